What follows belongs to an exercise in optimizing a design on an open flow for small area, a short achievable clock period and few clock cycles per item; a production flow would make more cautious choices. RTL that was checked went through simulation tests only; none was proved equivalent to the original. The runs stand in the order in which they began. Some may have run side by side, so a run need not build on the results above it, and the first need not be the original design. Some runs may be left out. An edit can pass the tests and still lose a function that they never use. Function not checked in runs 11 to 13, 24 and 26: the RTL went through the layout flow alone.

==> flow/design.v <==
package valu_pkg;
  typedef enum logic [1:0] {
    OP_ADD  = 2'd0,
    OP_SUB  = 2'd1,
    OP_MUL  = 2'd2,
    OP_RSVD = 2'd3
  } valu_op_e;
  typedef enum logic [1:0] {
    ST_IDLE  = 2'd0,
    ST_RUN   = 2'd1,
    ST_DRAIN = 2'd2,
    ST_DONE  = 2'd3
  } valu_state_e;
  localparam int unsigned DRAIN_CYCLES = 2;
  typedef struct packed {
    logic overflow;
    logic zero;
    logic negative;
  } valu_flags_t;
  function automatic logic add_overflow(input logic a_msb, input logic b_msb,
                                        input logic r_msb);
    add_overflow = (a_msb == b_msb) && (r_msb != a_msb);
  endfunction
endpackage
module alu
#(
  parameter int vdw_p    = 32,
  parameter int op_len_p = 2
) (
  input  logic                clk_i,
  input  logic                reset_i,
  input  logic                en_i,
  input  logic [op_len_p-1:0] op_i,
  input  logic [vdw_p-1:0]    a_i,
  input  logic [vdw_p-1:0]    b_i,
  output logic [vdw_p-1:0]    result_o,
  output logic                overflow_o
);
  localparam logic [op_len_p-1:0] OPC_SUB = op_len_p'(valu_pkg::OP_SUB);
  localparam logic [op_len_p-1:0] OPC_MUL = op_len_p'(valu_pkg::OP_MUL);
  logic [vdw_p-1:0]   sum;
  logic [vdw_p-1:0]   diff;
  logic [2*vdw_p-1:0] a_ext;
  logic [2*vdw_p-1:0] b_ext;
  logic [2*vdw_p-1:0] prod;
  logic [vdw_p:0]     prod_hi;
  logic [vdw_p-1:0]   res;
  logic               ovf;
  always_comb begin
    sum   = a_i + b_i;
    diff  = a_i - b_i;
    a_ext = {{vdw_p{a_i[vdw_p-1]}}, a_i};
    b_ext = {{vdw_p{b_i[vdw_p-1]}}, b_i};
    prod  = a_ext * b_ext;
    prod_hi = prod[2*vdw_p-1:vdw_p-1];
    res = sum;
    ovf = valu_pkg::add_overflow(a_i[vdw_p-1], b_i[vdw_p-1], sum[vdw_p-1]);
    if (op_i == OPC_SUB) begin
      res = diff;
      ovf = valu_pkg::add_overflow(a_i[vdw_p-1], ~b_i[vdw_p-1], diff[vdw_p-1]);
    end else if (op_i == OPC_MUL) begin
      res = prod[vdw_p-1:0];
      ovf = !((&prod_hi) || (~|prod_hi));
    end
  end
  always_ff @(posedge clk_i or posedge reset_i) begin
    if (reset_i) begin
      result_o   <= '0;
      overflow_o <= 1'b0;
    end else if (en_i) begin
      result_o   <= res;
      overflow_o <= ovf;
    end
  end
endmodule
module valu_seq
#(
  parameter int vdw_p    = 32,
  parameter int op_len_p = 2,
  parameter int vlen_p   = 16,
  parameter int vregs_p  = 8
) (
  input  logic                         clk_i,
  input  logic                         reset_n_i,
  input  logic                         cmd_v_i,
  output logic                         cmd_ready_o,
  input  logic [op_len_p-1:0]          cmd_op_i,
  input  logic [$clog2(vlen_p+1)-1:0]  cmd_len_i,
  input  logic [$clog2(vregs_p)-1:0]   cmd_vd_i,
  input  logic [$clog2(vregs_p)-1:0]   cmd_vs1_i,
  input  logic [$clog2(vregs_p)-1:0]   cmd_vs2_i,
  output logic                         rd_v_o,
  output logic [$clog2(vregs_p)-1:0]   rd_reg_a_o,
  output logic [$clog2(vregs_p)-1:0]   rd_reg_b_o,
  output logic [$clog2(vlen_p)-1:0]    rd_el_o,
  input  logic [vdw_p-1:0]             rd_a_i,
  input  logic [vdw_p-1:0]             rd_b_i,
  output logic                         wr_v_o,
  output logic [$clog2(vregs_p)-1:0]   wr_reg_o,
  output logic [$clog2(vlen_p)-1:0]    wr_el_o,
  output logic [vdw_p-1:0]             wr_data_o,
  output logic                         done_o,
  output logic                         flag_overflow_o,
  output logic                         flag_zero_o,
  output logic                         flag_negative_o
);
  localparam int LW = $clog2(vlen_p+1);
  localparam int EW = $clog2(vlen_p);
  localparam int RW = $clog2(vregs_p);
  localparam int DW = $clog2(valu_pkg::DRAIN_CYCLES);
  localparam logic [1:0] S_IDLE  = valu_pkg::ST_IDLE;
  localparam logic [1:0] S_RUN   = valu_pkg::ST_RUN;
  localparam logic [1:0] S_DRAIN = valu_pkg::ST_DRAIN;
  localparam logic [1:0] S_DONE  = valu_pkg::ST_DONE;
  logic [1:0]          state_q;
  logic [op_len_p-1:0] op_q;
  logic [LW-1:0]       len_q;
  logic [RW-1:0]       vd_q;
  logic [RW-1:0]       vs1_q;
  logic [RW-1:0]       vs2_q;
  logic [EW-1:0]       el_cnt_q;
  logic [DW-1:0]       drain_cnt_q;
  logic                v_s1_q;
  logic                v_s2_q;
  logic [EW-1:0]       el_s1_q;
  logic [EW-1:0]       el_s2_q;
  valu_pkg::valu_flags_t         flags_q;
  logic [vdw_p-1:0]    alu_res;
  logic                alu_ovf;
  logic                accept;
  logic                last_el;
  assign cmd_ready_o = (state_q == S_IDLE);
  assign accept      = cmd_v_i & cmd_ready_o;
  assign last_el     = ((LW'(el_cnt_q) + LW'(1)) == len_q);
  assign rd_v_o      = (state_q == S_RUN);
  assign rd_reg_a_o  = vs1_q;
  assign rd_reg_b_o  = vs2_q;
  assign rd_el_o     = el_cnt_q;
  assign wr_v_o      = v_s2_q;
  assign wr_reg_o    = vd_q;
  assign wr_el_o     = el_s2_q;
  assign wr_data_o   = alu_res;
  assign done_o          = (state_q == S_DONE);
  assign flag_overflow_o = flags_q.overflow;
  assign flag_zero_o     = flags_q.zero;
  assign flag_negative_o = flags_q.negative;
  always_ff @(posedge clk_i or negedge reset_n_i) begin
    if (!reset_n_i) begin
      state_q     <= S_IDLE;
      el_cnt_q    <= '0;
      drain_cnt_q <= '0;
    end else begin
      case (state_q)
        S_IDLE: begin
          if (accept) begin
            el_cnt_q <= '0;
            state_q  <= (cmd_len_i == '0) ? S_DONE : S_RUN;
          end
        end
        S_RUN: begin
          if (last_el) begin
            state_q     <= S_DRAIN;
            drain_cnt_q <= DW'(valu_pkg::DRAIN_CYCLES - 1);
          end else begin
            el_cnt_q <= el_cnt_q + EW'(1);
          end
        end
        S_DRAIN: begin
          if (drain_cnt_q == '0) begin
            state_q <= S_DONE;
          end else begin
            drain_cnt_q <= drain_cnt_q - DW'(1);
          end
        end
        S_DONE:  state_q <= S_IDLE;
        default: state_q <= S_IDLE;
      endcase
    end
  end
  always_ff @(posedge clk_i or negedge reset_n_i) begin
    if (!reset_n_i) begin
      op_q  <= '0;
      len_q <= '0;
      vd_q  <= '0;
      vs1_q <= '0;
      vs2_q <= '0;
    end else if (accept) begin
      op_q  <= cmd_op_i;
      len_q <= cmd_len_i;
      vd_q  <= cmd_vd_i;
      vs1_q <= cmd_vs1_i;
      vs2_q <= cmd_vs2_i;
    end
  end
  always_ff @(posedge clk_i or negedge reset_n_i) begin
    if (!reset_n_i) begin
      v_s1_q  <= 1'b0;
      v_s2_q  <= 1'b0;
      el_s1_q <= '0;
      el_s2_q <= '0;
    end else begin
      v_s1_q  <= rd_v_o;
      el_s1_q <= rd_el_o;
      v_s2_q  <= v_s1_q;
      el_s2_q <= el_s1_q;
    end
  end
  always_ff @(posedge clk_i or negedge reset_n_i) begin
    if (!reset_n_i) begin
      flags_q <= '0;
    end else if (accept) begin
      flags_q.overflow <= 1'b0;
      flags_q.zero     <= 1'b1;
      flags_q.negative <= 1'b0;
    end else if (v_s2_q) begin
      flags_q.overflow <= flags_q.overflow | alu_ovf;
      flags_q.zero     <= flags_q.zero & (alu_res == '0);
      flags_q.negative <= flags_q.negative | alu_res[vdw_p-1];
    end
  end
  alu #(
    .vdw_p    (vdw_p),
    .op_len_p (op_len_p)
  ) u_alu (
    .clk_i      (clk_i),
    .reset_i    (~reset_n_i),
    .en_i       (v_s1_q),
    .op_i       (op_q),
    .a_i        (rd_a_i),
    .b_i        (rd_b_i),
    .result_o   (alu_res),
    .overflow_o (alu_ovf)
  );
endmodule
==> flow/run.sh <==
#!/bin/bash
# synth_recipe.tcl (not shown) runs the flow's synth.tcl, then flattens the netlist and writes it again
# the make line also repeats each setting of config.mk as NAME=value (left out here)
make -C /OpenROAD-flow-scripts/flow DESIGN_CONFIG=/design/flow/config.mk WORK_HOME=/design/flow/orfs CLKGATE_MAP_FILE= SYNTH_SCRIPT=/design/flow/synth_recipe.tcl finish
==> flow/config.mk <==
export PLATFORM = sky130hd
export DESIGN_NAME = valu_seq
export DESIGN_NICKNAME = valu_seq
export VERILOG_FILES = /design/flow/design.v
export SDC_FILE = /design/flow/constraint.sdc
export NUM_CORES = 4
export LEC_CHECK = 0
export CAP_MARGIN = 20
export CORE_MARGIN = 2
export CORE_UTILIZATION = 45
export SLEW_MARGIN = 20
==> flow/constraint.sdc <==
create_clock -name core_clock -period 11.5 [get_ports {clk_i}]
set_input_delay 2.3000 -clock core_clock [delete_from_list [all_inputs] [get_ports {clk_i}]]
set_output_delay 2.3000 -clock core_clock [all_outputs]
set_load 0.01 [all_outputs]
==> impl_metrics.ini, run 1 <==
[final_layout]
multiInputGateArea_mm2 = 0.0361
final-seq-area_mm2 = 0.00173
final_cell_mix = fa_1, inv_1, nand2_1
nFillCells = 8704
layout_commonest_cell = fa_1
antenna_cells = 0
area_growth_pct = 10.6
final_layout_size_suffix_gt1_frac = 0.0579
finalNetCount = 6026

[synthesis]
synth_fp_nets = 5921
syn_area_mm2 = 0.0418
yosysSeqAreaShare = 0.0413
yosysUniqueCellTypes = 78
synth_area_per_cell_um2 = 9.29
synth-main-ff-cell = dfrtp_1
synth_edf_count = 0
ys_seq_elements = 69
ys_async_sr_fraction = 1.00
yosys_warnings = 2
syn_inst = 4502

[clocking]
cts-root-buf = clkbuf_16
cts_buffers = 9
cts_tree = built
hold_buffers = 0
insertion_delay_ns = 0.34
post_cts_buffers = 0
htreeDepth = 3
path_clk_slew_ns = 0.06
post_cts_resized = 0
clkSinkCount = 69
cts.path.max_buffers = 2

[worst_setup_path]
end_kind = flop
slowest_stage = fa_1
path_class = in -> reg
worstPathRequired_ns = 11.73
reg2regPathDepth = 9
max_stage_delay_ns = 0.57
crit_fanout = 30
cpMostUsedCell = fa_1
worstSetupStartpointType = input port
arrival_ns = 11.31

[timing]
worst_slack_ns = 0.415
drv_slew = 0
tns_ns = 0
hold_viol_final = 0
setup_viol = 0
fin_crit_ns = 11.09
period_share = 0.964
rsz0062_at_grt = no
worst_pin_slew_ns = 1.08
fmax_mhz = 90.2
fin_worst_skew_ns = 0.00787
relSlewSlack = 0.263

[floorplanning]
ios = 139
die_y_um = 309
num_rows = 111
die_area_mm2 = 0.0954
die_w_um = 309
coreArea_mm2 = 0.0919
start_util = 0.455

[placed_design]
port_buffers = 138
pre_cts_ws_ns = 0.0760
place.gp.congestion = 0.944
dpl.hpwl_um = 104000

[detailed_routing]
routedWlPerCell_um = 21.3
drc = 0
dr.pass1.iters = 5
routed_wl_um = 124000
dr_total_vias = 31797
viasPerCell = 5.43
final_antenna_net_count = 0
drt_iter0_drc = 2235

[flow_run]
maxCapViolations = 0

[global_routing]
grt_pass1_vias = 34887
grt_use_total = 0.274
antenna_found_initial = 0
grt_max_degree = 70
grt_pass1_wl_um = 201000
grt_overflow = 0

[worst_hold_path]
min_path_cells = 0
hp-class = reg -> reg

[outcome]
status = timing/DRC/antenna clean
-- final timing paths --
check | end | start | slack, ns
hold / removal | el_s2_q[2]$_DFF_PN0_ | el_s1_q[2]$_DFF_PN0_ | 0.34
max in group asynchronous | v_s1_q$_DFF_PN0_ | reset_n_i | 8.74
min in group asynchronous | u_alu.result_o[4]$_DFFE_PN0P_ | reset_n_i | 2.09
setup / recovery | u_alu.overflow_o$_DFFE_PN0P_ | rd_b_i[12] | 0.41
setup reg to reg | u_alu.overflow_o$_DFFE_PN0P_ | op_q[0]$_DFFE_PN0P_ | 8.40
hold reg to reg | el_s2_q[2]$_DFF_PN0_ | el_s1_q[2]$_DFF_PN0_ | 0.34
-- cells by family (layout without fill, tap and decap cells) --
logic type	Yosys count	count (layout)	share of synthesized area
muxes	29	29	0.00763
adders and majority gates	1336	1336	0.594
DFF	69	69	0.0413
AOI/OAI and AO/OA	481	481	0.0742
and+or+nand+nor	1392	1392	0.161
xor gates and xnor gates	122	122	0.0255
buffers and inverters	1073	1182	0.0965
-- layer usage --
metal,GRT usage,vias to the layer above,part of all wire
met5,0,-,0
met2,0.465,984,0.49
li1,-,13873,-
met3,0.0259,182,0.054
met4,0.0723,0,0.031
met1,0.377,16758,0.43
-- flip-flops by register name (all words and copies together), names as in the netlist, 4 cells and up --
register and cells:
el_cnt_q 4, el_s1_q 4, el_s2_q 4, len_q 5
u_alu.result_o 32
-- layout make-up --
type	count	area share
clock buffers	9	0.00487
well taps	1243	0.0336
repair buffers	348	0.0755
flip-flops and latches	69	0.0374
multi-input cells	3360	0.780
inverters	819	0.0665
clock inverters	6	0.00243
-- synth_stat cells, types with 5 or more instances --
library cell,instances,share of area
and2_1,380,0.057
o211ai_1,8,0.0014
clkbuf_1,244,0.022
nor2b_1,16,0.0024
o31ai_1,13,0.0023
a311oi_1,5,0.0010
o21ai_0,77,0.0092
nand2b_1,42,0.0063
xnor2_1,95,0.020
o21ai_1,6,0.00072
xor2_1,27,0.0057
a211oi_1,21,0.0038
a21oi_1,157,0.019
or4_1,6,0.0011
a211o_1,6,0.0013
o21a_1,16,0.0029
a21o_1,48,0.0086
nor3_1,24,0.0029
nor4_1,20,0.0030
inv_1,816,0.073
a31oi_1,23,0.0034
nand3_1,24,0.0029
o41ai_1,6,0.0013
fa_1,1084,0.52
nand4_1,27,0.0040
o21bai_1,18,0.0032
o22ai_1,11,0.0016
nor2_1,172,0.015
ha_1,252,0.075
nand2_1,634,0.057
and4_1,7,0.0015
or3_1,6,0.00090
mux2_2,23,0.0062
dfrtp_1,69,0.041
o221ai_1,9,0.0019
buf_2,6,0.00072
and3_1,12,0.0018
mux2i_1,6,0.0014
-- worst max-delay path: cells and delay by family --
kind	cells	cell delay (ns)
AOI/OAI and AO/OA	10	2.51
buffers and inverters	5	1.18
and+or+nand+nor	3	0.75
adders and majority gates	10	4.52
-- stage by stage --
step	cell area [um^2]	utilization	cells	hold WS (ns)
detailed placement	45900	0.499	5839	0.338
floorplan	41800	-	4502	0.331
CTS	46300	0.503	5854	0.346
finish	46300	0.503	5854	0.343
global placement	45900	0.499	5839	0.334
global route	46300	0.503	5854	0.351
Testbench counts, summed over its fixed seeds: cycles 6,944, items 5,408.
Power of run 1 is not shown: default switching activity piles up to over one toggle a cycle in this logic, so the estimate is an artifact.
==> inputs of run 2 (changes only) <==
==> flow/design.v (replaced) <==
package valu_pkg;
  typedef enum logic [1:0] {
    OP_ADD  = 2'd0,
    OP_SUB  = 2'd1,
    OP_MUL  = 2'd2,
    OP_RSVD = 2'd3
  } valu_op_e;
  typedef enum logic [1:0] {
    ST_IDLE  = 2'd0,
    ST_RUN   = 2'd1,
    ST_DRAIN = 2'd2,
    ST_DONE  = 2'd3
  } valu_state_e;
  localparam int unsigned DRAIN_CYCLES = 2;
  typedef struct packed {
    logic overflow;
    logic zero;
    logic negative;
  } valu_flags_t;
  function automatic logic add_overflow(input logic a_msb, input logic b_msb,
                                        input logic r_msb);
    add_overflow = (a_msb == b_msb) && (r_msb != a_msb);
  endfunction
endpackage
module alu
#(
  parameter int vdw_p    = 32,
  parameter int op_len_p = 2
) (
  input  logic             mul_i,
  input  logic             sub_i,
  input  logic             hinit_i,
  input  logic [31:0]      a_i,
  input  logic [31:0]      b_i,
  input  logic [8:0]       dig_i,
  input  logic [31:0]      h_i,
  output logic [39:0]      s_o
);
  localparam int W = 40;
  logic [W-1:0] row [6];
  logic [3:0]   one, two, neg;
  logic [32:0]  a2;
  logic [31:0]  hrow;
  always_comb begin
    for (int k = 0; k < 4; k++) begin
      if (mul_i) begin
        one[k] = dig_i[2*k+1] ^ dig_i[2*k];
        two[k] = (dig_i[2*k+2] & ~dig_i[2*k+1] & ~dig_i[2*k]) |
                 (~dig_i[2*k+2] & dig_i[2*k+1] & dig_i[2*k]);
        neg[k] = dig_i[2*k+2];
      end else begin
        one[k] = (k == 0);
        two[k] = 1'b0;
        neg[k] = 1'b0;
      end
    end
  end
  assign a2 = {a_i[31], a_i};
  always_comb begin
    hrow = mul_i ? (hinit_i ? 32'd0 : h_i) : (b_i ^ {32{sub_i}});
    for (int r = 0; r < 6; r++) row[r] = '0;
    row[0][31:0] = {~hrow[31], hrow[30:0]};
    for (int k = 0; k < 4; k++) begin
      for (int i = 0; i < 33; i++) begin
        logic sel;
        sel = (one[k] & a2[i]) | (two[k] & ((i == 0) ? 1'b0 : a2[i-1]));
        row[k+1][2*k+i] = (i == 32) ? ~(sel ^ neg[k]) : (sel ^ neg[k]);
      end
    end
    row[5] = 40'hAA_8000_0000;
    row[5][0] = mul_i ? neg[0] : sub_i;
    row[5][2] = neg[1];
    row[5][4] = neg[2];
    row[5][6] = neg[3];
  end
  function automatic logic [2*W-1:0] csa(input logic [W-1:0] x,
                                         input logic [W-1:0] y,
                                         input logic [W-1:0] z);
    logic [W-1:0] s, c;
    s = x ^ y ^ z;
    c = ((x & y) | (x & z) | (y & z)) << 1;
    csa = {c, s};
  endfunction
  logic [W-1:0] s1, c1, s2, c2, s3, c3, s4, c4;
  always_comb begin
    {c1, s1} = csa(row[0], row[1], row[2]);
    {c2, s2} = csa(row[3], row[4], row[5]);
    {c3, s3} = csa(s1, c1, s2);
    {c4, s4} = csa(s3, c3, c2);
  end
  assign s_o = s4 + c4;
endmodule
module valu_seq
#(
  parameter int vdw_p    = 32,
  parameter int op_len_p = 2,
  parameter int vlen_p   = 16,
  parameter int vregs_p  = 8
) (
  input  logic                         clk_i,
  input  logic                         reset_n_i,
  input  logic                         cmd_v_i,
  output logic                         cmd_ready_o,
  input  logic [op_len_p-1:0]          cmd_op_i,
  input  logic [$clog2(vlen_p+1)-1:0]  cmd_len_i,
  input  logic [$clog2(vregs_p)-1:0]   cmd_vd_i,
  input  logic [$clog2(vregs_p)-1:0]   cmd_vs1_i,
  input  logic [$clog2(vregs_p)-1:0]   cmd_vs2_i,
  output logic                         rd_v_o,
  output logic [$clog2(vregs_p)-1:0]   rd_reg_a_o,
  output logic [$clog2(vregs_p)-1:0]   rd_reg_b_o,
  output logic [$clog2(vlen_p)-1:0]    rd_el_o,
  input  logic [vdw_p-1:0]             rd_a_i,
  input  logic [vdw_p-1:0]             rd_b_i,
  output logic                         wr_v_o,
  output logic [$clog2(vregs_p)-1:0]   wr_reg_o,
  output logic [$clog2(vlen_p)-1:0]    wr_el_o,
  output logic [vdw_p-1:0]             wr_data_o,
  output logic                         done_o,
  output logic                         flag_overflow_o,
  output logic                         flag_zero_o,
  output logic                         flag_negative_o
);
  localparam int LW = $clog2(vlen_p+1);
  localparam int EW = $clog2(vlen_p);
  localparam int RW = $clog2(vregs_p);
  logic          busy_q, rdv_q, nrdy_q, l0_q, mul_q, sub_q;
  logic [1:0]    bub_q, j_q;
  logic [EW-1:0] el_q;
  logic [RW-1:0] vd_q, vs1_q, vs2_q;
  logic          accept, go, fin_it, finish;
  logic          busy_n, l0_n, mul_n;
  logic [1:0]    bub_n, j_n;
  logic [EW-1:0] el_n;
  assign cmd_ready_o = ~nrdy_q;
  assign accept      = cmd_v_i & ~nrdy_q;
  assign rd_v_o      = rdv_q;
  assign rd_reg_a_o  = vs1_q;
  assign rd_reg_b_o  = vs2_q;
  assign rd_el_o     = el_q;
  assign go     = busy_q & (bub_q == 2'd0);
  assign fin_it = ~mul_q | (j_q == 2'd3);
  assign finish = go & (l0_q | ((el_q == '0) & fin_it));
  always_comb begin
    busy_n = busy_q;
    bub_n  = bub_q;
    el_n   = el_q;
    j_n    = j_q;
    l0_n   = l0_q;
    mul_n  = mul_q;
    if (busy_q && bub_q != 2'd0) begin
      bub_n = bub_q - 2'd1;
    end else if (go) begin
      if (finish) busy_n = 1'b0;
      if (fin_it) begin
        el_n = el_q - EW'(1);
        j_n  = 2'd0;
      end else begin
        j_n  = j_q + 2'd1;
      end
    end
    if (accept) begin
      busy_n = 1'b1;
      l0_n   = (cmd_len_i == '0);
      mul_n  = (cmd_op_i == 2'd2);
      el_n   = EW'(cmd_len_i - LW'(1));
      j_n    = 2'd0;
      bub_n  = (cmd_len_i == LW'(1)) ? 2'd2 :
               (cmd_len_i == LW'(2)) ? 2'd1 : 2'd0;
    end
  end
  always_ff @(posedge clk_i or negedge reset_n_i) begin
    if (!reset_n_i) begin
      busy_q <= 1'b0;
      rdv_q  <= 1'b0;
      nrdy_q <= 1'b0;
    end else begin
      busy_q <= busy_n;
      rdv_q  <= busy_n & (bub_n == 2'd0) & ~l0_n;
      nrdy_q <= ~(~busy_n | ((bub_n == 2'd0) &
                 (l0_n | ((el_n == '0) & (~mul_n | (j_n == 2'd3))))));
    end
  end
  always_ff @(posedge clk_i) begin
    bub_q <= bub_n;
    el_q  <= el_n;
    j_q   <= j_n;
    l0_q  <= l0_n;
    mul_q <= mul_n;
    if (accept) begin
      sub_q <= (cmd_op_i == 2'd1);
      vd_q  <= cmd_vd_i;
      vs1_q <= cmd_vs1_i;
      vs2_q <= cmd_vs2_i;
    end
  end
  logic          c_wv, c_last, c_mul, c_sub;
  logic [1:0]    c_j;
  logic [EW-1:0] c_el;
  logic [RW-1:0] c_vd;
  always_ff @(posedge clk_i or negedge reset_n_i) begin
    if (!reset_n_i) begin
      c_wv   <= 1'b0;
      c_last <= 1'b0;
    end else begin
      c_wv   <= go & ~l0_q & fin_it;
      c_last <= finish & busy_q;
    end
  end
  always_ff @(posedge clk_i) begin
    c_mul <= mul_q;
    c_sub <= sub_q;
    c_j   <= j_q;
    c_el  <= el_q;
    c_vd  <= vd_q;
  end
  logic          x_wv, x_last, x_mul, x_sub, x_hinit;
  logic [EW-1:0] x_el;
  logic [RW-1:0] x_vd;
  logic [31:0]   a_q, b_q;
  logic [8:0]    dig;
  always_comb begin
    case (c_j)
      2'd0:    dig = {rd_b_i[7:0], 1'b0};
      2'd1:    dig = rd_b_i[15:7];
      2'd2:    dig = rd_b_i[23:15];
      default: dig = rd_b_i[31:23];
    endcase
  end
  always_ff @(posedge clk_i or negedge reset_n_i) begin
    if (!reset_n_i) begin
      x_wv   <= 1'b0;
      x_last <= 1'b0;
    end else begin
      x_wv   <= c_wv;
      x_last <= c_last;
    end
  end
  always_ff @(posedge clk_i) begin
    a_q     <= rd_a_i;
    b_q     <= {rd_b_i[31:9], c_mul ? dig : rd_b_i[8:0]};
    x_mul   <= c_mul;
    x_sub   <= c_sub;
    x_hinit <= (c_j == 2'd0);
    x_el    <= c_el;
    x_vd    <= c_vd;
  end
  logic [39:0] s;
  logic [31:0] h_q, r_q;
  alu #(
    .vdw_p    (vdw_p),
    .op_len_p (op_len_p)
  ) u_alu (
    .mul_i   (x_mul),
    .sub_i   (x_sub),
    .hinit_i (x_hinit),
    .a_i     (a_q),
    .b_i     (b_q),
    .dig_i   (b_q[8:0]),
    .h_i     (h_q),
    .s_o     (s)
  );
  logic          w_wv, w_last, w_mul, done_q;
  logic [EW-1:0] w_el;
  logic [RW-1:0] w_vd;
  logic          acc_ovf_q, acc_zero_q, acc_neg_q;
  always_ff @(posedge clk_i or negedge reset_n_i) begin
    if (!reset_n_i) begin
      w_wv   <= 1'b0;
      w_last <= 1'b0;
    end else begin
      w_wv   <= x_wv;
      w_last <= x_last;
    end
  end
  always_ff @(posedge clk_i) begin
    h_q   <= s[39:8];
    r_q   <= x_mul ? {s[7:0], r_q[31:8]} : s[31:0];
    w_mul <= x_mul;
    w_el  <= x_el;
    w_vd  <= x_vd;
  end
  assign wr_v_o    = w_wv;
  assign wr_reg_o  = w_vd;
  assign wr_el_o   = w_el;
  assign wr_data_o = r_q;
  logic e_ovf, e_zero, e_neg;
  logic b_ovf, b_zero, b_neg;
  assign e_ovf  = w_mul ? ~((&h_q & r_q[31]) | ~(|h_q | r_q[31]))
                        : (h_q[24] ^ r_q[31]);
  assign e_zero = (r_q == '0);
  assign e_neg  = r_q[31];
  assign b_ovf  = done_q ? 1'b0 : acc_ovf_q;
  assign b_zero = done_q ? 1'b1 : acc_zero_q;
  assign b_neg  = done_q ? 1'b0 : acc_neg_q;
  always_ff @(posedge clk_i or negedge reset_n_i) begin
    if (!reset_n_i) begin
      done_q     <= 1'b0;
      acc_ovf_q  <= 1'b0;
      acc_zero_q <= 1'b1;
      acc_neg_q  <= 1'b0;
    end else begin
      done_q     <= w_last;
      acc_ovf_q  <= b_ovf  | (w_wv & e_ovf);
      acc_zero_q <= b_zero & (~w_wv | e_zero);
      acc_neg_q  <= b_neg  | (w_wv & e_neg);
    end
  end
  assign done_o          = done_q;
  assign flag_overflow_o = acc_ovf_q;
  assign flag_zero_o     = acc_zero_q;
  assign flag_negative_o = acc_neg_q;
endmodule
==> run 2 against run 1 <==
Setup slack improved by 4.4 ns. Sequential share of layout area grew 21 points. Synthesized cell count down 67%. Global-route usage is 2.6 points lower. Flip-flop and latch count rose by 121. Count of clock-buffer cells in the layout increased by 9. Fmax increased by 66%. Core utilization grew 2.3 points.
==> impl_metrics.ini, run 2 <==
[clocking]
path_clk_slew_ns = 0.08
hold_buffers = 0
cts_tree = built
cts_buffers = 17
cts-root-buf = clkbuf_16
post_cts_buffers = 0
post_cts_resized = 0
cts.path.max_buffers = 2
clkSinkCount = 190
insertion_delay_ns = 0.45
htreeDepth = 4

[placed_design]
post_dp_cell_area_mm2 = 0.0155
pre_cts_ws_ns = 4.88
dpl.hpwl_um = 30800
place.gp.congestion = 0.932
port_buffers = 138

[timing]
relSlewSlack = 0.235
hold_viol_final = 0
worst_slack_ns = 4.82
fin_crit_ns = 6.68
period_share = 0.581
rsz0062_at_grt = no
worst_pin_slew_ns = 1.15
fmax_mhz = 150
tns_ns = 0
fin_worst_skew_ns = 0.0140
setup_viol = 0
drv_slew = 0

[floorplanning]
start_util = 0.456
ios = 139
die_area_mm2 = 0.0324
die_y_um = 180
coreArea_mm2 = 0.0306
die_w_um = 180
num_rows = 64

[worst_setup_path]
slowest_stage = a21oi_4
end_kind = flop
crit_fanout = 59
worstPathRequired_ns = 11.82
crit_chain = buf_4 -> clkinv_1 -> buf_4 -> a21oi_4 -> a22oi_1 -> xor2_1 -> ha_1 -> inv_1 -> fa_1 -> fa_1 -> inv_1 -> ha_1 -> a21oi_1 -> o21ai_0 -> a31oi_1 -> o21ai_0 -> a31oi_4 -> o21ai_2 -> a311oi_1 -> o31ai_1
worstSetupStartpointType = flop
max_stage_delay_ns = 0.80
path_class = reg -> reg
arrival_ns = 7.00

[synthesis]
syn_inst = 1485
yosys.area.top_type = dfxtp_1
ys_seq_elements = 190
syn_area_mm2 = 0.0139
synth_compound_area_frac = 0.161
synth_xor_area_frac = 0.126
synth-main-ff-cell = dfxtp_1
yosys_warnings = 3
synth.most_common_cell = inv_1
yosys-mux-area-fraction = 0.0402
yosysUniqueCellTypes = 77
yosysSeqAreaShare = 0.285
yosys.area_share.simple = 0.0861
synth_area_leaders = dfxtp_1, fa_1, ha_1
synth_area_per_cell_um2 = 9.39
synth_comb_area_leader = adder cells
synth_edf_count = 10
ys_async_sr_fraction = 0.0684
synthAdderAreaFrac = 0.213
yosys.area.top_type_share = 0.240
synth_top_cells_by_count = inv_1, dfxtp_1, a22oi_1
synth_fp_nets = 1750

[detailed_routing]
routedWlPerCell_um = 20.3
routed_wl_um = 39800
viasPerCell = 5.60
drc = 0
final_antenna_net_count = 0
dr_total_vias = 10951
dr.pass1.iters = 5
drt_iter0_drc = 835

[final_layout]
layout_commonest_cell = inv_1
design_area_mm2 = 0.0161
finalNetCount = 1812
final_layout_size_suffix_gt1_frac = 0.0731
area_growth_pct = 15.5
nFillCells = 2851
final_cell_mix = inv_1, dfxtp_1, clkdlybuf4s50_1
antenna_cells = 0

[global_routing]
grt_use_total = 0.248
grt_pass1_wl_um = 62500
grt_overflow = 0
grt_pass1_vias = 11174
grt_max_degree = 60
antenna_found_initial = 0

[outcome]
status = timing/DRC/antenna clean

[flow_run]
maxCapViolations = 0

[worst_hold_path]
hp-class = reg -> reg
run 2: cell types whose count changed after synthesis, moves of 167 or more:
cell	change
fa_1	-992
inv_1	-611
nand2_1	-559
and2_1	-376
clkbuf_1	-198
dfxtp_1	+167
run 2: stage by stage:
step	hold slack (ns)	util	instances
2_1_floorplan	0.310	-	1485
3_3_place_gp	0.310	0.506	1924
3_5_place_dp	0.312	0.506	1924
4_1_cts	0.327	0.526	1956
5_1_grt	0.334	0.527	1956
6_report	0.325	0.527	1956
run 2: final cells by class:
class / instances / area (um^2) / share of cell area
clock inverters: 14 / 196 / 0.0122
flip-flops and latches: 190 / 3970 / 0.247
well taps: 396 / 495 / 0.0308
inverters: 207 / 777 / 0.0482
repair buffers: 147 / 1450 / 0.0899
clock buffers: 18 / 433 / 0.0269
multi-input cells: 984 / 8790 / 0.545
run 2: path summary, 6_finish.rpt:
kind	startpoint	to	slack [ns]	cells after the start
min in group asynchronous	reset_n_i	x_wv$_DFF_PN0_	2.25	1
max in group asynchronous	reset_n_i	c_last$_DFF_PN0_	8.83	1
max	x_mul$_DFF_P_	r_q[27]$_DFF_P_	4.82	20
min reg2reg	x_el[3]$_DFF_P_	w_el[3]$_DFF_P_	0.32	0
min	x_el[3]$_DFF_P_	w_el[3]$_DFF_P_	0.32	0
max reg2reg	x_mul$_DFF_P_	r_q[27]$_DFF_P_	4.82	20
run 2: routing by layer:
layer / GRT usage / part of all wire
met5: 0 / 0
met4: 0.106 / 0.037
met3: 0.0493 / 0.058
met2: 0.415 / 0.49
met1: 0.312 / 0.42
run 2: kinds of logic (layout without fill, tap and decap cells):
group                      count (synthesis)  in the layout
xor gates and xnor gates                 200            200
adders and majority gates                182            182
and+or+nand+nor                          235            235
buffers and inverters                    311            386
AOI/OAI and AO/OA                        325            325
muxes                                     42             42
DFF                                      190            190
run 2: worst max-delay path: cells and delay by family (launching register included):
kind / cells / cell delay, ns
DFF: 1 / 0.32
adders and majority gates: 4 / 1.69
xor gates and xnor gates: 1 / 0.19
buffers and inverters: 5 / 1.41
AOI/OAI and AO/OA: 10 / 2.85
Testbench counts for the RTL of run 2, summed over its fixed seeds: cycles 8,665, items 5,408.
Power of run 2 is left out for the same reason.
==> inputs of run 3 (changes only) <==
--- a/flow/design.v
+++ b/flow/design.v
@@ -29,35 +29,32 @@
 ) (
-  input  logic             mul_i,
-  input  logic             sub_i,
-  input  logic             hinit_i,
-  input  logic [31:0]      a_i,
-  input  logic [31:0]      b_i,
-  input  logic [8:0]       dig_i,
-  input  logic [31:0]      h_i,
-  output logic [39:0]      s_o
+  input  logic        sub_i,
+  input  logic        hinit_i,
+  input  logic [31:0] a_i,
+  input  logic [31:0] b_i,
+  input  logic [3:0]  one_i,
+  input  logic [3:0]  two_i,
+  input  logic [3:0]  neg_i,
+  input  logic [31:0] hv_i,
+  input  logic [3:0]  hc_i,
+  output logic [31:0] sum_o,
+  output logic        ovf_o,
+  output logic [7:0]  lo_o,
+  output logic [31:0] hv_o,
+  output logic [3:0]  hc_o
 );
   localparam int W = 40;
+  logic [31:0] bx;
+  assign bx    = b_i ^ {32{sub_i}};
+  assign sum_o = a_i + bx + {31'd0, sub_i};
+  assign ovf_o = (a_i[31] == bx[31]) & (sum_o[31] != a_i[31]);
   logic [W-1:0] row [6];
-  logic [3:0]   one, two, neg;
   logic [32:0]  a2;
-  logic [31:0]  hrow;
-  always_comb begin
-    for (int k = 0; k < 4; k++) begin
-      if (mul_i) begin
-        one[k] = dig_i[2*k+1] ^ dig_i[2*k];
-        two[k] = (dig_i[2*k+2] & ~dig_i[2*k+1] & ~dig_i[2*k]) |
-                 (~dig_i[2*k+2] & dig_i[2*k+1] & dig_i[2*k]);
-        neg[k] = dig_i[2*k+2];
-      end else begin
-        one[k] = (k == 0);
-        two[k] = 1'b0;
-        neg[k] = 1'b0;
-      end
-    end
-  end
+  logic [31:0]  hv;
+  logic [3:0]   hc;
   assign a2 = {a_i[31], a_i};
+  assign hv = hinit_i ? 32'd0 : hv_i;
+  assign hc = hinit_i ? 4'd0  : hc_i;
   always_comb begin
-    hrow = mul_i ? (hinit_i ? 32'd0 : h_i) : (b_i ^ {32{sub_i}});
     for (int r = 0; r < 6; r++) row[r] = '0;
-    row[0][31:0] = {~hrow[31], hrow[30:0]};
+    row[0][31:0] = {~hv[31], hv[30:0]};
     for (int k = 0; k < 4; k++) begin
@@ -65,11 +62,15 @@
         logic sel;
-        sel = (one[k] & a2[i]) | (two[k] & ((i == 0) ? 1'b0 : a2[i-1]));
-        row[k+1][2*k+i] = (i == 32) ? ~(sel ^ neg[k]) : (sel ^ neg[k]);
+        sel = (one_i[k] & a2[i]) | (two_i[k] & ((i == 0) ? 1'b0 : a2[i-1]));
+        row[k+1][2*k+i] = (i == 32) ? ~(sel ^ neg_i[k]) : (sel ^ neg_i[k]);
       end
     end
+    row[2][0] = neg_i[0];
+    row[3][2] = neg_i[1];
+    row[4][4] = neg_i[2];
     row[5] = 40'hAA_8000_0000;
-    row[5][0] = mul_i ? neg[0] : sub_i;
-    row[5][2] = neg[1];
-    row[5][4] = neg[2];
-    row[5][6] = neg[3];
+    row[5][6]  = neg_i[3];
+    row[5][0]  = hc[0];
+    row[5][8]  = hc[1];
+    row[5][16] = hc[2];
+    row[5][24] = hc[3];
   end
@@ -90,3 +91,10 @@
   end
-  assign s_o = s4 + c4;
+  logic [8:0] blk [5];
+  always_comb begin
+    for (int b = 0; b < 5; b++)
+      blk[b] = {1'b0, s4[8*b +: 8]} + {1'b0, c4[8*b +: 8]};
+  end
+  assign lo_o = blk[0][7:0];
+  assign hv_o = {blk[4][7:0], blk[3][7:0], blk[2][7:0], blk[1][7:0]};
+  assign hc_o = {blk[3][8], blk[2][8], blk[1][8], blk[0][8]};
 endmodule
@@ -221,2 +229,3 @@
   logic [8:0]    dig;
+  logic [3:0]    one_d, two_d, neg_d, one_q, two_q, neg_q;
   always_comb begin
@@ -228,2 +237,8 @@
     endcase
+    for (int k = 0; k < 4; k++) begin
+      one_d[k] = dig[2*k+1] ^ dig[2*k];
+      two_d[k] = (dig[2*k+2] & ~dig[2*k+1] & ~dig[2*k]) |
+                 (~dig[2*k+2] & dig[2*k+1] & dig[2*k]);
+      neg_d[k] = dig[2*k+2];
+    end
   end
@@ -240,3 +255,6 @@
     a_q     <= rd_a_i;
-    b_q     <= {rd_b_i[31:9], c_mul ? dig : rd_b_i[8:0]};
+    b_q     <= rd_b_i;
+    one_q   <= one_d;
+    two_q   <= two_d;
+    neg_q   <= neg_d;
     x_mul   <= c_mul;
@@ -247,4 +265,7 @@
   end
-  logic [39:0] s;
-  logic [31:0] h_q, r_q;
+  logic [31:0] sum, hv, h_q;
+  logic [7:0]  lo;
+  logic [3:0]  hc, hc_q;
+  logic        sum_ovf;
+  logic [31:0] r_q;
   alu #(
@@ -253,3 +274,2 @@
   ) u_alu (
-    .mul_i   (x_mul),
     .sub_i   (x_sub),
@@ -258,7 +278,14 @@
     .b_i     (b_q),
-    .dig_i   (b_q[8:0]),
-    .h_i     (h_q),
-    .s_o     (s)
+    .one_i   (one_q),
+    .two_i   (two_q),
+    .neg_i   (neg_q),
+    .hv_i    (h_q),
+    .hc_i    (hc_q),
+    .sum_o   (sum),
+    .ovf_o   (sum_ovf),
+    .lo_o    (lo),
+    .hv_o    (hv),
+    .hc_o    (hc)
   );
-  logic          w_wv, w_last, w_mul, done_q;
+  logic          w_wv, w_last, w_mul, w_aovf, done_q;
   logic [EW-1:0] w_el;
@@ -276,7 +303,9 @@
   always_ff @(posedge clk_i) begin
-    h_q   <= s[39:8];
-    r_q   <= x_mul ? {s[7:0], r_q[31:8]} : s[31:0];
-    w_mul <= x_mul;
-    w_el  <= x_el;
-    w_vd  <= x_vd;
+    h_q    <= hv;
+    hc_q   <= hc;
+    r_q    <= x_mul ? {lo, r_q[31:8]} : sum;
+    w_aovf <= sum_ovf;
+    w_mul  <= x_mul;
+    w_el   <= x_el;
+    w_vd   <= x_vd;
   end
@@ -286,6 +315,7 @@
   assign wr_data_o = r_q;
+  logic [31:0] hi;
   logic e_ovf, e_zero, e_neg;
   logic b_ovf, b_zero, b_neg;
-  assign e_ovf  = w_mul ? ~((&h_q & r_q[31]) | ~(|h_q | r_q[31]))
-                        : (h_q[24] ^ r_q[31]);
+  assign hi     = h_q + {7'd0, hc_q[3], 7'd0, hc_q[2], 7'd0, hc_q[1], 7'd0, hc_q[0]};
+  assign e_ovf  = w_mul ? ~((&hi & r_q[31]) | ~(|hi | r_q[31])) : w_aovf;
   assign e_zero = (r_q == '0);
==> run 3 against run 2 <==
Still clean. Die area rose by 8.8%. Wire length up 0.19%. Setup slack improved by 2.3 ns. Global-route usage decreased by 2.0 points. Flip-flop and latch count is 17 higher. Critical path type unchanged.
==> impl_metrics.ini, run 3 <==
[clocking]
insertion_delay_ns = 0.54
path_clk_slew_ns = 0.06
cts_tree = built
post_cts_resized = 0
cts.path.max_buffers = 3
cts_buffers = 24
post_cts_buffers = 0
cts-root-buf = clkbuf_16
hold_buffers = 0
htreeDepth = 1
clkSinkCount = 207

[synthesis]
yosys.area.top_type_share = 0.242
synth-main-ff-cell = dfxtp_1
synth.most_common_cell = inv_1
yosysSeqAreaShare = 0.284
yosys.area.top_type = dfxtp_1
syn_area_mm2 = 0.0152
synth_edf_count = 10
synth_fp_nets = 1924
ys_seq_elements = 207
yosysUniqueCellTypes = 77
synth_area_leaders = dfxtp_1, fa_1, ha_1
yosys_warnings = 4
synth_area_per_cell_um2 = 9.39
ys_async_sr_fraction = 0.0628
syn_inst = 1619
synth_top_cells_by_count = inv_1, dfxtp_1, xnor2_1

[global_routing]
grt_use_met1 = 0.319
grt_use_total = 0.228
grt_pass1_vias = 11523
grt_pass1_wl_um = 63200
antenna_found_initial = 0
grt_max_degree = 66
met3_usage = 0.0419
grt_use_met2 = 0.363
grt_overflow = 0
globalRoute.busiestLayer = met2

[floorplanning]
die_area_mm2 = 0.0353
num_rows = 67
ios = 139
die_w_um = 188
coreArea_mm2 = 0.0334
die_y_um = 188
start_util = 0.456

[worst_setup_path]
path_class = reg -> reg
startpoint = neg_q[0]$_DFF_P_
endpoint = hc_q[1]$_DFF_P_
r2r-end = hc_q[1]$_DFF_P_
reg2reg_from = neg_q[0]$_DFF_P_
crit_fanout = 33
rrSetupSlack_ns = 7.08
reg2regPathDepth = 17
worstSetupStartpointType = flop
worstPathRequired_ns = 11.98
arrival_ns = 4.90
end_kind = flop

[final_layout]
stdcell_count = 2162
antenna_cells = 0
finalNetCount = 2003
final_util = 0.528
layout_commonest_cell = inv_1
final_layout_size_suffix_gt1_frac = 0.0537
area_growth_pct = 15.8
final_cell_mix = inv_1, dfxtp_1, xnor2_1

[timing]
fmax_mhz = 226
hold_viol_final = 0
hold_ws_ns = 0.323
fin_crit_ns = 4.42
period_share = 0.384
relSlewSlack = 0.303
setup_viol = 0
rsz0062_at_grt = no
tns_ns = 0
worst_pin_slew_ns = 1.05
fin_worst_skew_ns = 0.0137
drv_slew = 0

[detailed_routing]
final_antenna_net_count = 0
routedWlPerCell_um = 18.4
dr_total_vias = 11581
drc = 0
routed_wl_um = 39800
viasPerCell = 5.36
dr.pass1.iters = 5
drt_iter0_drc = 747

[outcome]
status = timing/DRC/antenna clean

[placed_design]
port_buffers = 138
place_inst = 2120
place.gp.congestion = 0.890
dpl.hpwl_um = 30800

[worst_hold_path]
hp-class = reg -> reg

[flow_run]
maxCapViolations = 0
run 3: changes by cell type after synthesis, moves of 12 or more:
cell      change
xnor2_1      +57
ha_1         +32
mux2_2       -26
nor2b_1      +22
dfxtp_1      +17
xor2_1       -16
nand2b_1     +12
run 3: logic make-up (layout without fill, tap and decap cells):
logic type | after synthesis | count (layout) | synth area share
AO/OA/AOI/OAI | 346 | 346 | 0.155
buffers and inverters | 312 | 407 | 0.0794
AND/OR/NAND/NOR | 272 | 272 | 0.0913
XOR/XNOR | 241 | 241 | 0.139
adder cells (fa/ha/maj) | 222 | 222 | 0.232
flip-flops | 207 | 207 | 0.284
multiplexers | 19 | 19 | 0.0196
run 3: layout make-up:
cell class	count	area, um^2
multi-input combinational	1100	9680
clock inverter	10	92.6
timing repair buffer	149	1460
fill	3082	15800
tap	448	561
sequential	207	4320
inverter	216	811
clock buffer	32	671
run 3: critical path, stage by stage, from the launching register on:
cell and delay [ns]:
dfxtp_2 0.99, xnor2_1 0.23, fa_1 0.56, inv_1 0.05, fa_1 0.49, fa_1 0.41, inv_1 0.07, ha_1 0.19
inv_1 0.07, fa_1 0.46, inv_1 0.07, a21oi_1 0.05, o21bai_1 0.20, a21oi_1 0.10, nor2_1 0.11, o21ai_0 0.10
nand2b_1 0.08, a21o_1 0.10
run 3: worst min-delay path by stage:
stage	startpoint	to	cells after the start
after detailed placement	x_vd[1]$_DFF_P_	w_vd[1]$_DFF_P_	0
after global routing	c_sub$_DFF_P_	x_sub$_DFF_P_	0
after global placement	c_vd[1]$_DFF_P_	x_vd[1]$_DFF_P_	0
after floorplan	x_el[0]$_DFF_P_	w_el[0]$_DFF_P_	0
final	x_vd[0]$_DFF_P_	w_vd[0]$_DFF_P_	0
after CTS	x_vd[1]$_DFF_P_	w_vd[1]$_DFF_P_	0
run 3: metrics by stage:
stage / instance area, um^2 / setup WS [ns]
final: 17600 / 7.08
after global routing: 17600 / 6.82
after CTS: 17600 / 6.77
after detailed placement: 16800 / 6.76
after global placement: 16800 / 6.91
after floorplan: 15200 / 7.34
run 3: metal layers:
metal,up-vias,wire length [um]
li1,5576,-
met1,5563,18400
met2,399,17800
met3,43,2810
met4,0,788
met5,-,0
Testbench counts for the RTL of run 3, summed over its fixed seeds: cycles 8,665, items 5,408.
Power of run 3 is left out for the same reason.
==> inputs of run 4 (changes only) <==
==> flow/flow/run.sh (new file) <==
#!/bin/bash
set -euo pipefail
export SETUP_SLACK_MARGIN=7.5
bash standard.sh > standard_finish.log 2>&1
==> flow/standard.sh (new file) <==
#!/bin/bash
# synth_recipe.tcl (not shown) runs the flow's synth.tcl, then flattens the netlist and writes it again
# the make line also repeats each setting of config.mk as NAME=value (left out here)
make -C /OpenROAD-flow-scripts/flow DESIGN_CONFIG=/design/flow/config.mk WORK_HOME=/design/flow/orfs CLKGATE_MAP_FILE= SYNTH_SCRIPT=/design/flow/synth_recipe.tcl "${@:-finish}"
removed: flow/run.sh
==> run 4 against run 3 <==
Clock skew is 0.010 ns higher. Global-route usage increased by 0.51 points. Setup slack improved by 0.47 ns. Non-clock buffer count increased by 27. Fmax grew 12%. Synthesized cell count did not move. Worst hold slack better by 0.0029 ns. Die area unchanged. Final area increased by 5.3%. Cell count grew 1.4%. Count of clock-buffer cells in the layout shrank 3. Sequential share of layout area decreased by 0.92 points. Highest routed layer unchanged.
==> impl_metrics.ini, run 4 <==
[worst_hold_path]
hp-start = c_mul$_DFF_P_
min_path_cells = 0
hp-class = reg -> reg
holdPathEnd = x_mul$_DFF_P_

[synthesis]
synth_compound_area_frac = 0.155
syn_inst = 1619
yosys.area.top_type = dfxtp_1
synth_top_cells_by_count = inv_1, dfxtp_1, xnor2_1
yosys.area.top_type_share = 0.242
syn_area_mm2 = 0.0152
synth_xor_area_frac = 0.139
synth_edf_count = 10
synth.most_common_cell = inv_1
synth-main-ff-cell = dfxtp_1
yosysSeqAreaShare = 0.284
synth_fp_nets = 1924
synth_comb_area_leader = adder cells
yosys.area_share.simple = 0.0913
synth_area_per_cell_um2 = 9.39
ys_seq_elements = 207
ys_async_sr_fraction = 0.0628
synthAdderAreaFrac = 0.232
yosys_warnings = 4
yosysUniqueCellTypes = 77
yosys-mux-area-fraction = 0.0196
synth_area_leaders = dfxtp_1, fa_1, ha_1

[placed_design]
port_buffers = 138
pre_cts_ws_ns = 6.82
dpl.hpwl_um = 30700
place.gp.congestion = 0.885

[timing]
worst_pin_slew_ns = 0.732
setup_viol = 0
fmax_mhz = 254
rsz0062_at_grt = yes
drv_slew = 0
relSlewSlack = 0.511
fin_worst_skew_ns = 0.0237
tns_ns = 0
period_share = 0.343
worst_slack_ns = 7.56
fin_crit_ns = 3.94
hold_viol_final = 0

[clocking]
htreeDepth = 1
cts_buffers = 25
hold_buffers = 0
insertion_delay_ns = 0.54
cts.path.max_buffers = 3
cts-root-buf = clkbuf_16
path_clk_slew_ns = 0.06
clkSinkCount = 207
cts_tree = built

[global_routing]
grt_max_degree = 66
grt_overflow = 0
grt_use_total = 0.233
grt_pass1_wl_um = 65100
grt_pass1_vias = 11745
antenna_found_initial = 0

[worst_setup_path]
crit_fanout = 6
reg2regPathDepth = 20
crit_chain = buf_12 -> clkbuf_4 -> a22oi_2 -> xnor2_2 -> fa_2 -> fa_1 -> inv_1 -> fa_1 -> inv_1 -> ha_2 -> inv_2 -> fa_2 -> inv_2 -> a21oi_2 -> o21bai_1 -> a21oi_1 -> nor2_1 -> o21ai_1 -> nand2b_1 -> a21o_1
crit_family = adder cells
slowest_stage = fa_1
max_stage_delay_ns = 0.49
cp.buffers_inverters = 6
arrival_ns = 4.42
rrSetupSlack_ns = 7.56
worstPathRequired_ns = 11.98
worstSetupStartpointType = flop
end_kind = flop
r2r-end = hc_q[1]$_DFF_P_
reg2reg_from = one_q[0]$_DFF_P_
path_class = reg -> reg

[detailed_routing]
routed_wl_um = 42200
dr.pass1.iters = 5
drt_iter0_drc = 796
dr_total_vias = 11834
final_antenna_net_count = 0
drc = 0
viasPerCell = 5.40
routedWlPerCell_um = 19.2

[floorplanning]
die_w_um = 188
ios = 139
start_util = 0.456
die_y_um = 188
die_area_mm2 = 0.0353
num_rows = 67
coreArea_mm2 = 0.0334

[outcome]
status = timing/DRC/antenna clean

[final_layout]
antenna_cells = 0
layout_commonest_cell = inv_1
area_growth_pct = 22.0
nFillCells = 3080
final_cell_mix = inv_1, xnor2_1, dfxtp_1
final_layout_size_suffix_gt1_frac = 0.121
finalNetCount = 2031

[flow_run]
maxCapViolations = 0
==> run 4: cell counts after synthesis <==
No cell type changed its count.
==> run 4: worst reg2reg max path: cells and delay by family (launching register included) <==
family | cells | cell delay, ns
compound gates | 6 | 0.72
flops | 1 | 0.38
fa+ha+maj | 5 | 1.87
simple gates | 2 | 0.22
xor+xnor | 1 | 0.16
buf+inv | 6 | 0.53
==> run 4: area by class of cell <==
cell class / instances / area, um^2 / share of cell area
clock buffers: 29 / 661 / 0.0356
well taps: 448 / 561 / 0.0302
multi-input cells: 1100 / 9900 / 0.534
flip-flops and latches: 207 / 4380 / 0.236
inverters: 216 / 813 / 0.0439
repair buffers: 176 / 2010 / 0.109
clock inverters: 17 / 209 / 0.0113
==> run 4: cell families after synthesis <==
group	count (synthesis)
compound gates	346
xor+xnor	241
fa+ha+maj	222
buf+inv	312
flops	207
mux	19
simple gates	272
==> run 4: worst max path at each step <==
stage | from | endpoint | slack (ns) | cells past startpoint
final | one_q[0]$_DFF_P_ | hc_q[1]$_DFF_P_ | 7.56 | 20
after global routing | one_q[0]$_DFF_P_ | hc_q[1]$_DFF_P_ | 7.33 | 19
after CTS | two_q[0]$_DFF_P_ | h_q[15]$_DFF_P_ | 7.48 | 15
after detailed placement | one_q[0]$_DFF_P_ | h_q[15]$_DFF_P_ | 6.82 | 15
after global placement | cmd_v_i | nrdy_q$_DFF_PN0_ | 6.90 | 8
after floorplan | one_q[0]$_DFF_P_ | h_q[15]$_DFF_P_ | 7.50 | 17
==> run 4: repair_timing <==
| action | in CTS | in global routing |
|---|---|---|
| setup endpoints to repair | 33 | 19 |
| gates cloned | 1 | 3 |
| endpoints found under the hold margin | 0 | 0 |
| pin swaps | 4 | 44 |
| setup buffers | 7 | 16 |
| gates resized for setup | 48 | 81 |
==> run 4: layer usage <==
metal | vias to the layer above | wire [um] | global-route usage
met5 | - | 0 | 0
met4 | 0 | 1070 | 0.0594
met3 | 69 | 2870 | 0.0389
met2 | 415 | 19300 | 0.374
met1 | 5711 | 18900 | 0.326
li1 | 5639 | - | -
==> run 4: per-stage QoR <==
stage           util  area [um^2]  std cells  hold slack (ns)
4_1_cts        0.538        17900       2173            0.325
3_5_place_dp   0.504        16800       2119            0.312
2_1_floorplan      -        15200       1619            0.310
5_1_grt        0.556        18500       2193            0.330
3_3_place_gp   0.504        16800       2119            0.311
6_report       0.556        18500       2193            0.326
Power of run 4 is left out for the same reason.
==> inputs of run 5 (changes only) <==
==> flow/flow/run.sh (replaced) <==
#!/bin/bash
set -euo pipefail
export SETUP_SLACK_MARGIN=8.0
bash standard.sh > standard_finish.log 2>&1
==> run 5 against run 4 <==
Cell count increased by 2.3%. Highest routed layer is now met5. Area after synthesis unchanged. Fmax increased by 1.5%. Largest cell class unchanged.
==> impl_metrics.ini, run 5 <==
[global_routing]
grt_pass1_vias = 12551
grt_max_degree = 66
grt_pass1_wl_um = 69100
grt_overflow = 0
antenna_found_initial = 3
grt_use_total = 0.251

[timing]
drv_slew = 0
rsz0062_at_grt = yes
relSlewSlack = 0.278
fin_worst_skew_ns = 0.0181
setup_viol = 0
period_share = 0.338
hold_viol_final = 0
worst_pin_slew_ns = 1.08
fin_crit_ns = 3.89
fmax_mhz = 257
tns_ns = 0

[synthesis]
ys_async_sr_fraction = 0.0628
synth.most_common_cell = inv_1
yosys.area.top_type = dfxtp_1
synth_top_cells_by_count = inv_1, dfxtp_1, xnor2_1
synth-main-ff-cell = dfxtp_1
syn_inst = 1619
synth_fp_nets = 1924
yosys.area.top_type_share = 0.242
yosysSeqAreaShare = 0.284
synth_area_leaders = dfxtp_1, fa_1, ha_1
yosysUniqueCellTypes = 77
syn_area_mm2 = 0.0152
yosys_warnings = 4
ys_seq_elements = 207
synth_area_per_cell_um2 = 9.39
synth_edf_count = 10

[worst_setup_path]
crit_fanout = 9
max_stage_delay_ns = 0.56
cp.buffers_inverters = 4
slowest_stage = fa_1
arrival_ns = 4.36
crit_family = adder cells
cpMostUsedCell = fa_1
path_class = reg -> reg
worstSetupStartpointType = flop
end_kind = flop
rrSetupSlack_ns = 7.61
crit_chain = a22oi_2 -> xnor2_1 -> fa_1 -> inv_1 -> fa_1 -> fa_1 -> inv_1 -> ha_2 -> inv_2 -> fa_2 -> inv_2 -> a21oi_2 -> o21bai_1 -> a21oi_1 -> nor2_1 -> o21ai_1 -> nand2b_1 -> a21o_1
worstPathRequired_ns = 11.97

[clocking]
path_clk_slew_ns = 0.07
hold_buffers = 0
cts_buffers = 24
cts_tree = built
clkSinkCount = 207
insertion_delay_ns = 0.53
htreeDepth = 1
cts-root-buf = clkbuf_16
cts.path.max_buffers = 3

[detailed_routing]
routed_wl_um = 44600
final_antenna_net_count = 0
dr_total_vias = 12335
drt_iter0_drc = 969
dr.pass1.iters = 5
drc = 0
viasPerCell = 5.50
routedWlPerCell_um = 19.9

[outcome]
status = timing/DRC/antenna clean

[final_layout]
final_cell_mix = inv_1, xnor2_1, dfxtp_1
design_area_mm2 = 0.0194
finalNetCount = 2081
area_growth_pct = 27.8
final_layout_size_suffix_gt1_frac = 0.201
nFillCells = 2953
layout_commonest_cell = inv_1
stdcell_count = 2243

[placed_design]
post_dp_cell_area_mm2 = 0.0170
port_buffers = 138
place_inst = 2122
place.gp.congestion = 0.860
dpl.hpwl_um = 30800

[floorplanning]
die_w_um = 188
coreArea_mm2 = 0.0334
die_y_um = 188
start_util = 0.456
die_area_mm2 = 0.0353
ios = 139
num_rows = 67

[flow_run]
maxCapViolations = 0

[worst_hold_path]
hp-class = reg -> reg
[run 5: cell counts after synthesis]
No cell type changed its count.
[run 5: cell type report]
class                           instances  area, um^2  area share
Antenna cell                            1        2.50    0.000129
Clock buffer                           31         679      0.0350
Clock inverter                         13         145     0.00747
Inverter                              216         818      0.0421
Multi-Input combinational cell       1100       10300       0.528
Sequential cell                       207        4430       0.228
Tap cell                              448         561      0.0289
Timing Repair Buffer                  227        2530       0.130
[run 5: logic make-up (layout without fill, tap and decap cells)]
family,after synthesis,after routing,synth area share
compound gates,346,346,0.155
xor+xnor,241,241,0.139
fa+ha+maj,222,222,0.232
buf+inv,312,487,0.0794
flops,207,207,0.284
mux,19,19,0.0196
other cells,0,1,0
simple gates,272,272,0.0913
[run 5: metrics by stage]
step                 util  setup slack [ns]  hold WS (ns)
finish              0.582              7.61         0.323
floorplan               -              7.74         0.310
detailed placement  0.509              7.14         0.312
CTS                 0.572              7.68         0.322
global route        0.582              7.47         0.327
global placement    0.509              7.19         0.310
[run 5: final timing paths]
check                      cells past startpoint            start              end
hold / removal                                 0    c_mul$_DFF_P_    x_mul$_DFF_P_
min in group asynchronous                      1        reset_n_i  rdv_q$_DFF_PN0_
hold reg to reg                                0    c_mul$_DFF_P_    x_mul$_DFF_P_
setup / recovery                              18  a_q[16]$_DFF_P_  hc_q[2]$_DFF_P_
setup reg to reg                              18  a_q[16]$_DFF_P_  hc_q[2]$_DFF_P_
max in group asynchronous                      1        reset_n_i   w_wv$_DFF_PN0_
[run 5: metal layers]
layer / vias to the layer above / global-route usage / share of wire
met2: 527 / 0.416 / 0.46
met1: 5982 / 0.331 / 0.43
met3: 88 / 0.0464 / 0.083
li1: 5736 / - / -
met5: - / 0 / 0.00022
met4: 2 / 0.0812 / 0.029
[run 5: what timing repair did]
action                     4_1_cts  5_1_grt
resized for setup              253       82
setup endpoints to repair       97       69
setup buffers                   47       18
pin swaps                       70       38
cloned                          11        0
Power of run 5 is left out for the same reason.
==> inputs of run 6 (changes only) <==
--- a/flow/design.v
+++ b/flow/design.v
@@ -37,3 +37,3 @@
   input  logic [31:0] hv_i,
-  input  logic [3:0]  hc_i,
+  input  logic [7:0]  hc_i,
   output logic [31:0] sum_o,
@@ -42,3 +42,3 @@
   output logic [31:0] hv_o,
-  output logic [3:0]  hc_o
+  output logic [7:0]  hc_o
 );
@@ -52,6 +52,6 @@
   logic [31:0]  hv;
-  logic [3:0]   hc;
+  logic [7:0]   hc;
   assign a2 = {a_i[31], a_i};
   assign hv = hinit_i ? 32'd0 : hv_i;
-  assign hc = hinit_i ? 4'd0  : hc_i;
+  assign hc = hinit_i ? 8'd0  : hc_i;
   always_comb begin
@@ -71,6 +71,3 @@
     row[5][6]  = neg_i[3];
-    row[5][0]  = hc[0];
-    row[5][8]  = hc[1];
-    row[5][16] = hc[2];
-    row[5][24] = hc[3];
+    for (int m = 0; m < 8; m++) row[5][4*m] = hc[m];
   end
@@ -91,10 +88,21 @@
   end
-  logic [8:0] blk [5];
+  logic [4:0] n0, n1a, n1b;
+  logic [4:0] blk [8];
+  assign n0  = {1'b0, s4[3:0]} + {1'b0, c4[3:0]};
+  assign n1a = {1'b0, s4[7:4]} + {1'b0, c4[7:4]};
+  assign n1b = {1'b0, s4[7:4]} + {1'b0, c4[7:4]} + 5'd1;
   always_comb begin
-    for (int b = 0; b < 5; b++)
-      blk[b] = {1'b0, s4[8*b +: 8]} + {1'b0, c4[8*b +: 8]};
+    for (int b = 0; b < 8; b++)
+      blk[b] = {1'b0, s4[8+4*b +: 4]} + {1'b0, c4[8+4*b +: 4]};
+  end
+  logic [4:0] n1;
+  assign n1   = n0[4] ? n1b : n1a;
+  assign lo_o = {n1[3:0], n0[3:0]};
+  always_comb begin
+    hc_o[0] = n1[4];
+    for (int b = 0; b < 8; b++) begin
+      hv_o[4*b +: 4] = blk[b][3:0];
+      if (b < 7) hc_o[b+1] = blk[b][4];
+    end
   end
-  assign lo_o = blk[0][7:0];
-  assign hv_o = {blk[4][7:0], blk[3][7:0], blk[2][7:0], blk[1][7:0]};
-  assign hc_o = {blk[3][8], blk[2][8], blk[1][8], blk[0][8]};
 endmodule
@@ -267,3 +275,3 @@
   logic [7:0]  lo;
-  logic [3:0]  hc, hc_q;
+  logic [7:0]  hc, hc_q;
   logic        sum_ovf;
@@ -318,3 +326,8 @@
   logic b_ovf, b_zero, b_neg;
-  assign hi     = h_q + {7'd0, hc_q[3], 7'd0, hc_q[2], 7'd0, hc_q[1], 7'd0, hc_q[0]};
+  logic [31:0] hcw;
+  always_comb begin
+    hcw = '0;
+    for (int m = 0; m < 8; m++) hcw[4*m] = hc_q[m];
+  end
+  assign hi = h_q + hcw;
   assign e_ovf  = w_mul ? ~((&hi & r_q[31]) | ~(|hi | r_q[31])) : w_aovf;
==> flow/flow/run.sh (replaced) <==
#!/bin/bash
# The standard layout (standard.sh), with ORFS's repair_timing asked
# for extra setup slack beyond the clock constraint (SETUP_SLACK_MARGIN,
# in ns). Constraints, clock and steps are the standard flow's.
set -euo pipefail
export SETUP_SLACK_MARGIN=7.5
bash standard.sh > standard_finish.log 2>&1
==> run 6 against run 5 <==
Still clean on timing, DRC and antenna. Fmax is 0.67% lower. Clock skew is 0.0079 ns higher. Setup slack worse by 0.026 ns. First-iteration DRC count is 13% lower. Critical path depth is 17 lower. Largest cell class unchanged. Highest routed layer is now met4.
==> impl_metrics.ini, run 6 <==
[clocking]
cts_buffers = 24
cts_tree = built
htreeDepth = 1
hold_buffers = 0
insertion_delay_ns = 0.53
path_clk_slew_ns = 0.06
cts-root-buf = clkbuf_16
clkSinkCount = 211
cts.path.max_buffers = 3

[timing]
drv_slew = 0
fin_crit_ns = 3.91
hold_viol_final = 0
period_share = 0.340
setup_viol = 0
relSlewSlack = 0.341
tns_ns = 0
fmax_mhz = 256
rsz0062_at_grt = no
fin_worst_skew_ns = 0.0260
worst_pin_slew_ns = 0.988

[flow_run]
maxCapViolations = 0

[worst_setup_path]
worstPathRequired_ns = 9.20
r2r-end = r_q[29]$_DFF_P_
max_stage_delay_ns = 0.55
path_class = reg -> out
slowest_stage = dfstp_2
worstSetupStartpointType = flop
cp.buffers_inverters = 1
reg2reg_from = h_q[5]$_DFF_P_
crit_family = flip-flops
crit_chain = clkdlybuf4s50_1
rrSetupSlack_ns = 7.64
arrival_ns = 1.61
reg2regPathDepth = 11
end_kind = output port
crit_fanout = 2

[synthesis]
yosys.area_share.simple = 0.105
yosys.area.top_type = dfxtp_1
synth.most_common_cell = dfxtp_1
syn_area_mm2 = 0.0156
synth_xor_area_frac = 0.132
synth_area_per_cell_um2 = 9.69
ys_seq_elements = 211
synth_compound_area_frac = 0.152
synth-main-ff-cell = dfxtp_1
synth_fp_nets = 1922
yosysUniqueCellTypes = 85
synth_edf_count = 10
synth_area_leaders = dfxtp_1, fa_1, ha_1
yosys.area.top_type_share = 0.241
yosys-mux-area-fraction = 0.0238
ys_async_sr_fraction = 0.0616
yosys_warnings = 4
yosysSeqAreaShare = 0.282
synth_top_cells_by_count = dfxtp_1, inv_1, a22oi_1
syn_inst = 1609
synth_comb_area_leader = adder cells
synthAdderAreaFrac = 0.237

[final_layout]
layout_commonest_cell = dfxtp_1
final_cell_mix = dfxtp_1, inv_1, clkdlybuf4s50_1
finalNetCount = 1997
nFillCells = 3079
final_layout_size_suffix_gt1_frac = 0.0682
area_growth_pct = 16.6

[detailed_routing]
drc = 0
routed_wl_um = 41400
routedWlPerCell_um = 19.2
viasPerCell = 5.46
final_antenna_net_count = 0
dr_total_vias = 11788
drt_iter0_drc = 846
dr.pass1.iters = 5

[floorplanning]
die_area_mm2 = 0.0361
ios = 139
die_w_um = 190
coreArea_mm2 = 0.0343
die_y_um = 190
start_util = 0.455
num_rows = 68

[placed_design]
place.gp.congestion = 0.863
dpl.hpwl_um = 31700
port_buffers = 138

[worst_hold_path]
hp-class = reg -> reg
min_path_cells = 0
hp-start = c_el[2]$_DFF_P_
holdPathEnd = x_el[2]$_DFF_P_

[global_routing]
antenna_found_initial = 0
grt_use_total = 0.228
grt_pass1_vias = 11961
grt_max_degree = 63
grt_overflow = 0
grt_pass1_wl_um = 64900

[outcome]
status = timing/DRC/antenna clean
## run 6: layout make-up
cell class	instances	area (um^2)	share of cell area
antenna	1	2.50	0.000138
multi-input combinational	1133	10100	0.558
sequential	211	4420	0.243
inverter	160	602	0.0331
clock inverter	7	75.1	0.00413
clock buffer	36	747	0.0411
timing repair buffer	154	1630	0.0894
tap	455	569	0.0313
## run 6: logic make-up after synthesis
family / count (synthesis)
AND/OR/NAND/NOR: 301
multiplexers: 26
XOR/XNOR: 235
adder cells (fa/ha/maj): 230
AO/OA/AOI/OAI: 341
flip-flops: 211
buffers and inverters: 265
## run 6: how the worst max path moves through the flow
stage,startpoint,endpoint,slack (ns),cells past startpoint
floorplan,one_q[1]$_DFF_P_,r_q[29]$_DFF_P_,7.52,14
global placement,two_q[1]$_DFF_P_,r_q[29]$_DFF_P_,6.94,12
detailed placement,two_q[1]$_DFF_P_,r_q[29]$_DFF_P_,6.87,12
CTS,neg_q[0]$_DFF_P_,r_q[29]$_DFF_P_,7.47,11
global route,two_q[2]$_DFF_P_,hc_q[5]$_DFF_P_,7.50,14
finish,acc_zero_q$_DFF_PN1_,flag_zero_o,7.59,1
## run 6: timing repair
action,4_1_cts,5_1_grt
gates cloned,0,2
setup buffers,2,1
pin swaps,0,7
setup endpoints to repair,14,5
resized for setup,14,17
## run 6: per-layer routing
metal	vias to the layer above	share of wire	track usage
met5	-	0	0
met4	0	0.029	0.0680
met3	69	0.065	0.0354
met2	390	0.46	0.369
met1	5700	0.45	0.315
li1	5629	-	-
## run 6: per-stage QoR
step                      instances  area, um^2  hold WS, ns  setup slack [ns]   util
after floorplan                1609       15600        0.310              7.52      -
after global placement         2108       17200        0.311              6.94  0.500
after detailed placement       2108       17200        0.313              6.87  0.500
after CTS                      2153       18000        0.323              7.47  0.526
after global routing           2156       18200        0.329              7.50  0.530
final                          2157       18200        0.322              7.59  0.530
Testbench counts for the RTL of run 6, summed over its fixed seeds: cycles 8,665, items 5,408.
Power of run 6 is left out for the same reason.
==> inputs of run 7 (changes only) <==
--- a/flow/flow/run.sh
+++ b/flow/flow/run.sh
@@ -5,3 +5,3 @@
 set -euo pipefail
-export SETUP_SLACK_MARGIN=7.5
+export SETUP_SLACK_MARGIN=8.0
 bash standard.sh > standard_finish.log 2>&1
==> run 7 against run 6 <==
Worst hold slack barely moved. Final area rose by 5.4%. Clock skew fell by 0.010 ns. Critical path depth rose by 11. Setup slack improved by 0.23 ns. Cell count rose by 2.3%. Critical endpoint is now r_q[29]$_DFF_P_. Largest cell class unchanged. Highest routed layer unchanged.
==> impl_metrics.ini, run 7 <==
[floorplanning]
coreArea_mm2 = 0.0343
start_util = 0.455
ios = 139
num_rows = 68
die_y_um = 190
die_w_um = 190
die_area_mm2 = 0.0361

[timing]
period_share = 0.320
relSlewSlack = 0.319
drv_slew = 0
fmax_mhz = 272
setup_viol = 0
tns_ns = 0
worst_pin_slew_ns = 1.02
fin_crit_ns = 3.68
rsz0062_at_grt = yes
hold_ws_ns = 0.322
fin_worst_skew_ns = 0.0155
hold_viol_final = 0

[global_routing]
grt_use_total = 0.233
grt_overflow = 0
grt_pass1_wl_um = 65800
grt_max_degree = 63
antenna_found_initial = 1
grt_pass1_vias = 11956

[clocking]
cts_buffers = 25
hold_buffers = 0
cts_tree = built
htreeDepth = 1
path_clk_slew_ns = 0.06
insertion_delay_ns = 0.55
cts-root-buf = clkbuf_16
cts.path.max_buffers = 3
clkSinkCount = 211

[detailed_routing]
viasPerCell = 5.40
met2WireLength_um = 19600
final_antenna_net_count = 0
dr_total_vias = 11909
met1_length_um = 19100
dr.pass1.iters = 6
routed_wl_um = 42600
routedWlPerCell_um = 19.3
drc = 0
drt_iter0_drc = 827
top_layer_used = met4
route.met3.wl_um = 2900

[worst_setup_path]
max_stage_delay_ns = 0.57
slowest_stage = fa_2
end_kind = flop
path_class = reg -> reg
worstSetupStartpointType = flop
reg2regPathDepth = 12
crit_family = adder cells
crit_fanout = 20
cpMostUsedCell = fa_1
reg2reg_from = x_hinit$_DFF_P_
rrSetupSlack_ns = 7.82
r2r-end = r_q[29]$_DFF_P_
cp.buffers_inverters = 3
arrival_ns = 4.08
crit_chain = buf_12 -> nor2b_2 -> fa_1 -> inv_2 -> fa_1 -> fa_1 -> inv_2 -> fa_2 -> ha_4 -> mux2_2 -> nand2_1 -> o21ai_1
worstPathRequired_ns = 11.89

[final_layout]
area_growth_pct = 23.0
multiInputGateArea_mm2 = 0.0107
final-seq-area_mm2 = 0.00450
final_cell_mix = inv_1, dfxtp_1, ha_1
finalNetCount = 2045
final_util = 0.559
nFillCells = 3012
final_layout_size_suffix_gt1_frac = 0.199
layout_commonest_cell = inv_1

[synthesis]
yosysSeqAreaShare = 0.282
yosys.area.top_type = dfxtp_1
syn_area_mm2 = 0.0156
ys_async_sr_fraction = 0.0616
synth_edf_count = 10
synth_top_cells_by_count = dfxtp_1, inv_1, a22oi_1
synth_area_per_cell_um2 = 9.69
ys_seq_elements = 211
yosysUniqueCellTypes = 85
synth.most_common_cell = dfxtp_1
syn_inst = 1609
yosys.area.top_type_share = 0.241
synth_area_leaders = dfxtp_1, fa_1, ha_1
synth_fp_nets = 1922
yosys_warnings = 4
synth-main-ff-cell = dfxtp_1

[placed_design]
port_buffers = 138
place.gp.congestion = 0.888
dpl.hpwl_um = 31200

[worst_hold_path]
min_path_cells = 0
hp-start = x_vd[1]$_DFF_P_
hp-class = reg -> reg
holdPathEnd = w_vd[1]$_DFF_P_

[flow_run]
maxCapViolations = 0

[outcome]
status = timing/DRC/antenna clean
## run 7: kinds of logic (layout without fill, tap and decap cells)
| group | count (synthesis) | after routing | synth area share |
|---|---|---|---|
| AO/OA/AOI/OAI | 341 | 341 | 0.152 |
| flip-flops | 211 | 211 | 0.282 |
| AND/OR/NAND/NOR | 301 | 301 | 0.105 |
| multiplexers | 26 | 26 | 0.0238 |
| buffers and inverters | 265 | 407 | 0.0692 |
| adder cells (fa/ha/maj) | 230 | 230 | 0.237 |
| XOR/XNOR | 235 | 235 | 0.132 |
| other | 0 | 1 | 0 |
## run 7: per-layer routing
layer	vias to the layer above	global-route usage
li1	5714	-
met1	5769	0.320
met2	367	0.383
met3	59	0.0387
met4	0	0.0602
met5	-	0
## run 7: area by class of cell
type                    instances  share of cell area
multi-input cells            1133               0.556
inverters                     160              0.0317
clock buffers                  31              0.0343
repair buffers                201               0.103
well taps                     455              0.0297
diodes                          1            0.000131
flip-flops and latches        211               0.235
clock inverters                15              0.0101
## run 7: worst max path at each step
stage,end,slack (ns),startpoint,cells after the start
finish,r_q[29]$_DFF_P_,7.82,x_hinit$_DFF_P_,12
global placement,r_q[29]$_DFF_P_,7.10,one_q[1]$_DFF_P_,12
global route,r_q[29]$_DFF_P_,7.68,two_q[0]$_DFF_P_,13
detailed placement,r_q[29]$_DFF_P_,6.99,one_q[1]$_DFF_P_,12
floorplan,r_q[29]$_DFF_P_,7.90,one_q[1]$_DFF_P_,14
CTS,r_q[29]$_DFF_P_,7.78,two_q[0]$_DFF_P_,13
## run 7: what timing repair did
item	CTS	global route
gates resized for setup	220	144
setup buffers	29	23
pin swaps	28	52
cloned	1	1
endpoints found under the setup margin	107	67
## run 7: through the flow
step	setup slack, ns	instance area [um^2]	std cells
finish	7.82	19200	2207
detailed placement	6.99	17200	2106
floorplan	7.90	15700	1609
global route	7.68	19200	2206
CTS	7.78	18600	2182
global placement	7.10	17200	2106
Power of run 7 is left out for the same reason.
==> inputs of run 8 (changes only) <==
==> flow/flow/run.sh (replaced) <==
#!/bin/bash
# The standard layout (standard.sh) with two changes to how it is made:
#  - ORFS's repair_timing is asked for extra setup slack beyond the clock
#    constraint (SETUP_SLACK_MARGIN, ns), so it keeps improving paths that
#    already meet the constraint;
#  - the port buffers that ORFS's buffer_ports puts on every input and
#    output use a plain buffer cell (buf_2) instead of its default choice.
# Constraints, clock period and all steps are the standard flow's.
set -euo pipefail
export SETUP_SLACK_MARGIN=8.0
export BUFFER_PORTS_ARGS="-buffer_cell sky130_fd_sc_hd__buf_2"
bash standard.sh > standard_finish.log 2>&1
==> run 8 against run 7 <==
Via count grew 0.97%. Die area is the same. Flip-flop and latch count is the same. Wire length grew 0.98%. Sequential share of layout area grew 0.63 points. Setup slack lost 0.046 ns. Non-clock buffer count shrank 2. Final area shrank 3.3%. Critical endpoint unchanged.
==> impl_metrics.ini, run 8 <==
[timing]
relSlewSlack = 0.309
hold_viol_final = 0
setup_viol = 0
drv_slew = 0
worst_pin_slew_ns = 1.04
fin_crit_ns = 3.73
fmax_mhz = 268
fin_worst_skew_ns = 0.00812
rsz0062_at_grt = yes
period_share = 0.324
tns_ns = 0

[worst_setup_path]
rrSetupSlack_ns = 7.77
r2r-end = r_q[29]$_DFF_P_
reg2regPathDepth = 12
max_stage_delay_ns = 0.60
reg2reg_from = one_q[0]$_DFF_P_
crit_chain = buf_12 -> a22oi_2 -> xnor2_1 -> fa_1 -> fa_1 -> ha_1 -> ha_1 -> fa_2 -> ha_4 -> mux2_2 -> nand2_1 -> o21ai_1
startpoint = one_q[0]$_DFF_P_
path_class = reg -> reg
crit_fanout = 6
worstPathRequired_ns = 11.88
arrival_ns = 4.10
end_kind = flop
worstSetupStartpointType = flop
slowest_stage = fa_2

[clocking]
cts_buffers = 23
cts_tree = built
htreeDepth = 1
hold_buffers = 0
insertion_delay_ns = 0.53
path_clk_slew_ns = 0.06
cts-root-buf = clkbuf_16
clkSinkCount = 211
cts.path.max_buffers = 3

[worst_hold_path]
hp-start = c_vd[2]$_DFF_P_
holdPathEnd = x_vd[2]$_DFF_P_
min_path_cells = 0
hp-class = reg -> reg

[synthesis]
synth_edf_count = 10
yosys_warnings = 4
synth_area_per_cell_um2 = 9.69
yosys.area.top_type_share = 0.241
yosysSeqAreaShare = 0.282
syn_area_mm2 = 0.0156
synth-main-ff-cell = dfxtp_1
ys_async_sr_fraction = 0.0616
synth_area_leaders = dfxtp_1, fa_1, ha_1
yosysUniqueCellTypes = 85
ys_seq_elements = 211
synth_fp_nets = 1922
synth_top_cells_by_count = dfxtp_1, inv_1, a22oi_1
synth.most_common_cell = dfxtp_1
syn_inst = 1609
yosys.area.top_type = dfxtp_1

[floorplanning]
die_area_mm2 = 0.0361
die_w_um = 190
coreArea_mm2 = 0.0343
num_rows = 68
die_y_um = 190
start_util = 0.455
ios = 139

[final_layout]
nFillCells = 3032
final_cell_mix = inv_1, dfxtp_1, buf_2
final_layout_size_suffix_gt1_frac = 0.257
antenna_cells = 0
layout_commonest_cell = inv_1
area_growth_pct = 18.9
finalNetCount = 2041

[global_routing]
grt_pass1_wl_um = 66600
grt_use_total = 0.234
grt_overflow = 0
grt_max_degree = 63
antenna_found_initial = 0
grt_pass1_vias = 12125

[detailed_routing]
dr.pass1.iters = 6
drt_iter0_drc = 822
viasPerCell = 5.47
drc = 0
routedWlPerCell_um = 19.6
routed_wl_um = 43000
dr_total_vias = 12024
final_antenna_net_count = 0

[placed_design]
dpl.hpwl_um = 31000
port_buffers = 138
place.gp.congestion = 0.905

[outcome]
status = timing/DRC/antenna clean

[flow_run]
maxCapViolations = 0
## run 8: cell counts after synthesis
No cell type changed its count.
## run 8: area by class of cell
class	count	area (um^2)	area share
multi-input cells	1133	10700	0.576
flip-flops and latches	211	4470	0.241
repair buffers	199	1460	0.0787
clock buffers	31	656	0.0354
inverters	160	606	0.0327
well taps	455	569	0.0307
clock inverters	11	103	0.00553
## run 8: kinds of logic after synthesis
family	Yosys count	share of synthesized area
buffers and inverters	265	0.0692
AND/OR/NAND/NOR	301	0.105
AO/OA/AOI/OAI	341	0.152
adder cells (fa/ha/maj)	230	0.237
flip-flops	211	0.282
XOR/XNOR	235	0.132
multiplexers	26	0.0238
## run 8: repair_timing
item / in CTS / in global routing
endpoints found under the setup margin: 42 / 35
resized for setup: 103 / 123
setup buffers: 19 / 28
gates cloned: 3 / 1
pin swaps: 40 / 79
## run 8: worst max path at each step
stage                           end  slack, ns
finish              r_q[29]$_DFF_P_       7.77
global route        r_q[31]$_DFF_P_       7.55
CTS                 r_q[29]$_DFF_P_       7.81
detailed placement  r_q[29]$_DFF_P_       7.13
global placement    r_q[29]$_DFF_P_       7.18
floorplan           r_q[29]$_DFF_P_       7.90
## run 8: through the flow
stage	std cells	hold slack [ns]	util	area (um^2)	worst slack (ns)
2_1_floorplan	1609	0.310	-	15700	7.90
3_3_place_gp	2107	0.310	0.480	16500	7.18
3_5_place_dp	2107	0.312	0.480	16500	7.13
4_1_cts	2171	0.326	0.521	17900	7.81
5_1_grt	2200	0.330	0.541	18500	7.55
6_report	2200	0.326	0.541	18500	7.77
## run 8: worst max-delay path: cells and delay by family, from the launching register on
family	cells	cell delay (ns)
simple gates	1	0.06
compound gates	2	0.25
flops	1	0.36
buf+inv	1	0.14
fa+ha+maj	6	2.32
xor+xnor	1	0.19
mux	1	0.25
## run 8: layer usage
layer,share of wire,vias to the layer above,global-route usage
met5,0,-,0
met4,0.030,0,0.0662
met3,0.057,93,0.0282
met2,0.47,406,0.386
met1,0.45,5799,0.324
li1,-,5726,-
Power of run 8 is left out for the same reason.
==> inputs of run 9 (changes only) <==
--- a/flow/flow/run.sh
+++ b/flow/flow/run.sh
@@ -6,3 +6,3 @@
 #  - the port buffers that ORFS's buffer_ports puts on every input and
-#    output use a plain buffer cell (buf_2) instead of its default choice.
+#    output use a plain buffer cell (buf_1) instead of its default choice.
 # Constraints, clock period and all steps are the standard flow's.
@@ -10,3 +10,3 @@
 export SETUP_SLACK_MARGIN=8.0
-export BUFFER_PORTS_ARGS="-buffer_cell sky130_fd_sc_hd__buf_2"
+export BUFFER_PORTS_ARGS="-buffer_cell sky130_fd_sc_hd__buf_1"
 bash standard.sh > standard_finish.log 2>&1
==> run 9 against run 8 <==
Clock skew is 0.021 ns higher. Core utilization decreased by 0.97 points. Sequential share of layout area grew 0.45 points. First-iteration DRC count down 0.73%. Flip-flop and latch count is the same. Global-route usage shrank 0.86 points. Synthesized cell count is the same. Fmax rose by 0.33%. Worst hold slack is essentially flat. Critical path type unchanged. Largest cell class unchanged.
==> impl_metrics.ini, run 9 <==
[timing]
tns_ns = 0
period_share = 0.323
fin_crit_ns = 3.72
fin_worst_skew_ns = 0.0286
setup_viol = 0
drv_slew = 0
rsz0062_at_grt = yes
hold_viol_final = 0
fmax_mhz = 269
worst_pin_slew_ns = 1.04
relSlewSlack = 0.310

[floorplanning]
coreArea_mm2 = 0.0343
start_util = 0.455
num_rows = 68
die_area_mm2 = 0.0361
ios = 139
die_w_um = 190
die_y_um = 190

[worst_hold_path]
hp-start = c_vd[2]$_DFF_P_
hp-class = reg -> reg
min_path_cells = 0
holdPathEnd = x_vd[2]$_DFF_P_

[placed_design]
post_dp_cell_area_mm2 = 0.0163
port_buffers = 138
place.gp.congestion = 0.893
dpl.hpwl_um = 30500

[detailed_routing]
final_antenna_net_count = 0
drc = 0
viasPerCell = 5.46
drt_iter0_drc = 816
routedWlPerCell_um = 19.1
dr.pass1.iters = 5
dr_total_vias = 12012
routed_wl_um = 42000

[worst_setup_path]
crit_chain = buf_12 -> a22oi_2 -> xnor2_2 -> fa_1 -> inv_2 -> fa_1 -> fa_1 -> inv_2 -> fa_2 -> ha_4 -> mux2_2 -> nand2_1 -> o21ai_1
crit_fanout = 6
slowest_stage = fa_2
worstSetupStartpointType = flop
reg2reg_from = two_q[0]$_DFF_P_
arrival_ns = 4.10
end_kind = flop
max_stage_delay_ns = 0.58
reg2regPathDepth = 13
worstPathRequired_ns = 11.88
path_class = reg -> reg
rrSetupSlack_ns = 7.78
r2r-end = r_q[29]$_DFF_P_
cpMostUsedCell = fa_1

[final_layout]
design_area_mm2 = 0.0182
finalNetCount = 2040
final_cell_mix = dfxtp_1, inv_1, buf_1
final_util = 0.531
area_growth_pct = 16.8
final_layout_size_suffix_gt1_frac = 0.169
layout_commonest_cell = dfxtp_1
antenna_cells = 0

[synthesis]
yosys-mux-area-fraction = 0.0238
yosys.area_share.simple = 0.105
syn_area_mm2 = 0.0156
synth_edf_count = 10
synth.most_common_cell = dfxtp_1
synth_comb_area_leader = adder cells
yosysUniqueCellTypes = 85
synth_xor_area_frac = 0.132
synth-main-ff-cell = dfxtp_1
yosys.area.top_type = dfxtp_1
synth_top_cells_by_count = dfxtp_1, inv_1, a22oi_1
synth_area_leaders = dfxtp_1, fa_1, ha_1
synth_compound_area_frac = 0.152
yosys_warnings = 4
synth_area_per_cell_um2 = 9.69
synthAdderAreaFrac = 0.237
yosys.area.top_type_share = 0.241
yosysSeqAreaShare = 0.282
syn_inst = 1609
synth_fp_nets = 1922
ys_async_sr_fraction = 0.0616
ys_seq_elements = 211

[clocking]
cts_tree = built
cts_buffers = 23
htreeDepth = 1
cts-root-buf = clkbuf_16
cts.path.max_buffers = 3
hold_buffers = 0
clkSinkCount = 211
insertion_delay_ns = 0.53
path_clk_slew_ns = 0.07

[global_routing]
grt_use_total = 0.226
grt_max_degree = 63
grt_overflow = 0
grt_pass1_wl_um = 64400
antenna_found_initial = 0
grt_pass1_vias = 11823

[flow_run]
maxCapViolations = 0

[outcome]
status = timing/DRC/antenna clean
==> run 9: cell counts after synthesis <==
Identical to the previous run, type by type.
==> run 9: worst max-delay path by stage <==
stage	from	endpoint	slack [ns]	cells after the start
2_1_floorplan	one_q[1]$_DFF_P_	r_q[29]$_DFF_P_	7.90	14
3_3_place_gp	one_q[1]$_DFF_P_	r_q[29]$_DFF_P_	7.12	12
3_5_place_dp	two_q[1]$_DFF_P_	r_q[29]$_DFF_P_	7.06	11
4_1_cts	two_q[0]$_DFF_P_	r_q[29]$_DFF_P_	7.80	13
5_1_grt	two_q[0]$_DFF_P_	r_q[29]$_DFF_P_	7.67	13
6_report	two_q[0]$_DFF_P_	r_q[29]$_DFF_P_	7.78	13
==> run 9: final cells by class <==
cell class              count  area (um^2)
fillers                  3069        16100
multi-input cells        1133        10600
flip-flops and latches    211         4480
repair buffers            198         1200
clock buffers              30          652
inverters                 160          606
well taps                 455          569
clock inverters            12          116
==> run 9: critical path: cells and delay by family (launching register included) <==
family / cells / cell delay (ns)
adder cells (fa/ha/maj): 5 / 2.33
flip-flops: 1 / 0.35
AO/OA/AOI/OAI: 2 / 0.27
multiplexers: 1 / 0.25
buffers and inverters: 3 / 0.22
XOR/XNOR: 1 / 0.09
AND/OR/NAND/NOR: 1 / 0.06
==> run 9: metrics by stage <==
| step | worst slack, ns | cells | hold slack, ns |
|---|---|---|---|
| floorplan | 7.90 | 1609 | 0.310 |
| global placement | 7.12 | 2106 | 0.310 |
| detailed placement | 7.06 | 2106 | 0.312 |
| CTS | 7.80 | 2165 | 0.326 |
| global route | 7.67 | 2199 | 0.331 |
| finish | 7.78 | 2199 | 0.325 |
==> run 9: metal layers <==
metal	vias up	share of wire	global-route usage
li1	5712	-	-
met3	62	0.061	0.0332
met5	-	0	0
met4	0	0.024	0.0596
met2	379	0.47	0.377
met1	5859	0.44	0.306
==> run 9: timing repair <==
item	4_1_cts	5_1_grt
pin swaps	24	80
resized for setup	76	126
gates cloned	2	1
setup endpoints to repair	45	38
setup buffers	15	33
==> run 9: logic make-up after synthesis <==
group,after synthesis
flip-flops,211
buffers and inverters,265
multiplexers,26
AO/OA/AOI/OAI,341
AND/OR/NAND/NOR,301
XOR/XNOR,235
adder cells (fa/ha/maj),230
Power of run 9 is left out for the same reason.
==> inputs of run 10 (changes only) <==
--- a/flow/config.mk
+++ b/flow/config.mk
@@ -9,3 +9,3 @@
 export CORE_MARGIN = 2
-export CORE_UTILIZATION = 45
+export CORE_UTILIZATION = 60
 export SLEW_MARGIN = 20
==> run 10 against run 9 <==
Largest cell class unchanged. Core utilization rose by 19 points. Die area fell by 25%. Register-to-register slack got worse by 0.02 ns. Final area barely moved. Synthesized cell count did not move. Non-clock buffer count fell by 2. Worst hold slack improved by 0.00062 ns. Via count rose by 2.0%. Flip-flop and latch count did not move. Fmax fell by 0.44%. Area after synthesis did not move.
==> impl_metrics.ini, run 10 <==
[outcome]
status = timing/DRC/antenna clean

[detailed_routing]
routedWlPerCell_um = 20.3
final_antenna_net_count = 0
routed_wl_um = 42100
dr.pass1.iters = 6
drt_iter0_drc = 1054
drc = 0
viasPerCell = 5.91
dr_total_vias = 12254

[timing]
rsz0062_at_grt = yes
tns_ns = 0
fmax_mhz = 268
relSlewSlack = 0.333
worst_pin_slew_ns = 1.00
fin_crit_ns = 3.73
drv_slew = 0
period_share = 0.325
setup_viol = 0
hold_viol_final = 0
fin_worst_skew_ns = 0.0156

[placed_design]
place.gp.congestion = 0.939
place_inst = 1982
dpl.hpwl_um = 29800
post_dp_cell_area_mm2 = 0.0161
port_buffers = 138

[final_layout]
nFillCells = 1900
finalNetCount = 2038
design_area_mm2 = 0.0182
final_layout_size_suffix_gt1_frac = 0.162
area_growth_pct = 16.8
stdcell_count = 2072
layout_commonest_cell = dfxtp_1
final_cell_mix = dfxtp_1, inv_1, buf_1
antenna_cells = 0

[synthesis]
synth-main-ff-cell = dfxtp_1
yosysUniqueCellTypes = 85
ys_async_sr_fraction = 0.0616
ys_seq_elements = 211
yosysSeqAreaShare = 0.282
synth_area_leaders = dfxtp_1, fa_1, ha_1
synth_top_cells_by_count = dfxtp_1, inv_1, a22oi_1
synth_area_per_cell_um2 = 9.69
synth_fp_nets = 1922
synth.most_common_cell = dfxtp_1
syn_area_mm2 = 0.0156
yosys.area.top_type = dfxtp_1
yosys_warnings = 4
synth_edf_count = 10
syn_inst = 1609
yosys.area.top_type_share = 0.241

[flow_run]
maxCapViolations = 0

[clocking]
insertion_delay_ns = 0.53
clkSinkCount = 211
htreeDepth = 1
cts_tree = built
cts-root-buf = clkbuf_16
cts_buffers = 23
path_clk_slew_ns = 0.06
hold_buffers = 0
cts.path.max_buffers = 3

[global_routing]
grt_pass1_wl_um = 64700
grt_overflow = 0
antenna_found_initial = 0
grt_pass1_vias = 12032
grt_max_degree = 63
grt_use_total = 0.306

[worst_setup_path]
path_class = reg -> reg
reg2regPathDepth = 11
arrival_ns = 4.10
crit_fanout = 8
rrSetupSlack_ns = 7.77
end_kind = flop
worstSetupStartpointType = flop
worstPathRequired_ns = 11.86

[floorplanning]
die_y_um = 165
ios = 139
num_rows = 58
die_area_mm2 = 0.0273
coreArea_mm2 = 0.0253
start_util = 0.616
die_w_um = 165

[worst_hold_path]
hp-class = reg -> reg
min_path_cells = 0
run 10: through the flow:
stage                     setup slack (ns)  hold WS (ns)  utilization
after floorplan                       7.90         0.310            -
after global placement                7.14         0.310        0.637
after detailed placement              7.11         0.312        0.637
after CTS                             7.79         0.326        0.691
after global routing                  7.60         0.330        0.719
final                                 7.77         0.326        0.719
run 10: area by class of cell:
| class | instances | area [um^2] | share of cell area |
|---|---|---|---|
| multi-input combinational | 1133 | 10600 | 0.581 |
| tap | 330 | 413 | 0.0227 |
| inverter | 160 | 606 | 0.0333 |
| clock inverter | 12 | 204 | 0.0112 |
| clock buffer | 30 | 652 | 0.0358 |
| timing repair buffer | 196 | 1280 | 0.0704 |
| sequential | 211 | 4460 | 0.245 |
run 10: cells by family after synthesis:
family / synth area share
fa+ha+maj: 0.237
xor+xnor: 0.132
mux: 0.0238
flops: 0.282
compound gates: 0.152
buf+inv: 0.0692
simple gates: 0.105
run 10: final timing paths:
check                           startpoint               end
max                         h_q[3]$_DFF_P_   r_q[29]$_DFF_P_
min                        x_el[1]$_DFF_P_   w_el[1]$_DFF_P_
max reg2reg                 h_q[3]$_DFF_P_   r_q[29]$_DFF_P_
min reg2reg                x_el[1]$_DFF_P_   w_el[1]$_DFF_P_
max in group asynchronous        reset_n_i  busy_q$_DFF_PN0_
min in group asynchronous        reset_n_i  c_last$_DFF_PN0_
run 10: repair_timing:
item                       in CTS  in global routing
setup endpoints to repair      43                 39
resized for setup              80                122
gates cloned                    2                  1
pin swaps                      25                 79
setup buffers                  20                 25
run 10: critical path, cell delays in order, from the launching register on:
cell and delay (ns):
dfxtp_1 0.53, or2b_1 0.33, fa_1 0.43, inv_1 0.09, fa_1 0.43, ha_1 0.33, ha_1 0.23, fa_2 0.60
ha_4 0.21, mux2_2 0.25, nand2_1 0.06, o21ai_1 0.08
run 10: per-layer routing:
metal / global-route usage / share of wire
met1: 0.417 / 0.42
met2: 0.508 / 0.47
met3: 0.0457 / 0.074
met4: 0.0885 / 0.027
met5: 0 / 0
Power of run 10 is left out for the same reason.
==> inputs of run 11 (changes only) <==
--- a/flow/design.v
+++ b/flow/design.v
@@ -187,2 +187,25 @@
   end
+  logic busy_na, rdv_na, rdy_na;
+  logic [1:0]    bub_na, j_na;
+  logic [EW-1:0] el_na;
+  always_comb begin
+    busy_na = busy_q;
+    bub_na  = bub_q;
+    el_na   = el_q;
+    j_na    = j_q;
+    if (busy_q && bub_q != 2'd0) begin
+      bub_na = bub_q - 2'd1;
+    end else if (go) begin
+      if (finish) busy_na = 1'b0;
+      if (fin_it) begin
+        el_na = el_q - EW'(1);
+        j_na  = 2'd0;
+      end else begin
+        j_na  = j_q + 2'd1;
+      end
+    end
+    rdv_na = busy_na & (bub_na == 2'd0) & ~l0_q;
+    rdy_na = ~busy_na | ((bub_na == 2'd0) &
+             (l0_q | ((el_na == '0) & (~mul_q | (j_na == 2'd3)))));
+  end
   always_ff @(posedge clk_i or negedge reset_n_i) begin
@@ -194,5 +217,9 @@
       busy_q <= busy_n;
-      rdv_q  <= busy_n & (bub_n == 2'd0) & ~l0_n;
-      nrdy_q <= ~(~busy_n | ((bub_n == 2'd0) &
-                 (l0_n | ((el_n == '0) & (~mul_n | (j_n == 2'd3))))));
+      if (accept) begin
+        rdv_q  <= (cmd_len_i >= LW'(3));
+        nrdy_q <= (cmd_len_i != '0);
+      end else begin
+        rdv_q  <= rdv_na;
+        nrdy_q <= ~rdy_na;
+      end
     end
--- a/flow/config.mk
+++ b/flow/config.mk
@@ -9,3 +9,3 @@
 export CORE_MARGIN = 2
-export CORE_UTILIZATION = 60
+export CORE_UTILIZATION = 45
 export SLEW_MARGIN = 20
==> run 11 against run 10 <==
Critical path depth is 2 higher. Area after synthesis is 0.51% higher. Count of clock-buffer cells in the layout is 1 higher. Via count is 0.62% higher. Wire length is 1.6% higher. Register-to-register slack worse by 0.30 ns. Final area is 1.5% higher.
==> impl_metrics.ini, run 11 <==
[worst_setup_path]
end_kind = flop
crit_fanout = 5
crit_chain = buf_12 -> a22oi_2 -> xnor2_1 -> fa_1 -> inv_2 -> fa_1 -> fa_1 -> inv_2 -> fa_2 -> ha_4 -> mux2_4 -> a211o_1 -> a211o_1
reg2regPathDepth = 13
slowest_stage = fa_2
max_stage_delay_ns = 0.58
worstPathRequired_ns = 11.93
cpMostUsedCell = fa_1
path_class = reg -> reg
worstSetupStartpointType = flop
arrival_ns = 4.45

[synthesis]
syn_inst = 1632
synth_fp_nets = 1946
synth_xor_area_frac = 0.130
synth-main-ff-cell = dfxtp_1
yosys.area_share.simple = 0.102
yosysUniqueCellTypes = 80
yosys.area.top_type = dfxtp_1
synthAdderAreaFrac = 0.236
yosys_warnings = 4
synth.most_common_cell = dfxtp_1
synth_area_per_cell_um2 = 9.60
yosysSeqAreaShare = 0.281
synth_compound_area_frac = 0.162
ys_seq_elements = 211
ys_async_sr_fraction = 0.0616
synth_top_cells_by_count = dfxtp_1, inv_1, xor2_1
synth_edf_count = 12
yosys-mux-area-fraction = 0.0228
syn_area_mm2 = 0.0157
yosys.area.top_type_share = 0.238
synth_area_leaders = dfxtp_1, fa_1, ha_1
synth_comb_area_leader = adder cells

[clocking]
path_clk_slew_ns = 0.07
cts_buffers = 24
htreeDepth = 1
cts_tree = built
insertion_delay_ns = 0.53
clkSinkCount = 211
cts.path.max_buffers = 3
cts-root-buf = clkbuf_16

[timing]
fin_worst_skew_ns = 0.00929
period_share = 0.350
tns_ns = 0
hold_viol_final = 0
hold_ws_ns = 0.320
worst_pin_slew_ns = 0.784
setup_viol = 0
worst_slack_ns = 7.47
fmax_mhz = 248
drv_slew = 0
rsz0062_at_grt = yes
relSlewSlack = 0.477
fin_crit_ns = 4.03

[detailed_routing]
routedWlPerCell_um = 19.3
dr.pass1.iters = 5
drc = 0
routed_wl_um = 42800
viasPerCell = 5.57
dr_total_vias = 12330
final_antenna_net_count = 0
drt_iter0_drc = 776

[placed_design]
pre_cts_ws_ns = 7.08
port_buffers = 138
place.gp.congestion = 0.914
place_inst = 2128
dpl.hpwl_um = 31400

[floorplanning]
start_util = 0.455
num_rows = 68
coreArea_mm2 = 0.0345
die_area_mm2 = 0.0363
ios = 139
die_w_um = 191
die_y_um = 191

[global_routing]
grt_max_degree = 65
antenna_found_initial = 1
grt_pass1_wl_um = 65900
grt_pass1_vias = 12083
grt_use_total = 0.231
grt_overflow = 0

[final_layout]
stdcell_count = 2214
final_layout_size_suffix_gt1_frac = 0.160
layout_commonest_cell = dfxtp_1
antenna_cells = 0
area_growth_pct = 18.0
finalNetCount = 2055
final_cell_mix = dfxtp_1, inv_1, buf_1

[outcome]
status = timing/DRC/antenna clean

[worst_hold_path]
hp-class = reg -> reg
min_path_cells = 0

[flow_run]
maxCapViolations = 0
run 11: cell count changes in the layout (fill, tap and decap cells not counted), moves of 6 or more:
cell | before | now
a211oi_1 | 5 | 11
a21o_1 | 19 | 32
a21oi_1 | 44 | 51
buf_12 | 13 | 7
dfxtp_4 | 11 | 4
inv_2 | 13 | 7
o21ai_0 | 59 | 65
o21ai_1 | 11 | 3
xnor2_1 | 111 | 101
run 11: through the flow:
stage	util	cell area, um^2
floorplan	-	15800
global placement	0.477	16400
detailed placement	0.477	16400
CTS	0.519	17900
global route	0.537	18500
finish	0.537	18500
run 11: routing by layer:
metal | GRT usage | share of wire | wire length [um]
met5 | 0 | 0 | 0
met4 | 0.0733 | 0.029 | 1230
met1 | 0.315 | 0.44 | 18900
met3 | 0.0353 | 0.061 | 2630
met2 | 0.377 | 0.47 | 20000
run 11: cell type report:
| class | count | area, um^2 |
|---|---|---|
| clock inverter | 13 | 149 |
| multi-input combinational | 1157 | 10800 |
| timing repair buffer | 193 | 1240 |
| sequential | 211 | 4460 |
| fill | 3085 | 16000 |
| clock buffer | 31 | 709 |
| tap | 455 | 569 |
| inverter | 154 | 578 |
run 11: logic make-up (layout without fill, tap and decap cells):
| family | Yosys count | count (layout) |
|---|---|---|
| AOI/OAI and AO/OA | 368 | 368 |
| and+or+nand+nor | 302 | 302 |
| buffers and inverters | 264 | 391 |
| xor gates and xnor gates | 232 | 232 |
| adders and majority gates | 231 | 231 |
| DFF | 211 | 211 |
| muxes | 24 | 24 |
run 11: critical path, delay by kind of cell, from the launching register on:
kind            cells  cell delay [ns]
compound gates      3             0.67
xor+xnor            1             0.11
fa+ha+maj           5             2.29
buf+inv             3             0.24
flops               1             0.36
mux                 1             0.26
run 11: final timing paths:
| kind | slack [ns] | endpoint | startpoint |
|---|---|---|---|
| min in group asynchronous | 1.80 | busy_q$_DFF_PN0_ | reset_n_i |
| max in group asynchronous | 9.24 | w_wv$_DFF_PN0_ | reset_n_i |
| worst max register to register | 7.47 | r_q[29]$_DFF_P_ | one_q[1]$_DFF_P_ |
| worst min register to register | 0.32 | w_el[1]$_DFF_P_ | x_el[1]$_DFF_P_ |
| worst max-delay path | 7.47 | r_q[29]$_DFF_P_ | one_q[1]$_DFF_P_ |
| worst min-delay path | 0.32 | w_el[1]$_DFF_P_ | x_el[1]$_DFF_P_ |
run 11: timing repair:
action	in CTS	in global routing
cloned	4	3
resized for setup	100	92
hold buffers	0	0
pin swaps	52	66
setup buffers	11	24
setup endpoints to repair	42	40
Power of run 11 is left out for the same reason.
==> inputs of run 12 (changes only) <==
--- a/flow/flow/run.sh
+++ b/flow/flow/run.sh
@@ -9,3 +9,3 @@
 set -euo pipefail
-export SETUP_SLACK_MARGIN=8.0
+export SETUP_SLACK_MARGIN=7.7
 export BUFFER_PORTS_ARGS="-buffer_cell sky130_fd_sc_hd__buf_1"
==> run 12 against run 11 <==
Synthesized cell count unchanged. Wire length down 3.6%. Largest cell class unchanged. First-iteration DRC count down 7.2%. Critical path depth shrank 1. Count of clock-buffer cells in the layout did not move. Worst hold slack improved by 0.0030 ns. Via count down 2.7%. Core utilization is 2.4 points lower. Highest routed layer is now met5. Register-to-register slack about the same.
==> impl_metrics.ini, run 12 <==
[outcome]
status = timing/DRC/antenna clean

[final_layout]
final_util = 0.512
final_layout_size_suffix_gt1_frac = 0.0816
area_growth_pct = 12.7
final_cell_mix = dfxtp_1, inv_1, buf_1
stdcell_count = 2183
layout_commonest_cell = dfxtp_1
finalNetCount = 2025
antenna_cells = 0

[timing]
drv_slew = 0
fin_crit_ns = 4.04
fmax_mhz = 248
worst_pin_slew_ns = 1.09
rsz0062_at_grt = yes
setup_viol = 0
relSlewSlack = 0.271
fin_worst_skew_ns = 0.0176
tns_ns = 0
hold_viol_final = 0
period_share = 0.351

[worst_setup_path]
worstSetupStartpointType = flop
slowest_stage = fa_1
crit_fanout = 9
worstPathRequired_ns = 11.92
end_kind = flop
path_class = reg -> reg
r2r-end = r_q[29]$_DFF_P_
cpMostUsedCell = fa_1
reg2reg_from = a_q[5]$_DFF_P_
max_stage_delay_ns = 0.55
arrival_ns = 4.46
crit_chain = a22oi_2 -> xnor2_1 -> fa_1 -> inv_2 -> fa_1 -> fa_1 -> inv_2 -> fa_1 -> ha_1 -> mux2_4 -> a211o_1 -> a211o_1
reg2regPathDepth = 12
rrSetupSlack_ns = 7.46

[worst_hold_path]
hp-start = c_el[2]$_DFF_P_
hp-class = reg -> reg
min_path_cells = 0
holdPathEnd = x_el[2]$_DFF_P_

[synthesis]
ys_async_sr_fraction = 0.0616
synth_edf_count = 12
yosysUniqueCellTypes = 80
syn_area_mm2 = 0.0157
yosys.area.top_type = dfxtp_1
ys_seq_elements = 211
yosys_warnings = 4
synth-main-ff-cell = dfxtp_1
yosysSeqAreaShare = 0.281
synth_top_cells_by_count = dfxtp_1, inv_1, xor2_1
synth.most_common_cell = dfxtp_1
synth_area_per_cell_um2 = 9.60
yosys.area.top_type_share = 0.238
synth_fp_nets = 1946
synth_area_leaders = dfxtp_1, fa_1, ha_1
syn_inst = 1632

[placed_design]
port_buffers = 138
dpl.hpwl_um = 31300
place.gp.congestion = 0.866
place_inst = 2126

[clocking]
hold_buffers = 0
cts-root-buf = clkbuf_16
cts_tree = built
cts.path.max_buffers = 3
insertion_delay_ns = 0.53
cts_buffers = 24
path_clk_slew_ns = 0.06
clkSinkCount = 211
htreeDepth = 1

[floorplanning]
start_util = 0.455
coreArea_mm2 = 0.0345
num_rows = 68
die_area_mm2 = 0.0363
die_y_um = 191
die_w_um = 191
ios = 139

[detailed_routing]
routed_wl_um = 41300
dr_total_vias = 12003
routedWlPerCell_um = 18.9
drc = 0
final_antenna_net_count = 0
drt_iter0_drc = 720
dr.pass1.iters = 5
viasPerCell = 5.50

[global_routing]
grt_overflow = 0
grt_max_degree = 66
grt_pass1_vias = 11876
grt_use_total = 0.227
antenna_found_initial = 2
grt_pass1_wl_um = 64400

[flow_run]
maxCapViolations = 0
## run 12: changes by cell type in the layout (fill, tap and decap cells not counted), sizes merged
cell      change
buf          -28
clkbuf        -4
bufbuf        +2
bufinv        -1
clkinv        +1
clkinvlp      -1
## run 12: stage by stage
stage | worst slack, ns | cell area [um^2] | hold slack [ns]
4_1_cts | 7.47 | 17500 | 0.323
3_3_place_gp | 7.10 | 16400 | 0.310
6_report | 7.46 | 17700 | 0.323
3_5_place_dp | 7.01 | 16400 | 0.312
5_1_grt | 7.33 | 17700 | 0.332
2_1_floorplan | 7.53 | 15700 | 0.310
## run 12: cells by family after synthesis
family                     Yosys count  synth area share
AOI/OAI and AO/OA                  368             0.162
adders and majority gates          231             0.236
DFF                                211             0.281
and+or+nand+nor                    302             0.102
muxes                               24            0.0228
buffers and inverters              264            0.0659
xor gates and xnor gates           232             0.130
## run 12: layout make-up
cell class | instances | area [um^2]
Fill cell | 3201 | 16800
Inverter | 154 | 578
Multi-Input combinational cell | 1157 | 10400
Timing Repair Buffer | 163 | 901
Clock buffer | 31 | 668
Clock inverter | 12 | 116
Tap cell | 455 | 569
Sequential cell | 211 | 4440
## run 12: repair_timing
item,4_1_cts,5_1_grt
cloned,3,0
gates resized for setup,27,34
endpoints found under the setup margin,22,23
setup buffers,10,1
pin swaps,9,16
## run 12: worst max-delay path by stage
stage	startpoint	end
6_report	a_q[5]$_DFF_P_	r_q[29]$_DFF_P_
5_1_grt	one_q[0]$_DFF_P_	r_q[31]$_DFF_P_
4_1_cts	one_q[0]$_DFF_P_	r_q[29]$_DFF_P_
3_5_place_dp	neg_q[1]$_DFF_P_	r_q[29]$_DFF_P_
3_3_place_gp	neg_q[1]$_DFF_P_	r_q[29]$_DFF_P_
2_1_floorplan	one_q[0]$_DFF_P_	r_q[29]$_DFF_P_
## run 12: worst max-delay path: cells and delay by family, from the launching register on
family          cells  cell delay (ns)
compound gates      3             0.60
buf+inv             2             0.10
xor+xnor            1             0.15
fa+ha+maj           5             2.33
flops               1             0.48
mux                 1             0.27
## run 12: per-layer routing
layer | routed length [um] | GRT usage | share of wire | up-vias
li1 | - | - | - | 5776
met2 | 18900 | 0.372 | 0.46 | 390
met1 | 18400 | 0.310 | 0.45 | 5758
met3 | 2520 | 0.0267 | 0.061 | 77
met4 | 1440 | 0.0778 | 0.035 | 2
met5 | 16 | 0 | 0.00039 | -
Power of run 12 is left out for the same reason.
==> inputs of run 13 (changes only) <==
==> flow/design.v (replaced) <==
package valu_pkg;
  typedef enum logic [1:0] {
    OP_ADD  = 2'd0,
    OP_SUB  = 2'd1,
    OP_MUL  = 2'd2,
    OP_RSVD = 2'd3
  } valu_op_e;
  typedef enum logic [1:0] {
    ST_IDLE  = 2'd0,
    ST_RUN   = 2'd1,
    ST_DRAIN = 2'd2,
    ST_DONE  = 2'd3
  } valu_state_e;
  localparam int unsigned DRAIN_CYCLES = 2;
  typedef struct packed {
    logic overflow;
    logic zero;
    logic negative;
  } valu_flags_t;
  function automatic logic add_overflow(input logic a_msb, input logic b_msb,
                                        input logic r_msb);
    add_overflow = (a_msb == b_msb) && (r_msb != a_msb);
  endfunction
endpackage
module alu
#(
  parameter int vdw_p    = 32,
  parameter int op_len_p = 2
) (
  input  logic        sub_i,
  input  logic [31:0] a_i,
  input  logic [31:0] b_i,
  input  logic [7:0]  one_i,
  input  logic [7:0]  two_i,
  input  logic [7:0]  neg_i,
  output logic [31:0] sum_o,
  output logic        ovf_o,
  output logic [47:0] vs_o,
  output logic [47:0] vc_o
);
  logic [31:0] bx;
  assign bx    = b_i ^ {32{sub_i}};
  assign sum_o = a_i + bx + {31'd0, sub_i};
  assign ovf_o = (a_i[31] == bx[31]) & (sum_o[31] != a_i[31]);
  logic [32:0] a2;
  logic [32:0] pp [8];
  assign a2 = {a_i[31], a_i};
  always_comb begin
    for (int k = 0; k < 8; k++) begin
      for (int i = 0; i < 33; i++) begin
        logic sel;
        sel = (one_i[k] & a2[i]) | (two_i[k] & ((i == 0) ? 1'b0 : a2[i-1]));
        pp[k][i] = (i == 32) ? ~(sel ^ neg_i[k]) : (sel ^ neg_i[k]);
      end
    end
  end
  logic p_s1, p_c1, p_s2, p_c2, p_s3, p_c3, p_s4, p_c4, p_s5, p_c5, p_s6, p_c6, p_s7, p_c7, p_s8, p_c8, p_s9, p_c9, p_s10, p_c10, p_s11, p_c11, p_s12, p_c12, p_s13, p_c13, p_s14, p_c14, p_s15, p_c15, p_s16, p_c16, p_s17, p_c17, p_s18, p_c18, p_s19, p_c19, p_s20, p_c20, p_s21, p_c21, p_s22, p_c22, p_s23, p_c23, p_s24, p_c24, p_s25, p_c25, p_s26, p_c26, p_s27, p_c27, p_s28, p_c28, p_s29, p_c29, p_s30, p_c30, p_s31, p_c31, p_s32, p_c32, p_s33, p_c33, p_s34, p_c34, p_s35, p_c35, p_s36, p_c36, p_s37, p_c37, p_s38, p_c38, p_s39, p_c39, p_s40, p_c40, p_s41, p_c41, p_s42, p_c42, p_s43, p_c43, p_s44, p_c44, p_s45, p_c45, p_s46, p_c46, p_s47, p_c47, p_s48, p_c48, p_s49, p_c49, p_s50, p_c50, p_s51, p_c51, p_s52, p_c52, p_s53, p_c53, p_s54, p_c54, p_s55, p_c55, p_s56, p_c56, p_s57, p_c57, p_s58, p_c58, p_s59, p_c59, p_s60, p_c60, p_s61, p_c61, p_s62, p_c62, p_s63, p_c63, p_s64, p_c64, p_s65, p_c65, p_s66, p_c66, p_s67, p_c67, p_s68, p_c68, p_s69, p_c69, p_s70, p_c70, p_s71, p_c71, p_s72, p_c72, p_s73, p_c73, p_s74, p_c74, p_s75, p_c75, p_s76, p_c76, p_s77, p_c77, p_s78, p_c78, p_s79, p_c79, p_s80, p_c80, p_s81, p_c81, p_s82, p_c82, p_s83, p_c83, p_s84, p_c84, p_s85, p_c85, p_s86, p_c86, p_s87, p_c87, p_s88, p_c88, p_s89, p_c89, p_s90, p_c90, p_s91, p_c91, p_s92, p_c92, p_s93, p_c93, p_s94, p_c94, p_s95, p_c95, p_s96, p_c96, p_s97, p_c97, p_s98, p_c98, p_s99, p_c99, p_s100, p_c100, p_s101, p_c101, p_s102, p_c102, p_s103, p_c103, p_s104, p_c104, p_s105, p_c105, p_s106, p_c106, p_s107, p_c107, p_s108, p_c108, p_s109, p_c109, p_s110, p_c110, p_s111, p_c111, p_s112, p_c112, p_s113, p_c113, p_s114, p_c114, p_s115, p_c115, p_s116, p_c116, p_s117, p_c117, p_s118, p_c118, p_s119, p_c119, p_s120, p_c120, p_s121, p_c121, p_s122, p_c122, p_s123, p_c123, p_s124, p_c124, p_s125, p_c125, p_s126, p_c126, p_s127, p_c127, p_s128, p_c128, p_s129, p_c129, p_s130, p_c130, p_s131, p_c131, p_s132, p_c132, p_s133, p_c133, p_s134, p_c134, p_s135, p_c135, p_s136, p_c136, p_s137, p_c137, p_s138, p_c138, p_s139, p_c139, p_s140, p_c140, p_s141, p_c141, p_s142, p_c142, p_s143, p_c143, p_s144, p_c144, p_s145, p_c145, p_s146, p_c146, p_s147, p_c147, p_s148, p_c148, p_s149, p_c149, p_s150, p_c150, p_s151, p_c151, p_s152, p_c152, p_s153, p_c153, p_s154, p_c154, p_s155, p_c155, p_s156, p_c156, p_s157, p_c157, p_s158, p_c158, p_s159, p_c159, p_s160, p_c160, p_s161, p_c161, p_s162, p_c162, p_s163, p_c163, p_s164, p_c164, p_s165, p_c165, p_s166, p_c166, p_s167, p_c167, p_s168, p_c168, p_s169, p_c169, p_s170, p_c170, p_s171, p_c171, p_s172, p_c172, p_s173, p_c173, p_s174, p_c174, p_s175, p_c175, p_s176, p_c176, p_s177, p_c177, p_s178, p_c178, p_s179, p_c179, p_s180, p_c180, p_s181, p_c181, p_s182, p_c182, p_s183, p_c183, p_s184, p_c184, p_s185, p_c185, p_s186, p_c186, p_s187, p_c187, p_s188, p_c188, p_s189, p_c189, p_s190, p_c190, p_s191, p_c191, p_s192, p_c192, p_s193, p_c193, p_s194, p_c194, p_s195, p_c195, p_s196, p_c196, p_s197, p_c197, p_s198, p_c198, p_s199, p_c199, p_s200, p_c200, p_s201, p_c201, p_s202, p_c202, p_s203, p_c203, p_s204, p_c204, p_s205, p_c205, p_s206, p_c206, p_s207, p_c207, p_s208, p_c208, p_s209, p_c209, p_s210, p_c210, p_s211, p_c211, p_s212, p_c212, p_s213, p_c213, p_s214, p_c214, p_s215, p_c215, p_s216, p_c216, p_s217, p_c217;
  assign vs_o[0] = neg_i[0];
  assign vc_o[0] = pp[0][0];
  assign vs_o[1] = pp[0][1];
  assign vc_o[1] = 1'b0;
  assign p_s1 = neg_i[1] ^ pp[0][2];
  assign p_c1 = neg_i[1] & pp[0][2];
  assign vs_o[2] = pp[1][0];
  assign vc_o[2] = p_s1;
  assign p_s2 = pp[0][3] ^ pp[1][1];
  assign p_c2 = pp[0][3] & pp[1][1];
  assign vs_o[3] = p_c1;
  assign vc_o[3] = p_s2;
  assign p_s3 = neg_i[2] ^ pp[0][4] ^ pp[1][2];
  assign p_c3 = (neg_i[2] & pp[0][4]) | (neg_i[2] & pp[1][2]) | (pp[0][4] & pp[1][2]);
  assign p_s4 = pp[2][0] ^ p_c2;
  assign p_c4 = pp[2][0] & p_c2;
  assign vs_o[4] = p_s4;
  assign vc_o[4] = p_s3;
  assign p_s5 = pp[0][5] ^ pp[1][3] ^ pp[2][1];
  assign p_c5 = (pp[0][5] & pp[1][3]) | (pp[0][5] & pp[2][1]) | (pp[1][3] & pp[2][1]);
  assign p_s6 = p_c3 ^ p_c4;
  assign p_c6 = p_c3 & p_c4;
  assign vs_o[5] = p_s5;
  assign vc_o[5] = p_s6;
  assign p_s7 = neg_i[3] ^ pp[0][6] ^ pp[1][4];
  assign p_c7 = (neg_i[3] & pp[0][6]) | (neg_i[3] & pp[1][4]) | (pp[0][6] & pp[1][4]);
  assign p_s8 = pp[2][2] ^ pp[3][0] ^ p_c5;
  assign p_c8 = (pp[2][2] & pp[3][0]) | (pp[2][2] & p_c5) | (pp[3][0] & p_c5);
  assign p_s9 = p_s7 ^ p_c6;
  assign p_c9 = p_s7 & p_c6;
  assign vs_o[6] = p_s9;
  assign vc_o[6] = p_s8;
  assign p_s10 = pp[0][7] ^ pp[1][5] ^ pp[2][3];
  assign p_c10 = (pp[0][7] & pp[1][5]) | (pp[0][7] & pp[2][3]) | (pp[1][5] & pp[2][3]);
  assign p_s11 = pp[3][1] ^ p_c7 ^ p_s10;
  assign p_c11 = (pp[3][1] & p_c7) | (pp[3][1] & p_s10) | (p_c7 & p_s10);
  assign p_s12 = p_c8 ^ p_c9;
  assign p_c12 = p_c8 & p_c9;
  assign vs_o[7] = p_s11;
  assign vc_o[7] = p_s12;
  assign p_s13 = neg_i[4] ^ pp[0][8] ^ pp[1][6];
  assign p_c13 = (neg_i[4] & pp[0][8]) | (neg_i[4] & pp[1][6]) | (pp[0][8] & pp[1][6]);
  assign p_s14 = pp[2][4] ^ pp[3][2] ^ pp[4][0];
  assign p_c14 = (pp[2][4] & pp[3][2]) | (pp[2][4] & pp[4][0]) | (pp[3][2] & pp[4][0]);
  assign p_s15 = p_c10 ^ p_s13 ^ p_s14;
  assign p_c15 = (p_c10 & p_s13) | (p_c10 & p_s14) | (p_s13 & p_s14);
  assign p_s16 = p_c11 ^ p_c12;
  assign p_c16 = p_c11 & p_c12;
  assign vs_o[8] = p_s15;
  assign vc_o[8] = p_s16;
  assign p_s17 = pp[0][9] ^ pp[1][7] ^ pp[2][5];
  assign p_c17 = (pp[0][9] & pp[1][7]) | (pp[0][9] & pp[2][5]) | (pp[1][7] & pp[2][5]);
  assign p_s18 = pp[3][3] ^ pp[4][1] ^ p_c13;
  assign p_c18 = (pp[3][3] & pp[4][1]) | (pp[3][3] & p_c13) | (pp[4][1] & p_c13);
  assign p_s19 = p_c14 ^ p_s17 ^ p_c15;
  assign p_c19 = (p_c14 & p_s17) | (p_c14 & p_c15) | (p_s17 & p_c15);
  assign p_s20 = p_s18 ^ p_c16;
  assign p_c20 = p_s18 & p_c16;
  assign vs_o[9] = p_s19;
  assign vc_o[9] = p_s20;
  assign p_s21 = neg_i[5] ^ pp[0][10] ^ pp[1][8];
  assign p_c21 = (neg_i[5] & pp[0][10]) | (neg_i[5] & pp[1][8]) | (pp[0][10] & pp[1][8]);
  assign p_s22 = pp[2][6] ^ pp[3][4] ^ pp[4][2];
  assign p_c22 = (pp[2][6] & pp[3][4]) | (pp[2][6] & pp[4][2]) | (pp[3][4] & pp[4][2]);
  assign p_s23 = pp[5][0] ^ p_c17 ^ p_s21;
  assign p_c23 = (pp[5][0] & p_c17) | (pp[5][0] & p_s21) | (p_c17 & p_s21);
  assign p_s24 = p_s22 ^ p_c18 ^ p_s23;
  assign p_c24 = (p_s22 & p_c18) | (p_s22 & p_s23) | (p_c18 & p_s23);
  assign p_s25 = p_c19 ^ p_c20;
  assign p_c25 = p_c19 & p_c20;
  assign vs_o[10] = p_s24;
  assign vc_o[10] = p_s25;
  assign p_s26 = pp[0][11] ^ pp[1][9] ^ pp[2][7];
  assign p_c26 = (pp[0][11] & pp[1][9]) | (pp[0][11] & pp[2][7]) | (pp[1][9] & pp[2][7]);
  assign p_s27 = pp[3][5] ^ pp[4][3] ^ pp[5][1];
  assign p_c27 = (pp[3][5] & pp[4][3]) | (pp[3][5] & pp[5][1]) | (pp[4][3] & pp[5][1]);
  assign p_s28 = p_c21 ^ p_c22 ^ p_s26;
  assign p_c28 = (p_c21 & p_c22) | (p_c21 & p_s26) | (p_c22 & p_s26);
  assign p_s29 = p_s27 ^ p_c23 ^ p_s28;
  assign p_c29 = (p_s27 & p_c23) | (p_s27 & p_s28) | (p_c23 & p_s28);
  assign p_s30 = p_c24 ^ p_s29;
  assign p_c30 = p_c24 & p_s29;
  assign vs_o[11] = p_c25;
  assign vc_o[11] = p_s30;
  assign p_s31 = neg_i[6] ^ pp[0][12] ^ pp[1][10];
  assign p_c31 = (neg_i[6] & pp[0][12]) | (neg_i[6] & pp[1][10]) | (pp[0][12] & pp[1][10]);
  assign p_s32 = pp[2][8] ^ pp[3][6] ^ pp[4][4];
  assign p_c32 = (pp[2][8] & pp[3][6]) | (pp[2][8] & pp[4][4]) | (pp[3][6] & pp[4][4]);
  assign p_s33 = pp[5][2] ^ pp[6][0] ^ p_c26;
  assign p_c33 = (pp[5][2] & pp[6][0]) | (pp[5][2] & p_c26) | (pp[6][0] & p_c26);
  assign p_s34 = p_c27 ^ p_s31 ^ p_s32;
  assign p_c34 = (p_c27 & p_s31) | (p_c27 & p_s32) | (p_s31 & p_s32);
  assign p_s35 = p_c28 ^ p_s33 ^ p_s34;
  assign p_c35 = (p_c28 & p_s33) | (p_c28 & p_s34) | (p_s33 & p_s34);
  assign p_s36 = p_c29 ^ p_s35;
  assign p_c36 = p_c29 & p_s35;
  assign vs_o[12] = p_c30;
  assign vc_o[12] = p_s36;
  assign p_s37 = pp[0][13] ^ pp[1][11] ^ pp[2][9];
  assign p_c37 = (pp[0][13] & pp[1][11]) | (pp[0][13] & pp[2][9]) | (pp[1][11] & pp[2][9]);
  assign p_s38 = pp[3][7] ^ pp[4][5] ^ pp[5][3];
  assign p_c38 = (pp[3][7] & pp[4][5]) | (pp[3][7] & pp[5][3]) | (pp[4][5] & pp[5][3]);
  assign p_s39 = pp[6][1] ^ p_c31 ^ p_c32;
  assign p_c39 = (pp[6][1] & p_c31) | (pp[6][1] & p_c32) | (p_c31 & p_c32);
  assign p_s40 = p_s37 ^ p_s38 ^ p_c33;
  assign p_c40 = (p_s37 & p_s38) | (p_s37 & p_c33) | (p_s38 & p_c33);
  assign p_s41 = p_c34 ^ p_s39 ^ p_s40;
  assign p_c41 = (p_c34 & p_s39) | (p_c34 & p_s40) | (p_s39 & p_s40);
  assign p_s42 = p_c35 ^ p_c36;
  assign p_c42 = p_c35 & p_c36;
  assign vs_o[13] = p_s41;
  assign vc_o[13] = p_s42;
  assign p_s43 = neg_i[7] ^ pp[0][14] ^ pp[1][12];
  assign p_c43 = (neg_i[7] & pp[0][14]) | (neg_i[7] & pp[1][12]) | (pp[0][14] & pp[1][12]);
  assign p_s44 = pp[2][10] ^ pp[3][8] ^ pp[4][6];
  assign p_c44 = (pp[2][10] & pp[3][8]) | (pp[2][10] & pp[4][6]) | (pp[3][8] & pp[4][6]);
  assign p_s45 = pp[5][4] ^ pp[6][2] ^ pp[7][0];
  assign p_c45 = (pp[5][4] & pp[6][2]) | (pp[5][4] & pp[7][0]) | (pp[6][2] & pp[7][0]);
  assign p_s46 = p_c37 ^ p_c38 ^ p_s43;
  assign p_c46 = (p_c37 & p_c38) | (p_c37 & p_s43) | (p_c38 & p_s43);
  assign p_s47 = p_s44 ^ p_s45 ^ p_c39;
  assign p_c47 = (p_s44 & p_s45) | (p_s44 & p_c39) | (p_s45 & p_c39);
  assign p_s48 = p_s46 ^ p_c40 ^ p_s47;
  assign p_c48 = (p_s46 & p_c40) | (p_s46 & p_s47) | (p_c40 & p_s47);
  assign p_s49 = p_c41 ^ p_s48;
  assign p_c49 = p_c41 & p_s48;
  assign vs_o[14] = p_c42;
  assign vc_o[14] = p_s49;
  assign p_s50 = pp[0][15] ^ pp[1][13] ^ pp[2][11];
  assign p_c50 = (pp[0][15] & pp[1][13]) | (pp[0][15] & pp[2][11]) | (pp[1][13] & pp[2][11]);
  assign p_s51 = pp[3][9] ^ pp[4][7] ^ pp[5][5];
  assign p_c51 = (pp[3][9] & pp[4][7]) | (pp[3][9] & pp[5][5]) | (pp[4][7] & pp[5][5]);
  assign p_s52 = pp[6][3] ^ pp[7][1] ^ p_c43;
  assign p_c52 = (pp[6][3] & pp[7][1]) | (pp[6][3] & p_c43) | (pp[7][1] & p_c43);
  assign p_s53 = p_c44 ^ p_c45 ^ p_s50;
  assign p_c53 = (p_c44 & p_c45) | (p_c44 & p_s50) | (p_c45 & p_s50);
  assign p_s54 = p_s51 ^ p_c46 ^ p_s52;
  assign p_c54 = (p_s51 & p_c46) | (p_s51 & p_s52) | (p_c46 & p_s52);
  assign p_s55 = p_s53 ^ p_c47 ^ p_s54;
  assign p_c55 = (p_s53 & p_c47) | (p_s53 & p_s54) | (p_c47 & p_s54);
  assign p_s56 = p_c48 ^ p_s55;
  assign p_c56 = p_c48 & p_s55;
  assign vs_o[15] = p_c49;
  assign vc_o[15] = p_s56;
  assign p_s57 = pp[0][16] ^ pp[1][14] ^ pp[2][12];
  assign p_c57 = (pp[0][16] & pp[1][14]) | (pp[0][16] & pp[2][12]) | (pp[1][14] & pp[2][12]);
  assign p_s58 = pp[3][10] ^ pp[4][8] ^ pp[5][6];
  assign p_c58 = (pp[3][10] & pp[4][8]) | (pp[3][10] & pp[5][6]) | (pp[4][8] & pp[5][6]);
  assign p_s59 = pp[6][4] ^ pp[7][2] ^ p_c50;
  assign p_c59 = (pp[6][4] & pp[7][2]) | (pp[6][4] & p_c50) | (pp[7][2] & p_c50);
  assign p_s60 = p_c51 ^ p_s57 ^ p_s58;
  assign p_c60 = (p_c51 & p_s57) | (p_c51 & p_s58) | (p_s57 & p_s58);
  assign p_s61 = p_c52 ^ p_c53 ^ p_s59;
  assign p_c61 = (p_c52 & p_c53) | (p_c52 & p_s59) | (p_c53 & p_s59);
  assign p_s62 = p_s60 ^ p_c54 ^ p_s61;
  assign p_c62 = (p_s60 & p_c54) | (p_s60 & p_s61) | (p_c54 & p_s61);
  assign p_s63 = p_c55 ^ p_s62;
  assign p_c63 = p_c55 & p_s62;
  assign vs_o[16] = p_c56;
  assign vc_o[16] = p_s63;
  assign p_s64 = pp[0][17] ^ pp[1][15] ^ pp[2][13];
  assign p_c64 = (pp[0][17] & pp[1][15]) | (pp[0][17] & pp[2][13]) | (pp[1][15] & pp[2][13]);
  assign p_s65 = pp[3][11] ^ pp[4][9] ^ pp[5][7];
  assign p_c65 = (pp[3][11] & pp[4][9]) | (pp[3][11] & pp[5][7]) | (pp[4][9] & pp[5][7]);
  assign p_s66 = pp[6][5] ^ pp[7][3] ^ p_c57;
  assign p_c66 = (pp[6][5] & pp[7][3]) | (pp[6][5] & p_c57) | (pp[7][3] & p_c57);
  assign p_s67 = p_c58 ^ p_s64 ^ p_s65;
  assign p_c67 = (p_c58 & p_s64) | (p_c58 & p_s65) | (p_s64 & p_s65);
  assign p_s68 = p_c59 ^ p_c60 ^ p_s66;
  assign p_c68 = (p_c59 & p_c60) | (p_c59 & p_s66) | (p_c60 & p_s66);
  assign p_s69 = p_s67 ^ p_c61 ^ p_s68;
  assign p_c69 = (p_s67 & p_c61) | (p_s67 & p_s68) | (p_c61 & p_s68);
  assign p_s70 = p_c62 ^ p_s69;
  assign p_c70 = p_c62 & p_s69;
  assign vs_o[17] = p_c63;
  assign vc_o[17] = p_s70;
  assign p_s71 = pp[0][18] ^ pp[1][16] ^ pp[2][14];
  assign p_c71 = (pp[0][18] & pp[1][16]) | (pp[0][18] & pp[2][14]) | (pp[1][16] & pp[2][14]);
  assign p_s72 = pp[3][12] ^ pp[4][10] ^ pp[5][8];
  assign p_c72 = (pp[3][12] & pp[4][10]) | (pp[3][12] & pp[5][8]) | (pp[4][10] & pp[5][8]);
  assign p_s73 = pp[6][6] ^ pp[7][4] ^ p_c64;
  assign p_c73 = (pp[6][6] & pp[7][4]) | (pp[6][6] & p_c64) | (pp[7][4] & p_c64);
  assign p_s74 = p_c65 ^ p_s71 ^ p_s72;
  assign p_c74 = (p_c65 & p_s71) | (p_c65 & p_s72) | (p_s71 & p_s72);
  assign p_s75 = p_c66 ^ p_c67 ^ p_s73;
  assign p_c75 = (p_c66 & p_c67) | (p_c66 & p_s73) | (p_c67 & p_s73);
  assign p_s76 = p_s74 ^ p_c68 ^ p_s75;
  assign p_c76 = (p_s74 & p_c68) | (p_s74 & p_s75) | (p_c68 & p_s75);
  assign p_s77 = p_c69 ^ p_s76;
  assign p_c77 = p_c69 & p_s76;
  assign vs_o[18] = p_c70;
  assign vc_o[18] = p_s77;
  assign p_s78 = pp[0][19] ^ pp[1][17] ^ pp[2][15];
  assign p_c78 = (pp[0][19] & pp[1][17]) | (pp[0][19] & pp[2][15]) | (pp[1][17] & pp[2][15]);
  assign p_s79 = pp[3][13] ^ pp[4][11] ^ pp[5][9];
  assign p_c79 = (pp[3][13] & pp[4][11]) | (pp[3][13] & pp[5][9]) | (pp[4][11] & pp[5][9]);
  assign p_s80 = pp[6][7] ^ pp[7][5] ^ p_c71;
  assign p_c80 = (pp[6][7] & pp[7][5]) | (pp[6][7] & p_c71) | (pp[7][5] & p_c71);
  assign p_s81 = p_c72 ^ p_s78 ^ p_s79;
  assign p_c81 = (p_c72 & p_s78) | (p_c72 & p_s79) | (p_s78 & p_s79);
  assign p_s82 = p_c73 ^ p_c74 ^ p_s80;
  assign p_c82 = (p_c73 & p_c74) | (p_c73 & p_s80) | (p_c74 & p_s80);
  assign p_s83 = p_s81 ^ p_c75 ^ p_s82;
  assign p_c83 = (p_s81 & p_c75) | (p_s81 & p_s82) | (p_c75 & p_s82);
  assign p_s84 = p_c76 ^ p_s83;
  assign p_c84 = p_c76 & p_s83;
  assign vs_o[19] = p_c77;
  assign vc_o[19] = p_s84;
  assign p_s85 = pp[0][20] ^ pp[1][18] ^ pp[2][16];
  assign p_c85 = (pp[0][20] & pp[1][18]) | (pp[0][20] & pp[2][16]) | (pp[1][18] & pp[2][16]);
  assign p_s86 = pp[3][14] ^ pp[4][12] ^ pp[5][10];
  assign p_c86 = (pp[3][14] & pp[4][12]) | (pp[3][14] & pp[5][10]) | (pp[4][12] & pp[5][10]);
  assign p_s87 = pp[6][8] ^ pp[7][6] ^ p_c78;
  assign p_c87 = (pp[6][8] & pp[7][6]) | (pp[6][8] & p_c78) | (pp[7][6] & p_c78);
  assign p_s88 = p_c79 ^ p_s85 ^ p_s86;
  assign p_c88 = (p_c79 & p_s85) | (p_c79 & p_s86) | (p_s85 & p_s86);
  assign p_s89 = p_c80 ^ p_c81 ^ p_s87;
  assign p_c89 = (p_c80 & p_c81) | (p_c80 & p_s87) | (p_c81 & p_s87);
  assign p_s90 = p_s88 ^ p_c82 ^ p_s89;
  assign p_c90 = (p_s88 & p_c82) | (p_s88 & p_s89) | (p_c82 & p_s89);
  assign p_s91 = p_c83 ^ p_s90;
  assign p_c91 = p_c83 & p_s90;
  assign vs_o[20] = p_c84;
  assign vc_o[20] = p_s91;
  assign p_s92 = pp[0][21] ^ pp[1][19] ^ pp[2][17];
  assign p_c92 = (pp[0][21] & pp[1][19]) | (pp[0][21] & pp[2][17]) | (pp[1][19] & pp[2][17]);
  assign p_s93 = pp[3][15] ^ pp[4][13] ^ pp[5][11];
  assign p_c93 = (pp[3][15] & pp[4][13]) | (pp[3][15] & pp[5][11]) | (pp[4][13] & pp[5][11]);
  assign p_s94 = pp[6][9] ^ pp[7][7] ^ p_c85;
  assign p_c94 = (pp[6][9] & pp[7][7]) | (pp[6][9] & p_c85) | (pp[7][7] & p_c85);
  assign p_s95 = p_c86 ^ p_s92 ^ p_s93;
  assign p_c95 = (p_c86 & p_s92) | (p_c86 & p_s93) | (p_s92 & p_s93);
  assign p_s96 = p_c87 ^ p_c88 ^ p_s94;
  assign p_c96 = (p_c87 & p_c88) | (p_c87 & p_s94) | (p_c88 & p_s94);
  assign p_s97 = p_s95 ^ p_c89 ^ p_s96;
  assign p_c97 = (p_s95 & p_c89) | (p_s95 & p_s96) | (p_c89 & p_s96);
  assign p_s98 = p_c90 ^ p_s97;
  assign p_c98 = p_c90 & p_s97;
  assign vs_o[21] = p_c91;
  assign vc_o[21] = p_s98;
  assign p_s99 = pp[0][22] ^ pp[1][20] ^ pp[2][18];
  assign p_c99 = (pp[0][22] & pp[1][20]) | (pp[0][22] & pp[2][18]) | (pp[1][20] & pp[2][18]);
  assign p_s100 = pp[3][16] ^ pp[4][14] ^ pp[5][12];
  assign p_c100 = (pp[3][16] & pp[4][14]) | (pp[3][16] & pp[5][12]) | (pp[4][14] & pp[5][12]);
  assign p_s101 = pp[6][10] ^ pp[7][8] ^ p_c92;
  assign p_c101 = (pp[6][10] & pp[7][8]) | (pp[6][10] & p_c92) | (pp[7][8] & p_c92);
  assign p_s102 = p_c93 ^ p_s99 ^ p_s100;
  assign p_c102 = (p_c93 & p_s99) | (p_c93 & p_s100) | (p_s99 & p_s100);
  assign p_s103 = p_c94 ^ p_c95 ^ p_s101;
  assign p_c103 = (p_c94 & p_c95) | (p_c94 & p_s101) | (p_c95 & p_s101);
  assign p_s104 = p_s102 ^ p_c96 ^ p_s103;
  assign p_c104 = (p_s102 & p_c96) | (p_s102 & p_s103) | (p_c96 & p_s103);
  assign p_s105 = p_c97 ^ p_s104;
  assign p_c105 = p_c97 & p_s104;
  assign vs_o[22] = p_c98;
  assign vc_o[22] = p_s105;
  assign p_s106 = pp[0][23] ^ pp[1][21] ^ pp[2][19];
  assign p_c106 = (pp[0][23] & pp[1][21]) | (pp[0][23] & pp[2][19]) | (pp[1][21] & pp[2][19]);
  assign p_s107 = pp[3][17] ^ pp[4][15] ^ pp[5][13];
  assign p_c107 = (pp[3][17] & pp[4][15]) | (pp[3][17] & pp[5][13]) | (pp[4][15] & pp[5][13]);
  assign p_s108 = pp[6][11] ^ pp[7][9] ^ p_c99;
  assign p_c108 = (pp[6][11] & pp[7][9]) | (pp[6][11] & p_c99) | (pp[7][9] & p_c99);
  assign p_s109 = p_c100 ^ p_s106 ^ p_s107;
  assign p_c109 = (p_c100 & p_s106) | (p_c100 & p_s107) | (p_s106 & p_s107);
  assign p_s110 = p_c101 ^ p_c102 ^ p_s108;
  assign p_c110 = (p_c101 & p_c102) | (p_c101 & p_s108) | (p_c102 & p_s108);
  assign p_s111 = p_s109 ^ p_c103 ^ p_s110;
  assign p_c111 = (p_s109 & p_c103) | (p_s109 & p_s110) | (p_c103 & p_s110);
  assign p_s112 = p_c104 ^ p_s111;
  assign p_c112 = p_c104 & p_s111;
  assign vs_o[23] = p_c105;
  assign vc_o[23] = p_s112;
  assign p_s113 = pp[0][24] ^ pp[1][22] ^ pp[2][20];
  assign p_c113 = (pp[0][24] & pp[1][22]) | (pp[0][24] & pp[2][20]) | (pp[1][22] & pp[2][20]);
  assign p_s114 = pp[3][18] ^ pp[4][16] ^ pp[5][14];
  assign p_c114 = (pp[3][18] & pp[4][16]) | (pp[3][18] & pp[5][14]) | (pp[4][16] & pp[5][14]);
  assign p_s115 = pp[6][12] ^ pp[7][10] ^ p_c106;
  assign p_c115 = (pp[6][12] & pp[7][10]) | (pp[6][12] & p_c106) | (pp[7][10] & p_c106);
  assign p_s116 = p_c107 ^ p_s113 ^ p_s114;
  assign p_c116 = (p_c107 & p_s113) | (p_c107 & p_s114) | (p_s113 & p_s114);
  assign p_s117 = p_c108 ^ p_c109 ^ p_s115;
  assign p_c117 = (p_c108 & p_c109) | (p_c108 & p_s115) | (p_c109 & p_s115);
  assign p_s118 = p_s116 ^ p_c110 ^ p_s117;
  assign p_c118 = (p_s116 & p_c110) | (p_s116 & p_s117) | (p_c110 & p_s117);
  assign p_s119 = p_c111 ^ p_s118;
  assign p_c119 = p_c111 & p_s118;
  assign vs_o[24] = p_c112;
  assign vc_o[24] = p_s119;
  assign p_s120 = pp[0][25] ^ pp[1][23] ^ pp[2][21];
  assign p_c120 = (pp[0][25] & pp[1][23]) | (pp[0][25] & pp[2][21]) | (pp[1][23] & pp[2][21]);
  assign p_s121 = pp[3][19] ^ pp[4][17] ^ pp[5][15];
  assign p_c121 = (pp[3][19] & pp[4][17]) | (pp[3][19] & pp[5][15]) | (pp[4][17] & pp[5][15]);
  assign p_s122 = pp[6][13] ^ pp[7][11] ^ p_c113;
  assign p_c122 = (pp[6][13] & pp[7][11]) | (pp[6][13] & p_c113) | (pp[7][11] & p_c113);
  assign p_s123 = p_c114 ^ p_s120 ^ p_s121;
  assign p_c123 = (p_c114 & p_s120) | (p_c114 & p_s121) | (p_s120 & p_s121);
  assign p_s124 = p_c115 ^ p_c116 ^ p_s122;
  assign p_c124 = (p_c115 & p_c116) | (p_c115 & p_s122) | (p_c116 & p_s122);
  assign p_s125 = p_s123 ^ p_c117 ^ p_s124;
  assign p_c125 = (p_s123 & p_c117) | (p_s123 & p_s124) | (p_c117 & p_s124);
  assign p_s126 = p_c118 ^ p_s125;
  assign p_c126 = p_c118 & p_s125;
  assign vs_o[25] = p_c119;
  assign vc_o[25] = p_s126;
  assign p_s127 = pp[0][26] ^ pp[1][24] ^ pp[2][22];
  assign p_c127 = (pp[0][26] & pp[1][24]) | (pp[0][26] & pp[2][22]) | (pp[1][24] & pp[2][22]);
  assign p_s128 = pp[3][20] ^ pp[4][18] ^ pp[5][16];
  assign p_c128 = (pp[3][20] & pp[4][18]) | (pp[3][20] & pp[5][16]) | (pp[4][18] & pp[5][16]);
  assign p_s129 = pp[6][14] ^ pp[7][12] ^ p_c120;
  assign p_c129 = (pp[6][14] & pp[7][12]) | (pp[6][14] & p_c120) | (pp[7][12] & p_c120);
  assign p_s130 = p_c121 ^ p_s127 ^ p_s128;
  assign p_c130 = (p_c121 & p_s127) | (p_c121 & p_s128) | (p_s127 & p_s128);
  assign p_s131 = p_c122 ^ p_c123 ^ p_s129;
  assign p_c131 = (p_c122 & p_c123) | (p_c122 & p_s129) | (p_c123 & p_s129);
  assign p_s132 = p_s130 ^ p_c124 ^ p_s131;
  assign p_c132 = (p_s130 & p_c124) | (p_s130 & p_s131) | (p_c124 & p_s131);
  assign p_s133 = p_c125 ^ p_s132;
  assign p_c133 = p_c125 & p_s132;
  assign vs_o[26] = p_c126;
  assign vc_o[26] = p_s133;
  assign p_s134 = pp[0][27] ^ pp[1][25] ^ pp[2][23];
  assign p_c134 = (pp[0][27] & pp[1][25]) | (pp[0][27] & pp[2][23]) | (pp[1][25] & pp[2][23]);
  assign p_s135 = pp[3][21] ^ pp[4][19] ^ pp[5][17];
  assign p_c135 = (pp[3][21] & pp[4][19]) | (pp[3][21] & pp[5][17]) | (pp[4][19] & pp[5][17]);
  assign p_s136 = pp[6][15] ^ pp[7][13] ^ p_c127;
  assign p_c136 = (pp[6][15] & pp[7][13]) | (pp[6][15] & p_c127) | (pp[7][13] & p_c127);
  assign p_s137 = p_c128 ^ p_s134 ^ p_s135;
  assign p_c137 = (p_c128 & p_s134) | (p_c128 & p_s135) | (p_s134 & p_s135);
  assign p_s138 = p_c129 ^ p_c130 ^ p_s136;
  assign p_c138 = (p_c129 & p_c130) | (p_c129 & p_s136) | (p_c130 & p_s136);
  assign p_s139 = p_s137 ^ p_c131 ^ p_s138;
  assign p_c139 = (p_s137 & p_c131) | (p_s137 & p_s138) | (p_c131 & p_s138);
  assign p_s140 = p_c132 ^ p_s139;
  assign p_c140 = p_c132 & p_s139;
  assign vs_o[27] = p_c133;
  assign vc_o[27] = p_s140;
  assign p_s141 = pp[0][28] ^ pp[1][26] ^ pp[2][24];
  assign p_c141 = (pp[0][28] & pp[1][26]) | (pp[0][28] & pp[2][24]) | (pp[1][26] & pp[2][24]);
  assign p_s142 = pp[3][22] ^ pp[4][20] ^ pp[5][18];
  assign p_c142 = (pp[3][22] & pp[4][20]) | (pp[3][22] & pp[5][18]) | (pp[4][20] & pp[5][18]);
  assign p_s143 = pp[6][16] ^ pp[7][14] ^ p_c134;
  assign p_c143 = (pp[6][16] & pp[7][14]) | (pp[6][16] & p_c134) | (pp[7][14] & p_c134);
  assign p_s144 = p_c135 ^ p_s141 ^ p_s142;
  assign p_c144 = (p_c135 & p_s141) | (p_c135 & p_s142) | (p_s141 & p_s142);
  assign p_s145 = p_c136 ^ p_c137 ^ p_s143;
  assign p_c145 = (p_c136 & p_c137) | (p_c136 & p_s143) | (p_c137 & p_s143);
  assign p_s146 = p_s144 ^ p_c138 ^ p_s145;
  assign p_c146 = (p_s144 & p_c138) | (p_s144 & p_s145) | (p_c138 & p_s145);
  assign p_s147 = p_c139 ^ p_s146;
  assign p_c147 = p_c139 & p_s146;
  assign vs_o[28] = p_c140;
  assign vc_o[28] = p_s147;
  assign p_s148 = pp[0][29] ^ pp[1][27] ^ pp[2][25];
  assign p_c148 = (pp[0][29] & pp[1][27]) | (pp[0][29] & pp[2][25]) | (pp[1][27] & pp[2][25]);
  assign p_s149 = pp[3][23] ^ pp[4][21] ^ pp[5][19];
  assign p_c149 = (pp[3][23] & pp[4][21]) | (pp[3][23] & pp[5][19]) | (pp[4][21] & pp[5][19]);
  assign p_s150 = pp[6][17] ^ pp[7][15] ^ p_c141;
  assign p_c150 = (pp[6][17] & pp[7][15]) | (pp[6][17] & p_c141) | (pp[7][15] & p_c141);
  assign p_s151 = p_c142 ^ p_s148 ^ p_s149;
  assign p_c151 = (p_c142 & p_s148) | (p_c142 & p_s149) | (p_s148 & p_s149);
  assign p_s152 = p_c143 ^ p_c144 ^ p_s150;
  assign p_c152 = (p_c143 & p_c144) | (p_c143 & p_s150) | (p_c144 & p_s150);
  assign p_s153 = p_s151 ^ p_c145 ^ p_s152;
  assign p_c153 = (p_s151 & p_c145) | (p_s151 & p_s152) | (p_c145 & p_s152);
  assign p_s154 = p_c146 ^ p_s153;
  assign p_c154 = p_c146 & p_s153;
  assign vs_o[29] = p_c147;
  assign vc_o[29] = p_s154;
  assign p_s155 = pp[0][30] ^ pp[1][28] ^ pp[2][26];
  assign p_c155 = (pp[0][30] & pp[1][28]) | (pp[0][30] & pp[2][26]) | (pp[1][28] & pp[2][26]);
  assign p_s156 = pp[3][24] ^ pp[4][22] ^ pp[5][20];
  assign p_c156 = (pp[3][24] & pp[4][22]) | (pp[3][24] & pp[5][20]) | (pp[4][22] & pp[5][20]);
  assign p_s157 = pp[6][18] ^ pp[7][16] ^ p_c148;
  assign p_c157 = (pp[6][18] & pp[7][16]) | (pp[6][18] & p_c148) | (pp[7][16] & p_c148);
  assign p_s158 = p_c149 ^ p_s155 ^ p_s156;
  assign p_c158 = (p_c149 & p_s155) | (p_c149 & p_s156) | (p_s155 & p_s156);
  assign p_s159 = p_c150 ^ p_c151 ^ p_s157;
  assign p_c159 = (p_c150 & p_c151) | (p_c150 & p_s157) | (p_c151 & p_s157);
  assign p_s160 = p_s158 ^ p_c152 ^ p_s159;
  assign p_c160 = (p_s158 & p_c152) | (p_s158 & p_s159) | (p_c152 & p_s159);
  assign p_s161 = p_c153 ^ p_s160;
  assign p_c161 = p_c153 & p_s160;
  assign vs_o[30] = p_c154;
  assign vc_o[30] = p_s161;
  assign p_s162 = pp[0][31] ^ pp[1][29] ^ pp[2][27];
  assign p_c162 = (pp[0][31] & pp[1][29]) | (pp[0][31] & pp[2][27]) | (pp[1][29] & pp[2][27]);
  assign p_s163 = pp[3][25] ^ pp[4][23] ^ pp[5][21];
  assign p_c163 = (pp[3][25] & pp[4][23]) | (pp[3][25] & pp[5][21]) | (pp[4][23] & pp[5][21]);
  assign p_s164 = pp[6][19] ^ pp[7][17] ^ p_c155;
  assign p_c164 = (pp[6][19] & pp[7][17]) | (pp[6][19] & p_c155) | (pp[7][17] & p_c155);
  assign p_s165 = p_c156 ^ p_s162 ^ p_s163;
  assign p_c165 = (p_c156 & p_s162) | (p_c156 & p_s163) | (p_s162 & p_s163);
  assign p_s166 = p_c157 ^ p_c158 ^ p_s164;
  assign p_c166 = (p_c157 & p_c158) | (p_c157 & p_s164) | (p_c158 & p_s164);
  assign p_s167 = p_s165 ^ p_c159 ^ p_s166;
  assign p_c167 = (p_s165 & p_c159) | (p_s165 & p_s166) | (p_c159 & p_s166);
  assign p_s168 = p_c160 ^ p_s167;
  assign p_c168 = p_c160 & p_s167;
  assign vs_o[31] = p_c161;
  assign vc_o[31] = p_s168;
  assign p_s169 = pp[0][32] ^ pp[1][30] ^ pp[2][28];
  assign p_c169 = (pp[0][32] & pp[1][30]) | (pp[0][32] & pp[2][28]) | (pp[1][30] & pp[2][28]);
  assign p_s170 = pp[3][26] ^ pp[4][24] ^ pp[5][22];
  assign p_c170 = (pp[3][26] & pp[4][24]) | (pp[3][26] & pp[5][22]) | (pp[4][24] & pp[5][22]);
  assign p_s171 = pp[6][20] ^ pp[7][18] ^ p_c162;
  assign p_c171 = (pp[6][20] & pp[7][18]) | (pp[6][20] & p_c162) | (pp[7][18] & p_c162);
  assign p_s172 = p_c163 ^ p_s169 ^ p_s170;
  assign p_c172 = (p_c163 & p_s169) | (p_c163 & p_s170) | (p_s169 & p_s170);
  assign p_s173 = p_c164 ^ p_c165 ^ p_s171;
  assign p_c173 = (p_c164 & p_c165) | (p_c164 & p_s171) | (p_c165 & p_s171);
  assign p_s174 = p_s172 ^ p_c166 ^ p_s173;
  assign p_c174 = (p_s172 & p_c166) | (p_s172 & p_s173) | (p_c166 & p_s173);
  assign p_s175 = p_c167 ^ p_s174;
  assign p_c175 = p_c167 & p_s174;
  assign vs_o[32] = p_c168;
  assign vc_o[32] = p_s175;
  assign p_s176 = pp[1][31] ^ pp[2][29] ^ pp[3][27];
  assign p_c176 = (pp[1][31] & pp[2][29]) | (pp[1][31] & pp[3][27]) | (pp[2][29] & pp[3][27]);
  assign p_s177 = pp[4][25] ^ pp[5][23] ^ pp[6][21];
  assign p_c177 = (pp[4][25] & pp[5][23]) | (pp[4][25] & pp[6][21]) | (pp[5][23] & pp[6][21]);
  assign p_s178 = pp[7][19] ^ p_c169 ^ p_c170;
  assign p_c178 = (pp[7][19] & p_c169) | (pp[7][19] & p_c170) | (p_c169 & p_c170);
  assign p_s179 = p_s176 ^ p_s177 ^ p_c171;
  assign p_c179 = (p_s176 & p_s177) | (p_s176 & p_c171) | (p_s177 & p_c171);
  assign p_s180 = p_c172 ^ p_s178 ^ p_c173;
  assign p_c180 = (p_c172 & p_s178) | (p_c172 & p_c173) | (p_s178 & p_c173);
  assign p_s181 = p_s179 ^ p_c174 ^ p_s180;
  assign p_c181 = (p_s179 & p_c174) | (p_s179 & p_s180) | (p_c174 & p_s180);
  assign vs_o[33] = p_c175;
  assign vc_o[33] = p_s181;
  assign p_s182 = pp[1][32] ^ pp[2][30] ^ pp[3][28];
  assign p_c182 = (pp[1][32] & pp[2][30]) | (pp[1][32] & pp[3][28]) | (pp[2][30] & pp[3][28]);
  assign p_s183 = pp[4][26] ^ pp[5][24] ^ pp[6][22];
  assign p_c183 = (pp[4][26] & pp[5][24]) | (pp[4][26] & pp[6][22]) | (pp[5][24] & pp[6][22]);
  assign p_s184 = pp[7][20] ^ p_c176 ^ p_c177;
  assign p_c184 = (pp[7][20] & p_c176) | (pp[7][20] & p_c177) | (p_c176 & p_c177);
  assign p_s185 = p_s182 ^ p_s183 ^ p_c178;
  assign p_c185 = (p_s182 & p_s183) | (p_s182 & p_c178) | (p_s183 & p_c178);
  assign p_s186 = p_s184 ^ p_c179 ^ p_s185;
  assign p_c186 = (p_s184 & p_c179) | (p_s184 & p_s185) | (p_c179 & p_s185);
  assign p_s187 = p_c180 ^ p_s186;
  assign p_c187 = p_c180 & p_s186;
  assign vs_o[34] = p_s187;
  assign vc_o[34] = p_c181;
  assign p_s188 = pp[2][31] ^ pp[3][29] ^ pp[4][27];
  assign p_c188 = (pp[2][31] & pp[3][29]) | (pp[2][31] & pp[4][27]) | (pp[3][29] & pp[4][27]);
  assign p_s189 = pp[5][25] ^ pp[6][23] ^ pp[7][21];
  assign p_c189 = (pp[5][25] & pp[6][23]) | (pp[5][25] & pp[7][21]) | (pp[6][23] & pp[7][21]);
  assign p_s190 = p_c182 ^ p_c183 ^ p_s188;
  assign p_c190 = (p_c182 & p_c183) | (p_c182 & p_s188) | (p_c183 & p_s188);
  assign p_s191 = p_s189 ^ p_c184 ^ p_s190;
  assign p_c191 = (p_s189 & p_c184) | (p_s189 & p_s190) | (p_c184 & p_s190);
  assign p_s192 = p_c185 ^ p_s191 ^ p_c186;
  assign p_c192 = (p_c185 & p_s191) | (p_c185 & p_c186) | (p_s191 & p_c186);
  assign vs_o[35] = p_c187;
  assign vc_o[35] = p_s192;
  assign p_s193 = pp[2][32] ^ pp[3][30] ^ pp[4][28];
  assign p_c193 = (pp[2][32] & pp[3][30]) | (pp[2][32] & pp[4][28]) | (pp[3][30] & pp[4][28]);
  assign p_s194 = pp[5][26] ^ pp[6][24] ^ pp[7][22];
  assign p_c194 = (pp[5][26] & pp[6][24]) | (pp[5][26] & pp[7][22]) | (pp[6][24] & pp[7][22]);
  assign p_s195 = p_c188 ^ p_c189 ^ p_s193;
  assign p_c195 = (p_c188 & p_c189) | (p_c188 & p_s193) | (p_c189 & p_s193);
  assign p_s196 = p_s194 ^ p_c190 ^ p_s195;
  assign p_c196 = (p_s194 & p_c190) | (p_s194 & p_s195) | (p_c190 & p_s195);
  assign p_s197 = p_c191 ^ p_s196;
  assign p_c197 = p_c191 & p_s196;
  assign vs_o[36] = p_s197;
  assign vc_o[36] = p_c192;
  assign p_s198 = pp[3][31] ^ pp[4][29] ^ pp[5][27];
  assign p_c198 = (pp[3][31] & pp[4][29]) | (pp[3][31] & pp[5][27]) | (pp[4][29] & pp[5][27]);
  assign p_s199 = pp[6][25] ^ pp[7][23] ^ p_c193;
  assign p_c199 = (pp[6][25] & pp[7][23]) | (pp[6][25] & p_c193) | (pp[7][23] & p_c193);
  assign p_s200 = p_c194 ^ p_s198 ^ p_c195;
  assign p_c200 = (p_c194 & p_s198) | (p_c194 & p_c195) | (p_s198 & p_c195);
  assign p_s201 = p_s199 ^ p_c196 ^ p_s200;
  assign p_c201 = (p_s199 & p_c196) | (p_s199 & p_s200) | (p_c196 & p_s200);
  assign vs_o[37] = p_c197;
  assign vc_o[37] = p_s201;
  assign p_s202 = pp[3][32] ^ pp[4][30] ^ pp[5][28];
  assign p_c202 = (pp[3][32] & pp[4][30]) | (pp[3][32] & pp[5][28]) | (pp[4][30] & pp[5][28]);
  assign p_s203 = pp[6][26] ^ pp[7][24] ^ p_c198;
  assign p_c203 = (pp[6][26] & pp[7][24]) | (pp[6][26] & p_c198) | (pp[7][24] & p_c198);
  assign p_s204 = p_s202 ^ p_c199 ^ p_s203;
  assign p_c204 = (p_s202 & p_c199) | (p_s202 & p_s203) | (p_c199 & p_s203);
  assign p_s205 = p_c200 ^ p_s204;
  assign p_c205 = p_c200 & p_s204;
  assign vs_o[38] = p_s205;
  assign vc_o[38] = p_c201;
  assign p_s206 = pp[4][31] ^ pp[5][29] ^ pp[6][27];
  assign p_c206 = (pp[4][31] & pp[5][29]) | (pp[4][31] & pp[6][27]) | (pp[5][29] & pp[6][27]);
  assign p_s207 = pp[7][25] ^ p_c202 ^ p_s206;
  assign p_c207 = (pp[7][25] & p_c202) | (pp[7][25] & p_s206) | (p_c202 & p_s206);
  assign p_s208 = p_c203 ^ p_s207 ^ p_c204;
  assign p_c208 = (p_c203 & p_s207) | (p_c203 & p_c204) | (p_s207 & p_c204);
  assign vs_o[39] = p_c205;
  assign vc_o[39] = p_s208;
  assign p_s209 = pp[4][32] ^ pp[5][30] ^ pp[6][28];
  assign p_c209 = (pp[4][32] & pp[5][30]) | (pp[4][32] & pp[6][28]) | (pp[5][30] & pp[6][28]);
  assign p_s210 = pp[7][26] ^ p_c206 ^ p_s209;
  assign p_c210 = (pp[7][26] & p_c206) | (pp[7][26] & p_s209) | (p_c206 & p_s209);
  assign p_s211 = p_c207 ^ p_s210;
  assign p_c211 = p_c207 & p_s210;
  assign vs_o[40] = p_s211;
  assign vc_o[40] = p_c208;
  assign p_s212 = pp[5][31] ^ pp[6][29] ^ pp[7][27];
  assign p_c212 = (pp[5][31] & pp[6][29]) | (pp[5][31] & pp[7][27]) | (pp[6][29] & pp[7][27]);
  assign p_s213 = p_c209 ^ p_s212 ^ p_c210;
  assign p_c213 = (p_c209 & p_s212) | (p_c209 & p_c210) | (p_s212 & p_c210);
  assign vs_o[41] = p_c211;
  assign vc_o[41] = p_s213;
  assign p_s214 = pp[5][32] ^ pp[6][30] ^ pp[7][28];
  assign p_c214 = (pp[5][32] & pp[6][30]) | (pp[5][32] & pp[7][28]) | (pp[6][30] & pp[7][28]);
  assign p_s215 = p_c212 ^ p_s214;
  assign p_c215 = p_c212 & p_s214;
  assign vs_o[42] = p_s215;
  assign vc_o[42] = p_c213;
  assign p_s216 = pp[6][31] ^ pp[7][29] ^ p_c214;
  assign p_c216 = (pp[6][31] & pp[7][29]) | (pp[6][31] & p_c214) | (pp[7][29] & p_c214);
  assign vs_o[43] = p_c215;
  assign vc_o[43] = p_s216;
  assign p_s217 = pp[6][32] ^ pp[7][30];
  assign p_c217 = pp[6][32] & pp[7][30];
  assign vs_o[44] = p_s217;
  assign vc_o[44] = p_c216;
  assign vs_o[45] = pp[7][31];
  assign vc_o[45] = p_c217;
  assign vs_o[46] = pp[7][32];
  assign vc_o[46] = 1'b0;
  assign vs_o[47] = 1'b0;
  assign vc_o[47] = 1'b0;
endmodule
module alu_acc (
  input  logic        hinit_i,
  input  logic [47:0] vs_i,
  input  logic [47:0] vc_i,
  input  logic [31:0] hv_i,
  input  logic [7:0]  hc_i,
  output logic [15:0] lo_o,
  output logic [31:0] hv_o,
  output logic [7:0]  hc_o
);
  logic [31:0] hv;
  logic [7:0]  hc;
  assign hv = hinit_i ? 32'd0 : hv_i;
  assign hc = hinit_i ? 8'd0  : hc_i;
  logic [47:0] s, c;
  logic x_s1, x_c1, x_s2, x_c2, x_s3, x_c3, x_s4, x_c4, x_s5, x_c5, x_s6, x_c6, x_s7, x_c7, x_s8, x_c8, x_s9, x_c9, x_s10, x_c10, x_s11, x_c11, x_s12, x_c12, x_s13, x_c13, x_s14, x_c14, x_s15, x_c15, x_s16, x_c16, x_s17, x_c17, x_s18, x_c18, x_s19, x_c19, x_s20, x_c20, x_s21, x_c21, x_s22, x_c22, x_s23, x_c23, x_s24, x_c24, x_s25, x_c25, x_s26, x_c26, x_s27, x_c27, x_s28, x_c28, x_s29, x_c29, x_s30, x_c30, x_s31, x_c31, x_s32, x_c32, x_s33, x_c33, x_s34, x_c34, x_s35, x_c35, x_s36, x_c36, x_s37, x_c37, x_s38, x_c38, x_s39, x_c39, x_s40, x_c40, x_s41, x_c41, x_s42, x_c42, x_s43, x_c43, x_s44, x_c44, x_s45, x_c45, x_s46, x_c46, x_s47, x_c47, x_s48, x_c48, x_s49, x_c49, x_s50, x_c50, x_s51, x_c51, x_s52, x_c52, x_s53, x_c53, x_s54, x_c54, x_s55, x_c55, x_s56, x_c56, x_s57, x_c57, x_s58, x_c58, x_s59, x_c59, x_s60, x_c60, x_s61, x_c61, x_s62, x_c62, x_s63, x_c63, x_s64, x_c64, x_s65, x_c65, x_s66, x_c66, x_s67, x_c67, x_s68, x_c68, x_s69, x_c69, x_s70, x_c70, x_s71, x_c71, x_s72, x_c72, x_s73, x_c73, x_s74, x_c74, x_s75, x_c75, x_s76, x_c76, x_s77, x_c77, x_s78, x_c78;
  assign x_s1 = vs_i[0] ^ vc_i[0] ^ hv[0];
  assign x_c1 = (vs_i[0] & vc_i[0]) | (vs_i[0] & hv[0]) | (vc_i[0] & hv[0]);
  assign s[0] = hc[0];
  assign c[0] = x_s1;
  assign x_s2 = vs_i[1] ^ vc_i[1] ^ hv[1];
  assign x_c2 = (vs_i[1] & vc_i[1]) | (vs_i[1] & hv[1]) | (vc_i[1] & hv[1]);
  assign s[1] = x_c1;
  assign c[1] = x_s2;
  assign x_s3 = vs_i[2] ^ vc_i[2] ^ hv[2];
  assign x_c3 = (vs_i[2] & vc_i[2]) | (vs_i[2] & hv[2]) | (vc_i[2] & hv[2]);
  assign s[2] = x_c2;
  assign c[2] = x_s3;
  assign x_s4 = vs_i[3] ^ vc_i[3] ^ hv[3];
  assign x_c4 = (vs_i[3] & vc_i[3]) | (vs_i[3] & hv[3]) | (vc_i[3] & hv[3]);
  assign s[3] = x_c3;
  assign c[3] = x_s4;
  assign x_s5 = vs_i[4] ^ vc_i[4] ^ hv[4];
  assign x_c5 = (vs_i[4] & vc_i[4]) | (vs_i[4] & hv[4]) | (vc_i[4] & hv[4]);
  assign x_s6 = hc[1] ^ x_c4;
  assign x_c6 = hc[1] & x_c4;
  assign s[4] = x_s5;
  assign c[4] = x_s6;
  assign x_s7 = vs_i[5] ^ vc_i[5] ^ hv[5];
  assign x_c7 = (vs_i[5] & vc_i[5]) | (vs_i[5] & hv[5]) | (vc_i[5] & hv[5]);
  assign x_s8 = x_c5 ^ x_s7;
  assign x_c8 = x_c5 & x_s7;
  assign s[5] = x_c6;
  assign c[5] = x_s8;
  assign x_s9 = vs_i[6] ^ vc_i[6] ^ hv[6];
  assign x_c9 = (vs_i[6] & vc_i[6]) | (vs_i[6] & hv[6]) | (vc_i[6] & hv[6]);
  assign x_s10 = x_c7 ^ x_s9;
  assign x_c10 = x_c7 & x_s9;
  assign s[6] = x_c8;
  assign c[6] = x_s10;
  assign x_s11 = vs_i[7] ^ vc_i[7] ^ hv[7];
  assign x_c11 = (vs_i[7] & vc_i[7]) | (vs_i[7] & hv[7]) | (vc_i[7] & hv[7]);
  assign x_s12 = x_c9 ^ x_s11;
  assign x_c12 = x_c9 & x_s11;
  assign s[7] = x_c10;
  assign c[7] = x_s12;
  assign x_s13 = vs_i[8] ^ vc_i[8] ^ hv[8];
  assign x_c13 = (vs_i[8] & vc_i[8]) | (vs_i[8] & hv[8]) | (vc_i[8] & hv[8]);
  assign x_s14 = hc[2] ^ x_c11 ^ x_s13;
  assign x_c14 = (hc[2] & x_c11) | (hc[2] & x_s13) | (x_c11 & x_s13);
  assign s[8] = x_c12;
  assign c[8] = x_s14;
  assign x_s15 = vs_i[9] ^ vc_i[9] ^ hv[9];
  assign x_c15 = (vs_i[9] & vc_i[9]) | (vs_i[9] & hv[9]) | (vc_i[9] & hv[9]);
  assign x_s16 = x_c13 ^ x_s15;
  assign x_c16 = x_c13 & x_s15;
  assign s[9] = x_s16;
  assign c[9] = x_c14;
  assign x_s17 = vs_i[10] ^ vc_i[10] ^ hv[10];
  assign x_c17 = (vs_i[10] & vc_i[10]) | (vs_i[10] & hv[10]) | (vc_i[10] & hv[10]);
  assign x_s18 = x_c15 ^ x_s17;
  assign x_c18 = x_c15 & x_s17;
  assign s[10] = x_c16;
  assign c[10] = x_s18;
  assign x_s19 = vs_i[11] ^ vc_i[11] ^ hv[11];
  assign x_c19 = (vs_i[11] & vc_i[11]) | (vs_i[11] & hv[11]) | (vc_i[11] & hv[11]);
  assign x_s20 = x_c17 ^ x_s19;
  assign x_c20 = x_c17 & x_s19;
  assign s[11] = x_c18;
  assign c[11] = x_s20;
  assign x_s21 = vs_i[12] ^ vc_i[12] ^ hv[12];
  assign x_c21 = (vs_i[12] & vc_i[12]) | (vs_i[12] & hv[12]) | (vc_i[12] & hv[12]);
  assign x_s22 = hc[3] ^ x_c19 ^ x_s21;
  assign x_c22 = (hc[3] & x_c19) | (hc[3] & x_s21) | (x_c19 & x_s21);
  assign s[12] = x_c20;
  assign c[12] = x_s22;
  assign x_s23 = vs_i[13] ^ vc_i[13] ^ hv[13];
  assign x_c23 = (vs_i[13] & vc_i[13]) | (vs_i[13] & hv[13]) | (vc_i[13] & hv[13]);
  assign x_s24 = x_c21 ^ x_s23;
  assign x_c24 = x_c21 & x_s23;
  assign s[13] = x_s24;
  assign c[13] = x_c22;
  assign x_s25 = vs_i[14] ^ vc_i[14] ^ hv[14];
  assign x_c25 = (vs_i[14] & vc_i[14]) | (vs_i[14] & hv[14]) | (vc_i[14] & hv[14]);
  assign x_s26 = x_c23 ^ x_s25;
  assign x_c26 = x_c23 & x_s25;
  assign s[14] = x_c24;
  assign c[14] = x_s26;
  assign x_s27 = vs_i[15] ^ vc_i[15] ^ hv[15];
  assign x_c27 = (vs_i[15] & vc_i[15]) | (vs_i[15] & hv[15]) | (vc_i[15] & hv[15]);
  assign x_s28 = x_c25 ^ x_s27;
  assign x_c28 = x_c25 & x_s27;
  assign s[15] = x_c26;
  assign c[15] = x_s28;
  assign x_s29 = vs_i[16] ^ vc_i[16] ^ hv[16];
  assign x_c29 = (vs_i[16] & vc_i[16]) | (vs_i[16] & hv[16]) | (vc_i[16] & hv[16]);
  assign x_s30 = hc[4] ^ x_c27 ^ x_s29;
  assign x_c30 = (hc[4] & x_c27) | (hc[4] & x_s29) | (x_c27 & x_s29);
  assign s[16] = x_c28;
  assign c[16] = x_s30;
  assign x_s31 = vs_i[17] ^ vc_i[17] ^ hv[17];
  assign x_c31 = (vs_i[17] & vc_i[17]) | (vs_i[17] & hv[17]) | (vc_i[17] & hv[17]);
  assign x_s32 = x_c29 ^ x_s31;
  assign x_c32 = x_c29 & x_s31;
  assign s[17] = x_s32;
  assign c[17] = x_c30;
  assign x_s33 = vs_i[18] ^ vc_i[18] ^ hv[18];
  assign x_c33 = (vs_i[18] & vc_i[18]) | (vs_i[18] & hv[18]) | (vc_i[18] & hv[18]);
  assign x_s34 = x_c31 ^ x_s33;
  assign x_c34 = x_c31 & x_s33;
  assign s[18] = x_c32;
  assign c[18] = x_s34;
  assign x_s35 = vs_i[19] ^ vc_i[19] ^ hv[19];
  assign x_c35 = (vs_i[19] & vc_i[19]) | (vs_i[19] & hv[19]) | (vc_i[19] & hv[19]);
  assign x_s36 = x_c33 ^ x_s35;
  assign x_c36 = x_c33 & x_s35;
  assign s[19] = x_c34;
  assign c[19] = x_s36;
  assign x_s37 = vs_i[20] ^ vc_i[20] ^ hv[20];
  assign x_c37 = (vs_i[20] & vc_i[20]) | (vs_i[20] & hv[20]) | (vc_i[20] & hv[20]);
  assign x_s38 = hc[5] ^ x_c35 ^ x_s37;
  assign x_c38 = (hc[5] & x_c35) | (hc[5] & x_s37) | (x_c35 & x_s37);
  assign s[20] = x_c36;
  assign c[20] = x_s38;
  assign x_s39 = vs_i[21] ^ vc_i[21] ^ hv[21];
  assign x_c39 = (vs_i[21] & vc_i[21]) | (vs_i[21] & hv[21]) | (vc_i[21] & hv[21]);
  assign x_s40 = x_c37 ^ x_s39;
  assign x_c40 = x_c37 & x_s39;
  assign s[21] = x_s40;
  assign c[21] = x_c38;
  assign x_s41 = vs_i[22] ^ vc_i[22] ^ hv[22];
  assign x_c41 = (vs_i[22] & vc_i[22]) | (vs_i[22] & hv[22]) | (vc_i[22] & hv[22]);
  assign x_s42 = x_c39 ^ x_s41;
  assign x_c42 = x_c39 & x_s41;
  assign s[22] = x_c40;
  assign c[22] = x_s42;
  assign x_s43 = vs_i[23] ^ vc_i[23] ^ hv[23];
  assign x_c43 = (vs_i[23] & vc_i[23]) | (vs_i[23] & hv[23]) | (vc_i[23] & hv[23]);
  assign x_s44 = x_c41 ^ x_s43;
  assign x_c44 = x_c41 & x_s43;
  assign s[23] = x_c42;
  assign c[23] = x_s44;
  assign x_s45 = vs_i[24] ^ vc_i[24] ^ hv[24];
  assign x_c45 = (vs_i[24] & vc_i[24]) | (vs_i[24] & hv[24]) | (vc_i[24] & hv[24]);
  assign x_s46 = hc[6] ^ x_c43 ^ x_s45;
  assign x_c46 = (hc[6] & x_c43) | (hc[6] & x_s45) | (x_c43 & x_s45);
  assign s[24] = x_c44;
  assign c[24] = x_s46;
  assign x_s47 = vs_i[25] ^ vc_i[25] ^ hv[25];
  assign x_c47 = (vs_i[25] & vc_i[25]) | (vs_i[25] & hv[25]) | (vc_i[25] & hv[25]);
  assign x_s48 = x_c45 ^ x_s47;
  assign x_c48 = x_c45 & x_s47;
  assign s[25] = x_s48;
  assign c[25] = x_c46;
  assign x_s49 = vs_i[26] ^ vc_i[26] ^ hv[26];
  assign x_c49 = (vs_i[26] & vc_i[26]) | (vs_i[26] & hv[26]) | (vc_i[26] & hv[26]);
  assign x_s50 = x_c47 ^ x_s49;
  assign x_c50 = x_c47 & x_s49;
  assign s[26] = x_c48;
  assign c[26] = x_s50;
  assign x_s51 = vs_i[27] ^ vc_i[27] ^ hv[27];
  assign x_c51 = (vs_i[27] & vc_i[27]) | (vs_i[27] & hv[27]) | (vc_i[27] & hv[27]);
  assign x_s52 = x_c49 ^ x_s51;
  assign x_c52 = x_c49 & x_s51;
  assign s[27] = x_c50;
  assign c[27] = x_s52;
  assign x_s53 = vs_i[28] ^ vc_i[28] ^ hv[28];
  assign x_c53 = (vs_i[28] & vc_i[28]) | (vs_i[28] & hv[28]) | (vc_i[28] & hv[28]);
  assign x_s54 = hc[7] ^ x_c51 ^ x_s53;
  assign x_c54 = (hc[7] & x_c51) | (hc[7] & x_s53) | (x_c51 & x_s53);
  assign s[28] = x_c52;
  assign c[28] = x_s54;
  assign x_s55 = vs_i[29] ^ vc_i[29] ^ hv[29];
  assign x_c55 = (vs_i[29] & vc_i[29]) | (vs_i[29] & hv[29]) | (vc_i[29] & hv[29]);
  assign x_s56 = x_c53 ^ x_s55;
  assign x_c56 = x_c53 & x_s55;
  assign s[29] = x_s56;
  assign c[29] = x_c54;
  assign x_s57 = vs_i[30] ^ vc_i[30] ^ hv[30];
  assign x_c57 = (vs_i[30] & vc_i[30]) | (vs_i[30] & hv[30]) | (vc_i[30] & hv[30]);
  assign x_s58 = x_c55 ^ x_s57;
  assign x_c58 = x_c55 & x_s57;
  assign s[30] = x_c56;
  assign c[30] = x_s58;
  assign x_s59 = vs_i[31] ^ vc_i[31] ^ hv[31];
  assign x_c59 = (vs_i[31] & vc_i[31]) | (vs_i[31] & hv[31]) | (vc_i[31] & hv[31]);
  assign x_s60 = x_c57 ^ x_s59;
  assign x_c60 = x_c57 & x_s59;
  assign s[31] = x_c58;
  assign c[31] = x_s60;
  assign x_s61 = vs_i[32] ^ vc_i[32] ^ ~hv[31];
  assign x_c61 = (vs_i[32] & vc_i[32]) | (vs_i[32] & ~hv[31]) | (vc_i[32] & ~hv[31]);
  assign x_s62 = x_c59 ^ x_s61;
  assign x_c62 = x_c59 & x_s61;
  assign s[32] = x_c60;
  assign c[32] = x_s62;
  assign x_s63 = 1'b1 ^ vs_i[33] ^ vc_i[33];
  assign x_c63 = (1'b1 & vs_i[33]) | (1'b1 & vc_i[33]) | (vs_i[33] & vc_i[33]);
  assign x_s64 = x_s63 ^ x_c61;
  assign x_c64 = x_s63 & x_c61;
  assign s[33] = x_s64;
  assign c[33] = x_c62;
  assign x_s65 = vs_i[34] ^ vc_i[34] ^ x_c63;
  assign x_c65 = (vs_i[34] & vc_i[34]) | (vs_i[34] & x_c63) | (vc_i[34] & x_c63);
  assign s[34] = x_c64;
  assign c[34] = x_s65;
  assign x_s66 = 1'b1 ^ vs_i[35] ^ vc_i[35];
  assign x_c66 = (1'b1 & vs_i[35]) | (1'b1 & vc_i[35]) | (vs_i[35] & vc_i[35]);
  assign s[35] = x_s66;
  assign c[35] = x_c65;
  assign x_s67 = vs_i[36] ^ vc_i[36];
  assign x_c67 = vs_i[36] & vc_i[36];
  assign s[36] = x_s67;
  assign c[36] = x_c66;
  assign x_s68 = 1'b1 ^ vs_i[37] ^ vc_i[37];
  assign x_c68 = (1'b1 & vs_i[37]) | (1'b1 & vc_i[37]) | (vs_i[37] & vc_i[37]);
  assign s[37] = x_c67;
  assign c[37] = x_s68;
  assign x_s69 = vs_i[38] ^ vc_i[38];
  assign x_c69 = vs_i[38] & vc_i[38];
  assign s[38] = x_s69;
  assign c[38] = x_c68;
  assign x_s70 = 1'b1 ^ vs_i[39] ^ vc_i[39];
  assign x_c70 = (1'b1 & vs_i[39]) | (1'b1 & vc_i[39]) | (vs_i[39] & vc_i[39]);
  assign s[39] = x_c69;
  assign c[39] = x_s70;
  assign x_s71 = vs_i[40] ^ vc_i[40];
  assign x_c71 = vs_i[40] & vc_i[40];
  assign s[40] = x_s71;
  assign c[40] = x_c70;
  assign x_s72 = 1'b1 ^ vs_i[41] ^ vc_i[41];
  assign x_c72 = (1'b1 & vs_i[41]) | (1'b1 & vc_i[41]) | (vs_i[41] & vc_i[41]);
  assign s[41] = x_c71;
  assign c[41] = x_s72;
  assign x_s73 = vs_i[42] ^ vc_i[42];
  assign x_c73 = vs_i[42] & vc_i[42];
  assign s[42] = x_s73;
  assign c[42] = x_c72;
  assign x_s74 = 1'b1 ^ vs_i[43] ^ vc_i[43];
  assign x_c74 = (1'b1 & vs_i[43]) | (1'b1 & vc_i[43]) | (vs_i[43] & vc_i[43]);
  assign s[43] = x_c73;
  assign c[43] = x_s74;
  assign x_s75 = vs_i[44] ^ vc_i[44];
  assign x_c75 = vs_i[44] & vc_i[44];
  assign s[44] = x_s75;
  assign c[44] = x_c74;
  assign x_s76 = 1'b1 ^ vs_i[45] ^ vc_i[45];
  assign x_c76 = (1'b1 & vs_i[45]) | (1'b1 & vc_i[45]) | (vs_i[45] & vc_i[45]);
  assign s[45] = x_c75;
  assign c[45] = x_s76;
  assign x_s77 = vs_i[46] ^ vc_i[46];
  assign x_c77 = vs_i[46] & vc_i[46];
  assign s[46] = x_s77;
  assign c[46] = x_c76;
  assign x_s78 = 1'b1 ^ vs_i[47] ^ vc_i[47];
  assign x_c78 = (1'b1 & vs_i[47]) | (1'b1 & vc_i[47]) | (vs_i[47] & vc_i[47]);
  assign s[47] = x_c77;
  assign c[47] = x_s78;
  logic [16:0] lo;
  logic [4:0]  blk [8];
  assign lo   = {1'b0, s[15:0]} + {1'b0, c[15:0]};
  assign lo_o = lo[15:0];
  always_comb begin
    hc_o[0] = lo[16];
    for (int b = 0; b < 8; b++) begin
      blk[b] = {1'b0, s[16+4*b +: 4]} + {1'b0, c[16+4*b +: 4]};
      hv_o[4*b +: 4] = blk[b][3:0];
      if (b < 7) hc_o[b+1] = blk[b][4];
    end
  end
endmodule
module valu_seq
#(
  parameter int vdw_p    = 32,
  parameter int op_len_p = 2,
  parameter int vlen_p   = 16,
  parameter int vregs_p  = 8
) (
  input  logic                         clk_i,
  input  logic                         reset_n_i,
  input  logic                         cmd_v_i,
  output logic                         cmd_ready_o,
  input  logic [op_len_p-1:0]          cmd_op_i,
  input  logic [$clog2(vlen_p+1)-1:0]  cmd_len_i,
  input  logic [$clog2(vregs_p)-1:0]   cmd_vd_i,
  input  logic [$clog2(vregs_p)-1:0]   cmd_vs1_i,
  input  logic [$clog2(vregs_p)-1:0]   cmd_vs2_i,
  output logic                         rd_v_o,
  output logic [$clog2(vregs_p)-1:0]   rd_reg_a_o,
  output logic [$clog2(vregs_p)-1:0]   rd_reg_b_o,
  output logic [$clog2(vlen_p)-1:0]    rd_el_o,
  input  logic [vdw_p-1:0]             rd_a_i,
  input  logic [vdw_p-1:0]             rd_b_i,
  output logic                         wr_v_o,
  output logic [$clog2(vregs_p)-1:0]   wr_reg_o,
  output logic [$clog2(vlen_p)-1:0]    wr_el_o,
  output logic [vdw_p-1:0]             wr_data_o,
  output logic                         done_o,
  output logic                         flag_overflow_o,
  output logic                         flag_zero_o,
  output logic                         flag_negative_o
);
  localparam int LW = $clog2(vlen_p+1);
  localparam int EW = $clog2(vlen_p);
  localparam int RW = $clog2(vregs_p);
  logic          busy_q, rdv_q, nrdy_q, l0_q, mul_q, sub_q, j_q;
  logic [1:0]    bub_q;
  logic [EW-1:0] el_q;
  logic [RW-1:0] vd_q, vs1_q, vs2_q;
  logic          accept, go, fin_it, finish;
  logic          busy_na, j_na, rdv_na, rdy_na;
  logic [1:0]    bub_na;
  logic [EW-1:0] el_na;
  assign cmd_ready_o = ~nrdy_q;
  assign accept      = cmd_v_i & ~nrdy_q;
  assign rd_v_o      = rdv_q;
  assign rd_reg_a_o  = vs1_q;
  assign rd_reg_b_o  = vs2_q;
  assign rd_el_o     = el_q;
  assign go     = busy_q & (bub_q == 2'd0);
  assign fin_it = ~mul_q | j_q;
  assign finish = go & (l0_q | ((el_q == '0) & fin_it));
  always_comb begin
    busy_na = busy_q;
    bub_na  = bub_q;
    el_na   = el_q;
    j_na    = j_q;
    if (busy_q && bub_q != 2'd0) begin
      bub_na = bub_q - 2'd1;
    end else if (go) begin
      if (finish) busy_na = 1'b0;
      if (fin_it) begin
        el_na = el_q - EW'(1);
        j_na  = 1'b0;
      end else begin
        j_na  = 1'b1;
      end
    end
    rdv_na = busy_na & (bub_na == 2'd0) & ~l0_q;
    rdy_na = ~busy_na | ((bub_na == 2'd0) &
             (l0_q | ((el_na == '0) & (~mul_q | j_na))));
  end
  always_ff @(posedge clk_i or negedge reset_n_i) begin
    if (!reset_n_i) begin
      busy_q <= 1'b0;
      rdv_q  <= 1'b0;
      nrdy_q <= 1'b0;
    end else if (accept) begin
      busy_q <= 1'b1;
      rdv_q  <= (cmd_len_i >= LW'(4));
      nrdy_q <= (cmd_len_i != '0);
    end else begin
      busy_q <= busy_na;
      rdv_q  <= rdv_na;
      nrdy_q <= ~rdy_na;
    end
  end
  always_ff @(posedge clk_i) begin
    if (accept) begin
      l0_q  <= (cmd_len_i == '0);
      mul_q <= (cmd_op_i == 2'd2);
      sub_q <= (cmd_op_i == 2'd1);
      el_q  <= EW'(cmd_len_i - LW'(1));
      j_q   <= 1'b0;
      bub_q <= (cmd_len_i == LW'(1)) ? 2'd3 :
               (cmd_len_i == LW'(2)) ? 2'd2 :
               (cmd_len_i == LW'(3)) ? 2'd1 : 2'd0;
      vd_q  <= cmd_vd_i;
      vs1_q <= cmd_vs1_i;
      vs2_q <= cmd_vs2_i;
    end else begin
      el_q  <= el_na;
      j_q   <= j_na;
      bub_q <= bub_na;
    end
  end
  logic          c_wv, c_last, c_mul, c_sub, c_j;
  logic [EW-1:0] c_el;
  logic [RW-1:0] c_vd;
  always_ff @(posedge clk_i or negedge reset_n_i) begin
    if (!reset_n_i) begin
      c_wv   <= 1'b0;
      c_last <= 1'b0;
    end else begin
      c_wv   <= go & ~l0_q & fin_it;
      c_last <= finish;
    end
  end
  always_ff @(posedge clk_i) begin
    c_mul <= mul_q;
    c_sub <= sub_q;
    c_j   <= j_q;
    c_el  <= el_q;
    c_vd  <= vd_q;
  end
  logic [16:0] dig;
  logic [7:0]  one_d, two_d, neg_d;
  always_comb begin
    dig = c_j ? rd_b_i[31:15] : {rd_b_i[15:0], 1'b0};
    for (int k = 0; k < 8; k++) begin
      one_d[k] = dig[2*k+1] ^ dig[2*k];
      two_d[k] = (dig[2*k+2] & ~dig[2*k+1] & ~dig[2*k]) |
                 (~dig[2*k+2] & dig[2*k+1] & dig[2*k]);
      neg_d[k] = dig[2*k+2];
    end
  end
  logic          p_wv, p_last, p_mul, p_sub, p_hinit;
  logic [EW-1:0] p_el;
  logic [RW-1:0] p_vd;
  logic [31:0]   a_q, b_q;
  logic [7:0]    one_q, two_q, neg_q;
  always_ff @(posedge clk_i or negedge reset_n_i) begin
    if (!reset_n_i) begin
      p_wv   <= 1'b0;
      p_last <= 1'b0;
    end else begin
      p_wv   <= c_wv;
      p_last <= c_last;
    end
  end
  always_ff @(posedge clk_i) begin
    a_q     <= rd_a_i;
    b_q     <= rd_b_i;
    one_q   <= one_d;
    two_q   <= two_d;
    neg_q   <= neg_d;
    p_mul   <= c_mul;
    p_sub   <= c_sub;
    p_hinit <= ~c_j;
    p_el    <= c_el;
    p_vd    <= c_vd;
  end
  logic [31:0] sum;
  logic        sum_ovf;
  logic [47:0] vs, vc;
  alu #(
    .vdw_p    (vdw_p),
    .op_len_p (op_len_p)
  ) u_alu (
    .sub_i (p_sub),
    .a_i   (a_q),
    .b_i   (b_q),
    .one_i (one_q),
    .two_i (two_q),
    .neg_i (neg_q),
    .sum_o (sum),
    .ovf_o (sum_ovf),
    .vs_o  (vs),
    .vc_o  (vc)
  );
  logic          x_wv, x_last, x_mul, x_hinit, x_aovf;
  logic [EW-1:0] x_el;
  logic [RW-1:0] x_vd;
  logic [47:0]   vs_q, vc_q;
  always_ff @(posedge clk_i or negedge reset_n_i) begin
    if (!reset_n_i) begin
      x_wv   <= 1'b0;
      x_last <= 1'b0;
    end else begin
      x_wv   <= p_wv;
      x_last <= p_last;
    end
  end
  always_ff @(posedge clk_i) begin
    vs_q    <= p_mul ? vs : {vs[47:32], sum};
    vc_q    <= vc;
    x_mul   <= p_mul;
    x_hinit <= p_hinit;
    x_aovf  <= sum_ovf;
    x_el    <= p_el;
    x_vd    <= p_vd;
  end
  logic [15:0] lo;
  logic [31:0] hv, h_q;
  logic [7:0]  hc, hc_q;
  logic [31:0] r_q;
  alu_acc u_acc (
    .hinit_i (x_hinit),
    .vs_i    (vs_q),
    .vc_i    (vc_q),
    .hv_i    (h_q),
    .hc_i    (hc_q),
    .lo_o    (lo),
    .hv_o    (hv),
    .hc_o    (hc)
  );
  logic          w_wv, w_last, w_mul, w_aovf, done_q;
  logic [EW-1:0] w_el;
  logic [RW-1:0] w_vd;
  logic          acc_ovf_q, acc_zero_q, acc_neg_q;
  always_ff @(posedge clk_i or negedge reset_n_i) begin
    if (!reset_n_i) begin
      w_wv   <= 1'b0;
      w_last <= 1'b0;
    end else begin
      w_wv   <= x_wv;
      w_last <= x_last;
    end
  end
  always_ff @(posedge clk_i) begin
    h_q    <= hv;
    hc_q   <= hc;
    r_q    <= x_mul ? {lo, r_q[31:16]} : vs_q[31:0];
    w_aovf <= x_aovf;
    w_mul  <= x_mul;
    w_el   <= x_el;
    w_vd   <= x_vd;
  end
  assign wr_v_o    = w_wv;
  assign wr_reg_o  = w_vd;
  assign wr_el_o   = w_el;
  assign wr_data_o = r_q;
  logic [31:0] hi, hcw;
  logic e_ovf, e_zero, e_neg;
  logic b_ovf, b_zero, b_neg;
  always_comb begin
    hcw = '0;
    for (int m = 0; m < 8; m++) hcw[4*m] = hc_q[m];
  end
  assign hi     = h_q + hcw;
  assign e_ovf  = w_mul ? ~((&hi & r_q[31]) | ~(|hi | r_q[31])) : w_aovf;
  assign e_zero = (r_q == '0);
  assign e_neg  = r_q[31];
  assign b_ovf  = done_q ? 1'b0 : acc_ovf_q;
  assign b_zero = done_q ? 1'b1 : acc_zero_q;
  assign b_neg  = done_q ? 1'b0 : acc_neg_q;
  always_ff @(posedge clk_i or negedge reset_n_i) begin
    if (!reset_n_i) begin
      done_q     <= 1'b0;
      acc_ovf_q  <= 1'b0;
      acc_zero_q <= 1'b1;
      acc_neg_q  <= 1'b0;
    end else begin
      done_q     <= w_last;
      acc_ovf_q  <= b_ovf  | (w_wv & e_ovf);
      acc_zero_q <= b_zero & (~w_wv | e_zero);
      acc_neg_q  <= b_neg  | (w_wv & e_neg);
    end
  end
  assign done_o          = done_q;
  assign flag_overflow_o = acc_ovf_q;
  assign flag_zero_o     = acc_zero_q;
  assign flag_negative_o = acc_neg_q;
endmodule
--- a/flow/flow/run.sh
+++ b/flow/flow/run.sh
@@ -9,3 +9,3 @@
 set -euo pipefail
-export SETUP_SLACK_MARGIN=7.7
+export SETUP_SLACK_MARGIN=8.0
 export BUFFER_PORTS_ARGS="-buffer_cell sky130_fd_sc_hd__buf_1"
==> run 13 against run 12 <==
Still clean on timing, DRC and antenna. Count of clock-buffer cells in the layout up 18. First-iteration DRC count up 130%. Cell count up 47%. Critical path type unchanged. Critical endpoint is now r_q[31]$_DFF_P_. Largest cell class unchanged.
==> impl_metrics.ini, run 13 <==
[worst_setup_path]
reg2regPathDepth = 11
startpoint = x_hinit$_DFF_P_
endpoint = r_q[31]$_DFF_P_
crit_cells = 11
crit_fanout = 10
worstPathRequired_ns = 11.93
worstSetupStartpointType = flop
rrSetupSlack_ns = 7.88
r2r-end = r_q[31]$_DFF_P_
cp.buffers_inverters = 2
cpMostUsedCell = fa_1
path_class = reg -> reg
max_stage_delay_ns = 0.52
arrival_ns = 4.05
crit_family = adder cells
slowest_stage = fa_1
reg2reg_from = x_hinit$_DFF_P_
end_kind = flop
crit_chain = bufbuf_16 -> nand2b_1 -> fa_1 -> fa_1 -> inv_1 -> ha_1 -> and3_1 -> or4_1 -> a21oi_2 -> xnor2_1 -> mux2_2

[timing]
period_share = 0.315
fin_worst_skew_ns = 0.0271
fmax_mhz = 276
tns_ns = 0
fin_crit_ns = 3.62
drv_slew = 0
hold_viol_final = 0
setup_viol = 0
rsz0062_at_grt = yes
relSlewSlack = 0.303
worst_pin_slew_ns = 1.04

[final_layout]
regMostFlops = vs_q
layout_commonest_cell = inv_1
largest_reg_flops = 47
antenna_cells = 0
final_layout_size_suffix_gt1_frac = 0.136
final_cell_mix = inv_1, dfxtp_1, a22oi_1
finalNetCount = 2975
area_growth_pct = 15.9
nFillCells = 4626

[placed_design]
dpl.hpwl_um = 52400
place.gp.congestion = 0.906
port_buffers = 138

[floorplanning]
coreArea_mm2 = 0.0527
die_y_um = 235
die_w_um = 235
die_area_mm2 = 0.0552
ios = 139
start_util = 0.456
num_rows = 84

[synthesis]
synth.most_common_cell = dfxtp_1
syn_inst = 2409
synth-main-ff-cell = dfxtp_1
yosysUniqueCellTypes = 73
synth_top_cells_by_count = dfxtp_1, inv_1, a22oi_1
synth_edf_count = 12
ys_async_sr_fraction = 0.0462
syn_area_mm2 = 0.0240
yosys.area.top_type = dfxtp_1
yosys.area.top_type_share = 0.248
synth_area_leaders = dfxtp_1, fa_1, ha_1
yosysSeqAreaShare = 0.279
ys_seq_elements = 325
yosys_warnings = 5
synth_area_per_cell_um2 = 9.97
synth_fp_nets = 2890

[clocking]
insertion_delay_ns = 0.56
cts.path.max_buffers = 3
cts-root-buf = clkbuf_16
cts_tree = built
path_clk_slew_ns = 0.06
clkSinkCount = 325
htreeDepth = 2
hold_buffers = 0
cts_buffers = 38

[global_routing]
antenna_found_initial = 1
grt_pass1_wl_um = 114000
grt_use_total = 0.268
grt_pass1_vias = 18697
grt_max_degree = 66
grt_overflow = 0

[worst_hold_path]
hp-class = reg -> reg

[detailed_routing]
routedWlPerCell_um = 23.9
dr_total_vias = 18241
dr.pass1.iters = 6
viasPerCell = 5.69
final_antenna_net_count = 0
drc = 0
routed_wl_um = 76800
drt_iter0_drc = 1648

[outcome]
status = timing/DRC/antenna clean

[flow_run]
maxCapViolations = 0
-- run 13: cell type report --
type	instances	area [um^2]	share of cell area
clock inverter	16	184	0.00661
multi-input combinational	1635	16100	0.580
clock buffer	49	1020	0.0367
sequential	325	6840	0.246
timing repair buffer	229	1780	0.0640
tap	688	861	0.0309
inverter	265	1000	0.0360
-- run 13: logic make-up after synthesis --
| kind of cell | Yosys count | synth area share |
|---|---|---|
| buf+inv | 449 | 0.0708 |
| simple gates | 309 | 0.0661 |
| fa+ha+maj | 398 | 0.279 |
| mux | 41 | 0.0183 |
| xor+xnor | 379 | 0.138 |
| flops | 325 | 0.279 |
| compound gates | 508 | 0.148 |
-- run 13: worst min-delay path by stage --
stage,from,depth (start not counted),end,slack (ns)
6_report,c_vd[0]$_DFF_P_,0,p_vd[0]$_DFF_P_,0.32
5_1_grt,c_vd[0]$_DFF_P_,0,p_vd[0]$_DFF_P_,0.33
4_1_cts,x_el[1]$_DFF_P_,0,w_el[1]$_DFF_P_,0.32
3_5_place_dp,c_vd[2]$_DFF_P_,0,p_vd[2]$_DFF_P_,0.31
3_3_place_gp,c_vd[2]$_DFF_P_,0,p_vd[2]$_DFF_P_,0.31
2_1_floorplan,c_el[0]$_DFF_P_,0,p_el[0]$_DFF_P_,0.31
-- run 13: repair_timing --
item | in CTS | in global routing
setup buffers | 5 | 36
resized for setup | 113 | 142
endpoints found under the setup margin | 65 | 39
gates cloned | 3 | 8
pin swaps | 7 | 46
-- run 13: layer usage --
layer / track usage / wire length, um
met1: 0.344 / 30800
met2: 0.435 / 35600
met3: 0.0525 / 5970
met4: 0.129 / 4410
met5: 0 / 17
-- run 13: through the flow --
| stage | setup WS, ns | std cells | hold slack (ns) | util | instance area [um^2] |
|---|---|---|---|---|---|
| floorplan | 7.97 | 2409 | 0.310 | - | 24100 |
| global placement | 7.47 | 3090 | 0.310 | 0.475 | 25000 |
| detailed placement | 7.40 | 3090 | 0.312 | 0.475 | 25000 |
| CTS | 7.88 | 3163 | 0.321 | 0.509 | 26800 |
| global route | 7.79 | 3207 | 0.330 | 0.529 | 27800 |
| finish | 7.88 | 3207 | 0.318 | 0.529 | 27800 |
-- run 13: worst register-to-register path, delay by kind of cell (launching register included) --
kind | cells | cell delay (ns)
xor gates and xnor gates | 1 | 0.08
and+or+nand+nor | 3 | 0.94
DFF | 1 | 0.36
adders and majority gates | 3 | 1.38
buffers and inverters | 2 | 0.32
muxes | 1 | 0.26
AOI/OAI and AO/OA | 1 | 0.18
Power of run 13 is left out for the same reason.
==> inputs of run 14 (changes only) <==
==> flow/design.v: back to that of run 6 <==
--- a/flow/flow/run.sh
+++ b/flow/flow/run.sh
@@ -9,3 +9,3 @@
 set -euo pipefail
-export SETUP_SLACK_MARGIN=8.0
+export SETUP_SLACK_MARGIN=8.5
 export BUFFER_PORTS_ARGS="-buffer_cell sky130_fd_sc_hd__buf_1"
==> run 14 against run 13 <==
Via count down 31%. Final area down 27%. Global-route usage shrank 2.2 points. Area after synthesis shrank 35%. Still clean on timing, DRC and antenna. First-iteration DRC count fell by 47%. Clock skew decreased by 0.013 ns. Critical endpoint unchanged. Wire length fell by 42%.
==> impl_metrics.ini, run 14 <==
[outcome]
status = timing/DRC/antenna clean

[clocking]
cts.path.max_buffers = 3
insertion_delay_ns = 0.54
path_clk_slew_ns = 0.06
hold_buffers = 0
cts-root-buf = clkbuf_16
htreeDepth = 1
cts_buffers = 24
cts_tree = built
clkSinkCount = 211

[synthesis]
yosysSeqAreaShare = 0.282
syn_inst = 1609
yosys.area.top_type_share = 0.241
synth_area_leaders = dfxtp_1, fa_1, ha_1
synth.most_common_cell = dfxtp_1
synth-main-ff-cell = dfxtp_1
ys_seq_elements = 211
yosys_warnings = 4
synth_area_per_cell_um2 = 9.69
ys_async_sr_fraction = 0.0616
yosys.area.top_type = dfxtp_1
syn_area_mm2 = 0.0156
synth_fp_nets = 1922
synth_edf_count = 10
yosysUniqueCellTypes = 85
synth_top_cells_by_count = dfxtp_1, inv_1, a22oi_1

[worst_setup_path]
reg2regPathDepth = 15
rrSetupSlack_ns = 7.76
crit_fanout = 5
max_stage_delay_ns = 0.57
slowest_stage = fa_2
worstPathRequired_ns = 11.96
r2r-end = r_q[31]$_DFF_P_
cpMostUsedCell = fa_1
path_class = reg -> reg
worstSetupStartpointType = flop
end_kind = flop
arrival_ns = 4.20
reg2reg_from = two_q[0]$_DFF_P_
crit_chain = buf_12 -> a22oi_2 -> xnor2_1 -> fa_1 -> inv_2 -> fa_1 -> fa_1 -> inv_2 -> fa_2 -> buf_4 -> nand2_1 -> nor3_2 -> xor2_1 -> nand2_1 -> o21ai_1

[timing]
fin_worst_skew_ns = 0.0140
fin_crit_ns = 3.74
period_share = 0.325
rsz0062_at_grt = yes
tns_ns = 0
drv_slew = 0
fmax_mhz = 268
hold_viol_final = 0
setup_viol = 0
relSlewSlack = 0.300
worst_pin_slew_ns = 1.05

[global_routing]
grt_max_degree = 63
grt_use_total = 0.246
grt_use_met2 = 0.411
grt_overflow = 0
globalRoute.busiestLayer = met2
grt_pass1_wl_um = 69400
grt_use_met1 = 0.324
antenna_found_initial = 0
grt_pass1_vias = 12727
met3_usage = 0.0387

[final_layout]
antenna_cells = 0
final_cell_mix = inv_1, buf_4, xnor2_1, dfxtp_1, xor2_1
layout_commonest_cell = inv_1
finalNetCount = 2142
area_growth_pct = 30.7
nFillCells = 2799
final_layout_size_suffix_gt1_frac = 0.323

[detailed_routing]
dr_total_vias = 12535
final_antenna_net_count = 0
viasPerCell = 5.45
routedWlPerCell_um = 19.4
drc = 0
dr.pass1.iters = 5
routed_wl_um = 44800
drt_iter0_drc = 872

[placed_design]
port_buffers = 138
place.gp.congestion = 0.876
dpl.hpwl_um = 30400

[flow_run]
maxCapViolations = 0

[floorplanning]
die_w_um = 190
start_util = 0.455
die_area_mm2 = 0.0361
ios = 139
coreArea_mm2 = 0.0343
num_rows = 68
die_y_um = 190

[worst_hold_path]
hp-start = x_vd[0]$_DFF_P_
holdPathEnd = w_vd[0]$_DFF_P_
hp-class = reg -> reg
min_path_cells = 0
run 14: changes by cell type in the layout (fill, tap and decap cells not counted), moves of 41 or more:
cell	change
xor2_1	-100
dfxtp_2	+51
dfxtp_1	-143
ha_1	-65
buf_4	+79
inv_1	-125
buf_6	+41
xnor2_1	-64
fa_1	-130
buf_1	-56
a22oi_1	-139
run 14: metrics by stage:
stage | area, um^2 | utilization | setup slack [ns] | std cells | hold WS (ns)
CTS | 19600 | 0.570 | 7.78 | 2262 | 0.323
finish | 20400 | 0.594 | 7.76 | 2302 | 0.322
floorplan | 16000 | - | 7.90 | 1609 | 0.310
global placement | 16500 | 0.481 | 7.07 | 2107 | 0.310
detailed placement | 16500 | 0.481 | 7.33 | 2107 | 0.312
global route | 20400 | 0.594 | 7.63 | 2302 | 0.331
run 14: cell type report:
type / count / area, um^2 / share of cell area
Multi-Input combinational cell: 1133 / 11400 / 0.557
Timing Repair Buffer: 299 / 2510 / 0.123
Sequential cell: 211 / 4520 / 0.222
Tap cell: 455 / 569 / 0.0279
Clock inverter: 14 / 135 / 0.00663
Inverter: 160 / 633 / 0.0311
Clock buffer: 30 / 653 / 0.0321
run 14: worst max path at each step:
stage	slack, ns	depth (start not counted)	end	start
4_1_cts	7.78	13	r_q[29]$_DFF_P_	one_q[1]$_DFF_P_
6_report	7.76	15	r_q[31]$_DFF_P_	two_q[0]$_DFF_P_
2_1_floorplan	7.90	14	r_q[29]$_DFF_P_	one_q[1]$_DFF_P_
5_1_grt	7.63	13	r_q[31]$_DFF_P_	a_q[2]$_DFF_P_
3_3_place_gp	7.07	11	r_q[29]$_DFF_P_	two_q[1]$_DFF_P_
3_5_place_dp	7.33	11	r_q[29]$_DFF_P_	neg_q[1]$_DFF_P_
run 14: kinds of logic after synthesis:
group | count (synthesis) | share of synthesized area
mux | 26 | 0.0238
flops | 211 | 0.282
fa+ha+maj | 230 | 0.237
buf+inv | 265 | 0.0692
simple gates | 301 | 0.105
xor+xnor | 235 | 0.132
compound gates | 341 | 0.152
run 14: timing repair:
action | 4_1_cts | 5_1_grt
setup buffers | 104 | 39
setup endpoints to repair | 117 | 108
gates resized for setup | 366 | 109
pin swaps | 136 | 112
cloned | 7 | 1
endpoints found under the hold margin | 0 | 0
run 14: worst max-delay path: cells and delay by family, from the launching register on:
family	cells	cell delay, ns
buf+inv	4	0.36
compound gates	2	0.26
flops	1	0.34
simple gates	3	0.33
xor+xnor	2	0.28
fa+ha+maj	4	2.11
run 14: routing by layer:
metal	vias up	wire (um)
li1	5914	-
met1	6108	19200
met4	0	1560
met2	423	21200
met3	90	2750
met5	-	0
Testbench counts for the RTL of run 14, summed over its fixed seeds: cycles 8,665, items 5,408.
Power of run 14 is left out for the same reason.
==> inputs of run 15 (changes only) <==
--- a/flow/flow/run.sh
+++ b/flow/flow/run.sh
@@ -9,3 +9,3 @@
 set -euo pipefail
-export SETUP_SLACK_MARGIN=8.5
+export SETUP_SLACK_MARGIN=8.0
 export BUFFER_PORTS_ARGS="-buffer_cell sky130_fd_sc_hd__buf_1"
--- a/flow/config.mk
+++ b/flow/config.mk
@@ -10,2 +10,3 @@
 export CORE_UTILIZATION = 45
+export CTS_BUF_LIST = sky130_fd_sc_hd__clkbuf_4 sky130_fd_sc_hd__clkbuf_8
 export SLEW_MARGIN = 20
==> run 15 against run 14 <==
Still clean. First-iteration DRC count fell by 9.3%. Final area fell by 10%. Fmax fell by 1.5%. Register-to-register slack got worse by 0.06 ns. Via count fell by 3.3%. Sequential share of layout area rose by 2.3 points. Die area did not move. Non-clock buffer count fell by 108. Count of clock-buffer cells in the layout rose by 25. Critical path depth fell by 3. Clock skew rose by 0.011 ns. Setup slack got worse by 0.058 ns. Critical path type unchanged. Highest routed layer unchanged.
==> impl_metrics.ini, run 15 <==
[floorplanning]
die_y_um = 190
coreArea_mm2 = 0.0343
start_util = 0.455
num_rows = 68
die_w_um = 190
die_area_mm2 = 0.0361
ios = 139

[detailed_routing]
drc = 0
final_antenna_net_count = 0
dr_total_vias = 12119
drt_iter0_drc = 791
viasPerCell = 5.47
routedWlPerCell_um = 19.2
routed_wl_um = 42500
dr.pass1.iters = 5

[synthesis]
synth_area_leaders = dfxtp_1, fa_1, ha_1
synth_top_cells_by_count = dfxtp_1, inv_1, a22oi_1
yosys.area.top_type_share = 0.241
ys_seq_elements = 211
yosysSeqAreaShare = 0.282
synth_fp_nets = 1922
synth-main-ff-cell = dfxtp_1
yosys.area.top_type = dfxtp_1
yosysUniqueCellTypes = 85
synth_area_per_cell_um2 = 9.69
syn_inst = 1609
syn_area_mm2 = 0.0156
yosys_warnings = 4
synth.most_common_cell = dfxtp_1
synth_edf_count = 10
ys_async_sr_fraction = 0.0616

[timing]
setup_viol = 0
fin_worst_skew_ns = 0.0252
relSlewSlack = 0.304
tns_ns = 0
period_share = 0.330
rsz0062_at_grt = yes
fin_crit_ns = 3.80
drv_slew = 0
hold_viol_final = 0
worst_pin_slew_ns = 1.04
fmax_mhz = 263

[clocking]
hold_buffers = 0
path_clk_slew_ns = 0.07
cts-root-buf = clkbuf_8
cts.path.max_buffers = 3
insertion_delay_ns = 0.57
cts_buffers = 36
htreeDepth = 2
cts_tree = built
clkSinkCount = 211

[global_routing]
grt_pass1_vias = 12094
grt_use_total = 0.230
grt_max_degree = 63
grt_pass1_wl_um = 64800
grt_overflow = 0
antenna_found_initial = 0

[worst_setup_path]
reg2regPathDepth = 12
crit_fanout = 9
crit_family = adder cells
worstSetupStartpointType = flop
reg2reg_from = a_q[5]$_DFF_P_
endpoint = r_q[29]$_DFF_P_
worstPathRequired_ns = 11.91
arrival_ns = 4.21
startpoint = a_q[5]$_DFF_P_
rrSetupSlack_ns = 7.70
path_class = reg -> reg
r2r-end = r_q[29]$_DFF_P_
cpMostUsedCell = fa_1
slowest_stage = fa_2
crit_chain = a22oi_2 -> xnor2_2 -> fa_1 -> inv_2 -> fa_1 -> fa_1 -> inv_2 -> fa_2 -> ha_4 -> mux2_2 -> nand2_1 -> o21ai_1
end_kind = flop
crit_cells = 12
max_stage_delay_ns = 0.58
cp.buffers_inverters = 2

[final_layout]
layout_commonest_cell = inv_1
final_layout_size_suffix_gt1_frac = 0.193
final_cell_mix = inv_1, buf_1, dfxtp_1
area_growth_pct = 17.5
finalNetCount = 2046

[placed_design]
dpl.hpwl_um = 30500
place.gp.congestion = 0.893
port_buffers = 138

[worst_hold_path]
hp-class = reg -> reg

[outcome]
status = timing/DRC/antenna clean

[flow_run]
maxCapViolations = 0
-- run 15: cell counts after synthesis --
Identical to the previous run, type by type.
-- run 15: logic make-up after synthesis --
group | synth area share
AOI/OAI and AO/OA | 0.152
xor gates and xnor gates | 0.132
adders and majority gates | 0.237
buffers and inverters | 0.0692
DFF | 0.282
muxes | 0.0238
and+or+nand+nor | 0.105
-- run 15: worst min-delay path by stage --
| stage | end | depth (start not counted) | from |
|---|---|---|---|
| 6_report | x_vd[2]$_DFF_P_ | 0 | c_vd[2]$_DFF_P_ |
| 5_1_grt | x_el[2]$_DFF_P_ | 0 | c_el[2]$_DFF_P_ |
| 4_1_cts | x_vd[2]$_DFF_P_ | 0 | c_vd[2]$_DFF_P_ |
| 3_5_place_dp | x_el[0]$_DFF_P_ | 0 | c_el[0]$_DFF_P_ |
| 3_3_place_gp | w_vd[0]$_DFF_P_ | 0 | x_vd[0]$_DFF_P_ |
| 2_1_floorplan | w_el[0]$_DFF_P_ | 0 | x_el[0]$_DFF_P_ |
-- run 15: final cells by class --
class,count,area (um^2)
multi-input combinational,1133,10700
sequential,211,4490
timing repair buffer,191,1200
tap,455,569
antenna,1,2.50
clock inverter,11,96.3
clock buffer,55,688
inverter,160,606
fill,3088,16000
-- run 15: what timing repair did --
action | CTS | global route
setup endpoints to repair | 52 | 41
setup buffers | 25 | 15
gates resized for setup | 96 | 135
gates cloned | 2 | 2
pin swaps | 34 | 94
-- run 15: through the flow --
stage / util / cell area (um^2) / hold WS, ns / std cells / worst slack [ns]
finish: 0.534 / 18300 / 0.324 / 2217 / 7.70
detailed placement: 0.475 / 16300 / 0.312 / 2106 / 7.06
CTS: 0.515 / 17700 / 0.317 / 2199 / 7.81
floorplan: - / 15700 / 0.310 / 1609 / 7.90
global route: 0.534 / 18300 / 0.331 / 2216 / 7.60
global placement: 0.475 / 16300 / 0.310 / 2106 / 7.12
-- run 15: routing by layer --
metal | share of wire | GRT usage | wire, um
met1 | 0.43 | 0.296 | 18400
met5 | 0 | 0 | 0
met2 | 0.47 | 0.377 | 19900
met4 | 0.030 | 0.0874 | 1270
met3 | 0.070 | 0.0502 | 3000
Power of run 15 is left out for the same reason.
==> inputs of run 16 (changes only) <==
--- a/flow/config.mk
+++ b/flow/config.mk
@@ -10,3 +10,3 @@
 export CORE_UTILIZATION = 45
-export CTS_BUF_LIST = sky130_fd_sc_hd__clkbuf_4 sky130_fd_sc_hd__clkbuf_8
 export SLEW_MARGIN = 20
+export TNS_END_PERCENT = 30
==> run 16 against run 15 <==
Still clean. Count of clock-buffer cells in the layout shrank 29. Clock skew shrank 0.015 ns. Worst hold slack gained 0.0011 ns. Die area is the same. Fmax grew 1.8%. Critical path depth is the same. Non-clock buffer count grew 2. Global-route usage shrank 0.051 points. First-iteration DRC count grew 2.9%. Critical endpoint unchanged. Largest cell class unchanged.
==> impl_metrics.ini, run 16 <==
[timing]
fin_worst_skew_ns = 0.0104
fin_crit_ns = 3.73
setup_viol = 0
rsz0062_at_grt = yes
relSlewSlack = 0.332
hold_viol_final = 0
tns_ns = 0
worst_pin_slew_ns = 1.00
fmax_mhz = 268
drv_slew = 0
period_share = 0.324

[worst_setup_path]
reg2regPathDepth = 12
arrival_ns = 4.11
crit_fanout = 7
worstSetupStartpointType = flop
r2r-end = r_q[29]$_DFF_P_
worstPathRequired_ns = 11.88
reg2reg_from = two_q[0]$_DFF_P_
rrSetupSlack_ns = 7.77
end_kind = flop
path_class = reg -> reg

[worst_hold_path]
holdPathEnd = w_el[2]$_DFF_P_
hp-class = reg -> reg
min_path_cells = 0
hp-start = x_el[2]$_DFF_P_

[synthesis]
syn_inst = 1609
syn_area_mm2 = 0.0156
yosysSeqAreaShare = 0.282
synth_top_cells_by_count = dfxtp_1, inv_1, a22oi_1
ys_async_sr_fraction = 0.0616
synth_area_per_cell_um2 = 9.69
synth-main-ff-cell = dfxtp_1
synth_fp_nets = 1922
synth.most_common_cell = dfxtp_1
ys_seq_elements = 211
yosys.area.top_type_share = 0.241
synth_edf_count = 10
yosys.area.top_type = dfxtp_1
yosys_warnings = 4
synth_area_leaders = dfxtp_1, fa_1, ha_1
yosysUniqueCellTypes = 85

[outcome]
status = timing/DRC/antenna clean

[floorplanning]
num_rows = 68
ios = 139
die_area_mm2 = 0.0361
die_y_um = 190
die_w_um = 190
coreArea_mm2 = 0.0343
start_util = 0.455

[clocking]
htreeDepth = 1
cts.path.max_buffers = 3
cts_tree = built
clkSinkCount = 211
path_clk_slew_ns = 0.06
cts-root-buf = clkbuf_16
insertion_delay_ns = 0.53
hold_buffers = 0
cts_buffers = 23

[final_layout]
final_cell_mix = inv_1, dfxtp_1, buf_1
final_layout_size_suffix_gt1_frac = 0.129
area_growth_pct = 15.0
finalNetCount = 2035
stdcell_count = 2195
layout_commonest_cell = inv_1

[global_routing]
grt_overflow = 0
grt_pass1_vias = 11852
grt_use_total = 0.229
grt_pass1_wl_um = 64700
grt_max_degree = 63
antenna_found_initial = 0

[detailed_routing]
viasPerCell = 5.42
routedWlPerCell_um = 18.9
dr_total_vias = 11896
final_antenna_net_count = 0
routed_wl_um = 41600
drc = 0
drt_iter0_drc = 814
dr.pass1.iters = 6

[flow_run]
maxCapViolations = 0

[placed_design]
place.gp.congestion = 0.889
place_inst = 2106
dpl.hpwl_um = 30900
port_buffers = 138
run 16: final cells by class:
class	count	area [um^2]
Sequential cell	211	4470
Clock inverter	16	184
Antenna cell	1	2.50
Multi-Input combinational cell	1133	10300
Fill cell	3142	16400
Inverter	160	606
Tap cell	455	569
Clock buffer	26	639
Timing Repair Buffer	193	1140
run 16: what timing repair did:
action,4_1_cts,5_1_grt
pin swaps,31,27
endpoints found under the setup margin,47,42
cloned,2,0
setup buffers,20,24
endpoints found under the hold margin,0,0
resized for setup,79,38
run 16: logic make-up after synthesis:
group / share of synthesized area
flops: 0.282
xor+xnor: 0.132
compound gates: 0.152
buf+inv: 0.0692
fa+ha+maj: 0.237
simple gates: 0.105
mux: 0.0238
run 16: metal layers:
metal / wire (um) / track usage
met5: 0 / 0
met4: 1050 / 0.0733
met1: 18300 / 0.305
met3: 2650 / 0.0374
met2: 19500 / 0.381
run 16: through the flow:
stage | util | setup WS (ns) | instance area, um^2 | hold slack [ns]
after global placement | 0.475 | 7.12 | 16300 | 0.310
after CTS | 0.514 | 7.76 | 17600 | 0.325
final | 0.523 | 7.77 | 17900 | 0.325
after global routing | 0.523 | 7.65 | 17900 | 0.328
after detailed placement | 0.475 | 7.06 | 16300 | 0.312
after floorplan | - | 7.90 | 15700 | 0.310
run 16: worst max path at each step:
| stage | depth (start not counted) | slack [ns] | from | to |
|---|---|---|---|---|
| after floorplan | 14 | 7.90 | one_q[1]$_DFF_P_ | r_q[29]$_DFF_P_ |
| after global placement | 12 | 7.12 | one_q[1]$_DFF_P_ | r_q[29]$_DFF_P_ |
| after detailed placement | 12 | 7.06 | one_q[1]$_DFF_P_ | r_q[29]$_DFF_P_ |
| after CTS | 13 | 7.76 | two_q[0]$_DFF_P_ | r_q[29]$_DFF_P_ |
| after global routing | 13 | 7.65 | two_q[0]$_DFF_P_ | r_q[29]$_DFF_P_ |
| final | 12 | 7.77 | two_q[0]$_DFF_P_ | r_q[29]$_DFF_P_ |
run 16: critical path, cell delays in order (launching register included):
cell and delay (ns):
dfxtp_4 0.35, buf_12 0.13, a22oi_1 0.20, xnor2_1 0.16
fa_1 0.47, fa_1 0.50, ha_1 0.30, ha_1 0.22
fa_1 0.57, ha_2 0.28, mux2_2 0.25, nand2_1 0.07
o21ai_1 0.07
Power of run 16 is left out for the same reason.
==> inputs of run 17 (changes only) <==
--- a/flow/config.mk
+++ b/flow/config.mk
@@ -11,2 +11,2 @@
 export SLEW_MARGIN = 20
-export TNS_END_PERCENT = 30
+export TNS_END_PERCENT = 10
==> run 17 against run 16 <==
Wire length is 0.51% lower. Area after synthesis stayed put. Via count fell by 0.17%. Count of clock-buffer cells in the layout increased by 2. Still clean on timing, DRC and antenna. Setup slack got worse by 0.0085 ns. Largest cell class unchanged. Critical endpoint unchanged. Global-route usage down 0.13 points. Register-to-register slack is essentially flat. Fmax shrank 0.23%. First-iteration DRC count shrank 17%. Non-clock buffer count is 14 lower.
==> impl_metrics.ini, run 17 <==
[synthesis]
synth_comb_area_leader = adder cells
syn_area_mm2 = 0.0156
synth_area_leaders = dfxtp_1, fa_1, ha_1
yosysUniqueCellTypes = 85
synth_fp_nets = 1922
synth_xor_area_frac = 0.132
yosysSeqAreaShare = 0.282
synth_compound_area_frac = 0.152
synth_top_cells_by_count = dfxtp_1, inv_1, a22oi_1
ys_seq_elements = 211
ys_async_sr_fraction = 0.0616
syn_inst = 1609
yosys.area_share.simple = 0.105
yosys.area.top_type = dfxtp_1
synth_area_per_cell_um2 = 9.69
yosys.area.top_type_share = 0.241
synth_edf_count = 10
synth.most_common_cell = dfxtp_1
yosys_warnings = 4
synth-main-ff-cell = dfxtp_1
yosys-mux-area-fraction = 0.0238
synthAdderAreaFrac = 0.237

[global_routing]
globalRoute.busiestLayer = met2
met3_usage = 0.0347
grt_use_met1 = 0.310
grt_use_met2 = 0.377
antenna_found_initial = 0
grt_use_total = 0.228
grt_overflow = 0
grt_pass1_wl_um = 64500
grt_pass1_vias = 11773
grt_max_degree = 63

[floorplanning]
die_area_mm2 = 0.0361
ios = 139
die_w_um = 190
num_rows = 68
start_util = 0.455
die_y_um = 190
coreArea_mm2 = 0.0343

[clocking]
cts-root-buf = clkbuf_16
path_clk_slew_ns = 0.07
cts_buffers = 23
htreeDepth = 1
clkSinkCount = 211
insertion_delay_ns = 0.53
cts.path.max_buffers = 3
cts_tree = built

[placed_design]
place.gp.congestion = 0.888
dpl.hpwl_um = 30500
port_buffers = 138

[outcome]
status = timing/DRC/antenna clean

[worst_hold_path]
hp-class = reg -> reg
min_path_cells = 0
hp-start = x_el[0]$_DFF_P_
holdPathEnd = w_el[0]$_DFF_P_

[timing]
fin_crit_ns = 3.74
rsz0062_at_grt = yes
drv_slew = 0
tns_ns = 0
hold_viol_final = 0
period_share = 0.325
fmax_mhz = 268
worst_pin_slew_ns = 1.04
setup_viol = 0
fin_worst_skew_ns = 0.0175
relSlewSlack = 0.306

[detailed_routing]
final_antenna_net_count = 0
routed_wl_um = 41400
dr_total_vias = 11876
routedWlPerCell_um = 19.0
dr.pass1.iters = 5
drt_iter0_drc = 672
viasPerCell = 5.45
drc = 0

[final_layout]
final_layout_size_suffix_gt1_frac = 0.108
final_cell_mix = dfxtp_1, inv_1, buf_1
finalNetCount = 2021
multiInputGateArea_mm2 = 0.0103
area_growth_pct = 13.9
final-seq-area_mm2 = 0.00446
nFillCells = 3136
layout_commonest_cell = dfxtp_1

[worst_setup_path]
crit_fanout = 5
end_kind = flop
reg2regPathDepth = 13
arrival_ns = 4.12
reg2reg_from = two_q[0]$_DFF_P_
worstPathRequired_ns = 11.88
path_class = reg -> reg
rrSetupSlack_ns = 7.76
worstSetupStartpointType = flop
r2r-end = r_q[29]$_DFF_P_

[flow_run]
maxCapViolations = 0
## run 17: cell count changes in the layout (fill, tap and decap cells not counted), sizes merged
cell / previous run / this run
buf: 192 / 176
clkbuf: 26 / 30
clkinv: 5 / 9
clkinvlp: 5 / 1
bufinv: 3 / 2
inv: 163 / 162
## run 17: layer usage
layer | share of wire | vias to the layer above
li1 | - | 5687
met1 | 0.45 | 5748
met2 | 0.47 | 382
met3 | 0.059 | 59
met4 | 0.023 | 0
met5 | 0 | -
## run 17: final cells by class
type	count	share of cell area
Antenna cell	1	0.000141
Clock buffer	28	0.0358
Inverter	160	0.0341
Tap cell	455	0.0321
Sequential cell	211	0.251
Multi-Input combinational cell	1133	0.578
Timing Repair Buffer	179	0.0611
Clock inverter	14	0.00817
## run 17: per-stage QoR
stage,utilization,hold WS (ns),area [um^2],setup WS [ns],cells
6_report,0.518,0.324,17800,7.76,2181
5_1_grt,0.518,0.330,17800,7.65,2180
4_1_cts,0.508,0.326,17400,7.73,2163
3_5_place_dp,0.475,0.312,16300,7.06,2106
3_3_place_gp,0.475,0.310,16300,7.12,2106
2_1_floorplan,-,0.310,15600,7.90,1609
## run 17: kinds of logic (layout without fill, tap and decap cells)
kind of cell / count (synthesis) / count (layout)
AO/OA/AOI/OAI: 341 / 341
XOR/XNOR: 235 / 235
adder cells (fa/ha/maj): 230 / 230
buffers and inverters: 265 / 381
flip-flops: 211 / 211
multiplexers: 26 / 26
other: 0 / 1
AND/OR/NAND/NOR: 301 / 301
## run 17: repair_timing
action                                  CTS  global route
endpoints found under the setup margin   48            40
hold buffers                              0             0
cloned                                    2             1
gates resized for setup                  39            60
pin swaps                                 4            19
setup buffers                            13            16
## run 17: how the worst max path moves through the flow
stage                startpoint              end  slack, ns  depth (start not counted)
5_1_grt        two_q[0]$_DFF_P_  hc_q[2]$_DFF_P_       7.65                         15
3_5_place_dp   one_q[1]$_DFF_P_  r_q[29]$_DFF_P_       7.06                         12
2_1_floorplan  one_q[1]$_DFF_P_  r_q[29]$_DFF_P_       7.90                         14
6_report       two_q[0]$_DFF_P_  r_q[29]$_DFF_P_       7.76                         13
4_1_cts        two_q[2]$_DFF_P_  hc_q[3]$_DFF_P_       7.73                         14
3_3_place_gp   one_q[1]$_DFF_P_  r_q[29]$_DFF_P_       7.12                         12
## run 17: worst max-delay path, stage by stage (launching register included)
cell and delay (ns):
dfxtp_4 0.35, buf_12 0.13, a22oi_2 0.17, xnor2_1 0.12
fa_1 0.55, inv_2 0.04, fa_1 0.47, fa_1 0.53
inv_2 0.05, fa_2 0.57, ha_4 0.20, mux2_2 0.26
nand2_2 0.07, o21ai_2 0.07
Power of run 17 is left out for the same reason.
==> inputs of run 18 (changes only) <==
--- a/flow/flow/run.sh
+++ b/flow/flow/run.sh
@@ -9,3 +9,3 @@
 set -euo pipefail
-export SETUP_SLACK_MARGIN=8.0
+export SETUP_SLACK_MARGIN=8.3
 export BUFFER_PORTS_ARGS="-buffer_cell sky130_fd_sc_hd__buf_1"
==> run 18 against run 17 <==
Die area stayed put. Wire length is 2.1% higher. Core utilization is 1.6 points higher. Via count is 1.7% higher. Sequential share of layout area is 0.69 points lower. Register-to-register slack hardly changed. Cell count is 1.5% higher. Worst hold slack hardly changed.
==> impl_metrics.ini, run 18 <==
[outcome]
status = timing/DRC/antenna clean

[synthesis]
yosys_warnings = 4
synth_edf_count = 10
synth_area_leaders = dfxtp_1, fa_1, ha_1
synth-main-ff-cell = dfxtp_1
syn_inst = 1609
synth_top_cells_by_count = dfxtp_1, inv_1, a22oi_1
synth_area_per_cell_um2 = 9.69
yosysSeqAreaShare = 0.282
yosysUniqueCellTypes = 85
synth_xor_area_frac = 0.132
syn_area_mm2 = 0.0156
synthAdderAreaFrac = 0.237
synth_fp_nets = 1922
ys_async_sr_fraction = 0.0616
yosys.area.top_type_share = 0.241
yosys-mux-area-fraction = 0.0238
synth_comb_area_leader = adder cells
synth_compound_area_frac = 0.152
yosys.area.top_type = dfxtp_1
yosys.area_share.simple = 0.105
synth.most_common_cell = dfxtp_1
ys_seq_elements = 211

[worst_setup_path]
arrival_ns = 4.12
max_stage_delay_ns = 0.55
worstSetupStartpointType = flop
crit_chain = buf_12 -> a22oi_2 -> xnor2_1 -> fa_1 -> inv_1 -> fa_1 -> fa_1 -> inv_2 -> fa_1 -> ha_2 -> mux2_2 -> nand2_1 -> o21ai_1
crit_fanout = 5
worstPathRequired_ns = 11.90
cp.buffers_inverters = 3
slowest_stage = fa_1
cpMostUsedCell = fa_1
path_class = reg -> reg
end_kind = flop
crit_family = adder cells

[clocking]
htreeDepth = 1
clkSinkCount = 211
hold_buffers = 0
cts_buffers = 24
insertion_delay_ns = 0.54
cts-root-buf = clkbuf_16
path_clk_slew_ns = 0.06
cts.path.max_buffers = 3
cts_tree = built

[detailed_routing]
dr_total_vias = 12073
drt_iter0_drc = 923
drc = 0
final_antenna_net_count = 0
routed_wl_um = 42200
routedWlPerCell_um = 19.1
viasPerCell = 5.46
dr.pass1.iters = 6

[timing]
rsz0062_at_grt = yes
hold_viol_final = 0
period_share = 0.324
fin_crit_ns = 3.72
worst_pin_slew_ns = 0.702
fin_worst_skew_ns = 0.0110
drv_slew = 0
relSlewSlack = 0.532
setup_viol = 0
tns_ns = 0
fmax_mhz = 269

[final_layout]
antenna_cells = 0
final_cell_mix = inv_1, dfxtp_1, buf_1
finalNetCount = 2055
area_growth_pct = 17.4
final_layout_size_suffix_gt1_frac = 0.150

[global_routing]
grt_overflow = 0
antenna_found_initial = 0
grt_max_degree = 63
grt_pass1_wl_um = 65500
grt_use_total = 0.232
grt_pass1_vias = 11930

[floorplanning]
coreArea_mm2 = 0.0343
die_area_mm2 = 0.0361
die_y_um = 190
die_w_um = 190
num_rows = 68
ios = 139
start_util = 0.455

[flow_run]
maxCapViolations = 0

[placed_design]
port_buffers = 138
place.gp.congestion = 0.901
dpl.hpwl_um = 30800

[worst_hold_path]
hp-class = reg -> reg
## run 18: cell counts after synthesis
No cell type changed its count.
## run 18: path summary, 6_finish.rpt
check,depth (start not counted),slack [ns],to,from
worst max register to register,13,7.78,r_q[29]$_DFF_P_,two_q[0]$_DFF_P_
worst max-delay path,13,7.78,r_q[29]$_DFF_P_,two_q[0]$_DFF_P_
worst min register to register,0,0.32,x_el[0]$_DFF_P_,c_el[0]$_DFF_P_
worst min-delay path,0,0.32,x_el[0]$_DFF_P_,c_el[0]$_DFF_P_
max in group asynchronous,1,9.28,c_last$_DFF_PN0_,reset_n_i
min in group asynchronous,1,1.78,rdv_q$_DFF_PN0_,reset_n_i
## run 18: layer usage
metal	vias up	wire, um	share of wire	GRT usage
met5	-	0	0	0
met4	0	1180	0.028	0.0787
met3	74	2750	0.065	0.0402
met2	412	19900	0.47	0.385
met1	5832	18400	0.43	0.306
li1	5755	-	-	-
## run 18: kinds of logic after synthesis
logic type                 after synthesis
AOI/OAI and AO/OA                      341
buffers and inverters                  265
adders and majority gates              230
muxes                                   26
DFF                                    211
xor gates and xnor gates               235
and+or+nand+nor                        301
## run 18: area by class of cell
type	instances	area, um^2
flip-flops and latches	211	4470
clock buffers	29	639
well taps	455	569
fillers	3021	16000
inverters	160	626
multi-input cells	1133	10500
clock inverters	13	141
repair buffers	212	1390
## run 18: repair_timing
item / 4_1_cts / 5_1_grt
gates cloned: 5 / 0
endpoints found under the hold margin: 0 / 0
setup buffers: 33 / 25
pin swaps: 38 / 34
resized for setup: 105 / 57
endpoints found under the setup margin: 110 / 103
## run 18: worst reg2reg max path: cells and delay by family, from the launching register on
kind | cells | cell delay (ns)
DFF | 1 | 0.35
muxes | 1 | 0.25
AOI/OAI and AO/OA | 2 | 0.23
adders and majority gates | 5 | 2.35
and+or+nand+nor | 1 | 0.06
buffers and inverters | 3 | 0.24
xor gates and xnor gates | 1 | 0.10
## run 18: per-stage QoR
step	util	worst slack (ns)	cells	hold slack, ns	cell area (um^2)
global placement	0.477	7.25	2108	0.310	16400
CTS	0.521	7.76	2188	0.324	17900
floorplan	-	7.90	1609	0.310	15700
finish	0.534	7.78	2213	0.324	18300
global route	0.534	7.64	2213	0.332	18300
detailed placement	0.477	7.17	2108	0.312	16400
Power of run 18 is left out for the same reason.
==> inputs of run 19 (changes only) <==
--- a/flow/flow/run.sh
+++ b/flow/flow/run.sh
@@ -9,3 +9,3 @@
 set -euo pipefail
-export SETUP_SLACK_MARGIN=8.3
+export SETUP_SLACK_MARGIN=8.0
 export BUFFER_PORTS_ARGS="-buffer_cell sky130_fd_sc_hd__buf_1"
--- a/flow/config.mk
+++ b/flow/config.mk
@@ -11,2 +11,2 @@
 export SLEW_MARGIN = 20
-export TNS_END_PERCENT = 10
+export TNS_END_PERCENT = 1
==> run 19 against run 18 <==
Worst hold slack about the same. Global-route usage fell by 0.53 points. Register-to-register slack lost 0.04 ns. Still clean. Wire length fell by 4.0%. First-iteration DRC count fell by 23%. Sequential share of layout area is 1.2 points higher. Area after synthesis did not move. Final area down 5.3%.
==> impl_metrics.ini, run 19 <==
[outcome]
status = timing/DRC/antenna clean

[detailed_routing]
drc = 0
drt_iter0_drc = 714
routedWlPerCell_um = 18.8
routed_wl_um = 40500
viasPerCell = 5.45
final_antenna_net_count = 0
dr.pass1.iters = 5
dr_total_vias = 11747

[timing]
fin_crit_ns = 3.77
relSlewSlack = 0.336
tns_ns = 0
hold_viol_final = 0
drv_slew = 0
fmax_mhz = 266
worst_pin_slew_ns = 0.996
hold_ws_ns = 0.324
rsz0062_at_grt = yes
fin_worst_skew_ns = 0.0162
period_share = 0.327
setup_viol = 0

[final_layout]
final_layout_size_suffix_gt1_frac = 0.0718
layout_commonest_cell = dfxtp_1
area_growth_pct = 11.2
final_cell_mix = dfxtp_1, inv_1, buf_1
nFillCells = 3172
finalNetCount = 1996
design_area_mm2 = 0.0173
stdcell_count = 2156

[worst_setup_path]
reg2regPathDepth = 13
worstPathRequired_ns = 11.87
slowest_stage = fa_1
max_stage_delay_ns = 0.53
cpMostUsedCell = fa_1
crit_fanout = 16
worstSetupStartpointType = flop
rrSetupSlack_ns = 7.73
crit_cells = 13
end_kind = flop
r2r-end = r_q[29]$_DFF_P_
startpoint = two_q[0]$_DFF_P_
crit_family = adder cells
reg2reg_from = two_q[0]$_DFF_P_
arrival_ns = 4.13
endpoint = r_q[29]$_DFF_P_
path_class = reg -> reg
crit_chain = buf_12 -> a22oi_2 -> xnor2_1 -> fa_1 -> inv_1 -> fa_1 -> fa_1 -> inv_1 -> fa_1 -> ha_1 -> mux2_2 -> nand2_1 -> o21ai_1
cp.buffers_inverters = 3

[worst_hold_path]
hp-class = reg -> reg
hp-start = x_el[0]$_DFF_P_

[clocking]
clkSinkCount = 211
cts-root-buf = clkbuf_16
path_clk_slew_ns = 0.07
cts.path.max_buffers = 3
cts_tree = built
hold_buffers = 0
htreeDepth = 1
insertion_delay_ns = 0.53
cts_buffers = 23

[synthesis]
synth_compound_area_frac = 0.152
yosysSeqAreaShare = 0.282
yosysUniqueCellTypes = 85
synth_area_leaders = dfxtp_1, fa_1, ha_1
synth_edf_count = 10
yosys-mux-area-fraction = 0.0238
yosys.area.top_type_share = 0.241
synth_xor_area_frac = 0.132
ys_seq_elements = 211
yosys.area_share.simple = 0.105
synth_top_cells_by_count = dfxtp_1, inv_1, a22oi_1
ys_async_sr_fraction = 0.0616
yosys.area.top_type = dfxtp_1
syn_area_mm2 = 0.0156
synthAdderAreaFrac = 0.237
yosys_warnings = 4
synth_fp_nets = 1922
synth_area_per_cell_um2 = 9.69
synth-main-ff-cell = dfxtp_1
synth.most_common_cell = dfxtp_1
synth_comb_area_leader = adder cells
syn_inst = 1609

[floorplanning]
start_util = 0.455
coreArea_mm2 = 0.0343
die_w_um = 190
die_area_mm2 = 0.0361
num_rows = 68
ios = 139
die_y_um = 190

[placed_design]
post_dp_cell_area_mm2 = 0.0163
place.gp.congestion = 0.888
place_inst = 2106
dpl.hpwl_um = 30500
port_buffers = 138

[flow_run]
maxCapViolations = 0

[global_routing]
grt_pass1_wl_um = 64200
grt_pass1_vias = 11743
grt_use_total = 0.227
grt_overflow = 0
grt_max_degree = 63
antenna_found_initial = 0
run 19: changes by cell type in the layout (fill, tap and decap cells not counted), sizes merged:
cell,change
buf,-58
clkbuf,-1
clkinv,+1
clkinvlp,-2
diode,+1
inv,+2
run 19: layout make-up:
| class | count | area, um^2 | share of cell area |
|---|---|---|---|
| clock inverters | 14 | 145 | 0.00837 |
| diodes | 1 | 2.50 | 0.000144 |
| well taps | 455 | 569 | 0.0328 |
| clock buffers | 28 | 636 | 0.0367 |
| inverters | 160 | 606 | 0.0349 |
| repair buffers | 154 | 801 | 0.0462 |
| flip-flops and latches | 211 | 4430 | 0.256 |
| multi-input cells | 1133 | 10100 | 0.585 |
run 19: how the worst min path moves through the flow:
stage / endpoint / slack, ns / depth (start not counted)
finish: w_el[0]$_DFF_P_ / 0.32 / 0
global route: w_el[3]$_DFF_P_ / 0.33 / 0
CTS: x_sub$_DFF_P_ / 0.33 / 0
detailed placement: w_el[0]$_DFF_P_ / 0.31 / 0
global placement: w_vd[1]$_DFF_P_ / 0.31 / 0
floorplan: w_el[0]$_DFF_P_ / 0.31 / 0
run 19: through the flow:
stage,util,worst slack [ns]
after global routing,0.505,7.59
final,0.506,7.73
after global placement,0.475,7.12
after floorplan,-,7.90
after detailed placement,0.475,7.06
after CTS,0.505,7.73
run 19: kinds of logic (layout without fill, tap and decap cells):
logic type	count (synthesis)	in the layout
DFF	211	211
adders and majority gates	230	230
xor gates and xnor gates	235	235
other	0	1
muxes	26	26
AOI/OAI and AO/OA	341	341
and+or+nand+nor	301	301
buffers and inverters	265	356
run 19: what timing repair did:
action | in CTS | in global routing
endpoints found under the setup margin | 48 | 40
gates cloned | 2 | 0
resized for setup | 28 | 7
pin swaps | 0 | 1
setup buffers | 5 | 0
run 19: per-layer routing:
| layer | GRT usage | up-vias | share of wire |
|---|---|---|---|
| li1 | - | 5638 | - |
| met1 | 0.307 | 5691 | 0.45 |
| met2 | 0.375 | 358 | 0.47 |
| met3 | 0.0367 | 60 | 0.061 |
| met4 | 0.0656 | 0 | 0.024 |
| met5 | 0 | - | 0 |
Power of run 19 is left out for the same reason.
==> inputs of run 20 (changes only) <==
--- a/flow/config.mk
+++ b/flow/config.mk
@@ -11,2 +11,2 @@
 export SLEW_MARGIN = 20
-export TNS_END_PERCENT = 1
+export TNS_END_PERCENT = 0
==> run 20 against run 19 <==
Global-route usage unchanged. Cell count unchanged. Critical path type unchanged. Largest cell class unchanged. Area after synthesis stayed put. Register-to-register slack barely moved. Core utilization is the same. Wire length is the same. Count of clock-buffer cells in the layout unchanged. Clock skew unchanged. Die area did not move. Setup slack unchanged.
==> impl_metrics.ini, run 20 <==
[floorplanning]
ios = 139
start_util = 0.455
num_rows = 68
die_y_um = 190
die_area_mm2 = 0.0361
die_w_um = 190
coreArea_mm2 = 0.0343

[worst_setup_path]
crit_fanout = 16
arrival_ns = 4.13
worstSetupStartpointType = flop
worstPathRequired_ns = 11.87
path_class = reg -> reg
end_kind = flop

[clocking]
htreeDepth = 1
insertion_delay_ns = 0.53
path_clk_slew_ns = 0.07
clkSinkCount = 211
cts_buffers = 23
cts_tree = built
cts-root-buf = clkbuf_16
cts.path.max_buffers = 3

[timing]
fin_crit_ns = 3.77
hold_viol_final = 0
rsz0062_at_grt = yes
fmax_mhz = 266
setup_viol = 0
period_share = 0.327
tns_ns = 0
worst_pin_slew_ns = 0.996
fin_worst_skew_ns = 0.0162
drv_slew = 0
relSlewSlack = 0.336

[synthesis]
synth_area_leaders = dfxtp_1, fa_1, ha_1
synth_fp_nets = 1922
syn_inst = 1609
yosys_warnings = 4
yosysUniqueCellTypes = 85
yosysSeqAreaShare = 0.282
yosys.area.top_type = dfxtp_1
yosys.area.top_type_share = 0.241
synth-main-ff-cell = dfxtp_1
synth_top_cells_by_count = dfxtp_1, inv_1, a22oi_1
syn_area_mm2 = 0.0156
synth_edf_count = 10
ys_seq_elements = 211
ys_async_sr_fraction = 0.0616
synth_area_per_cell_um2 = 9.69
synth.most_common_cell = dfxtp_1

[outcome]
status = timing/DRC/antenna clean

[global_routing]
grt_overflow = 0
antenna_found_initial = 0
grt_use_total = 0.227
grt_pass1_wl_um = 64200
grt_pass1_vias = 11743
grt_max_degree = 63

[final_layout]
final_layout_size_suffix_gt1_frac = 0.0718
finalNetCount = 1996
final_cell_mix = dfxtp_1, inv_1, buf_1
area_growth_pct = 11.2
layout_commonest_cell = dfxtp_1

[detailed_routing]
drc = 0
dr_total_vias = 11747
final_antenna_net_count = 0
drt_iter0_drc = 714
dr.pass1.iters = 5
viasPerCell = 5.45
routedWlPerCell_um = 18.8
routed_wl_um = 40500

[worst_hold_path]
hp-class = reg -> reg

[placed_design]
place.gp.congestion = 0.888
port_buffers = 138
dpl.hpwl_um = 30500

[flow_run]
maxCapViolations = 0
## run 20: stage by stage
step                      hold WS [ns]  std cells  area [um^2]   util  worst slack (ns)
after floorplan                  0.310       1609        15600      -              7.90
after global placement           0.310       2106        16300  0.475              7.12
after detailed placement         0.312       2106        16300  0.475              7.06
after CTS                        0.326       2155        17300  0.505              7.73
after global routing             0.330       2155        17300  0.505              7.59
final                            0.324       2156        17300  0.506              7.73
## run 20: repair_timing
item / CTS / global route
hold buffers: 0 / 0
endpoints found under the setup margin: 48 / 40
resized for setup: 28 / 7
cloned: 2 / 0
pin swaps: 0 / 1
setup buffers: 5 / 0
## run 20: worst paths after layout
path / cells after the start / slack [ns] / endpoint / from
worst max-delay path: 13 / 7.73 / r_q[29]$_DFF_P_ / two_q[0]$_DFF_P_
worst min-delay path: 0 / 0.32 / w_el[0]$_DFF_P_ / x_el[0]$_DFF_P_
worst max register to register: 13 / 7.73 / r_q[29]$_DFF_P_ / two_q[0]$_DFF_P_
worst min register to register: 0 / 0.32 / w_el[0]$_DFF_P_ / x_el[0]$_DFF_P_
max in group asynchronous: 1 / 9.24 / acc_neg_q$_DFF_PN0_ / reset_n_i
min in group asynchronous: 1 / 1.80 / rdv_q$_DFF_PN0_ / reset_n_i
## run 20: final cells by class
type                       count  area (um^2)
clock buffer                  28          636
sequential                   211         4430
multi-input combinational   1133        10100
tap                          455          569
timing repair buffer         154          801
clock inverter                14          145
antenna                        1         2.50
fill                        3172        17000
inverter                     160          606
## run 20: per-layer routing
layer / track usage / vias up / share of wire
li1: - / 5638 / -
met1: 0.307 / 5691 / 0.45
met2: 0.375 / 358 / 0.47
met3: 0.0367 / 60 / 0.061
met4: 0.0656 / 0 / 0.024
met5: 0 / - / 0
## run 20: worst max-delay path, cell delays in order (launching register included)
cell,delay (ns)
dfxtp_2,0.35
buf_12,0.16
a22oi_2,0.16
xnor2_1,0.11
fa_1,0.53
inv_1,0.06
fa_1,0.48
fa_1,0.51
inv_1,0.06
fa_1,0.48
ha_1,0.29
mux2_2,0.26
nand2_1,0.06
o21ai_1,0.09
## run 20: logic make-up after synthesis
family	Yosys count	synth area share
xor+xnor	235	0.132
fa+ha+maj	230	0.237
simple gates	301	0.105
compound gates	341	0.152
mux	26	0.0238
flops	211	0.282
buf+inv	265	0.0692
Power of run 20 is left out for the same reason.
==> inputs of run 21 (changes only) <==
--- a/flow/flow/run.sh
+++ b/flow/flow/run.sh
@@ -9,3 +9,3 @@
 set -euo pipefail
-export SETUP_SLACK_MARGIN=8.0
+export SETUP_SLACK_MARGIN=9.0
 export BUFFER_PORTS_ARGS="-buffer_cell sky130_fd_sc_hd__buf_1"
--- a/flow/config.mk
+++ b/flow/config.mk
@@ -11,2 +11,2 @@
 export SLEW_MARGIN = 20
-export TNS_END_PERCENT = 0
+export TNS_END_PERCENT = 3
==> run 21 against run 20 <==
Final area is 2.2% higher. Cell count is 1.1% higher. Clock skew is 0.00089 ns higher. Area after synthesis stayed put. Die area stayed put. Core utilization is 1.1 points higher. Register-to-register slack better by 0.06 ns. Count of clock-buffer cells in the layout is 1 higher. Sequential share of layout area is 0.34 points lower. Largest cell class unchanged.
==> impl_metrics.ini, run 21 <==
[worst_setup_path]
end_kind = flop
max_stage_delay_ns = 0.54
crit_chain = buf_12 -> a22oi_2 -> xnor2_1 -> fa_1 -> inv_1 -> fa_1 -> fa_1 -> inv_2 -> fa_1 -> ha_2 -> mux2_2 -> nand2_1 -> o21ai_1
worstSetupStartpointType = flop
cpMostUsedCell = fa_1
worstPathRequired_ns = 11.90
slowest_stage = fa_1
arrival_ns = 4.11
path_class = reg -> reg
crit_fanout = 6

[detailed_routing]
routedWlPerCell_um = 19.0
drt_iter0_drc = 757
drc = 0
final_antenna_net_count = 0
viasPerCell = 5.45
routed_wl_um = 41400
dr_total_vias = 11872
dr.pass1.iters = 5

[synthesis]
synth_compound_area_frac = 0.152
synth_area_per_cell_um2 = 9.69
synth_edf_count = 10
syn_inst = 1609
synth-main-ff-cell = dfxtp_1
yosysSeqAreaShare = 0.282
ys_seq_elements = 211
synth_xor_area_frac = 0.132
synth_fp_nets = 1922
synth_area_leaders = dfxtp_1, fa_1, ha_1
yosysUniqueCellTypes = 85
synthAdderAreaFrac = 0.237
yosys_warnings = 4
synth_comb_area_leader = adder cells
yosys-mux-area-fraction = 0.0238
synth.most_common_cell = dfxtp_1
yosys.area.top_type = dfxtp_1
yosys.area_share.simple = 0.105
yosys.area.top_type_share = 0.241
synth_top_cells_by_count = dfxtp_1, inv_1, a22oi_1
syn_area_mm2 = 0.0156
ys_async_sr_fraction = 0.0616

[clocking]
cts_tree = built
path_clk_slew_ns = 0.06
cts_buffers = 24
hold_buffers = 0
insertion_delay_ns = 0.54
htreeDepth = 1
clkSinkCount = 211
cts-root-buf = clkbuf_16
cts.path.max_buffers = 3

[final_layout]
finalNetCount = 2020
area_growth_pct = 13.7
layout_commonest_cell = inv_1
antenna_cells = 0
final_layout_size_suffix_gt1_frac = 0.107
final_cell_mix = inv_1, dfxtp_1, buf_1

[global_routing]
antenna_found_initial = 0
grt_max_degree = 63
grt_overflow = 0
grt_pass1_wl_um = 65000
grt_use_total = 0.230
grt_pass1_vias = 11817

[timing]
drv_slew = 0
hold_viol_final = 0
fin_worst_skew_ns = 0.0171
relSlewSlack = 0.464
tns_ns = 0
rsz0062_at_grt = yes
period_share = 0.322
fin_crit_ns = 3.71
worst_pin_slew_ns = 0.797
fmax_mhz = 270
setup_viol = 0

[floorplanning]
coreArea_mm2 = 0.0343
die_w_um = 190
ios = 139
num_rows = 68
die_area_mm2 = 0.0361
start_util = 0.455
die_y_um = 190

[placed_design]
port_buffers = 138
dpl.hpwl_um = 30600
place.gp.congestion = 0.893

[outcome]
status = timing/DRC/antenna clean

[flow_run]
maxCapViolations = 0

[worst_hold_path]
hp-class = reg -> reg
run 21: path summary, 6_finish.rpt:
check                                            to  slack [ns]        startpoint  cells after the start
min in group asynchronous           rdv_q$_DFF_PN0_        1.78         reset_n_i                      1
worst min register to register        x_sub$_DFF_P_        0.33     c_sub$_DFF_P_                      0
worst min-delay path                  x_sub$_DFF_P_        0.33     c_sub$_DFF_P_                      0
worst max-delay path                r_q[29]$_DFF_P_        7.79  two_q[0]$_DFF_P_                     13
worst max register to register      r_q[29]$_DFF_P_        7.79  two_q[0]$_DFF_P_                     13
max in group asynchronous       acc_neg_q$_DFF_PN0_        9.28         reset_n_i                      1
run 21: through the flow:
stage          cells   util  hold WS (ns)  setup WS (ns)  instance area [um^2]
2_1_floorplan   1609      -         0.310           7.90                 15700
3_3_place_gp    2107  0.476         0.311           7.15                 16300
3_5_place_dp    2107  0.476         0.312           7.08                 16300
4_1_cts         2173  0.511         0.326           7.80                 17500
5_1_grt         2180  0.517         0.330           7.68                 17700
6_report        2180  0.517         0.325           7.79                 17700
run 21: final cells by class:
cell class,instances,area (um^2)
Inverter,160,606
Fill cell,3123,16600
Clock inverter,15,173
Tap cell,455,569
Clock buffer,29,651
Timing Repair Buffer,177,1010
Multi-Input combinational cell,1133,10200
Sequential cell,211,4470
run 21: layer usage:
| layer | routed length (um) | global-route usage | vias up |
|---|---|---|---|
| met1 | 18700 | 0.319 | 5737 |
| li1 | - | - | 5681 |
| met4 | 1170 | 0.0727 | 0 |
| met3 | 2380 | 0.0304 | 74 |
| met2 | 19100 | 0.373 | 380 |
| met5 | 0 | 0 | - |
run 21: timing repair:
action	4_1_cts	5_1_grt
resized for setup	41	57
cloned	2	0
setup buffers	20	7
endpoints found under the setup margin	158	159
pin swaps	5	19
run 21: cells by family after synthesis:
kind of cell | after synthesis
XOR/XNOR | 235
AND/OR/NAND/NOR | 301
AO/OA/AOI/OAI | 341
flip-flops | 211
multiplexers | 26
adder cells (fa/ha/maj) | 230
buffers and inverters | 265
run 21: worst max-delay path: cells and delay by family (launching register included):
family | cells | cell delay [ns]
AO/OA/AOI/OAI | 2 | 0.23
XOR/XNOR | 1 | 0.12
adder cells (fa/ha/maj) | 5 | 2.34
buffers and inverters | 3 | 0.23
flip-flops | 1 | 0.35
multiplexers | 1 | 0.26
AND/OR/NAND/NOR | 1 | 0.06
Power of run 21 is left out for the same reason.
==> inputs of run 22 (changes only) <==
--- a/flow/flow/run.sh
+++ b/flow/flow/run.sh
@@ -9,3 +9,3 @@
 set -euo pipefail
-export SETUP_SLACK_MARGIN=9.0
+export SETUP_SLACK_MARGIN=8.5
 export BUFFER_PORTS_ARGS="-buffer_cell sky130_fd_sc_hd__buf_1"
==> run 22 against run 21 <==
Critical path depth unchanged. First-iteration DRC count decreased by 4.5%. Die area unchanged. Setup slack got worse by 0.010 ns. Largest cell class unchanged. Fmax decreased by 0.28%. Worst hold slack about the same. Via count decreased by 0.30%. Count of clock-buffer cells in the layout decreased by 1. Still clean. Global-route usage decreased by 0.20 points. Highest routed layer unchanged.
==> impl_metrics.ini, run 22 <==
[global_routing]
grt_pass1_wl_um = 64500
grt_pass1_vias = 11773
met3_usage = 0.0347
grt_max_degree = 63
grt_use_met2 = 0.377
globalRoute.busiestLayer = met2
grt_use_met1 = 0.310
antenna_found_initial = 0
grt_overflow = 0
grt_use_total = 0.228

[worst_setup_path]
worstSetupStartpointType = flop
path_class = reg -> reg
crit_family = adder cells
crit_chain = buf_12 -> a22oi_2 -> xnor2_1 -> fa_1 -> inv_2 -> fa_1 -> fa_1 -> inv_2 -> fa_2 -> ha_4 -> mux2_2 -> nand2_2 -> o21ai_2
end_kind = flop
worstPathRequired_ns = 11.88
cpMostUsedCell = fa_1
reg2regPathDepth = 13
max_stage_delay_ns = 0.57
arrival_ns = 4.09
slowest_stage = fa_2
crit_cells = 13
cp.buffers_inverters = 3
crit_fanout = 5

[synthesis]
yosys.area.top_type = dfxtp_1
ys_seq_elements = 211
syn_area_mm2 = 0.0156
synth_area_leaders = dfxtp_1, fa_1, ha_1
syn_inst = 1609
synth.most_common_cell = dfxtp_1
yosysUniqueCellTypes = 85
synth_top_cells_by_count = dfxtp_1, inv_1, a22oi_1
synth_fp_nets = 1922
synth-main-ff-cell = dfxtp_1
synth_area_per_cell_um2 = 9.69
yosysSeqAreaShare = 0.282
yosys.area.top_type_share = 0.241
synth_edf_count = 10
ys_async_sr_fraction = 0.0616
yosys_warnings = 4

[detailed_routing]
dr.pass1.iters = 5
final_antenna_net_count = 0
drc = 0
dr_total_vias = 11836
routed_wl_um = 41100
viasPerCell = 5.44
drt_iter0_drc = 723
routedWlPerCell_um = 18.9

[clocking]
htreeDepth = 1
cts_tree = built
cts-root-buf = clkbuf_16
clkSinkCount = 211
cts.path.max_buffers = 3
insertion_delay_ns = 0.53
hold_buffers = 0
path_clk_slew_ns = 0.06
cts_buffers = 23

[timing]
drv_slew = 0
fin_worst_skew_ns = 0.0150
rsz0062_at_grt = yes
worst_pin_slew_ns = 1.03
period_share = 0.323
fin_crit_ns = 3.72
hold_viol_final = 0
relSlewSlack = 0.313
tns_ns = 0
fmax_mhz = 269
setup_viol = 0
hold_ws_ns = 0.325

[floorplanning]
die_w_um = 190
die_area_mm2 = 0.0361
ios = 139
coreArea_mm2 = 0.0343
die_y_um = 190
num_rows = 68
start_util = 0.455

[final_layout]
design_area_mm2 = 0.0176
final-seq-area_mm2 = 0.00445
final_cell_mix = dfxtp_1, inv_1, buf_1
finalNetCount = 2015
multiInputGateArea_mm2 = 0.0102
layout_commonest_cell = dfxtp_1
area_growth_pct = 12.9
nFillCells = 3147
final_layout_size_suffix_gt1_frac = 0.0931
antenna_cells = 0

[placed_design]
dpl.hpwl_um = 30500
port_buffers = 138
place.gp.congestion = 0.888
post_dp_cell_area_mm2 = 0.0163

[worst_hold_path]
min_path_cells = 0
hp-class = reg -> reg

[flow_run]
maxCapViolations = 0

[outcome]
status = timing/DRC/antenna clean
[run 22: cell types whose count changed in the layout (fill, tap and decap cells not counted), moves of 4 or more]
cell / previous run / this run
a22oi_1: 113 / 122
a22oi_2: 13 / 4
buf_4: 22 / 18
dfxtp_1: 151 / 166
dfxtp_2: 23 / 11
[run 22: repair_timing]
action | in CTS | in global routing
pin swaps | 3 | 5
gates cloned | 2 | 1
gates resized for setup | 39 | 30
setup buffers | 13 | 10
setup endpoints to repair | 122 | 120
[run 22: final timing paths]
path / startpoint / to / slack, ns
max in group asynchronous: reset_n_i / acc_neg_q$_DFF_PN0_ / 9.23
worst min register to register: x_el[1]$_DFF_P_ / w_el[1]$_DFF_P_ / 0.32
worst min-delay path: x_el[1]$_DFF_P_ / w_el[1]$_DFF_P_ / 0.32
min in group asynchronous: reset_n_i / rdv_q$_DFF_PN0_ / 1.81
worst max register to register: two_q[0]$_DFF_P_ / r_q[29]$_DFF_P_ / 7.78
worst max-delay path: two_q[0]$_DFF_P_ / r_q[29]$_DFF_P_ / 7.78
[run 22: worst reg2reg max path, stage by stage (launching register included)]
cell	delay, ns
dfxtp_4	0.35
buf_12	0.13
a22oi_2	0.16
xnor2_1	0.11
fa_1	0.55
inv_2	0.04
fa_1	0.47
fa_1	0.53
inv_2	0.05
fa_2	0.57
ha_4	0.20
mux2_2	0.27
nand2_2	0.07
o21ai_2	0.07
[run 22: stage by stage]
stage,cells,worst slack [ns],util
floorplan,1609,7.90,-
global placement,2106,7.12,0.475
detailed placement,2106,7.06,0.475
CTS,2163,7.73,0.508
global route,2174,7.65,0.514
finish,2174,7.78,0.514
[run 22: cell type report]
class,instances,share of cell area
multi-input combinational,1133,0.580
sequential,211,0.252
timing repair buffer,173,0.0564
clock buffer,28,0.0361
inverter,160,0.0344
tap,455,0.0323
clock inverter,14,0.00824
[run 22: kinds of logic (layout without fill, tap and decap cells)]
logic type               after synthesis  in the layout  synth area share
AO/OA/AOI/OAI                        341            341             0.152
buffers and inverters                265            375            0.0692
flip-flops                           211            211             0.282
multiplexers                          26             26            0.0238
XOR/XNOR                             235            235             0.132
adder cells (fa/ha/maj)              230            230             0.237
AND/OR/NAND/NOR                      301            301             0.105
[run 22: layer usage]
metal  vias to the layer above  wire (um)
met3                        66       2510
met1                      5724      18500
met4                         0        982
met5                         -          0
li1                       5674          -
met2                       372      19100
Power of run 22 is left out for the same reason.
==> inputs of run 23 (changes only) <==
--- a/flow/flow/run.sh
+++ b/flow/flow/run.sh
@@ -9,3 +9,3 @@
 set -euo pipefail
-export SETUP_SLACK_MARGIN=8.5
+export SETUP_SLACK_MARGIN=8.0
 export BUFFER_PORTS_ARGS="-buffer_cell sky130_fd_sc_hd__buf_1"
==> run 23 against run 22 <==
Fmax decreased by 1.3%. Register-to-register slack got worse by 0.05 ns. Critical path depth unchanged. Die area unchanged. Worst hold slack got worse by 0.0010 ns. Critical path type unchanged. Critical endpoint unchanged. Highest routed layer unchanged.
==> impl_metrics.ini, run 23 <==
[outcome]
status = timing/DRC/antenna clean

[synthesis]
synth.most_common_cell = dfxtp_1
ys_seq_elements = 211
synth_comb_area_leader = adder cells
synth_area_per_cell_um2 = 9.69
syn_area_mm2 = 0.0156
synth_compound_area_frac = 0.152
ys_async_sr_fraction = 0.0616
yosysSeqAreaShare = 0.282
synth_edf_count = 10
synth-main-ff-cell = dfxtp_1
yosys.area.top_type = dfxtp_1
yosys-mux-area-fraction = 0.0238
synth_xor_area_frac = 0.132
yosys.area.top_type_share = 0.241
synth_area_leaders = dfxtp_1, fa_1, ha_1
syn_inst = 1609
synth_fp_nets = 1922
yosys_warnings = 4
yosys.area_share.simple = 0.105
synth_top_cells_by_count = dfxtp_1, inv_1, a22oi_1
yosysUniqueCellTypes = 85
synthAdderAreaFrac = 0.237

[global_routing]
grt_use_total = 0.227
grt_max_degree = 63
grt_pass1_vias = 11743
grt_pass1_wl_um = 64200
grt_overflow = 0
antenna_found_initial = 0

[worst_setup_path]
arrival_ns = 4.13
crit_fanout = 16
max_stage_delay_ns = 0.53
end_kind = flop
cpMostUsedCell = fa_1
worstSetupStartpointType = flop
worstPathRequired_ns = 11.87
path_class = reg -> reg
slowest_stage = fa_1
crit_chain = buf_12 -> a22oi_2 -> xnor2_1 -> fa_1 -> inv_1 -> fa_1 -> fa_1 -> inv_1 -> fa_1 -> ha_1 -> mux2_2 -> nand2_1 -> o21ai_1

[timing]
fin_crit_ns = 3.77
fin_worst_skew_ns = 0.0162
rsz0062_at_grt = yes
fmax_mhz = 266
drv_slew = 0
period_share = 0.327
hold_viol_final = 0
relSlewSlack = 0.336
tns_ns = 0
setup_viol = 0
worst_pin_slew_ns = 0.996

[clocking]
cts-root-buf = clkbuf_16
hold_buffers = 0
cts_tree = built
insertion_delay_ns = 0.53
htreeDepth = 1
cts_buffers = 23
clkSinkCount = 211
cts.path.max_buffers = 3
path_clk_slew_ns = 0.07

[detailed_routing]
routedWlPerCell_um = 18.8
dr.pass1.iters = 5
viasPerCell = 5.45
routed_wl_um = 40500
final_antenna_net_count = 0
drt_iter0_drc = 714
drc = 0
dr_total_vias = 11747

[final_layout]
final_cell_mix = dfxtp_1, inv_1, buf_1
layout_commonest_cell = dfxtp_1
final_layout_size_suffix_gt1_frac = 0.0718
area_growth_pct = 11.2
finalNetCount = 1996
nFillCells = 3172

[floorplanning]
coreArea_mm2 = 0.0343
start_util = 0.455
num_rows = 68
ios = 139
die_area_mm2 = 0.0361
die_w_um = 190
die_y_um = 190

[worst_hold_path]
hp-class = reg -> reg

[placed_design]
dpl.hpwl_um = 30500
place.gp.congestion = 0.888
port_buffers = 138

[flow_run]
maxCapViolations = 0
==> run 23: area by class of cell <==
class / instances / area [um^2] / share of cell area
flip-flops and latches: 211 / 4430 / 0.256
clock inverters: 14 / 145 / 0.00837
diodes: 1 / 2.50 / 0.000144
multi-input cells: 1133 / 10100 / 0.585
repair buffers: 154 / 801 / 0.0462
clock buffers: 28 / 636 / 0.0367
inverters: 160 / 606 / 0.0349
well taps: 455 / 569 / 0.0328
==> run 23: cells by family after synthesis <==
logic type,count (synthesis)
and+or+nand+nor,301
muxes,26
buffers and inverters,265
adders and majority gates,230
DFF,211
AOI/OAI and AO/OA,341
xor gates and xnor gates,235
==> run 23: metrics by stage <==
| step | util | setup slack (ns) | std cells | hold WS, ns | cell area, um^2 |
|---|---|---|---|---|---|
| after floorplan | - | 7.90 | 1609 | 0.310 | 15600 |
| after global placement | 0.475 | 7.12 | 2106 | 0.310 | 16300 |
| after detailed placement | 0.475 | 7.06 | 2106 | 0.312 | 16300 |
| after CTS | 0.505 | 7.73 | 2155 | 0.326 | 17300 |
| after global routing | 0.505 | 7.59 | 2155 | 0.330 | 17300 |
| final | 0.506 | 7.73 | 2156 | 0.324 | 17300 |
==> run 23: path summary, 6_finish.rpt <==
| path | from | endpoint | slack [ns] | cells after the start |
|---|---|---|---|---|
| worst max-delay path | two_q[0]$_DFF_P_ | r_q[29]$_DFF_P_ | 7.73 | 13 |
| max in group asynchronous | reset_n_i | acc_neg_q$_DFF_PN0_ | 9.24 | 1 |
| worst max register to register | two_q[0]$_DFF_P_ | r_q[29]$_DFF_P_ | 7.73 | 13 |
| worst min-delay path | x_el[0]$_DFF_P_ | w_el[0]$_DFF_P_ | 0.32 | 0 |
| min in group asynchronous | reset_n_i | rdv_q$_DFF_PN0_ | 1.80 | 1 |
| worst min register to register | x_el[0]$_DFF_P_ | w_el[0]$_DFF_P_ | 0.32 | 0 |
==> run 23: metal layers <==
metal / global-route usage / up-vias / wire length [um]
met5: 0 / - / 0
met1: 0.307 / 5691 / 18200
li1: - / 5638 / -
met3: 0.0367 / 60 / 2470
met4: 0.0656 / 0 / 954
met2: 0.375 / 358 / 18900
==> run 23: timing repair <==
| item | in CTS | in global routing |
|---|---|---|
| setup endpoints to repair | 48 | 40 |
| resized for setup | 28 | 7 |
| gates cloned | 2 | 0 |
| setup buffers | 5 | 0 |
| pin swaps | 0 | 1 |
==> run 23: worst max-delay path: cells and delay by family (launching register included) <==
family	cells	cell delay (ns)
compound gates	2	0.25
fa+ha+maj	5	2.29
simple gates	1	0.06
xor+xnor	1	0.11
flops	1	0.35
buf+inv	3	0.28
mux	1	0.26
Power of run 23 is left out for the same reason.
==> inputs of run 24 (changes only) <==
==> flow/design.v: back to that of run 13 <==
==> run 24 against run 23 <==
Sequential share of layout area fell by 0.59 points. Setup slack got worse by 0.011 ns. Final area rose by 57%. First-iteration DRC count rose by 140%. Critical path depth did not move. Global-route usage rose by 3.6 points. Cell count rose by 47%. Flip-flop and latch count rose by 114. Count of clock-buffer cells in the layout rose by 21. Area after synthesis rose by 54%. Synthesized cell count rose by 50%. Via count rose by 53%. Largest cell class unchanged.
==> impl_metrics.ini, run 24 <==
[outcome]
status = timing/DRC/antenna clean

[timing]
hold_viol_final = 0
rsz0062_at_grt = yes
period_share = 0.328
fin_worst_skew_ns = 0.0262
fmax_mhz = 265
worst_slack_ns = 7.72
tns_ns = 0
setup_viol = 0
fin_crit_ns = 3.78
worst_pin_slew_ns = 1.07
drv_slew = 0
relSlewSlack = 0.288

[synthesis]
synth-main-ff-cell = dfxtp_1
syn_area_mm2 = 0.0240
ys_seq_elements = 325
synth_area_per_cell_um2 = 9.97
yosys_warnings = 5
synth_top_cells_by_count = dfxtp_1, inv_1, a22oi_1
yosys.area.top_type_share = 0.248
yosysUniqueCellTypes = 73
ys_async_sr_fraction = 0.0462
synth_edf_count = 12
yosys.area.top_type = dfxtp_1
yosysSeqAreaShare = 0.279
synth_area_leaders = dfxtp_1, fa_1, ha_1
synth_fp_nets = 2890
synth.most_common_cell = dfxtp_1
syn_inst = 2409

[final_layout]
largest_reg_flops = 47
nFillCells = 4687
finalNetCount = 2942
design_area_mm2 = 0.0271
antenna_cells = 0
layout_commonest_cell = inv_1
final_layout_size_suffix_gt1_frac = 0.0968
regMostFlops = vs_q
final_util = 0.516
area_growth_pct = 13.0
final_cell_mix = inv_1, dfxtp_1, a22oi_1

[worst_setup_path]
slowest_stage = or4_4
path_class = reg -> reg
crit_fanout = 6
worstPathRequired_ns = 11.94
crit_chain = buf_12 -> clkbuf_4 -> nor2_1 -> fa_1 -> ha_1 -> ha_1 -> or3_4 -> a2111oi_4 -> nor3_2 -> or4_4 -> a21oi_2 -> xnor2_1 -> mux2_2
worstSetupStartpointType = flop
cp.buffers_inverters = 2
crit_family = simple AND/OR/NAND/NOR gates
rrSetupSlack_ns = 7.72
arrival_ns = 4.22
cpMostUsedCell = ha_1
max_stage_delay_ns = 0.50
end_kind = flop

[global_routing]
grt_pass1_wl_um = 112000
grt_pass1_vias = 18636
grt_overflow = 0
grt_use_total = 0.263
antenna_found_initial = 0
grt_max_degree = 66

[clocking]
cts.path.max_buffers = 3
insertion_delay_ns = 0.56
clkSinkCount = 325
cts_tree = built
cts_buffers = 38
path_clk_slew_ns = 0.06
htreeDepth = 2
cts-root-buf = clkbuf_16

[detailed_routing]
final_antenna_net_count = 0
dr.pass1.iters = 5
drc = 0
drt_iter0_drc = 1720
routed_wl_um = 75000
routedWlPerCell_um = 23.6
viasPerCell = 5.65
dr_total_vias = 17946

[placed_design]
port_buffers = 138
dpl.hpwl_um = 52800
place.gp.congestion = 0.923
post_dp_cell_area_mm2 = 0.0250
pre_cts_ws_ns = 7.42

[floorplanning]
ios = 139
die_y_um = 235
num_rows = 84
start_util = 0.456
die_w_um = 235
coreArea_mm2 = 0.0527
die_area_mm2 = 0.0552

[worst_hold_path]
hp-class = reg -> reg

[flow_run]
maxCapViolations = 0
==> run 24: final cells by class <==
type | instances | area [um^2] | area share
Clock buffer | 49 | 1080 | 0.0399
Clock inverter | 19 | 290 | 0.0107
Inverter | 265 | 1010 | 0.0372
Multi-Input combinational cell | 1635 | 15800 | 0.582
Sequential cell | 325 | 6780 | 0.250
Tap cell | 688 | 861 | 0.0317
Timing Repair Buffer | 196 | 1310 | 0.0483
==> run 24: per-layer routing <==
metal / vias up / track usage / routed length, um
li1: 8172 / - / -
met1: 8850 / 0.336 / 30700
met2: 748 / 0.433 / 35200
met3: 176 / 0.0537 / 5700
met4: 0 / 0.113 / 3370
met5: - / 0 / 0
==> run 24: final timing paths <==
path	from	to	cells after the start
max	x_hinit$_DFF_P_	r_q[31]$_DFF_P_	13
min	c_mul$_DFF_P_	p_mul$_DFF_P_	0
max reg2reg	x_hinit$_DFF_P_	r_q[31]$_DFF_P_	13
min reg2reg	c_mul$_DFF_P_	p_mul$_DFF_P_	0
max in group asynchronous	reset_n_i	rdv_q$_DFF_PN0_	1
min in group asynchronous	reset_n_i	p_last$_DFF_PN0_	1
==> run 24: metrics by stage <==
stage,hold WS [ns],instances
floorplan,0.310,2409
global route,0.328,3177
detailed placement,0.312,3091
finish,0.325,3177
CTS,0.325,3159
global placement,0.310,3091
==> run 24: kinds of logic (layout without fill, tap and decap cells) <==
family	count (synthesis)	count (layout)	synth area share
multiplexers	41	41	0.0183
XOR/XNOR	379	379	0.138
AND/OR/NAND/NOR	309	309	0.0661
adder cells (fa/ha/maj)	398	398	0.279
buffers and inverters	449	529	0.0708
AO/OA/AOI/OAI	508	508	0.148
flip-flops	325	325	0.279
==> run 24: timing repair <==
action	in CTS	in global routing
gates resized for setup	15	132
setup buffers	0	12
pin swaps	0	17
setup endpoints to repair	66	68
gates cloned	0	6
hold buffers	0	0
Power of run 24 is left out for the same reason.
==> inputs of run 25 (changes only) <==
==> flow/design.v: back to that of run 6 <==
==> flow/run.sh (new file) <==
#!/bin/bash
# synth_recipe.tcl (not shown) runs the flow's synth.tcl, then flattens the netlist and writes it again
# the make line also repeats each setting of config.mk as NAME=value (left out here)
make -C /OpenROAD-flow-scripts/flow DESIGN_CONFIG=/design/flow/config.mk WORK_HOME=/design/flow/orfs CLKGATE_MAP_FILE= SYNTH_SCRIPT=/design/flow/synth_recipe.tcl finish
--- a/flow/config.mk
+++ b/flow/config.mk
@@ -10,2 +10,3 @@
 export CORE_UTILIZATION = 45
+export SETUP_SLACK_MARGIN = 5
 export SLEW_MARGIN = 20
removed: flow/flow/run.sh
removed: flow/standard.sh
==> run 25 against run 24 <==
Wire length fell by 47%. Core utilization rose by 0.59 points. Final area decreased by 34%. First-iteration DRC count shrank 54%. Area after synthesis decreased by 35%. Fmax down 12%. Sequential share of layout area down 0.38 points. Non-clock buffer count is 46 lower. Register-to-register slack worse by 0.51 ns. Die area fell by 35%.
==> impl_metrics.ini, run 25 <==
[floorplanning]
die_area_mm2 = 0.0361
die_w_um = 190
ios = 139
coreArea_mm2 = 0.0343
num_rows = 68
start_util = 0.455
die_y_um = 190

[worst_setup_path]
worstPathRequired_ns = 11.86
reg2regPathDepth = 11
startpoint = neg_q[0]$_DFF_P_
end_kind = flop
reg2reg_from = neg_q[0]$_DFF_P_
worstSetupStartpointType = flop
rrSetupSlack_ns = 7.21
path_class = reg -> reg
crit_fanout = 33
arrival_ns = 4.65

[synthesis]
yosys_warnings = 4
syn_inst = 1609
yosysUniqueCellTypes = 85
synth_area_leaders = dfxtp_1, fa_1, ha_1
synth_top_cells_by_count = dfxtp_1, inv_1, a22oi_1
yosys.area.top_type_share = 0.241
ys_async_sr_fraction = 0.0616
synth-main-ff-cell = dfxtp_1
synth_edf_count = 10
synth_fp_nets = 1922
syn_area_mm2 = 0.0156
yosys.area.top_type = dfxtp_1
synth.most_common_cell = dfxtp_1
ys_seq_elements = 211
yosysSeqAreaShare = 0.282
synth_area_per_cell_um2 = 9.69

[final_layout]
antenna_cells = 0
finalNetCount = 1992
layout_commonest_cell = dfxtp_1
area_growth_pct = 14.7
final_cell_mix = dfxtp_1, inv_1, clkdlybuf4s50_1
final_layout_size_suffix_gt1_frac = 0.0555
design_area_mm2 = 0.0179
stdcell_count = 2150

[clocking]
insertion_delay_ns = 0.52
clkSinkCount = 211
cts-root-buf = clkbuf_16
cts_tree = built
post_cts_buffers = 0
hold_buffers = 0
cts_buffers = 23
path_clk_slew_ns = 0.06
cts.path.max_buffers = 3
post_cts_resized = 0
htreeDepth = 1

[detailed_routing]
routed_wl_um = 39900
dr_total_vias = 11613
routedWlPerCell_um = 18.6
drc = 0
dr.pass1.iters = 5
viasPerCell = 5.40
final_antenna_net_count = 0
drt_iter0_drc = 787

[timing]
drv_slew = 0
worst_pin_slew_ns = 1.00
fin_crit_ns = 4.29
rsz0062_at_grt = no
fin_worst_skew_ns = 0.0110
setup_viol = 0
period_share = 0.373
tns_ns = 0
relSlewSlack = 0.332
fmax_mhz = 233
hold_viol_final = 0

[global_routing]
grt_pass1_vias = 11674
antenna_found_initial = 0
grt_overflow = 0
grt_max_degree = 63
grt_use_total = 0.223
grt_pass1_wl_um = 63900

[worst_hold_path]
hp-start = x_vd[1]$_DFF_P_
hp-class = reg -> reg
min_path_cells = 0

[outcome]
status = timing/DRC/antenna clean

[placed_design]
place.gp.congestion = 0.872
port_buffers = 138
place_inst = 2109
dpl.hpwl_um = 31300
post_dp_cell_area_mm2 = 0.0172

[flow_run]
maxCapViolations = 0
## run 25: cell count changes after synthesis, sizes merged, moves of 47 or more
cell | before | now
dfxtp | 298 | 188
xnor2 | 176 | 117
a22oi | 249 | 126
xor2 | 203 | 118
inv | 263 | 159
fa | 229 | 108
clkbuf | 156 | 81
ha | 169 | 122
## run 25: cell families after synthesis
| family | count (synthesis) | share of synthesized area |
|---|---|---|
| buffers and inverters | 265 | 0.0692 |
| muxes | 26 | 0.0238 |
| and+or+nand+nor | 301 | 0.105 |
| adders and majority gates | 230 | 0.237 |
| DFF | 211 | 0.282 |
| AOI/OAI and AO/OA | 341 | 0.152 |
| xor gates and xnor gates | 235 | 0.132 |
## run 25: path summary, 6_finish.rpt
path	end
worst max-delay path	r_q[29]$_DFF_P_
worst min-delay path	w_vd[1]$_DFF_P_
worst max register to register	r_q[29]$_DFF_P_
worst min register to register	w_vd[1]$_DFF_P_
max in group asynchronous	c_last$_DFF_PN0_
min in group asynchronous	rdv_q$_DFF_PN0_
## run 25: layout make-up
type / count / area, um^2
clock buffers: 30 / 622
fillers: 3136 / 16400
repair buffers: 150 / 1470
inverters: 160 / 601
multi-input cells: 1133 / 10100
well taps: 455 / 569
clock inverters: 11 / 96.3
flip-flops and latches: 211 / 4400
## run 25: per-layer routing
metal / wire, um / vias up / track usage
li1: - / 5619 / -
met1: 18600 / 5608 / 0.319
met4: 924 / 0 / 0.0546
met2: 18100 / 339 / 0.359
met3: 2340 / 47 / 0.0286
met5: 0 / - / 0
## run 25: critical path, cell delays in order (launching register included)
cell     delay [ns]
dfxtp_2        0.94
xnor2_1        0.22
fa_1           0.56
inv_1          0.06
fa_1           0.50
fa_1           0.55
inv_1          0.07
fa_1           0.51
ha_1           0.31
mux2_2         0.25
nand2_1        0.06
o21ai_0        0.09
## run 25: metrics by stage
| step | setup slack (ns) | util | hold WS [ns] |
|---|---|---|---|
| final | 7.21 | 0.521 | 0.325 |
| after global routing | 6.92 | 0.521 | 0.326 |
| after CTS | 6.91 | 0.521 | 0.326 |
| after detailed placement | 6.90 | 0.500 | 0.312 |
| after global placement | 6.99 | 0.500 | 0.310 |
| after floorplan | 7.34 | - | 0.310 |
Testbench counts for the RTL of run 25, summed over its fixed seeds: cycles 8,665, items 5,408.
Power of run 25 is left out for the same reason.
==> inputs of run 26 (changes only) <==
--- a/flow/design.v
+++ b/flow/design.v
@@ -49,3 +49,2 @@
   assign ovf_o = (a_i[31] == bx[31]) & (sum_o[31] != a_i[31]);
-  logic [W-1:0] row [6];
   logic [32:0]  a2;
@@ -56,5 +55,5 @@
   assign hc = hinit_i ? 8'd0  : hc_i;
+  logic [32:0] pp0, pp1, pp2, pp3;
+  logic [32:0] pp [4];
   always_comb begin
-    for (int r = 0; r < 6; r++) row[r] = '0;
-    row[0][31:0] = {~hv[31], hv[30:0]};
     for (int k = 0; k < 4; k++) begin
@@ -63,27 +62,350 @@
         sel = (one_i[k] & a2[i]) | (two_i[k] & ((i == 0) ? 1'b0 : a2[i-1]));
-        row[k+1][2*k+i] = (i == 32) ? ~(sel ^ neg_i[k]) : (sel ^ neg_i[k]);
+        pp[k][i] = (i == 32) ? ~(sel ^ neg_i[k]) : (sel ^ neg_i[k]);
       end
     end
-    row[2][0] = neg_i[0];
-    row[3][2] = neg_i[1];
-    row[4][4] = neg_i[2];
-    row[5] = 40'hAA_8000_0000;
-    row[5][6]  = neg_i[3];
-    for (int m = 0; m < 8; m++) row[5][4*m] = hc[m];
-  end
-  function automatic logic [2*W-1:0] csa(input logic [W-1:0] x,
-                                         input logic [W-1:0] y,
-                                         input logic [W-1:0] z);
-    logic [W-1:0] s, c;
-    s = x ^ y ^ z;
-    c = ((x & y) | (x & z) | (y & z)) << 1;
-    csa = {c, s};
-  endfunction
-  logic [W-1:0] s1, c1, s2, c2, s3, c3, s4, c4;
-  always_comb begin
-    {c1, s1} = csa(row[0], row[1], row[2]);
-    {c2, s2} = csa(row[3], row[4], row[5]);
-    {c3, s3} = csa(s1, c1, s2);
-    {c4, s4} = csa(s3, c3, c2);
   end
+  assign pp0 = pp[0];
+  assign pp1 = pp[1];
+  assign pp2 = pp[2];
+  assign pp3 = pp[3];
+  logic [W-1:0] s4, c4;
+  logic t1, t2, t3, t4, t5, t6, t7, t8, t9, t10, t11, t12, t13, t14, t15, t16, t17, t18, t19, t20, t21, t22, t23, t24, t25, t26, t27, t28, t29, t30, t31, t32, t33, t34, t35, t36, t37, t38, t39, t40, t41, t42, t43, t44, t45, t46, t47, t48, t49, t50, t51, t52, t53, t54, t55, t56, t57, t58, t59, t60, t61, t62, t63, t64, t65, t66, t67, t68, t69, t70, t71, t72, t73, t74, t75, t76, t77, t78, t79, t80, t81, t82, t83, t84, t85, t86, t87, t88, t89, t90, t91, t92, t93, t94, t95, t96, t97, t98, t99, t100, t101, t102, t103, t104, t105, t106, t107, t108, t109, t110, t111, t112, t113, t114, t115, t116, t117, t118, t119, t120, t121, t122, t123, t124, t125, t126, t127, t128, t129, t130, t131, t132, t133, t134, t135, t136, t137, t138, t139, t140, t141, t142, t143, t144, t145, t146, t147, t148, t149, t150, t151, t152, t153, t154, t155, t156, t157, t158, t159, t160, t161, t162, t163, t164, t165, t166, t167, t168, t169, t170, t171, t172, t173, t174, t175, t176, t177, t178, t179, t180, t181, t182, t183, t184, t185, t186, t187, t188, t189, t190, t191, t192, t193, t194, t195, t196, t197, t198, t199, t200, t201, t202, t203, t204, t205, t206, t207, t208, t209, t210, t211, t212, t213, t214, t215, t216, t217, t218, t219, t220, t221, t222, t223, t224, t225, t226, t227, t228, t229, t230, t231, t232, t233, t234, t235, t236, t237, t238, t239, t240, t241, t242, t243, t244, t245, t246, t247, t248, t249, t250, t251, t252, t253, t254, t255, t256, t257, t258;
+  assign t1 = hv[0] ^ neg_i[0] ^ hc[0];
+  assign t2 = (hv[0] & neg_i[0]) | (hv[0] & hc[0]) | (neg_i[0] & hc[0]);
+  assign s4[0] = t1;
+  assign c4[0] = pp0[0];
+  assign t3 = hv[1] ^ t2;
+  assign t4 = hv[1] & t2;
+  assign s4[1] = t3;
+  assign c4[1] = pp0[1];
+  assign t5 = hv[2] ^ neg_i[1] ^ t4;
+  assign t6 = (hv[2] & neg_i[1]) | (hv[2] & t4) | (neg_i[1] & t4);
+  assign t7 = pp0[2] ^ pp1[0];
+  assign t8 = pp0[2] & pp1[0];
+  assign s4[2] = t7;
+  assign c4[2] = t5;
+  assign t9 = hv[3] ^ pp0[3] ^ pp1[1];
+  assign t10 = (hv[3] & pp0[3]) | (hv[3] & pp1[1]) | (pp0[3] & pp1[1]);
+  assign t11 = t8 ^ t6;
+  assign t12 = t8 & t6;
+  assign s4[3] = t9;
+  assign c4[3] = t11;
+  assign t13 = hv[4] ^ neg_i[2] ^ hc[1];
+  assign t14 = (hv[4] & neg_i[2]) | (hv[4] & hc[1]) | (neg_i[2] & hc[1]);
+  assign t15 = t13 ^ pp0[4] ^ pp1[2];
+  assign t16 = (t13 & pp0[4]) | (t13 & pp1[2]) | (pp0[4] & pp1[2]);
+  assign t17 = pp2[0] ^ t10 ^ t12;
+  assign t18 = (pp2[0] & t10) | (pp2[0] & t12) | (t10 & t12);
+  assign s4[4] = t15;
+  assign c4[4] = t17;
+  assign t19 = hv[5] ^ t14 ^ pp0[5];
+  assign t20 = (hv[5] & t14) | (hv[5] & pp0[5]) | (t14 & pp0[5]);
+  assign t21 = pp1[3] ^ pp2[1] ^ t16;
+  assign t22 = (pp1[3] & pp2[1]) | (pp1[3] & t16) | (pp2[1] & t16);
+  assign t23 = t19 ^ t18;
+  assign t24 = t19 & t18;
+  assign s4[5] = t21;
+  assign c4[5] = t23;
+  assign t25 = hv[6] ^ neg_i[3] ^ pp0[6];
+  assign t26 = (hv[6] & neg_i[3]) | (hv[6] & pp0[6]) | (neg_i[3] & pp0[6]);
+  assign t27 = pp1[4] ^ pp2[2] ^ pp3[0];
+  assign t28 = (pp1[4] & pp2[2]) | (pp1[4] & pp3[0]) | (pp2[2] & pp3[0]);
+  assign t29 = t20 ^ t25 ^ t27;
+  assign t30 = (t20 & t25) | (t20 & t27) | (t25 & t27);
+  assign t31 = t22 ^ t29;
+  assign t32 = t22 & t29;
+  assign s4[6] = t24;
+  assign c4[6] = t31;
+  assign t33 = hv[7] ^ pp0[7] ^ pp1[5];
+  assign t34 = (hv[7] & pp0[7]) | (hv[7] & pp1[5]) | (pp0[7] & pp1[5]);
+  assign t35 = pp2[3] ^ pp3[1] ^ t26;
+  assign t36 = (pp2[3] & pp3[1]) | (pp2[3] & t26) | (pp3[1] & t26);
+  assign t37 = t28 ^ t33 ^ t30;
+  assign t38 = (t28 & t33) | (t28 & t30) | (t33 & t30);
+  assign t39 = t35 ^ t32;
+  assign t40 = t35 & t32;
+  assign s4[7] = t37;
+  assign c4[7] = t39;
+  assign t41 = hv[8] ^ hc[2] ^ pp0[8];
+  assign t42 = (hv[8] & hc[2]) | (hv[8] & pp0[8]) | (hc[2] & pp0[8]);
+  assign t43 = pp1[6] ^ pp2[4] ^ pp3[2];
+  assign t44 = (pp1[6] & pp2[4]) | (pp1[6] & pp3[2]) | (pp2[4] & pp3[2]);
+  assign t45 = t34 ^ t41 ^ t43;
+  assign t46 = (t34 & t41) | (t34 & t43) | (t41 & t43);
+  assign t47 = t36 ^ t45 ^ t38;
+  assign t48 = (t36 & t45) | (t36 & t38) | (t45 & t38);
+  assign s4[8] = t40;
+  assign c4[8] = t47;
+  assign t49 = hv[9] ^ pp0[9] ^ pp1[7];
+  assign t50 = (hv[9] & pp0[9]) | (hv[9] & pp1[7]) | (pp0[9] & pp1[7]);
+  assign t51 = pp2[5] ^ pp3[3] ^ t42;
+  assign t52 = (pp2[5] & pp3[3]) | (pp2[5] & t42) | (pp3[3] & t42);
+  assign t53 = t44 ^ t49 ^ t46;
+  assign t54 = (t44 & t49) | (t44 & t46) | (t49 & t46);
+  assign t55 = t51 ^ t53;
+  assign t56 = t51 & t53;
+  assign s4[9] = t55;
+  assign c4[9] = t48;
+  assign t57 = hv[10] ^ pp0[10] ^ pp1[8];
+  assign t58 = (hv[10] & pp0[10]) | (hv[10] & pp1[8]) | (pp0[10] & pp1[8]);
+  assign t59 = pp2[6] ^ pp3[4] ^ t50;
+  assign t60 = (pp2[6] & pp3[4]) | (pp2[6] & t50) | (pp3[4] & t50);
+  assign t61 = t57 ^ t52 ^ t59;
+  assign t62 = (t57 & t52) | (t57 & t59) | (t52 & t59);
+  assign t63 = t54 ^ t61;
+  assign t64 = t54 & t61;
+  assign s4[10] = t56;
+  assign c4[10] = t63;
+  assign t65 = hv[11] ^ pp0[11] ^ pp1[9];
+  assign t66 = (hv[11] & pp0[11]) | (hv[11] & pp1[9]) | (pp0[11] & pp1[9]);
+  assign t67 = pp2[7] ^ pp3[5] ^ t58;
+  assign t68 = (pp2[7] & pp3[5]) | (pp2[7] & t58) | (pp3[5] & t58);
+  assign t69 = t65 ^ t60 ^ t67;
+  assign t70 = (t65 & t60) | (t65 & t67) | (t60 & t67);
+  assign t71 = t62 ^ t69;
+  assign t72 = t62 & t69;
+  assign s4[11] = t64;
+  assign c4[11] = t71;
+  assign t73 = hv[12] ^ hc[3] ^ pp0[12];
+  assign t74 = (hv[12] & hc[3]) | (hv[12] & pp0[12]) | (hc[3] & pp0[12]);
+  assign t75 = pp1[10] ^ pp2[8] ^ pp3[6];
+  assign t76 = (pp1[10] & pp2[8]) | (pp1[10] & pp3[6]) | (pp2[8] & pp3[6]);
+  assign t77 = t66 ^ t73 ^ t75;
+  assign t78 = (t66 & t73) | (t66 & t75) | (t73 & t75);
+  assign t79 = t68 ^ t77 ^ t70;
+  assign t80 = (t68 & t77) | (t68 & t70) | (t77 & t70);
+  assign s4[12] = t72;
+  assign c4[12] = t79;
+  assign t81 = hv[13] ^ pp0[13] ^ pp1[11];
+  assign t82 = (hv[13] & pp0[13]) | (hv[13] & pp1[11]) | (pp0[13] & pp1[11]);
+  assign t83 = pp2[9] ^ pp3[7] ^ t74;
+  assign t84 = (pp2[9] & pp3[7]) | (pp2[9] & t74) | (pp3[7] & t74);
+  assign t85 = t76 ^ t81 ^ t78;
+  assign t86 = (t76 & t81) | (t76 & t78) | (t81 & t78);
+  assign t87 = t83 ^ t85;
+  assign t88 = t83 & t85;
+  assign s4[13] = t87;
+  assign c4[13] = t80;
+  assign t89 = hv[14] ^ pp0[14] ^ pp1[12];
+  assign t90 = (hv[14] & pp0[14]) | (hv[14] & pp1[12]) | (pp0[14] & pp1[12]);
+  assign t91 = pp2[10] ^ pp3[8] ^ t82;
+  assign t92 = (pp2[10] & pp3[8]) | (pp2[10] & t82) | (pp3[8] & t82);
+  assign t93 = t89 ^ t84 ^ t91;
+  assign t94 = (t89 & t84) | (t89 & t91) | (t84 & t91);
+  assign t95 = t86 ^ t93;
+  assign t96 = t86 & t93;
+  assign s4[14] = t88;
+  assign c4[14] = t95;
+  assign t97 = hv[15] ^ pp0[15] ^ pp1[13];
+  assign t98 = (hv[15] & pp0[15]) | (hv[15] & pp1[13]) | (pp0[15] & pp1[13]);
+  assign t99 = pp2[11] ^ pp3[9] ^ t90;
+  assign t100 = (pp2[11] & pp3[9]) | (pp2[11] & t90) | (pp3[9] & t90);
+  assign t101 = t97 ^ t92 ^ t99;
+  assign t102 = (t97 & t92) | (t97 & t99) | (t92 & t99);
+  assign t103 = t94 ^ t101;
+  assign t104 = t94 & t101;
+  assign s4[15] = t96;
+  assign c4[15] = t103;
+  assign t105 = hv[16] ^ hc[4] ^ pp0[16];
+  assign t106 = (hv[16] & hc[4]) | (hv[16] & pp0[16]) | (hc[4] & pp0[16]);
+  assign t107 = pp1[14] ^ pp2[12] ^ pp3[10];
+  assign t108 = (pp1[14] & pp2[12]) | (pp1[14] & pp3[10]) | (pp2[12] & pp3[10]);
+  assign t109 = t98 ^ t105 ^ t107;
+  assign t110 = (t98 & t105) | (t98 & t107) | (t105 & t107);
+  assign t111 = t100 ^ t109 ^ t102;
+  assign t112 = (t100 & t109) | (t100 & t102) | (t109 & t102);
+  assign s4[16] = t104;
+  assign c4[16] = t111;
+  assign t113 = hv[17] ^ pp0[17] ^ pp1[15];
+  assign t114 = (hv[17] & pp0[17]) | (hv[17] & pp1[15]) | (pp0[17] & pp1[15]);
+  assign t115 = pp2[13] ^ pp3[11] ^ t106;
+  assign t116 = (pp2[13] & pp3[11]) | (pp2[13] & t106) | (pp3[11] & t106);
+  assign t117 = t108 ^ t113 ^ t110;
+  assign t118 = (t108 & t113) | (t108 & t110) | (t113 & t110);
+  assign t119 = t115 ^ t117;
+  assign t120 = t115 & t117;
+  assign s4[17] = t119;
+  assign c4[17] = t112;
+  assign t121 = hv[18] ^ pp0[18] ^ pp1[16];
+  assign t122 = (hv[18] & pp0[18]) | (hv[18] & pp1[16]) | (pp0[18] & pp1[16]);
+  assign t123 = pp2[14] ^ pp3[12] ^ t114;
+  assign t124 = (pp2[14] & pp3[12]) | (pp2[14] & t114) | (pp3[12] & t114);
+  assign t125 = t121 ^ t116 ^ t123;
+  assign t126 = (t121 & t116) | (t121 & t123) | (t116 & t123);
+  assign t127 = t118 ^ t125;
+  assign t128 = t118 & t125;
+  assign s4[18] = t120;
+  assign c4[18] = t127;
+  assign t129 = hv[19] ^ pp0[19] ^ pp1[17];
+  assign t130 = (hv[19] & pp0[19]) | (hv[19] & pp1[17]) | (pp0[19] & pp1[17]);
+  assign t131 = pp2[15] ^ pp3[13] ^ t122;
+  assign t132 = (pp2[15] & pp3[13]) | (pp2[15] & t122) | (pp3[13] & t122);
+  assign t133 = t129 ^ t124 ^ t131;
+  assign t134 = (t129 & t124) | (t129 & t131) | (t124 & t131);
+  assign t135 = t126 ^ t133;
+  assign t136 = t126 & t133;
+  assign s4[19] = t128;
+  assign c4[19] = t135;
+  assign t137 = hv[20] ^ hc[5] ^ pp0[20];
+  assign t138 = (hv[20] & hc[5]) | (hv[20] & pp0[20]) | (hc[5] & pp0[20]);
+  assign t139 = pp1[18] ^ pp2[16] ^ pp3[14];
+  assign t140 = (pp1[18] & pp2[16]) | (pp1[18] & pp3[14]) | (pp2[16] & pp3[14]);
+  assign t141 = t130 ^ t137 ^ t139;
+  assign t142 = (t130 & t137) | (t130 & t139) | (t137 & t139);
+  assign t143 = t132 ^ t141 ^ t134;
+  assign t144 = (t132 & t141) | (t132 & t134) | (t141 & t134);
+  assign s4[20] = t136;
+  assign c4[20] = t143;
+  assign t145 = hv[21] ^ pp0[21] ^ pp1[19];
+  assign t146 = (hv[21] & pp0[21]) | (hv[21] & pp1[19]) | (pp0[21] & pp1[19]);
+  assign t147 = pp2[17] ^ pp3[15] ^ t138;
+  assign t148 = (pp2[17] & pp3[15]) | (pp2[17] & t138) | (pp3[15] & t138);
+  assign t149 = t140 ^ t145 ^ t142;
+  assign t150 = (t140 & t145) | (t140 & t142) | (t145 & t142);
+  assign t151 = t147 ^ t149;
+  assign t152 = t147 & t149;
+  assign s4[21] = t151;
+  assign c4[21] = t144;
+  assign t153 = hv[22] ^ pp0[22] ^ pp1[20];
+  assign t154 = (hv[22] & pp0[22]) | (hv[22] & pp1[20]) | (pp0[22] & pp1[20]);
+  assign t155 = pp2[18] ^ pp3[16] ^ t146;
+  assign t156 = (pp2[18] & pp3[16]) | (pp2[18] & t146) | (pp3[16] & t146);
+  assign t157 = t153 ^ t148 ^ t155;
+  assign t158 = (t153 & t148) | (t153 & t155) | (t148 & t155);
+  assign t159 = t150 ^ t157;
+  assign t160 = t150 & t157;
+  assign s4[22] = t152;
+  assign c4[22] = t159;
+  assign t161 = hv[23] ^ pp0[23] ^ pp1[21];
+  assign t162 = (hv[23] & pp0[23]) | (hv[23] & pp1[21]) | (pp0[23] & pp1[21]);
+  assign t163 = pp2[19] ^ pp3[17] ^ t154;
+  assign t164 = (pp2[19] & pp3[17]) | (pp2[19] & t154) | (pp3[17] & t154);
+  assign t165 = t161 ^ t156 ^ t163;
+  assign t166 = (t161 & t156) | (t161 & t163) | (t156 & t163);
+  assign t167 = t158 ^ t165;
+  assign t168 = t158 & t165;
+  assign s4[23] = t160;
+  assign c4[23] = t167;
+  assign t169 = hv[24] ^ hc[6] ^ pp0[24];
+  assign t170 = (hv[24] & hc[6]) | (hv[24] & pp0[24]) | (hc[6] & pp0[24]);
+  assign t171 = pp1[22] ^ pp2[20] ^ pp3[18];
+  assign t172 = (pp1[22] & pp2[20]) | (pp1[22] & pp3[18]) | (pp2[20] & pp3[18]);
+  assign t173 = t162 ^ t169 ^ t171;
+  assign t174 = (t162 & t169) | (t162 & t171) | (t169 & t171);
+  assign t175 = t164 ^ t173 ^ t166;
+  assign t176 = (t164 & t173) | (t164 & t166) | (t173 & t166);
+  assign s4[24] = t168;
+  assign c4[24] = t175;
+  assign t177 = hv[25] ^ pp0[25] ^ pp1[23];
+  assign t178 = (hv[25] & pp0[25]) | (hv[25] & pp1[23]) | (pp0[25] & pp1[23]);
+  assign t179 = pp2[21] ^ pp3[19] ^ t170;
+  assign t180 = (pp2[21] & pp3[19]) | (pp2[21] & t170) | (pp3[19] & t170);
+  assign t181 = t172 ^ t177 ^ t174;
+  assign t182 = (t172 & t177) | (t172 & t174) | (t177 & t174);
+  assign t183 = t179 ^ t181;
+  assign t184 = t179 & t181;
+  assign s4[25] = t183;
+  assign c4[25] = t176;
+  assign t185 = hv[26] ^ pp0[26] ^ pp1[24];
+  assign t186 = (hv[26] & pp0[26]) | (hv[26] & pp1[24]) | (pp0[26] & pp1[24]);
+  assign t187 = pp2[22] ^ pp3[20] ^ t178;
+  assign t188 = (pp2[22] & pp3[20]) | (pp2[22] & t178) | (pp3[20] & t178);
+  assign t189 = t185 ^ t180 ^ t187;
+  assign t190 = (t185 & t180) | (t185 & t187) | (t180 & t187);
+  assign t191 = t182 ^ t189;
+  assign t192 = t182 & t189;
+  assign s4[26] = t184;
+  assign c4[26] = t191;
+  assign t193 = hv[27] ^ pp0[27] ^ pp1[25];
+  assign t194 = (hv[27] & pp0[27]) | (hv[27] & pp1[25]) | (pp0[27] & pp1[25]);
+  assign t195 = pp2[23] ^ pp3[21] ^ t186;
+  assign t196 = (pp2[23] & pp3[21]) | (pp2[23] & t186) | (pp3[21] & t186);
+  assign t197 = t193 ^ t188 ^ t195;
+  assign t198 = (t193 & t188) | (t193 & t195) | (t188 & t195);
+  assign t199 = t190 ^ t197;
+  assign t200 = t190 & t197;
+  assign s4[27] = t192;
+  assign c4[27] = t199;
+  assign t201 = hv[28] ^ hc[7] ^ pp0[28];
+  assign t202 = (hv[28] & hc[7]) | (hv[28] & pp0[28]) | (hc[7] & pp0[28]);
+  assign t203 = pp1[26] ^ pp2[24] ^ pp3[22];
+  assign t204 = (pp1[26] & pp2[24]) | (pp1[26] & pp3[22]) | (pp2[24] & pp3[22]);
+  assign t205 = t194 ^ t201 ^ t203;
+  assign t206 = (t194 & t201) | (t194 & t203) | (t201 & t203);
+  assign t207 = t196 ^ t205 ^ t198;
+  assign t208 = (t196 & t205) | (t196 & t198) | (t205 & t198);
+  assign s4[28] = t200;
+  assign c4[28] = t207;
+  assign t209 = hv[29] ^ pp0[29] ^ pp1[27];
+  assign t210 = (hv[29] & pp0[29]) | (hv[29] & pp1[27]) | (pp0[29] & pp1[27]);
+  assign t211 = pp2[25] ^ pp3[23] ^ t202;
+  assign t212 = (pp2[25] & pp3[23]) | (pp2[25] & t202) | (pp3[23] & t202);
+  assign t213 = t204 ^ t209 ^ t206;
+  assign t214 = (t204 & t209) | (t204 & t206) | (t209 & t206);
+  assign t215 = t211 ^ t213;
+  assign t216 = t211 & t213;
+  assign s4[29] = t215;
+  assign c4[29] = t208;
+  assign t217 = hv[30] ^ pp0[30] ^ pp1[28];
+  assign t218 = (hv[30] & pp0[30]) | (hv[30] & pp1[28]) | (pp0[30] & pp1[28]);
+  assign t219 = pp2[26] ^ pp3[24] ^ t210;
+  assign t220 = (pp2[26] & pp3[24]) | (pp2[26] & t210) | (pp3[24] & t210);
+  assign t221 = t217 ^ t212 ^ t219;
+  assign t222 = (t217 & t212) | (t217 & t219) | (t212 & t219);
+  assign t223 = t214 ^ t221;
+  assign t224 = t214 & t221;
+  assign s4[30] = t216;
+  assign c4[30] = t223;
+  assign t225 = hv[31] ^ pp0[31] ^ pp1[29];
+  assign t226 = (hv[31] & pp0[31]) | (hv[31] & pp1[29]) | (pp0[31] & pp1[29]);
+  assign t227 = pp2[27] ^ pp3[25] ^ t218;
+  assign t228 = (pp2[27] & pp3[25]) | (pp2[27] & t218) | (pp3[25] & t218);
+  assign t229 = t225 ^ t220 ^ t227;
+  assign t230 = (t225 & t220) | (t225 & t227) | (t220 & t227);
+  assign t231 = t222 ^ t229;
+  assign t232 = t222 & t229;
+  assign s4[31] = t224;
+  assign c4[31] = t231;
+  assign t233 = ~hv[31] ^ pp0[32] ^ pp1[30];
+  assign t234 = (~hv[31] & pp0[32]) | (~hv[31] & pp1[30]) | (pp0[32] & pp1[30]);
+  assign t235 = pp2[28] ^ pp3[26] ^ t226;
+  assign t236 = (pp2[28] & pp3[26]) | (pp2[28] & t226) | (pp3[26] & t226);
+  assign t237 = t233 ^ t228 ^ t235;
+  assign t238 = (t233 & t228) | (t233 & t235) | (t228 & t235);
+  assign t239 = t230 ^ t237;
+  assign t240 = t230 & t237;
+  assign s4[32] = t232;
+  assign c4[32] = t239;
+  assign t241 = 1'b1 ^ pp1[31] ^ pp2[29];
+  assign t242 = (1'b1 & pp1[31]) | (1'b1 & pp2[29]) | (pp1[31] & pp2[29]);
+  assign t243 = pp3[27] ^ t234 ^ t241;
+  assign t244 = (pp3[27] & t234) | (pp3[27] & t241) | (t234 & t241);
+  assign t245 = t236 ^ t243 ^ t238;
+  assign t246 = (t236 & t243) | (t236 & t238) | (t243 & t238);
+  assign s4[33] = t240;
+  assign c4[33] = t245;
+  assign t247 = pp1[32] ^ pp2[30] ^ pp3[28];
+  assign t248 = (pp1[32] & pp2[30]) | (pp1[32] & pp3[28]) | (pp2[30] & pp3[28]);
+  assign t249 = t242 ^ t247 ^ t244;
+  assign t250 = (t242 & t247) | (t242 & t244) | (t247 & t244);
+  assign s4[34] = t249;
+  assign c4[34] = t246;
+  assign t251 = 1'b1 ^ pp2[31] ^ pp3[29];
+  assign t252 = (1'b1 & pp2[31]) | (1'b1 & pp3[29]) | (pp2[31] & pp3[29]);
+  assign t253 = t248 ^ t251;
+  assign t254 = t248 & t251;
+  assign s4[35] = t253;
+  assign c4[35] = t250;
+  assign t255 = pp2[32] ^ pp3[30] ^ t252;
+  assign t256 = (pp2[32] & pp3[30]) | (pp2[32] & t252) | (pp3[30] & t252);
+  assign s4[36] = t254;
+  assign c4[36] = t255;
+  assign t257 = 1'b1 ^ pp3[31];
+  assign t258 = 1'b1 & pp3[31];
+  assign s4[37] = t257;
+  assign c4[37] = t256;
+  assign s4[38] = pp3[32];
+  assign c4[38] = t258;
+  assign s4[39] = 1'b1;
+  assign c4[39] = 1'b0;
   logic [4:0] n0, n1a, n1b;
==> flow/flow/run.sh (new file) <==
#!/bin/bash
# The standard layout (standard.sh) with two changes to how it is made:
#  - ORFS's repair_timing is asked for extra setup slack beyond the clock
#    constraint (SETUP_SLACK_MARGIN, ns), so it keeps improving paths that
#    already meet the constraint;
#  - the port buffers that ORFS's buffer_ports puts on every input and
#    output use a plain buffer cell (buf_1) instead of its default choice.
# Constraints, clock period and all steps are the standard flow's.
set -euo pipefail
export SETUP_SLACK_MARGIN=8.0
export BUFFER_PORTS_ARGS="-buffer_cell sky130_fd_sc_hd__buf_1"
bash standard.sh > standard_finish.log 2>&1
==> flow/standard.sh (new file) <==
#!/bin/bash
# synth_recipe.tcl (not shown) runs the flow's synth.tcl, then flattens the netlist and writes it again
# the make line also repeats each setting of config.mk as NAME=value (left out here)
make -C /OpenROAD-flow-scripts/flow DESIGN_CONFIG=/design/flow/config.mk WORK_HOME=/design/flow/orfs CLKGATE_MAP_FILE= SYNTH_SCRIPT=/design/flow/synth_recipe.tcl "${@:-finish}"
--- a/flow/config.mk
+++ b/flow/config.mk
@@ -10,3 +10,2 @@
 export CORE_UTILIZATION = 45
-export SETUP_SLACK_MARGIN = 5
 export SLEW_MARGIN = 20
removed: flow/run.sh
==> run 26 against run 25 <==
Still clean on timing, DRC and antenna. Count of clock-buffer cells in the layout stayed put. Area after synthesis is 0.58% lower. Clock skew rose by 0.0046 ns. Worst hold slack gained 0.0013 ns. Critical endpoint unchanged. Largest cell class unchanged. Highest routed layer unchanged.
==> impl_metrics.ini, run 26 <==
[worst_setup_path]
slowest_stage = fa_1
crit_fanout = 4
cp.buffers_inverters = 4
crit_family = adder cells
worstPathRequired_ns = 11.91
worstSetupStartpointType = flop
path_class = reg -> reg
crit_chain = buf_12 -> nand2b_4 -> fa_2 -> inv_1 -> ha_1 -> inv_1 -> fa_2 -> inv_2 -> ha_4 -> fa_1 -> ha_2 -> fa_1 -> ha_1 -> mux2_2 -> nor2_1 -> a21oi_1
max_stage_delay_ns = 0.55
arrival_ns = 4.09
end_kind = flop

[synthesis]
synth.most_common_cell = dfxtp_1
syn_area_mm2 = 0.0155
yosys.area.top_type_share = 0.243
ys_seq_elements = 211
yosys_warnings = 4
syn_inst = 1635
synth_area_leaders = dfxtp_1, fa_1, ha_1
ys_async_sr_fraction = 0.0616
yosys.area.top_type = dfxtp_1
synth_edf_count = 10
synth-main-ff-cell = dfxtp_1
synth_area_per_cell_um2 = 9.48
synth_fp_nets = 1944
synth_top_cells_by_count = dfxtp_1, inv_1, xnor2_1
yosysUniqueCellTypes = 72
yosysSeqAreaShare = 0.283

[detailed_routing]
drt_iter0_drc = 815
routedWlPerCell_um = 19.4
dr.pass1.iters = 6
drc = 0
final_antenna_net_count = 0
viasPerCell = 5.51
routed_wl_um = 42800
dr_total_vias = 12136

[clocking]
clkSinkCount = 211
cts.path.max_buffers = 3
insertion_delay_ns = 0.54
path_clk_slew_ns = 0.06
htreeDepth = 1
cts_buffers = 24
hold_buffers = 0
cts_tree = built
cts-root-buf = clkbuf_16

[flow_run]
maxCapViolations = 0

[global_routing]
grt_pass1_vias = 12113
grt_max_degree = 57
grt_pass1_wl_um = 66800
grt_use_total = 0.236
grt_overflow = 0
antenna_found_initial = 1

[outcome]
status = timing/DRC/antenna clean

[floorplanning]
die_y_um = 190
start_util = 0.460
coreArea_mm2 = 0.0337
num_rows = 67
ios = 139
die_area_mm2 = 0.0359
die_w_um = 190

[placed_design]
port_buffers = 138
place.gp.congestion = 0.929
dpl.hpwl_um = 32200
post_dp_cell_area_mm2 = 0.0163

[timing]
setup_viol = 0
drv_slew = 0
fin_crit_ns = 3.68
period_share = 0.320
rsz0062_at_grt = yes
relSlewSlack = 0.522
fmax_mhz = 272
hold_viol_final = 0
worst_pin_slew_ns = 0.717
tns_ns = 0
fin_worst_skew_ns = 0.0156

[worst_hold_path]
hp-class = reg -> reg

[final_layout]
finalNetCount = 2046
final_cell_mix = inv_1, dfxtp_1, buf_1
area_growth_pct = 15.4
final-seq-area_mm2 = 0.00445
design_area_mm2 = 0.0179
nFillCells = 3118
final_util = 0.531
final_layout_size_suffix_gt1_frac = 0.112
multiInputGateArea_mm2 = 0.0103
layout_commonest_cell = inv_1
run 26: changes by cell type after synthesis, sizes merged, moves of 9 or more:
cell,change
buf,-10
clkbuf,+9
inv,+12
nand2b,+10
nor2,+16
nor2b,-15
xnor2,+11
run 26: through the flow:
step	worst slack, ns	hold slack, ns	cells
6_report	7.82	0.326	2204
5_1_grt	7.68	0.332	2203
4_1_cts	7.77	0.326	2184
3_5_place_dp	7.20	0.312	2131
3_3_place_gp	7.30	0.310	2131
2_1_floorplan	7.87	0.310	1635
run 26: cell type report:
type | count | share of cell area
Multi-Input combinational cell | 1148 | 0.576
Sequential cell | 211 | 0.249
Timing Repair Buffer | 180 | 0.0585
Clock buffer | 30 | 0.0383
Inverter | 172 | 0.0369
Tap cell | 448 | 0.0313
Clock inverter | 14 | 0.00986
Antenna cell | 1 | 0.000140
run 26: worst paths after layout:
check / startpoint / endpoint / slack [ns] / cells past startpoint
setup / recovery: x_hinit$_DFF_P_ / r_q[29]$_DFF_P_ / 7.82 / 16
hold / removal: c_mul$_DFF_P_ / x_mul$_DFF_P_ / 0.33 / 0
setup reg to reg: x_hinit$_DFF_P_ / r_q[29]$_DFF_P_ / 7.82 / 16
hold reg to reg: c_mul$_DFF_P_ / x_mul$_DFF_P_ / 0.33 / 0
max in group asynchronous: reset_n_i / c_last$_DFF_PN0_ / 9.26 / 1
min in group asynchronous: reset_n_i / nrdy_q$_DFF_PN0_ / 1.78 / 1
run 26: cells by family (layout without fill, tap and decap cells):
| logic type | count (synthesis) | after routing | synth area share |
|---|---|---|---|
| AOI/OAI and AO/OA | 357 | 357 | 0.154 |
| other | 0 | 1 | 0 |
| and+or+nand+nor | 309 | 309 | 0.105 |
| xor gates and xnor gates | 240 | 240 | 0.136 |
| DFF | 211 | 211 | 0.283 |
| buffers and inverters | 276 | 396 | 0.0686 |
| muxes | 16 | 16 | 0.0173 |
| adders and majority gates | 226 | 226 | 0.236 |
run 26: worst reg2reg max path, delay by kind of cell, from the launching register on:
kind            cells  cell delay, ns
mux                 1            0.26
fa+ha+maj           8            2.36
flops               1            0.35
simple gates        2            0.23
compound gates      1            0.05
buf+inv             4            0.31
run 26: repair_timing:
item,CTS,global route
endpoints found under the setup margin,54,48
pin swaps,5,12
hold endpoints to repair,0,0
gates resized for setup,39,79
setup buffers,7,18
cloned,2,1
run 26: per-layer routing:
metal | vias up | wire [um] | GRT usage
met5 | - | 0 | 0
met4 | 0 | 1090 | 0.0671
met3 | 59 | 2810 | 0.0387
met2 | 377 | 20200 | 0.388
met1 | 5912 | 18700 | 0.322
li1 | 5788 | - | -
Power of run 26 is left out for the same reason.

what the ideal ports hide:
The flow's constraints put no driver on any port. The routed layouts listed below were extracted and timed again, unchanged, in two steps.
Step 1 (the two cells are an assumption about what drives the block):
set clk [get_ports {clk_i}]
set_driving_cell -lib_cell sky130_fd_sc_hd__clkbuf_16 $clk
set_driving_cell -lib_cell sky130_fd_sc_hd__buf_2 [delete_from_list [all_inputs] $clk]
Step 2 moves the port delays by t, midway between the first and last clock arrival at a register: inputs arrive t later, outputs are due t later. That takes back most of the time a late clock gives input paths.
a / b / c = no drivers / after step 1 / after step 2; a / b = the first two.
| run | t (ns) | setup slack, ns | worst data-port slew with drivers (ns) |
|---|---|---|---|
| run 1 | 0.377 | 0.415 / 0.432 / 0.055 | 0.06 |
| run 2 | 0.497 | 4.820 / 4.820 / 4.820 | 0.05 |
| run 3 | 0.585 | 7.083 / 7.083 / 6.943 | 0.04 |
| run 4 | 0.581 | 7.558 / 7.525 / 7.231 | 0.04 |
| run 5 | 0.581 | 7.614 / 7.614 / 7.563 | 0.04 |
| run 6 | 0.568 | 7.588 / 7.537 / 7.137 | 0.07 |
| run 7 | 0.595 | 7.819 / 7.819 / 7.533 | 0.05 |
| run 8 | 0.573 | 7.772 / 7.772 / 7.734 | 0.04 |
| run 9 | 0.568 | 7.784 / 7.784 / 7.640 | 0.04 |
| run 10 | 0.572 | 7.768 / 7.768 / 7.611 | 0.04 |
| run 11 | 0.577 | 7.472 / 7.472 / 7.472 | 0.04 |
| run 12 | 0.577 | 7.463 / 7.463 / 7.463 | 0.04 |
| run 13 | 0.611 | 7.875 / 7.875 / 7.645 | 0.07 |
| run 14 | 0.591 | 7.762 / 7.762 / 7.762 | 0.06 |
| run 15 | 0.605 | 7.704 / 7.704 / 7.625 | 0.04 |
| run 16 | 0.579 | 7.771 / 7.771 / 7.600 | 0.04 |
| run 17 | 0.573 | 7.763 / 7.763 / 7.537 | 0.04 |
| run 18 | 0.583 | 7.777 / 7.777 / 7.695 | 0.04 |
| run 19 | 0.570 | 7.734 / 7.734 / 7.538 | 0.04 |
| run 20 | 0.570 | 7.734 / 7.734 / 7.538 | 0.04 |
| run 21 | 0.580 | 7.794 / 7.794 / 7.507 | 0.04 |
| run 22 | 0.571 | 7.783 / 7.783 / 7.537 | 0.04 |
| run 23 | 0.570 | 7.734 / 7.734 / 7.538 | 0.04 |
| run 24 | 0.603 | 7.723 / 7.723 / 7.676 | 0.06 |
| run 25 | 0.565 | 7.212 / 7.212 / 6.921 | 0.07 |
| run 26 | 0.583 | 7.819 / 7.819 / 7.556 | 0.04 |
After both steps every run listed still meets setup and hold. The setup slack of run 6, which loses most, moves by -0.051 ns with the drivers and by -0.451 ns with both steps.
